Source: an optimization exercise on an open RTL-to-GDS flow (aim: small area, a short achievable clock period and few clock cycles). Production flows keep margins and buffers that such runs may drop. At most, simulation tests tie the RTL to the original design; equivalence was not proved. Order is by start time. A run may have started before the one above it ended, and the first run may already hold edits. The series may have gaps, and a smaller design here may also do less where the tests do not look. The RTL of runs 1, 2, 6 to 11, 13 to 15, 17, 22, 27, 28 and 30 to 41 was laid out without a check of its function. No activity file was given, so power comes from the tool's default toggle rates.

==> design/flow/design.v <==
`timescale 1ns/1ns
package alu_pkg;
	localparam int word_width = 32;
	typedef enum logic [3:0] {
		op_add  = 4'd0,
		op_sub  = 4'd1,
		op_and  = 4'd2,
		op_or   = 4'd3,
		op_not  = 4'd4,
		op_neg  = 4'd5,
		op_shr  = 4'd6,
		op_shra = 4'd7,
		op_shl  = 4'd8,
		op_ror  = 4'd9,
		op_rol  = 4'd10,
		op_mul  = 4'd11
	} alu_op_t;
endpackage
`timescale 1ns/1ns
module alu_shifting (
	input  logic [31:0] a,
	input  logic [31:0] b,
	input  logic        left,
	input  logic        shift,
	input  logic        arith,
	output logic [31:0] c
);
	logic [4:0]  s;
	logic [4:0]  k;
	logic        big;
	logic        fill;
	logic [31:0] rot;
	logic [31:0] th;
	logic [31:0] keep;
	assign s    = b[4:0];
	assign k    = left ? (5'd0 - s) : s;
	assign big  = |b[31:5];
	assign fill = arith & a[31];
	always_comb begin
		rot = a;
		if (k[0]) rot = {rot[0],    rot[31:1]};
		if (k[1]) rot = {rot[1:0],  rot[31:2]};
		if (k[2]) rot = {rot[3:0],  rot[31:4]};
		if (k[3]) rot = {rot[7:0],  rot[31:8]};
		if (k[4]) rot = {rot[15:0], rot[31:16]};
	end
	always_comb begin
		for (int i = 0; i < 32; i++)
			th[i] = (5'(i) >= s);
	end
	always_comb begin
		if (!shift)
			keep = '1;
		else if (big)
			keep = '0;
		else if (left)
			keep = th;
		else
			for (int i = 0; i < 32; i++)
				keep[i] = th[31 - i];
	end
	assign c = (rot & keep) | ({32{fill}} & ~keep);
endmodule
`timescale 1ns/1ns
module alu_cla_adder (
	input  logic [31:0] a,
	input  logic [31:0] b,
	input  logic        cin,
	output logic [31:0] sum
);
	assign sum = a + b + {31'd0, cin};
endmodule
`timescale 1ns/1ns
module alu_booth_step (
	input  logic [31:0] m,
	input  logic [3:0]  one,
	input  logic [3:0]  two,
	input  logic [3:0]  neg,
	input  logic [32:0] s_in,
	input  logic [32:0] c_in,
	input  logic        cy_in,
	output logic [32:0] s_out,
	output logic [32:0] c_out,
	output logic        cy_out,
	output logic [7:0]  lo
);
	logic [32:0] mx;
	logic [32:0] m2x;
	logic [3:0][32:0] r;
	logic [40:0] a0, a1, a2, a3, sx, cx;
	logic [40:0] s1, c1, s2, c2, s3, c3, s4, c4;
	logic [8:0]  low;
	assign mx  = {m[31], m};
	assign m2x = {m, 1'b0};
	always_comb begin
		for (int i = 0; i < 4; i++)
			r[i] = (({33{one[i]}} & mx) | ({33{two[i]}} & m2x)) ^ {33{neg[i]}};
	end
	assign a0 = {8'd0, ~r[0][32], r[0][31:0]} | (41'd170 << 32);
	assign a1 = {6'd0, ~r[1][32], r[1][31:0], 1'b0, neg[0]};
	assign a2 = {4'd0, ~r[2][32], r[2][31:0], 1'b0, neg[1], 2'b0};
	assign a3 = {2'd0, ~r[3][32], r[3][31:0], 1'b0, neg[2], 4'b0};
	assign sx = {8'd0, s_in};
	assign cx = {8'd0, c_in};
	assign s1 = a0 ^ a1 ^ a2;
	assign c1 = {((a0 & a1) | (a0 & a2) | (a1 & a2)), 1'b0};
	assign s2 = a3 ^ sx ^ cx;
	assign c2 = {((a3 & sx) | (a3 & cx) | (sx & cx)), 1'b0};
	assign s3 = s1 ^ c1 ^ s2;
	assign c3 = {((s1 & c1) | (s1 & s2) | (c1 & s2)), 1'b0};
	assign s4 = s3 ^ c3 ^ c2;
	assign c4 = {((s3 & c3) | (s3 & c2) | (c3 & c2)), 1'b0};
	assign low = {1'b0, s4[7:0]} + {1'b0, c4[7:0]} + {2'b0, neg[3], 6'd0} + {8'd0, cy_in};
	assign lo     = low[7:0];
	assign cy_out = low[8];
	assign s_out  = s4[40:8];
	assign c_out  = c4[40:8];
endmodule
module alu_booth_enc (
	input  logic [7:0] b,
	input  logic       bm1,
	output logic [3:0] one,
	output logic [3:0] two,
	output logic [3:0] neg
);
	logic [8:0] bb;
	assign bb = {b, bm1};
	always_comb begin
		for (int i = 0; i < 4; i++) begin
			one[i] = bb[2*i+1] ^ bb[2*i];
			two[i] = (bb[2*i+2] & ~bb[2*i+1] & ~bb[2*i]) |
				(~bb[2*i+2] & bb[2*i+1] & bb[2*i]);
			neg[i] = bb[2*i+2];
		end
	end
endmodule
`timescale 1ns/1ns
import alu_pkg::*;
module alu_result_stage (
	input  alu_pkg::alu_op_t op,
	input  logic [31:0]      y,
	input  logic [31:0]      b,
	input  logic [31:0]      sum,
	input  logic [31:0]      shift_c,
	output logic [31:0]      result
);
	always_comb begin
		case (op)
			op_add, op_sub, op_neg:
				result = sum;
			op_and:
				result = y & b;
			op_or:
				result = y | b;
			op_not:
				result = ~b;
			op_shr, op_shra, op_shl, op_ror, op_rol:
				result = shift_c;
			default:
				result = '0;
		endcase
	end
endmodule
`timescale 1ns/1ns
import alu_pkg::*;
module alu_unit (
	input  logic                           clk,
	input  logic                           rst,
	input  logic [alu_pkg::word_width-1:0] bus_in,
	input  logic                           y_load,
	input  alu_pkg::alu_op_t               op,
	input  logic                           op_valid,
	output logic [alu_pkg::word_width-1:0] z_hi,
	output logic [alu_pkg::word_width-1:0] z_lo,
	output logic                           done,
	output logic                           busy
);
	logic [31:0] b_r;
	alu_pkg::alu_op_t op_r;
	logic        yl_r;
	logic        vn;
	logic        m1, ph2, ph3, ph4, ph5;
	logic        accept;
	logic        acc_mul;
	logic [31:0] y;
	logic [31:0] y_next;
	logic [31:0] mcand;
	logic        s32;
	logic [32:0] cs;
	logic        cy;
	logic [3:0]  e_one, e_two, e_neg;
	logic [3:0]  n_one, n_two, n_neg;
	logic [3:0]  i_one, i_two, i_neg;
	logic        step;
	logic        step_more;
	logic [31:0] src;
	logic [32:0] st_s_in, st_c_in;
	logic        st_cy_in;
	logic [32:0] st_s, st_c;
	logic        st_cy;
	logic [7:0]  st_lo;
	logic [31:0] add_a, add_b, add_sum;
	logic        add_cin;
	logic        sub;
	logic [31:0] shift_c;
	logic [31:0] result;
	assign accept  = op_valid & ~busy;
	assign acc_mul = accept & (op == op_mul);
	always_ff @(posedge clk) begin
		if (rst) begin
			yl_r <= 1'b0;
			vn   <= 1'b0;
			m1   <= 1'b0;
			ph2  <= 1'b0;
			ph3  <= 1'b0;
			ph4  <= 1'b0;
			ph5  <= 1'b0;
			busy <= 1'b0;
			done <= 1'b0;
		end else begin
			yl_r <= y_load;
			vn   <= accept & (op != op_mul);
			m1   <= acc_mul;
			ph2  <= m1;
			ph3  <= ph2;
			ph4  <= ph3;
			ph5  <= ph4;
			busy <= acc_mul | m1 | ph2 | ph3;
			done <= vn | ph5;
		end
	end
	always_ff @(posedge clk) begin
		b_r  <= bus_in;
		op_r <= op;
	end
	assign y_next = yl_r ? b_r : y;
	always_ff @(posedge clk) begin
		if (rst) begin
			y     <= '0;
			mcand <= '0;
		end else begin
			y <= y_next;
			if (!step)
				mcand <= y_next;
		end
	end
	assign step      = m1 | ph2 | ph3 | ph4;
	assign step_more = m1 | ph2 | ph3;
	assign src       = m1 ? b_r : z_lo;
	alu_booth_enc u_enc_next (
		.b   (src[15:8]),
		.bm1 (src[7]),
		.one (n_one),
		.two (n_two),
		.neg (n_neg)
	);
	alu_booth_enc u_enc_first (
		.b   (bus_in[7:0]),
		.bm1 (1'b0),
		.one (i_one),
		.two (i_two),
		.neg (i_neg)
	);
	always_ff @(posedge clk) begin
		if (step_more) begin
			e_one <= n_one;
			e_two <= n_two;
			e_neg <= n_neg;
		end else begin
			e_one <= i_one;
			e_two <= i_two;
			e_neg <= i_neg;
		end
	end
	assign st_s_in  = m1 ? 33'h1_0000_0000 : {s32, z_hi};
	assign st_c_in  = m1 ? 33'd0 : cs;
	assign st_cy_in = m1 ? 1'b0 : cy;
	alu_booth_step u_step (
		.m      (mcand),
		.one    (e_one),
		.two    (e_two),
		.neg    (e_neg),
		.s_in   (st_s_in),
		.c_in   (st_c_in),
		.cy_in  (st_cy_in),
		.s_out  (st_s),
		.c_out  (st_c),
		.cy_out (st_cy),
		.lo     (st_lo)
	);
	assign sub     = (op_r == op_sub) | (op_r == op_neg);
	assign add_a   = ph5 ? z_hi : ((op_r == op_neg) ? '0 : y);
	assign add_b   = ph5 ? cs[31:0] : (b_r ^ {32{sub}});
	assign add_cin = ph5 ? cy : sub;
	alu_cla_adder u_adder (
		.a   (add_a),
		.b   (add_b),
		.cin (add_cin),
		.sum (add_sum)
	);
	alu_shifting u_shifter (
		.a     (y),
		.b     (b_r),
		.left  ((op_r == op_shl) | (op_r == op_rol)),
		.shift ((op_r == op_shr) | (op_r == op_shra) | (op_r == op_shl)),
		.arith (op_r == op_shra),
		.c     (shift_c)
	);
	alu_result_stage u_result (
		.op      (op_r),
		.y       (y),
		.b       (b_r),
		.sum     (add_sum),
		.shift_c (shift_c),
		.result  (result)
	);
	always_ff @(posedge clk) begin
		s32 <= st_s[32];
		cs  <= st_c;
		cy  <= st_cy;
		if (step) begin
			z_hi <= st_s[31:0];
			z_lo <= {st_lo, src[31:8]};
		end else if (ph5) begin
			z_hi <= add_sum;
		end else begin
			z_hi <= '0;
			z_lo <= result;
		end
	end
endmodule
==> design/flow/run.sh <==
#!/bin/bash
# synth_recipe.tcl (not shown) runs the flow's synth.tcl, then flattens the netlist and writes it again
# the make line also repeats each setting of config.mk as NAME=value (left out here)
make -C /OpenROAD-flow-scripts/flow DESIGN_CONFIG=/design/flow/config.mk WORK_HOME=/design/flow/orfs CLKGATE_MAP_FILE= SYNTH_SCRIPT=/design/flow/synth_recipe.tcl finish
==> design/flow/config.mk <==
export PLATFORM = sky130hd
export DESIGN_NAME = alu_unit
export DESIGN_NICKNAME = alu_unit
export VERILOG_FILES = /design/flow/design.v
export SDC_FILE = /design/flow/constraint.sdc
export NUM_CORES = 4
export LEC_CHECK = 0
export CAP_MARGIN = 20
export CORE_MARGIN = 2
export CORE_UTILIZATION = 40
export SLEW_MARGIN = 20
==> design/flow/constraint.sdc <==
create_clock -name core_clock -period 6.0 [get_ports {clk}]
set_input_delay 1.2000 -clock core_clock [delete_from_list [all_inputs] [get_ports {clk}]]
set_output_delay 1.2000 -clock core_clock [all_outputs]
set_load 0.01 [all_outputs]
==> out/results.txt, run 1 <==
P_leak: 9.02 nW
Worst Setup SP: op_r[1]
critical path arrival: 5.36 ns
Routed wire per std cell: 26.8 um
Area after DPL: 0.0219 mm^2
Register Area: 0.00470 mm^2
final hold vios: 0
I/O pins: 106
largest net degree at the start of global routing: 104
DR vias: 18,601
Met2 Routed Length: 36,300 um
CTS tree: done
sequential area share after synthesis: 22.9%
Die Y: 230 um
Net Switching: 0.00316 W
Post-Syn Area: 0.0205 mm^2
Fin Hold WS: 0.481 ns
GRT Util Overall: 30.2%
switching share of power: 43.0%
Port Buffers: 105
initial antenna violation count: 2
TritonCTS Buffers: 27
Iter 0 DRT Violations: 2,258
Met1 Wirelength: 34,700 um
startpoint types: register
library cells used by synthesis: 85
sequential cell fraction of total power: 26.8%
Mapped Nets: 2,616
post-DP HPWL: 61,800 um
Least-Margin Pin Slew: 1.16 ns
synthesized flop and latch total: 218
max_cap viols: 0
routed wl met3: 6670 um
Int Pwr: 0.00419 W
Max FO, Critical Path: 20
critical path class: reg -> reg
max-slew violations: 0
Multi-input gate area: 0.0143 mm^2
critical path required time: 6.31 ns
worst hold path type: reg -> reg
1st-pass router iterations: 6
fin crit share: 84.1%
Syn Area/Cell: 8.58 um^2
Initial Utilization: 40.6%
mean number of vias per cell: 6.12
power per cell area: 321 mW/mm^2
CTS Buffer Depth: 3
Syn Inst Count: 2,385
DRC: 0
CTS Sinks: 218
Peak VDD IR: 0.320 mV
Resized cells post-CTS: 0
first-pass GRT wire length: 120,000 um
Remaining Overflow, GRT: 0
Root Buffer: clkbuf_16
Logic pwr share: 48.7%
cell area after layout: 0.0229 mm^2
status: complete, no violations
Site Rows: 82
final setup vio count: 0
Clk Latency, worst-skew pair: 0.57 ns
final worst path period need: 5.05 ns
Placeable Area: 0.0504 mm^2
total wire length: 81,400 um
hold_sp: ph3
hold_buf cts: 0
asr flop ratio synth: 0%
FMAX: 198 MHz
GP Congestion: 1.02
Syn-to-layout area delta: 11.9%
dominant synthesized flop cell: dfxtp_1
share of layout cells above drive strength 1: 7.39%
vias in the first global route: 17,761
clock share of power: 24.6%
Critical Path Sink Type: register
Top Layer Used: met4
setup TNS: 0 ns
Die Area: 0.0530 mm^2
EDFF count, synth: 32
Rel. slew slack: 22.4%
H-tree Lvls: 1
Fillers: 4,861
Setup Buffers After CTS: 0
worst flop-to-flop path startpoint: op_r[1]
RSZ-0062 raised after global routing: false
die width: 230 um
nets@finish: 2,578
CTS clk-pin slew, worst paths: 0.06 ns
Final ANT Viol Nets: 0
yosys warns: 5
Worst Skew: 0.0148 ns
## cells in the mapped netlist, types with 10 or more instances
library cell,n,share of area [%]
and2_1,11,0.34
a21o_1,18,0.66
fa_1,127,12
nor2_1,178,3.3
mux2i_1,128,6.3
maj3_1,31,1.5
ha_1,64,3.9
a22oi_1,133,4.9
o21ai_0,136,3.3
o31ai_1,10,0.37
xor2_1,53,2.3
edfxtp_1,32,4.7
xnor2_1,154,6.6
a22o_1,52,2.2
buf_1,28,0.51
inv_1,169,3.1
o211ai_1,28,1.0
mux2_2,20,1.1
nand2b_1,59,1.8
nand3_1,31,0.76
clkbuf_1,181,3.3
a211oi_1,37,1.4
nor3_1,14,0.34
and3_1,11,0.34
nand2_1,153,2.8
a31oi_1,13,0.40
nor2b_1,25,0.76
o22ai_1,17,0.52
dfxtp_1,186,18
a21oi_1,123,3.0
nor4_1,10,0.31
mux4_2,18,2.0
## critical path, cell delays in order, from the launching register on
cell      delay, ns
dfxtp_1        0.39
nor2_1         0.19
and2_2         0.53
buf_4          0.40
xnor2_1        0.16
o21ai_0        0.10
ha_1           0.43
a21o_2         0.22
a31o_2         0.23
or4_4          0.48
o31a_2         0.34
a2111o_1       0.43
a221o_2        0.39
xnor2_1        0.15
a221o_2        0.34
## final cells by class
cell class,count,area share (%)
clock buffers,34,3.33
multi-input cells,1777,62.7
clock inverters,15,0.874
diodes,2,0.0219
inverters,171,2.80
well taps,672,3.67
flip-flops and latches,218,20.5
repair buffers,152,6.11
## power by group through the flow
stage / Clock [W] / Sequential (W) / Combinational, W
floorplan: 0 / 0.00183 / 0.00222
global placement: 0 / 0.00199 / 0.00347
detailed placement: 0 / 0.00198 / 0.00349
CTS: 0.00183 / 0.00195 / 0.00354
global route: 0.00188 / 0.00197 / 0.00394
finish: 0.00180 / 0.00196 / 0.00357
## registers in the layout, summed over array words and instances (netlist names)
register	count
b_r	32
busy	1
vn	1
y	32
mcand	32
e_neg	4
e_one	4
e_two	4
ph5	1
op_r	4
ph2	1
yl_r	1
ph4	1
ph3	1
z_hi	32
z_lo	32
m1	1
done	1
cs	32
cy	1
## worst paths after layout
kind / slack [ns] / end / depth (start not counted)
min: 0.48 / ph4 / 1
max reg2reg: 0.95 / z_lo[31] / 14
min reg2reg: 0.48 / ph4 / 1
max: 0.95 / z_lo[31] / 14
## per-layer routing
| metal | vias to the layer above | global-route usage [%] |
|---|---|---|
| met4 | 0 | 12.2 |
| met2 | 933 | 46.7 |
| met3 | 160 | 4.18 |
| met1 | 9210 | 42.4 |
| li1 | 8298 | - |
| met5 | - | 0 |
## metrics by stage
stage	util, %	cells	worst slack [ns]	total power, W
after global placement	43.5	2990	1.12	0.00546
final	45.5	3041	0.952	0.00734
after detailed placement	43.5	2990	0.998	0.00547
after global routing	45.4	3039	0.695	0.00780
after floorplan	-	2385	1.13	0.00405
after CTS	45.4	3039	0.978	0.00733
## cells by family (layout without fill, tap and decap cells)
family,Yosys count,in the layout,share of synthesized area [%]
flops,218,218,22.9
buf+inv,390,372,7.27
other cells,0,2,0
mux,166,166,9.34
fa+ha+maj,222,222,17.9
compound gates,657,657,21.7
xor+xnor,208,208,8.94
simple gates,524,524,12.0
## placed cells by master, fill, tap and decap left out, drive strengths merged, types with 31 or more instances in the layout
master | synthesis | routed
a21oi | 123 | 123
mux2i | 128 | 128
maj3 | 31 | 31
o21ai | 137 | 137
buf | 37 | 48
clkdlybuf4s50 | 0 | 104
nand2 | 153 | 153
a22o | 52 | 52
a22oi | 133 | 133
clkbuf | 182 | 34
nand3 | 31 | 31
edfxtp | 32 | 32
ha | 64 | 64
fa | 127 | 127
inv | 169 | 175
dfxtp | 186 | 186
nand2b | 59 | 59
xnor2 | 155 | 155
xor2 | 53 | 53
a211oi | 37 | 37
nor2 | 178 | 178
==> run 2: changes to the inputs <==
--- a/design/flow/config.mk
+++ b/design/flow/config.mk
@@ -9,3 +9,4 @@
 export CORE_MARGIN = 2
 export CORE_UTILIZATION = 40
+export SETUP_SLACK_MARGIN = 3.0
 export SLEW_MARGIN = 20
==> out/results.txt, run 2 <==
critical path class: reg -> reg
count leader, synth: dfxtp_1
TritonCTS Buffers: 26
Post-Syn Area: 0.0205 mm^2
yosys warns: 5
Site Rows: 82
most common cell after layout, fill and taps aside: nor2_1
Remaining Overflow, GRT: 0
Yosys top cell area share: 18.2%
slack of the critical path: 1.81 ns
Net Switching: 0.00356 W
Root Buffer: clkbuf_16
Initial Utilization: 40.6%
hold_buf cts: 0
Syn-to-layout area delta: 30.7%
switching share of power: 43.1%
synth cell count leaders: dfxtp_1 (186), clkbuf_1 (181), nor2_1 (178)
Mapped Nets: 2,616
Fillers: 4,521
Iter 0 DRT Violations: 2,209
CTS clk-pin slew, worst paths: 0.07 ns
initial antenna violation count: 2
P_leak: 10.3 nW
startpoint types: register
synthesized flop and latch total: 218
GRT Util Overall: 33.2%
max_cap viols: 0
pre-CTS WS: 1.12 ns
Routed wire per std cell: 28.2 um
EDFF count, synth: 32
cell area after layout: 0.0267 mm^2
Worst Skew: 0.0222 ns
power per cell area: 309 mW/mm^2
CTS Sinks: 218
Syn Inst Count: 2,385
Rel. slew slack: 30.5%
asr flop ratio synth: 0%
GP Congestion: 1.00
nets@finish: 2,732
Logic pwr share: 55.9%
worst hold path type: reg -> reg
library cells used by synthesis: 85
I/O pins: 106
critical path required time: 6.31 ns
CTS Buffer Depth: 3
Syn Area/Cell: 8.58 um^2
dominant synthesized flop cell: dfxtp_1
Least-Margin Pin Slew: 1.04 ns
Die Y: 230 um
Int Pwr: 0.00469 W
Port Buffers: 105
DR vias: 19,951
Peak VDD IR: 0.462 mV
Placeable Area: 0.0504 mm^2
max-slew violations: 0
Area after DPL: 0.0222 mm^2
sequential cell fraction of total power: 24.4%
post-DP HPWL: 62,900 um
die width: 230 um
status: complete, no violations
critical path arrival: 4.50 ns
Die Area: 0.0530 mm^2
first-pass GRT wire length: 132,000 um
most frequent cells in the layout: nor2_1 (173), inv_1 (162), dfxtp_1 (161)
Max FO, Critical Path: 9
RSZ-0062 raised after global routing: true
clock share of power: 19.8%
CTS tree: done
1st-pass router iterations: 7
final worst path period need: 4.19 ns
FMAX: 238 MHz
largest net degree at the start of global routing: 61
sequential area share after synthesis: 22.9%
cell accounting for the most synthesized area: dfxtp_1
Design Power: 0.00826 W
DRC: 0
Final ANT Viol Nets: 0
vias in the first global route: 19,541
Clk Latency, worst-skew pair: 0.56 ns
H-tree Lvls: 1
fin crit share: 69.9%
final setup vio count: 0
Critical Path Sink Type: register
total wire length: 90,100 um
mean number of vias per cell: 6.25
setup TNS: 0 ns
share of layout cells above drive strength 1: 23.4%
Synth area leaders: dfxtp_1 (18%), fa_1 (12%), xnor2_1 (6.6%), mux2i_1 (6.3%), a22oi_1 (4.9%)
final hold vios: 0
==> run 2: cell counts after synthesis <==
Identical to the previous run, type by type.
==> run 2: through the flow <==
stage	cells	hold slack (ns)	util, %
2_1_floorplan	2385	0.411	-
3_3_place_gp	2991	0.467	44.0
3_5_place_dp	2991	0.470	44.0
4_1_cts	3167	0.491	51.9
5_1_grt	3193	0.517	53.1
6_report	3194	0.500	53.1
==> run 2: cell type report <==
cell class	instances	area [um^2]	area share [%]
antenna	1	2.50	0.00936
clock buffer	35	778	2.91
clock inverter	13	91.3	0.342
inverter	171	673	2.52
multi-input combinational	1778	16300	61.0
sequential	218	4750	17.8
tap	672	841	3.15
timing repair buffer	305	3270	12.2
timing repair inverter	1	16.3	0.0608
==> run 2: metal layers <==
| metal | part of all wire (%) | vias up | global-route usage (%) | wire (um) |
|---|---|---|---|---|
| met5 | 0.014 | - | 0 | 13 |
| met4 | 6.3 | 2 | 16.4 | 5720 |
| met3 | 8.7 | 297 | 5.53 | 7870 |
| met2 | 45 | 1152 | 53.1 | 40700 |
| met1 | 40 | 9901 | 43.5 | 35700 |
| li1 | - | 8599 | - | - |
==> run 2: cell families (layout without fill, tap and decap cells) <==
logic type,Yosys count,after routing,share of synthesized area (%)
compound gates,657,658,21.7
simple gates,524,524,12.0
buf+inv,390,525,7.27
fa+ha+maj,222,222,17.9
flops,218,218,22.9
xor+xnor,208,208,8.94
mux,166,166,9.34
other cells,0,1,0
==> run 2: power groups by stage <==
stage | Sequential, W | Clock (W) | Combinational [W]
6_report | 0.00201 | 0.00163 | 0.00461
5_1_grt | 0.00201 | 0.00169 | 0.00501
4_1_cts | 0.00199 | 0.00164 | 0.00442
3_5_place_dp | 0.00201 | 0 | 0.00356
3_3_place_gp | 0.00202 | 0 | 0.00350
2_1_floorplan | 0.00183 | 0 | 0.00237
==> run 2: worst max-delay path, cell delays in order, from the launching register on <==
cell and delay [ns]:
dfxtp_2 0.48, a22oi_2 0.13, xnor2_1 0.15, ha_1 0.29, inv_1 0.04, fa_1 0.48, inv_1 0.06, fa_1 0.58
ha_4 0.23, ha_4 0.23, a31o_4 0.24, a21o_1 0.18, a21oi_4 0.20, xnor2_4 0.14, nand2_2 0.11, o221ai_2 0.09
a31o_1 0.21, o2bb2ai_1 0.12
==> run 2: final timing paths <==
check	startpoint	to	slack, ns	cells past startpoint
max	mcand[1]	z_lo[30]	1.81	17
min	ph3	ph4	0.50	1
max reg2reg	mcand[1]	z_lo[30]	1.81	17
min reg2reg	ph3	ph4	0.50	1
==> run 2: repair_timing <==
| action | in CTS | in global routing |
|---|---|---|
| setup endpoints to repair | 155 | 93 |
| setup buffers | 115 | 26 |
| cloned | 13 | 0 |
| gates resized for setup | 388 | 81 |
| pin swaps | 153 | 84 |
| hold endpoints to repair | 0 | 0 |
==> run 3: changes to the inputs <==
==> design/flow/design.v (replaced) <==
`timescale 1ns/1ns
package alu_pkg;
	localparam int word_width = 32;
	typedef enum logic [3:0] {
		op_add  = 4'd0,
		op_sub  = 4'd1,
		op_and  = 4'd2,
		op_or   = 4'd3,
		op_not  = 4'd4,
		op_neg  = 4'd5,
		op_shr  = 4'd6,
		op_shra = 4'd7,
		op_shl  = 4'd8,
		op_ror  = 4'd9,
		op_rol  = 4'd10,
		op_mul  = 4'd11
	} alu_op_t;
endpackage
`timescale 1ns/1ns
module alu_shifting (
	input  logic [31:0] a,
	input  logic [4:0]  s,
	input  logic [4:0]  k,
	input  logic        big,
	input  logic        left,
	input  logic        shift,
	input  logic        arith,
	output logic [31:0] c
);
	logic        fill;
	logic [31:0] rot;
	logic [31:0] th;
	logic [31:0] keep;
	assign fill = arith & a[31];
	always_comb begin
		rot = a;
		if (k[0]) rot = {rot[0],    rot[31:1]};
		if (k[1]) rot = {rot[1:0],  rot[31:2]};
		if (k[2]) rot = {rot[3:0],  rot[31:4]};
		if (k[3]) rot = {rot[7:0],  rot[31:8]};
		if (k[4]) rot = {rot[15:0], rot[31:16]};
	end
	always_comb begin
		for (int i = 0; i < 32; i++)
			th[i] = (5'(i) >= s);
	end
	always_comb begin
		if (!shift)
			keep = '1;
		else if (big)
			keep = '0;
		else if (left)
			keep = th;
		else
			for (int i = 0; i < 32; i++)
				keep[i] = th[31 - i];
	end
	assign c = (rot & keep) | ({32{fill}} & ~keep);
endmodule
`timescale 1ns/1ns
module alu_cla_adder #(
	parameter int W = 40
) (
	input  logic [W-1:0] a,
	input  logic [W-1:0] b,
	input  logic         cin,
	output logic [W-1:0] sum
);
	assign sum = a + b + {{(W-1){1'b0}}, cin};
endmodule
`timescale 1ns/1ns
module alu_booth_step (
	input  logic [31:0] m,
	input  logic [3:0]  one,
	input  logic [3:0]  two,
	input  logic [3:0]  neg,
	input  logic [32:0] s_in,
	input  logic [32:0] c_in,
	output logic [32:0] s_out,
	output logic [32:0] c_out,
	output logic [7:0]  s_lo,
	output logic [7:0]  c_lo
);
	logic [32:0]      mx;
	logic [32:0]      m2x;
	logic [3:0][32:0] r;
	logic [40:0]      a0, a1, a2, a3, sx, cx;
	logic [40:0]      s1, c1, s2, c2, s3, c3, s4, c4;
	assign mx  = {m[31], m};
	assign m2x = {m, 1'b0};
	always_comb begin
		for (int i = 0; i < 4; i++)
			r[i] = (({33{one[i]}} & mx) | ({33{two[i]}} & m2x)) ^ {33{neg[i]}};
	end
	assign a0 = {8'd0, ~r[0][32], r[0][31:0]} | (41'd170 << 32);
	assign a1 = {6'd0, ~r[1][32], r[1][31:0], 2'd0};
	assign a2 = {4'd0, ~r[2][32], r[2][31:0], 4'd0};
	assign a3 = {2'd0, ~r[3][32], r[3][31:0], 6'd0};
	assign sx = {8'd0, s_in};
	assign cx = {8'd0, c_in};
	assign s1 = a0 ^ a1 ^ a2;
	assign c1 = {((a0 & a1) | (a0 & a2) | (a1 & a2)), 1'b0};
	assign s2 = a3 ^ sx ^ cx;
	assign c2 = {((a3 & sx) | (a3 & cx) | (sx & cx)), 1'b0};
	assign s3 = s1 ^ c1 ^ s2;
	assign c3 = {((s1 & c1) | (s1 & s2) | (c1 & s2)), 1'b0};
	assign s4 = s3 ^ c3 ^ c2;
	assign c4 = {((s3 & c3) | (s3 & c2) | (c3 & c2)), 1'b0};
	assign s_lo  = s4[7:0];
	assign c_lo  = c4[7:0];
	assign s_out = s4[40:8];
	assign c_out = c4[40:8];
endmodule
module alu_booth_enc (
	input  logic [7:0] b,
	input  logic       bm1,
	output logic [3:0] one,
	output logic [3:0] two,
	output logic [3:0] neg
);
	logic [8:0] bb;
	assign bb = {b, bm1};
	always_comb begin
		for (int i = 0; i < 4; i++) begin
			one[i] = bb[2*i+1] ^ bb[2*i];
			two[i] = (bb[2*i+2] & ~bb[2*i+1] & ~bb[2*i]) |
				(~bb[2*i+2] & bb[2*i+1] & bb[2*i]);
			neg[i] = bb[2*i+2];
		end
	end
endmodule
`timescale 1ns/1ns
module alu_result_stage (
	input  logic        f_sum,
	input  logic        f_and,
	input  logic        f_or,
	input  logic        f_not,
	input  logic        f_sh,
	input  logic [31:0] y,
	input  logic [31:0] b,
	input  logic [31:0] sum,
	input  logic [31:0] shift_c,
	output logic [31:0] result
);
	assign result = ({32{f_sum}} & sum) |
		({32{f_and}} & (y & b)) |
		({32{f_or}} & (y | b)) |
		({32{f_not}} & ~b) |
		({32{f_sh}} & shift_c);
endmodule
`timescale 1ns/1ns
import alu_pkg::*;
module alu_unit (
	input  logic                           clk,
	input  logic                           rst,
	input  logic [alu_pkg::word_width-1:0] bus_in,
	input  logic                           y_load,
	input  alu_pkg::alu_op_t               op,
	input  logic                           op_valid,
	output logic [alu_pkg::word_width-1:0] z_hi,
	output logic [alu_pkg::word_width-1:0] z_lo,
	output logic                           done,
	output logic                           busy
);
	logic        accept;
	logic        acc_mul;
	logic        is_sub;
	logic        is_left;
	logic [31:0] b_r;
	logic        yl_r;
	logic        f_sub, cin_r;
	logic        f_sq, f_ya, f_sum, f_and, f_or, f_not, f_sh;
	logic        f_left, f_shift, f_arith, f_big;
	logic [4:0]  f_k;
	logic        vn;
	logic        m1, ph2, ph3, ph4, ph5;
	logic [31:0] y;
	logic [31:0] b_raw;
	logic [31:0] y_next;
	logic        s32;
	logic [32:0] cs;
	logic [7:0]  sl, cl;
	logic        k;
	logic [3:0]  e_one, e_two, e_neg;
	logic [3:0]  n_one, n_two, n_neg;
	logic [3:0]  i_one, i_two, i_neg;
	logic        step;
	logic        step_more;
	logic [31:0] src;
	logic [32:0] negs;
	logic [32:0] st_s_in, st_c_in;
	logic [32:0] st_s, st_c;
	logic [7:0]  st_sl, st_cl;
	logic [8:0]  lo_sum;
	logic [7:0]  lo_byte;
	logic [39:0] add_a, add_b, add_sum;
	logic [31:0] shift_c;
	logic [31:0] result;
	assign accept  = op_valid & ~busy;
	assign acc_mul = accept & (op == op_mul);
	assign is_sub  = (op == op_sub) | (op == op_neg);
	assign is_left = (op == op_shl) | (op == op_rol);
	always_ff @(posedge clk) begin
		if (rst) begin
			yl_r <= 1'b0;
			vn   <= 1'b0;
			m1   <= 1'b0;
			ph2  <= 1'b0;
			ph3  <= 1'b0;
			ph4  <= 1'b0;
			ph5  <= 1'b0;
			busy <= 1'b0;
			done <= 1'b0;
		end else begin
			yl_r <= y_load & ~busy;
			vn   <= accept & (op != op_mul);
			m1   <= acc_mul;
			ph2  <= m1;
			ph3  <= ph2;
			ph4  <= ph3;
			ph5  <= ph4;
			busy <= acc_mul | m1 | ph2 | ph3;
			done <= vn | ph5;
		end
	end
	always_ff @(posedge clk) begin
		if (ph4)
			b_r <= '0;
		else if (!busy)
			b_r <= bus_in ^ {32{is_sub}};
		f_sub   <= is_sub;
		cin_r   <= ph4 ? lo_sum[8] : (accept & is_sub);
		f_sq    <= accept & is_sub;
		f_ya    <= accept & ((op == op_add) | (op == op_sub));
		f_sum   <= accept & ((op == op_add) | is_sub);
		f_and   <= accept & (op == op_and);
		f_or    <= accept & (op == op_or);
		f_not   <= accept & (op == op_not);
		f_sh    <= accept & (op >= op_shr) & (op <= op_rol);
		f_left  <= is_left;
		f_shift <= (op == op_shr) | (op == op_shra) | (op == op_shl);
		f_arith <= (op == op_shra);
		f_big   <= |bus_in[31:5];
		f_k     <= is_left ? (5'd0 - bus_in[4:0]) : bus_in[4:0];
	end
	assign b_raw  = b_r ^ {32{f_sub}};
	assign y_next = yl_r ? b_raw : y;
	always_ff @(posedge clk) begin
		if (rst)
			y <= '0;
		else if (busy && y_load)
			y <= bus_in;
		else
			y <= y_next;
	end
	assign step      = m1 | ph2 | ph3 | ph4;
	assign step_more = m1 | ph2 | ph3;
	assign src       = m1 ? y : z_lo;
	alu_booth_enc u_enc_next (
		.b   (src[15:8]),
		.bm1 (src[7]),
		.one (n_one),
		.two (n_two),
		.neg (n_neg)
	);
	alu_booth_enc u_enc_first (
		.b   (y_next[7:0]),
		.bm1 (1'b0),
		.one (i_one),
		.two (i_two),
		.neg (i_neg)
	);
	always_ff @(posedge clk) begin
		if (step_more) begin
			e_one <= n_one;
			e_two <= n_two;
			e_neg <= n_neg;
		end else begin
			e_one <= i_one;
			e_two <= i_two;
			e_neg <= i_neg;
		end
	end
	always_comb begin
		negs = '0;
		for (int j = 0; j < 16; j++)
			negs[2*j] = y[2*j+1];
	end
	assign st_s_in = {s32, z_hi & {32{~m1}}};
	assign st_c_in = cs | (negs & {33{m1}});
	alu_booth_step u_step (
		.m     (b_r),
		.one   (e_one),
		.two   (e_two),
		.neg   (e_neg),
		.s_in  (st_s_in),
		.c_in  (st_c_in),
		.s_out (st_s),
		.c_out (st_c),
		.s_lo  (st_sl),
		.c_lo  (st_cl)
	);
	assign lo_sum = {1'b0, sl} + {1'b0, cl} + {8'd0, k};
	always_ff @(posedge clk) begin
		if (step) begin
			s32 <= st_s[32];
			cs  <= st_c;
			sl  <= st_sl;
			cl  <= st_cl;
			k   <= lo_sum[8];
		end else begin
			s32 <= 1'b1;
			cs  <= '0;
			sl  <= '0;
			cl  <= '0;
			k   <= 1'b0;
		end
	end
	assign add_a = {(y & {32{f_ya}}) | (z_hi & {32{ph5}}), sl};
	assign add_b = {b_r | cs[31:0], cl | {8{f_sq}}};
	alu_cla_adder #(.W(40)) u_adder (
		.a   (add_a),
		.b   (add_b),
		.cin (cin_r),
		.sum (add_sum)
	);
	alu_shifting u_shifter (
		.a     (y),
		.s     (b_r[4:0]),
		.k     (f_k),
		.big   (f_big),
		.left  (f_left),
		.shift (f_shift),
		.arith (f_arith),
		.c     (shift_c)
	);
	alu_result_stage u_result (
		.f_sum   (f_sum),
		.f_and   (f_and),
		.f_or    (f_or),
		.f_not   (f_not),
		.f_sh    (f_sh),
		.y       (y),
		.b       (b_r),
		.sum     (add_sum[39:8]),
		.shift_c (shift_c),
		.result  (result)
	);
	assign lo_byte = ph5 ? add_sum[7:0] : lo_sum[7:0];
	always_ff @(posedge clk) begin
		z_hi <= (st_s[31:0] & {32{step}}) | (add_sum[39:8] & {32{ph5}});
		z_lo <= result | ({lo_byte, src[31:8]} & {32{step | ph5}});
	end
endmodule
--- a/design/flow/config.mk
+++ b/design/flow/config.mk
@@ -9,4 +9,3 @@
 export CORE_MARGIN = 2
 export CORE_UTILIZATION = 40
-export SETUP_SLACK_MARGIN = 3.0
 export SLEW_MARGIN = 20
==> out/results.txt, run 3 <==
status: complete, no violations
most frequent cells in the layout: a21oi_1 (234), nor2_1 (226), xnor2_1 (203)
Mapped Nets: 2,695
library cells used by synthesis: 79
Clk Latency, worst-skew pair: 0.60 ns
Final ANT Viol Nets: 0
mean number of vias per cell: 6.23
Area after DPL: 0.0220 mm^2
H-tree Lvls: 1
cell area after layout: 0.0229 mm^2
max-slew violations: 0
Worst Setup SP: b_r[6]
hold_sp: vn
first-pass GRT wire length: 125,000 um
Syn Area/Cell: 8.41 um^2
count leader, synth: a21oi_1
Worst Skew: 0.0411 ns
synth cell count leaders: a21oi_1 (234), nor2_1 (226), dfxtp_1 (215)
critical path required time: 6.42 ns
Rel. slew slack: 36.0%
Synth area leaders: dfxtp_1 (21%), fa_1 (12%), xnor2_1 (8.6%), a21oi_1 (5.7%), a22oi_1 (4.6%)
crit path cell chain: or2_2 > ha_1 > a21oi_1 > o21ai_1 > a21oi_1 > a211o_1 > or3b_1 > o211a_1 > a311oi_1 > o2111ai_1
DR vias: 19,288
worst path bufs/invs: 0
Top Layer Used: met4
Fillers: 5,075
die width: 232 um
nets@finish: 2,625
1st-pass router iterations: 6
cell accounting for the most synthesized area: dfxtp_1
most used cell along the critical path: a21oi_1
TritonCTS Buffers: 26
Syn Inst Count: 2,465
Iter 0 DRT Violations: 2,315
Initial Utilization: 40.4%
I/O pins: 106
Setup Buffers After CTS: 0
EDFF count, synth: 0
Least-Margin Pin Slew: 0.960 ns
Met2 Routed Length: 37,000 um
yosys warns: 4
routed wl met3: 8610 um
Critical Path Sink Type: register
Remaining Overflow, GRT: 0
final hold vios: 0
vias in the first global route: 18,099
Max FO, Critical Path: 13
post-DP HPWL: 63,600 um
sequential area share after synthesis: 20.8%
Slowest cell on crit path: dfxtp_1
final worst path period need: 3.91 ns
Resized cells post-CTS: 0
Syn-to-layout area delta: 10.7%
Site Rows: 83
Worst path max stage delay: 0.85 ns
RSZ-0062 raised after global routing: false
startpoint types: register
share of layout cells above drive strength 1: 9.28%
worst hold path type: reg -> reg
Die Y: 232 um
Met1 Wirelength: 35,800 um
power per cell area: 338 mW/mm^2
Root Buffer: clkbuf_16
pre-CTS WS: 2.29 ns
CTS clk-pin slew, worst paths: 0.07 ns
synthesized flop and latch total: 215
GP Congestion: 1.03
CTS Buffer Depth: 3
slack of the critical path: 2.09 ns
Top Family by Delay on Critical Path: compound AO/OA/AOI/OAI gates
hold_buf cts: 0
critical path arrival: 4.33 ns
Placeable Area: 0.0513 mm^2
max_cap viols: 0
GRT Util Overall: 31.1%
critical path class: reg -> reg
CTS Sinks: 215
fin crit share: 65.2%
largest net degree at the start of global routing: 68
setup TNS: 0 ns
most common cell after layout, fill and taps aside: a21oi_1
Routed wire per std cell: 27.5 um
dominant synthesized flop cell: dfxtp_1
Die Area: 0.0536 mm^2
Post-Syn Area: 0.0207 mm^2
asr flop ratio synth: 0%
FMAX: 256 MHz
final setup vio count: 0
Peak VDD IR: 0.235 mV
Yosys top cell area share: 20.8%
total wire length: 85,000 um
worst flop-to-flop path startpoint: b_r[6]
CTS tree: done
initial antenna violation count: 3
DRC: 0
Finished Core Util: 44.7%
P_leak: 9.03 nW
Port Buffers: 105
[run 3: cell types whose count changed after synthesis, moves of 32 or more]
cell,change
a21oi_1,+111
inv_1,-91
nor2b_1,+53
o21ai_0,-51
mux2i_1,-50
xnor2_1,+49
nor2_1,+48
o21ai_1,+42
nand2b_1,-37
or2_2,+36
nand2_1,-35
edfxtp_1,-32
[run 3: path summary, 6_finish.rpt]
check / to / slack [ns] / cells after the start
worst max-delay path: z_lo[29] / 2.09 / 10
worst min-delay path: done / 0.45 / 2
worst max register to register: z_lo[29] / 2.09 / 10
worst min register to register: done / 0.45 / 2
[run 3: area by class of cell]
class / count / area (um^2) / area share (%)
Clock inverter: 11 / 140 / 0.611
Multi-Input combinational cell: 1916 / 15100 / 65.9
Clock buffer: 37 / 773 / 3.37
Sequential cell: 215 / 4320 / 18.9
Inverter: 80 / 300 / 1.31
Antenna cell: 2 / 5.00 / 0.0218
Timing Repair Buffer: 156 / 1430 / 6.25
Tap cell: 680 / 851 / 3.71
[run 3: cell families (layout without fill, tap and decap cells)]
| family | count (synthesis) | count (layout) | synth area share [%] |
|---|---|---|---|
| AOI/OAI and AO/OA | 745 | 745 | 23.8 |
| and+or+nand+nor | 591 | 591 | 13.6 |
| adders and majority gates | 190 | 190 | 16.0 |
| muxes | 148 | 148 | 9.31 |
| xor gates and xnor gates | 242 | 242 | 10.2 |
| DFF | 215 | 215 | 20.8 |
| other | 0 | 2 | 0 |
| buffers and inverters | 334 | 284 | 6.34 |
[run 3: per-stage QoR]
step           hold slack (ns)  std cells  total power [W]
2_1_floorplan            0.411       2465          0.00447
3_3_place_gp             0.430       3047          0.00597
3_5_place_dp             0.434       3047          0.00604
4_1_cts                  0.454       3095          0.00773
5_1_grt                  0.471       3095          0.00823
6_report                 0.455       3097          0.00776
[run 3: metal layers]
layer  global-route usage (%)  up-vias
li1                         -     8545
met1                     43.2     9539
met2                     47.6     1036
met3                     5.95      168
met4                     12.2        0
met5                        0        -
[run 3: worst reg2reg max path: cells and delay by family, from the launching register on]
family | cells | cell delay [ns]
DFF | 1 | 0.85
adders and majority gates | 1 | 0.32
and+or+nand+nor | 2 | 0.66
AOI/OAI and AO/OA | 7 | 1.91
[run 3: power breakdown]
group          leakage [nW]  internal (W)  switching, W
logic                  6.81       0.00187       0.00230
clock network         0.449      0.000989      0.000708
registers              1.77       0.00155      0.000338
total                  9.03       0.00441       0.00334
Testbench counts for the RTL of run 3, summed over its fixed seeds: cycles 6,522.
==> run 4: changes to the inputs <==
--- a/design/flow/config.mk
+++ b/design/flow/config.mk
@@ -9,3 +9,4 @@
 export CORE_MARGIN = 2
 export CORE_UTILIZATION = 40
+export SETUP_SLACK_MARGIN = 3.3
 export SLEW_MARGIN = 20
==> out/results.txt, run 4 <==
status: complete, no violations
post-DP HPWL: 64,100 um
power per cell area: 317 mW/mm^2
Syn-to-layout area delta: 29.6%
Site Rows: 83
Design Power: 0.00851 W
DRC: 0
Critical Path Sink Type: register
vias in the first global route: 19,904
most common cell after layout, fill and taps aside: nor2_1
library cells used by synthesis: 79
CTS Buffer Depth: 3
Remaining Overflow, GRT: 0
FMAX: 327 MHz
critical path arrival: 3.48 ns
max-slew violations: 0
Worst path max stage delay: 0.41 ns
1st-pass router iterations: 9
Peak VDD IR: 0.251 mV
worst path bufs/invs: 2
worst hold path type: reg -> reg
Die Y: 232 um
synthesized flop and latch total: 215
H-tree Lvls: 1
Slowest cell on crit path: or3b_4
critical path required time: 6.42 ns
final setup vio count: 0
max_cap viols: 0
Rel. slew slack: 43.4%
yosys warns: 4
synth cell count leaders: a21oi_1 (234), nor2_1 (226), dfxtp_1 (215)
total wire length: 96,500 um
clock share of power: 20.0%
r2r setup slk: 2.94 ns
CTS tree: done
Synth area leaders: dfxtp_1 (21%), fa_1 (12%), xnor2_1 (8.6%), a21oi_1 (5.7%), a22oi_1 (4.6%)
hold_buf cts: 0
Worst Skew: 0.0208 ns
hold path depth: 2
Mapped Nets: 2,695
largest net degree at the start of global routing: 67
startpoint types: register
P_leak: 10.6 nW
Clk Latency, worst-skew pair: 0.57 ns
Final ANT Viol Nets: 0
GRT Util Overall: 35.2%
Net Switching: 0.00365 W
most frequent cells in the layout: nor2_1 (220), a21oi_1 (214), xnor2_1 (166)
Int Pwr: 0.00486 W
slack of the critical path: 2.94 ns
fin crit share: 51.0%
initial antenna violation count: 6
EDFF count, synth: 0
Placeable Area: 0.0513 mm^2
Yosys top cell area share: 20.8%
I/O pins: 106
asr flop ratio synth: 0%
Max FO, Critical Path: 7
Worst Hold Path EP: done
Root Buffer: clkbuf_16
Initial Utilization: 40.4%
crit path cell chain: buf_4 > a22o_4 > ha_4 > a21o_1 > a221oi_2 > o21ai_2 > or3b_4 > o211a_4 > a311oi_4 > buf_6 > o21ai_1
final worst path period need: 3.06 ns
share of layout cells above drive strength 1: 29.2%
count leader, synth: a21oi_1
die width: 232 um
worst flop-to-flop path startpoint: ph5
Post-Syn Area: 0.0207 mm^2
pre-CTS WS: 2.22 ns
Die Area: 0.0536 mm^2
setup TNS: 0 ns
CTS Sinks: 215
dominant synthesized flop cell: dfxtp_1
Finished Core Util: 52.4%
Iter 0 DRT Violations: 2,845
cell accounting for the most synthesized area: dfxtp_1
Logic pwr share: 57.8%
Routed wire per std cell: 30.0 um
TritonCTS Buffers: 26
hold_sp: vn
nets@finish: 2,738
mean number of vias per cell: 6.45
GP Congestion: 1.03
Top Family by Delay on Critical Path: compound AO/OA/AOI/OAI gates
DR vias: 20,723
Syn Area/Cell: 8.41 um^2
first-pass GRT wire length: 138,000 um
R2R depth: 11
Port Buffers: 105
sequential area share after synthesis: 20.8%
critical path class: reg -> reg
switching share of power: 42.9%
CTS clk-pin slew, worst paths: 0.06 ns
sequential cell fraction of total power: 22.2%
r2r endpoint: z_hi[29]
Syn Inst Count: 2,465
Least-Margin Pin Slew: 0.840 ns
RSZ-0062 raised after global routing: true
final hold vios: 0
-- run 4: metrics by stage --
| step | area (um^2) | std cells | hold WS (ns) |
|---|---|---|---|
| after floorplan | 21500 | 2465 | 0.411 |
| after global placement | 22400 | 3051 | 0.440 |
| after detailed placement | 22400 | 3051 | 0.448 |
| after CTS | 26100 | 3192 | 0.462 |
| after global routing | 26900 | 3208 | 0.485 |
| final | 26900 | 3212 | 0.455 |
-- run 4: timing repair --
item | CTS | global route
setup buffers | 79 | 14
endpoints found under the setup margin | 192 | 124
cloned | 14 | 2
resized for setup | 478 | 115
pin swaps | 189 | 127
-- run 4: worst max path at each step --
stage                      start       end  slack, ns  cells after the start
after floorplan           b_r[4]   z_hi[2]       3.15                     10
after global placement       ph5  z_hi[29]       2.22                     11
after detailed placement     ph5  z_lo[29]       2.22                     11
after CTS                    ph5  z_lo[29]       3.01                     11
after global routing        f_ya  z_hi[31]       2.87                     13
final                        ph5  z_hi[29]       2.94                     11
-- run 4: cell type report --
| class | count | area, um^2 |
|---|---|---|
| inverters | 80 | 303 |
| repair buffers | 269 | 3150 |
| fillers | 4660 | 24400 |
| multi-input cells | 1916 | 17100 |
| flip-flops and latches | 215 | 4540 |
| clock buffers | 33 | 728 |
| diodes | 4 | 10.0 |
| well taps | 680 | 851 |
| clock inverters | 15 | 155 |
-- run 4: logic make-up (layout without fill, tap and decap cells) --
logic type,count (synthesis),after routing,synth area share [%]
compound gates,745,745,23.8
xor+xnor,242,242,10.2
fa+ha+maj,190,190,16.0
buf+inv,334,397,6.34
flops,215,215,20.8
mux,148,148,9.31
other cells,0,4,0
simple gates,591,591,13.6
-- run 4: worst reg2reg max path, cell delays in order (launching register included) --
cell	delay [ns]
dfxtp_4	0.39
buf_4	0.19
a22o_4	0.24
ha_4	0.27
a21o_1	0.21
a221oi_2	0.31
o21ai_2	0.10
or3b_4	0.41
o211a_4	0.26
a311oi_4	0.28
buf_6	0.18
o21ai_1	0.09
-- run 4: routing by layer --
metal	up-vias	global-route usage, %	share of wire (%)
met5	-	0	0.13
met4	8	21.7	7.3
met3	394	10.4	12
met2	1354	53.2	43
met1	10175	44.1	37
li1	8792	-	-
-- run 4: power groups by stage --
stage | clock network [W] | logic, W | registers, W
5_1_grt | 0.00176 | 0.00526 | 0.00188
6_report | 0.00170 | 0.00492 | 0.00188
3_3_place_gp | 0 | 0.00394 | 0.00195
4_1_cts | 0.00170 | 0.00463 | 0.00185
2_1_floorplan | 0 | 0.00279 | 0.00168
3_5_place_dp | 0 | 0.00403 | 0.00195
==> run 5: changes to the inputs <==
==> design/flow/flow/run.sh (new file) <==
#!/bin/bash
# The standard layout (standard.sh, synthesis unchanged), except that the
# port buffers that placement inserts use buf_2 instead of the delay buffer the
# resizer picks by default.
set -euo pipefail
export BUFFER_PORTS_ARGS="-buffer_cell sky130_fd_sc_hd__buf_2"
bash standard.sh > flow_make.log 2>&1
==> design/flow/standard.sh (new file) <==
#!/bin/bash
# synth_recipe.tcl (not shown) runs the flow's synth.tcl, then flattens the netlist and writes it again
# the make line also repeats each setting of config.mk as NAME=value (left out here)
make -C /OpenROAD-flow-scripts/flow DESIGN_CONFIG=/design/flow/config.mk WORK_HOME=/design/flow/orfs CLKGATE_MAP_FILE= SYNTH_SCRIPT=/design/flow/synth_recipe.tcl "${@:-finish}"
removed: design/flow/run.sh
==> out/results.txt, run 5 <==
status: complete, no violations
CTS tree: done
Post-Syn Area: 0.0207 mm^2
Worst path depth: 11
Routed wire per std cell: 30.1 um
CTS clk-pin slew, worst paths: 0.06 ns
Cell Count, Final, Fillers Out: 3,212
Rel. slew slack: 39.8%
Root Buffer: clkbuf_16
Peak VDD IR: 0.202 mV
CTS Buffer Depth: 3
Clk Latency, worst-skew pair: 0.60 ns
max-slew violations: 0
Syn Area/Cell: 8.41 um^2
vias in the first global route: 19,630
Die Y: 232 um
die width: 232 um
Site Rows: 83
final worst path period need: 3.09 ns
largest net degree at the start of global routing: 67
final setup vio count: 0
RSZ-0062 raised after global routing: true
Port Buffers: 105
Critical Path Sink Type: register
DR vias: 20,509
worst hold path type: reg -> reg
critical path required time: 6.44 ns
GP Congestion: 1.03
dpl cells: 3,052
count leader, synth: a21oi_1
share of layout cells above drive strength 1: 29.9%
fin crit share: 51.4%
hold path depth: 1
Area after DPL: 0.0219 mm^2
Iter 0 DRT Violations: 2,505
max_cap viols: 0
Synth area leaders: dfxtp_1 (21%), fa_1 (12%), xnor2_1 (8.6%), a21oi_1 (5.7%), a22oi_1 (4.6%)
synthesized flop and latch total: 215
TritonCTS Buffers: 27
DRC: 0
Top Family by Delay on Critical Path: compound AO/OA/AOI/OAI gates
CTS Sinks: 215
Placeable Area: 0.0513 mm^2
worst path bufs/invs: 1
mean number of vias per cell: 6.39
initial antenna violation count: 6
Yosys top cell area share: 20.8%
H-tree Lvls: 1
most frequent cells in the layout: nor2_1 (217), a21oi_1 (214), xnor2_1 (177)
critical path arrival: 3.53 ns
Max FO, Critical Path: 10
critical path class: reg -> reg
EDFF count, synth: 0
Worst Skew: 0.0230 ns
setup TNS: 0 ns
power per cell area: 317 mW/mm^2
crit path cell chain: buf_8 > or2_4 > ha_4 > nor2_1 > o21ai_4 > a21oi_2 > a211o_1 > or3b_4 > o211a_4 > a311oi_4 > o2111ai_1
FMAX: 324 MHz
Least-Margin Pin Slew: 0.904 ns
asr flop ratio synth: 0%
sequential area share after synthesis: 20.8%
Worst path max stage delay: 0.42 ns
startpoint types: register
first-pass GRT wire length: 138,000 um
Syn Inst Count: 2,465
P_leak: 10.2 nW
dominant synthesized flop cell: dfxtp_1
Fillers: 4,785
GRT Util Overall: 34.9%
I/O pins: 106
Initial Utilization: 40.4%
Slowest cell on crit path: or3b_4
post-DP HPWL: 65,100 um
final hold vios: 0
most common cell after layout, fill and taps aside: nor2_1
yosys warns: 4
Syn-to-layout area delta: 25.3%
total wire length: 96,800 um
1st-pass router iterations: 7
synth cell count leaders: a21oi_1 (234), nor2_1 (226), dfxtp_1 (215)
R2R depth: 11
Mapped Nets: 2,695
Design Power: 0.00823 W
Final ANT Viol Nets: 0
cell area after layout: 0.0260 mm^2
hold_buf cts: 0
library cells used by synthesis: 79
cell accounting for the most synthesized area: dfxtp_1
Die Area: 0.0536 mm^2
nets@finish: 2,740
Remaining Overflow, GRT: 0
run 5: cell counts after synthesis:
No cell type changed its count.
run 5: path summary, 6_finish.rpt:
check	end	slack, ns	start
setup / recovery	z_lo[29]	2.91	b_r[7]
hold / removal	yl_r	0.44	busy
hold reg to reg	yl_r	0.44	busy
setup reg to reg	z_lo[29]	2.91	b_r[7]
run 5: repair_timing:
item                                    CTS  global route
pin swaps                               116            92
gates resized for setup                 315           112
setup buffers                            51            44
gates cloned                              9             5
endpoints found under the setup margin  110            95
endpoints found under the hold margin     0             0
run 5: power breakdown:
part | switching, W | internal, W | leakage (nW)
logic | 0.00259 | 0.00214 | 8.01
clock network | 0.000725 | 0.000913 | 0.410
registers | 0.000302 | 0.00156 | 1.79
total | 0.00361 | 0.00461 | 10.2
run 5: cell families after synthesis:
kind of cell,synth area share [%]
multiplexers,9.31
XOR/XNOR,10.2
AND/OR/NAND/NOR,13.6
buffers and inverters,6.34
adder cells (fa/ha/maj),16.0
AO/OA/AOI/OAI,23.8
flip-flops,20.8
run 5: layout make-up:
cell class	instances	area, um^2	area share, %
multi-input cells	1916	16900	65.3
repair buffers	270	2550	9.82
clock buffers	40	754	2.91
well taps	680	851	3.28
flip-flops and latches	215	4470	17.2
inverters	80	303	1.17
diodes	3	7.51	0.0289
clock inverters	8	82.6	0.318
run 5: routing by layer:
| metal | GRT usage, % | vias to the layer above | share of wire (%) |
|---|---|---|---|
| li1 | - | 8779 | - |
| met4 | 19.1 | 4 | 6.8 |
| met5 | 0.460 | - | 0.12 |
| met3 | 10.7 | 336 | 12 |
| met2 | 53.4 | 1234 | 43 |
| met1 | 43.9 | 10156 | 38 |
run 5: stage by stage:
step	hold slack [ns]	utilization, %	setup slack, ns
final	0.436	50.6	2.91
after floorplan	0.411	-	3.15
after CTS	0.433	48.6	2.96
after global placement	0.418	42.7	2.39
after detailed placement	0.425	42.7	2.40
after global routing	0.456	50.6	2.90
==> run 6: changes to the inputs <==
--- a/design/flow/design.v
+++ b/design/flow/design.v
@@ -67,5 +67,27 @@
 	output logic [W-1:0] sum
 );
-	assign sum = a + b + {{(W-1){1'b0}}, cin};
+	localparam int L = $clog2(W);
+	logic [W-1:0] p;
+	logic [L:0][W-1:0] g_l;
+	logic [L:0][W-1:0] p_l;
+	assign p = a ^ b;
+	always_comb begin
+		g_l[0]    = a & b;
+		p_l[0]    = p;
+		g_l[0][0] = (a[0] & b[0]) | (p[0] & cin);
+		p_l[0][0] = 1'b0;
+		for (int l = 0; l < L; l++) begin
+			for (int i = 0; i < W; i++) begin
+				if (((i >> l) & 1) != 0) begin
+					g_l[l+1][i] = g_l[l][i] | (p_l[l][i] & g_l[l][((i >> l) << l) - 1]);
+					p_l[l+1][i] = p_l[l][i] & p_l[l][((i >> l) << l) - 1];
+				end else begin
+					g_l[l+1][i] = g_l[l][i];
+					p_l[l+1][i] = p_l[l][i];
+				end
+			end
+		end
+	end
+	assign sum = p ^ {g_l[L][W-2:0], cin};
 endmodule
 `timescale 1ns/1ns
@@ -226,5 +248,5 @@
 	always_ff @(posedge clk) begin
 		if (ph4)
-			b_r <= '0;
+			b_r <= st_c[31:0];
 		else if (!busy)
 			b_r <= bus_in ^ {32{is_sub}};
@@ -318,5 +340,5 @@
 	end
 	assign add_a = {(y & {32{f_ya}}) | (z_hi & {32{ph5}}), sl};
-	assign add_b = {b_r | cs[31:0], cl | {8{f_sq}}};
+	assign add_b = {b_r, cl | {8{f_sq}}};
 	alu_cla_adder #(.W(40)) u_adder (
 		.a   (add_a),
==> design/flow/run.sh (new file) <==
#!/bin/bash
# synth_recipe.tcl (not shown) runs the flow's synth.tcl, then flattens the netlist and writes it again
# the make line also repeats each setting of config.mk as NAME=value (left out here)
make -C /OpenROAD-flow-scripts/flow DESIGN_CONFIG=/design/flow/config.mk WORK_HOME=/design/flow/orfs CLKGATE_MAP_FILE= SYNTH_SCRIPT=/design/flow/synth_recipe.tcl finish
removed: design/flow/flow/run.sh
removed: design/flow/standard.sh
==> out/results.txt, run 6 <==
power per cell area: 327 mW/mm^2
total wire length: 101,000 um
Critical Path Sink Type: register
Site Rows: 82
final worst path period need: 3.34 ns
Logic pwr share: 61.3%
Slowest cell on crit path: nor4_1
yosys warns: 5
synth cell count leaders: dfxtp_1 (183), clkbuf_1 (181), xnor2_1 (177)
cell area after layout: 0.0275 mm^2
most used cell along the critical path: o21ai_0
Port Buffers: 105
Int Pwr: 0.00503 W
GP Congestion: 0.990
critical path class: reg -> reg
Die Area: 0.0526 mm^2
Routed wire per std cell: 31.5 um
worst hold path type: reg -> reg
cell accounting for the most synthesized area: dfxtp_1
largest net degree at the start of global routing: 70
Clk Latency, worst-skew pair: 0.59 ns
Fillers: 4,385
P_leak: 11.0 nW
RSZ-0062 raised after global routing: true
dominant synthesized flop cell: dfxtp_1
Mapped Nets: 2,568
DRC: 0
synthesized flop and latch total: 215
Synth area leaders: dfxtp_1 (18%), fa_1 (13%), xnor2_1 (7.6%), a22oi_1 (4.8%), edfxtp_1 (4.7%)
clock share of power: 18.6%
H-tree Lvls: 1
library cells used by synthesis: 72
die width: 229 um
DR vias: 20,624
sequential area share after synthesis: 22.8%
Area after DPL: 0.0220 mm^2
EDFF count, synth: 32
asr flop ratio synth: 0%
I/O pins: 106
most frequent cells in the layout: nor2_1 (153), buf_4 (143), xnor2_1 (134)
nets@finish: 2,743
share of layout cells above drive strength 1: 33.8%
setup TNS: 0 ns
sequential cell fraction of total power: 20.1%
critical path required time: 6.43 ns
Worst Skew: 0.0349 ns
Least-Margin Pin Slew: 0.993 ns
Net Switching: 0.00398 W
Root Buffer: clkbuf_16
Remaining Overflow, GRT: 0
Worst path max stage delay: 0.63 ns
CTS clk-pin slew, worst paths: 0.07 ns
Iter 0 DRT Violations: 2,676
CTS Sinks: 215
post-DP HPWL: 64,100 um
fin crit share: 55.6%
Initial Utilization: 40.5%
count leader, synth: dfxtp_1
final hold vios: 0
Peak VDD IR: 0.211 mV
Die Y: 229 um
TritonCTS Buffers: 27
CTS tree: done
Post-Syn Area: 0.0203 mm^2
vias in the first global route: 19,938
max_cap viols: 0
Syn Inst Count: 2,334
max-slew violations: 0
switching share of power: 44.2%
most common cell after layout, fill and taps aside: nor2_1
Max FO, Critical Path: 30
Syn-to-layout area delta: 35.6%
mean number of vias per cell: 6.44
status: complete, no violations
Syn Area/Cell: 8.70 um^2
final setup vio count: 0
Yosys top cell area share: 18.0%
Finished Core Util: 54.9%
Rel. slew slack: 33.8%
FMAX: 300 MHz
critical path arrival: 3.76 ns
first-pass GRT wire length: 143,000 um
1st-pass router iterations: 6
initial antenna violation count: 8
Design Power: 0.00901 W
crit path cell chain: buf_12 > nor4_1 > a21oi_1 > o21ai_0 > o21ai_0 > a221o_1 > a31oi_1 > o221ai_1
GRT Util Overall: 37.3%
Placeable Area: 0.0502 mm^2
startpoint types: register
Final ANT Viol Nets: 0
CTS Buffer Depth: 3
-- run 6: logic make-up after synthesis --
logic type,synth area share [%]
AOI/OAI and AO/OA,22.9
xor gates and xnor gates,10.1
DFF,22.8
adders and majority gates,16.7
buffers and inverters,7.06
muxes,9.69
and+or+nand+nor,10.8
-- run 6: area by class of cell --
class                      count  area [um^2]  area share, %
antenna                        1         2.50        0.00908
clock buffer                  35          726           2.63
clock inverter                15          148          0.536
inverter                     150          574           2.08
multi-input combinational   1738        16300           59.3
sequential                   215         4780           17.4
tap                          672          841           3.05
timing repair buffer         376         4140           15.0
timing repair inverter         1         7.51         0.0273
-- run 6: final timing paths --
path | end | from | slack (ns) | depth (start not counted)
max | z_lo[31] | b_r[3] | 2.66 | 8
max reg2reg | z_lo[31] | b_r[3] | 2.66 | 8
min | yl_r | busy | 0.48 | 1
min reg2reg | yl_r | busy | 0.48 | 1
-- run 6: metal layers --
metal	track usage, %	share of wire, %
met4	18.4	6.4
met3	10.2	12
met2	57.4	44
met5	0	0.046
met1	48.2	38
-- run 6: critical path: cells and delay by family (launching register included) --
| kind | cells | cell delay, ns |
|---|---|---|
| AO/OA/AOI/OAI | 6 | 1.90 |
| buffers and inverters | 1 | 0.20 |
| AND/OR/NAND/NOR | 1 | 0.63 |
| flip-flops | 1 | 0.42 |
-- run 6: power groups by stage --
stage	Combinational [W]	Clock (W)	Sequential [W]
after floorplan	0.00268	0	0.00170
after global placement	0.00403	0	0.00200
after detailed placement	0.00406	0	0.00200
after CTS	0.00514	0.00167	0.00180
after global routing	0.00585	0.00172	0.00181
final	0.00552	0.00167	0.00181
-- run 6: what timing repair did --
action / 4_1_cts / 5_1_grt
gates resized for setup: 455 / 173
gates cloned: 10 / 1
endpoints found under the hold margin: 0 / 0
pin swaps: 199 / 163
endpoints found under the setup margin: 192 / 133
hold buffers: 0 / 0
setup buffers: 188 / 34
-- run 6: stage by stage --
stage / setup WS, ns / hold WS [ns] / instances
floorplan: 2.84 / 0.411 / 2334
global placement: 2.17 / 0.454 / 2919
detailed placement: 2.16 / 0.461 / 2919
CTS: 2.75 / 0.478 / 3167
global route: 2.64 / 0.510 / 3202
finish: 2.66 / 0.480 / 3203
==> run 7: changes to the inputs <==
--- a/design/flow/config.mk
+++ b/design/flow/config.mk
@@ -11,2 +11,3 @@
 export SETUP_SLACK_MARGIN = 3.3
 export SLEW_MARGIN = 20
+export TNS_END_PERCENT = 5
==> out/results.txt, run 7 <==
first-pass GRT wire length: 132,000 um
max_cap viols: 0
cell accounting for the most synthesized area: dfxtp_1
I/O pins: 106
worst path bufs/invs: 1
DRC: 0
critical path arrival: 3.68 ns
power per cell area: 324 mW/mm^2
Peak VDD IR: 0.228 mV
yosys warns: 5
dpl cells: 2,916
final worst path period need: 3.26 ns
Site Rows: 82
max-slew violations: 0
Worst Hold Path EP: ph4
Critical Path Sink Type: register
hold_buf cts: 0
EDFF count, synth: 32
nets@finish: 2,622
final setup vio count: 0
Die Y: 229 um
1st-pass router iterations: 6
Synth area leaders: dfxtp_1 (18%), fa_1 (13%), xnor2_1 (7.6%), a22oi_1 (4.8%), edfxtp_1 (4.7%)
Least-Margin Pin Slew: 1.12 ns
r2r setup slk: 2.74 ns
die width: 229 um
Clk Latency, worst-skew pair: 0.57 ns
hold path depth: 1
dominant synthesized flop cell: dfxtp_1
library cells used by synthesis: 72
crit path cell chain: a22oi_1 > xnor2_1 > fa_1 > inv_1 > fa_1 > fa_1 > nor2_1
slack of the critical path: 2.74 ns
Mapped Nets: 2,568
asr flop ratio synth: 0%
CTS Sinks: 215
Routed wire per std cell: 29.8 um
Area after DPL: 0.0218 mm^2
count leader, synth: dfxtp_1
FMAX: 306 MHz
vias in the first global route: 18,752
Design Power: 0.00793 W
critical path class: reg -> reg
mean number of vias per cell: 6.32
cell area after layout: 0.0244 mm^2
CTS tree: done
post-DP HPWL: 62,800 um
Port Buffers: 105
Worst Skew: 0.0185 ns
Placeable Area: 0.0502 mm^2
pre-CTS WS: 2.28 ns
Syn Inst Count: 2,334
Multi-input gate area: 0.0149 mm^2
Register Area: 0.00469 mm^2
Root Buffer: clkbuf_16
most common cell after layout, fill and taps aside: xnor2_1
CTS clk-pin slew, worst paths: 0.06 ns
r2r endpoint: cs[12]
Remaining Overflow, GRT: 0
TritonCTS Buffers: 26
Initial Utilization: 40.5%
setup TNS: 0 ns
Worst path max stage delay: 0.86 ns
most used cell along the critical path: fa_1
RSZ-0062 raised after global routing: true
P_leak: 9.54 nW
synth cell count leaders: dfxtp_1 (183), clkbuf_1 (181), xnor2_1 (177)
Yosys top cell area share: 18.0%
Syn Area/Cell: 8.70 um^2
startpoint types: register
Syn-to-layout area delta: 20.3%
GP Congestion: 0.994
synthesized flop and latch total: 215
Fillers: 4,753
Post-Syn Area: 0.0203 mm^2
final hold vios: 0
critical path required time: 6.42 ns
Cell Count, Final, Fillers Out: 3,081
H-tree Lvls: 1
fin crit share: 54.4%
GRT Util Overall: 34.1%
sequential area share after synthesis: 22.8%
CTS Buffer Depth: 3
worst flop-to-flop path startpoint: b_r[16]
Final ANT Viol Nets: 0
hold_sp: ph3
status: complete, no violations
Slowest cell on crit path: edfxtp_1
total wire length: 91,700 um
worst hold path type: reg -> reg
share of layout cells above drive strength 1: 16.2%
Rel. slew slack: 24.8%
Die Area: 0.0526 mm^2
most frequent cells in the layout: xnor2_1 (173), nor2_1 (172), dfxtp_1 (158)
R2R depth: 7
Max FO, Critical Path: 12
largest net degree at the start of global routing: 70
DR vias: 19,460
Top Family by Delay on Critical Path: adder cells
Iter 0 DRT Violations: 2,287
initial antenna violation count: 1
run 7: metrics by stage:
| stage | util [%] | hold slack [ns] |
|---|---|---|
| 6_report | 48.7 | 0.507 |
| 5_1_grt | 48.7 | 0.518 |
| 4_1_cts | 47.9 | 0.510 |
| 3_5_place_dp | 43.4 | 0.465 |
| 3_3_place_gp | 43.4 | 0.462 |
| 2_1_floorplan | - | 0.411 |
run 7: kinds of logic (layout without fill, tap and decap cells):
family	Yosys count	count (layout)	share of synthesized area, %
compound gates	683	683	22.9
xor+xnor	235	235	10.1
fa+ha+maj	194	194	16.7
buf+inv	381	455	7.06
flops	215	215	22.8
mux	152	152	9.69
other cells	0	1	0
simple gates	474	474	10.8
run 7: layer usage:
layer | GRT usage, % | wire length, um | vias to the layer above
li1 | - | - | 8338
met1 | 45.1 | 36200 | 9569
met2 | 52.1 | 39600 | 1241
met3 | 7.69 | 10000 | 310
met4 | 17.7 | 5780 | 2
met5 | 0 | 8 | -
run 7: how the worst max path moves through the flow:
stage                     startpoint  endpoint  slack [ns]  depth (start not counted)
final                        b_r[16]    cs[12]        2.74                          7
after global routing            f_sq   z_lo[1]        2.65                         13
after CTS                       f_ya  z_hi[31]        2.80                         12
after detailed placement         ph5  z_lo[25]        2.28                         12
after global placement           ph5  z_lo[25]        2.31                         12
after floorplan                  ph5  z_hi[31]        2.84                         13
run 7: final cells by class:
class / count / area share [%]
Multi-Input combinational cell: 1738 / 60.9
Sequential cell: 215 / 19.2
Timing Repair Buffer: 257 / 10.6
Tap cell: 672 / 3.44
Clock buffer: 34 / 2.99
Inverter: 150 / 2.32
Clock inverter: 14 / 0.624
Antenna cell: 1 / 0.0102
run 7: where the power goes:
part,internal (W),switching [W]
clock network,0.000986,0.000706
registers,0.00158,0.000298
logic,0.00185,0.00250
total,0.00442,0.00351
run 7: repair_timing:
action	4_1_cts	5_1_grt
setup endpoints to repair	194	203
resized for setup	85	41
setup buffers	93	19
pin swaps	38	27
cloned	3	1
==> run 8: changes to the inputs <==
--- a/design/flow/design.v
+++ b/design/flow/design.v
@@ -247,5 +247,7 @@
 	end
 	always_ff @(posedge clk) begin
-		if (ph4)
+		if (rst)
+			b_r <= '0;
+		else if (ph4)
 			b_r <= st_c[31:0];
 		else if (!busy)
--- a/design/flow/config.mk
+++ b/design/flow/config.mk
@@ -11,3 +11,2 @@
 export SETUP_SLACK_MARGIN = 3.3
 export SLEW_MARGIN = 20
-export TNS_END_PERCENT = 5
==> out/results.txt, run 8 <==
status: finished with violations
violated checks: antenna violations
critical path arrival: 3.76 ns
first-pass GRT wire length: 131,000 um
P_leak: 10.3 nW
most frequent cells in the layout: nor2_1 (196), a21oi_1 (159), xnor2_1 (157)
Cell Count, Final, Fillers Out: 3,169
share of layout cells above drive strength 1: 29.5%
setup TNS: 0 ns
Area after DPL: 0.0221 mm^2
asr flop ratio synth: 0%
total wire length: 92,500 um
DRC: 0
dpl cells: 2,999
FMAX: 297 MHz
Syn Area/Cell: 8.46 um^2
Syn-to-layout area delta: 27.8%
yosys warns: 5
Site Rows: 82
Mapped Nets: 2,651
Fillers: 4,623
DR vias: 19,971
most common cell after layout, fill and taps aside: nor2_1
CTS tree: done
Final ANT Viol Nets: 1
library cells used by synthesis: 81
GRT Util Overall: 33.5%
final hold vios: 0
cell accounting for the most synthesized area: dfxtp_1
Die Y: 230 um
final worst path period need: 3.37 ns
Port Buffers: 105
Multi-input gate area: 0.0163 mm^2
grt met3 use: 6.26%
Simple-Gate Fraction of Synth Area: 11.4%
Max FO, Critical Path: 6
Iter 0 DRT Violations: 2,573
RSZ-0062 raised after global routing: true
Synth area leaders: dfxtp_1 (21%), fa_1 (13%), xnor2_1 (8.5%), a22oi_1 (4.7%), a21oi_1 (4.3%)
vias in the first global route: 19,077
Peak VDD IR: 0.204 mV
Placeable Area: 0.0503 mm^2
largest net degree at the start of global routing: 68
worst path bufs/invs: 3
initial antenna violation count: 6
critical path class: reg -> reg
Post-Syn Area: 0.0204 mm^2
slack of the critical path: 2.63 ns
fin crit share: 56.1%
XOR/XNOR Fraction of Synth Area: 10.4%
hold_buf cts: 0
Routed wire per std cell: 29.2 um
final setup vio count: 0
Syn Inst Count: 2,417
pre-CTS WS: 2.10 ns
Worst path max stage delay: 0.55 ns
met1 Track Usage GR: 45.6%
mux share of post-synthesis cell area: 10.8%
max_cap viols: 0
adder-cell area share of the yosys netlist: 16.6%
die width: 230 um
startpoint types: register
max-slew violations: 0
Least-Margin Pin Slew: 0.993 ns
power per cell area: 283 mW/mm^2
critical path required time: 6.40 ns
TritonCTS Buffers: 27
Remaining Overflow, GRT: 0
H-tree Lvls: 1
CTS clk-pin slew, worst paths: 0.07 ns
most used cell along the critical path: and3_2
nets@finish: 2,712
GRT Max-Usage Layer: met2
Clk Latency, worst-skew pair: 0.57 ns
CTS Sinks: 215
Register Area: 0.00454 mm^2
count leader, synth: nor2_1
Slowest cell on crit path: fa_2
Global Route met2 Usage: 50.7%
synthesized flop and latch total: 215
Rel. slew slack: 33.8%
Worst Skew: 0.0131 ns
sequential area share after synthesis: 21.1%
Compound-Gate Fraction of Synth Area: 22.3%
worst hold path type: reg -> reg
Die Area: 0.0529 mm^2
synth cell count leaders: nor2_1 (222), dfxtp_1 (215), xnor2_1 (198)
I/O pins: 106
largest family of logic cells by synthesized area: compound AO/OA/AOI/OAI gates
dominant synthesized flop cell: dfxtp_1
1st-pass router iterations: 8
mean number of vias per cell: 6.30
GP Congestion: 1.01
crit path cell chain: clkbuf_16 > buf_8 > a22o_1 > ha_1 > and3_2 > and3_2 > o211ai_4 > a211oi_2 > nand2b_4 > inv_4 > fa_2 > o21ai_2 > a221oi_2 > o2111ai_1
cell area after layout: 0.0261 mm^2
Initial Utilization: 40.7%
EDFF count, synth: 0
Yosys top cell area share: 21.1%
CTS Buffer Depth: 3
Top Family by Delay on Critical Path: compound AO/OA/AOI/OAI gates
post-DP HPWL: 62,200 um
Root Buffer: clkbuf_16
Critical Path Sink Type: register
## run 8: cell families after synthesis
kind of cell               after synthesis
adders and majority gates              194
and+or+nand+nor                        520
buffers and inverters                  389
muxes                                  172
AOI/OAI and AO/OA                      684
DFF                                    215
xor gates and xnor gates               243
## run 8: worst register-to-register path, stage by stage (launching register included)
cell and delay, ns:
dfxtp_4 0.37, clkbuf_16 0.17, buf_8 0.12, a22o_1 0.22, ha_1 0.35, and3_2 0.26, and3_2 0.22, o211ai_4 0.09
a211oi_2 0.23, nand2b_4 0.20, inv_4 0.04, fa_2 0.55, o21ai_2 0.06, a221oi_2 0.18, o2111ai_1 0.14
## run 8: per-layer routing
metal / wire length [um] / vias up / share of wire, %
met2: 39400 / 1330 / 43
met3: 9910 / 307 / 11
met5: 7 / - / 0.0076
met1: 36900 / 9791 / 40
li1: - / 8541 / -
met4: 6200 / 2 / 6.7
## run 8: final timing paths
| kind | from | to | slack (ns) | cells after the start |
|---|---|---|---|---|
| min | ph3 | ph4 | 0.46 | 1 |
| min reg2reg | ph3 | ph4 | 0.46 | 1 |
| max | f_ya | z_lo[24] | 2.63 | 14 |
| max reg2reg | f_ya | z_lo[24] | 2.63 | 14 |
## run 8: report_power, final
group          leakage [nW]  internal, W  total (W)  switching (W)
clock network         0.428     0.000990    0.00169       0.000697
registers              1.81      0.00153    0.00184       0.000307
logic                  8.04      0.00179    0.00388        0.00209
total                  10.3      0.00431    0.00740        0.00309
## run 8: what timing repair did
| action | CTS | global route |
|---|---|---|
| gates resized for setup | 422 | 149 |
| setup buffers | 59 | 47 |
| setup endpoints to repair | 197 | 125 |
| gates cloned | 12 | 4 |
| pin swaps | 148 | 119 |
## run 8: final cells by class
| type | instances | share of cell area [%] |
|---|---|---|
| multi-input combinational | 1813 | 62.3 |
| sequential | 215 | 17.4 |
| timing repair buffer | 270 | 11.6 |
| tap | 672 | 3.22 |
| clock buffer | 32 | 2.82 |
| inverter | 151 | 2.18 |
| clock inverter | 10 | 0.503 |
| antenna | 6 | 0.0575 |
## run 8: metrics by stage
step,total power [W],hold slack [ns],utilization (%)
after CTS,0.00704,0.463,49.9
after global routing,0.00770,0.491,51.9
after global placement,0.00482,0.451,43.9
after detailed placement,0.00488,0.458,43.9
final,0.00740,0.462,52.0
after floorplan,0.00364,0.411,-
==> run 9: changes to the inputs <==
--- a/design/flow/config.mk
+++ b/design/flow/config.mk
@@ -11,2 +11,3 @@
 export SETUP_SLACK_MARGIN = 3.3
 export SLEW_MARGIN = 20
+export TNS_END_PERCENT = 5
==> out/results.txt, run 9 <==
status: complete, no violations
Root Buffer: clkbuf_16
CTS Sinks: 215
dominant synthesized flop cell: dfxtp_1
H-tree Lvls: 1
hold_sp: ph3
Rel. slew slack: 25.8%
most frequent cells in the layout: nor2_1 (220), xnor2_1 (192), a21oi_1 (169)
post-DP HPWL: 61,500 um
R2R depth: 16
final setup vio count: 0
startpoint types: register
most common cell after layout, fill and taps aside: nor2_1
final hold vios: 0
synthesized flop and latch total: 215
Die Y: 230 um
GRT Util Overall: 32.2%
GP Congestion: 0.987
hold path depth: 1
max-slew violations: 0
Peak VDD IR: 0.187 mV
Routed wire per std cell: 29.2 um
synth cell count leaders: nor2_1 (222), dfxtp_1 (215), xnor2_1 (198)
Yosys top cell area share: 21.1%
sequential area share after synthesis: 21.1%
total wire length: 91,500 um
EDFF count, synth: 0
critical path class: reg -> reg
Critical Path Sink Type: register
Fin Hold WS: 0.486 ns
worst flop-to-flop path startpoint: f_ya
power per cell area: 275 mW/mm^2
Area after DPL: 0.0218 mm^2
Syn Area/Cell: 8.46 um^2
Least-Margin Pin Slew: 1.11 ns
Mapped Nets: 2,651
Placeable Area: 0.0503 mm^2
critical path required time: 6.45 ns
Max FO, Critical Path: 8
Die Area: 0.0529 mm^2
setup TNS: 0 ns
Clk Latency, worst-skew pair: 0.58 ns
nets@finish: 2,673
Syn Inst Count: 2,417
yosys warns: 5
die width: 230 um
r2r endpoint: z_lo[26]
cell accounting for the most synthesized area: dfxtp_1
Worst Hold Path EP: ph4
TritonCTS Buffers: 27
Initial Utilization: 40.7%
CTS clk-pin slew, worst paths: 0.06 ns
Remaining Overflow, GRT: 0
share of layout cells above drive strength 1: 17.0%
Post-Syn Area: 0.0204 mm^2
I/O pins: 106
CTS tree: done
Port Buffers: 105
final worst path period need: 3.46 ns
CTS Buffer Depth: 3
DRC: 0
FMAX: 289 MHz
Final ANT Viol Nets: 0
Syn-to-layout area delta: 20.2%
r2r setup slk: 2.54 ns
RSZ-0062 raised after global routing: true
critical path arrival: 3.91 ns
mean number of vias per cell: 6.36
vias in the first global route: 18,532
count leader, synth: nor2_1
largest net degree at the start of global routing: 68
Site Rows: 82
fin crit share: 57.6%
cell area after layout: 0.0246 mm^2
first-pass GRT wire length: 127,000 um
1st-pass router iterations: 8
Iter 0 DRT Violations: 2,730
Worst Skew: 0.0260 ns
DR vias: 19,921
worst hold path type: reg -> reg
asr flop ratio synth: 0%
initial antenna violation count: 2
max_cap viols: 0
library cells used by synthesis: 81
Finished Core Util: 48.9%
P_leak: 9.42 nW
Synth area leaders: dfxtp_1 (21%), fa_1 (13%), xnor2_1 (8.5%), a22oi_1 (4.7%), a21oi_1 (4.3%)
==> run 9: routing by layer <==
metal / share of wire (%) / vias to the layer above / wire, um / GRT usage [%]
li1: - / 8438 / - / -
met3: 12 / 301 / 11100 / 6.20
met4: 6.2 / 2 / 5640 / 13.2
met2: 43 / 1365 / 39000 / 48.4
met5: 0.014 / - / 13 / 0
met1: 39 / 9815 / 35800 / 45.2
==> run 9: worst max-delay path, stage by stage (launching register included) <==
cell	delay [ns]
dfxtp_4	0.37
buf_12	0.15
a22o_4	0.25
ha_4	0.25
buf_4	0.14
a21oi_2	0.13
o21ai_1	0.10
a221o_2	0.44
o211ai_4	0.27
a211oi_4	0.11
nand2b_4	0.17
buf_4	0.14
buf_4	0.12
buf_6	0.11
a31oi_4	0.16
xnor2_2	0.10
a221o_1	0.33
==> run 9: what timing repair did <==
action | 4_1_cts | 5_1_grt
gates resized for setup | 80 | 98
setup buffers | 29 | 50
setup endpoints to repair | 192 | 192
pin swaps | 36 | 30
cloned | 2 | 4
hold buffers | 0 | 0
==> run 9: per-stage QoR <==
step	setup WS [ns]	power, W	instances
finish	2.54	0.00676	3130
global route	2.49	0.00706	3128
CTS	2.61	0.00642	3074
detailed placement	1.87	0.00472	2997
global placement	1.96	0.00469	2996
floorplan	2.58	0.00356	2417
==> run 9: logic make-up after synthesis <==
kind of cell,share of synthesized area (%)
flip-flops,21.1
multiplexers,10.8
AO/OA/AOI/OAI,22.3
AND/OR/NAND/NOR,11.4
adder cells (fa/ha/maj),16.6
XOR/XNOR,10.4
buffers and inverters,7.38
==> run 9: how the worst max path moves through the flow <==
| stage | cells past startpoint | from | slack [ns] | to |
|---|---|---|---|---|
| after floorplan | 15 | ph5 | 2.58 | z_lo[24] |
| final | 16 | f_ya | 2.54 | z_lo[26] |
| after global placement | 13 | ph5 | 1.96 | z_lo[24] |
| after CTS | 14 | f_ya | 2.61 | z_lo[24] |
| after global routing | 16 | f_ya | 2.49 | z_lo[26] |
| after detailed placement | 13 | ph5 | 1.87 | z_lo[24] |
==> run 9: layout make-up <==
cell class / instances / area (um^2)
Tap cell: 672 / 841
Timing Repair Buffer: 231 / 2540
Antenna cell: 2 / 5.00
Clock buffer: 36 / 759
Inverter: 151 / 568
Fill cell: 4714 / 25700
Sequential cell: 215 / 4440
Multi-Input combinational cell: 1813 / 15300
Clock inverter: 10 / 113
==> run 9: where the power goes <==
part	internal [W]	switching, W	leakage (nW)
Clock	0.000968	0.000712	0.427
Sequential	0.00153	0.000269	1.78
Combinational	0.00142	0.00186	7.21
Total	0.00391	0.00284	9.42
==> run 10: changes to the inputs <==
--- a/design/flow/design.v
+++ b/design/flow/design.v
@@ -191,5 +191,5 @@
 	logic [31:0] b_r;
 	logic        yl_r;
-	logic        f_sub, cin_r;
+	logic        f_sub;
 	logic        f_sq, f_ya, f_sum, f_and, f_or, f_not, f_sh;
 	logic        f_left, f_shift, f_arith, f_big;
@@ -215,6 +215,6 @@
 	logic [7:0]  st_sl, st_cl;
 	logic [8:0]  lo_sum;
-	logic [7:0]  lo_byte;
-	logic [39:0] add_a, add_b, add_sum;
+	logic [31:0] add_a, add_b, add_sum;
+	logic        add_cin;
 	logic [31:0] shift_c;
 	logic [31:0] result;
@@ -254,5 +254,4 @@
 			b_r <= bus_in ^ {32{is_sub}};
 		f_sub   <= is_sub;
-		cin_r   <= ph4 ? lo_sum[8] : (accept & is_sub);
 		f_sq    <= accept & is_sub;
 		f_ya    <= accept & ((op == op_add) | (op == op_sub));
@@ -341,10 +340,11 @@
 		end
 	end
-	assign add_a = {(y & {32{f_ya}}) | (z_hi & {32{ph5}}), sl};
-	assign add_b = {b_r, cl | {8{f_sq}}};
-	alu_cla_adder #(.W(40)) u_adder (
+	assign add_a   = (y & {32{f_ya}}) | (z_hi & {32{ph5}});
+	assign add_b   = b_r;
+	assign add_cin = f_sq | (ph5 & lo_sum[8]);
+	alu_cla_adder #(.W(32)) u_adder (
 		.a   (add_a),
 		.b   (add_b),
-		.cin (cin_r),
+		.cin (add_cin),
 		.sum (add_sum)
 	);
@@ -367,12 +367,11 @@
 		.y       (y),
 		.b       (b_r),
-		.sum     (add_sum[39:8]),
+		.sum     (add_sum),
 		.shift_c (shift_c),
 		.result  (result)
 	);
-	assign lo_byte = ph5 ? add_sum[7:0] : lo_sum[7:0];
 	always_ff @(posedge clk) begin
-		z_hi <= (st_s[31:0] & {32{step}}) | (add_sum[39:8] & {32{ph5}});
-		z_lo <= result | ({lo_byte, src[31:8]} & {32{step | ph5}});
+		z_hi <= (st_s[31:0] & {32{step}}) | (add_sum & {32{ph5}});
+		z_lo <= result | ({lo_sum[7:0], src[31:8]} & {32{step | ph5}});
 	end
 endmodule
--- a/design/flow/config.mk
+++ b/design/flow/config.mk
@@ -11,3 +11,2 @@
 export SETUP_SLACK_MARGIN = 3.3
 export SLEW_MARGIN = 20
-export TNS_END_PERCENT = 5
==> out/results.txt, run 10 <==
status: complete, no violations
fin crit share: 75.2%
initial antenna violation count: 9
Port Buffers: 105
switching share of power: 40.9%
GP Congestion: 0.974
final worst path period need: 4.51 ns
routed wl met3: 8640 um
Remaining Overflow, GRT: 0
Least-Margin Pin Slew: 1.17 ns
I/O pins: 106
EDFF count, synth: 0
library cells used by synthesis: 79
setup TNS: 0 ns
worst flop-to-flop path startpoint: k
RSZ-0062 raised after global routing: true
r2r setup slk: 1.49 ns
max_cap viols: 0
Int Pwr: 0.00442 W
total wire length: 89,300 um
r2r endpoint: z_lo[22]
max-slew violations: 0
H-tree Lvls: 1
Initial Utilization: 40.3%
sequential area share after synthesis: 21.3%
Met1 Wirelength: 34,700 um
hold_sp: vn
nets@finish: 2,645
Fillers: 4,644
CTS Buffer Depth: 3
asr flop ratio synth: 0%
Die Area: 0.0521 mm^2
Final ANT Viol Nets: 0
CTS Sinks: 214
P_leak: 10.0 nW
vias in the first global route: 18,691
Synth area leaders: dfxtp_1 (21%), fa_1 (13%), xnor2_1 (8.5%), a21oi_1 (5.2%), a22oi_1 (4.7%)
Area after DPL: 0.0217 mm^2
Rel. slew slack: 20.0%
Design Power: 0.00749 W
Syn Area/Cell: 8.47 um^2
post-DP HPWL: 59,500 um
Max FO, Critical Path: 4
synth cell count leaders: nor2_1 (237), dfxtp_1 (214), a21oi_1 (209)
startpoint types: register
Worst Hold Path EP: done
largest net degree at the start of global routing: 68
most common cell after layout, fill and taps aside: nor2_1
DRC: 0
final hold vios: 0
Peak VDD IR: 0.215 mV
CTS clk-pin slew, worst paths: 0.07 ns
critical path arrival: 4.96 ns
clock share of power: 22.7%
Net Switching: 0.00306 W
Placeable Area: 0.0499 mm^2
Top Layer Used: met5
hold_buf cts: 0
Routed wire per std cell: 28.7 um
dominant synthesized flop cell: dfxtp_1
Site Rows: 82
GRT Util Overall: 32.9%
hold path depth: 2
Syn-to-layout area delta: 28.0%
Syn Inst Count: 2,373
FMAX: 222 MHz
Register Area: 0.00447 mm^2
cell area after layout: 0.0257 mm^2
CTS tree: done
Multi-input gate area: 0.0159 mm^2
Clk Latency, worst-skew pair: 0.59 ns
sequential cell fraction of total power: 24.6%
count leader, synth: nor2_1
final setup vio count: 0
critical path class: reg -> reg
Mapped Nets: 2,598
Die Y: 228 um
Met2 Routed Length: 40,800 um
die width: 228 um
TritonCTS Buffers: 27
share of layout cells above drive strength 1: 29.6%
Post-Syn Area: 0.0201 mm^2
power per cell area: 291 mW/mm^2
worst hold path type: reg -> reg
Worst Skew: 0.0355 ns
cell accounting for the most synthesized area: dfxtp_1
1st-pass router iterations: 6
critical path required time: 6.44 ns
Root Buffer: clkbuf_16
Iter 0 DRT Violations: 2,284
most frequent cells in the layout: nor2_1 (208), a21oi_1 (195), xnor2_1 (149)
synthesized flop and latch total: 214
DR vias: 19,444
mean number of vias per cell: 6.24
R2R depth: 20
Logic pwr share: 52.6%
yosys warns: 5
Yosys top cell area share: 21.3%
first-pass GRT wire length: 128,000 um
Critical Path Sink Type: register
[run 10: power groups by stage]
stage | Sequential (W) | Combinational [W] | Clock [W]
finish | 0.00184 | 0.00394 | 0.00170
global route | 0.00184 | 0.00422 | 0.00176
CTS | 0.00183 | 0.00358 | 0.00170
detailed placement | 0.00182 | 0.00307 | 0
global placement | 0.00182 | 0.00303 | 0
floorplan | 0.00163 | 0.00210 | 0
[run 10: through the flow]
stage | setup slack (ns) | util (%) | hold slack, ns | cells
3_5_place_dp | 1.45 | 43.6 | 0.439 | 2945
4_1_cts | 1.66 | 49.6 | 0.449 | 3080
2_1_floorplan | 1.91 | - | 0.411 | 2373
5_1_grt | 1.31 | 51.6 | 0.484 | 3113
6_report | 1.49 | 51.6 | 0.453 | 3115
3_3_place_gp | 1.45 | 43.6 | 0.444 | 2945
[run 10: cells by family after synthesis]
logic type / synth area share [%]
compound gates: 22.3
xor+xnor: 10.1
fa+ha+maj: 16.3
buf+inv: 7.23
flops: 21.3
mux: 11.8
simple gates: 10.9
[run 10: metal layers]
metal	global-route usage, %	up-vias
met1	42.3	9676
met2	52.9	1110
met4	15.2	4
met5	0	-
li1	-	8389
met3	7.07	265
[run 10: worst max-delay path, cell delays in order (launching register included)]
cell and delay (ns):
dfxtp_2 0.33, ha_4 0.16, ha_4 0.15, a21o_1 0.18, a21oi_2 0.13, o21bai_1 0.11
a21oi_2 0.16, nor2b_1 0.06, o21ai_1 0.13, nand2b_1 0.09, a21o_1 0.17, fa_2 0.34
fa_2 0.37, a211oi_4 0.33, nor3_4 0.09, o2111a_2 0.31, or2_4 0.27, a2111o_1 0.35
a21oi_2 0.19, xnor2_2 0.12, a221o_1 0.32
[run 10: final cells by class]
| type | count | area share [%] |
|---|---|---|
| multi-input combinational | 1780 | 61.9 |
| sequential | 214 | 17.4 |
| timing repair buffer | 261 | 11.9 |
| tap | 672 | 3.27 |
| clock buffer | 41 | 3.06 |
| inverter | 135 | 1.98 |
| clock inverter | 9 | 0.399 |
| timing repair inverter | 1 | 0.0292 |
| antenna | 2 | 0.0194 |
[run 10: how the worst max path moves through the flow]
stage,startpoint,endpoint,slack [ns],depth (start not counted)
after floorplan,k,z_lo[9],1.91,22
after global placement,k,z_lo[31],1.45,20
after detailed placement,k,z_lo[31],1.45,20
after CTS,k,z_lo[22],1.66,20
after global routing,k,z_lo[17],1.31,23
final,k,z_lo[22],1.49,20
[run 10: timing repair]
action | 4_1_cts | 5_1_grt
gates cloned | 18 | 2
endpoints found under the setup margin | 191 | 133
setup buffers | 67 | 31
pin swaps | 191 | 132
gates resized for setup | 408 | 156
==> run 11: changes to the inputs <==
--- a/design/flow/design.v
+++ b/design/flow/design.v
@@ -60,34 +60,12 @@
 `timescale 1ns/1ns
 module alu_cla_adder #(
-	parameter int W = 40
+	parameter int W = 32
 ) (
-	input  logic [W-1:0] a,
-	input  logic [W-1:0] b,
-	input  logic         cin,
-	output logic [W-1:0] sum
+	input  logic [31:0] a,
+	input  logic [31:0] b,
+	input  logic        cin,
+	output logic [31:0] sum
 );
-	localparam int L = $clog2(W);
-	logic [W-1:0] p;
-	logic [L:0][W-1:0] g_l;
-	logic [L:0][W-1:0] p_l;
-	assign p = a ^ b;
-	always_comb begin
-		g_l[0]    = a & b;
-		p_l[0]    = p;
-		g_l[0][0] = (a[0] & b[0]) | (p[0] & cin);
-		p_l[0][0] = 1'b0;
-		for (int l = 0; l < L; l++) begin
-			for (int i = 0; i < W; i++) begin
-				if (((i >> l) & 1) != 0) begin
-					g_l[l+1][i] = g_l[l][i] | (p_l[l][i] & g_l[l][((i >> l) << l) - 1]);
-					p_l[l+1][i] = p_l[l][i] & p_l[l][((i >> l) << l) - 1];
-				end else begin
-					g_l[l+1][i] = g_l[l][i];
-					p_l[l+1][i] = p_l[l][i];
-				end
-			end
-		end
-	end
-	assign sum = p ^ {g_l[L][W-2:0], cin};
+	assign sum = a + b + {31'd0, cin};
 endmodule
 `timescale 1ns/1ns
==> out/results.txt, run 11 <==
Iter 0 DRT Violations: 2,228
Post-Syn Area: 0.0204 mm^2
Syn-to-layout area delta: 30.1%
initial antenna violation count: 6
library cells used by synthesis: 67
Peak VDD IR: 0.218 mV
I/O pins: 106
first-pass GRT wire length: 140,000 um
power per cell area: 298 mW/mm^2
critical path required time: 6.49 ns
CTS tree: done
Mapped Nets: 2,722
r2r setup slk: 1.98 ns
worst flop-to-flop path startpoint: sl[0]
TritonCTS Buffers: 28
Fillers: 4,676
Multi-input gate area: 0.0164 mm^2
FMAX: 249 MHz
asr flop ratio synth: 0%
status: complete, no violations
CTS clk-pin slew, worst paths: 0.06 ns
Clk Latency, worst-skew pair: 0.60 ns
Worst Skew: 0.0272 ns
Site Rows: 82
yosys warns: 4
startpoint types: register
Worst path max stage delay: 0.48 ns
Max FO, Critical Path: 3
setup TNS: 0 ns
Initial Utilization: 40.6%
cell accounting for the most synthesized area: dfxtp_1
Final ANT Viol Nets: 0
Placeable Area: 0.0503 mm^2
sequential area share after synthesis: 21.0%
H-tree Lvls: 1
Die Area: 0.0528 mm^2
Register Area: 0.00452 mm^2
Routed wire per std cell: 30.2 um
vias in the first global route: 20,003
final hold vios: 0
share of layout cells above drive strength 1: 29.2%
GRT Util Overall: 36.0%
Finished Core Util: 52.8%
Remaining Overflow, GRT: 0
mean number of vias per cell: 6.29
R2R depth: 21
fin crit share: 67.0%
CTS Sinks: 214
Setup crit end: z_hi[30]
P_leak: 10.3 nW
Fin Hold WS: 0.478 ns
Die Y: 230 um
Worst Setup SP: sl[0]
DRC: 0
Port Buffers: 105
most used cell along the critical path: a21oi_2
Critical Path Sink Type: register
synth cell count leaders: nor2_1 (266), a21oi_1 (242), dfxtp_1 (214)
die width: 230 um
Syn Inst Count: 2,500
EDFF count, synth: 0
Least-Margin Pin Slew: 1.08 ns
most common cell after layout, fill and taps aside: nor2_1
dominant synthesized flop cell: dfxtp_1
count leader, synth: nor2_1
post-DP HPWL: 65,400 um
Rel. slew slack: 27.0%
largest net degree at the start of global routing: 67
worst hold path type: reg -> reg
Synth area leaders: dfxtp_1 (21%), fa_1 (12%), xnor2_1 (8.8%), a21oi_1 (5.9%), nor2_1 (4.9%)
GP Congestion: 1.00
Yosys top cell area share: 21.0%
1st-pass router iterations: 6
DR vias: 20,557
CTS Buffer Depth: 3
most frequent cells in the layout: nor2_1 (243), a21oi_1 (222), xnor2_1 (143)
critical path arrival: 4.51 ns
synthesized flop and latch total: 214
critical path class: reg -> reg
final worst path period need: 4.02 ns
max-slew violations: 0
total wire length: 98,600 um
max_cap viols: 0
Root Buffer: clkbuf_16
final setup vio count: 0
RSZ-0062 raised after global routing: true
crit path cell chain: ha_4 > ha_4 > a21o_1 > a21oi_2 > o21bai_2 > a21oi_2 > nor2b_1 > o21ai_1 > nand2b_1 > a21oi_2 > fa_2 > fa_2 > nor2b_4 > o21bai_4 > a2111oi_4 > buf_4 > o31ai_4 > a21oi_2 > a31oi_1 > xnor2_1 > a22o_1
nets@finish: 2,796
Slowest cell on crit path: a2111oi_4
r2r endpoint: z_hi[30]
Syn Area/Cell: 8.16 um^2
run 11: logic make-up (layout without fill, tap and decap cells):
kind of cell	Yosys count	after routing	synth area share, %
other	0	2	0
flip-flops	214	214	21.0
AND/OR/NAND/NOR	587	587	12.8
adder cells (fa/ha/maj)	182	182	15.7
AO/OA/AOI/OAI	737	737	22.9
buffers and inverters	386	479	7.29
XOR/XNOR	242	242	10.4
multiplexers	152	152	9.89
run 11: critical path, delay by kind of cell, from the launching register on:
kind                       cells  cell delay [ns]
AOI/OAI and AO/OA             12             1.76
xor gates and xnor gates       1             0.17
adders and majority gates      4             1.05
buffers and inverters          1             0.20
DFF                            1             0.34
and+or+nand+nor                3             0.41
run 11: metal layers:
metal / vias up / global-route usage, % / part of all wire [%]
met5: - / 0 / 0
met4: 0 / 23.4 / 8.4
met3: 350 / 6.51 / 9.1
met2: 1161 / 56.2 / 44
met1: 10204 / 45.8 / 38
li1: 8842 / - / -
run 11: what timing repair did:
item,4_1_cts,5_1_grt
resized for setup,431,167
hold buffers,0,0
setup buffers,91,34
pin swaps,207,190
cloned,9,3
endpoints found under the setup margin,193,128
run 11: layout make-up:
class                           instances  area share, %
Antenna cell                            2         0.0189
Clock buffer                           36           2.94
Clock inverter                         13          0.891
Inverter                              135           1.91
Multi-Input combinational cell       1900           61.6
Sequential cell                       214           17.0
Tap cell                              672           3.17
Timing Repair Buffer                  295           12.4
run 11: worst min path at each step:
stage                     cells after the start  slack [ns]  startpoint    to
after floorplan                               2        0.41          vn  done
after global placement                        2        0.44          vn  done
after detailed placement                      2        0.46          vn  done
after CTS                                     2        0.48          vn  done
after global routing                          2        0.50          vn  done
final                                         2        0.48          vn  done
run 11: per-stage QoR:
step	worst slack, ns	total power [W]	area, um^2	std cells
3_3_place_gp	1.71	0.00493	22000	3078
6_report	1.98	0.00791	26500	3267
3_5_place_dp	1.56	0.00495	22000	3078
2_1_floorplan	2.18	0.00370	20900	2500
4_1_cts	2.02	0.00746	25500	3227
5_1_grt	1.77	0.00821	26500	3265
run 11: report_power, final:
part | switching [W] | total, W | leakage, nW | internal, W
Combinational | 0.00224 | 0.00418 | 7.98 | 0.00194
Sequential | 0.000287 | 0.00182 | 1.80 | 0.00153
Clock | 0.000740 | 0.00191 | 0.497 | 0.00117
==> run 12: changes to the inputs <==
--- a/design/flow/design.v
+++ b/design/flow/design.v
@@ -60,12 +60,12 @@
 `timescale 1ns/1ns
 module alu_cla_adder #(
-	parameter int W = 32
+	parameter int W = 40
 ) (
-	input  logic [31:0] a,
-	input  logic [31:0] b,
-	input  logic        cin,
-	output logic [31:0] sum
+	input  logic [W-1:0] a,
+	input  logic [W-1:0] b,
+	input  logic         cin,
+	output logic [W-1:0] sum
 );
-	assign sum = a + b + {31'd0, cin};
+	assign sum = a + b + {{(W-1){1'b0}}, cin};
 endmodule
 `timescale 1ns/1ns
@@ -169,5 +169,5 @@
 	logic [31:0] b_r;
 	logic        yl_r;
-	logic        f_sub;
+	logic        f_sub, cin_r;
 	logic        f_sq, f_ya, f_sum, f_and, f_or, f_not, f_sh;
 	logic        f_left, f_shift, f_arith, f_big;
@@ -193,6 +193,6 @@
 	logic [7:0]  st_sl, st_cl;
 	logic [8:0]  lo_sum;
-	logic [31:0] add_a, add_b, add_sum;
-	logic        add_cin;
+	logic [7:0]  lo_byte;
+	logic [39:0] add_a, add_b, add_sum;
 	logic [31:0] shift_c;
 	logic [31:0] result;
@@ -225,11 +225,10 @@
 	end
 	always_ff @(posedge clk) begin
-		if (rst)
+		if (ph4)
 			b_r <= '0;
-		else if (ph4)
-			b_r <= st_c[31:0];
 		else if (!busy)
 			b_r <= bus_in ^ {32{is_sub}};
 		f_sub   <= is_sub;
+		cin_r   <= ph4 ? lo_sum[8] : (accept & is_sub);
 		f_sq    <= accept & is_sub;
 		f_ya    <= accept & ((op == op_add) | (op == op_sub));
@@ -318,11 +317,10 @@
 		end
 	end
-	assign add_a   = (y & {32{f_ya}}) | (z_hi & {32{ph5}});
-	assign add_b   = b_r;
-	assign add_cin = f_sq | (ph5 & lo_sum[8]);
-	alu_cla_adder #(.W(32)) u_adder (
+	assign add_a = {(y & {32{f_ya}}) | (z_hi & {32{ph5}}), sl};
+	assign add_b = {b_r | cs[31:0], cl | {8{f_sq}}};
+	alu_cla_adder #(.W(40)) u_adder (
 		.a   (add_a),
 		.b   (add_b),
-		.cin (add_cin),
+		.cin (cin_r),
 		.sum (add_sum)
 	);
@@ -345,11 +343,12 @@
 		.y       (y),
 		.b       (b_r),
-		.sum     (add_sum),
+		.sum     (add_sum[39:8]),
 		.shift_c (shift_c),
 		.result  (result)
 	);
+	assign lo_byte = ph5 ? add_sum[7:0] : lo_sum[7:0];
 	always_ff @(posedge clk) begin
-		z_hi <= (st_s[31:0] & {32{step}}) | (add_sum & {32{ph5}});
-		z_lo <= result | ({lo_sum[7:0], src[31:8]} & {32{step | ph5}});
+		z_hi <= (st_s[31:0] & {32{step}}) | (add_sum[39:8] & {32{ph5}});
+		z_lo <= result | ({lo_byte, src[31:8]} & {32{step | ph5}});
 	end
 endmodule
==> design/flow/flow/run.sh (new file) <==
#!/bin/bash
# The standard layout (standard.sh, synthesis unchanged), except that
# the port buffers that placement inserts are buf_1 cells instead of the delay
# buffer the resizer picks by default. make's full output goes to flow_make.log;
# ORFS keeps each tool's log under orfs/logs/.
set -euo pipefail
export BUFFER_PORTS_ARGS="-buffer_cell sky130_fd_sc_hd__buf_1"
bash standard.sh > flow_make.log 2>&1
==> design/flow/standard.sh (new file) <==
#!/bin/bash
# synth_recipe.tcl (not shown) runs the flow's synth.tcl, then flattens the netlist and writes it again
# the make line also repeats each setting of config.mk as NAME=value (left out here)
make -C /OpenROAD-flow-scripts/flow DESIGN_CONFIG=/design/flow/config.mk WORK_HOME=/design/flow/orfs CLKGATE_MAP_FILE= SYNTH_SCRIPT=/design/flow/synth_recipe.tcl "${@:-finish}"
removed: design/flow/run.sh
==> out/results.txt, run 12 <==
critical path arrival: 3.50 ns
cell area after layout: 0.0268 mm^2
largest net degree at the start of global routing: 68
startpoint types: register
Syn Inst Count: 2,465
DR vias: 20,983
Synth area leaders: dfxtp_1 (21%), fa_1 (12%), xnor2_1 (8.6%), a21oi_1 (5.7%), a22oi_1 (4.6%)
total wire length: 97,300 um
Yosys top cell area share: 20.8%
GRT Util Overall: 34.6%
sequential area share after synthesis: 20.8%
cell accounting for the most synthesized area: dfxtp_1
Clk Latency, worst-skew pair: 0.62 ns
Critical Path Sink Type: register
setup TNS: 0 ns
most common cell after layout, fill and taps aside: nor2_1
Design Power: 0.00857 W
1st-pass router iterations: 6
Worst Setup SP: f_ya
Int Pwr: 0.00491 W
Syn Area/Cell: 8.41 um^2
Rel. slew slack: 31.2%
CTS Buffer Depth: 3
synth cell count leaders: a21oi_1 (234), nor2_1 (226), dfxtp_1 (215)
RSZ-0062 raised after global routing: true
GP Congestion: 1.01
Die Y: 232 um
library cells used by synthesis: 79
Final ANT Viol Nets: 0
hold_sp: ph3
yosys warns: 4
Max FO, Critical Path: 8
Port Buffers: 105
die width: 232 um
first-pass GRT wire length: 137,000 um
vias in the first global route: 20,017
critical path class: reg -> reg
final hold vios: 0
Routed wire per std cell: 29.9 um
Peak VDD IR: 0.249 mV
mean number of vias per cell: 6.44
Initial Utilization: 40.4%
Site Rows: 83
Cell Count, Final, Fillers Out: 3,256
asr flop ratio synth: 0%
Placeable Area: 0.0513 mm^2
share of layout cells above drive strength 1: 28.7%
Area after DPL: 0.0218 mm^2
Syn-to-layout area delta: 29.2%
FMAX: 329 MHz
critical path required time: 6.47 ns
CTS clk-pin slew, worst paths: 0.06 ns
P_leak: 10.3 nW
Die Area: 0.0536 mm^2
clock share of power: 21.4%
CTS tree: done
DRC: 0
max_cap viols: 0
worst flop-to-flop path startpoint: f_ya
hold_buf cts: 0
Worst Skew: 0.0468 ns
Logic pwr share: 56.8%
Root Buffer: clkbuf_16
switching share of power: 42.7%
post-DP HPWL: 64,700 um
Remaining Overflow, GRT: 0
Iter 0 DRT Violations: 2,786
Mapped Nets: 2,695
synthesized flop and latch total: 215
I/O pins: 106
most frequent cells in the layout: nor2_1 (217), a21oi_1 (209), xnor2_1 (170)
fin crit share: 50.6%
max-slew violations: 0
CTS Sinks: 215
Register Area: 0.00450 mm^2
status: complete, no violations
Multi-input gate area: 0.0173 mm^2
Net Switching: 0.00366 W
dominant synthesized flop cell: dfxtp_1
final worst path period need: 3.03 ns
H-tree Lvls: 1
nets@finish: 2,782
Fillers: 4,692
Fin Hold WS: 0.507 ns
Least-Margin Pin Slew: 1.03 ns
power per cell area: 320 mW/mm^2
Post-Syn Area: 0.0207 mm^2
dpl cells: 3,053
EDFF count, synth: 0
count leader, synth: a21oi_1
sequential cell fraction of total power: 21.8%
final setup vio count: 0
TritonCTS Buffers: 28
initial antenna violation count: 4
worst hold path type: reg -> reg
-- run 12: logic make-up (layout without fill, tap and decap cells) --
group	count (synthesis)	in the layout	share of synthesized area [%]
AOI/OAI and AO/OA	745	745	23.8
and+or+nand+nor	591	591	13.6
buffers and inverters	334	441	6.34
xor gates and xnor gates	242	242	10.2
DFF	215	215	20.8
adders and majority gates	190	190	16.0
muxes	148	148	9.31
other	0	4	0
-- run 12: path summary, 6_finish.rpt --
check | endpoint | slack, ns | depth (start not counted)
setup / recovery | z_lo[27] | 2.97 | 12
setup reg to reg | z_lo[27] | 2.97 | 12
hold / removal | ph4 | 0.51 | 1
hold reg to reg | ph4 | 0.51 | 1
-- run 12: final cells by class --
class,instances,share of cell area [%]
Tap cell,680,3.18
Sequential cell,215,16.8
Antenna cell,4,0.0374
Inverter,80,1.15
Timing Repair Buffer,311,10.7
Clock buffer,42,3.04
Multi-Input combinational cell,1916,64.4
Clock inverter,8,0.617
-- run 12: power groups by stage --
stage	combinational [W]	sequential (W)	clock [W]
2_1_floorplan	0.00279	0.00168	0
3_3_place_gp	0.00386	0.00191	0
3_5_place_dp	0.00395	0.00192	0
4_1_cts	0.00446	0.00184	0.00183
5_1_grt	0.00524	0.00186	0.00189
6_report	0.00486	0.00187	0.00183
-- run 12: what timing repair did --
action,CTS,global route
gates cloned,10,5
pin swaps,145,151
gates resized for setup,350,189
setup endpoints to repair,105,85
setup buffers,81,53
-- run 12: metal layers --
| metal | vias up | wire, um | track usage (%) |
|---|---|---|---|
| met5 | - | 12 | 0.0919 |
| met4 | 2 | 7140 | 21.8 |
| met3 | 364 | 10800 | 8.59 |
| met2 | 1429 | 42500 | 52.8 |
| met1 | 10313 | 36900 | 43.9 |
| li1 | 8875 | - | - |
-- run 12: worst max-delay path, cell delays in order, from the launching register on --
cell	delay (ns)
dfxtp_4	0.40
buf_16	0.17
a22o_4	0.25
ha_4	0.26
a21oi_4	0.16
buf_4	0.14
o21bai_1	0.07
a21oi_1	0.18
o211ai_1	0.22
a22o_4	0.34
o21ai_4	0.24
xnor2_4	0.16
a221o_1	0.33
-- run 12: per-stage QoR --
stage          util, %  setup WS (ns)
2_1_floorplan        -           3.15
3_3_place_gp      42.5           2.43
3_5_place_dp      42.5           2.47
4_1_cts           49.3           3.05
5_1_grt           52.2           2.91
6_report          52.2           2.97
Testbench counts for the RTL of run 12, summed over its fixed seeds: cycles 6,522.
==> run 13: changes to the inputs <==
--- a/design/flow/design.v
+++ b/design/flow/design.v
@@ -169,6 +169,7 @@
 	logic [31:0] b_r;
 	logic        yl_r;
+	logic [31:0] a_r;
 	logic        f_sub, cin_r;
-	logic        f_sq, f_ya, f_sum, f_and, f_or, f_not, f_sh;
+	logic        f_sq, f_sum, f_and, f_or, f_not, f_sh;
 	logic        f_left, f_shift, f_arith, f_big;
 	logic [4:0]  f_k;
@@ -225,12 +226,17 @@
 	end
 	always_ff @(posedge clk) begin
-		if (ph4)
+		if (rst)
 			b_r <= '0;
+		else if (ph4)
+			b_r <= st_c[31:0];
 		else if (!busy)
 			b_r <= bus_in ^ {32{is_sub}};
+		if (step)
+			a_r <= st_s[31:0];
+		else
+			a_r <= y_next & {32{(op == op_add) | (op == op_sub)}};
 		f_sub   <= is_sub;
 		cin_r   <= ph4 ? lo_sum[8] : (accept & is_sub);
 		f_sq    <= accept & is_sub;
-		f_ya    <= accept & ((op == op_add) | (op == op_sub));
 		f_sum   <= accept & ((op == op_add) | is_sub);
 		f_and   <= accept & (op == op_and);
@@ -287,6 +293,6 @@
 			negs[2*j] = y[2*j+1];
 	end
-	assign st_s_in = {s32, z_hi & {32{~m1}}};
-	assign st_c_in = cs | (negs & {33{m1}});
+	assign st_s_in = {s32, a_r};
+	assign st_c_in = m1 ? negs : cs;
 	alu_booth_step u_step (
 		.m     (b_r),
@@ -303,20 +309,12 @@
 	assign lo_sum = {1'b0, sl} + {1'b0, cl} + {8'd0, k};
 	always_ff @(posedge clk) begin
-		if (step) begin
-			s32 <= st_s[32];
-			cs  <= st_c;
-			sl  <= st_sl;
-			cl  <= st_cl;
-			k   <= lo_sum[8];
-		end else begin
-			s32 <= 1'b1;
-			cs  <= '0;
-			sl  <= '0;
-			cl  <= '0;
-			k   <= 1'b0;
-		end
+		cs  <= st_c;
+		sl  <= st_sl;
+		cl  <= st_cl;
+		s32 <= step ? st_s[32] : 1'b1;
+		k   <= step & ~m1 & lo_sum[8];
 	end
-	assign add_a = {(y & {32{f_ya}}) | (z_hi & {32{ph5}}), sl};
-	assign add_b = {b_r | cs[31:0], cl | {8{f_sq}}};
+	assign add_a = {a_r, sl & {8{ph5}}};
+	assign add_b = {b_r, (cl & {8{ph5}}) | {8{f_sq}}};
 	alu_cla_adder #(.W(40)) u_adder (
 		.a   (add_a),
@@ -349,5 +347,5 @@
 	assign lo_byte = ph5 ? add_sum[7:0] : lo_sum[7:0];
 	always_ff @(posedge clk) begin
-		z_hi <= (st_s[31:0] & {32{step}}) | (add_sum[39:8] & {32{ph5}});
+		z_hi <= add_sum[39:8] & {32{ph5}};
 		z_lo <= result | ({lo_byte, src[31:8]} & {32{step | ph5}});
 	end
==> design/flow/run.sh (new file) <==
#!/bin/bash
# synth_recipe.tcl (not shown) runs the flow's synth.tcl, then flattens the netlist and writes it again
# the make line also repeats each setting of config.mk as NAME=value (left out here)
make -C /OpenROAD-flow-scripts/flow DESIGN_CONFIG=/design/flow/config.mk WORK_HOME=/design/flow/orfs CLKGATE_MAP_FILE= SYNTH_SCRIPT=/design/flow/synth_recipe.tcl finish
--- a/design/flow/config.mk
+++ b/design/flow/config.mk
@@ -11,2 +11,3 @@
 export SETUP_SLACK_MARGIN = 3.3
 export SLEW_MARGIN = 20
+export TNS_END_PERCENT = 5
removed: design/flow/flow/run.sh
removed: design/flow/standard.sh
==> out/results.txt, run 13 <==
largest family of logic cells by synthesized area: compound AO/OA/AOI/OAI gates
max_cap viols: 0
most common cell after layout, fill and taps aside: a21oi_1
sequential area share after synthesis: 23.0%
nets@finish: 2,860
DR vias: 20,723
power per cell area: 331 mW/mm^2
CTS tree: done
Critical Path Sink Type: register
adder-cell area share of the yosys netlist: 15.4%
Remaining Overflow, GRT: 0
Root Buffer: clkbuf_16
asr flop ratio synth: 0%
Syn Area/Cell: 8.19 um^2
cell accounting for the most synthesized area: dfxtp_1
total wire length: 91,400 um
post-DP HPWL: 62,800 um
Die Area: 0.0554 mm^2
critical path required time: 6.53 ns
yosys warns: 4
final hold vios: 0
startpoint types: register
# diodes: 0
CTS Sinks: 246
Clk Latency, worst-skew pair: 0.61 ns
CTS Buffer Depth: 3
Worst Skew: 0.0249 ns
critical path arrival: 3.71 ns
Initial Utilization: 40.6%
Compound-Gate Fraction of Synth Area: 20.9%
hold_buf cts: 0
RSZ-0062 raised after global routing: true
count leader, synth: dfxtp_1
FMAX: 314 MHz
Least-Margin Pin Slew: 1.05 ns
Rel. slew slack: 29.1%
TritonCTS Buffers: 29
Final ANT Viol Nets: 0
mux share of post-synthesis cell area: 9.71%
mean number of vias per cell: 6.20
synth cell count leaders: dfxtp_1 (246), a21oi_1 (238), nand2_1 (224)
Port Buffers: 105
Mapped Nets: 2,845
Die Y: 235 um
P_leak: 10.1 nW
synthesized flop and latch total: 246
worst hold path type: reg -> reg
CTS clk-pin slew, worst paths: 0.07 ns
initial antenna violation count: 2
status: complete, no violations
Site Rows: 84
Yosys top cell area share: 23.0%
largest net degree at the start of global routing: 70
I/O pins: 106
1st-pass router iterations: 8
Design Power: 0.00845 W
Syn-to-layout area delta: 19.2%
max-slew violations: 0
fin crit share: 53.0%
H-tree Lvls: 1
DRC: 0
most frequent cells in the layout: a21oi_1 (223), nand2_1 (222), dfxtp_1 (198)
Cell Count, Final, Fillers Out: 3,341
EDFF count, synth: 0
Peak VDD IR: 0.232 mV
Iter 0 DRT Violations: 2,810
final worst path period need: 3.18 ns
GRT Util Overall: 30.1%
final setup vio count: 0
share of layout cells above drive strength 1: 14.5%
XOR/XNOR Fraction of Synth Area: 10.1%
GP Congestion: 1.00
critical path class: reg -> reg
library cells used by synthesis: 74
setup TNS: 0 ns
dpl cells: 3,209
Syn Inst Count: 2,615
Placeable Area: 0.0528 mm^2
Routed wire per std cell: 27.4 um
Simple-Gate Fraction of Synth Area: 13.0%
Post-Syn Area: 0.0214 mm^2
vias in the first global route: 18,944
dominant synthesized flop cell: dfxtp_1
Synth area leaders: dfxtp_1 (23%), fa_1 (12%), xnor2_1 (7.8%), a21oi_1 (5.6%), a22oi_1 (4.5%)
Fillers: 5,062
die width: 235 um
Max FO, Critical Path: 7
first-pass GRT wire length: 127,000 um
run 13: what timing repair did:
item                                    4_1_cts  5_1_grt
resized for setup                            76      115
setup buffers                                13       63
endpoints found under the setup margin      187      197
gates cloned                                  0        2
pin swaps                                    13       49
run 13: critical path, cell delays in order, from the launching register on:
cell      delay (ns)
dfxtp_4         0.39
nand2_2         0.08
fa_2            0.21
inv_2           0.04
fa_2            0.34
a21o_1          0.18
a221o_2         0.44
o211ai_4        0.30
a21oi_1         0.11
nand2b_1        0.18
xnor2_1         0.57
a221o_1         0.26
run 13: cell type report:
cell class	instances	area [um^2]	share of cell area, %
clock buffers	39	835	3.27
clock inverters	15	228	0.892
inverters	196	762	2.98
multi-input cells	1944	15400	60.3
flip-flops and latches	246	5080	19.9
well taps	688	861	3.37
repair buffers	213	2380	9.33
run 13: path summary, 6_finish.rpt:
path | startpoint | to | slack [ns] | cells past startpoint
worst max register to register | ph5 | z_lo[12] | 2.82 | 11
worst min-delay path | vn | done | 0.44 | 2
worst min register to register | vn | done | 0.44 | 2
worst max-delay path | ph5 | z_lo[12] | 2.82 | 11
run 13: stage by stage:
stage / cell area (um^2) / hold WS [ns] / worst slack [ns] / util (%)
floorplan: 21600 / 0.411 / 2.91 / -
detailed placement: 22700 / 0.439 / 2.00 / 43.0
global placement: 22700 / 0.434 / 2.08 / 43.0
finish: 25500 / 0.443 / 2.82 / 48.4
global route: 25500 / 0.469 / 2.77 / 48.4
CTS: 24200 / 0.452 / 2.90 / 45.8
run 13: kinds of logic after synthesis:
kind of cell | after synthesis
AND/OR/NAND/NOR | 618
adder cells (fa/ha/maj) | 190
multiplexers | 161
AO/OA/AOI/OAI | 729
flip-flops | 246
XOR/XNOR | 246
buffers and inverters | 425
run 13: layer usage:
metal | part of all wire [%] | wire (um) | GRT usage, % | vias up
met4 | 5.1 | 4670 | 10.9 | 4
met2 | 44 | 40200 | 46.6 | 1302
met3 | 11 | 9990 | 5.04 | 221
met1 | 40 | 36600 | 42.2 | 10212
li1 | - | - | - | 8984
met5 | 0.025 | 23 | 0 | -
run 13: report_power, final:
part | switching, W | leakage [nW] | internal (W) | total [W]
Sequential | 0.000330 | 2.05 | 0.00189 | 0.00222
Clock | 0.000796 | 0.519 | 0.00120 | 0.00199
Combinational | 0.00245 | 7.57 | 0.00179 | 0.00424
Total | 0.00358 | 10.1 | 0.00487 | 0.00845
==> run 14: changes to the inputs <==
--- a/design/flow/design.v
+++ b/design/flow/design.v
@@ -226,8 +226,6 @@
 	end
 	always_ff @(posedge clk) begin
-		if (rst)
+		if (rst || ph4)
 			b_r <= '0;
-		else if (ph4)
-			b_r <= st_c[31:0];
 		else if (!busy)
 			b_r <= bus_in ^ {32{is_sub}};
@@ -294,5 +292,5 @@
 	end
 	assign st_s_in = {s32, a_r};
-	assign st_c_in = m1 ? negs : cs;
+	assign st_c_in = cs | (negs & {33{m1}});
 	alu_booth_step u_step (
 		.m     (b_r),
@@ -309,5 +307,5 @@
 	assign lo_sum = {1'b0, sl} + {1'b0, cl} + {8'd0, k};
 	always_ff @(posedge clk) begin
-		cs  <= st_c;
+		cs  <= step ? st_c : '0;
 		sl  <= st_sl;
 		cl  <= st_cl;
@@ -316,5 +314,5 @@
 	end
 	assign add_a = {a_r, sl & {8{ph5}}};
-	assign add_b = {b_r, (cl & {8{ph5}}) | {8{f_sq}}};
+	assign add_b = {b_r | cs[31:0], (cl & {8{ph5}}) | {8{f_sq}}};
 	alu_cla_adder #(.W(40)) u_adder (
 		.a   (add_a),
==> out/results.txt, run 14 <==
max_cap viols: 0
hold_buf cts: 0
total wire length: 92,500 um
Port Buffers: 105
synthesized flop and latch total: 246
nets@finish: 2,848
max-slew violations: 0
I/O pins: 106
Syn-to-layout area delta: 17.9%
worst path bufs/invs: 1
final worst path period need: 3.16 ns
Max FO, Critical Path: 13
status: complete, no violations
Worst Skew: 0.0264 ns
CTS clk-pin slew, worst paths: 0.07 ns
DR vias: 20,490
most frequent cells in the layout: nand2_1 (232), dfxtp_1 (203), xnor2_1 (197), a21oi_1 (197), inv_1 (193)
Final ANT Viol Nets: 0
mean number of vias per cell: 6.16
CTS Buffer Depth: 3
Yosys top cell area share: 23.0%
GRT Util Overall: 32.2%
CTS tree: done
Least-Margin Pin Slew: 1.13 ns
FMAX: 317 MHz
GP Congestion: 1.09
Cell Count, Final, Fillers Out: 3,327
sequential area share after synthesis: 23.0%
count leader, synth: dfxtp_1
post-DP HPWL: 65,200 um
largest net degree at the start of global routing: 70
worst hold path type: reg -> reg
synth cell count leaders: dfxtp_1 (246), nand2_1 (234), a21oi_1 (207)
EDFF count, synth: 0
power per cell area: 294 mW/mm^2
Clk Latency, worst-skew pair: 0.61 ns
Root Buffer: clkbuf_16
Syn Inst Count: 2,613
final hold vios: 0
first-pass GRT wire length: 132,000 um
initial antenna violation count: 0
Synth area leaders: dfxtp_1 (23%), fa_1 (12%), xnor2_1 (8.2%), a21oi_1 (4.8%), o21ai_0 (4.5%)
library cells used by synthesis: 69
critical path required time: 6.48 ns
1st-pass router iterations: 6
Peak VDD IR: 0.241 mV
Mapped Nets: 2,843
dpl cells: 3,226
Die Area: 0.0554 mm^2
Post-Syn Area: 0.0214 mm^2
critical path arrival: 3.63 ns
die width: 235 um
Slowest cell on crit path: dfxtp_2
Worst path max stage delay: 0.47 ns
Top Family by Delay on Critical Path: compound AO/OA/AOI/OAI gates
Routed wire per std cell: 27.8 um
yosys warns: 4
P_leak: 10.1 nW
TritonCTS Buffers: 29
Initial Utilization: 40.6%
Placeable Area: 0.0528 mm^2
Critical Path Sink Type: register
Die Y: 235 um
setup TNS: 0 ns
H-tree Lvls: 1
DRC: 0
most common cell after layout, fill and taps aside: nand2_1
Syn Area/Cell: 8.19 um^2
share of layout cells above drive strength 1: 14.1%
fin crit share: 52.6%
Remaining Overflow, GRT: 0
asr flop ratio synth: 0%
dominant synthesized flop cell: dfxtp_1
vias in the first global route: 19,181
Iter 0 DRT Violations: 2,833
crit path cell chain: or2_2 > ha_1 > a21o_1 > a21oi_1 > o21bai_1 > a211oi_2 > buf_4 > o21ai_2 > nor4b_1 > or3_1
Site Rows: 84
CTS Sinks: 246
Rel. slew slack: 24.7%
startpoint types: register
final setup vio count: 0
cell accounting for the most synthesized area: dfxtp_1
# diodes: 0
RSZ-0062 raised after global routing: true
critical path class: reg -> reg
Fillers: 5,059
-- run 14: cell count changes after synthesis, sizes merged, moves of 17 or more --
| cell | previous run | this run |
|---|---|---|
| or2 | 1 | 34 |
| mux2i | 93 | 76 |
| nand2b | 26 | 8 |
| nor2 | 197 | 165 |
| a21oi | 238 | 207 |
| buf | 69 | 50 |
| clkbuf | 159 | 176 |
| and2 | 39 | 69 |
-- run 14: worst min-delay path, stage by stage (launching register included) --
cell	delay (ns)
dfxtp_1	0.31
nor2_1	0.04
nor2_1	0.06
-- run 14: layer usage --
| metal | track usage [%] | vias to the layer above | wire length (um) |
|---|---|---|---|
| li1 | - | 8928 | - |
| met1 | 42.0 | 9882 | 36200 |
| met2 | 48.7 | 1374 | 39000 |
| met3 | 7.55 | 306 | 10500 |
| met4 | 19.0 | 0 | 6820 |
| met5 | 0 | - | 0 |
-- run 14: repair_timing --
item / 4_1_cts / 5_1_grt
cloned: 9 / 0
endpoints found under the setup margin: 154 / 185
resized for setup: 143 / 50
setup buffers: 26 / 14
pin swaps: 25 / 10
-- run 14: path summary, 6_finish.rpt --
check | start | end | slack [ns] | cells past startpoint
worst min register to register | vn | done | 0.44 | 2
worst max register to register | b_r[17] | z_lo[28] | 2.84 | 10
worst min-delay path | vn | done | 0.44 | 2
worst max-delay path | b_r[17] | z_lo[28] | 2.84 | 10
-- run 14: area by class of cell --
| type | instances | area [um^2] | area share, % |
|---|---|---|---|
| clock inverter | 17 | 270 | 1.07 |
| multi-input combinational | 1941 | 15300 | 60.5 |
| inverter | 200 | 753 | 2.98 |
| timing repair buffer | 200 | 2250 | 8.91 |
| sequential | 246 | 5030 | 19.9 |
| tap | 688 | 861 | 3.41 |
| clock buffer | 35 | 798 | 3.16 |
-- run 14: per-stage QoR --
step | area (um^2) | setup WS [ns] | hold slack [ns] | util, % | power [W]
3_5_place_dp | 22800 | 2.34 | 0.433 | 43.2 | 0.00507
6_report | 25200 | 2.84 | 0.440 | 47.8 | 0.00741
4_1_cts | 24900 | 2.87 | 0.447 | 47.2 | 0.00728
5_1_grt | 25200 | 2.81 | 0.489 | 47.8 | 0.00781
3_3_place_gp | 22800 | 2.37 | 0.427 | 43.2 | 0.00499
2_1_floorplan | 21600 | 2.90 | 0.411 | - | 0.00406
-- run 14: kinds of logic (layout without fill, tap and decap cells) --
logic type,count (synthesis),after routing,synth area share (%)
buf+inv,426,452,7.85
fa+ha+maj,190,190,15.5
xor+xnor,245,245,10.0
simple gates,648,648,14.1
mux,142,142,8.88
compound gates,716,716,20.7
flops,246,246,23.0
-- run 14: report_power, final --
| part | internal [W] | total (W) | switching (W) |
|---|---|---|---|
| registers | 0.00178 | 0.00211 | 0.000327 |
| logic | 0.00139 | 0.00329 | 0.00190 |
| clock network | 0.00121 | 0.00201 | 0.000803 |
==> run 15: changes to the inputs <==
--- a/design/flow/design.v
+++ b/design/flow/design.v
@@ -64,8 +64,7 @@
 	input  logic [W-1:0] a,
 	input  logic [W-1:0] b,
-	input  logic         cin,
 	output logic [W-1:0] sum
 );
-	assign sum = a + b + {{(W-1){1'b0}}, cin};
+	assign sum = a + b;
 endmodule
 `timescale 1ns/1ns
@@ -169,7 +168,6 @@
 	logic [31:0] b_r;
 	logic        yl_r;
-	logic [31:0] a_r;
 	logic        f_sub, cin_r;
-	logic        f_sq, f_sum, f_and, f_or, f_not, f_sh;
+	logic        f_sq, f_ya, f_sum, f_and, f_or, f_not, f_sh;
 	logic        f_left, f_shift, f_arith, f_big;
 	logic [4:0]  f_k;
@@ -226,15 +224,12 @@
 	end
 	always_ff @(posedge clk) begin
-		if (rst || ph4)
+		if (ph4)
 			b_r <= '0;
 		else if (!busy)
 			b_r <= bus_in ^ {32{is_sub}};
-		if (step)
-			a_r <= st_s[31:0];
-		else
-			a_r <= y_next & {32{(op == op_add) | (op == op_sub)}};
 		f_sub   <= is_sub;
 		cin_r   <= ph4 ? lo_sum[8] : (accept & is_sub);
 		f_sq    <= accept & is_sub;
+		f_ya    <= accept & ((op == op_add) | (op == op_sub));
 		f_sum   <= accept & ((op == op_add) | is_sub);
 		f_and   <= accept & (op == op_and);
@@ -291,5 +286,5 @@
 			negs[2*j] = y[2*j+1];
 	end
-	assign st_s_in = {s32, a_r};
+	assign st_s_in = {s32, z_hi & {32{~m1}}};
 	assign st_c_in = cs | (negs & {33{m1}});
 	alu_booth_step u_step (
@@ -307,16 +302,23 @@
 	assign lo_sum = {1'b0, sl} + {1'b0, cl} + {8'd0, k};
 	always_ff @(posedge clk) begin
-		cs  <= step ? st_c : '0;
-		sl  <= st_sl;
-		cl  <= st_cl;
-		s32 <= step ? st_s[32] : 1'b1;
-		k   <= step & ~m1 & lo_sum[8];
+		if (step) begin
+			s32 <= st_s[32];
+			cs  <= st_c;
+			sl  <= st_sl;
+			cl  <= st_cl;
+			k   <= lo_sum[8];
+		end else begin
+			s32 <= 1'b1;
+			cs  <= '0;
+			sl  <= '0;
+			cl  <= '0;
+			k   <= 1'b0;
+		end
 	end
-	assign add_a = {a_r, sl & {8{ph5}}};
-	assign add_b = {b_r | cs[31:0], (cl & {8{ph5}}) | {8{f_sq}}};
+	assign add_a = {(y & {32{f_ya}}) | (z_hi & {32{ph5}}), sl[7:1], sl[0] | f_sq};
+	assign add_b = {b_r | cs[31:0], cl[7:1] | {7{f_sq}}, cin_r};
 	alu_cla_adder #(.W(40)) u_adder (
 		.a   (add_a),
 		.b   (add_b),
-		.cin (cin_r),
 		.sum (add_sum)
 	);
@@ -345,5 +347,5 @@
 	assign lo_byte = ph5 ? add_sum[7:0] : lo_sum[7:0];
 	always_ff @(posedge clk) begin
-		z_hi <= add_sum[39:8] & {32{ph5}};
+		z_hi <= (st_s[31:0] & {32{step}}) | (add_sum[39:8] & {32{ph5}});
 		z_lo <= result | ({lo_byte, src[31:8]} & {32{step | ph5}});
 	end
==> out/results.txt, run 15 <==
GP Congestion: 0.992
CTS Sinks: 215
post-DP HPWL: 64,600 um
CTS Buffer Depth: 3
die width: 231 um
Die Y: 231 um
Worst Skew: 0.0188 ns
GRT Util Overall: 32.4%
RSZ-0062 raised after global routing: true
count leader, synth: a21oi_1
FMAX: 308 MHz
Worst Hold Path EP: done
Die Area: 0.0534 mm^2
H-tree Lvls: 1
worst hold path type: reg -> reg
r2r endpoint: z_lo[13]
Port Buffers: 105
total wire length: 92,100 um
final setup vio count: 0
final hold vios: 0
fin crit share: 54.1%
Post-Syn Area: 0.0206 mm^2
final worst path period need: 3.25 ns
Mapped Nets: 2,745
startpoint types: register
CTS tree: done
CTS clk-pin slew, worst paths: 0.06 ns
EDFF count, synth: 0
Syn-to-layout area delta: 19.6%
Yosys top cell area share: 20.9%
Design Power: 0.00811 W
setup TNS: 0 ns
Least-Margin Pin Slew: 0.949 ns
R2R depth: 13
most common cell after layout, fill and taps aside: a21oi_1
Register Area: 0.00444 mm^2
Root Buffer: clkbuf_16
asr flop ratio synth: 0%
Fillers: 4,861
share of layout cells above drive strength 1: 15.7%
# diodes: 0
largest net degree at the start of global routing: 69
hold path depth: 2
first-pass GRT wire length: 128,000 um
yosys warns: 4
most frequent cells in the layout: a21oi_1 (219), nor2_1 (208), xnor2_1 (199)
initial antenna violation count: 2
Peak VDD IR: 0.208 mV
Placeable Area: 0.0512 mm^2
synth cell count leaders: a21oi_1 (232), dfxtp_1 (215), nor2_1 (212)
TritonCTS Buffers: 28
slack of the critical path: 2.75 ns
synthesized flop and latch total: 215
power per cell area: 329 mW/mm^2
max_cap viols: 0
Max FO, Critical Path: 5
worst flop-to-flop path startpoint: f_sq
Syn Inst Count: 2,515
pre-CTS WS: 2.12 ns
max-slew violations: 0
DRC: 0
Remaining Overflow, GRT: 0
DR vias: 20,065
mean number of vias per cell: 6.24
sequential area share after synthesis: 20.9%
nets@finish: 2,746
critical path class: reg -> reg
vias in the first global route: 18,675
Synth area leaders: dfxtp_1 (21%), fa_1 (12%), xnor2_1 (8.6%), a21oi_1 (5.6%), mux2i_1 (4.8%)
cell accounting for the most synthesized area: dfxtp_1
critical path arrival: 3.72 ns
Site Rows: 83
Worst Setup SP: f_sq
Multi-input gate area: 0.0158 mm^2
Routed wire per std cell: 28.6 um
Iter 0 DRT Violations: 2,410
dominant synthesized flop cell: dfxtp_1
r2r setup slk: 2.75 ns
hold_sp: vn
1st-pass router iterations: 6
Syn Area/Cell: 8.21 um^2
Final ANT Viol Nets: 0
I/O pins: 106
Critical Path Sink Type: register
Rel. slew slack: 36.6%
status: complete, no violations
Clk Latency, worst-skew pair: 0.59 ns
library cells used by synthesis: 75
P_leak: 9.83 nW
Initial Utilization: 40.3%
critical path required time: 6.47 ns
[run 15: cell types whose count changed after synthesis, sizes merged, moves of 22 or more]
cell and change:
o21ai -74, a22o +59, nand2 -53, a21oi +26
inv -120, clkbuf +22, mux2i +22, dfxtp -31
nor2 +47
[run 15: cells by family after synthesis]
group	synth area share, %
AND/OR/NAND/NOR	14.3
buffers and inverters	6.12
AO/OA/AOI/OAI	24.7
flip-flops	20.9
XOR/XNOR	10.4
multiplexers	7.59
adder cells (fa/ha/maj)	16.0
[run 15: where the power goes]
group / switching [W] / total (W) / internal (W) / leakage (nW)
Combinational: 0.00246 / 0.00439 / 0.00193 / 7.57
Sequential: 0.000351 / 0.00192 / 0.00156 / 1.79
Clock: 0.000728 / 0.00181 / 0.00108 / 0.475
Total: 0.00353 / 0.00811 / 0.00458 / 9.83
[run 15: area by class of cell]
cell class / instances / share of cell area (%)
clock inverters: 10 / 0.603
well taps: 680 / 3.45
repair buffers: 220 / 9.30
repair inverters: 2 / 0.0609
inverters: 78 / 1.22
flip-flops and latches: 215 / 18.0
clock buffers: 42 / 3.34
multi-input cells: 1971 / 64.0
[run 15: how the worst max path moves through the flow]
stage                     endpoint  slack (ns)  depth (start not counted)
after floorplan           z_lo[31]        3.02                         14
after global placement    z_lo[24]        2.19                         12
after detailed placement  z_lo[24]        2.12                         12
after CTS                 z_hi[30]        2.71                         10
after global routing      z_hi[28]        2.69                         14
final                     z_lo[13]        2.75                         13
[run 15: timing repair]
item | CTS | global route
pin swaps | 44 | 33
gates resized for setup | 136 | 74
cloned | 1 | 3
hold buffers | 0 | 0
setup buffers | 39 | 31
setup endpoints to repair | 164 | 183
[run 15: per-layer routing]
metal | wire [um] | global-route usage (%)
met1 | 37700 | 43.2
met2 | 40200 | 50.9
met3 | 8590 | 5.93
met4 | 5600 | 15.0
met5 | 13 | 0
[run 15: worst max-delay path, cell delays in order, from the launching register on]
cell and delay [ns]:
dfxtp_4 0.35, buf_12 0.12, buf_6 0.11, or2_4 0.23
ha_4 0.26, a21o_1 0.17, a21o_1 0.19, a21o_1 0.26
or2_4 0.27, a21oi_4 0.26, o21bai_1 0.14, a21o_1 0.22
xor2_2 0.20, a221o_1 0.37
[run 15: metrics by stage]
step	hold slack (ns)	area [um^2]	util (%)	cells
4_1_cts	0.471	23900	46.6	3184
2_1_floorplan	0.411	20900	-	2515
6_report	0.460	24700	48.2	3218
3_3_place_gp	0.453	22000	43.0	3092
5_1_grt	0.485	24700	48.2	3218
3_5_place_dp	0.462	22000	43.0	3092
==> run 16: changes to the inputs <==
--- a/design/flow/design.v
+++ b/design/flow/design.v
@@ -64,7 +64,8 @@
 	input  logic [W-1:0] a,
 	input  logic [W-1:0] b,
+	input  logic         cin,
 	output logic [W-1:0] sum
 );
-	assign sum = a + b;
+	assign sum = a + b + {{(W-1){1'b0}}, cin};
 endmodule
 `timescale 1ns/1ns
@@ -316,9 +317,10 @@
 		end
 	end
-	assign add_a = {(y & {32{f_ya}}) | (z_hi & {32{ph5}}), sl[7:1], sl[0] | f_sq};
-	assign add_b = {b_r | cs[31:0], cl[7:1] | {7{f_sq}}, cin_r};
+	assign add_a = {(y & {32{f_ya}}) | (z_hi & {32{ph5}}), sl};
+	assign add_b = {b_r | cs[31:0], cl | {8{f_sq}}};
 	alu_cla_adder #(.W(40)) u_adder (
 		.a   (add_a),
 		.b   (add_b),
+		.cin (cin_r),
 		.sum (add_sum)
 	);
--- a/design/flow/config.mk
+++ b/design/flow/config.mk
@@ -9,5 +9,5 @@
 export CORE_MARGIN = 2
 export CORE_UTILIZATION = 40
-export SETUP_SLACK_MARGIN = 3.3
+export SETUP_SLACK_MARGIN = 3.6
 export SLEW_MARGIN = 20
 export TNS_END_PERCENT = 5
==> out/results.txt, run 16 <==
most frequent cells in the layout: nor2_1 (221), a21oi_1 (218), xnor2_1 (195)
DR vias: 20,081
EDFF count, synth: 0
Post-Syn Area: 0.0207 mm^2
synthesized flop and latch total: 215
most common cell after layout, fill and taps aside: nor2_1
final hold vios: 0
DRC: 0
Syn Inst Count: 2,465
Critical Path Sink Type: output pin
synth cell count leaders: a21oi_1 (234), nor2_1 (226), dfxtp_1 (215)
largest net degree at the start of global routing: 68
I/O pins: 106
asr flop ratio synth: 0%
Port Buffers: 105
vias in the first global route: 18,941
Cell Count, Final, Fillers Out: 3,178
r2r setup slk: 3.07 ns
startpoint types: register
Syn Area/Cell: 8.41 um^2
Synth area leaders: dfxtp_1 (21%), fa_1 (12%), xnor2_1 (8.6%), a21oi_1 (5.7%), a22oi_1 (4.6%)
CTS tree: done
TritonCTS Buffers: 26
Global Route met2 Usage: 49.8%
initial antenna violation count: 4
max-slew violations: 0
Least-Margin Pin Slew: 0.866 ns
sequential area share after synthesis: 20.8%
adder-cell area share of the yosys netlist: 16.0%
Rel. slew slack: 41.9%
Yosys top cell area share: 20.8%
Simple-Gate Fraction of Synth Area: 13.6%
critical path class: reg -> out
1st-pass router iterations: 8
CTS clk-pin slew, worst paths: 0.07 ns
nets@finish: 2,704
Mapped Nets: 2,695
fin crit share: 49.2%
GRT Max-Usage Layer: met2
count leader, synth: a21oi_1
critical path required time: 4.80 ns
cell accounting for the most synthesized area: dfxtp_1
CTS Sinks: 215
crit path cell chain: clkdlybuf4s50_1
met1 Track Usage GR: 41.8%
worst hold path type: reg -> reg
first-pass GRT wire length: 127,000 um
Die Area: 0.0536 mm^2
RSZ-0062 raised after global routing: true
Slowest cell on crit path: clkdlybuf4s50_1
yosys warns: 4
critical path arrival: 1.75 ns
Initial Utilization: 40.4%
Syn-to-layout area delta: 20.8%
final worst path period need: 2.95 ns
Worst path max stage delay: 0.61 ns
Remaining Overflow, GRT: 0
mean number of vias per cell: 6.32
hold_buf cts: 0
mux share of post-synthesis cell area: 9.31%
Die Y: 232 um
total wire length: 88,400 um
Routed wire per std cell: 27.8 um
post-DP HPWL: 61,600 um
worst path bufs/invs: 1
Peak VDD IR: 0.228 mV
die width: 232 um
XOR/XNOR Fraction of Synth Area: 10.2%
power per cell area: 312 mW/mm^2
Clk Latency, worst-skew pair: 0.60 ns
Finished Core Util: 48.8%
pre-CTS WS: 1.89 ns
Worst Skew: 0.0301 ns
dominant synthesized flop cell: dfxtp_1
P_leak: 9.64 nW
share of layout cells above drive strength 1: 19.2%
CTS Buffer Depth: 3
slack of the critical path: 3.05 ns
Placeable Area: 0.0513 mm^2
H-tree Lvls: 1
largest family of logic cells by synthesized area: compound AO/OA/AOI/OAI gates
max_cap viols: 0
Compound-Gate Fraction of Synth Area: 23.8%
status: complete, no violations
dpl cells: 3,046
grt met3 use: 6.53%
GP Congestion: 1.05
Iter 0 DRT Violations: 2,845
Top Family by Delay on Critical Path: buffers and inverters
Max FO, Critical Path: 3
FMAX: 339 MHz
final setup vio count: 0
library cells used by synthesis: 79
setup TNS: 0 ns
Final ANT Viol Nets: 0
Root Buffer: clkbuf_16
Site Rows: 83
GRT Util Overall: 31.7%
run 16: cell count changes after synthesis, sizes merged, moves of 16 or more:
cell	previous run	this run
mux2i	98	78
o21ai	145	128
nor2b	28	78
nand2	181	118
mux4	16	32
and2	50	5
mux2	20	38
run 16: per-layer routing:
metal | vias up | wire (um)
met2 | 1192 | 39200
met5 | - | 27
met3 | 224 | 8560
li1 | 8716 | -
met4 | 4 | 5000
met1 | 9945 | 35600
run 16: final timing paths:
path / depth (start not counted) / to / from
hold reg to reg: 1 / ph3 / ph2
setup / recovery: 1 / z_lo[21] / z_lo[21]
setup reg to reg: 10 / z_lo[22] / ph5
hold / removal: 1 / ph3 / ph2
run 16: report_power, final:
part | internal (W) | switching [W] | leakage [nW] | total (W)
Combinational | 0.00200 | 0.00235 | 7.46 | 0.00435
Clock | 0.000880 | 0.000721 | 0.398 | 0.00160
Sequential | 0.00156 | 0.000295 | 1.79 | 0.00186
run 16: cell families after synthesis:
family | count (synthesis)
and+or+nand+nor | 591
xor gates and xnor gates | 242
muxes | 148
adders and majority gates | 190
DFF | 215
buffers and inverters | 334
AOI/OAI and AO/OA | 745
run 16: final cells by class:
type / instances / area (um^2)
Antenna cell: 6 / 15.0
Clock buffer: 31 / 699
Clock inverter: 15 / 144
Fill cell: 4908 / 26300
Inverter: 80 / 308
Multi-Input combinational cell: 1916 / 16100
Sequential cell: 215 / 4450
Tap cell: 680 / 851
Timing Repair Buffer: 234 / 2470
Timing Repair inverter: 1 / 5.00
run 16: per-stage QoR:
| stage | total power (W) | instance area (um^2) | hold WS (ns) |
|---|---|---|---|
| after detailed placement | 0.00593 | 22200 | 0.473 |
| after CTS | 0.00769 | 24400 | 0.482 |
| after floorplan | 0.00450 | 21100 | 0.411 |
| after global routing | 0.00824 | 25000 | 0.518 |
| after global placement | 0.00583 | 22200 | 0.467 |
| final | 0.00781 | 25000 | 0.506 |
run 16: timing repair:
action,in CTS,in global routing
pin swaps,32,38
resized for setup,211,57
setup buffers,48,27
setup endpoints to repair,239,199
cloned,3,2
Testbench counts for the RTL of run 16, summed over its fixed seeds: cycles 6,522.
==> run 17: changes to the inputs <==
--- a/design/flow/design.v
+++ b/design/flow/design.v
@@ -64,8 +64,7 @@
 	input  logic [W-1:0] a,
 	input  logic [W-1:0] b,
-	input  logic         cin,
 	output logic [W-1:0] sum
 );
-	assign sum = a + b + {{(W-1){1'b0}}, cin};
+	assign sum = a + b;
 endmodule
 `timescale 1ns/1ns
@@ -169,6 +168,7 @@
 	logic [31:0] b_r;
 	logic        yl_r;
+	logic [31:0] a_r;
 	logic        f_sub, cin_r;
-	logic        f_sq, f_ya, f_sum, f_and, f_or, f_not, f_sh;
+	logic        f_sq, f_sum, f_and, f_or, f_not, f_sh;
 	logic        f_left, f_shift, f_arith, f_big;
 	logic [4:0]  f_k;
@@ -229,8 +229,11 @@
 		else if (!busy)
 			b_r <= bus_in ^ {32{is_sub}};
+		if (step)
+			a_r <= st_s[31:0];
+		else
+			a_r <= y_next & {32{(op == op_add) | (op == op_sub)}};
 		f_sub   <= is_sub;
 		cin_r   <= ph4 ? lo_sum[8] : (accept & is_sub);
 		f_sq    <= accept & is_sub;
-		f_ya    <= accept & ((op == op_add) | (op == op_sub));
 		f_sum   <= accept & ((op == op_add) | is_sub);
 		f_and   <= accept & (op == op_and);
@@ -287,5 +290,5 @@
 			negs[2*j] = y[2*j+1];
 	end
-	assign st_s_in = {s32, z_hi & {32{~m1}}};
+	assign st_s_in = {s32, a_r};
 	assign st_c_in = cs | (negs & {33{m1}});
 	alu_booth_step u_step (
@@ -317,10 +320,9 @@
 		end
 	end
-	assign add_a = {(y & {32{f_ya}}) | (z_hi & {32{ph5}}), sl};
-	assign add_b = {b_r | cs[31:0], cl | {8{f_sq}}};
+	assign add_a = {a_r, sl[7:1], sl[0] | f_sq};
+	assign add_b = {b_r | cs[31:0], cl[7:1] | {7{f_sq}}, cin_r};
 	alu_cla_adder #(.W(40)) u_adder (
 		.a   (add_a),
 		.b   (add_b),
-		.cin (cin_r),
 		.sum (add_sum)
 	);
@@ -349,5 +351,5 @@
 	assign lo_byte = ph5 ? add_sum[7:0] : lo_sum[7:0];
 	always_ff @(posedge clk) begin
-		z_hi <= (st_s[31:0] & {32{step}}) | (add_sum[39:8] & {32{ph5}});
+		z_hi <= add_sum[39:8] & {32{ph5}};
 		z_lo <= result | ({lo_byte, src[31:8]} & {32{step | ph5}});
 	end
--- a/design/flow/config.mk
+++ b/design/flow/config.mk
@@ -9,5 +9,5 @@
 export CORE_MARGIN = 2
 export CORE_UTILIZATION = 40
-export SETUP_SLACK_MARGIN = 3.6
+export SETUP_SLACK_MARGIN = 3.3
 export SLEW_MARGIN = 20
 export TNS_END_PERCENT = 5
==> out/results.txt, run 17 <==
status: complete, no violations
vias in the first global route: 19,596
count leader, synth: dfxtp_1
fin crit share: 50.0%
critical path class: reg -> reg
TritonCTS Buffers: 30
Critical Path Sink Type: register
Syn Inst Count: 2,588
final worst path period need: 3.00 ns
worst hold path type: reg -> reg
Die Y: 236 um
mean number of vias per cell: 6.03
asr flop ratio synth: 0%
R2R depth: 11
GRT Util Overall: 32.5%
Rel. slew slack: 21.0%
worst flop-to-flop path startpoint: f_sq
most frequent cells in the layout: a21oi_1 (205), nand2_1 (203), dfxtp_1 (201)
dominant synthesized flop cell: dfxtp_1
Root Buffer: clkbuf_16
r2r endpoint: z_lo[24]
share of layout cells above drive strength 1: 17.3%
Post-Syn Area: 0.0215 mm^2
Site Rows: 84
synth cell count leaders: dfxtp_1 (246), a21oi_1 (223), nand2_1 (210)
Area after DPL: 0.0230 mm^2
Cell Count, Final, Fillers Out: 3,332
Max FO, Critical Path: 8
hold_sp: vn
Worst Setup SP: f_sq
Clk Latency, worst-skew pair: 0.63 ns
Port Buffers: 105
initial antenna violation count: 3
critical path required time: 6.52 ns
Peak VDD IR: 0.231 mV
hold path depth: 2
cell accounting for the most synthesized area: dfxtp_1
Worst Skew: 0.0595 ns
final setup vio count: 0
CTS tree: done
post-DP HPWL: 65,100 um
final hold vios: 0
synthesized flop and latch total: 246
GP Congestion: 0.973
sequential area share after synthesis: 22.9%
Syn Area/Cell: 8.29 um^2
Placeable Area: 0.0528 mm^2
setup TNS: 0 ns
CTS Sinks: 246
CTS clk-pin slew, worst paths: 0.06 ns
power per cell area: 331 mW/mm^2
first-pass GRT wire length: 133,000 um
max_cap viols: 0
Initial Utilization: 40.7%
P_leak: 10.6 nW
DRC: 0
Synth area leaders: dfxtp_1 (23%), fa_1 (11%), xnor2_1 (8.2%), a21oi_1 (5.2%), a22oi_1 (4.4%)
Final ANT Viol Nets: 0
CTS Buffer Depth: 3
Least-Margin Pin Slew: 1.17 ns
most common cell after layout, fill and taps aside: a21oi_1
Routed wire per std cell: 27.6 um
library cells used by synthesis: 81
Iter 0 DRT Violations: 2,330
Fillers: 4,984
total wire length: 91,900 um
cell area after layout: 0.0260 mm^2
startpoint types: register
Mapped Nets: 2,820
Die Area: 0.0555 mm^2
EDFF count, synth: 0
yosys warns: 4
hold_buf cts: 0
# diodes: 0
nets@finish: 2,854
die width: 236 um
I/O pins: 106
Remaining Overflow, GRT: 0
1st-pass router iterations: 5
Yosys top cell area share: 22.9%
H-tree Lvls: 1
largest net degree at the start of global routing: 80
r2r setup slk: 3.00 ns
max-slew violations: 0
critical path arrival: 3.52 ns
Fin Hold WS: 0.445 ns
Syn-to-layout area delta: 20.9%
DR vias: 20,079
RSZ-0062 raised after global routing: true
FMAX: 333 MHz
dpl cells: 3,205
Worst Hold Path EP: done
-- run 17: worst max path at each step --
stage / end / slack, ns / cells past startpoint
3_5_place_dp: a_r[24] / 2.40 / 4
4_1_cts: z_lo[20] / 3.01 / 11
2_1_floorplan: z_lo[18] / 3.11 / 12
5_1_grt: z_lo[30] / 2.91 / 6
6_report: z_lo[24] / 3.00 / 11
3_3_place_gp: a_r[24] / 2.46 / 4
-- run 17: power by group --
group | total, W | switching, W | internal, W
logic | 0.00456 | 0.00258 | 0.00198
registers | 0.00212 | 0.000348 | 0.00178
clock network | 0.00190 | 0.000815 | 0.00109
-- run 17: layout make-up --
class | instances | area (um^2) | share of cell area [%]
inverter | 194 | 728 | 2.81
tap | 688 | 861 | 3.32
clock buffer | 35 | 800 | 3.08
sequential | 246 | 5050 | 19.4
timing repair buffer | 226 | 2590 | 9.99
clock inverter | 19 | 224 | 0.863
multi-input combinational | 1924 | 15700 | 60.5
-- run 17: worst max-delay path: stages (launching register included) --
cell	delay (ns)
dfxtp_4	0.36
or2_4	0.24
ha_4	0.17
fa_2	0.42
a21oi_4	0.19
o211ai_2	0.14
a31oi_4	0.28
a21oi_2	0.11
a41o_1	0.27
a31oi_1	0.25
xnor2_1	0.16
a221o_1	0.37
-- run 17: what timing repair did --
item / in CTS / in global routing
pin swaps: 64 / 24
setup endpoints to repair: 162 / 154
resized for setup: 203 / 61
gates cloned: 14 / 0
setup buffers: 24 / 35
-- run 17: metal layers --
metal	GRT usage, %	wire length, um
met5	0	0
met4	19.9	6460
met3	5.66	8420
met2	49.3	39300
met1	43.2	37700
-- run 17: logic make-up after synthesis --
kind of cell               synth area share [%]
AOI/OAI and AO/OA                          21.0
and+or+nand+nor                            13.5
buffers and inverters                      7.72
xor gates and xnor gates                   10.0
DFF                                        22.9
adders and majority gates                  15.5
muxes                                      9.23
-- run 17: through the flow --
step | power, W | worst slack (ns) | util (%)
floorplan | 0.00479 | 3.11 | -
detailed placement | 0.00610 | 2.40 | 43.5
global route | 0.00916 | 2.91 | 49.2
CTS | 0.00839 | 3.01 | 48.1
finish | 0.00859 | 3.00 | 49.2
global placement | 0.00600 | 2.46 | 43.5
==> run 18: changes to the inputs <==
--- a/design/flow/design.v
+++ b/design/flow/design.v
@@ -64,7 +64,8 @@
 	input  logic [W-1:0] a,
 	input  logic [W-1:0] b,
+	input  logic         cin,
 	output logic [W-1:0] sum
 );
-	assign sum = a + b;
+	assign sum = a + b + {{(W-1){1'b0}}, cin};
 endmodule
 `timescale 1ns/1ns
@@ -168,7 +169,6 @@
 	logic [31:0] b_r;
 	logic        yl_r;
-	logic [31:0] a_r;
 	logic        f_sub, cin_r;
-	logic        f_sq, f_sum, f_and, f_or, f_not, f_sh;
+	logic        f_sq, f_ya, f_sum, f_and, f_or, f_not, f_sh;
 	logic        f_left, f_shift, f_arith, f_big;
 	logic [4:0]  f_k;
@@ -229,11 +229,8 @@
 		else if (!busy)
 			b_r <= bus_in ^ {32{is_sub}};
-		if (step)
-			a_r <= st_s[31:0];
-		else
-			a_r <= y_next & {32{(op == op_add) | (op == op_sub)}};
 		f_sub   <= is_sub;
 		cin_r   <= ph4 ? lo_sum[8] : (accept & is_sub);
 		f_sq    <= accept & is_sub;
+		f_ya    <= accept & ((op == op_add) | (op == op_sub));
 		f_sum   <= accept & ((op == op_add) | is_sub);
 		f_and   <= accept & (op == op_and);
@@ -290,5 +287,5 @@
 			negs[2*j] = y[2*j+1];
 	end
-	assign st_s_in = {s32, a_r};
+	assign st_s_in = {s32, z_hi & {32{~m1}}};
 	assign st_c_in = cs | (negs & {33{m1}});
 	alu_booth_step u_step (
@@ -320,9 +317,10 @@
 		end
 	end
-	assign add_a = {a_r, sl[7:1], sl[0] | f_sq};
-	assign add_b = {b_r | cs[31:0], cl[7:1] | {7{f_sq}}, cin_r};
+	assign add_a = {(y & {32{f_ya}}) | (z_hi & {32{ph5}}), sl};
+	assign add_b = {b_r | cs[31:0], cl | {8{f_sq}}};
 	alu_cla_adder #(.W(40)) u_adder (
 		.a   (add_a),
 		.b   (add_b),
+		.cin (cin_r),
 		.sum (add_sum)
 	);
@@ -351,5 +349,5 @@
 	assign lo_byte = ph5 ? add_sum[7:0] : lo_sum[7:0];
 	always_ff @(posedge clk) begin
-		z_hi <= add_sum[39:8] & {32{ph5}};
+		z_hi <= (st_s[31:0] & {32{step}}) | (add_sum[39:8] & {32{ph5}});
 		z_lo <= result | ({lo_byte, src[31:8]} & {32{step | ph5}});
 	end
==> out/results.txt, run 18 <==
Syn-to-layout area delta: 21.3%
worst hold path type: reg -> reg
most common cell after layout, fill and taps aside: nor2_1
Worst Skew: 0.0111 ns
TritonCTS Buffers: 27
worst flop-to-flop path startpoint: ph5
first-pass GRT wire length: 133,000 um
Peak VDD IR: 0.264 mV
CTS clk-pin slew, worst paths: 0.07 ns
mean number of vias per cell: 6.27
share of layout cells above drive strength 1: 19.7%
setup TNS: 0 ns
GP Congestion: 1.04
Port Buffers: 105
count leader, synth: a21oi_1
hold_buf cts: 0
Initial Utilization: 40.4%
Final ANT Viol Nets: 0
R2R depth: 11
Fin Hold WS: 0.437 ns
Remaining Overflow, GRT: 0
1st-pass router iterations: 6
max-slew violations: 0
CTS Buffer Depth: 3
largest net degree at the start of global routing: 69
Setup crit end: z_lo[27]
Iter 0 DRT Violations: 2,247
final setup vio count: 0
dominant synthesized flop cell: dfxtp_1
r2r setup slk: 3.05 ns
max_cap viols: 0
cell accounting for the most synthesized area: dfxtp_1
status: complete, no violations
I/O pins: 106
Routed wire per std cell: 28.8 um
library cells used by synthesis: 79
H-tree Lvls: 1
met1 Track Usage GR: 45.3%
Placeable Area: 0.0513 mm^2
critical path class: reg -> reg
Yosys top cell area share: 20.8%
asr flop ratio synth: 0%
FMAX: 339 MHz
Synth area leaders: dfxtp_1 (21%), fa_1 (12%), xnor2_1 (8.6%), a21oi_1 (5.7%), a22oi_1 (4.6%)
CTS Sinks: 215
Root Buffer: clkbuf_16
Syn Inst Count: 2,465
Mapped Nets: 2,695
most frequent cells in the layout: nor2_1 (223), a21oi_1 (218), xnor2_1 (196)
Syn Area/Cell: 8.41 um^2
critical path arrival: 3.43 ns
synthesized flop and latch total: 215
EDFF count, synth: 0
yosys warns: 4
GRT Util Overall: 33.5%
r2r endpoint: z_lo[27]
power per cell area: 320 mW/mm^2
Max FO, Critical Path: 15
Critical Path Sink Type: register
initial antenna violation count: 5
Least-Margin Pin Slew: 0.872 ns
fin crit share: 49.2%
DRC: 0
grt met3 use: 6.43%
final hold vios: 0
Rel. slew slack: 41.8%
Worst Setup SP: ph5
Fillers: 4,927
Die Area: 0.0536 mm^2
CTS tree: done
P_leak: 9.66 nW
sequential area share after synthesis: 20.8%
post-DP HPWL: 64,000 um
Post-Syn Area: 0.0207 mm^2
Clk Latency, worst-skew pair: 0.59 ns
RSZ-0062 raised after global routing: true
die width: 232 um
GRT Max-Usage Layer: met2
Design Power: 0.00804 W
Die Y: 232 um
nets@finish: 2,705
total wire length: 91,500 um
DR vias: 19,907
startpoint types: register
Global Route met2 Usage: 51.3%
final worst path period need: 2.95 ns
vias in the first global route: 19,054
synth cell count leaders: a21oi_1 (234), nor2_1 (226), dfxtp_1 (215)
critical path required time: 6.48 ns
Site Rows: 83
-- run 18: cell count changes in the layout (fill, tap and decap cells not counted), moves of 54 or more --
cell     before  now
o21ai_0     163   83
and2_1       81    4
nor2_1      157  223
nand2_1     203  113
dfxtp_1     201  133
a22o_1        1   55
inv_1       190   75
-- run 18: worst max-delay path, stage by stage, from the launching register on --
cell      delay [ns]
dfxtp_4         0.38
buf_12          0.16
a22o_1          0.23
ha_4            0.25
a211oi_2        0.22
o21ai_1         0.11
o211ai_1        0.21
a31oi_4         0.19
a22o_4          0.29
o21ai_4         0.29
xnor2_4         0.14
a221o_1         0.34
-- run 18: routing by layer --
metal	wire (um)	vias up	part of all wire (%)
li1	-	8720	-
met1	37300	9881	41
met2	39800	1103	44
met3	9130	201	10
met4	5200	2	5.7
met5	13	-	0.014
-- run 18: where the power goes --
part	internal [W]	switching (W)	total [W]	leakage, nW
combinational	0.00204	0.00242	0.00446	7.43
clock	0.000987	0.000713	0.00170	0.434
sequential	0.00157	0.000316	0.00188	1.80
-- run 18: worst min path at each step --
stage | startpoint | to | slack [ns] | cells past startpoint
floorplan | vn | done | 0.41 | 2
global placement | vn | done | 0.43 | 2
detailed placement | vn | done | 0.43 | 2
CTS | vn | done | 0.45 | 2
global route | ph2 | ph3 | 0.49 | 1
finish | vn | done | 0.44 | 2
-- run 18: logic make-up after synthesis --
| logic type | count (synthesis) | synth area share, % |
|---|---|---|
| compound gates | 745 | 23.8 |
| xor+xnor | 242 | 10.2 |
| fa+ha+maj | 190 | 16.0 |
| buf+inv | 334 | 6.34 |
| flops | 215 | 20.8 |
| mux | 148 | 9.31 |
| simple gates | 591 | 13.6 |
-- run 18: final cells by class --
type	count	area [um^2]	area share [%]
Antenna cell	3	7.51	0.0299
Clock buffer	36	769	3.06
Clock inverter	11	134	0.533
Inverter	80	309	1.23
Multi-Input combinational cell	1916	16000	63.8
Sequential cell	215	4490	17.9
Tap cell	680	851	3.39
Timing Repair Buffer	235	2530	10.1
-- run 18: repair_timing --
item,in CTS,in global routing
pin swaps,54,19
setup buffers,73,2
endpoints found under the setup margin,190,180
endpoints found under the hold margin,0,0
cloned,4,1
gates resized for setup,258,25
-- run 18: metrics by stage --
step / worst slack, ns / instances / instance area [um^2] / util (%)
after floorplan: 3.15 / 2465 / 21100 / -
after global placement: 2.23 / 3046 / 22200 / 43.3
after detailed placement: 2.23 / 3046 / 22200 / 43.3
after CTS: 3.13 / 3170 / 25000 / 48.6
after global routing: 3.01 / 3173 / 25100 / 49.0
final: 3.05 / 3176 / 25100 / 49.0
Testbench counts for the RTL of run 18, summed over its fixed seeds: cycles 6,522.
==> run 19: changes to the inputs <==
==> design/flow/flow/run.sh (new file) <==
#!/bin/bash
# The standard layout (standard.sh, synthesis unchanged), except that
# the port buffers that placement inserts are buf_1 cells instead of the delay
# buffer the resizer picks by default. make's full output goes to flow_make.log;
# ORFS keeps each tool's log under orfs/logs/.
set -euo pipefail
export BUFFER_PORTS_ARGS="-buffer_cell sky130_fd_sc_hd__buf_1"
bash standard.sh > flow_make.log 2>&1
==> design/flow/standard.sh (new file) <==
#!/bin/bash
# synth_recipe.tcl (not shown) runs the flow's synth.tcl, then flattens the netlist and writes it again
# the make line also repeats each setting of config.mk as NAME=value (left out here)
make -C /OpenROAD-flow-scripts/flow DESIGN_CONFIG=/design/flow/config.mk WORK_HOME=/design/flow/orfs CLKGATE_MAP_FILE= SYNTH_SCRIPT=/design/flow/synth_recipe.tcl "${@:-finish}"
--- a/design/flow/config.mk
+++ b/design/flow/config.mk
@@ -9,5 +9,5 @@
 export CORE_MARGIN = 2
 export CORE_UTILIZATION = 40
-export SETUP_SLACK_MARGIN = 3.3
+export SETUP_SLACK_MARGIN = 3.6
 export SLEW_MARGIN = 20
 export TNS_END_PERCENT = 5
removed: design/flow/run.sh
==> out/results.txt, run 19 <==
CTS clk-pin slew, worst paths: 0.06 ns
RSZ-0062 raised after global routing: true
sequential area share after synthesis: 20.8%
FMAX: 339 MHz
CTS Sinks: 215
1st-pass router iterations: 6
nets@finish: 2,716
setup TNS: 0 ns
Site Rows: 83
power per cell area: 327 mW/mm^2
worst hold path type: reg -> reg
critical path arrival: 3.40 ns
asr flop ratio synth: 0%
r2r endpoint: z_hi[29]
P_leak: 9.55 nW
yosys warns: 4
dpl cells: 3,047
first-pass GRT wire length: 130,000 um
Logic pwr share: 56.3%
Root Buffer: clkbuf_16
share of layout cells above drive strength 1: 20.6%
status: complete, no violations
synth cell count leaders: a21oi_1 (234), nor2_1 (226), dfxtp_1 (215)
DR vias: 20,196
Least-Margin Pin Slew: 0.993 ns
Final ANT Viol Nets: 0
Remaining Overflow, GRT: 0
dominant synthesized flop cell: dfxtp_1
Rel. slew slack: 33.8%
Yosys top cell area share: 20.8%
Design Power: 0.00808 W
Initial Utilization: 40.4%
Post-Syn Area: 0.0207 mm^2
switching share of power: 43.5%
Iter 0 DRT Violations: 2,377
final hold vios: 0
final setup vio count: 0
EDFF count, synth: 0
r2r setup slk: 3.05 ns
die width: 232 um
most common cell after layout, fill and taps aside: nor2_1
Mapped Nets: 2,695
final worst path period need: 2.95 ns
Syn Inst Count: 2,465
sequential cell fraction of total power: 23.2%
most frequent cells in the layout: nor2_1 (221), a21oi_1 (218), xnor2_1 (186)
CTS Buffer Depth: 3
critical path class: reg -> reg
vias in the first global route: 19,192
Int Pwr: 0.00457 W
Placeable Area: 0.0513 mm^2
Syn Area/Cell: 8.41 um^2
library cells used by synthesis: 79
largest net degree at the start of global routing: 69
Net Switching: 0.00351 W
Critical Path Sink Type: register
Worst Setup SP: f_ya
Clk Latency, worst-skew pair: 0.58 ns
Routed wire per std cell: 28.8 um
count leader, synth: a21oi_1
Cell Count, Final, Fillers Out: 3,185
startpoint types: register
I/O pins: 106
R2R depth: 12
max-slew violations: 0
Die Area: 0.0536 mm^2
TritonCTS Buffers: 27
Peak VDD IR: 0.223 mV
fin crit share: 49.2%
Die Y: 232 um
post-DP HPWL: 62,100 um
clock share of power: 20.6%
synthesized flop and latch total: 215
critical path required time: 6.45 ns
mean number of vias per cell: 6.34
max_cap viols: 0
GRT Util Overall: 32.6%
# diodes: 0
worst flop-to-flop path startpoint: f_ya
Syn-to-layout area delta: 19.3%
Synth area leaders: dfxtp_1 (21%), fa_1 (12%), xnor2_1 (8.6%), a21oi_1 (5.7%), a22oi_1 (4.6%)
Area after DPL: 0.0215 mm^2
GP Congestion: 1.04
hold_buf cts: 0
CTS tree: done
cell area after layout: 0.0247 mm^2
Setup crit end: z_hi[29]
Port Buffers: 105
Max FO, Critical Path: 18
total wire length: 91,700 um
H-tree Lvls: 1
initial antenna violation count: 0
Worst Skew: 0.0170 ns
DRC: 0
cell accounting for the most synthesized area: dfxtp_1
-- run 19: cell counts after synthesis --
Identical to the previous run, type by type.
-- run 19: logic make-up (layout without fill, tap and decap cells) --
logic type,after synthesis,in the layout,share of synthesized area (%)
buffers and inverters,334,374,6.34
DFF,215,215,20.8
adders and majority gates,190,190,16.0
AOI/OAI and AO/OA,745,745,23.8
xor gates and xnor gates,242,242,10.2
muxes,148,148,9.31
and+or+nand+nor,591,591,13.6
-- run 19: layout make-up --
class,instances,area [um^2]
Sequential cell,215,4470
Multi-Input combinational cell,1916,16200
Inverter,80,305
Clock buffer,39,801
Clock inverter,9,77.6
Timing Repair Buffer,246,2070
Fill cell,4963,26600
Tap cell,680,851
-- run 19: what timing repair did --
item	4_1_cts	5_1_grt
cloned	2	7
pin swaps	64	70
endpoints found under the setup margin	181	165
setup buffers	70	11
gates resized for setup	234	56
-- run 19: power by group through the flow --
stage	Combinational [W]	Clock, W	Sequential [W]
floorplan	0.00282	0	0.00167
global placement	0.00391	0	0.00193
detailed placement	0.00401	0	0.00193
CTS	0.00434	0.00167	0.00183
global route	0.00489	0.00172	0.00186
finish	0.00455	0.00166	0.00187
-- run 19: worst max-delay path, cell delays in order (launching register included) --
cell and delay (ns):
dfxtp_4 0.39, buf_12 0.16, a22o_1 0.26, ha_4 0.32, nand4_1 0.19, or2_1 0.35, buf_4 0.16, nor2_1 0.12
o31a_1 0.19, o21ai_2 0.10, a311oi_2 0.35, buf_4 0.17, o21ai_1 0.05
-- run 19: how the worst min path moves through the flow --
| stage | start | to | slack, ns | cells after the start |
|---|---|---|---|---|
| finish | ph3 | ph4 | 0.48 | 1 |
| global placement | ph3 | ph4 | 0.47 | 1 |
| CTS | ph3 | ph4 | 0.48 | 1 |
| detailed placement | ph2 | ph3 | 0.47 | 1 |
| floorplan | vn | done | 0.41 | 2 |
| global route | ph2 | ph3 | 0.50 | 1 |
-- run 19: per-stage QoR --
stage / utilization (%) / hold WS [ns] / setup slack [ns]
CTS: 47.2 / 0.480 / 3.11
floorplan: - / 0.411 / 3.15
global route: 48.2 / 0.500 / 3.01
finish: 48.2 / 0.480 / 3.05
global placement: 42.0 / 0.465 / 2.35
detailed placement: 42.0 / 0.473 / 2.28
-- run 19: metal layers --
metal  GRT usage, %  vias up  part of all wire [%]
li1               -     8733                     -
met1           43.1     9937                    39
met2           49.7     1252                    43
met3           6.08      274                    11
met4           19.3        0                   7.0
met5              0        -                     0
==> run 20: changes to the inputs <==
==> design/flow/run.sh (new file) <==
#!/bin/bash
# synth_recipe.tcl (not shown) runs the flow's synth.tcl, then flattens the netlist and writes it again
# the make line also repeats each setting of config.mk as NAME=value (left out here)
make -C /OpenROAD-flow-scripts/flow DESIGN_CONFIG=/design/flow/config.mk WORK_HOME=/design/flow/orfs CLKGATE_MAP_FILE= SYNTH_SCRIPT=/design/flow/synth_recipe.tcl finish
--- a/design/flow/config.mk
+++ b/design/flow/config.mk
@@ -9,5 +9,5 @@
 export CORE_MARGIN = 2
 export CORE_UTILIZATION = 40
-export SETUP_SLACK_MARGIN = 3.6
+export SETUP_SLACK_MARGIN = 4.0
 export SLEW_MARGIN = 20
 export TNS_END_PERCENT = 5
removed: design/flow/flow/run.sh
removed: design/flow/standard.sh
==> out/results.txt, run 20 <==
EDFF count, synth: 0
Initial Utilization: 40.4%
Clk Latency, worst-skew pair: 0.59 ns
Syn Area/Cell: 8.41 um^2
worst hold path type: reg -> reg
DRC: 0
Least-Margin Pin Slew: 0.905 ns
asr flop ratio synth: 0%
sequential area share after synthesis: 20.8%
library cells used by synthesis: 79
CTS Sinks: 215
most frequent cells in the layout: nor2_1 (219), a21oi_1 (214), xnor2_1 (195)
Die Area: 0.0536 mm^2
most used cell along the critical path: a21oi_2
pre-CTS WS: 2.32 ns
Worst Skew: 0.0145 ns
critical path class: reg -> reg
Root Buffer: clkbuf_16
slack of the critical path: 3.06 ns
power per cell area: 323 mW/mm^2
Final ANT Viol Nets: 0
setup TNS: 0 ns
dominant synthesized flop cell: dfxtp_1
yosys warns: 4
total wire length: 95,500 um
final hold vios: 0
H-tree Lvls: 1
Post-Syn Area: 0.0207 mm^2
startpoint types: register
DR vias: 20,388
critical path arrival: 3.42 ns
Routed wire per std cell: 30.0 um
cell accounting for the most synthesized area: dfxtp_1
crit path cell chain: buf_6 > or2_2 > ha_4 > nand2_1 > a21oi_2 > o2111a_1 > o21ai_4 > a31oi_4 > a21oi_2 > xnor2_2 > a221o_1
final worst path period need: 2.94 ns
Iter 0 DRT Violations: 2,549
share of layout cells above drive strength 1: 20.7%
RSZ-0062 raised after global routing: true
initial antenna violation count: 5
dpl cells: 3,044
1st-pass router iterations: 6
Max FO, Critical Path: 31
Syn-to-layout area delta: 23.1%
Peak VDD IR: 0.374 mV
nets@finish: 2,710
Port Buffers: 105
Rel. slew slack: 39.0%
worst flop-to-flop path startpoint: b_r[2]
max-slew violations: 0
GRT Util Overall: 33.8%
Worst path max stage delay: 0.36 ns
Cell Count, Final, Fillers Out: 3,179
Syn Inst Count: 2,465
Placeable Area: 0.0513 mm^2
CTS clk-pin slew, worst paths: 0.06 ns
R2R depth: 11
critical path required time: 6.48 ns
Worst path depth: 11
Yosys top cell area share: 20.8%
Fillers: 4,893
CTS tree: done
final setup vio count: 0
Critical Path Sink Type: register
max_cap viols: 0
CTS Buffer Depth: 3
hold_sp: ph3
largest net degree at the start of global routing: 67
hold_buf cts: 0
most common cell after layout, fill and taps aside: nor2_1
worst path bufs/invs: 1
r2r setup slk: 3.06 ns
GP Congestion: 1.04
mean number of vias per cell: 6.41
r2r endpoint: z_lo[26]
vias in the first global route: 19,222
Worst Hold Path EP: ph4
fin crit share: 49.0%
P_leak: 9.84 nW
Top Family by Delay on Critical Path: compound AO/OA/AOI/OAI gates
count leader, synth: a21oi_1
Die Y: 232 um
TritonCTS Buffers: 27
status: complete, no violations
synthesized flop and latch total: 215
Remaining Overflow, GRT: 0
Slowest cell on crit path: or2_2
FMAX: 340 MHz
Mapped Nets: 2,695
I/O pins: 106
Synth area leaders: dfxtp_1 (21%), fa_1 (12%), xnor2_1 (8.6%), a21oi_1 (5.7%), a22oi_1 (4.6%)
synth cell count leaders: a21oi_1 (234), nor2_1 (226), dfxtp_1 (215)
hold path depth: 1
die width: 232 um
post-DP HPWL: 63,900 um
first-pass GRT wire length: 133,000 um
Site Rows: 83
==> run 20: layout make-up <==
| type | instances | area (um^2) | area share [%] |
|---|---|---|---|
| multi-input cells | 1916 | 16200 | 63.4 |
| repair buffers | 240 | 2830 | 11.1 |
| diodes | 3 | 7.51 | 0.0294 |
| clock inverters | 10 | 106 | 0.417 |
| clock buffers | 35 | 746 | 2.92 |
| well taps | 680 | 851 | 3.34 |
| flip-flops and latches | 215 | 4490 | 17.6 |
| inverters | 80 | 308 | 1.21 |
==> run 20: metrics by stage <==
stage	cell area, um^2	utilization (%)	hold WS, ns	total power, W
floorplan	21100	-	0.411	0.00450
global placement	22200	43.2	0.463	0.00611
detailed placement	22200	43.2	0.466	0.00615
CTS	24800	48.3	0.478	0.00799
global route	25500	49.7	0.514	0.00865
finish	25500	49.7	0.502	0.00824
==> run 20: kinds of logic after synthesis <==
group | share of synthesized area (%)
multiplexers | 9.31
AND/OR/NAND/NOR | 13.6
flip-flops | 20.8
buffers and inverters | 6.34
XOR/XNOR | 10.2
AO/OA/AOI/OAI | 23.8
adder cells (fa/ha/maj) | 16.0
==> run 20: timing repair <==
item,in CTS,in global routing
cloned,8,11
gates resized for setup,258,75
pin swaps,82,37
endpoints found under the setup margin,266,268
setup buffers,49,19
==> run 20: where the power goes <==
group          switching (W)  internal, W  total [W]
clock               0.000720     0.000919    0.00164
combinational        0.00255      0.00213    0.00468
sequential          0.000353      0.00157    0.00192
==> run 20: worst max-delay path by stage <==
stage                        start       end  slack (ns)
final                       b_r[2]  z_lo[26]        3.06
after global routing          f_ya  z_lo[29]        2.98
after CTS                 e_two[3]  z_hi[11]        3.12
after detailed placement       ph5  z_lo[26]        2.32
after global placement         ph5  z_lo[26]        2.35
after floorplan                ph5  z_lo[22]        3.15
==> run 20: routing by layer <==
metal  GRT usage (%)  up-vias  share of wire (%)
met2            50.9     1259                 43
met3            7.42      277                 11
li1                -     8714                  -
met5               0        -                  0
met1            45.2    10138                 40
met4            17.5        0                6.2
==> run 21: changes to the inputs <==
--- a/design/flow/config.mk
+++ b/design/flow/config.mk
@@ -9,5 +9,6 @@
 export CORE_MARGIN = 2
 export CORE_UTILIZATION = 40
-export SETUP_SLACK_MARGIN = 4.0
+export PLACE_DENSITY = 0.8
+export SETUP_SLACK_MARGIN = 3.6
 export SLEW_MARGIN = 20
 export TNS_END_PERCENT = 5
==> out/results.txt, run 21 <==
Yosys top cell area share: 20.8%
final hold vios: 0
I/O pins: 106
vias in the first global route: 19,547
cell accounting for the most synthesized area: dfxtp_1
Max FO, Critical Path: 13
critical path required time: 6.44 ns
worst hold path type: reg -> reg
startpoint types: register
Design Power: 0.00796 W
FMAX: 327 MHz
hold_sp: ph2
Syn Area/Cell: 8.41 um^2
final worst path period need: 3.06 ns
GRT Util Overall: 32.2%
Area after DPL: 0.0221 mm^2
library cells used by synthesis: 79
EDFF count, synth: 0
Multi-input gate area: 0.0161 mm^2
Int Pwr: 0.00460 W
Placeable Area: 0.0513 mm^2
CTS clk-pin slew, worst paths: 0.06 ns
Simple-Gate Fraction of Synth Area: 13.6%
hold_buf cts: 0
Worst Skew: 0.0245 ns
Logic pwr share: 53.9%
nets@finish: 2,704
Syn-to-layout area delta: 22.5%
dominant synthesized flop cell: dfxtp_1
worst path bufs/invs: 1
crit path cell chain: clkbuf_16 > a22o_1 > ha_4 > nand4_1 > nor3_1 > and3_1 > o21ai_1 > a311oi_2 > o2111ai_1
DR vias: 20,841
TritonCTS Buffers: 26
CTS Buffer Depth: 3
status: complete, no violations
Worst path depth: 9
mux share of post-synthesis cell area: 9.31%
asr flop ratio synth: 0%
Site Rows: 83
# diodes: 0
Peak VDD IR: 0.213 mV
Synth area leaders: dfxtp_1 (21%), fa_1 (12%), xnor2_1 (8.6%), a21oi_1 (5.7%), a22oi_1 (4.6%)
hold path depth: 1
Worst Hold Path EP: ph3
critical path arrival: 3.49 ns
CTS Sinks: 215
RSZ-0062 raised after global routing: true
most frequent cells in the layout: nor2_1 (221), a21oi_1 (218), xnor2_1 (193)
power per cell area: 314 mW/mm^2
fin crit share: 50.9%
Net Switching: 0.00336 W
die width: 232 um
Least-Margin Pin Slew: 1.07 ns
Compound-Gate Fraction of Synth Area: 23.8%
worst flop-to-flop path startpoint: f_ya
critical path class: reg -> reg
final setup vio count: 0
sequential cell fraction of total power: 23.8%
Post-Syn Area: 0.0207 mm^2
largest family of logic cells by synthesized area: compound AO/OA/AOI/OAI gates
max-slew violations: 0
slack of the critical path: 2.94 ns
most common cell after layout, fill and taps aside: nor2_1
Rel. slew slack: 28.3%
yosys warns: 4
Register Area: 0.00448 mm^2
first-pass GRT wire length: 129,000 um
Critical Path Sink Type: register
H-tree Lvls: 1
Syn Inst Count: 2,465
Remaining Overflow, GRT: 0
post-DP HPWL: 59,300 um
Fillers: 4,631
initial antenna violation count: 4
Die Area: 0.0536 mm^2
mean number of vias per cell: 6.57
share of layout cells above drive strength 1: 20.1%
switching share of power: 42.2%
sequential area share after synthesis: 20.8%
DRC: 0
synthesized flop and latch total: 215
Mapped Nets: 2,695
Routed wire per std cell: 28.4 um
XOR/XNOR Fraction of Synth Area: 10.2%
CTS tree: done
Top Family by Delay on Critical Path: simple AND/OR/NAND/NOR gates
clock share of power: 22.3%
largest net degree at the start of global routing: 68
P_leak: 9.78 nW
R2R depth: 9
Die Y: 232 um
pre-CTS WS: 2.08 ns
cell area after layout: 0.0254 mm^2
adder-cell area share of the yosys netlist: 16.0%
Clk Latency, worst-skew pair: 0.61 ns
Slowest cell on crit path: nor3_1
Final ANT Viol Nets: 0
Iter 0 DRT Violations: 3,064
r2r setup slk: 2.94 ns
total wire length: 90,200 um
count leader, synth: a21oi_1
Root Buffer: clkbuf_16
r2r endpoint: z_lo[29]
1st-pass router iterations: 8
synth cell count leaders: a21oi_1 (234), nor2_1 (226), dfxtp_1 (215)
Worst path max stage delay: 0.52 ns
max_cap viols: 0
GP Congestion: 1.08
setup TNS: 0 ns
Port Buffers: 105
Initial Utilization: 40.4%
run 21: cell counts after synthesis:
No cell type changed its count.
run 21: cells by family after synthesis:
| kind of cell | count (synthesis) |
|---|---|
| xor gates and xnor gates | 242 |
| muxes | 148 |
| AOI/OAI and AO/OA | 745 |
| and+or+nand+nor | 591 |
| adders and majority gates | 190 |
| buffers and inverters | 334 |
| DFF | 215 |
run 21: routing by layer:
| layer | up-vias | GRT usage (%) | part of all wire [%] | routed length, um |
|---|---|---|---|---|
| met5 | - | 0 | 0.052 | 47 |
| met4 | 8 | 22.0 | 9.3 | 8430 |
| met3 | 451 | 10.7 | 15 | 13100 |
| met2 | 1643 | 47.8 | 41 | 37100 |
| met1 | 10023 | 39.5 | 35 | 31500 |
| li1 | 8716 | - | - | - |
run 21: worst max path at each step:
stage / startpoint / slack, ns / end
2_1_floorplan: ph5 / 3.15 / z_lo[22]
3_3_place_gp: op[1] / 2.20 / b_r[2]
3_5_place_dp: op[1] / 2.08 / b_r[4]
4_1_cts: f_ya / 3.08 / z_lo[29]
5_1_grt: f_ya / 2.92 / z_lo[29]
6_report: f_ya / 2.94 / z_lo[29]
run 21: cell type report:
type	instances	share of cell area, %
Multi-Input combinational cell	1916	63.5
Sequential cell	215	17.7
Timing Repair Buffer	235	10.5
Tap cell	680	3.35
Clock buffer	32	2.85
Inverter	80	1.19
Clock inverter	15	0.867
run 21: power groups by stage:
stage               sequential, W  clock, W  combinational, W
detailed placement        0.00201         0           0.00371
global route              0.00189   0.00183           0.00467
floorplan                 0.00167         0           0.00282
global placement          0.00201         0           0.00360
CTS                       0.00186   0.00177           0.00407
finish                    0.00190   0.00178           0.00429
run 21: timing repair:
action / in CTS / in global routing
setup buffers: 43 / 37
resized for setup: 198 / 91
endpoints found under the setup margin: 235 / 203
cloned: 3 / 6
pin swaps: 35 / 48
run 21: per-stage QoR:
stage | hold WS (ns) | util (%) | cells
after detailed placement | 0.471 | 43.1 | 3037
after global routing | 0.540 | 49.5 | 3173
final | 0.532 | 49.5 | 3173
after CTS | 0.480 | 47.8 | 3130
after global placement | 0.465 | 43.1 | 3037
after floorplan | 0.411 | - | 2465
==> run 22: changes to the inputs <==
--- a/design/flow/design.v
+++ b/design/flow/design.v
@@ -64,8 +64,7 @@
 	input  logic [W-1:0] a,
 	input  logic [W-1:0] b,
-	input  logic         cin,
 	output logic [W-1:0] sum
 );
-	assign sum = a + b + {{(W-1){1'b0}}, cin};
+	assign sum = a + b;
 endmodule
 `timescale 1ns/1ns
@@ -170,5 +169,5 @@
 	logic        yl_r;
 	logic        f_sub, cin_r;
-	logic        f_sq, f_ya, f_sum, f_and, f_or, f_not, f_sh;
+	logic        f_ya, f_sum, f_and, f_or, f_not, f_sh;
 	logic        f_left, f_shift, f_arith, f_big;
 	logic [4:0]  f_k;
@@ -231,5 +230,4 @@
 		f_sub   <= is_sub;
 		cin_r   <= ph4 ? lo_sum[8] : (accept & is_sub);
-		f_sq    <= accept & is_sub;
 		f_ya    <= accept & ((op == op_add) | (op == op_sub));
 		f_sum   <= accept & ((op == op_add) | is_sub);
@@ -312,5 +310,5 @@
 			s32 <= 1'b1;
 			cs  <= '0;
-			sl  <= '0;
+			sl  <= {8{accept & is_sub}};
 			cl  <= '0;
 			k   <= 1'b0;
@@ -318,9 +316,8 @@
 	end
 	assign add_a = {(y & {32{f_ya}}) | (z_hi & {32{ph5}}), sl};
-	assign add_b = {b_r | cs[31:0], cl | {8{f_sq}}};
+	assign add_b = {b_r | cs[31:0], cl[7:1], cin_r};
 	alu_cla_adder #(.W(40)) u_adder (
 		.a   (add_a),
 		.b   (add_b),
-		.cin (cin_r),
 		.sum (add_sum)
 	);
--- a/design/flow/config.mk
+++ b/design/flow/config.mk
@@ -9,5 +9,4 @@
 export CORE_MARGIN = 2
 export CORE_UTILIZATION = 40
-export PLACE_DENSITY = 0.8
 export SETUP_SLACK_MARGIN = 3.6
 export SLEW_MARGIN = 20
==> out/results.txt, run 22 <==
Post-Syn Area: 0.0206 mm^2
Rel. slew slack: 33.3%
critical path required time: 6.47 ns
Synth area leaders: dfxtp_1 (21%), fa_1 (12%), xnor2_1 (8.3%), a21oi_1 (5.8%), a22oi_1 (4.7%)
Max FO, Critical Path: 32
startpoint types: register
die width: 231 um
Final ANT Viol Nets: 0
dominant synthesized flop cell: dfxtp_1
Peak VDD IR: 0.192 mV
P_leak: 9.68 nW
FMAX: 335 MHz
RSZ-0062 raised after global routing: true
Finished Core Util: 48.5%
DR vias: 19,923
Iter 0 DRT Violations: 2,260
Port Buffers: 105
asr flop ratio synth: 0%
CTS clk-pin slew, worst paths: 0.06 ns
Syn Area/Cell: 8.37 um^2
mean number of vias per cell: 6.29
CTS Sinks: 214
GP Congestion: 0.988
Die Y: 231 um
final setup vio count: 0
Design Power: 0.00812 W
final worst path period need: 2.99 ns
TritonCTS Buffers: 28
DRC: 0
critical path class: reg -> reg
library cells used by synthesis: 74
Syn Inst Count: 2,456
share of layout cells above drive strength 1: 18.5%
pre-CTS WS: 2.15 ns
Remaining Overflow, GRT: 0
GRT Util Overall: 33.2%
Routed wire per std cell: 28.4 um
worst hold path type: reg -> reg
CTS Buffer Depth: 3
Register Area: 0.00441 mm^2
setup TNS: 0 ns
Die Area: 0.0532 mm^2
Yosys top cell area share: 20.8%
EDFF count, synth: 0
nets@finish: 2,687
sequential area share after synthesis: 20.8%
yosys warns: 4
H-tree Lvls: 1
final hold vios: 0
Mapped Nets: 2,679
most common cell after layout, fill and taps aside: a21oi_1
cell accounting for the most synthesized area: dfxtp_1
max-slew violations: 0
status: complete, no violations
synthesized flop and latch total: 214
max_cap viols: 0
Clk Latency, worst-skew pair: 0.59 ns
Initial Utilization: 40.2%
first-pass GRT wire length: 131,000 um
Multi-input gate area: 0.0157 mm^2
power per cell area: 328 mW/mm^2
cell area after layout: 0.0248 mm^2
Least-Margin Pin Slew: 0.990 ns
Area after DPL: 0.0219 mm^2
Critical Path Sink Type: register
initial antenna violation count: 5
most frequent cells in the layout: a21oi_1 (222), nor2_1 (220), xnor2_1 (193)
fin crit share: 49.8%
Placeable Area: 0.0511 mm^2
Worst Skew: 0.0184 ns
Root Buffer: clkbuf_16
post-DP HPWL: 62,700 um
hold_buf cts: 0
vias in the first global route: 19,082
count leader, synth: a21oi_1
Fillers: 4,903
synth cell count leaders: a21oi_1 (239), nor2_1 (225), dfxtp_1 (214)
slack of the critical path: 3.01 ns
total wire length: 90,100 um
critical path arrival: 3.46 ns
largest net degree at the start of global routing: 68
1st-pass router iterations: 8
Site Rows: 83
Syn-to-layout area delta: 20.6%
CTS tree: done
I/O pins: 106
## run 22: cell count changes in the layout (fill, tap and decap cells not counted), moves of 14 or more
cell     change
o21ai_0     +30
o21ai_1     -29
a22oi_1     +19
a22oi_2     -18
dfxtp_4     -14
## run 22: final cells by class
class | count | share of cell area [%]
tap | 680 | 3.43
clock buffer | 36 | 3.15
inverter | 89 | 1.36
antenna | 3 | 0.0303
multi-input combinational | 1893 | 63.3
clock inverter | 16 | 0.928
timing repair buffer | 237 | 9.95
timing repair inverter | 1 | 0.0202
sequential | 214 | 17.8
## run 22: repair_timing
action	4_1_cts	5_1_grt
endpoints found under the setup margin	243	213
pin swaps	35	20
resized for setup	199	34
setup buffers	66	14
cloned	2	2
## run 22: power by group
group | switching [W] | total [W] | internal, W
clock | 0.000750 | 0.00188 | 0.00113
sequential | 0.000320 | 0.00188 | 0.00156
combinational | 0.00238 | 0.00436 | 0.00199
## run 22: logic make-up (layout without fill, tap and decap cells)
family,Yosys count,in the layout,share of synthesized area (%)
compound gates,733,733,23.1
simple gates,573,573,13.2
buf+inv,349,379,6.51
xor+xnor,238,238,10.1
flops,214,214,20.8
fa+ha+maj,183,183,15.6
mux,166,166,10.6
other cells,0,3,0
## run 22: metrics by stage
stage          hold WS [ns]  instances
2_1_floorplan         0.411       2456
5_1_grt               0.506       3166
6_report              0.457       3169
3_5_place_dp          0.445       3030
4_1_cts               0.458       3150
3_3_place_gp          0.441       3030
## run 22: final timing paths
check                              start      end  slack (ns)  depth (start not counted)
worst min register to register        vn     done        0.46                          2
worst min-delay path                  vn     done        0.46                          2
worst max register to register  e_two[3]  z_hi[6]        3.01                          6
worst max-delay path            e_two[3]  z_hi[6]        3.01                          6
## run 22: worst max-delay path, cell delays in order, from the launching register on
cell	delay [ns]
dfxtp_4	0.63
a22oi_1	0.17
xnor2_1	0.19
fa_1	0.59
fa_1	0.51
fa_1	0.52
a22o_1	0.21
## run 22: metal layers
metal | vias up | track usage [%] | part of all wire (%)
met1 | 9796 | 42.8 | 40
met2 | 1162 | 51.8 | 44
met3 | 275 | 7.08 | 9.6
met4 | 6 | 18.1 | 6.1
li1 | 8684 | - | -
met5 | - | 1.01 | 0.10
==> run 23: changes to the inputs <==
--- a/design/flow/design.v
+++ b/design/flow/design.v
@@ -64,7 +64,8 @@
 	input  logic [W-1:0] a,
 	input  logic [W-1:0] b,
+	input  logic         cin,
 	output logic [W-1:0] sum
 );
-	assign sum = a + b;
+	assign sum = a + b + {{(W-1){1'b0}}, cin};
 endmodule
 `timescale 1ns/1ns
@@ -169,5 +170,5 @@
 	logic        yl_r;
 	logic        f_sub, cin_r;
-	logic        f_ya, f_sum, f_and, f_or, f_not, f_sh;
+	logic        f_sq, f_ya, f_sum, f_and, f_or, f_not, f_sh;
 	logic        f_left, f_shift, f_arith, f_big;
 	logic [4:0]  f_k;
@@ -230,4 +231,5 @@
 		f_sub   <= is_sub;
 		cin_r   <= ph4 ? lo_sum[8] : (accept & is_sub);
+		f_sq    <= accept & is_sub;
 		f_ya    <= accept & ((op == op_add) | (op == op_sub));
 		f_sum   <= accept & ((op == op_add) | is_sub);
@@ -310,5 +312,5 @@
 			s32 <= 1'b1;
 			cs  <= '0;
-			sl  <= {8{accept & is_sub}};
+			sl  <= '0;
 			cl  <= '0;
 			k   <= 1'b0;
@@ -316,8 +318,9 @@
 	end
 	assign add_a = {(y & {32{f_ya}}) | (z_hi & {32{ph5}}), sl};
-	assign add_b = {b_r | cs[31:0], cl[7:1], cin_r};
+	assign add_b = {b_r | cs[31:0], cl | {8{f_sq}}};
 	alu_cla_adder #(.W(40)) u_adder (
 		.a   (add_a),
 		.b   (add_b),
+		.cin (cin_r),
 		.sum (add_sum)
 	);
--- a/design/flow/config.mk
+++ b/design/flow/config.mk
@@ -9,4 +9,5 @@
 export CORE_MARGIN = 2
 export CORE_UTILIZATION = 40
+export CTS_BUF_LIST = sky130_fd_sc_hd__clkbuf_4 sky130_fd_sc_hd__clkbuf_8
 export SETUP_SLACK_MARGIN = 3.6
 export SLEW_MARGIN = 20
==> out/results.txt, run 23 <==
GRT Util Overall: 32.2%
most frequent cells in the layout: nor2_1 (222), a21oi_1 (215), xnor2_1 (196)
Least-Margin Pin Slew: 0.810 ns
synthesized flop and latch total: 215
Site Rows: 83
Iter 0 DRT Violations: 2,896
Port Buffers: 105
Worst Skew: 0.0369 ns
CTS Buffer Depth: 3
Initial Utilization: 40.4%
Cell Count, Final, Fillers Out: 3,205
Post-Syn Area: 0.0207 mm^2
total wire length: 90,800 um
first-pass GRT wire length: 128,000 um
sequential area share after synthesis: 20.8%
final hold vios: 0
DR vias: 20,389
FMAX: 333 MHz
crit path cell chain: fa_2 > inv_2 > fa_2 > nor2b_4 > o2111ai_4 > a21boi_4 > buf_6 > o21ai_4 > a31oi_4 > xor2_1 > a221o_1
H-tree Lvls: 2
status: complete, no violations
P_leak: 9.81 nW
count leader, synth: a21oi_1
final worst path period need: 3.01 ns
largest net degree at the start of global routing: 68
max-slew violations: 0
I/O pins: 106
Critical Path Sink Type: register
initial antenna violation count: 2
Syn-to-layout area delta: 22.3%
nets@finish: 2,729
most common cell after layout, fill and taps aside: nor2_1
TritonCTS Buffers: 41
cell accounting for the most synthesized area: dfxtp_1
Routed wire per std cell: 28.3 um
power per cell area: 312 mW/mm^2
critical path class: reg -> reg
Peak VDD IR: 0.233 mV
most used cell along the critical path: fa_2
dpl cells: 3,046
synth cell count leaders: a21oi_1 (234), nor2_1 (226), dfxtp_1 (215)
critical path required time: 6.59 ns
final setup vio count: 0
worst hold path type: reg -> reg
hold_buf cts: 0
Die Y: 232 um
Die Area: 0.0536 mm^2
Syn Area/Cell: 8.41 um^2
share of layout cells above drive strength 1: 21.0%
Syn Inst Count: 2,465
Root Buffer: clkbuf_8
1st-pass router iterations: 7
Clk Latency, worst-skew pair: 0.65 ns
mean number of vias per cell: 6.36
DRC: 0
Slowest cell on crit path: xor2_1
Rel. slew slack: 45.7%
dominant synthesized flop cell: dfxtp_1
CTS Sinks: 215
vias in the first global route: 19,160
yosys warns: 4
GP Congestion: 1.05
CTS tree: done
R2R depth: 11
startpoint types: register
Yosys top cell area share: 20.8%
Max FO, Critical Path: 6
RSZ-0062 raised after global routing: true
Remaining Overflow, GRT: 0
Final ANT Viol Nets: 0
setup TNS: 0 ns
Placeable Area: 0.0513 mm^2
asr flop ratio synth: 0%
library cells used by synthesis: 79
post-DP HPWL: 61,600 um
fin crit share: 50.1%
Mapped Nets: 2,695
CTS clk-pin slew, worst paths: 0.06 ns
max_cap viols: 0
EDFF count, synth: 0
die width: 232 um
Synth area leaders: dfxtp_1 (21%), fa_1 (12%), xnor2_1 (8.6%), a21oi_1 (5.7%), a22oi_1 (4.6%)
hold path depth: 1
critical path arrival: 3.59 ns
Worst path max stage delay: 0.53 ns
[run 23: cell families after synthesis]
logic type	after synthesis	share of synthesized area, %
compound gates	745	23.8
xor+xnor	242	10.2
fa+ha+maj	190	16.0
buf+inv	334	6.34
flops	215	20.8
mux	148	9.31
simple gates	591	13.6
[run 23: critical path: cells and delay by family, from the launching register on]
family	cells	cell delay, ns
compound gates	5	1.05
xor+xnor	1	0.53
fa+ha+maj	2	0.62
buf+inv	2	0.19
flops	1	0.40
simple gates	1	0.16
[run 23: repair_timing]
| action | 4_1_cts | 5_1_grt |
|---|---|---|
| pin swaps | 51 | 52 |
| setup buffers | 51 | 27 |
| setup endpoints to repair | 233 | 194 |
| gates resized for setup | 242 | 67 |
| cloned | 4 | 8 |
[run 23: path summary, 6_finish.rpt]
path | start | to | slack, ns
max | f_sq | z_lo[18] | 2.99
min | ph3 | ph4 | 0.51
max reg2reg | f_sq | z_lo[18] | 2.99
min reg2reg | ph3 | ph4 | 0.51
[run 23: stage by stage]
step	power (W)	cell area, um^2	utilization [%]	setup WS [ns]	hold WS (ns)
2_1_floorplan	0.00450	21100	-	3.15	0.411
3_3_place_gp	0.00583	22200	43.3	1.90	0.467
3_5_place_dp	0.00593	22200	43.3	1.89	0.473
4_1_cts	0.00772	24600	48.0	3.11	0.481
5_1_grt	0.00833	25300	49.4	3.01	0.518
6_report	0.00791	25300	49.4	2.99	0.510
[run 23: area by class of cell]
class	count	area, um^2
Fill cell	4883	26000
Multi-Input combinational cell	1916	16100
Inverter	80	308
Timing Repair Buffer	244	2700
Antenna cell	1	2.50
Tap cell	680	851
Sequential cell	215	4480
Clock buffer	62	759
Timing Repair inverter	1	5.00
Clock inverter	6	76.3
[run 23: per-layer routing]
| metal | GRT usage, % | share of wire, % | vias up |
|---|---|---|---|
| li1 | - | - | 8767 |
| met1 | 42.1 | 39 | 10061 |
| met2 | 49.9 | 44 | 1301 |
| met3 | 7.65 | 11 | 258 |
| met4 | 15.9 | 6.0 | 2 |
| met5 | 0 | 0.014 | - |
[run 23: where the power goes]
| group | internal (W) | total, W | switching [W] | leakage, nW |
|---|---|---|---|---|
| combinational | 0.00205 | 0.00445 | 0.00240 | 7.57 |
| clock | 0.000851 | 0.00158 | 0.000726 | 0.446 |
| sequential | 0.00157 | 0.00188 | 0.000313 | 1.79 |
| total | 0.00447 | 0.00791 | 0.00344 | 9.81 |
Testbench counts for the RTL of run 23, summed over its fixed seeds: cycles 6,522.
==> run 24: changes to the inputs <==
==> design/flow/flow/run.sh (new file) <==
#!/bin/bash
# The standard layout (standard.sh: the same ORFS synthesis script,
# floorplan, placement, CTS and routing) with two changes:
#  - the full and half adder cells are kept off the cell list, so synthesis
#    leaves adders as plain gates for abc to map (faster carry-save tree than
#    the slow fa/ha cells; the registers are the same);
#  - the port buffers that placement inserts are buf_1 cells instead of the
#    delay buffer the resizer picks by default.
# make's full output goes to flow_make.log; ORFS keeps each tool's log under
# orfs/logs/.
set -euo pipefail
export DONT_USE_CELLS="sky130_fd_sc_hd__fa_1 sky130_fd_sc_hd__fa_2 sky130_fd_sc_hd__fa_4 sky130_fd_sc_hd__ha_1 sky130_fd_sc_hd__ha_2 sky130_fd_sc_hd__ha_4"
export BUFFER_PORTS_ARGS="-buffer_cell sky130_fd_sc_hd__buf_1"
bash standard.sh > flow_make.log 2>&1
==> design/flow/standard.sh (new file) <==
#!/bin/bash
# synth_recipe.tcl (not shown) runs the flow's synth.tcl, then flattens the netlist and writes it again
# the make line also repeats each setting of config.mk as NAME=value (left out here)
make -C /OpenROAD-flow-scripts/flow DESIGN_CONFIG=/design/flow/config.mk WORK_HOME=/design/flow/orfs CLKGATE_MAP_FILE= SYNTH_SCRIPT=/design/flow/synth_recipe.tcl "${@:-finish}"
--- a/design/flow/config.mk
+++ b/design/flow/config.mk
@@ -9,5 +9,4 @@
 export CORE_MARGIN = 2
 export CORE_UTILIZATION = 40
-export CTS_BUF_LIST = sky130_fd_sc_hd__clkbuf_4 sky130_fd_sc_hd__clkbuf_8
 export SETUP_SLACK_MARGIN = 3.6
 export SLEW_MARGIN = 20
removed: design/flow/run.sh
==> out/results.txt, run 24 <==
Rel. slew slack: 33.8%
CTS clk-pin slew, worst paths: 0.06 ns
CTS Buffer Depth: 3
CTS Sinks: 215
H-tree Lvls: 1
Max FO, Critical Path: 18
# diodes: 0
Design Power: 0.00808 W
Die Y: 232 um
Final ANT Viol Nets: 0
Synth area leaders: dfxtp_1 (21%), fa_1 (12%), xnor2_1 (8.6%), a21oi_1 (5.7%), a22oi_1 (4.6%)
DRC: 0
Fin Hold WS: 0.480 ns
final worst path period need: 2.95 ns
final hold vios: 0
TritonCTS Buffers: 27
Die Area: 0.0536 mm^2
post-DP HPWL: 62,100 um
I/O pins: 106
total wire length: 91,700 um
P_leak: 9.55 nW
Least-Margin Pin Slew: 0.993 ns
Fillers: 4,963
fin crit share: 49.2%
synthesized flop and latch total: 215
Critical Path Sink Type: register
slack of the critical path: 3.05 ns
CTS tree: done
Post-Syn Area: 0.0207 mm^2
Clk Latency, worst-skew pair: 0.58 ns
mean number of vias per cell: 6.34
Site Rows: 83
die width: 232 um
nets@finish: 2,716
first-pass GRT wire length: 130,000 um
initial antenna violation count: 0
Placeable Area: 0.0513 mm^2
share of layout cells above drive strength 1: 20.6%
GP Congestion: 1.04
FMAX: 339 MHz
vias in the first global route: 19,192
max_cap viols: 0
Routed wire per std cell: 28.8 um
Syn Area/Cell: 8.41 um^2
Iter 0 DRT Violations: 2,377
Mapped Nets: 2,695
r2r setup slk: 3.05 ns
Remaining Overflow, GRT: 0
cell accounting for the most synthesized area: dfxtp_1
setup TNS: 0 ns
Initial Utilization: 40.4%
pre-CTS WS: 2.28 ns
max-slew violations: 0
DR vias: 20,196
1st-pass router iterations: 6
largest net degree at the start of global routing: 69
Worst Skew: 0.0170 ns
synth cell count leaders: a21oi_1 (234), nor2_1 (226), dfxtp_1 (215)
most common cell after layout, fill and taps aside: nor2_1
hold_buf cts: 0
Peak VDD IR: 0.223 mV
worst hold path type: reg -> reg
yosys warns: 4
critical path class: reg -> reg
startpoint types: register
Yosys top cell area share: 20.8%
GRT Util Overall: 32.6%
Syn-to-layout area delta: 19.3%
critical path arrival: 3.40 ns
count leader, synth: a21oi_1
Port Buffers: 105
sequential area share after synthesis: 20.8%
status: complete, no violations
final setup vio count: 0
critical path required time: 6.45 ns
RSZ-0062 raised after global routing: true
power per cell area: 327 mW/mm^2
most frequent cells in the layout: nor2_1 (221), a21oi_1 (218), xnor2_1 (186)
EDFF count, synth: 0
dominant synthesized flop cell: dfxtp_1
Syn Inst Count: 2,465
Root Buffer: clkbuf_16
library cells used by synthesis: 79
asr flop ratio synth: 0%
[run 24: power breakdown]
part | internal, W | switching, W
Sequential | 0.00156 | 0.000308
Clock | 0.000963 | 0.000700
Combinational | 0.00204 | 0.00251
Total | 0.00457 | 0.00351
[run 24: critical path, cell delays in order, from the launching register on]
cell and delay (ns):
dfxtp_4 0.39, buf_12 0.16, a22o_1 0.26, ha_4 0.32, nand4_1 0.19, or2_1 0.35, buf_4 0.16, nor2_1 0.12
o31a_1 0.19, o21ai_2 0.10, a311oi_2 0.35, buf_4 0.17, o21ai_1 0.05
[run 24: worst paths after layout]
path	start	end	cells after the start
worst min register to register	ph3	ph4	1
worst max register to register	f_ya	z_hi[29]	12
worst min-delay path	ph3	ph4	1
worst max-delay path	f_ya	z_hi[29]	12
[run 24: area by class of cell]
| cell class | instances | area [um^2] | share of cell area, % |
|---|---|---|---|
| multi-input combinational | 1916 | 16200 | 65.3 |
| sequential | 215 | 4470 | 18.1 |
| timing repair buffer | 246 | 2070 | 8.37 |
| tap | 680 | 851 | 3.44 |
| clock buffer | 39 | 801 | 3.24 |
| inverter | 80 | 305 | 1.23 |
| clock inverter | 9 | 77.6 | 0.314 |
[run 24: metrics by stage]
| stage | cell area, um^2 | std cells | utilization (%) |
|---|---|---|---|
| final | 24700 | 3185 | 48.2 |
| after global routing | 24700 | 3185 | 48.2 |
| after CTS | 24200 | 3167 | 47.2 |
| after floorplan | 21100 | 2465 | - |
| after detailed placement | 21500 | 3047 | 42.0 |
| after global placement | 21500 | 3047 | 42.0 |
[run 24: layer usage]
| metal | wire length (um) | vias up | GRT usage (%) |
|---|---|---|---|
| met4 | 6460 | 0 | 19.3 |
| met3 | 9810 | 274 | 6.08 |
| met5 | 0 | - | 0 |
| met2 | 39500 | 1252 | 49.7 |
| li1 | - | 8733 | - |
| met1 | 36000 | 9937 | 43.1 |
[run 24: logic make-up (layout without fill, tap and decap cells)]
group                      after synthesis  count (layout)  share of synthesized area (%)
buffers and inverters                  334             374                           6.34
DFF                                    215             215                           20.8
xor gates and xnor gates               242             242                           10.2
and+or+nand+nor                        591             591                           13.6
AOI/OAI and AO/OA                      745             745                           23.8
adders and majority gates              190             190                           16.0
muxes                                  148             148                           9.31
[run 24: timing repair]
action | CTS | global route
resized for setup | 234 | 56
cloned | 2 | 7
setup endpoints to repair | 181 | 165
setup buffers | 70 | 11
pin swaps | 64 | 70
==> run 25: changes to the inputs <==
--- a/design/flow/design.v
+++ b/design/flow/design.v
@@ -64,8 +64,7 @@
 	input  logic [W-1:0] a,
 	input  logic [W-1:0] b,
-	input  logic         cin,
 	output logic [W-1:0] sum
 );
-	assign sum = a + b + {{(W-1){1'b0}}, cin};
+	assign sum = a + b;
 endmodule
 `timescale 1ns/1ns
@@ -169,6 +168,7 @@
 	logic [31:0] b_r;
 	logic        yl_r;
+	logic [31:0] a_r;
 	logic        f_sub, cin_r;
-	logic        f_sq, f_ya, f_sum, f_and, f_or, f_not, f_sh;
+	logic        f_sum, f_and, f_or, f_not, f_sh;
 	logic        f_left, f_shift, f_arith, f_big;
 	logic [4:0]  f_k;
@@ -229,8 +229,10 @@
 		else if (!busy)
 			b_r <= bus_in ^ {32{is_sub}};
+		if (step)
+			a_r <= st_s[31:0];
+		else
+			a_r <= y_next & {32{(op == op_add) | (op == op_sub)}};
 		f_sub   <= is_sub;
 		cin_r   <= ph4 ? lo_sum[8] : (accept & is_sub);
-		f_sq    <= accept & is_sub;
-		f_ya    <= accept & ((op == op_add) | (op == op_sub));
 		f_sum   <= accept & ((op == op_add) | is_sub);
 		f_and   <= accept & (op == op_and);
@@ -287,5 +289,5 @@
 			negs[2*j] = y[2*j+1];
 	end
-	assign st_s_in = {s32, z_hi & {32{~m1}}};
+	assign st_s_in = {s32, a_r};
 	assign st_c_in = cs | (negs & {33{m1}});
 	alu_booth_step u_step (
@@ -312,15 +314,14 @@
 			s32 <= 1'b1;
 			cs  <= '0;
-			sl  <= '0;
+			sl  <= {8{accept & is_sub}};
 			cl  <= '0;
 			k   <= 1'b0;
 		end
 	end
-	assign add_a = {(y & {32{f_ya}}) | (z_hi & {32{ph5}}), sl};
-	assign add_b = {b_r | cs[31:0], cl | {8{f_sq}}};
+	assign add_a = {a_r, sl};
+	assign add_b = {b_r | cs[31:0], cl[7:1], cin_r};
 	alu_cla_adder #(.W(40)) u_adder (
 		.a   (add_a),
 		.b   (add_b),
-		.cin (cin_r),
 		.sum (add_sum)
 	);
@@ -349,5 +350,5 @@
 	assign lo_byte = ph5 ? add_sum[7:0] : lo_sum[7:0];
 	always_ff @(posedge clk) begin
-		z_hi <= (st_s[31:0] & {32{step}}) | (add_sum[39:8] & {32{ph5}});
+		z_hi <= add_sum[39:8] & {32{ph5}};
 		z_lo <= result | ({lo_byte, src[31:8]} & {32{step | ph5}});
 	end
==> out/results.txt, run 25 <==
CTS Sinks: 245
GRT Util Overall: 34.1%
I/O pins: 106
Least-Margin Pin Slew: 1.25 ns
Net Switching: 0.00382 W
sequential cell fraction of total power: 23.7%
vias in the first global route: 19,605
TritonCTS Buffers: 31
switching share of power: 44.4%
Worst Skew: 0.0407 ns
power per cell area: 349 mW/mm^2
DRC: 0
Top Layer Used: met5
1st-pass router iterations: 6
Met2 Routed Length: 39,800 um
most used cell along the critical path: o31ai_1
Met1 Wirelength: 35,100 um
startpoint types: register
status: complete, no violations
worst flop-to-flop path startpoint: m1
Syn-to-layout area delta: 17.2%
FMAX: 312 MHz
synthesized flop and latch total: 245
hold path depth: 2
Finished Core Util: 47.2%
most common cell after layout, fill and taps aside: a21oi_1
Site Rows: 84
largest net degree at the start of global routing: 66
die width: 233 um
worst hold path type: reg -> reg
synth cell count leaders: dfxtp_1 (245), a21oi_1 (224), nand2_1 (205)
Rel. slew slack: 16.0%
clock share of power: 22.2%
R2R depth: 9
EDFF count, synth: 0
P_leak: 9.92 nW
crit path cell chain: nor3_2 > buf_4 > nand2b_2 > inv_2 > nor3_1 > o31ai_1 > nand2_1 > a21oi_1 > o31ai_1
mean number of vias per cell: 6.18
cell area after layout: 0.0247 mm^2
setup TNS: 0 ns
CTS tree: done
routed wl met3: 10,700 um
Final ANT Viol Nets: 0
max_cap viols: 0
asr flop ratio synth: 0%
Placeable Area: 0.0522 mm^2
Syn Area/Cell: 8.22 um^2
most frequent cells in the layout: a21oi_1 (213), dfxtp_1 (205), nand2_1 (202)
GP Congestion: 1.02
final worst path period need: 3.20 ns
final setup vio count: 0
Remaining Overflow, GRT: 0
Worst path depth: 9
post-DP HPWL: 66,600 um
Clk Latency, worst-skew pair: 0.64 ns
Root Buffer: clkbuf_16
critical path required time: 6.48 ns
Die Area: 0.0545 mm^2
final hold vios: 0
worst path bufs/invs: 2
Peak VDD IR: 0.233 mV
critical path arrival: 3.69 ns
cell accounting for the most synthesized area: dfxtp_1
Initial Utilization: 40.3%
Slowest cell on crit path: o31ai_1
count leader, synth: dfxtp_1
sequential area share after synthesis: 23.3%
fin crit share: 53.4%
Synth area leaders: dfxtp_1 (23%), fa_1 (12%), xnor2_1 (7.9%), a21oi_1 (5.3%), a22oi_1 (4.7%)
Iter 0 DRT Violations: 2,757
Critical Path Sink Type: register
max-slew violations: 0
RSZ-0062 raised after global routing: true
DR vias: 20,434
Post-Syn Area: 0.0210 mm^2
hold_buf cts: 0
hold_sp: vn
Yosys top cell area share: 23.3%
Routed wire per std cell: 28.5 um
Max FO, Critical Path: 24
yosys warns: 4
Top Family by Delay on Critical Path: compound AO/OA/AOI/OAI gates
CTS Buffer Depth: 3
CTS clk-pin slew, worst paths: 0.06 ns
Int Pwr: 0.00479 W
H-tree Lvls: 1
critical path class: reg -> reg
share of layout cells above drive strength 1: 16.9%
total wire length: 94,200 um
Syn Inst Count: 2,560
Mapped Nets: 2,784
Logic pwr share: 54.1%
nets@finish: 2,821
dominant synthesized flop cell: dfxtp_1
Worst path max stage delay: 0.88 ns
library cells used by synthesis: 76
initial antenna violation count: 10
Worst Setup SP: m1
Port Buffers: 105
Area after DPL: 0.0221 mm^2
first-pass GRT wire length: 135,000 um
Die Y: 233 um
==> run 25: cell types whose count changed after synthesis, moves of 13 or more <==
| cell | delta |
|---|---|
| nand2_1 | +87 |
| nand2b_1 | -13 |
| inv_1 | +122 |
| o21ai_0 | +109 |
| and2_1 | +23 |
| clkbuf_1 | -19 |
| a22o_1 | -55 |
| o21ai_1 | -37 |
| nor2_1 | -63 |
| a211oi_1 | -24 |
| dfxtp_1 | +30 |
==> run 25: power by group through the flow <==
stage / clock network (W) / registers (W) / logic [W]
global placement: 0 / 0.00210 / 0.00403
finish: 0.00191 / 0.00204 / 0.00465
floorplan: 0 / 0.00190 / 0.00296
CTS: 0.00190 / 0.00202 / 0.00448
global route: 0.00197 / 0.00204 / 0.00512
detailed placement: 0 / 0.00210 / 0.00411
==> run 25: kinds of logic (layout without fill, tap and decap cells) <==
group	count (synthesis)	in the layout	share of synthesized area [%]
DFF	245	245	23.3
muxes	145	145	9.00
and+or+nand+nor	593	593	13.2
other	0	2	0
adders and majority gates	184	184	15.3
AOI/OAI and AO/OA	726	726	21.5
buffers and inverters	425	484	7.68
xor gates and xnor gates	242	242	10.1
==> run 25: worst paths after layout <==
path,end,slack (ns)
max,z_lo[28],2.80
min,done,0.44
min reg2reg,done,0.44
max reg2reg,z_lo[28],2.80
==> run 25: stage by stage <==
step	hold WS, ns	setup slack (ns)	instances	power [W]
6_report	0.436	2.80	3309	0.00861
5_1_grt	0.454	2.76	3308	0.00913
4_1_cts	0.441	2.88	3290	0.00840
3_5_place_dp	0.427	2.34	3190	0.00620
3_3_place_gp	0.421	2.35	3190	0.00613
2_1_floorplan	0.411	3.03	2560	0.00485
==> run 25: timing repair <==
action                                  in CTS  in global routing
setup buffers                               39                 17
hold endpoints to repair                     0                  0
endpoints found under the setup margin     148                148
gates resized for setup                    150                 79
gates cloned                                 6                  0
pin swaps                                   37                 20
==> run 25: worst min-delay path, delay by kind of cell, from the launching register on <==
| kind | cells | cell delay (ns) |
|---|---|---|
| flops | 1 | 0.31 |
| simple gates | 2 | 0.09 |
==> run 25: layout make-up <==
type                    instances  area [um^2]
fillers                      5094        27600
multi-input cells            1890        15300
flip-flops and latches        245         5000
repair buffers                225         1720
well taps                     688          861
clock buffers                  41          853
inverters                     204          773
clock inverters                14          144
diodes                          2         5.00
==> run 25: layer usage <==
| metal | vias to the layer above | global-route usage [%] |
|---|---|---|
| met5 | - | 0 |
| met4 | 14 | 23.9 |
| met3 | 436 | 9.13 |
| met2 | 1359 | 51.4 |
| met1 | 9806 | 42.4 |
| li1 | 8819 | - |
Testbench counts for the RTL of run 25, summed over its fixed seeds: cycles 6,522.
==> run 26: changes to the inputs <==
--- a/design/flow/design.v
+++ b/design/flow/design.v
@@ -64,7 +64,8 @@
 	input  logic [W-1:0] a,
 	input  logic [W-1:0] b,
+	input  logic         cin,
 	output logic [W-1:0] sum
 );
-	assign sum = a + b;
+	assign sum = a + b + {{(W-1){1'b0}}, cin};
 endmodule
 `timescale 1ns/1ns
@@ -168,7 +169,6 @@
 	logic [31:0] b_r;
 	logic        yl_r;
-	logic [31:0] a_r;
 	logic        f_sub, cin_r;
-	logic        f_sum, f_and, f_or, f_not, f_sh;
+	logic        f_sq, f_ya, f_sum, f_and, f_or, f_not, f_sh;
 	logic        f_left, f_shift, f_arith, f_big;
 	logic [4:0]  f_k;
@@ -229,10 +229,8 @@
 		else if (!busy)
 			b_r <= bus_in ^ {32{is_sub}};
-		if (step)
-			a_r <= st_s[31:0];
-		else
-			a_r <= y_next & {32{(op == op_add) | (op == op_sub)}};
 		f_sub   <= is_sub;
 		cin_r   <= ph4 ? lo_sum[8] : (accept & is_sub);
+		f_sq    <= accept & is_sub;
+		f_ya    <= accept & ((op == op_add) | (op == op_sub));
 		f_sum   <= accept & ((op == op_add) | is_sub);
 		f_and   <= accept & (op == op_and);
@@ -289,5 +287,5 @@
 			negs[2*j] = y[2*j+1];
 	end
-	assign st_s_in = {s32, a_r};
+	assign st_s_in = {s32, z_hi & {32{~m1}}};
 	assign st_c_in = cs | (negs & {33{m1}});
 	alu_booth_step u_step (
@@ -314,14 +312,15 @@
 			s32 <= 1'b1;
 			cs  <= '0;
-			sl  <= {8{accept & is_sub}};
+			sl  <= '0;
 			cl  <= '0;
 			k   <= 1'b0;
 		end
 	end
-	assign add_a = {a_r, sl};
-	assign add_b = {b_r | cs[31:0], cl[7:1], cin_r};
+	assign add_a = {(y & {32{f_ya}}) | (z_hi & {32{ph5}}), sl};
+	assign add_b = {b_r | cs[31:0], cl | {8{f_sq}}};
 	alu_cla_adder #(.W(40)) u_adder (
 		.a   (add_a),
 		.b   (add_b),
+		.cin (cin_r),
 		.sum (add_sum)
 	);
@@ -350,5 +349,5 @@
 	assign lo_byte = ph5 ? add_sum[7:0] : lo_sum[7:0];
 	always_ff @(posedge clk) begin
-		z_hi <= add_sum[39:8] & {32{ph5}};
+		z_hi <= (st_s[31:0] & {32{step}}) | (add_sum[39:8] & {32{ph5}});
 		z_lo <= result | ({lo_byte, src[31:8]} & {32{step | ph5}});
 	end
==> design/flow/flow/run.sh (replaced) <==
#!/bin/bash
# The standard layout (standard.sh: the same ORFS synthesis script,
# floorplan, placement, CTS and routing) with two changes:
#  - the full and half adder cells are put on the don't-use list (added to
#    config.mk, ahead of the platform's own list), so synthesis leaves adders
#    as plain gates for abc to map: a faster carry-save tree than the slow
#    fa/ha cells give, with the same registers;
#  - the port buffers that placement inserts are buf_1 cells instead of the
#    delay buffer the resizer picks by default.
# make's full output goes to flow_make.log; ORFS keeps each tool's log under
# orfs/logs/.
set -euo pipefail
printf '\nexport DONT_USE_CELLS = sky130_fd_sc_hd__fa_1 sky130_fd_sc_hd__fa_2 sky130_fd_sc_hd__fa_4 sky130_fd_sc_hd__ha_1 sky130_fd_sc_hd__ha_2 sky130_fd_sc_hd__ha_4\n' >> config.mk
export BUFFER_PORTS_ARGS="-buffer_cell sky130_fd_sc_hd__buf_1"
bash standard.sh > flow_make.log 2>&1
--- a/design/flow/config.mk
+++ b/design/flow/config.mk
@@ -12,2 +12,4 @@
 export SLEW_MARGIN = 20
 export TNS_END_PERCENT = 5
+
+export DONT_USE_CELLS = sky130_fd_sc_hd__fa_1 sky130_fd_sc_hd__fa_2 sky130_fd_sc_hd__fa_4 sky130_fd_sc_hd__ha_1 sky130_fd_sc_hd__ha_2 sky130_fd_sc_hd__ha_4
==> out/results.txt, run 26 <==
status: complete, no violations
Fin Hold WS: 0.478 ns
die width: 237 um
I/O pins: 106
vias in the first global route: 20,775
final worst path period need: 3.17 ns
dominant synthesized flop cell: dfxtp_1
nets@finish: 2,947
sequential area share after synthesis: 19.8%
most frequent cells in the layout: xnor2_1 (430), nor2_1 (363), a21oi_1 (277)
synth cell count leaders: xnor2_1 (448), nor2_1 (373), a21oi_1 (281)
fin crit share: 52.8%
P_leak: 8.70 nW
Clk Latency, worst-skew pair: 0.56 ns
Syn Area/Cell: 7.45 um^2
CTS clk-pin slew, worst paths: 0.06 ns
CTS Buffer Depth: 3
DRC: 0
most used cell along the critical path: maj3_2
Site Rows: 85
Peak VDD IR: 0.218 mV
count leader, synth: xnor2_1
cell area after layout: 0.0248 mm^2
Max FO, Critical Path: 8
setup TNS: 0 ns
critical path required time: 6.45 ns
first-pass GRT wire length: 134,000 um
final hold vios: 0
Port Buffers: 105
share of layout cells above drive strength 1: 14.3%
Remaining Overflow, GRT: 0
DR vias: 22,362
H-tree Lvls: 1
CTS tree: done
Rel. slew slack: 25.0%
1st-pass router iterations: 6
Die Y: 237 um
CTS Sinks: 215
Area after DPL: 0.0224 mm^2
initial antenna violation count: 1
Fillers: 5,328
Top Family by Delay on Critical Path: compound AO/OA/AOI/OAI gates
post-DP HPWL: 63,700 um
max-slew violations: 0
Initial Utilization: 40.4%
cell accounting for the most synthesized area: dfxtp_1
Multi-input gate area: 0.0169 mm^2
Routed wire per std cell: 25.2 um
Placeable Area: 0.0538 mm^2
TritonCTS Buffers: 27
Critical Path Sink Type: register
Register Area: 0.00444 mm^2
Die Area: 0.0563 mm^2
FMAX: 316 MHz
yosys warns: 4
critical path arrival: 3.62 ns
Yosys top cell area share: 19.8%
worst path bufs/invs: 1
Worst Skew: 0.0130 ns
Final ANT Viol Nets: 0
max_cap viols: 0
power per cell area: 359 mW/mm^2
synthesized flop and latch total: 215
Post-Syn Area: 0.0218 mm^2
final setup vio count: 0
asr flop ratio synth: 0%
startpoint types: register
GRT Util Overall: 31.3%
Mapped Nets: 2,961
largest net degree at the start of global routing: 68
GP Congestion: 0.996
Worst path max stage delay: 0.37 ns
Cell Count, Final, Fillers Out: 3,622
pre-CTS WS: 1.95 ns
crit path cell chain: a31o_4 > a211oi_4 > o31ai_4 > buf_6 > maj3_2 > o32a_4 > maj3_2 > a21oi_2 > o32ai_2 > xnor2_2 > a22o_1 > a211o_1
Synth area leaders: dfxtp_1 (20%), xnor2_1 (18%), a21oi_1 (6.5%), nor2_1 (6.4%), a22oi_1 (5.1%)
RSZ-0062 raised after global routing: true
critical path class: reg -> reg
Least-Margin Pin Slew: 1.11 ns
mean number of vias per cell: 6.17
Root Buffer: clkbuf_16
slack of the critical path: 2.83 ns
Syn-to-layout area delta: 14.1%
Slowest cell on crit path: dfxtp_4
worst hold path type: reg -> reg
total wire length: 91,300 um
dpl cells: 3,494
Iter 0 DRT Violations: 2,375
Syn Inst Count: 2,921
EDFF count, synth: 0
most common cell after layout, fill and taps aside: xnor2_1
library cells used by synthesis: 83
run 26: changes by cell type after synthesis, moves of 47 or more:
cell | before | now
xnor2_1 | 191 | 448
nor2_1 | 163 | 373
inv_1 | 200 | 66
fa_1 | 122 | 0
maj3_1 | 0 | 79
ha_1 | 62 | 0
xor2_1 | 51 | 110
a21oi_1 | 224 | 281
nor2b_1 | 68 | 21
run 26: worst paths after layout:
check        start  endpoint  slack (ns)  cells after the start
max reg2reg  sl[0]  z_lo[31]        2.83                     12
min reg2reg    ph3       ph4        0.48                      1
max          sl[0]  z_lo[31]        2.83                     12
min            ph3       ph4        0.48                      1
run 26: worst register-to-register path, delay by kind of cell (launching register included):
kind,cells,cell delay [ns]
XOR/XNOR,1,0.17
adder cells (fa/ha/maj),2,0.64
flip-flops,1,0.37
buffers and inverters,1,0.14
AO/OA/AOI/OAI,8,1.73
run 26: per-stage QoR:
step | util, % | power, W
floorplan | - | 0.00576
global placement | 41.6 | 0.00693
detailed placement | 41.6 | 0.00700
CTS | 45.6 | 0.00884
global route | 46.1 | 0.00940
finish | 46.1 | 0.00891
run 26: area by class of cell:
type / instances / area share (%)
multi-input cells: 2371 / 67.9
flip-flops and latches: 215 / 17.9
repair buffers: 226 / 5.95
well taps: 696 / 3.51
clock buffers: 34 / 3.07
inverters: 66 / 1.01
clock inverters: 13 / 0.685
diodes: 1 / 0.0101
run 26: timing repair:
action | 4_1_cts | 5_1_grt
setup endpoints to repair | 178 | 217
pin swaps | 46 | 34
cloned | 2 | 0
resized for setup | 160 | 34
setup buffers | 60 | 18
hold buffers | 0 | 0
run 26: per-layer routing:
metal | GRT usage (%) | routed length (um)
met3 | 6.02 | 8900
met4 | 15.2 | 5220
met1 | 41.0 | 36900
met5 | 0 | 0
met2 | 49.4 | 40300
run 26: kinds of logic (layout without fill, tap and decap cells):
| kind of cell | Yosys count | count (layout) | synth area share, % |
|---|---|---|---|
| and+or+nand+nor | 754 | 754 | 15.0 |
| muxes | 125 | 125 | 7.70 |
| DFF | 215 | 215 | 19.8 |
| xor gates and xnor gates | 558 | 558 | 22.5 |
| buffers and inverters | 335 | 339 | 6.08 |
| adders and majority gates | 83 | 83 | 3.84 |
| AOI/OAI and AO/OA | 851 | 851 | 25.1 |
| other | 0 | 1 | 0 |
run 26: where the power goes:
part | switching (W) | leakage [nW] | internal [W]
sequential | 0.000418 | 1.80 | 0.00156
combinational | 0.00292 | 6.45 | 0.00223
clock | 0.000708 | 0.460 | 0.00106
Testbench counts for the RTL of run 26, summed over its fixed seeds: cycles 6,522.
==> run 27: changes to the inputs <==
--- a/design/flow/design.v
+++ b/design/flow/design.v
@@ -64,8 +64,7 @@
 	input  logic [W-1:0] a,
 	input  logic [W-1:0] b,
-	input  logic         cin,
 	output logic [W-1:0] sum
 );
-	assign sum = a + b + {{(W-1){1'b0}}, cin};
+	assign sum = a + b;
 endmodule
 `timescale 1ns/1ns
@@ -170,5 +169,5 @@
 	logic        yl_r;
 	logic        f_sub, cin_r;
-	logic        f_sq, f_ya, f_sum, f_and, f_or, f_not, f_sh;
+	logic        f_ya, f_sum, f_and, f_or, f_not, f_sh;
 	logic        f_left, f_shift, f_arith, f_big;
 	logic [4:0]  f_k;
@@ -231,5 +230,4 @@
 		f_sub   <= is_sub;
 		cin_r   <= ph4 ? lo_sum[8] : (accept & is_sub);
-		f_sq    <= accept & is_sub;
 		f_ya    <= accept & ((op == op_add) | (op == op_sub));
 		f_sum   <= accept & ((op == op_add) | is_sub);
@@ -301,5 +299,5 @@
 		.c_lo  (st_cl)
 	);
-	assign lo_sum = {1'b0, sl} + {1'b0, cl} + {8'd0, k};
+	assign lo_sum = {1'b0, sl} + {1'b0, cl[7:1], k};
 	always_ff @(posedge clk) begin
 		if (step) begin
@@ -312,5 +310,5 @@
 			s32 <= 1'b1;
 			cs  <= '0;
-			sl  <= '0;
+			sl  <= {8{accept & is_sub}};
 			cl  <= '0;
 			k   <= 1'b0;
@@ -318,9 +316,8 @@
 	end
 	assign add_a = {(y & {32{f_ya}}) | (z_hi & {32{ph5}}), sl};
-	assign add_b = {b_r | cs[31:0], cl | {8{f_sq}}};
+	assign add_b = {b_r | cs[31:0], cl[7:1], cin_r};
 	alu_cla_adder #(.W(40)) u_adder (
 		.a   (add_a),
 		.b   (add_b),
-		.cin (cin_r),
 		.sum (add_sum)
 	);
==> out/results.txt, run 27 <==
status: complete, no violations
switching share of power: 45.5%
GRT Util Overall: 31.4%
most common cell after layout, fill and taps aside: xnor2_1
yosys warns: 4
synthesized flop and latch total: 214
Max FO, Critical Path: 5
count leader, synth: xnor2_1
nets@finish: 2,947
sequential cell fraction of total power: 20.8%
Final ANT Viol Nets: 0
Critical Path Sink Type: register
synth cell count leaders: xnor2_1 (407), nor2_1 (380), a21oi_1 (263)
largest net degree at the start of global routing: 66
EDFF count, synth: 0
DRC: 0
Initial Utilization: 40.4%
final worst path period need: 2.98 ns
setup TNS: 0 ns
Remaining Overflow, GRT: 0
FMAX: 335 MHz
Int Pwr: 0.00488 W
1st-pass router iterations: 5
Least-Margin Pin Slew: 0.864 ns
Die Area: 0.0562 mm^2
Peak VDD IR: 0.231 mV
Worst Skew: 0.0201 ns
Post-Syn Area: 0.0217 mm^2
Syn-to-layout area delta: 15.5%
H-tree Lvls: 1
max_cap viols: 0
TritonCTS Buffers: 26
critical path class: reg -> reg
Area after DPL: 0.0226 mm^2
CTS Sinks: 214
startpoint types: register
CTS tree: done
Clk Latency, worst-skew pair: 0.57 ns
critical path arrival: 3.44 ns
sequential area share after synthesis: 19.7%
CTS Buffer Depth: 3
Rel. slew slack: 40.7%
clock share of power: 19.6%
hold_buf cts: 0
CTS clk-pin slew, worst paths: 0.07 ns
Iter 0 DRT Violations: 2,222
dominant synthesized flop cell: dfxtp_1
Die Y: 237 um
vias in the first global route: 20,606
Placeable Area: 0.0538 mm^2
P_leak: 9.10 nW
Net Switching: 0.00408 W
GP Congestion: 1.03
Port Buffers: 105
Synth area leaders: dfxtp_1 (20%), xnor2_1 (16%), nor2_1 (6.6%), a21oi_1 (6.1%), xor2_1 (5.0%)
fin crit share: 49.7%
Syn Area/Cell: 7.56 um^2
Mapped Nets: 2,917
Syn Inst Count: 2,877
worst hold path type: reg -> reg
power per cell area: 357 mW/mm^2
post-DP HPWL: 64,600 um
max-slew violations: 0
Yosys top cell area share: 19.7%
library cells used by synthesis: 85
initial antenna violation count: 3
most frequent cells in the layout: xnor2_1 (385), nor2_1 (367), a21oi_1 (254)
final hold vios: 0
mean number of vias per cell: 6.15
final setup vio count: 0
die width: 237 um
Logic pwr share: 59.7%
first-pass GRT wire length: 134,000 um
asr flop ratio synth: 0%
DR vias: 22,294
total wire length: 91,200 um
RSZ-0062 raised after global routing: true
critical path required time: 6.46 ns
Routed wire per std cell: 25.2 um
Site Rows: 85
Root Buffer: clkbuf_16
share of layout cells above drive strength 1: 15.2%
cell accounting for the most synthesized area: dfxtp_1
cell area after layout: 0.0251 mm^2
I/O pins: 106
run 27: cells by family after synthesis:
group                      Yosys count  synth area share (%)
AOI/OAI and AO/OA                  838                  25.3
and+or+nand+nor                    801                  16.2
xor gates and xnor gates           533                  21.6
buffers and inverters              289                  5.36
DFF                                214                  19.7
muxes                              129                  8.43
adders and majority gates           73                  3.37
run 27: through the flow:
| step | std cells | hold slack (ns) | worst slack (ns) | power [W] | utilization [%] |
|---|---|---|---|---|---|
| final | 3623 | 0.488 | 3.02 | 0.00896 | 46.7 |
| after global routing | 3622 | 0.497 | 2.92 | 0.00948 | 46.7 |
| after CTS | 3615 | 0.487 | 3.09 | 0.00888 | 46.2 |
| after detailed placement | 3509 | 0.473 | 2.00 | 0.00703 | 42.1 |
| after global placement | 3509 | 0.471 | 2.03 | 0.00695 | 42.1 |
| after floorplan | 2877 | 0.411 | 3.29 | 0.00577 | - |
run 27: worst paths after layout:
path | from | cells after the start | slack [ns] | to
worst min register to register | b_r[18] | 2 | 0.49 | b_r[18]
worst max register to register | f_ya | 12 | 3.02 | z_lo[17]
worst max-delay path | f_ya | 12 | 3.02 | z_lo[17]
worst min-delay path | b_r[18] | 2 | 0.49 | b_r[18]
run 27: final cells by class:
class	count	area (um^2)
Clock buffer	38	777
Timing Repair inverter	1	5.00
Fill cell	5286	28700
Multi-Input combinational cell	2374	17000
Inverter	46	179
Antenna cell	1	2.50
Tap cell	696	871
Clock inverter	9	148
Sequential cell	214	4350
Timing Repair Buffer	244	1830
run 27: what timing repair did:
item,4_1_cts,5_1_grt
endpoints found under the setup margin,172,160
gates resized for setup,136,49
gates cloned,7,0
setup buffers,52,7
pin swaps,49,26
run 27: worst max-delay path: stages, from the launching register on:
cell and delay, ns:
dfxtp_4 0.48, buf_12 0.18, a22oi_2 0.09, buf_4 0.15, xnor2_2 0.15, or2_4 0.28
a2111oi_4 0.33, a211oi_4 0.07, buf_12 0.15, o31ai_4 0.25, a21oi_1 0.15, xor2_2 0.21
a221o_1 0.39
run 27: power groups by stage:
stage	Combinational [W]	Clock, W	Sequential (W)
floorplan	0.00408	0	0.00169
global placement	0.00508	0	0.00187
detailed placement	0.00516	0	0.00187
CTS	0.00527	0.00177	0.00184
global route	0.00579	0.00182	0.00186
finish	0.00535	0.00175	0.00186
run 27: layer usage:
layer | GRT usage (%) | routed length [um] | vias up
met2 | 49.5 | 40500 | 1111
met1 | 41.5 | 37900 | 10754
li1 | - | - | 10193
met3 | 4.65 | 7310 | 236
met4 | 16.8 | 5510 | 0
met5 | 0 | 0 | -
==> run 28: changes to the inputs <==
--- a/design/flow/design.v
+++ b/design/flow/design.v
@@ -168,6 +168,7 @@
 	logic [31:0] b_r;
 	logic        yl_r;
+	logic [31:0] a_r;
 	logic        f_sub, cin_r;
-	logic        f_ya, f_sum, f_and, f_or, f_not, f_sh;
+	logic        f_sum, f_and, f_or, f_not, f_sh;
 	logic        f_left, f_shift, f_arith, f_big;
 	logic [4:0]  f_k;
@@ -228,7 +229,10 @@
 		else if (!busy)
 			b_r <= bus_in ^ {32{is_sub}};
+		if (step)
+			a_r <= st_s[31:0];
+		else
+			a_r <= y_next & {32{(op == op_add) | (op == op_sub)}};
 		f_sub   <= is_sub;
 		cin_r   <= ph4 ? lo_sum[8] : (accept & is_sub);
-		f_ya    <= accept & ((op == op_add) | (op == op_sub));
 		f_sum   <= accept & ((op == op_add) | is_sub);
 		f_and   <= accept & (op == op_and);
@@ -285,5 +289,5 @@
 			negs[2*j] = y[2*j+1];
 	end
-	assign st_s_in = {s32, z_hi & {32{~m1}}};
+	assign st_s_in = {s32, a_r};
 	assign st_c_in = cs | (negs & {33{m1}});
 	alu_booth_step u_step (
@@ -315,5 +319,5 @@
 		end
 	end
-	assign add_a = {(y & {32{f_ya}}) | (z_hi & {32{ph5}}), sl};
+	assign add_a = {a_r, sl};
 	assign add_b = {b_r | cs[31:0], cl[7:1], cin_r};
 	alu_cla_adder #(.W(40)) u_adder (
@@ -346,5 +350,5 @@
 	assign lo_byte = ph5 ? add_sum[7:0] : lo_sum[7:0];
 	always_ff @(posedge clk) begin
-		z_hi <= (st_s[31:0] & {32{step}}) | (add_sum[39:8] & {32{ph5}});
+		z_hi <= add_sum[39:8] & {32{ph5}};
 		z_lo <= result | ({lo_byte, src[31:8]} & {32{step | ph5}});
 	end
==> out/results.txt, run 28 <==
Critical Path Sink Type: register
Rel. slew slack: 27.2%
Net Switching: 0.00414 W
Multi-input gate area: 0.0157 mm^2
Synth area leaders: dfxtp_1 (23%), xnor2_1 (17%), a21oi_1 (6.1%), nor2_1 (5.8%), o21ai_0 (5.1%)
CTS Buffer Depth: 3
Syn-to-layout area delta: 15.0%
Register Area: 0.00508 mm^2
critical path class: reg -> reg
Worst Skew: 0.0465 ns
CTS Sinks: 245
EDFF count, synth: 0
Fillers: 5,150
dpl cells: 3,388
total wire length: 89,100 um
CTS tree: done
Remaining Overflow, GRT: 0
post-DP HPWL: 63,300 um
switching share of power: 43.9%
Peak VDD IR: 0.216 mV
r2r endpoint: z_lo[29]
Placeable Area: 0.0522 mm^2
critical path arrival: 3.40 ns
r2r setup slk: 3.08 ns
slack of the critical path: 3.08 ns
hold path depth: 2
# diodes: 0
1st-pass router iterations: 6
yosys warns: 4
Final ANT Viol Nets: 0
Die Y: 233 um
asr flop ratio synth: 0%
Syn Inst Count: 2,777
RSZ-0062 raised after global routing: true
hold_sp: vn
startpoint types: register
final hold vios: 0
Logic pwr share: 55.5%
Worst Setup SP: b_r[6]
GRT Util Overall: 31.8%
power per cell area: 390 mW/mm^2
Setup crit end: z_lo[29]
Area after DPL: 0.0218 mm^2
TritonCTS Buffers: 31
Mapped Nets: 2,817
Routed wire per std cell: 25.3 um
Port Buffers: 105
Initial Utilization: 40.3%
fin crit share: 48.7%
Cell Count, Final, Fillers Out: 3,514
worst hold path type: reg -> reg
Post-Syn Area: 0.0210 mm^2
Clk Latency, worst-skew pair: 0.63 ns
GP Congestion: 0.994
max_cap viols: 0
Site Rows: 84
FMAX: 342 MHz
CTS clk-pin slew, worst paths: 0.06 ns
Yosys top cell area share: 23.3%
clock share of power: 21.9%
most frequent cells in the layout: xnor2_1 (394), nor2_1 (321), a21oi_1 (250)
Finished Core Util: 46.3%
R2R depth: 11
dominant synthesized flop cell: dfxtp_1
most common cell after layout, fill and taps aside: xnor2_1
synthesized flop and latch total: 245
synth cell count leaders: xnor2_1 (402), nor2_1 (327), a21oi_1 (257)
die width: 233 um
Max FO, Critical Path: 4
max-slew violations: 0
setup TNS: 0 ns
DRC: 0
status: complete, no violations
critical path required time: 6.48 ns
final setup vio count: 0
Die Area: 0.0544 mm^2
final worst path period need: 2.92 ns
cell accounting for the most synthesized area: dfxtp_1
I/O pins: 106
Int Pwr: 0.00530 W
DR vias: 21,653
worst flop-to-flop path startpoint: b_r[6]
nets@finish: 2,841
sequential cell fraction of total power: 22.6%
Root Buffer: clkbuf_16
P_leak: 8.49 nW
share of layout cells above drive strength 1: 14.0%
initial antenna violation count: 0
largest net degree at the start of global routing: 63
sequential area share after synthesis: 23.3%
Iter 0 DRT Violations: 2,076
Syn Area/Cell: 7.57 um^2
count leader, synth: xnor2_1
library cells used by synthesis: 75
cell area after layout: 0.0242 mm^2
pre-CTS WS: 2.21 ns
vias in the first global route: 19,883
Least-Margin Pin Slew: 1.09 ns
H-tree Lvls: 1
first-pass GRT wire length: 130,000 um
mean number of vias per cell: 6.16
==> run 28: changes by cell type after synthesis, sizes merged, moves of 24 or more <==
cell	previous run	this run
nor2	380	328
o22ai	2	34
dfxtp	214	245
a22oi	158	128
a211oi	36	8
nand2	218	246
and2	11	35
buf	74	50
==> run 28: routing by layer <==
layer,vias to the layer above,share of wire [%],global-route usage (%)
met1,10459,40,41.1
met5,-,0,0
met4,0,5.6,14.5
li1,9784,-,-
met2,1154,45,51.7
met3,256,9.2,5.30
==> run 28: how the worst min path moves through the flow <==
stage	endpoint	slack, ns
final	done	0.44
after global routing	done	0.45
after detailed placement	done	0.43
after floorplan	done	0.41
after CTS	done	0.44
after global placement	done	0.43
==> run 28: metrics by stage <==
stage / hold slack, ns / total power [W]
detailed placement: 0.425 / 0.00709
floorplan: 0.411 / 0.00601
global route: 0.454 / 0.00998
finish: 0.437 / 0.00944
CTS: 0.438 / 0.00926
global placement: 0.428 / 0.00700
==> run 28: kinds of logic after synthesis <==
family	share of synthesized area [%]
buffers and inverters	4.65
muxes	8.26
AOI/OAI and AO/OA	23.5
and+or+nand+nor	15.5
DFF	23.3
adders and majority gates	3.64
xor gates and xnor gates	21.2
==> run 28: power by group through the flow <==
stage               clock network [W]  logic, W  registers [W]
floorplan                           0   0.00410        0.00192
global placement                    0   0.00481        0.00219
detailed placement                  0   0.00489        0.00220
CTS                           0.00208   0.00507        0.00212
global route                  0.00215   0.00570        0.00214
finish                        0.00207   0.00523        0.00213
==> run 28: critical path: stages, from the launching register on <==
cell and delay, ns:
dfxtp_4 0.37, nor3_4 0.23, a21oi_2 0.07, maj3_2 0.32
o2111a_2 0.29, o31ai_4 0.27, nand3_2 0.14, a21o_1 0.26
a21o_1 0.25, a21oi_2 0.15, xor2_1 0.11, a221o_1 0.31
==> run 28: final cells by class <==
type                            instances  share of cell area, %
Clock buffer                           36                   3.45
Clock inverter                         22                   1.11
Inverter                               36                  0.574
Multi-Input combinational cell       2277                   64.8
Sequential cell                       245                   21.0
Tap cell                              688                   3.56
Timing Repair Buffer                  210                   5.52
==> run 28: what timing repair did <==
action	in CTS	in global routing
pin swaps	36	26
hold buffers	0	0
resized for setup	151	70
setup buffers	53	15
endpoints found under the hold margin	0	0
endpoints found under the setup margin	162	196
==> run 29: changes to the inputs <==
--- a/design/flow/design.v
+++ b/design/flow/design.v
@@ -303,5 +303,5 @@
 		.c_lo  (st_cl)
 	);
-	assign lo_sum = {1'b0, sl} + {1'b0, cl[7:1], k};
+	assign lo_sum = {1'b0, sl} + {1'b0, cl} + {8'd0, k};
 	always_ff @(posedge clk) begin
 		if (step) begin
==> out/results.txt, run 29 <==
status: complete, no violations
Final ANT Viol Nets: 0
Rel. slew slack: 35.5%
Die Area: 0.0544 mm^2
first-pass GRT wire length: 129,000 um
GRT Util Overall: 31.4%
Post-Syn Area: 0.0210 mm^2
I/O pins: 106
critical path required time: 6.53 ns
Max FO, Critical Path: 5
Area after DPL: 0.0218 mm^2
Clk Latency, worst-skew pair: 0.59 ns
mean number of vias per cell: 6.12
asr flop ratio synth: 0%
Peak VDD IR: 0.242 mV
nets@finish: 2,837
Register Area: 0.00505 mm^2
library cells used by synthesis: 75
most frequent cells in the layout: xnor2_1 (391), nor2_1 (322), a21oi_1 (247)
DRC: 0
Mapped Nets: 2,817
1st-pass router iterations: 6
setup TNS: 0 ns
share of layout cells above drive strength 1: 13.7%
Int Pwr: 0.00525 W
Logic pwr share: 55.7%
hold_buf cts: 0
sequential cell fraction of total power: 22.7%
final hold vios: 0
critical path arrival: 3.47 ns
startpoint types: register
Yosys top cell area share: 23.3%
yosys warns: 4
Port Buffers: 105
max_cap viols: 0
final worst path period need: 2.94 ns
worst hold path type: reg -> reg
total wire length: 87,700 um
CTS clk-pin slew, worst paths: 0.07 ns
fin crit share: 49.0%
Die Y: 233 um
Iter 0 DRT Violations: 2,349
cell area after layout: 0.0240 mm^2
vias in the first global route: 19,766
die width: 233 um
Initial Utilization: 40.3%
Critical Path Sink Type: register
EDFF count, synth: 0
Syn Inst Count: 2,777
Synth area leaders: dfxtp_1 (23%), xnor2_1 (17%), a21oi_1 (6.1%), nor2_1 (5.8%), o21ai_0 (5.1%)
GP Congestion: 0.987
final setup vio count: 0
cell accounting for the most synthesized area: dfxtp_1
Fillers: 5,087
max-slew violations: 0
Syn-to-layout area delta: 14.3%
CTS tree: done
largest net degree at the start of global routing: 66
Site Rows: 84
initial antenna violation count: 6
clock share of power: 21.6%
Net Switching: 0.00409 W
most common cell after layout, fill and taps aside: xnor2_1
sequential area share after synthesis: 23.3%
Syn Area/Cell: 7.57 um^2
dominant synthesized flop cell: dfxtp_1
critical path class: reg -> reg
H-tree Lvls: 1
Finished Core Util: 46.0%
P_leak: 8.46 nW
power per cell area: 389 mW/mm^2
RSZ-0062 raised after global routing: true
Root Buffer: clkbuf_16
Least-Margin Pin Slew: 0.957 ns
Routed wire per std cell: 25.0 um
synth cell count leaders: xnor2_1 (402), nor2_1 (327), a21oi_1 (257)
CTS Buffer Depth: 3
TritonCTS Buffers: 31
synthesized flop and latch total: 245
Remaining Overflow, GRT: 0
DR vias: 21,474
post-DP HPWL: 62,300 um
Worst Skew: 0.0124 ns
Placeable Area: 0.0522 mm^2
FMAX: 340 MHz
Multi-input gate area: 0.0157 mm^2
switching share of power: 43.8%
count leader, synth: xnor2_1
CTS Sinks: 245
run 29: kinds of logic (layout without fill, tap and decap cells):
kind of cell    count (synthesis)  count (layout)  share of synthesized area [%]
flops                         245             245                           23.3
other cells                     0               1                              0
xor+xnor                      508             508                           21.2
fa+ha+maj                      76              76                           3.64
buf+inv                       255             298                           4.65
compound gates                809             809                           23.5
simple gates                  753             753                           15.5
mux                           131             131                           8.26
run 29: power groups by stage:
| stage | logic, W | registers [W] | clock network (W) |
|---|---|---|---|
| global placement | 0.00486 | 0.00216 | 0 |
| detailed placement | 0.00495 | 0.00217 | 0 |
| floorplan | 0.00410 | 0.00192 | 0 |
| finish | 0.00521 | 0.00212 | 0.00202 |
| CTS | 0.00512 | 0.00210 | 0.00204 |
| global route | 0.00567 | 0.00213 | 0.00209 |
run 29: worst paths after layout:
kind / from / end / slack, ns / cells past startpoint
min reg2reg: vn / done / 0.45 / 2
min: vn / done / 0.45 / 2
max reg2reg: sl[5] / z_lo[10] / 3.06 / 11
max: sl[5] / z_lo[10] / 3.06 / 11
run 29: what timing repair did:
action,in CTS,in global routing
setup endpoints to repair,149,186
resized for setup,150,39
gates cloned,1,0
pin swaps,33,10
setup buffers,54,5
run 29: cell type report:
class	count	area share, %
antenna	1	0.0104
clock buffer	45	3.91
clock inverter	11	0.609
inverter	36	0.562
multi-input combinational	2277	65.1
sequential	245	21.0
tap	688	3.58
timing repair buffer	206	5.15
run 29: metal layers:
| metal | vias up | part of all wire [%] | GRT usage (%) |
|---|---|---|---|
| li1 | 9782 | - | - |
| met1 | 10265 | 40 | 40.4 |
| met3 | 242 | 9.7 | 6.53 |
| met2 | 1183 | 45 | 50.6 |
| met4 | 2 | 5.3 | 13.9 |
| met5 | - | 0.015 | 0.184 |
run 29: through the flow:
stage,std cells,hold WS [ns],setup slack [ns],total power [W]
after CTS,3503,0.457,3.14,0.00926
after global placement,3392,0.442,2.49,0.00702
after detailed placement,3392,0.444,2.43,0.00712
final,3509,0.448,3.06,0.00934
after global routing,3509,0.494,2.97,0.00988
after floorplan,2777,0.411,3.32,0.00601
run 29: critical path: stages (launching register included):
cell       delay, ns
dfxtp_2         0.35
a31o_1          0.25
a31oi_2         0.22
a2bb2oi_2       0.26
o21ai_4         0.11
a21oi_2         0.15
o21ai_2         0.11
a21o_1          0.20
a211o_1         0.29
buf_4           0.15
xor2_1          0.54
a221o_1         0.26
Testbench counts for the RTL of run 29, summed over its fixed seeds: cycles 6,522.
==> run 30: changes to the inputs <==
--- a/design/flow/design.v
+++ b/design/flow/design.v
@@ -303,5 +303,5 @@
 		.c_lo  (st_cl)
 	);
-	assign lo_sum = {1'b0, sl} + {1'b0, cl} + {8'd0, k};
+	assign lo_sum = {1'b0, sl} + {1'b0, cl[7:1], k};
 	always_ff @(posedge clk) begin
 		if (step) begin
--- a/design/flow/config.mk
+++ b/design/flow/config.mk
@@ -9,5 +9,5 @@
 export CORE_MARGIN = 2
 export CORE_UTILIZATION = 40
-export SETUP_SLACK_MARGIN = 3.6
+export SETUP_SLACK_MARGIN = 3.9
 export SLEW_MARGIN = 20
 export TNS_END_PERCENT = 5
==> out/results.txt, run 30 <==
1st-pass router iterations: 8
Peak VDD IR: 0.257 mV
max_cap viols: 0
Design Power: 0.00931 W
mean number of vias per cell: 6.04
dpl cells: 3,394
Syn Inst Count: 2,777
Die Area: 0.0544 mm^2
final worst path period need: 2.92 ns
synth cell count leaders: xnor2_1 (402), nor2_1 (327), a21oi_1 (257)
sequential area share after synthesis: 23.3%
most common cell after layout, fill and taps aside: xnor2_1
Critical Path Sink Type: register
Mapped Nets: 2,817
Synth area leaders: dfxtp_1 (23%), xnor2_1 (17%), a21oi_1 (6.1%), nor2_1 (5.8%), o21ai_0 (5.1%)
Die Y: 233 um
Syn-to-layout area delta: 15.0%
dominant synthesized flop cell: dfxtp_1
final hold vios: 0
post-DP HPWL: 62,400 um
die width: 233 um
CTS tree: done
Least-Margin Pin Slew: 1.11 ns
yosys warns: 4
final setup vio count: 0
Register Area: 0.00503 mm^2
CTS Sinks: 245
# diodes: 0
status: complete, no violations
Iter 0 DRT Violations: 2,327
critical path arrival: 3.39 ns
Max FO, Critical Path: 4
Port Buffers: 105
grt met3 use: 3.86%
largest net degree at the start of global routing: 70
most frequent cells in the layout: xnor2_1 (387), nor2_1 (320), a21oi_1 (248)
EDFF count, synth: 0
P_leak: 8.52 nW
hold_buf cts: 0
power per cell area: 385 mW/mm^2
Fin Hold WS: 0.441 ns
I/O pins: 106
H-tree Lvls: 1
initial antenna violation count: 3
Site Rows: 84
Worst Skew: 0.0205 ns
vias in the first global route: 19,404
Remaining Overflow, GRT: 0
CTS Buffer Depth: 3
share of layout cells above drive strength 1: 14.2%
library cells used by synthesis: 75
Global Route met2 Usage: 52.0%
startpoint types: register
DR vias: 21,221
Rel. slew slack: 26.0%
Post-Syn Area: 0.0210 mm^2
worst hold path type: reg -> reg
asr flop ratio synth: 0%
critical path class: reg -> reg
Clk Latency, worst-skew pair: 0.59 ns
Placeable Area: 0.0522 mm^2
count leader, synth: xnor2_1
GP Congestion: 1.01
Multi-input gate area: 0.0158 mm^2
first-pass GRT wire length: 126,000 um
critical path required time: 6.47 ns
Cell Count, Final, Fillers Out: 3,513
fin crit share: 48.7%
CTS clk-pin slew, worst paths: 0.06 ns
Fillers: 5,128
GRT Max-Usage Layer: met2
nets@finish: 2,844
RSZ-0062 raised after global routing: true
max-slew violations: 0
TritonCTS Buffers: 31
DRC: 0
FMAX: 342 MHz
setup TNS: 0 ns
Initial Utilization: 40.3%
Syn Area/Cell: 7.57 um^2
synthesized flop and latch total: 245
cell accounting for the most synthesized area: dfxtp_1
Root Buffer: clkbuf_16
met1 Track Usage GR: 39.8%
GRT Util Overall: 30.7%
total wire length: 86,000 um
Yosys top cell area share: 23.3%
Routed wire per std cell: 24.5 um
Final ANT Viol Nets: 0
[run 30: power breakdown]
group          switching [W]  total [W]  internal (W)
Combinational        0.00293    0.00522       0.00230
Clock               0.000805    0.00199       0.00118
Sequential          0.000331    0.00210       0.00177
Total                0.00406    0.00931       0.00525
[run 30: layout make-up]
class / count / share of cell area (%)
inverters: 36 / 0.559
clock buffers: 38 / 3.56
multi-input cells: 2277 / 65.3
well taps: 688 / 3.56
repair buffers: 213 / 5.44
clock inverters: 16 / 0.807
flip-flops and latches: 245 / 20.8
[run 30: worst paths after layout]
path | from | depth (start not counted) | slack, ns | end
max | b_r[1] | 12 | 3.08 | z_lo[29]
min reg2reg | vn | 2 | 0.44 | done
min | vn | 2 | 0.44 | done
max reg2reg | b_r[1] | 12 | 3.08 | z_lo[29]
[run 30: metrics by stage]
step / util, % / instance area [um^2] / setup slack (ns)
floorplan: - / 21200 / 3.32
global placement: 41.9 / 21900 / 2.44
detailed placement: 41.9 / 21900 / 2.48
CTS: 45.6 / 23800 / 3.08
global route: 46.3 / 24200 / 2.99
finish: 46.3 / 24200 / 3.08
[run 30: critical path: stages (launching register included)]
cell and delay [ns]:
dfxtp_2 0.34, buf_12 0.13, or3_4 0.37, and4_4 0.21, a221oi_4 0.24, a21oi_2 0.08
o21ai_2 0.18, nand3_2 0.13, a21o_1 0.26, a21o_1 0.26, a21oi_2 0.15, xor2_1 0.11
a221o_1 0.35
[run 30: logic make-up (layout without fill, tap and decap cells)]
family                   after synthesis  after routing  synth area share (%)
AO/OA/AOI/OAI                        809            809                  23.5
XOR/XNOR                             508            508                  21.2
adder cells (fa/ha/maj)               76             76                  3.64
buffers and inverters                255            303                  4.65
flip-flops                           245            245                  23.3
multiplexers                         131            131                  8.26
AND/OR/NAND/NOR                      753            753                  15.5
[run 30: per-layer routing]
layer  wire length (um)  up-vias
met5                  0        -
met4               3700        0
met3               6720      174
met2              40300      981
met1              35300    10280
li1                   -     9786
[run 30: repair_timing]
item	CTS	global route
setup buffers	40	24
pin swaps	31	19
resized for setup	144	57
setup endpoints to repair	271	276
cloned	1	0
==> run 31: changes to the inputs <==
--- a/design/flow/config.mk
+++ b/design/flow/config.mk
@@ -9,7 +9,7 @@
 export CORE_MARGIN = 2
 export CORE_UTILIZATION = 40
-export SETUP_SLACK_MARGIN = 3.9
+export SETUP_SLACK_MARGIN = 3.6
 export SLEW_MARGIN = 20
-export TNS_END_PERCENT = 5
+export TNS_END_PERCENT = 15
 
 export DONT_USE_CELLS = sky130_fd_sc_hd__fa_1 sky130_fd_sc_hd__fa_2 sky130_fd_sc_hd__fa_4 sky130_fd_sc_hd__ha_1 sky130_fd_sc_hd__ha_2 sky130_fd_sc_hd__ha_4
==> out/results.txt, run 31 <==
initial antenna violation count: 0
I/O pins: 106
Rel. slew slack: 27.5%
P_leak: 8.93 nW
worst flop-to-flop path startpoint: b_r[6]
final hold vios: 0
Yosys top cell area share: 23.3%
Root Buffer: clkbuf_16
Synth area leaders: dfxtp_1 (23%), xnor2_1 (17%), a21oi_1 (6.1%), nor2_1 (5.8%), o21ai_0 (5.1%)
largest net degree at the start of global routing: 63
H-tree Lvls: 1
vias in the first global route: 19,860
first-pass GRT wire length: 130,000 um
max_cap viols: 0
most frequent cells in the layout: xnor2_1 (369), nor2_1 (317), a21oi_1 (246)
Syn Area/Cell: 7.57 um^2
power per cell area: 392 mW/mm^2
RSZ-0062 raised after global routing: true
worst hold path type: reg -> reg
CTS clk-pin slew, worst paths: 0.06 ns
count leader, synth: xnor2_1
Least-Margin Pin Slew: 1.09 ns
nets@finish: 2,880
dominant synthesized flop cell: dfxtp_1
Die Y: 233 um
final setup vio count: 0
setup TNS: 0 ns
Peak VDD IR: 0.222 mV
Post-Syn Area: 0.0210 mm^2
GRT Util Overall: 31.8%
Placeable Area: 0.0522 mm^2
most common cell after layout, fill and taps aside: xnor2_1
Remaining Overflow, GRT: 0
routed wl met3: 9060 um
Top Layer Used: met4
total wire length: 91,500 um
hold_sp: vn
TritonCTS Buffers: 31
final worst path period need: 2.93 ns
share of layout cells above drive strength 1: 17.7%
Cell Count, Final, Fillers Out: 3,553
r2r setup slk: 3.07 ns
Met1 Wirelength: 35,800 um
sequential area share after synthesis: 23.3%
slack of the critical path: 3.07 ns
CTS Sinks: 245
Critical Path Sink Type: register
fin crit share: 48.9%
max-slew violations: 0
# diodes: 0
Iter 0 DRT Violations: 2,259
Worst Setup SP: b_r[6]
critical path class: reg -> reg
CTS tree: done
DRC: 0
FMAX: 341 MHz
Syn-to-layout area delta: 19.6%
CTS Buffer Depth: 3
Syn Inst Count: 2,777
status: complete, no violations
Port Buffers: 105
mean number of vias per cell: 6.17
die width: 233 um
asr flop ratio synth: 0%
dpl cells: 3,388
Initial Utilization: 40.3%
Die Area: 0.0544 mm^2
Max FO, Critical Path: 4
yosys warns: 4
Met2 Routed Length: 41,300 um
Final ANT Viol Nets: 0
critical path arrival: 3.41 ns
synthesized flop and latch total: 245
critical path required time: 6.48 ns
library cells used by synthesis: 75
Site Rows: 84
Mapped Nets: 2,817
cell accounting for the most synthesized area: dfxtp_1
Fillers: 5,050
EDFF count, synth: 0
post-DP HPWL: 63,300 um
pre-CTS WS: 2.21 ns
Routed wire per std cell: 25.7 um
Clk Latency, worst-skew pair: 0.63 ns
1st-pass router iterations: 9
GP Congestion: 0.994
DR vias: 21,919
Fin Hold WS: 0.438 ns
synth cell count leaders: xnor2_1 (402), nor2_1 (327), a21oi_1 (257)
Worst Skew: 0.0444 ns
startpoint types: register
==> run 31: per-layer routing <==
metal	up-vias	global-route usage (%)
li1	9854	-
met1	10547	40.9
met2	1235	52.0
met3	283	5.48
met4	0	14.3
met5	-	0
==> run 31: path summary, 6_finish.rpt <==
path	end	depth (start not counted)
min	done	2
max	z_lo[29]	11
max reg2reg	z_lo[29]	11
min reg2reg	done	2
==> run 31: cells by family after synthesis <==
group	after synthesis	synth area share (%)
multiplexers	131	8.26
AND/OR/NAND/NOR	753	15.5
adder cells (fa/ha/maj)	76	3.64
flip-flops	245	23.3
buffers and inverters	255	4.65
AO/OA/AOI/OAI	809	23.5
XOR/XNOR	508	21.2
==> run 31: layout make-up <==
class                   instances  area (um^2)  area share, %
multi-input cells            2277        16100           64.0
flip-flops and latches        245         5090           20.3
repair buffers                248         1840           7.33
well taps                     688          861           3.42
clock buffers                  36          835           3.32
clock inverters                22          269           1.07
inverters                      36          145          0.577
repair inverters                1         7.51         0.0299
==> run 31: stage by stage <==
stage          util [%]  cell area [um^2]  power (W)
2_1_floorplan         -             21100    0.00601
3_3_place_gp       41.7             21800    0.00700
3_5_place_dp       41.7             21800    0.00709
4_1_cts            45.7             23900    0.00927
5_1_grt            48.1             25100     0.0104
6_report           48.1             25100    0.00986
==> run 31: power by group <==
part / leakage (nW) / internal (W) / switching, W
sequential: 2.05 / 0.00177 / 0.000349
clock: 0.534 / 0.00121 / 0.000854
combinational: 6.35 / 0.00257 / 0.00310
total: 8.93 / 0.00556 / 0.00431
==> run 31: worst max-delay path, cell delays in order, from the launching register on <==
cell and delay (ns):
dfxtp_4 0.38, nor3_4 0.24, a21oi_2 0.07, maj3_2 0.32
o2111a_2 0.30, o31ai_4 0.26, nand3_2 0.13, a21o_1 0.26
a21o_1 0.23, a21oi_2 0.17, xor2_1 0.11, a221o_1 0.33
==> run 31: repair_timing <==
action / CTS / global route
hold buffers: 0 / 0
setup buffers: 60 / 43
resized for setup: 163 / 196
pin swaps: 45 / 67
endpoints found under the setup margin: 162 / 198
gates cloned: 0 / 4
==> run 32: changes to the inputs <==
--- a/design/flow/config.mk
+++ b/design/flow/config.mk
@@ -6,4 +6,5 @@
 export NUM_CORES = 4
 export LEC_CHECK = 0
+export ABC_AREA = 1
 export CAP_MARGIN = 20
 export CORE_MARGIN = 2
@@ -11,5 +12,5 @@
 export SETUP_SLACK_MARGIN = 3.6
 export SLEW_MARGIN = 20
-export TNS_END_PERCENT = 15
+export TNS_END_PERCENT = 5
 
 export DONT_USE_CELLS = sky130_fd_sc_hd__fa_1 sky130_fd_sc_hd__fa_2 sky130_fd_sc_hd__fa_4 sky130_fd_sc_hd__ha_1 sky130_fd_sc_hd__ha_2 sky130_fd_sc_hd__ha_4
==> out/results.txt, run 32 <==
Post-Syn Area: 0.0262 mm^2
GP Congestion: 1.13
Die Area: 0.0675 mm^2
Final ANT Viol Nets: 0
crit path cell chain: buf_1
CTS Buffer Depth: 3
Least-Margin Pin Slew: 1.07 ns
DR vias: 32,402
synthesized flop and latch total: 245
Root Buffer: clkbuf_16
final setup vio count: 0
Slowest cell on crit path: dfxtp_1
sequential area share after synthesis: 18.7%
Yosys top cell area share: 30.0%
status: complete, no violations
Syn Area/Cell: 5.33 um^2
Port Buffers: 105
Fillers: 7,118
Peak VDD IR: 0.228 mV
Remaining Overflow, GRT: 0
worst path bufs/invs: 1
Syn Inst Count: 4,907
TritonCTS Buffers: 29
Max FO, Critical Path: 2
setup TNS: 0 ns
EDFF count, synth: 0
vias in the first global route: 27,744
Setup crit end: z_lo[13]
fin crit share: 40.8%
max-slew violations: 0
dpl cells: 5,675
worst hold path type: reg -> reg
initial antenna violation count: 1
DRC: 0
FMAX: 408 MHz
asr flop ratio synth: 0%
nets@finish: 4,930
CTS Sinks: 245
r2r setup slk: 3.59 ns
Initial Utilization: 40.5%
1st-pass router iterations: 6
power per cell area: 290 mW/mm^2
startpoint types: register
mean number of vias per cell: 5.62
Routed wire per std cell: 20.5 um
largest net degree at the start of global routing: 67
Worst path depth: 1
Mapped Nets: 4,947
library cells used by synthesis: 56
Finished Core Util: 44.8%
Die Y: 260 um
final worst path period need: 2.45 ns
hold_buf cts: 0
most common cell after layout, fill and taps aside: nand2_1
P_leak: 14.7 nW
first-pass GRT wire length: 170,000 um
Cell Count, Final, Fillers Out: 5,765
final hold vios: 0
RSZ-0062 raised after global routing: true
Placeable Area: 0.0646 mm^2
Clk Latency, worst-skew pair: 0.59 ns
dominant synthesized flop cell: dfxtp_1
Worst path max stage delay: 0.47 ns
GRT Util Overall: 32.7%
# diodes: 0
Top Family by Delay on Critical Path: flip-flops
Syn-to-layout area delta: 10.6%
cell accounting for the most synthesized area: nand2_1
share of layout cells above drive strength 1: 9.06%
count leader, synth: nand2_1
worst flop-to-flop path startpoint: b_r[31]
critical path required time: 4.80 ns
Rel. slew slack: 28.6%
most frequent cells in the layout: nand2_1 (2,060), nand3_1 (718), inv_1 (413)
r2r endpoint: a_r[28]
critical path class: reg -> out
CTS tree: done
critical path arrival: 1.25 ns
H-tree Lvls: 1
I/O pins: 106
max_cap viols: 0
Worst Skew: 0.0182 ns
post-DP HPWL: 88,500 um
Site Rows: 93
die width: 260 um
R2R depth: 9
total wire length: 118,000 um
CTS clk-pin slew, worst paths: 0.07 ns
Iter 0 DRT Violations: 3,812
yosys warns: 4
Critical Path Sink Type: output pin
Worst Setup SP: z_lo[13]
Synth area leaders: nand2_1 (30%), dfxtp_1 (19%), nand3_1 (14%), inv_1 (6.0%), o21ai_0 (4.5%)
synth cell count leaders: nand2_1 (2,089), nand3_1 (723), inv_1 (421)
## run 32: cell count changes after synthesis, sizes merged, moves of 87 or more
cell and delta:
inv +402, a22oi -127, nor2 -87, nand2 +1923, nand3 +728, xnor2 -336
## run 32: kinds of logic after synthesis
logic type / share of synthesized area [%]
compound gates: 12.8
xor+xnor: 4.05
buf+inv: 10.7
flops: 18.7
mux: 0.306
simple gates: 53.4
## run 32: timing repair
item                       CTS  global route
resized for setup           79           193
pin swaps                    2             6
gates cloned                 2             5
setup buffers                6            25
setup endpoints to repair  141           139
## run 32: stage by stage
stage                     instance area [um^2]  hold slack, ns  worst slack [ns]  power, W
after CTS                                28000           0.439              3.48   0.00811
after global placement                   26700           0.417              2.85   0.00616
after detailed placement                 26700           0.425              2.81   0.00622
after global routing                     28900           0.488              3.52   0.00902
final                                    28900           0.439              3.55   0.00840
after floorplan                          26200           0.411              3.60   0.00526
## run 32: area by class of cell
class / count / area [um^2] / share of cell area [%]
inverter: 439 / 1720 / 5.94
timing repair buffer: 171 / 1170 / 4.06
sequential: 245 / 5050 / 17.4
timing repair inverter: 3 / 22.5 / 0.0779
clock inverter: 19 / 225 / 0.779
multi-input combinational: 4001 / 18900 / 65.4
clock buffer: 32 / 747 / 2.58
tap: 855 / 1070 / 3.70
## run 32: routing by layer
| layer | global-route usage [%] | up-vias | share of wire, % |
|---|---|---|---|
| li1 | - | 15752 | - |
| met1 | 43.9 | 14645 | 41 |
| met2 | 50.1 | 1653 | 42 |
| met3 | 6.16 | 350 | 11 |
| met4 | 16.0 | 2 | 6.4 |
| met5 | 0 | - | 0.047 |
## run 32: worst min path at each step
stage / slack, ns / to / depth (start not counted) / from
finish: 0.44 / done / 2 / vn
global placement: 0.42 / done / 2 / vn
floorplan: 0.41 / done / 2 / vn
CTS: 0.44 / done / 2 / vn
global route: 0.49 / done / 2 / vn
detailed placement: 0.43 / done / 2 / vn
## run 32: power by group
part | switching, W | leakage, nW | total, W | internal [W]
Sequential | 0.000314 | 2.03 | 0.00206 | 0.00174
Combinational | 0.00305 | 12.2 | 0.00447 | 0.00142
Clock | 0.000799 | 0.479 | 0.00187 | 0.00107
==> run 33: changes to the inputs <==
--- a/design/flow/config.mk
+++ b/design/flow/config.mk
@@ -6,5 +6,4 @@
 export NUM_CORES = 4
 export LEC_CHECK = 0
-export ABC_AREA = 1
 export CAP_MARGIN = 20
 export CORE_MARGIN = 2
@@ -12,5 +11,5 @@
 export SETUP_SLACK_MARGIN = 3.6
 export SLEW_MARGIN = 20
-export TNS_END_PERCENT = 5
+export TNS_END_PERCENT = 1
 
 export DONT_USE_CELLS = sky130_fd_sc_hd__fa_1 sky130_fd_sc_hd__fa_2 sky130_fd_sc_hd__fa_4 sky130_fd_sc_hd__ha_1 sky130_fd_sc_hd__ha_2 sky130_fd_sc_hd__ha_4
==> out/results.txt, run 33 <==
r2r endpoint: z_lo[20]
yosys warns: 4
CTS Buffer Depth: 3
Final ANT Viol Nets: 0
Worst Skew: 0.0219 ns
nets@finish: 2,829
final worst path period need: 2.92 ns
count leader, synth: xnor2_1
r2r setup slk: 3.08 ns
adder-cell area share of the yosys netlist: 3.64%
mean number of vias per cell: 6.09
I/O pins: 106
DRC: 0
Fin Hold WS: 0.490 ns
startpoint types: register
first-pass GRT wire length: 126,000 um
critical path required time: 6.48 ns
Max FO, Critical Path: 3
Routed wire per std cell: 24.5 um
share of layout cells above drive strength 1: 12.5%
power per cell area: 394 mW/mm^2
largest family of logic cells by synthesized area: compound AO/OA/AOI/OAI gates
XOR/XNOR Fraction of Synth Area: 21.2%
CTS Sinks: 245
P_leak: 8.44 nW
R2R depth: 12
total wire length: 85,800 um
Site Rows: 84
Initial Utilization: 40.3%
Placeable Area: 0.0522 mm^2
die width: 233 um
status: complete, no violations
max_cap viols: 0
Peak VDD IR: 0.223 mV
# diodes: 0
Critical Path Sink Type: register
final hold vios: 0
dominant synthesized flop cell: dfxtp_1
synth cell count leaders: xnor2_1 (402), nor2_1 (327), a21oi_1 (257)
Syn Area/Cell: 7.57 um^2
most common cell after layout, fill and taps aside: xnor2_1
largest net degree at the start of global routing: 65
EDFF count, synth: 0
Worst Setup SP: cs[5]
Port Buffers: 105
CTS tree: done
DR vias: 21,326
GP Congestion: 1.01
synthesized flop and latch total: 245
Remaining Overflow, GRT: 0
Mapped Nets: 2,817
critical path class: reg -> reg
library cells used by synthesis: 75
setup TNS: 0 ns
Syn-to-layout area delta: 14.1%
cell accounting for the most synthesized area: dfxtp_1
CTS clk-pin slew, worst paths: 0.07 ns
post-DP HPWL: 60,900 um
H-tree Lvls: 1
Die Y: 233 um
mux share of post-synthesis cell area: 8.26%
Iter 0 DRT Violations: 2,039
TritonCTS Buffers: 31
GRT Util Overall: 30.6%
most frequent cells in the layout: xnor2_1 (396), nor2_1 (324), a21oi_1 (251)
asr flop ratio synth: 0%
Simple-Gate Fraction of Synth Area: 15.5%
Compound-Gate Fraction of Synth Area: 23.5%
Yosys top cell area share: 23.3%
worst hold path type: reg -> reg
Root Buffer: clkbuf_16
Syn Inst Count: 2,777
final setup vio count: 0
hold_buf cts: 0
FMAX: 342 MHz
pre-CTS WS: 2.42 ns
max-slew violations: 0
Post-Syn Area: 0.0210 mm^2
fin crit share: 48.7%
slack of the critical path: 3.08 ns
Setup crit end: z_lo[20]
Clk Latency, worst-skew pair: 0.60 ns
Rel. slew slack: 30.0%
Synth area leaders: dfxtp_1 (23%), xnor2_1 (17%), a21oi_1 (6.1%), nor2_1 (5.8%), o21ai_0 (5.1%)
worst flop-to-flop path startpoint: cs[5]
Die Area: 0.0544 mm^2
vias in the first global route: 19,648
sequential area share after synthesis: 23.3%
initial antenna violation count: 4
Least-Margin Pin Slew: 1.05 ns
critical path arrival: 3.40 ns
RSZ-0062 raised after global routing: true
1st-pass router iterations: 8
-- run 33: cell count changes in the layout (fill, tap and decap cells not counted), sizes merged, moves of 52 or more --
cell,previous run,this run
xnor2,66,402
nor2,241,328
mux2i,8,79
a22oi,1,128
nand2,2169,246
nand3,751,23
maj3,0,76
xor2,54,106
inv,434,41
-- run 33: worst min-delay path by stage --
stage / from / endpoint / slack, ns / depth (start not counted)
2_1_floorplan: vn / done / 0.41 / 2
3_3_place_gp: ph3 / ph4 / 0.47 / 1
3_5_place_dp: ph3 / ph4 / 0.48 / 1
4_1_cts: ph3 / ph4 / 0.49 / 1
5_1_grt: ph3 / ph4 / 0.51 / 1
6_report: ph2 / ph3 / 0.49 / 1
-- run 33: per-layer routing --
metal  up-vias  GRT usage (%)  routed length (um)
met5         -              0                   0
met4         0           15.7                5150
met3       241           4.71                7520
met2      1117           50.0               39200
met1     10202           39.0               34000
li1       9766              -                   -
-- run 33: metrics by stage --
stage / cells / cell area, um^2 / utilization, % / power, W
after floorplan: 2777 / 21100 / - / 0.00601
after global placement: 3392 / 21800 / 41.7 / 0.00698
after detailed placement: 3392 / 21800 / 41.7 / 0.00708
after CTS: 3479 / 23700 / 45.3 / 0.00936
after global routing: 3501 / 24000 / 46.0 / 0.0100
final: 3501 / 24000 / 46.0 / 0.00946
-- run 33: what timing repair did --
item,4_1_cts,5_1_grt
gates cloned,2,0
gates resized for setup,116,42
endpoints found under the setup margin,178,179
pin swaps,19,19
setup buffers,28,22
-- run 33: where the power goes --
| part | total (W) | internal [W] | switching, W |
|---|---|---|---|
| registers | 0.00210 | 0.00177 | 0.000332 |
| clock network | 0.00220 | 0.00134 | 0.000863 |
| logic | 0.00516 | 0.00226 | 0.00290 |
-- run 33: cell families after synthesis --
group / after synthesis
XOR/XNOR: 508
adder cells (fa/ha/maj): 76
AND/OR/NAND/NOR: 753
AO/OA/AOI/OAI: 809
buffers and inverters: 255
multiplexers: 131
flip-flops: 245
-- run 33: worst max-delay path: stages (launching register included) --
cell and delay (ns):
dfxtp_4 0.36, or3_4 0.39, nor4bb_4 0.17, nand4_1 0.13, buf_4 0.15, o21bai_4 0.07, o31ai_4 0.26, nand3_2 0.14
a21o_1 0.26, a21o_1 0.23, maj3_2 0.35, xnor2_2 0.19, o21ai_1 0.10
-- run 33: final cells by class --
type,count,area (um^2)
clock buffers,36,825
clock inverters,21,345
fillers,5101,28200
inverters,36,138
multi-input cells,2277,15600
flip-flops and latches,245,5040
well taps,688,861
repair buffers,198,1220
==> run 34: changes to the inputs <==
==> design/flow/flow/run.sh (replaced) <==
#!/bin/bash
# The standard layout (standard.sh, synthesis unchanged), except that
# the port buffers that placement inserts are buf_1 cells instead of the delay
# buffer the resizer picks by default. make's full output goes to flow_make.log;
# ORFS keeps each tool's log under orfs/logs/.
set -euo pipefail
export BUFFER_PORTS_ARGS="-buffer_cell sky130_fd_sc_hd__buf_1"
bash standard.sh > flow_make.log 2>&1
==> design/flow/config.mk (replaced) <==
export PLATFORM = sky130hd
export DESIGN_NAME = alu_unit
export DESIGN_NICKNAME = alu_unit
export VERILOG_FILES = /design/flow/design.v
export SDC_FILE = /design/flow/constraint.sdc
export NUM_CORES = 4
export LEC_CHECK = 0
export ABC_AREA = 1
export CAP_MARGIN = 20
export CORE_MARGIN = 2
export CORE_UTILIZATION = 40
export SETUP_SLACK_MARGIN = 3.6
export SLEW_MARGIN = 20
export TNS_END_PERCENT = 5
==> out/results.txt, run 34 <==
count leader, synth: nand2_1
Worst path max stage delay: 0.44 ns
Rel. slew slack: 17.5%
DR vias: 23,542
most common cell after layout, fill and taps aside: nand2_1
most frequent cells in the layout: nand2_1 (751), nand3_1 (461), inv_1 (435)
Initial Utilization: 40.6%
1st-pass router iterations: 9
Root Buffer: clkbuf_16
asr flop ratio synth: 0%
CTS Sinks: 245
initial antenna violation count: 4
post-DP HPWL: 75,400 um
nets@finish: 3,531
critical path class: reg -> reg
pre-CTS WS: 2.56 ns
vias in the first global route: 21,578
status: complete, no violations
Max FO, Critical Path: 31
r2r endpoint: z_lo[27]
I/O pins: 106
Iter 0 DRT Violations: 3,207
DRC: 0
power per cell area: 326 mW/mm^2
Syn Inst Count: 3,280
worst flop-to-flop path startpoint: m1
synth cell count leaders: nand2_1 (752), nand3_1 (461), inv_1 (456)
synthesized flop and latch total: 245
Fin Hold WS: 0.465 ns
Critical Path Sink Type: register
CTS tree: done
Synth area leaders: dfxtp_1 (22%), nand2_1 (13%), fa_1 (11%), nand3_1 (11%), inv_1 (7.8%)
GRT Util Overall: 34.0%
final hold vios: 0
final setup vio count: 0
Post-Syn Area: 0.0219 mm^2
TritonCTS Buffers: 30
Syn Area/Cell: 6.69 um^2
Worst Setup SP: m1
GP Congestion: 1.05
CTS clk-pin slew, worst paths: 0.07 ns
first-pass GRT wire length: 143,000 um
largest net degree at the start of global routing: 66
Peak VDD IR: 0.212 mV
Worst Skew: 0.0154 ns
Routed wire per std cell: 24.3 um
Final ANT Viol Nets: 0
Setup crit end: z_lo[27]
Die Area: 0.0567 mm^2
max-slew violations: 0
setup TNS: 0 ns
startpoint types: register
P_leak: 11.9 nW
slack of the critical path: 3.05 ns
dpl cells: 3,940
CTS Buffer Depth: 3
max_cap viols: 0
R2R depth: 9
critical path required time: 6.48 ns
die width: 238 um
total wire length: 97,800 um
Placeable Area: 0.0540 mm^2
Port Buffers: 105
sequential area share after synthesis: 22.4%
critical path arrival: 3.43 ns
Syn-to-layout area delta: 12.7%
H-tree Lvls: 1
final worst path period need: 2.95 ns
Least-Margin Pin Slew: 1.23 ns
mean number of vias per cell: 5.84
Slowest cell on crit path: a21oi_1
share of layout cells above drive strength 1: 9.07%
Remaining Overflow, GRT: 0
Clk Latency, worst-skew pair: 0.60 ns
Yosys top cell area share: 22.4%
cell accounting for the most synthesized area: dfxtp_1
crit path cell chain: buf_6 > inv_4 > nand3_4 > nor2_8 > nand2_4 > nand2_1 > nand2_1 > a21oi_1 > nand2_1
worst hold path type: reg -> reg
Site Rows: 85
Cell Count, Final, Fillers Out: 4,029
dominant synthesized flop cell: dfxtp_1
Design Power: 0.00806 W
Mapped Nets: 3,504
EDFF count, synth: 0
most used cell along the critical path: nand2_1
FMAX: 339 MHz
r2r setup slk: 3.05 ns
yosys warns: 4
fin crit share: 49.2%
Die Y: 238 um
library cells used by synthesis: 54
RSZ-0062 raised after global routing: true
==> run 34: cell types whose count changed after synthesis, sizes merged, moves of 79 or more <==
cell / before / now
inv: 35 / 465
nand3: 23 / 468
o22ai: 34 / 124
fa: 0 / 122
mux2i: 79 / 0
a22oi: 128 / 3
nand2: 246 / 763
xnor2: 402 / 63
clkbuf: 169 / 90
a21oi: 260 / 138
nor2: 328 / 160
==> run 34: final cells by class <==
class	count	area (um^2)
flip-flops and latches	245	4990
repair buffers	170	1100
clock inverters	14	214
fillers	5664	29300
inverters	491	2030
multi-input cells	2369	14600
diodes	2	5.00
clock buffers	42	876
well taps	696	871
==> run 34: worst min path at each step <==
stage	from	endpoint	slack, ns	cells past startpoint
2_1_floorplan	vn	done	0.41	2
3_5_place_dp	ph3	ph4	0.47	2
3_3_place_gp	ph3	ph4	0.46	2
4_1_cts	vn	done	0.48	2
5_1_grt	vn	done	0.50	2
6_report	vn	done	0.46	2
==> run 34: worst max-delay path, delay by kind of cell (launching register included) <==
kind | cells | cell delay (ns)
AO/OA/AOI/OAI | 1 | 0.44
AND/OR/NAND/NOR | 6 | 1.48
buffers and inverters | 2 | 0.56
flip-flops | 1 | 0.31
==> run 34: metrics by stage <==
stage / utilization, % / area, um^2
5_1_grt: 45.8 / 24700
3_3_place_gp: 42.0 / 22700
2_1_floorplan: - / 22200
3_5_place_dp: 42.1 / 22700
6_report: 45.8 / 24700
4_1_cts: 45.4 / 24500
==> run 34: logic make-up after synthesis <==
family,Yosys count,synth area share [%]
compound gates,539,13.9
xor+xnor,206,8.22
fa+ha+maj,184,14.7
buf+inv,666,12.4
flops,245,22.4
simple gates,1440,28.5
==> run 34: metal layers <==
layer / track usage, % / share of wire [%] / vias to the layer above
met1: 46.6 / 41 / 11110
li1: - / - / 10653
met2: 50.8 / 42 / 1506
met5: 0 / 0.040 / -
met3: 8.54 / 12 / 267
met4: 14.5 / 5.5 / 6
==> run 34: power by group <==
part / leakage, nW / switching, W / internal (W)
sequential: 2.02 / 0.000249 / 0.00176
clock: 0.525 / 0.000818 / 0.00120
combinational: 9.34 / 0.00255 / 0.00149
total: 11.9 / 0.00361 / 0.00445
==> run 34: what timing repair did <==
item / in CTS / in global routing
setup buffers: 25 / 4
cloned: 2 / 0
resized for setup: 129 / 49
endpoints found under the setup margin: 161 / 161
hold buffers: 0 / 0
pin swaps: 28 / 17
hold endpoints to repair: 0 / 0
==> run 35: changes to the inputs <==
--- a/design/flow/design.v
+++ b/design/flow/design.v
@@ -66,5 +66,25 @@
 	output logic [W-1:0] sum
 );
-	assign sum = a + b;
+	localparam int L = $clog2(W);
+	logic [W-1:0] p;
+	logic [L:0][W-1:0] g_l;
+	logic [L:0][W-1:0] p_l;
+	assign p = a ^ b;
+	always_comb begin
+		g_l[0] = a & b;
+		p_l[0] = p;
+		for (int l = 0; l < L; l++) begin
+			for (int i = 0; i < W; i++) begin
+				if (((i >> l) & 1) != 0) begin
+					g_l[l+1][i] = g_l[l][i] | (p_l[l][i] & g_l[l][((i >> l) << l) - 1]);
+					p_l[l+1][i] = p_l[l][i] & p_l[l][((i >> l) << l) - 1];
+				end else begin
+					g_l[l+1][i] = g_l[l][i];
+					p_l[l+1][i] = p_l[l][i];
+				end
+			end
+		end
+	end
+	assign sum = p ^ {g_l[L][W-2:0], 1'b0};
 endmodule
 `timescale 1ns/1ns
==> design/flow/flow/run.sh (replaced) <==
#!/bin/bash
# The standard layout (standard.sh: the same ORFS synthesis script,
# floorplan, placement, CTS and routing) with two changes:
#  - the full and half adder cells are put on the don't-use list (added to
#    config.mk, ahead of the platform's own list), so synthesis leaves adders
#    as plain gates for abc to map: a faster carry-save tree than the slow
#    fa/ha cells give, with the same registers;
#  - the port buffers that placement inserts are buf_1 cells instead of the
#    delay buffer the resizer picks by default.
# make's full output goes to flow_make.log; ORFS keeps each tool's log under
# orfs/logs/.
set -euo pipefail
printf '\nexport DONT_USE_CELLS = sky130_fd_sc_hd__fa_1 sky130_fd_sc_hd__fa_2 sky130_fd_sc_hd__fa_4 sky130_fd_sc_hd__ha_1 sky130_fd_sc_hd__ha_2 sky130_fd_sc_hd__ha_4\n' >> config.mk
export BUFFER_PORTS_ARGS="-buffer_cell sky130_fd_sc_hd__buf_1"
bash standard.sh > flow_make.log 2>&1
--- a/design/flow/config.mk
+++ b/design/flow/config.mk
@@ -6,5 +6,4 @@
 export NUM_CORES = 4
 export LEC_CHECK = 0
-export ABC_AREA = 1
 export CAP_MARGIN = 20
 export CORE_MARGIN = 2
@@ -13,2 +12,4 @@
 export SLEW_MARGIN = 20
 export TNS_END_PERCENT = 5
+
+export DONT_USE_CELLS = sky130_fd_sc_hd__fa_1 sky130_fd_sc_hd__fa_2 sky130_fd_sc_hd__fa_4 sky130_fd_sc_hd__ha_1 sky130_fd_sc_hd__ha_2 sky130_fd_sc_hd__ha_4
==> out/results.txt, run 35 <==
most common cell after layout, fill and taps aside: xnor2_1
Setup crit end: z_lo[20]
P_leak: 8.88 nW
DRC: 0
pre-CTS WS: 2.26 ns
first-pass GRT wire length: 131,000 um
Worst Skew: 0.0221 ns
Placeable Area: 0.0516 mm^2
Mapped Nets: 2,774
CTS clk-pin slew, worst paths: 0.06 ns
H-tree Lvls: 2
hold_buf cts: 0
critical path arrival: 3.49 ns
largest net degree at the start of global routing: 64
Fillers: 5,011
GRT Util Overall: 32.5%
FMAX: 333 MHz
die width: 233 um
Site Rows: 83
Die Y: 233 um
max-slew violations: 0
CTS Buffer Depth: 3
TritonCTS Buffers: 34
worst flop-to-flop path startpoint: a_r[8]
Yosys top cell area share: 23.4%
final hold vios: 0
power per cell area: 395 mW/mm^2
worst hold path type: reg -> reg
cell accounting for the most synthesized area: dfxtp_1
startpoint types: register
EDFF count, synth: 0
total wire length: 95,000 um
Syn Area/Cell: 7.67 um^2
RSZ-0062 raised after global routing: true
R2R depth: 10
r2r endpoint: z_lo[20]
slack of the critical path: 2.99 ns
I/O pins: 106
synth cell count leaders: xnor2_1 (392), nor2_1 (325), a21oi_1 (263)
yosys warns: 5
Initial Utilization: 40.6%
fin crit share: 50.1%
Syn-to-layout area delta: 18.1%
CTS Sinks: 245
GP Congestion: 1.00
mean number of vias per cell: 6.34
nets@finish: 2,826
Remaining Overflow, GRT: 0
sequential area share after synthesis: 23.4%
Least-Margin Pin Slew: 0.998 ns
Routed wire per std cell: 27.3 um
DR vias: 22,089
CTS tree: done
Port Buffers: 105
Synth area leaders: dfxtp_1 (23%), xnor2_1 (16%), a21oi_1 (6.3%), nor2_1 (5.8%), xor2_1 (4.8%)
Critical Path Sink Type: register
dominant synthesized flop cell: dfxtp_1
status: complete, no violations
critical path class: reg -> reg
count leader, synth: xnor2_1
Rel. slew slack: 33.3%
max_cap viols: 0
1st-pass router iterations: 5
critical path required time: 6.48 ns
r2r setup slk: 2.99 ns
Root Buffer: clkbuf_16
Max FO, Critical Path: 8
Syn Inst Count: 2,734
initial antenna violation count: 5
setup TNS: 0 ns
Clk Latency, worst-skew pair: 0.55 ns
Peak VDD IR: 0.199 mV
Post-Syn Area: 0.0210 mm^2
# diodes: 0
final setup vio count: 0
Die Area: 0.0543 mm^2
Final ANT Viol Nets: 0
share of layout cells above drive strength 1: 15.3%
hold path depth: 2
asr flop ratio synth: 0%
synthesized flop and latch total: 245
post-DP HPWL: 63,400 um
Worst Setup SP: a_r[8]
library cells used by synthesis: 72
most frequent cells in the layout: xnor2_1 (377), nor2_1 (322), a21oi_1 (262)
Iter 0 DRT Violations: 2,477
vias in the first global route: 20,002
final worst path period need: 3.01 ns
run 35: changes by cell type in the layout (fill, tap and decap cells not counted), sizes merged, moves of 128 or more:
cell / before / now
a22oi: 3 / 131
nand2: 763 / 188
nand3: 468 / 19
xnor2: 63 / 392
inv: 465 / 37
nor2: 160 / 325
run 35: worst min path at each step:
stage,startpoint,end,slack [ns]
after global placement,vn,done,0.44
after global routing,vn,done,0.47
after floorplan,vn,done,0.41
after detailed placement,vn,done,0.44
after CTS,vn,done,0.45
final,vn,done,0.44
run 35: report_power, final:
group	switching [W]	internal, W
Sequential	0.000355	0.00177
Clock	0.000836	0.00120
Combinational	0.00320	0.00243
Total	0.00439	0.00539
run 35: area by class of cell:
type	instances	area [um^2]	share of cell area (%)
multi-input cells	2225	15600	63.1
flip-flops and latches	245	5050	20.4
repair buffers	244	1990	8.05
clock buffers	44	980	3.96
well taps	680	851	3.44
inverters	36	145	0.586
clock inverters	12	111	0.450
run 35: through the flow:
stage,total power (W),hold WS (ns),cells,util (%),instance area (um^2)
global placement,0.00710,0.440,3331,42.0,21700
CTS,0.00933,0.454,3433,45.7,23600
global route,0.0103,0.473,3486,48.0,24800
detailed placement,0.00720,0.436,3331,42.1,21700
finish,0.00978,0.444,3486,48.0,24800
floorplan,0.00603,0.411,2734,-,21000
run 35: critical path, stage by stage (launching register included):
cell and delay (ns):
dfxtp_2 0.40, o21a_1 0.17, nor4_2 0.39, nor4b_4 0.40
nand4b_1 0.22, a21oi_4 0.27, buf_4 0.18, o21ai_4 0.08
nand2_1 0.12, xor2_1 0.47, a221o_1 0.24
run 35: logic make-up after synthesis:
| group | after synthesis | synth area share [%] |
|---|---|---|
| and+or+nand+nor | 705 | 14.8 |
| AOI/OAI and AO/OA | 816 | 24.0 |
| buffers and inverters | 265 | 4.86 |
| muxes | 129 | 8.48 |
| xor gates and xnor gates | 507 | 21.2 |
| adders and majority gates | 67 | 3.21 |
| DFF | 245 | 23.4 |
run 35: repair_timing:
action / in CTS / in global routing
pin swaps: 26 / 29
gates cloned: 2 / 4
setup buffers: 44 / 49
resized for setup: 122 / 105
endpoints found under the setup margin: 182 / 179
run 35: per-layer routing:
layer	wire (um)	GRT usage [%]	vias to the layer above	part of all wire [%]
met5	46	0	-	0.048
met4	6730	18.8	8	7.1
met3	9800	4.64	339	10
met2	41400	51.8	1415	44
met1	37000	41.9	10582	39
li1	-	-	9745	-
==> run 36: changes to the inputs <==
--- a/design/flow/design.v
+++ b/design/flow/design.v
@@ -66,25 +66,5 @@
 	output logic [W-1:0] sum
 );
-	localparam int L = $clog2(W);
-	logic [W-1:0] p;
-	logic [L:0][W-1:0] g_l;
-	logic [L:0][W-1:0] p_l;
-	assign p = a ^ b;
-	always_comb begin
-		g_l[0] = a & b;
-		p_l[0] = p;
-		for (int l = 0; l < L; l++) begin
-			for (int i = 0; i < W; i++) begin
-				if (((i >> l) & 1) != 0) begin
-					g_l[l+1][i] = g_l[l][i] | (p_l[l][i] & g_l[l][((i >> l) << l) - 1]);
-					p_l[l+1][i] = p_l[l][i] & p_l[l][((i >> l) << l) - 1];
-				end else begin
-					g_l[l+1][i] = g_l[l][i];
-					p_l[l+1][i] = p_l[l][i];
-				end
-			end
-		end
-	end
-	assign sum = p ^ {g_l[L][W-2:0], 1'b0};
+	assign sum = a + b;
 endmodule
 `timescale 1ns/1ns
--- a/design/flow/config.mk
+++ b/design/flow/config.mk
@@ -9,7 +9,8 @@
 export CORE_MARGIN = 2
 export CORE_UTILIZATION = 40
+export GPL_TIMING_DRIVEN = 0
 export SETUP_SLACK_MARGIN = 3.6
 export SLEW_MARGIN = 20
-export TNS_END_PERCENT = 5
+export TNS_END_PERCENT = 1
 
 export DONT_USE_CELLS = sky130_fd_sc_hd__fa_1 sky130_fd_sc_hd__fa_2 sky130_fd_sc_hd__fa_4 sky130_fd_sc_hd__ha_1 sky130_fd_sc_hd__ha_2 sky130_fd_sc_hd__ha_4
==> out/results.txt, run 36 <==
status: complete, no violations
Port Buffers: 102
most common cell after layout, fill and taps aside: xnor2_1
startpoint types: register
Clk Latency, worst-skew pair: 0.61 ns
R2R depth: 9
synth cell count leaders: xnor2_1 (402), nor2_1 (327), a21oi_1 (257)
Cell Count, Final, Fillers Out: 3,646
CTS tree: done
nets@finish: 2,976
Finished Core Util: 46.5%
dominant synthesized flop cell: dfxtp_1
GRT Util Overall: 35.4%
vias in the first global route: 20,410
library cells used by synthesis: 75
DR vias: 22,384
first-pass GRT wire length: 140,000 um
Synth area leaders: dfxtp_1 (23%), xnor2_1 (17%), a21oi_1 (6.1%), nor2_1 (5.8%), o21ai_0 (5.1%)
Iter 0 DRT Violations: 2,802
asr flop ratio synth: 0%
synthesized flop and latch total: 245
sequential area share after synthesis: 23.3%
CTS clk-pin slew, worst paths: 0.06 ns
Mapped Nets: 2,817
Die Y: 233 um
Routed wire per std cell: 27.0 um
I/O pins: 106
Worst path depth: 9
Critical Path Sink Type: register
Multi-input gate area: 0.0157 mm^2
critical path arrival: 3.49 ns
Worst path max stage delay: 0.64 ns
final hold vios: 0
Yosys top cell area share: 23.3%
H-tree Lvls: 1
Worst Skew: 0.0199 ns
final worst path period need: 3.04 ns
dpl cells: 3,567
Syn Area/Cell: 7.57 um^2
setup TNS: 0 ns
Register Area: 0.00494 mm^2
RSZ-0062 raised after global routing: true
Initial Utilization: 40.3%
yosys warns: 4
Syn-to-layout area delta: 15.4%
FMAX: 329 MHz
Placeable Area: 0.0522 mm^2
initial antenna violation count: 2
Root Buffer: clkbuf_16
Syn Inst Count: 2,777
power per cell area: 397 mW/mm^2
die width: 233 um
Rel. slew slack: 36.6%
cell accounting for the most synthesized area: dfxtp_1
Peak VDD IR: 0.255 mV
Least-Margin Pin Slew: 0.946 ns
largest net degree at the start of global routing: 15
hold path depth: 1
Die Area: 0.0544 mm^2
Design Power: 0.00964 W
EDFF count, synth: 0
most frequent cells in the layout: xnor2_1 (391), nor2_1 (321), a21oi_1 (246)
Top Family by Delay on Critical Path: multiplexers
DRC: 0
Slowest cell on crit path: mux4_2
Max FO, Critical Path: 10
fin crit share: 50.7%
share of layout cells above drive strength 1: 12.0%
final setup vio count: 0
crit path cell chain: clkbuf_1 > mux4_2 > mux2_2 > o21ai_1 > mux2i_1 > nand2_1 > o21ai_0 > a221oi_2 > o311ai_0
count leader, synth: xnor2_1
worst path bufs/invs: 1
max-slew violations: 0
max_cap viols: 0
CTS Sinks: 245
critical path required time: 6.45 ns
P_leak: 8.59 nW
Site Rows: 84
worst hold path type: reg -> reg
post-DP HPWL: 79,100 um
Remaining Overflow, GRT: 0
1st-pass router iterations: 9
CTS Buffer Depth: 3
total wire length: 98,500 um
critical path class: reg -> reg
Post-Syn Area: 0.0210 mm^2
Fillers: 5,293
# diodes: 0
mean number of vias per cell: 6.14
GP Congestion: 1.04
TritonCTS Buffers: 31
Final ANT Viol Nets: 0
## run 36: cell types whose count changed after synthesis, sizes merged, moves of 8 or more
cell	change
nand2	+58
mux2	-10
o21ai	+21
o31ai	-14
maj3	+9
xnor2	+10
xor2	-8
mux2i	+16
## run 36: kinds of logic after synthesis
logic type	after synthesis	synth area share, %
AOI/OAI and AO/OA	809	23.5
and+or+nand+nor	753	15.5
xor gates and xnor gates	508	21.2
buffers and inverters	255	4.65
DFF	245	23.3
muxes	131	8.26
adders and majority gates	76	3.64
## run 36: final cells by class
cell class	count	share of cell area, %
buffer	219	4.07
clock buffer	39	3.57
clock inverter	16	0.598
inverter	36	0.557
multi-input combinational	2277	64.8
sequential	245	20.4
tap	688	3.55
timing repair buffer	126	2.44
## run 36: path summary, 6_finish.rpt
| path | end | startpoint | slack [ns] |
|---|---|---|---|
| hold reg to reg | ph3 | ph2 | 0.48 |
| setup / recovery | z_lo[9] | y[11] | 2.96 |
| hold / removal | ph3 | ph2 | 0.48 |
| setup reg to reg | z_lo[9] | y[11] | 2.96 |
## run 36: per-stage QoR
step                      hold slack (ns)  instance area [um^2]  worst slack (ns)
final                               0.480                 24300              2.96
after global routing                0.481                 24300              2.88
after CTS                           0.480                 24000              3.02
after detailed placement            0.467                 22300              2.04
after global placement              0.459                 22300              2.07
after floorplan                     0.411                 21100              3.32
## run 36: routing by layer
metal / share of wire, % / GRT usage, % / vias up
met3: 11 / 8.35 / 272
met2: 43 / 55.0 / 1318
met4: 5.4 / 15.5 / 2
li1: - / - / 10031
met5: 0.013 / 0 / -
met1: 40 / 46.5 / 10761
## run 36: power breakdown
| group | leakage, nW | total, W | switching [W] | internal [W] |
|---|---|---|---|---|
| clock network | 0.500 | 0.00193 | 0.000831 | 0.00110 |
| registers | 2.02 | 0.00200 | 0.000233 | 0.00176 |
| logic | 6.07 | 0.00571 | 0.00339 | 0.00233 |
## run 36: what timing repair did
item,4_1_cts,5_1_grt
setup buffers,11,13
hold buffers,0,0
resized for setup,157,83
setup endpoints to repair,218,224
hold endpoints to repair,0,0
pin swaps,29,27
==> run 37: changes to the inputs <==
--- a/design/flow/config.mk
+++ b/design/flow/config.mk
@@ -9,6 +9,5 @@
 export CORE_MARGIN = 2
 export CORE_UTILIZATION = 40
-export GPL_TIMING_DRIVEN = 0
-export SETUP_SLACK_MARGIN = 3.6
+export SETUP_SLACK_MARGIN = 3.2
 export SLEW_MARGIN = 20
 export TNS_END_PERCENT = 1
==> out/results.txt, run 37 <==
status: complete, no violations
Rel. slew slack: 27.3%
Syn Area/Cell: 7.57 um^2
Die Area: 0.0544 mm^2
Root Buffer: clkbuf_16
asr flop ratio synth: 0%
Port Buffers: 105
Initial Utilization: 40.3%
1st-pass router iterations: 6
GP Congestion: 1.01
sequential area share after synthesis: 23.3%
Cell Count, Final, Fillers Out: 3,485
count leader, synth: xnor2_1
Worst Skew: 0.0280 ns
P_leak: 8.30 nW
Area after DPL: 0.0218 mm^2
Fin Hold WS: 0.442 ns
Mapped Nets: 2,817
Iter 0 DRT Violations: 2,277
largest net degree at the start of global routing: 63
worst hold path type: reg -> reg
total wire length: 86,100 um
# diodes: 0
EDFF count, synth: 0
Die Y: 233 um
H-tree Lvls: 2
initial antenna violation count: 0
library cells used by synthesis: 75
final setup vio count: 0
Global Route met2 Usage: 50.7%
Clk Latency, worst-skew pair: 0.57 ns
most common cell after layout, fill and taps aside: xnor2_1
fin crit share: 49.9%
post-DP HPWL: 61,200 um
die width: 233 um
cell area after layout: 0.0237 mm^2
grt met3 use: 4.74%
critical path required time: 6.44 ns
Syn-to-layout area delta: 12.6%
max-slew violations: 0
Placeable Area: 0.0522 mm^2
critical path arrival: 3.43 ns
yosys warns: 4
Critical Path Sink Type: register
Final ANT Viol Nets: 0
Least-Margin Pin Slew: 1.09 ns
met1 Track Usage GR: 39.5%
DR vias: 21,119
critical path class: reg -> reg
Max FO, Critical Path: 6
Synth area leaders: dfxtp_1 (23%), xnor2_1 (17%), a21oi_1 (6.1%), nor2_1 (5.8%), o21ai_0 (5.1%)
I/O pins: 106
nets@finish: 2,816
startpoint types: register
CTS tree: done
Peak VDD IR: 0.201 mV
CTS Buffer Depth: 3
synth cell count leaders: xnor2_1 (402), nor2_1 (327), a21oi_1 (257)
Post-Syn Area: 0.0210 mm^2
Finished Core Util: 45.3%
CTS Sinks: 245
setup TNS: 0 ns
FMAX: 334 MHz
Remaining Overflow, GRT: 0
synthesized flop and latch total: 245
dpl cells: 3,394
GRT Util Overall: 31.0%
share of layout cells above drive strength 1: 10.9%
RSZ-0062 raised after global routing: true
Syn Inst Count: 2,777
TritonCTS Buffers: 34
final hold vios: 0
CTS clk-pin slew, worst paths: 0.05 ns
final worst path period need: 2.99 ns
mean number of vias per cell: 6.06
power per cell area: 392 mW/mm^2
Yosys top cell area share: 23.3%
hold_buf cts: 0
most frequent cells in the layout: xnor2_1 (397), nor2_1 (325), a21oi_1 (251)
GRT Max-Usage Layer: met2
vias in the first global route: 19,788
first-pass GRT wire length: 127,000 um
Site Rows: 84
max_cap viols: 0
cell accounting for the most synthesized area: dfxtp_1
dominant synthesized flop cell: dfxtp_1
DRC: 0
Routed wire per std cell: 24.7 um
## run 37: power by group
part	internal, W	leakage [nW]	switching [W]
clock network	0.00123	0.531	0.000831
logic	0.00225	5.74	0.00285
registers	0.00177	2.03	0.000351
## run 37: kinds of logic (layout without fill, tap and decap cells)
family / after synthesis / in the layout / synth area share (%)
simple gates: 753 / 753 / 15.5
buf+inv: 255 / 275 / 4.65
flops: 245 / 245 / 23.3
compound gates: 809 / 809 / 23.5
mux: 131 / 131 / 8.26
fa+ha+maj: 76 / 76 / 3.64
xor+xnor: 508 / 508 / 21.2
## run 37: path summary, 6_finish.rpt
kind / from / end / slack, ns / cells past startpoint
worst max-delay path: a_r[10] / z_lo[26] / 3.01 / 12
worst min-delay path: vn / done / 0.44 / 2
worst max register to register: a_r[10] / z_lo[26] / 3.01 / 12
worst min register to register: vn / done / 0.44 / 2
## run 37: worst max-delay path, cell delays in order, from the launching register on
cell	delay (ns)
dfxtp_1	0.51
o21a_1	0.26
nor2_1	0.09
and2_1	0.17
o21ai_0	0.09
o21ai_0	0.14
maj3_1	0.45
a22oi_2	0.23
o41ai_4	0.11
buf_4	0.18
a21oi_1	0.17
xnor2_1	0.11
a221o_1	0.36
## run 37: what timing repair did
action                                  4_1_cts  5_1_grt
gates resized for setup                      95       32
pin swaps                                    22       12
gates cloned                                  2        0
setup buffers                                15       17
endpoints found under the hold margin         0        0
endpoints found under the setup margin       65       65
## run 37: area by class of cell
cell class	count	area, um^2
fill	5197	28600
inverter	36	135
multi-input combinational	2277	15500
clock inverter	13	155
timing repair buffer	182	1080
sequential	245	5000
clock buffer	44	940
tap	688	861
## run 37: metal layers
layer	vias up	wire [um]
met4	0	4670
li1	9724	-
met1	10164	35300
met2	998	39500
met3	233	6600
met5	-	0
## run 37: through the flow
stage                     worst slack, ns  power (W)
after floorplan                      3.19    0.00601
after global placement               2.22    0.00698
after detailed placement             2.34    0.00707
after CTS                            3.07    0.00922
after global routing                 2.88    0.00984
final                                3.01    0.00929
==> run 38: changes to the inputs <==
--- a/design/flow/design.v
+++ b/design/flow/design.v
@@ -225,6 +225,8 @@
 	end
 	always_ff @(posedge clk) begin
-		if (ph4)
+		if (rst)
 			b_r <= '0;
+		else if (ph4)
+			b_r <= st_c[31:0];
 		else if (!busy)
 			b_r <= bus_in ^ {32{is_sub}};
@@ -320,5 +322,5 @@
 	end
 	assign add_a = {a_r, sl};
-	assign add_b = {b_r | cs[31:0], cl[7:1], cin_r};
+	assign add_b = {b_r, cl[7:1], cin_r};
 	alu_cla_adder #(.W(40)) u_adder (
 		.a   (add_a),
--- a/design/flow/config.mk
+++ b/design/flow/config.mk
@@ -9,7 +9,7 @@
 export CORE_MARGIN = 2
 export CORE_UTILIZATION = 40
-export SETUP_SLACK_MARGIN = 3.2
+export SETUP_SLACK_MARGIN = 3.6
 export SLEW_MARGIN = 20
-export TNS_END_PERCENT = 1
+export TNS_END_PERCENT = 5
 
 export DONT_USE_CELLS = sky130_fd_sc_hd__fa_1 sky130_fd_sc_hd__fa_2 sky130_fd_sc_hd__fa_4 sky130_fd_sc_hd__ha_1 sky130_fd_sc_hd__ha_2 sky130_fd_sc_hd__ha_4
==> out/results.txt, run 38 <==
status: complete, no violations
total wire length: 89,900 um
adder-cell area share of the yosys netlist: 4.22%
r2r endpoint: z_lo[31]
FMAX: 323 MHz
1st-pass router iterations: 6
max-slew violations: 0
DRC: 0
Placeable Area: 0.0528 mm^2
CTS tree: done
cell accounting for the most synthesized area: dfxtp_1
asr flop ratio synth: 0%
largest family of logic cells by synthesized area: compound AO/OA/AOI/OAI gates
Syn-to-layout area delta: 13.3%
Critical Path Sink Type: register
CTS Sinks: 245
first-pass GRT wire length: 128,000 um
sequential area share after synthesis: 22.9%
CTS clk-pin slew, worst paths: 0.06 ns
Clk Latency, worst-skew pair: 0.56 ns
RSZ-0062 raised after global routing: true
hold_sp: ph3
critical path class: reg -> reg
most common cell after layout, fill and taps aside: xnor2_1
fin crit share: 51.7%
XOR/XNOR Fraction of Synth Area: 21.4%
Mapped Nets: 2,860
startpoint types: register
worst hold path type: reg -> reg
yosys warns: 4
DR vias: 21,741
max_cap viols: 0
mean number of vias per cell: 6.22
setup TNS: 0 ns
H-tree Lvls: 2
die width: 235 um
EDFF count, synth: 0
most frequent cells in the layout: xnor2_1 (379), nor2_1 (310), a21oi_1 (284)
I/O pins: 106
Compound-Gate Fraction of Synth Area: 22.8%
Syn Area/Cell: 7.60 um^2
Routed wire per std cell: 25.7 um
hold_buf cts: 0
Rel. slew slack: 35.1%
GP Congestion: 1.04
count leader, synth: xnor2_1
GRT Util Overall: 30.3%
Site Rows: 84
final worst path period need: 3.10 ns
P_leak: 8.57 nW
Post-Syn Area: 0.0214 mm^2
Least-Margin Pin Slew: 0.963 ns
R2R depth: 11
nets@finish: 2,827
synthesized flop and latch total: 245
Finished Core Util: 46.0%
post-DP HPWL: 61,700 um
critical path arrival: 3.55 ns
share of layout cells above drive strength 1: 12.2%
mux share of post-synthesis cell area: 8.48%
power per cell area: 328 mW/mm^2
dpl cells: 3,397
CTS Buffer Depth: 3
synth cell count leaders: xnor2_1 (392), nor2_1 (314), a21oi_1 (288)
final setup vio count: 0
Die Area: 0.0554 mm^2
Remaining Overflow, GRT: 0
Fin Hold WS: 0.477 ns
Cell Count, Final, Fillers Out: 3,498
Simple-Gate Fraction of Synth Area: 15.1%
Yosys top cell area share: 22.9%
Root Buffer: clkbuf_16
Port Buffers: 105
Setup crit end: z_lo[31]
Initial Utilization: 40.6%
Die Y: 235 um
Syn Inst Count: 2,820
r2r setup slk: 2.90 ns
dominant synthesized flop cell: dfxtp_1
Final ANT Viol Nets: 0
vias in the first global route: 19,659
initial antenna violation count: 1
final hold vios: 0
Worst Skew: 0.0347 ns
Design Power: 0.00797 W
Iter 0 DRT Violations: 2,642
Worst Setup SP: a_r[10]
# diodes: 0
TritonCTS Buffers: 34
worst flop-to-flop path startpoint: a_r[10]
critical path required time: 6.45 ns
library cells used by synthesis: 69
Max FO, Critical Path: 6
Peak VDD IR: 0.188 mV
largest net degree at the start of global routing: 66
Synth area leaders: dfxtp_1 (23%), xnor2_1 (16%), a21oi_1 (6.7%), nor2_1 (5.5%), xor2_1 (5.3%)
-- run 38: layout make-up --
class                   instances  area, um^2
flip-flops and latches        245        5050
clock buffers                  45         953
clock inverters                14         130
repair buffers                200        1390
fillers                      5147       28500
multi-input cells            2288       15800
well taps                     688         861
inverters                      18        71.3
-- run 38: routing by layer --
layer | up-vias | track usage (%) | share of wire [%]
met5 | - | 0 | 0
met4 | 0 | 15.2 | 5.9
met3 | 238 | 5.49 | 11
met2 | 1341 | 45.8 | 43
met1 | 10414 | 41.3 | 41
li1 | 9748 | - | -
-- run 38: critical path, cell delays in order (launching register included) --
cell	delay (ns)
dfxtp_4	0.37
a211o_1	0.19
a31oi_4	0.12
o31ai_4	0.28
nand4_1	0.16
or4b_4	0.55
a21o_1	0.20
a31oi_4	0.21
a21o_1	0.16
maj3_2	0.20
mux2_4	0.30
a221o_1	0.28
-- run 38: what timing repair did --
item,CTS,global route
resized for setup,69,122
pin swaps,17,44
cloned,0,7
setup buffers,18,17
endpoints found under the setup margin,171,183
-- run 38: worst min-delay path by stage --
stage | to | slack (ns) | depth (start not counted)
2_1_floorplan | done | 0.41 | 2
3_3_place_gp | done | 0.43 | 2
3_5_place_dp | ph4 | 0.47 | 1
4_1_cts | ph4 | 0.48 | 1
5_1_grt | ph4 | 0.49 | 1
6_report | ph4 | 0.48 | 1
-- run 38: through the flow --
stage / setup slack, ns / cell area, um^2
after floorplan: 3.10 / 21500
after global placement: 2.39 / 22100
final: 2.90 / 24300
after CTS: 2.92 / 23600
after detailed placement: 2.36 / 22100
after global routing: 2.79 / 24300
-- run 38: where the power goes --
part | internal, W | switching, W | leakage [nW] | total [W]
logic | 0.00166 | 0.00225 | 5.99 | 0.00391
registers | 0.00174 | 0.000284 | 2.04 | 0.00203
clock network | 0.00120 | 0.000833 | 0.539 | 0.00204
-- run 38: logic make-up (layout without fill, tap and decap cells) --
| kind of cell | Yosys count | count (layout) |
|---|---|---|
| xor gates and xnor gates | 523 | 523 |
| muxes | 133 | 133 |
| and+or+nand+nor | 740 | 740 |
| AOI/OAI and AO/OA | 802 | 802 |
| buffers and inverters | 287 | 277 |
| adders and majority gates | 90 | 90 |
| DFF | 245 | 245 |
==> run 39: changes to the inputs <==
--- a/design/flow/design.v
+++ b/design/flow/design.v
@@ -225,8 +225,6 @@
 	end
 	always_ff @(posedge clk) begin
-		if (rst)
+		if (ph4)
 			b_r <= '0;
-		else if (ph4)
-			b_r <= st_c[31:0];
 		else if (!busy)
 			b_r <= bus_in ^ {32{is_sub}};
@@ -322,5 +320,5 @@
 	end
 	assign add_a = {a_r, sl};
-	assign add_b = {b_r, cl[7:1], cin_r};
+	assign add_b = {b_r | cs[31:0], cl[7:1], cin_r};
 	alu_cla_adder #(.W(40)) u_adder (
 		.a   (add_a),
--- a/design/flow/config.mk
+++ b/design/flow/config.mk
@@ -8,8 +8,8 @@
 export CAP_MARGIN = 20
 export CORE_MARGIN = 2
-export CORE_UTILIZATION = 40
+export CORE_UTILIZATION = 50
 export SETUP_SLACK_MARGIN = 3.6
 export SLEW_MARGIN = 20
-export TNS_END_PERCENT = 5
+export TNS_END_PERCENT = 1
 
 export DONT_USE_CELLS = sky130_fd_sc_hd__fa_1 sky130_fd_sc_hd__fa_2 sky130_fd_sc_hd__fa_4 sky130_fd_sc_hd__ha_1 sky130_fd_sc_hd__ha_2 sky130_fd_sc_hd__ha_4
==> out/results.txt, run 39 <==
status: complete, no violations
synth cell count leaders: xnor2_1 (402), nor2_1 (327), a21oi_1 (257)
1st-pass router iterations: 6
Net Switching: 0.00412 W
hold_buf cts: 0
TritonCTS Buffers: 34
dominant synthesized flop cell: dfxtp_1
Initial Utilization: 50.4%
Syn Area/Cell: 7.57 um^2
P_leak: 8.37 nW
Max FO, Critical Path: 13
Mapped Nets: 2,817
Iter 0 DRT Violations: 2,216
Remaining Overflow, GRT: 0
most frequent cells in the layout: xnor2_1 (395), nor2_1 (324), a21oi_1 (250)
cell area after layout: 0.0236 mm^2
first-pass GRT wire length: 126,000 um
yosys warns: 4
Final ANT Viol Nets: 0
GP Congestion: 0.966
CTS clk-pin slew, worst paths: 0.06 ns
Worst path max stage delay: 0.60 ns
library cells used by synthesis: 75
most common cell after layout, fill and taps aside: xnor2_1
H-tree Lvls: 2
max-slew violations: 0
CTS Sinks: 245
Die Area: 0.0437 mm^2
setup TNS: 0 ns
Syn Inst Count: 2,777
Site Rows: 75
Synth area leaders: dfxtp_1 (23%), xnor2_1 (17%), a21oi_1 (6.1%), nor2_1 (5.8%), o21ai_0 (5.1%)
count leader, synth: xnor2_1
vias in the first global route: 19,782
die width: 209 um
mean number of vias per cell: 6.33
final setup vio count: 0
Post-Syn Area: 0.0210 mm^2
GRT Util Overall: 38.3%
crit path cell chain: nor2_1 > nand2_1 > nor2b_1 > nand3_1 > or4_4 > o41ai_4 > buf_4 > a21oi_1 > xnor2_1 > a221o_1
synthesized flop and latch total: 245
switching share of power: 43.2%
Clk Latency, worst-skew pair: 0.55 ns
power per cell area: 403 mW/mm^2
EDFF count, synth: 0
asr flop ratio synth: 0%
worst hold path type: reg -> reg
critical path required time: 6.43 ns
Top Family by Delay on Critical Path: simple AND/OR/NAND/NOR gates
Design Power: 0.00953 W
Die Y: 209 um
Routed wire per std cell: 25.7 um
Port Buffers: 105
pre-CTS WS: 2.34 ns
Least-Margin Pin Slew: 1.07 ns
sequential area share after synthesis: 23.3%
DR vias: 21,124
CTS Buffer Depth: 3
FMAX: 325 MHz
I/O pins: 106
Area after DPL: 0.0216 mm^2
Root Buffer: clkbuf_16
sequential cell fraction of total power: 22.6%
Peak VDD IR: 0.236 mV
critical path class: reg -> reg
Rel. slew slack: 28.6%
worst path bufs/invs: 1
slack of the critical path: 2.92 ns
Slowest cell on crit path: or4_4
max_cap viols: 0
Logic pwr share: 54.2%
nets@finish: 2,813
DRC: 0
largest net degree at the start of global routing: 63
RSZ-0062 raised after global routing: true
CTS tree: done
Placeable Area: 0.0418 mm^2
fin crit share: 51.3%
clock share of power: 23.2%
critical path arrival: 3.51 ns
Syn-to-layout area delta: 12.4%
Int Pwr: 0.00541 W
post-DP HPWL: 61,600 um
share of layout cells above drive strength 1: 11.3%
total wire length: 85,900 um
final worst path period need: 3.08 ns
Fin Hold WS: 0.502 ns
final hold vios: 0
# diodes: 0
cell accounting for the most synthesized area: dfxtp_1
Worst Skew: 0.0176 ns
startpoint types: register
initial antenna violation count: 1
Critical Path Sink Type: register
Yosys top cell area share: 23.3%
Fillers: 3,980
run 39: final timing paths:
check	start	end	slack [ns]	cells after the start
max	b_r[18]	z_lo[26]	2.92	10
min	ph3	ph4	0.50	1
max reg2reg	b_r[18]	z_lo[26]	2.92	10
min reg2reg	ph3	ph4	0.50	1
run 39: cell families after synthesis:
kind of cell             count (synthesis)  synth area share, %
AO/OA/AOI/OAI                          809                 23.5
flip-flops                             245                 23.3
AND/OR/NAND/NOR                        753                 15.5
buffers and inverters                  255                 4.65
multiplexers                           131                 8.26
adder cells (fa/ha/maj)                 76                 3.64
XOR/XNOR                               508                 21.2
run 39: stage by stage:
stage,instances,util (%)
finish,3337,56.6
global route,3337,56.6
CTS,3317,55.8
detailed placement,3241,51.7
global placement,3241,51.7
floorplan,2777,-
run 39: area by class of cell:
type	instances	area, um^2	area share, %
Clock inverter	12	166	0.704
Multi-Input combinational cell	2277	15500	65.6
Inverter	36	135	0.572
Clock buffer	49	1050	4.45
Tap cell	539	674	2.85
Sequential cell	245	5020	21.3
Timing Repair Buffer	179	1070	4.55
run 39: what timing repair did:
| action | CTS | global route |
|---|---|---|
| pin swaps | 16 | 16 |
| resized for setup | 81 | 51 |
| cloned | 3 | 0 |
| setup buffers | 12 | 20 |
| endpoints found under the setup margin | 197 | 204 |
| endpoints found under the hold margin | 0 | 0 |
run 39: per-layer routing:
metal  up-vias  track usage [%]  part of all wire, %
li1       9731                -                    -
met1     10137             48.0                   40
met2      1013             63.5                   47
met3       243             6.16                  8.0
met4         0             19.7                  5.5
met5         -                0                    0
run 39: power by group through the flow:
stage | sequential [W] | clock (W) | combinational (W)
after floorplan | 0.00192 | 0 | 0.00409
after global placement | 0.00216 | 0 | 0.00492
after detailed placement | 0.00217 | 0 | 0.00500
after CTS | 0.00214 | 0.00223 | 0.00508
after global routing | 0.00216 | 0.00229 | 0.00561
final | 0.00215 | 0.00221 | 0.00516
==> run 40: changes to the inputs <==
==> design/flow/flow/run.sh (replaced) <==
#!/bin/bash
# The standard layout (standard.sh: the same ORFS synthesis script,
# floorplan, placement, CTS and routing) with two changes:
#  - the full adder cells are put on the don't-use list (added to
#    config.mk, ahead of the platform's own list), so synthesis leaves full adders
#    as plain gates for abc to map: a faster carry-save tree than the slow
#    fa cells give, with the same registers;
#  - the port buffers that placement inserts are buf_1 cells instead of the
#    delay buffer the resizer picks by default.
# make's full output goes to flow_make.log; ORFS keeps each tool's log under
# orfs/logs/.
set -euo pipefail
printf '\nexport DONT_USE_CELLS = sky130_fd_sc_hd__fa_1 sky130_fd_sc_hd__fa_2 sky130_fd_sc_hd__fa_4\n' >> config.mk
export BUFFER_PORTS_ARGS="-buffer_cell sky130_fd_sc_hd__buf_1"
bash standard.sh > flow_make.log 2>&1
==> design/flow/config.mk (replaced) <==
export PLATFORM = sky130hd
export DESIGN_NAME = alu_unit
export DESIGN_NICKNAME = alu_unit
export VERILOG_FILES = /design/flow/design.v
export SDC_FILE = /design/flow/constraint.sdc
export NUM_CORES = 4
export LEC_CHECK = 0
export ABC_AREA = 1
export CAP_MARGIN = 20
export CORE_MARGIN = 2
export CORE_UTILIZATION = 40
export SETUP_SLACK_MARGIN = 3.6
export SLEW_MARGIN = 20
export TNS_END_PERCENT = 5

export DONT_USE_CELLS = sky130_fd_sc_hd__fa_1 sky130_fd_sc_hd__fa_2 sky130_fd_sc_hd__fa_4
==> out/results.txt, run 40 <==
TritonCTS Buffers: 30
post-DP HPWL: 85,400 um
sequential area share after synthesis: 20.1%
met1 Track Usage GR: 46.7%
CTS Buffer Depth: 3
Critical Path Sink Type: register
first-pass GRT wire length: 167,000 um
RSZ-0062 raised after global routing: true
Syn Inst Count: 4,013
Post-Syn Area: 0.0243 mm^2
asr flop ratio synth: 0%
DR vias: 28,071
Least-Margin Pin Slew: 1.10 ns
Yosys top cell area share: 20.8%
final hold vios: 0
vias in the first global route: 25,238
dpl cells: 4,736
Iter 0 DRT Violations: 3,122
startpoint types: register
most common cell after layout, fill and taps aside: nand2_1
Routed wire per std cell: 24.2 um
count leader, synth: nand2_1
die width: 251 um
share of layout cells above drive strength 1: 13.3%
Synth area leaders: nand2_1 (21%), dfxtp_1 (20%), nand3_1 (10%), ha_1 (9.5%), inv_1 (6.2%)
status: complete, no violations
initial antenna violation count: 2
fin crit share: 45.6%
most frequent cells in the layout: nand2_1 (1,299), nand3_1 (504), inv_1 (376)
nets@finish: 4,328
Worst Skew: 0.0198 ns
largest net degree at the start of global routing: 65
Final ANT Viol Nets: 0
synthesized flop and latch total: 245
setup TNS: 0 ns
Global Route met2 Usage: 55.7%
Initial Utilization: 40.4%
Cell Count, Final, Fillers Out: 4,906
Die Area: 0.0628 mm^2
hold_buf cts: 0
Max FO, Critical Path: 5
Syn-to-layout area delta: 19.2%
Port Buffers: 105
CTS tree: done
critical path class: reg -> reg
Clk Latency, worst-skew pair: 0.62 ns
final worst path period need: 2.74 ns
Rel. slew slack: 25.9%
P_leak: 14.0 nW
critical path arrival: 3.20 ns
final setup vio count: 0
Die Y: 251 um
1st-pass router iterations: 7
grt met3 use: 7.22%
GRT Util Overall: 35.8%
Peak VDD IR: 0.238 mV
GP Congestion: 1.04
Placeable Area: 0.0602 mm^2
Syn Area/Cell: 6.07 um^2
critical path required time: 6.46 ns
power per cell area: 360 mW/mm^2
H-tree Lvls: 1
r2r setup slk: 3.26 ns
EDFF count, synth: 0
cell area after layout: 0.0290 mm^2
# diodes: 0
dominant synthesized flop cell: dfxtp_1
Remaining Overflow, GRT: 0
max-slew violations: 0
CTS Sinks: 245
Area after DPL: 0.0251 mm^2
Site Rows: 90
total wire length: 119,000 um
GRT Max-Usage Layer: met2
CTS clk-pin slew, worst paths: 0.06 ns
worst hold path type: reg -> reg
Root Buffer: clkbuf_16
Fillers: 6,281
Mapped Nets: 4,237
max_cap viols: 0
I/O pins: 106
library cells used by synthesis: 52
synth cell count leaders: nand2_1 (1,346), nand3_1 (506), inv_1 (399)
yosys warns: 4
cell accounting for the most synthesized area: nand2_1
mean number of vias per cell: 5.72
FMAX: 365 MHz
DRC: 0
[run 40: critical path: stages (launching register included)]
cell and delay (ns):
dfxtp_4 0.37, buf_6 0.14, buf_16 0.16, buf_6 0.12
nand2_2 0.05, o21ai_2 0.07, inv_1 0.06, nand2_1 0.06
nand2_2 0.08, ha_4 0.25, xor2_2 0.17, ha_1 0.31
xor2_1 0.18, ha_1 0.33, xnor2_1 0.15, o22ai_1 0.09
[run 40: routing by layer]
| layer | vias up | part of all wire (%) |
|---|---|---|
| met3 | 394 | 11 |
| li1 | 13115 | - |
| met1 | 12960 | 40 |
| met4 | 4 | 6.7 |
| met2 | 1598 | 43 |
| met5 | - | 0.019 |
[run 40: power breakdown]
group / leakage (nW) / internal [W] / switching [W]
sequential: 2.02 / 0.00176 / 0.000258
combinational: 11.5 / 0.00274 / 0.00376
clock: 0.483 / 0.00113 / 0.000810
[run 40: logic make-up (layout without fill, tap and decap cells)]
family                   count (synthesis)  in the layout  share of synthesized area, %
AO/OA/AOI/OAI                          602            602                          13.5
flip-flops                             245            245                          20.1
XOR/XNOR                               228            228                          9.07
buffers and inverters                  617            728                          10.7
AND/OR/NAND/NOR                       2137           2137                          37.2
adder cells (fa/ha/maj)                184            184                          9.46
[run 40: timing repair]
| action | in CTS | in global routing |
|---|---|---|
| resized for setup | 130 | 257 |
| setup buffers | 65 | 43 |
| pin swaps | 12 | 105 |
| cloned | 2 | 7 |
| setup endpoints to repair | 178 | 171 |
[run 40: path summary, 6_finish.rpt]
| path | start | end | cells past startpoint |
|---|---|---|---|
| setup / recovery | e_one[0] | a_r[15] | 15 |
| setup reg to reg | e_one[0] | a_r[15] | 15 |
| hold / removal | vn | done | 2 |
| hold reg to reg | vn | done | 2 |
[run 40: area by class of cell]
class | instances | area [um^2] | area share, %
Timing Repair Buffer | 260 | 2000 | 6.88
Clock inverter | 13 | 199 | 0.686
Tap cell | 782 | 978 | 3.37
Inverter | 411 | 1630 | 5.60
Sequential cell | 245 | 5020 | 17.3
Timing Repair inverter | 5 | 51.3 | 0.177
Clock buffer | 39 | 815 | 2.81
Multi-Input combinational cell | 3151 | 18300 | 63.2
[run 40: stage by stage]
| step | power, W | setup slack [ns] | hold slack, ns | util, % |
|---|---|---|---|---|
| after CTS | 0.00915 | 3.29 | 0.442 | 45.1 |
| after global placement | 0.00684 | 2.52 | 0.420 | 41.6 |
| after global routing | 0.0112 | 3.20 | 0.479 | 48.2 |
| final | 0.0105 | 3.26 | 0.436 | 48.2 |
| after floorplan | 0.00572 | 3.53 | 0.409 | - |
| after detailed placement | 0.00690 | 2.45 | 0.421 | 41.6 |
==> run 41: changes to the inputs <==
==> design/flow/flow/run.sh (replaced) <==
#!/bin/bash
# The standard layout (standard.sh: the same ORFS synthesis script,
# floorplan, placement, CTS and routing) with two changes:
#  - the full and half adder cells are put on the don't-use list (added to
#    config.mk, ahead of the platform's own list), so synthesis leaves adders
#    as plain gates for abc to map: a faster carry-save tree than the slow
#    fa/ha cells give, with the same registers;
#  - the port buffers that placement inserts are buf_1 cells instead of the
#    delay buffer the resizer picks by default.
# make's full output goes to flow_make.log; ORFS keeps each tool's log under
# orfs/logs/.
set -euo pipefail
printf '\nexport DONT_USE_CELLS = sky130_fd_sc_hd__fa_1 sky130_fd_sc_hd__fa_2 sky130_fd_sc_hd__fa_4 sky130_fd_sc_hd__ha_1 sky130_fd_sc_hd__ha_2 sky130_fd_sc_hd__ha_4\n' >> config.mk
export BUFFER_PORTS_ARGS="-buffer_cell sky130_fd_sc_hd__buf_1"
bash standard.sh > flow_make.log 2>&1
--- a/design/flow/config.mk
+++ b/design/flow/config.mk
@@ -10,7 +10,7 @@
 export CORE_MARGIN = 2
 export CORE_UTILIZATION = 40
-export SETUP_SLACK_MARGIN = 3.6
+export SETUP_SLACK_MARGIN = 3.3
 export SLEW_MARGIN = 20
-export TNS_END_PERCENT = 5
+export TNS_END_PERCENT = 1
 
-export DONT_USE_CELLS = sky130_fd_sc_hd__fa_1 sky130_fd_sc_hd__fa_2 sky130_fd_sc_hd__fa_4
+export DONT_USE_CELLS = sky130_fd_sc_hd__fa_1 sky130_fd_sc_hd__fa_2 sky130_fd_sc_hd__fa_4 sky130_fd_sc_hd__ha_1 sky130_fd_sc_hd__ha_2 sky130_fd_sc_hd__ha_4
==> out/results.txt, run 41 <==
status: complete, no violations
final hold vios: 0
Port Buffers: 105
post-DP HPWL: 88,500 um
power per cell area: 293 mW/mm^2
Cell Count, Final, Fillers Out: 5,734
worst flop-to-flop path startpoint: m1
CTS Buffer Depth: 3
setup TNS: 0 ns
critical path class: reg -> reg
Clk Latency, worst-skew pair: 0.58 ns
EDFF count, synth: 0
critical path arrival: 3.24 ns
mean number of vias per cell: 5.56
1st-pass router iterations: 6
XOR/XNOR Fraction of Synth Area: 4.05%
P_leak: 14.4 nW
Placeable Area: 0.0646 mm^2
die width: 260 um
final worst path period need: 2.77 ns
Synth area leaders: nand2_1 (30%), dfxtp_1 (19%), nand3_1 (14%), inv_1 (6.0%), o21ai_0 (4.5%)
TritonCTS Buffers: 29
most common cell after layout, fill and taps aside: nand2_1
dominant synthesized flop cell: dfxtp_1
share of layout cells above drive strength 1: 6.27%
Remaining Overflow, GRT: 0
Max FO, Critical Path: 29
RSZ-0062 raised after global routing: true
synth cell count leaders: nand2_1 (2,089), nand3_1 (723), inv_1 (421)
worst hold path type: reg -> reg
first-pass GRT wire length: 169,000 um
H-tree Lvls: 1
Site Rows: 93
Yosys top cell area share: 30.0%
DR vias: 31,872
Die Y: 260 um
Simple-Gate Fraction of Synth Area: 53.4%
startpoint types: register
cell accounting for the most synthesized area: nand2_1
asr flop ratio synth: 0%
Peak VDD IR: 0.224 mV
CTS tree: done
Final ANT Viol Nets: 0
Die Area: 0.0675 mm^2
Compound-Gate Fraction of Synth Area: 12.8%
DRC: 0
count leader, synth: nand2_1
library cells used by synthesis: 56
GRT Util Overall: 32.4%
Syn Area/Cell: 5.33 um^2
Root Buffer: clkbuf_16
I/O pins: 106
Critical Path Sink Type: register
Iter 0 DRT Violations: 3,703
nets@finish: 4,898
Syn Inst Count: 4,907
max-slew violations: 0
Initial Utilization: 40.5%
final setup vio count: 0
GP Congestion: 1.13
Mapped Nets: 4,947
most frequent cells in the layout: nand2_1 (2,087), nand3_1 (722), inv_1 (419)
CTS Sinks: 245
Worst Setup SP: m1
total wire length: 113,000 um
Least-Margin Pin Slew: 1.09 ns
yosys warns: 4
critical path required time: 6.47 ns
Routed wire per std cell: 19.7 um
Worst Skew: 0.0122 ns
Rel. slew slack: 27.2%
sequential area share after synthesis: 18.7%
largest family of logic cells by synthesized area: simple AND/OR/NAND/NOR gates
adder-cell area share of the yosys netlist: 0%
synthesized flop and latch total: 245
fin crit share: 46.2%
CTS clk-pin slew, worst paths: 0.07 ns
dpl cells: 5,675
max_cap viols: 0
Syn-to-layout area delta: 6.79%
vias in the first global route: 27,505
FMAX: 361 MHz
initial antenna violation count: 3
largest net degree at the start of global routing: 70
hold_sp: vn
mux share of post-synthesis cell area: 0.306%
Post-Syn Area: 0.0262 mm^2
run 41: changes by cell type in the layout (fill, tap and decap cells not counted), sizes merged, moves of 18 or more:
cell,before,now
buf,255,140
ha,184,0
inv,399,439
nand2,1361,2169
nand3,507,751
nand3b,48,28
nor2,160,241
nor3,8,28
o211ai,16,43
o22ai,31,13
xor2,146,54
run 41: final timing paths:
| path | endpoint | slack (ns) | cells past startpoint |
|---|---|---|---|
| min | done | 0.44 | 2 |
| min reg2reg | done | 0.44 | 2 |
| max reg2reg | z_lo[12] | 3.23 | 8 |
| max | z_lo[12] | 3.23 | 8 |
run 41: cell type report:
cell class / count / area (um^2)
Antenna cell: 1 / 2.50
Clock buffer: 32 / 747
Clock inverter: 19 / 225
Fill cell: 7251 / 36600
Inverter: 439 / 1680
Multi-Input combinational cell: 4001 / 18500
Sequential cell: 245 / 4950
Tap cell: 855 / 1070
Timing Repair Buffer: 141 / 726
Timing Repair inverter: 1 / 5.00
run 41: through the flow:
step	cell area (um^2)	utilization (%)	hold WS, ns	total power [W]	setup WS (ns)
finish	27900	43.3	0.440	0.00819	3.23
global route	27900	43.3	0.488	0.00884	3.21
CTS	27700	42.9	0.439	0.00808	3.10
detailed placement	26700	41.4	0.425	0.00622	2.81
global placement	26700	41.4	0.417	0.00616	2.85
floorplan	26200	-	0.411	0.00526	3.60
run 41: timing repair:
action                     in CTS  in global routing
gates cloned                    0                  1
setup endpoints to repair     120                133
setup buffers                   0                  4
gates resized for setup         6                 60
pin swaps                       0                  2
hold buffers                    0                  0
run 41: metal layers:
layer	up-vias	GRT usage, %	wire (um)
li1	15693	-	-
met1	14342	44.3	48100
met2	1542	49.4	47500
met3	293	5.21	11300
met4	2	15.5	6190
met5	-	0	16
run 41: cells by family after synthesis:
family                 Yosys count
buffers and inverters          661
XOR/XNOR                       120
AND/OR/NAND/NOR               3274
AO/OA/AOI/OAI                  599
flip-flops                     245
multiplexers                     8
run 41: worst max-delay path, cell delays in order (launching register included):
cell and delay [ns]:
dfxtp_1 0.31, buf_4 0.40, clkinvlp_2 0.86, nand2_1 0.26, o21ai_0 0.18, nand2_1 0.13
o2111ai_1 0.20, a21oi_1 0.22, nand2_1 0.07
run 41: power breakdown:
part           internal (W)  leakage [nW]  switching [W]
registers           0.00174          2.01       0.000328
logic               0.00133          11.9        0.00292
clock network       0.00107         0.479       0.000795
total               0.00415          14.4        0.00404

separate check: timing with driven ports:
The results above use ideal ports. As a check the final layouts listed here were re-extracted and re-timed, cells and wires unchanged. Step 1 (the two cells are an assumption about what drives the block):
set clk [get_ports {clk}]
set_driving_cell -lib_cell sky130_fd_sc_hd__clkbuf_16 $clk
set_driving_cell -lib_cell sky130_fd_sc_hd__buf_2 [delete_from_list [all_inputs] $clk]
Step 2, shift: input delay + t, output delay - t, t = (earliest + latest rising clock arrival at the registers) / 2. This alone moves slack from input paths to output paths. Three values: ideal, step 1, step 2; two values: the first two.
| run | t, ns | setup slack, ns | clock arrival spread, ns | worst data-port slew with drivers (ns) |
|---|---|---|---|---|
| run 1 | 0.615 | 0.952 / 0.952 / 0.952 | 0.016 / 0.016 | 0.04 |
| run 2 | 0.614 | 1.807 / 1.807 / 1.807 | 0.023 / 0.022 | 0.04 |
| run 3 | 0.629 | 2.088 / 2.088 / 2.088 | 0.042 / 0.041 | 0.05 |
| run 4 | 0.619 | 2.940 / 2.940 / 2.865 | 0.020 / 0.021 | 0.05 |
| run 5 | 0.651 | 2.914 / 2.914 / 2.914 | 0.023 / 0.023 | 0.04 |
| run 6 | 0.631 | 2.665 / 2.665 / 2.665 | 0.035 / 0.035 | 0.07 |
| run 7 | 0.617 | 2.736 / 2.736 / 2.434 | 0.019 / 0.019 | 0.04 |
| run 8 | 0.615 | 2.635 / 2.635 / 2.635 | 0.013 / 0.013 | 0.04 |
| run 9 | 0.632 | 2.542 / 2.542 / 2.542 | 0.026 / 0.026 | 0.04 |
| run 10 | 0.633 | 1.486 / 1.486 / 1.486 | 0.035 / 0.036 | 0.07 |
| run 11 | 0.647 | 1.981 / 1.981 / 1.981 | 0.029 / 0.029 | 0.04 |
| run 12 | 0.655 | 2.965 / 2.965 / 2.828 | 0.046 / 0.047 | 0.05 |
| run 13 | 0.653 | 2.820 / 2.820 / 2.519 | 0.025 / 0.025 | 0.04 |
| run 14 | 0.653 | 2.844 / 2.844 / 2.514 | 0.027 / 0.026 | 0.04 |
| run 15 | 0.635 | 2.752 / 2.752 / 2.488 | 0.019 / 0.018 | 0.04 |
| run 16 | 0.646 | 3.048 / 2.988 / 2.915 | 0.030 / 0.030 | 0.04 |
| run 17 | 0.657 | 2.998 / 2.995 / 2.426 | 0.059 / 0.060 | 0.04 |
| run 18 | 0.641 | 3.050 / 3.025 / 2.891 | 0.011 / 0.011 | 0.04 |
| run 19 | 0.633 | 3.047 / 3.047 / 2.736 | 0.017 / 0.018 | 0.05 |
| run 20 | 0.647 | 3.063 / 3.016 / 2.617 | 0.015 / 0.015 | 0.04 |
| run 21 | 0.655 | 2.945 / 2.945 / 2.598 | 0.024 / 0.025 | 0.04 |
| run 22 | 0.645 | 3.014 / 2.961 / 2.603 | 0.018 / 0.018 | 0.05 |
| run 23 | 0.682 | 2.994 / 2.994 / 2.920 | 0.037 / 0.037 | 0.04 |
| run 24 | 0.633 | 3.047 / 3.047 / 2.736 | 0.017 / 0.018 | 0.05 |
| run 25 | 0.679 | 2.798 / 2.798 / 2.798 | 0.041 / 0.041 | 0.05 |
| run 26 | 0.615 | 2.832 / 2.832 / 2.832 | 0.013 / 0.013 | 0.04 |
| run 27 | 0.621 | 3.017 / 3.017 / 2.999 | 0.020 / 0.020 | 0.08 |
| run 28 | 0.663 | 3.079 / 3.079 / 2.950 | 0.047 / 0.047 | 0.05 |
| run 29 | 0.642 | 3.062 / 3.062 / 2.891 | 0.013 / 0.012 | 0.04 |
| run 30 | 0.637 | 3.078 / 3.078 / 2.534 | 0.021 / 0.021 | 0.05 |
| run 31 | 0.667 | 3.069 / 3.069 / 2.916 | 0.044 / 0.045 | 0.06 |
| run 32 | 0.644 | 3.550 / 3.490 / 3.091 | 0.018 / 0.018 | 0.04 |
| run 33 | 0.653 | 3.078 / 3.078 / 2.638 | 0.022 / 0.022 | 0.08 |
| run 34 | 0.653 | 3.048 / 3.048 / 2.795 | 0.016 / 0.015 | 0.05 |
| run 35 | 0.596 | 2.995 / 2.995 / 2.630 | 0.023 / 0.022 | 0.04 |
| run 36 | 0.664 | 2.957 / 2.957 / 2.388 | 0.020 / 0.020 | 0.08 |
| run 37 | 0.613 | 3.008 / 3.008 / 2.894 | 0.028 / 0.028 | 0.07 |
| run 38 | 0.608 | 2.901 / 2.901 / 2.901 | 0.035 / 0.034 | 0.04 |
| run 39 | 0.595 | 2.920 / 2.920 / 2.840 | 0.018 / 0.019 | 0.05 |
| run 40 | 0.675 | 3.261 / 3.261 / 2.889 | 0.023 / 0.022 | 0.04 |
| run 41 | 0.636 | 3.228 / 3.228 / 2.949 | 0.012 / 0.012 | 0.04 |
The setup slack of run 17, which loses most, moves by -0.003 ns with the drivers and by -0.572 ns with both steps.
